This design comes from an exercise in tuning for small area on the open sky130 flow, not from production work.
RTL that was checked went through simulation tests only; none was proved equivalent to the original.
The runs stand in the order in which they began. Some may have run side by side, so a run need not build on the results above it, and the first need not be the original design.
The series may have gaps, and a smaller design here may also do less where the tests do not look.
For runs 2 to 6, 10 to 12, 14, 20, 24 and 27, only the layout was checked, not whether the RTL still works. The flow treats the clock pin as an ideal source, which a real chip does not have.

==> flow/design.v <==
package glyph_rain_pkg;
    localparam int HEAD_W  = 7;
    localparam int STEP_W  = 2;
    localparam int SPEED_W = 2;
    localparam int TRAIL_W = 4;
    localparam int SEED_W  = 6;
    localparam logic [15:0] LFSR_SEED = 16'hACE1;
    localparam logic [15:0] LFSR_TAPS = 16'hB400;
    localparam logic [SPEED_W-1:0] RESET_SPEED = 2'd1;
    localparam logic [TRAIL_W-1:0] RESET_TRAIL = 4'd4;
    localparam logic [TRAIL_W-1:0] MIN_TRAIL   = 4'd4;
    localparam logic ST_IDLE = 1'b0;
    localparam logic ST_WALK = 1'b1;
endpackage
import glyph_rain_pkg::*;
module glyph_rain_column_state
#(
    parameter int NUM_COLS = 80,
    parameter int NUM_ROWS = 40
) (
    input  logic               clk,
    input  logic               reset,
    input  logic [7:0]         pix_col,
    output logic [HEAD_W-1:0]  pix_head,
    output logic [TRAIL_W-1:0] pix_trail,
    output logic [SEED_W-1:0]  pix_seed,
    input  logic [7:0]         walk_col,
    output logic [20:0]        walk_rdata,
    input  logic               walk_we,
    input  logic [20:0]        walk_wdata
);
    localparam int CW = (NUM_COLS > 1) ? $clog2(NUM_COLS) : 1;
    logic [20:0]      cols [NUM_COLS];
    logic [CW-1:0]    pix_idx;
    logic [CW-1:0]    walk_idx;
    assign pix_idx  = (pix_col  < 8'(NUM_COLS)) ? pix_col[CW-1:0]  : '0;
    assign walk_idx = (walk_col < 8'(NUM_COLS)) ? walk_col[CW-1:0] : '0;
    assign pix_head   = cols[pix_idx][20:14];
    assign pix_trail  = cols[pix_idx][9:6];
    assign pix_seed   = cols[pix_idx][5:0];
    assign walk_rdata = cols[walk_idx];
    always_ff @(posedge clk or posedge reset) begin
        if (reset) begin
            for (int i = 0; i < NUM_COLS; i++) begin
                cols[i] <= {HEAD_W'(i % NUM_ROWS), STEP_W'(0), RESET_SPEED, RESET_TRAIL, SEED_W'(0)};
            end
        end else if (walk_we) begin
            cols[walk_idx] <= walk_wdata;
        end
    end
endmodule
import glyph_rain_pkg::*;
module glyph_rain_engine
#(
    parameter int NUM_COLS   = 80,
    parameter int NUM_ROWS   = 40,
    parameter int GLYPH_H    = 12,
    parameter int NUM_GLYPHS = 51
) (
    input  logic        clk,
    input  logic        reset,
    input  logic        frame_tick,
    input  logic        pause,
    input  logic [1:0]  palette_sel,
    input  logic        display_on,
    input  logic [10:0] hpos,
    input  logic [9:0]  vpos,
    output logic [5:0]  glyph_index,
    output logic [2:0]  glyph_x,
    output logic [3:0]  glyph_y,
    input  logic        glyph_pixel,
    output logic [5:0]  rgb,
    output logic        busy,
    output logic        overrun
);
    function automatic logic [5:0] palette_lookup(input logic [1:0] sel, input logic [2:0] idx);
        logic [5:0] c;
        case ({sel, idx})
            5'd0:  c = 6'h04; 5'd1:  c = 6'h04; 5'd2:  c = 6'h08; 5'd3:  c = 6'h08;
            5'd4:  c = 6'h0C; 5'd5:  c = 6'h0C; 5'd6:  c = 6'h1D; 5'd7:  c = 6'h2E;
            5'd8:  c = 6'h10; 5'd9:  c = 6'h10; 5'd10: c = 6'h20; 5'd11: c = 6'h24;
            5'd12: c = 6'h30; 5'd13: c = 6'h34; 5'd14: c = 6'h38; 5'd15: c = 6'h3C;
            5'd16: c = 6'h01; 5'd17: c = 6'h01; 5'd18: c = 6'h02; 5'd19: c = 6'h05;
            5'd20: c = 6'h06; 5'd21: c = 6'h0A; 5'd22: c = 6'h0F; 5'd23: c = 6'h1F;
            5'd24: c = 6'h15; 5'd25: c = 6'h15; 5'd26: c = 6'h15; 5'd27: c = 6'h2A;
            5'd28: c = 6'h2A; 5'd29: c = 6'h2A; 5'd30: c = 6'h2A; default: c = 6'h2A;
        endcase
        palette_lookup = c;
    endfunction
    function automatic logic [15:0] lfsr_next(input logic [15:0] cur);
        logic [15:0] nxt;
        nxt = {1'b0, cur[15:1]} ^ (cur[0] ? LFSR_TAPS : 16'h0000);
        lfsr_next = (nxt == 16'h0000) ? LFSR_SEED : nxt;
    endfunction
    logic               state;        
    logic [7:0]         walk_col;
    logic [15:0]        lfsr;
    logic [20:0]        walk_rd;      
    logic [20:0]        walk_wr;      
    logic [HEAD_W-1:0]  pix_head;
    logic [TRAIL_W-1:0] pix_trail;
    logic [SEED_W-1:0]  pix_seed;
    logic [7:0]         s1_col;
    logic [9:0]         s1_row;
    logic [15:0]        gi_sum;
    logic [HEAD_W-1:0]  s2_dist;
    logic [TRAIL_W-1:0] s2_trail;
    logic               s2_valid;
    logic [HEAD_W-1:0]  dist_m1;
    logic [2:0]         shade;
    logic [2:0]         pal_idx;
    logic [5:0]         rgb_next;
    glyph_rain_column_state #(
        .NUM_COLS (NUM_COLS),
        .NUM_ROWS (NUM_ROWS)
    ) u_cols (
        .clk        (clk),
        .reset      (reset),
        .pix_col    (s1_col),
        .pix_head   (pix_head),
        .pix_trail  (pix_trail),
        .pix_seed   (pix_seed),
        .walk_col   (walk_col),
        .walk_rdata (walk_rd),
        .walk_we    (state == ST_WALK),
        .walk_wdata (walk_wr)
    );
    assign s1_col = hpos[10:3];
    assign s1_row = vpos / 10'(GLYPH_H);
    assign gi_sum = 16'(s1_col) * 16'd7 + 16'(s1_row) * 16'd13 + 16'(pix_seed);
    always_ff @(posedge clk or posedge reset) begin
        if (reset) begin
            glyph_index <= '0;
            glyph_x     <= '0;
            glyph_y     <= '0;
            s2_dist     <= '0;
            s2_trail    <= '0;
            s2_valid    <= 1'b0;
        end else begin
            glyph_index <= 6'(gi_sum % 16'(NUM_GLYPHS));
            glyph_x     <= hpos[2:0];
            glyph_y     <= 4'(vpos - s1_row * 10'(GLYPH_H));
            s2_dist     <= pix_head - s1_row[HEAD_W-1:0];
            s2_trail    <= pix_trail;
            s2_valid    <= display_on && (s1_col < 8'(NUM_COLS)) && (s1_row < 10'(NUM_ROWS));
        end
    end
    always_comb begin
        rgb_next = '0;
        dist_m1  = s2_dist - 7'd1;
        shade    = (dist_m1 > 7'd7) ? 3'd7 : dist_m1[2:0];
        pal_idx  = 3'd7 - shade;
        if (s2_valid && glyph_pixel) begin
            if (s2_dist == '0)
                rgb_next = 6'h3F;
            else if (s2_dist <= {3'b000, s2_trail})
                rgb_next = palette_lookup(palette_sel, pal_idx);
        end
    end
    always_ff @(posedge clk or posedge reset) begin
        if (reset) rgb <= '0;
        else       rgb <= rgb_next;
    end
    always_comb begin
        logic [HEAD_W-1:0] head_adv;
        logic [7:0]        respawn_at;
        walk_wr    = walk_rd;
        head_adv   = walk_rd[20:14] + 7'd1;
        respawn_at = 8'(NUM_ROWS) + {4'b0000, walk_rd[9:6]};
        if (walk_rd[13:12] == walk_rd[11:10]) begin
            walk_wr[13:12] = '0;
            walk_wr[5:0]   = (walk_rd[5:0] == 6'(NUM_GLYPHS - 1)) ? '0 : walk_rd[5:0] + 6'd1;
            if ({1'b0, head_adv} == respawn_at) begin
                walk_wr[20:14] = '0;
                walk_wr[11:10] = lfsr[1:0];
                walk_wr[9:6]   = MIN_TRAIL + {1'b0, lfsr[4:2]};
            end else begin
                walk_wr[20:14] = head_adv;
            end
        end else begin
            walk_wr[13:12] = walk_rd[13:12] + 2'd1;
        end
    end
    always_ff @(posedge clk or posedge reset) begin
        if (reset) begin
            state    <= ST_IDLE;
            walk_col <= '0;
            lfsr     <= LFSR_SEED;
            busy     <= 1'b0;
            overrun  <= 1'b0;
        end else begin
            case (state)
                ST_IDLE: begin
                    if (frame_tick && !pause) begin
                        state    <= ST_WALK;
                        walk_col <= '0;
                        busy     <= 1'b1;
                    end
                end
                ST_WALK: begin
                    lfsr <= lfsr_next(lfsr);
                    if (frame_tick && !pause)
                        overrun <= 1'b1;
                    if (walk_col == 8'(NUM_COLS - 1)) begin
                        state <= ST_IDLE;
                        busy  <= 1'b0;
                    end else begin
                        walk_col <= walk_col + 8'd1;
                    end
                end
                default: begin
                    state <= ST_IDLE;
                    busy  <= 1'b0;
                end
            endcase
        end
    end
endmodule
==> flow/run.sh <==
#!/bin/bash
# synth_recipe.tcl (not shown) runs the flow's synth.tcl, then flattens the netlist and writes it again
# the make line also repeats each setting of config.mk as NAME=value (left out here)
make -C /OpenROAD-flow-scripts/flow DESIGN_CONFIG=/design/flow/config.mk WORK_HOME=/design/flow/orfs CLKGATE_MAP_FILE= SYNTH_SCRIPT=/design/flow/synth_recipe.tcl finish
==> flow/config.mk <==
export PLATFORM = sky130hd
export DESIGN_NAME = glyph_rain_engine
export DESIGN_NICKNAME = glyph_rain_engine
export VERILOG_FILES = /design/flow/design.v
export SDC_FILE = /design/flow/constraint.sdc
export NUM_CORES = 8
export LEC_CHECK = 0
export CAP_MARGIN = 20
export CORE_MARGIN = 2
export CORE_UTILIZATION = 30
export PLACE_DENSITY = 0.5
export SLEW_MARGIN = 20
==> flow/constraint.sdc <==
create_clock -name core_clock -period 15.0 [get_ports {clk}]
set_input_delay 3.0000 -clock core_clock [delete_from_list [all_inputs] [get_ports {clk}]]
set_output_delay 3.0000 -clock core_clock [all_outputs]
set_load 0.01 [all_outputs]
==> impl_metrics.prom, run 1 <==
# TYPE chip_impl_metric gauge
chip_impl_info{name="result_of_the_run",value="complete, no violations"} 1
chip_impl_info{name="critPathCaptureType",value="register"} 1
chip_impl_metric{name="nNetsFinal",unit=""} 9273
chip_impl_metric{name="die_w",unit="µm"} 534
chip_impl_info{name="layout.cells.most_common_list",value="nand2_1, o21ai_0, dfrtp_1"} 1
chip_impl_metric{name="layout.filler_cells",unit=""} 28100
chip_impl_metric{name="floorplan.initialDensity",unit="%"} 30.1
chip_impl_metric{name="cts_buffer_depth",unit=""} 4
chip_impl_metric{name="rows",unit=""} 194
chip_impl_info{name="hold_class",value="reg -> reg"} 1
chip_impl_metric{name="core_area",unit="µm²"} 279000
chip_impl_metric{name="synth-edff-count",unit=""} 0
chip_impl_metric{name="clock_tree.htree_level_count",unit=""} 4
chip_impl_info{name="top_layer_used",value="met5"} 1
chip_impl_metric{name="crit_path_max_fanout",unit=""} 9
chip_impl_info{name="layout_commonest_cell",value="nand2_1"} 1
chip_impl_metric{name="initial_antenna_violation_count",unit=""} 120
chip_impl_metric{name="postPlaceCellArea",unit="µm²"} 95100
chip_impl_metric{name="route.antenna.remaining_nets",unit=""} 0
chip_impl_metric{name="mappedNetlistArea",unit="µm²"} 84200
chip_impl_metric{name="cp_data_required_time",unit="ps"} 15750
chip_impl_metric{name="grt_max_degree",unit=""} 147
chip_impl_metric{name="worst_tran_pin_value",unit="ps"} 1420
chip_impl_metric{name="layoutNonFillerInstCount",unit=""} 13200
chip_impl_info{name="critical_path.slowest_cell",value="fa_1"} 1
chip_impl_metric{name="finalWorstPathRequiredPeriod",unit="ps"} 14230
chip_impl_metric{name="post-route-cell-area",unit="µm²"} 103000
chip_impl_metric{name="cts-resized-gates",unit=""} 0
chip_impl_metric{name="timing.clock.skew",unit="ps"} 125
chip_impl_metric{name="met3_length",unit="µm"} 99500
chip_impl_metric{name="drive_gt1_share",unit="%"} 21.6
chip_impl_metric{name="crit_path_max_incr_delay",unit="ps"} 550
chip_impl_metric{name="grt_util_all_layers",unit="%"} 47.5
chip_impl_metric{name="first_global_vias",unit=""} 81600
chip_impl_info{name="critical_path.startpoint_type",value="input pin"} 1
chip_impl_metric{name="ys_seq_area_share",unit="%"} 52.2
chip_impl_metric{name="dp_cells",unit=""} 12700
chip_impl_metric{name="num_cts_buffers",unit=""} 210
chip_impl_metric{name="synth.lib_cells_used.distinct",unit=""} 104
chip_impl_metric{name="avgSynthCellArea",unit="µm²"} 9.51
chip_impl_metric{name="total_die_area",unit="µm²"} 285000
chip_impl_metric{name="synth_nets",unit=""} 8967
chip_impl_metric{name="post-route-period-util",unit="%"} 94.9
chip_impl_metric{name="detailed_routing_iterations_pass_1",unit=""} 10
chip_impl_metric{name="clock_edge_transition_at_the_registers_on_the_reported_setup_and_hold_paths",unit="ps"} 60
chip_impl_metric{name="place_congestion",unit=""} 1.08
chip_impl_metric{name="total_half_perimeter_wirelength_after_legalization_and_detailed_placement",unit="µm"} 452000
chip_impl_metric{name="area.growth.synth_to_final",unit="%"} 21.8
chip_impl_metric{name="yosys_register_bits",unit=""} 1738
chip_impl_metric{name="detailroute.wirelength.met2",unit="µm"} 271000
chip_impl_metric{name="cts.hold.buffers_added",unit=""} 0
chip_impl_metric{name="proportion_of_register_bits_with_asynchronous_set_or_reset_after_synthesis",unit="%"} 100
chip_impl_metric{name="ys_warn_count",unit=""} 3
chip_impl_info{name="synth_top_flop_cell",value="dfrtp_1"} 1
chip_impl_metric{name="synthesized_instance_count",unit=""} 8855
chip_impl_metric{name="remaining_drc_errors",unit=""} 0
chip_impl_metric{name="routed_wire_length_per_instance",unit="µm"} 52.6
chip_impl_metric{name="chipHeight",unit="µm"} 534
chip_impl_info{name="cts_tree",value="built"} 1
chip_impl_metric{name="timing.final.hold_violations",unit=""} 0
chip_impl_metric{name="setup_violations",unit=""} 0
chip_impl_metric{name="m1WireLength",unit="µm"} 257000
chip_impl_metric{name="max-cap-violations",unit=""} 0
chip_impl_metric{name="post-cts-setup-buffer-count",unit=""} 0
chip_impl_info{name="critical_path_class",value="in -> reg"} 1
chip_impl_metric{name="io_pins",unit=""} 50
chip_impl_metric{name="worst_hold_slack",unit="ps"} 476
chip_impl_metric{name="route.detailed.vias_per_inst",unit=""} 7.04
chip_impl_metric{name="grt_pass1_wl",unit="µm"} 884000
chip_impl_metric{name="clock_sink_count",unit=""} 1738
chip_impl_metric{name="route.vias.total",unit=""} 92900
chip_impl_metric{name="timing_max_transition_violations_final",unit=""} 0
chip_impl_metric{name="grt_overflow_total",unit=""} 0
chip_impl_metric{name="io_buffer_count",unit=""} 49
chip_impl_info{name="timing.critical_path.mode_cell",value="buf_4"} 1
chip_impl_metric{name="initial_detailed_routing_violation_count",unit=""} 17300
chip_impl_metric{name="aggregate_routed_wire_length",unit="µm"} 694000
chip_impl_info{name="root_buffer",value="clkbuf_16"} 1
chip_impl_metric{name="timing.fmax",unit="MHz"} 70.3
chip_impl_metric{name="finish.utilization",unit="%"} 36.7
chip_impl_metric{name="timing.max_slew.rel_slack",unit="%"} 5.36
chip_impl_info{name="rsz_0062_raised_after_global_routing",value="false"} 1
chip_impl_metric{name="clock_latency",unit="ps"} 960
chip_impl_metric{name="worstPathArrival",unit="ps"} 14980
## sequential cells by signal, indices dropped and copies added (netlist names)
register / cells
glyph_x: 3
walk_col: 8
glyph_y: 4
rgb: 6
state: 1
u_cols.cols: 1680
busy: 1
overrun: 1
glyph_index: 6
s2_trail: 4
s2_dist: 7
s2_valid: 1
lfsr: 16
## layer usage
metal | up-vias | GRT usage [%]
li1 | 33600 | -
met1 | 46700 | 57.5
met2 | 9536 | 63.1
met3 | 3099 | 23.3
met4 | 38 | 37.9
met5 | - | 0.416
## metrics by stage
step | TNS (ps) | worst slack (ps)
after floorplan | - | -11800
after global placement | -2180 | -558
after detailed placement | -1380 | -428
after CTS | 0 | 433
after global routing | 0 | 69.4
final | 0 | 772
## path summary, 6_finish.rpt
check,startpoint,endpoint,slack (ps),cells after the start
min in group asynchronous,reset,u_cols.cols[75][5],2650,2
max in group asynchronous,reset,u_cols.cols[2][17],9020,5
hold / removal,overrun,overrun,480,1
hold reg to reg,overrun,overrun,480,1
setup / recovery,hpos[9],glyph_index[1],770,50
setup reg to reg,u_cols.cols[57][3],glyph_index[1],4120,40
## layout make-up
class	count	area (µm²)	area share (%)
diodes	126	315	0.307
clock buffers	322	6220	6.07
clock inverters	68	820	0.799
inverters	108	409	0.399
multi-input cells	6214	38600	37.6
flip-flops and latches	1738	44000	42.9
well taps	3724	4660	4.54
repair buffers	889	7590	7.40
## cells in the mapped netlist, types with 13 or more instances
cell / count / area [µm²]
a31oi_1: 25 / 156
nor2_1: 248 / 931
buf_1: 46 / 173
nand2_1: 1756 / 6590
and3_1: 13 / 81.3
xnor2_1: 38 / 333
ha_1: 52 / 651
o21ai_0: 1583 / 7920
clkbuf_1: 740 / 2780
nor3_1: 63 / 315
mux2_2: 152 / 1710
dfrtp_1: 1370 / 34300
a221oi_1: 349 / 3060
dfstp_2: 368 / 9670
nand3_1: 114 / 571
a21o_1: 21 / 158
mux2i_1: 19 / 190
a22oi_1: 638 / 4790
inv_1: 108 / 405
nor4_1: 88 / 551
fa_1: 31 / 621
a22o_1: 340 / 2980
a211oi_1: 16 / 120
a21oi_1: 64 / 320
nand2b_1: 15 / 93.8
xor2_1: 20 / 175
nand4_1: 259 / 1620
a222oi_1: 118 / 1180
## cells by family (layout without fill, tap and decap cells)
| logic type | count (synthesis) | count (layout) | share of synthesized area (%) |
|---|---|---|---|
| AOI/OAI and AO/OA | 3277 | 3277 | 25.9 |
| and+or+nand+nor | 2614 | 2614 | 13.3 |
| DFF | 1738 | 1738 | 52.2 |
| buffers and inverters | 903 | 1387 | 4.05 |
| muxes | 172 | 172 | 2.27 |
| adders and majority gates | 86 | 86 | 1.55 |
| xor gates and xnor gates | 65 | 65 | 0.752 |
| other | 0 | 126 | 0 |
## critical path, delay by kind of cell
family,cells,cell delay [ps]
mux,3,840
xor+xnor,1,150
fa+ha+maj,7,2520
compound gates,19,4370
simple gates,11,2270
buf+inv,9,1800
Power of run 1 is not shown: default switching activity piles up to over one toggle a cycle in this logic, so the estimate is an artifact.
==> run 2: changes to the inputs <==
==> flow/design.v (replaced) <==
package glyph_rain_pkg;
    localparam int HEAD_W  = 7;
    localparam int STEP_W  = 2;
    localparam int SPEED_W = 2;
    localparam int TRAIL_W = 4;
    localparam int SEED_W  = 6;
    localparam logic [15:0] LFSR_SEED = 16'hACE1;
    localparam logic [15:0] LFSR_TAPS = 16'hB400;
    localparam logic [SPEED_W-1:0] RESET_SPEED = 2'd1;
    localparam logic [TRAIL_W-1:0] RESET_TRAIL = 4'd4;
    localparam logic [TRAIL_W-1:0] MIN_TRAIL   = 4'd4;
    localparam logic ST_IDLE = 1'b0;
    localparam logic ST_WALK = 1'b1;
endpackage
import glyph_rain_pkg::*;
module glyph_rain_column_state
#(
    parameter int NUM_COLS = 80,
    parameter int W        = 19
) (
    input  logic         clk,
    input  logic [6:0]   rd_slot,     
    output logic [W-1:0] rd_data,
    output logic [W-1:0] head_data,   
    input  logic [W-1:0] tail_data    
);
    logic [W-1:0] ring [NUM_COLS];
    always_ff @(posedge clk) begin
        for (int i = 0; i < NUM_COLS - 1; i++)
            ring[i] <= ring[i + 1];
        ring[NUM_COLS - 1] <= tail_data;
    end
    assign head_data = ring[0];
    always_comb begin
        rd_data = '0;
        for (int i = 0; i < NUM_COLS; i++)
            rd_data = rd_data | (ring[i] & {W{rd_slot == 7'(i)}});
    end
endmodule
import glyph_rain_pkg::*;
module glyph_rain_engine
#(
    parameter int NUM_COLS   = 80,
    parameter int NUM_ROWS   = 40,
    parameter int GLYPH_H    = 12,
    parameter int NUM_GLYPHS = 51
) (
    input  logic        clk,
    input  logic        reset,
    input  logic        frame_tick,
    input  logic        pause,
    input  logic [1:0]  palette_sel,
    input  logic        display_on,
    input  logic [10:0] hpos,
    input  logic [9:0]  vpos,
    output logic [5:0]  glyph_index,
    output logic [2:0]  glyph_x,
    output logic [3:0]  glyph_y,
    input  logic        glyph_pixel,
    output logic [5:0]  rgb,
    output logic        busy,
    output logic        overrun
);
    function automatic logic [5:0] palette_lookup(input logic [1:0] sel, input logic [2:0] idx);
        logic [5:0] c;
        case ({sel, idx})
            5'd0:  c = 6'h04; 5'd1:  c = 6'h04; 5'd2:  c = 6'h08; 5'd3:  c = 6'h08;
            5'd4:  c = 6'h0C; 5'd5:  c = 6'h0C; 5'd6:  c = 6'h1D; 5'd7:  c = 6'h2E;
            5'd8:  c = 6'h10; 5'd9:  c = 6'h10; 5'd10: c = 6'h20; 5'd11: c = 6'h24;
            5'd12: c = 6'h30; 5'd13: c = 6'h34; 5'd14: c = 6'h38; 5'd15: c = 6'h3C;
            5'd16: c = 6'h01; 5'd17: c = 6'h01; 5'd18: c = 6'h02; 5'd19: c = 6'h05;
            5'd20: c = 6'h06; 5'd21: c = 6'h0A; 5'd22: c = 6'h0F; 5'd23: c = 6'h1F;
            5'd24: c = 6'h15; 5'd25: c = 6'h15; 5'd26: c = 6'h15; 5'd27: c = 6'h2A;
            5'd28: c = 6'h2A; 5'd29: c = 6'h2A; 5'd30: c = 6'h2A; default: c = 6'h2A;
        endcase
        palette_lookup = c;
    endfunction
    function automatic logic [15:0] lfsr_next(input logic [15:0] cur);
        lfsr_next = {1'b0, cur[15:1]} ^ (cur[0] ? LFSR_TAPS : 16'h0000);
    endfunction
    localparam int W = 19;
    function automatic logic [3:0] stsp_start(input logic [1:0] spd);
        case (spd)
            2'd0: stsp_start = 4'b1000;
            2'd1: stsp_start = 4'b0000;
            2'd2: stsp_start = 4'b0010;
            default: stsp_start = 4'b0101;
        endcase
    endfunction
    function automatic logic [W-1:0] col_update(input logic [W-1:0] cur, input logic [4:0] rnd);
        logic [5:0] h;
        logic [2:0] tr;
        logic [5:0] sd;
        logic [3:0] ss;
        logic [1:0] spd;
        h  = cur[18:13];
        tr = cur[12:10];
        sd = cur[9:4];
        ss = cur[3:0];
        if (ss[3]) begin
            sd = (sd == 6'd50) ? 6'd0 : sd + 6'd1;
            if (h == 6'd43 + {3'b000, tr}) begin
                h   = 6'd0;
                spd = rnd[1:0];
                tr  = rnd[4:2];
            end else begin
                h   = h + 6'd1;
                spd = ss[1:0];
            end
            ss = stsp_start(spd);
        end else begin
            case (ss[2:0])
                3'd0:    ss = 4'b1001;
                3'd1:    ss = 4'b1010;
                3'd3:    ss = 4'b1011;
                3'd2:    ss = 4'b0001;
                3'd4:    ss = 4'b0011;
                default: ss = 4'b0100;
            endcase
        end
        col_update = {h, tr, sd, ss};
    endfunction
    logic [6:0]  kn;         
    logic [6:0]  ph;         
    logic        pw;         
    logic        owe;        
    logic        fresh;      
    logic [15:0] lfsr;       
    logic        go;
    logic        ph_end;
    assign go     = frame_tick && !pause;
    assign ph_end = (ph == 7'(NUM_COLS - 1));
    always_ff @(posedge clk or posedge reset) begin
        if (reset) begin
            busy    <= 1'b0;
            kn      <= '0;
            overrun <= 1'b0;
            ph      <= '0;
            pw      <= 1'b0;
            owe     <= 1'b0;
            fresh   <= 1'b1;
            lfsr    <= LFSR_SEED;
        end else begin
            if (busy) begin
                if (go) overrun <= 1'b1;
                if (kn == 7'(NUM_COLS - 1)) begin
                    busy <= 1'b0;
                    kn   <= '0;
                end else begin
                    kn <= kn + 7'd1;
                end
            end else if (go) begin
                busy <= 1'b1;
            end
            ph <= ph_end ? 7'd0 : ph + 7'd1;
            if (ph_end) begin
                pw  <= owe || (!busy && go);
                owe <= 1'b0;
                if (pw) fresh <= 1'b0;
            end else if (!busy && go) begin
                owe <= 1'b1;
            end
            if (pw) lfsr <= lfsr_next(lfsr);
        end
    end
    logic [7:0]   s1_col;
    logic [6:0]   cp;           
    logic [6:0]   slot;
    logic [7:0]   slot_d;
    logic [W-1:0] rd_data;
    logic [W-1:0] ring_head;
    logic [W-1:0] ring_tail;
    logic [W-1:0] phys_cur;
    assign s1_col = hpos[10:3];
    assign cp     = (s1_col < 8'(NUM_COLS)) ? s1_col[6:0] : 7'd0;
    assign slot_d = {1'b0, cp} - {1'b0, ph};
    assign slot   = slot_d[7] ? slot_d[6:0] + 7'(NUM_COLS) : slot_d[6:0];
    glyph_rain_column_state #(
        .NUM_COLS (NUM_COLS),
        .W        (W)
    ) u_cols (
        .clk       (clk),
        .rd_slot   (slot),
        .rd_data   (rd_data),
        .head_data (ring_head),
        .tail_data (ring_tail)
    );
    function automatic logic [W-1:0] col_reset(input logic [6:0] c);
        logic [6:0] h;
        h = (c >= 7'(NUM_ROWS)) ? c - 7'(NUM_ROWS) : c;
        col_reset = {h[5:0], 3'd0, 6'd0, 4'b0000};
    endfunction
    assign phys_cur  = fresh ? col_reset(ph) : ring_head;
    assign ring_tail = pw ? col_update(phys_cur, lfsr[4:0]) : ring_head;
    logic [7:0]  q;
    logic [6:0]  row;
    logic [1:0]  r3;
    logic        cp_lt_ph, cp_lt_kn, pend, cfresh;
    logic [5:0]  ch;
    logic [2:0]  ctr;
    logic [5:0]  csd;
    logic        cz;
    logic [6:0]  pdist;
    logic [6:0]  pdm1;
    logic        vis;
    always_comb begin
        logic [1:0] r;
        logic [2:0] t;
        q = vpos[9:2];
        r = 2'd0;
        row = '0;
        for (int i = 7; i >= 0; i--) begin
            t = {r, q[i]};
            if (t >= 3'd3) begin
                r = 2'(t - 3'd3);
                if (i < 7) row[i] = 1'b1;
            end else begin
                r = t[1:0];
            end
        end
        r3 = r;
    end
    assign cp_lt_ph = cp < ph;
    assign cp_lt_kn = cp < kn;
    assign cfresh   = fresh && !(pw && cp_lt_ph);
    assign pend     = (pw && !cp_lt_ph && (owe || !busy || cp_lt_kn)) ||
                      (owe && (!busy || cp_lt_kn));
    always_comb begin
        logic [W-1:0] base;
        base = cfresh ? col_reset(cp) : rd_data;
        ch   = base[18:13];
        ctr  = base[12:10];
        csd  = base[9:4];
        cz   = base[3];
        if (pend && cz) begin
            csd = (csd == 6'd50) ? 6'd0 : csd + 6'd1;
            ch  = (ch == 6'd43 + {3'b000, ctr}) ? 6'd0 : ch + 6'd1;
        end
    end
    logic [11:0] gsum;
    logic [8:0]  gfold;
    logic [7:0]  gred;
    logic [5:0]  gidx;
    always_comb begin
        gsum  = 12'(s1_col) * 12'd7 + 12'(row) * 12'd13 + 12'(csd);
        gfold = 9'(gsum[11:8]) + 9'(gsum[7:0]);
        gred  = (gfold >= 9'd255) ? 8'(gfold - 9'd255) : gfold[7:0];
        if (gred >= 8'd204)      gidx = 6'(gred - 8'd204);
        else if (gred >= 8'd153) gidx = 6'(gred - 8'd153);
        else if (gred >= 8'd102) gidx = 6'(gred - 8'd102);
        else if (gred >= 8'd51)  gidx = 6'(gred - 8'd51);
        else                     gidx = gred[5:0];
    end
    assign pdist    = {1'b0, ch} - row;
    assign pdm1 = pdist - 7'd1;
    assign vis     = display_on && (s1_col < 8'(NUM_COLS)) && (row < 7'(NUM_ROWS));
    logic [1:0] s2_cls;
    logic [2:0] s2_idx;
    always_ff @(posedge clk or posedge reset) begin
        if (reset) begin
            glyph_index <= '0;
            glyph_x     <= '0;
            glyph_y     <= '0;
            s2_cls      <= '0;
        end else begin
            glyph_index <= gidx;
            glyph_x     <= hpos[2:0];
            glyph_y     <= {r3, vpos[1:0]};
            if (!vis)
                s2_cls <= 2'd0;
            else if (pdist == 7'd0)
                s2_cls <= 2'd1;
            else if (pdist <= 7'd4 + {4'b0000, ctr})
                s2_cls <= 2'd2;
            else
                s2_cls <= 2'd0;
        end
    end
    always_ff @(posedge clk) begin
        s2_idx <= 3'd7 - ((pdm1 > 7'd7) ? 3'd7 : pdm1[2:0]);
    end
    always_ff @(posedge clk or posedge reset) begin
        if (reset)
            rgb <= '0;
        else if (!glyph_pixel)
            rgb <= '0;
        else if (s2_cls == 2'd1)
            rgb <= 6'h3F;
        else if (s2_cls == 2'd2)
            rgb <= palette_lookup(palette_sel, s2_idx);
        else
            rgb <= '0;
    end
endmodule
--- a/flow/config.mk
+++ b/flow/config.mk
@@ -5,8 +5,9 @@
 export SDC_FILE = /design/flow/constraint.sdc
 export NUM_CORES = 8
 export LEC_CHECK = 0
+export ABC_AREA = 1
 export CAP_MARGIN = 20
 export CORE_MARGIN = 2
-export CORE_UTILIZATION = 30
-export PLACE_DENSITY = 0.5
+export CORE_UTILIZATION = 55
+export PLACE_DENSITY = 0.65
 export SLEW_MARGIN = 20
==> impl_metrics.prom, run 2 <==
# TYPE chip_impl_metric gauge
chip_impl_metric{name="io_buffer_count",unit=""} 49
chip_impl_metric{name="number_of_flip_flops_under_the_largest_register_name",unit=""} 1520
chip_impl_metric{name="core_area",unit="µm²"} 88500
chip_impl_metric{name="cp_data_required_time",unit="ps"} 15680
chip_impl_metric{name="clock_sink_count",unit=""} 1579
chip_impl_info{name="main_combinational_cell_family_by_area_after_synthesis",value="simple AND/OR/NAND/NOR gates"} 1
chip_impl_metric{name="initial_antenna_violation_count",unit=""} 3
chip_impl_metric{name="routed_wire_length_per_instance",unit="µm"} 24.5
chip_impl_metric{name="grt_overflow_total",unit=""} 0
chip_impl_metric{name="grt_util_all_layers",unit="%"} 36.2
chip_impl_info{name="cts_tree",value="built"} 1
chip_impl_metric{name="worst_hold_slack",unit="ps"} 319
chip_impl_metric{name="post_synth_xor_area_fraction",unit="%"} 0.926
chip_impl_metric{name="ys_seq_area_share",unit="%"} 64.8
chip_impl_info{name="synth_area_leaders",value="dfxtp_1, nand2_1, nor2_1"} 1
chip_impl_metric{name="regToRegSetupSlack",unit="ps"} 3840
chip_impl_metric{name="drive_gt1_share",unit="%"} 10.5
chip_impl_metric{name="timing_max_transition_violations_final",unit=""} 0
chip_impl_info{name="rsz_0062_raised_after_global_routing",value="false"} 1
chip_impl_metric{name="first_global_vias",unit=""} 36400
chip_impl_metric{name="met3_length",unit="µm"} 12700
chip_impl_metric{name="synth_nets",unit=""} 5404
chip_impl_metric{name="min_delay_path_depth",unit=""} 0
chip_impl_metric{name="clock_tree.htree_level_count",unit=""} 4
chip_impl_metric{name="clock_edge_transition_at_the_registers_on_the_reported_setup_and_hold_paths",unit="ps"} 60
chip_impl_metric{name="cts_buffer_depth",unit=""} 3
chip_impl_metric{name="grt_max_degree",unit=""} 79
chip_impl_metric{name="synth-edff-count",unit=""} 0
chip_impl_info{name="netlist.top_cell.by_area",value="dfxtp_1"} 1
chip_impl_info{name="root_buffer",value="clkbuf_16"} 1
chip_impl_metric{name="dp_cells",unit=""} 6531
chip_impl_info{name="top_layer_used",value="met5"} 1
chip_impl_metric{name="num_cts_buffers",unit=""} 150
chip_impl_metric{name="timing.fmax",unit="MHz"} 71.8
chip_impl_metric{name="setup_violations",unit=""} 0
chip_impl_info{name="largest-register",value="u_cols.ring"} 1
chip_impl_metric{name="remaining_drc_errors",unit=""} 0
chip_impl_info{name="crit_family",value="simple AND/OR/NAND/NOR gates"} 1
chip_impl_metric{name="route.detailed.vias_per_inst",unit=""} 5.50
chip_impl_info{name="critical_path_class",value="in -> reg"} 1
chip_impl_info{name="critical_path.startpoint_type",value="input pin"} 1
chip_impl_metric{name="die_w",unit="µm"} 303
chip_impl_info{name="critical_path.slowest_cell",value="clkdlybuf4s50_1"} 1
chip_impl_metric{name="grt_pass1_wl",unit="µm"} 239000
chip_impl_metric{name="mappedNetlistArea",unit="µm²"} 49200
chip_impl_info{name="holdPathEnd",value="u_cols.ring[56][1]"} 1
chip_impl_metric{name="rows",unit=""} 109
chip_impl_metric{name="nNetsFinal",unit=""} 5666
chip_impl_info{name="endpoint_of_the_most_critical_register_to_register_path",value="glyph_index[3]"} 1
chip_impl_info{name="synth.most_common_cell",value="nand2_1"} 1
chip_impl_metric{name="worst_tran_pin_value",unit="ps"} 1180
chip_impl_metric{name="synth-simple-area-share",unit="%"} 23.9
chip_impl_metric{name="area.growth.synth_to_final",unit="%"} 17.2
chip_impl_metric{name="yosys_register_bits",unit=""} 1579
chip_impl_info{name="largest_registers",value="u_cols.ring x1520, lfsr x16"} 1
chip_impl_metric{name="crit_path_max_fanout",unit=""} 13
chip_impl_metric{name="clock_latency",unit="ps"} 770
chip_impl_metric{name="route.vias.total",unit=""} 37400
chip_impl_metric{name="ys_warn_count",unit=""} 3
chip_impl_info{name="synth_top_flop_cell",value="dfxtp_1"} 1
chip_impl_metric{name="synthDominantCellAreaShare",unit="%"} 62.0
chip_impl_metric{name="cts.hold.buffers_added",unit=""} 0
chip_impl_metric{name="buffer_and_inverter_count_on_the_worst_path",unit=""} 15
chip_impl_metric{name="m1WireLength",unit="µm"} 68300
chip_impl_metric{name="postPlaceCellArea",unit="µm²"} 52200
chip_impl_info{name="layout_commonest_cell",value="nand2_1"} 1
chip_impl_metric{name="sequential_cell_area",unit="µm²"} 31900
chip_impl_metric{name="place_congestion",unit=""} 1.03
chip_impl_metric{name="max-cap-violations",unit=""} 0
chip_impl_metric{name="proportion_of_register_bits_with_asynchronous_set_or_reset_after_synthesis",unit="%"} 3.55
chip_impl_metric{name="worstPathArrival",unit="ps"} 14610
chip_impl_metric{name="synth_compound_gate_area_share",unit="%"} 3.22
chip_impl_metric{name="synth.lib_cells_used.distinct",unit=""} 58
chip_impl_info{name="rr_startpoint",value="ph[1]"} 1
chip_impl_info{name="hold_class",value="reg -> reg"} 1
chip_impl_metric{name="multi_input_comb_area",unit="µm²"} 15700
chip_impl_metric{name="detailroute.wirelength.met2",unit="µm"} 73300
chip_impl_metric{name="synthesized_instance_count",unit=""} 5259
chip_impl_metric{name="detailed_routing_iterations_pass_1",unit=""} 7
chip_impl_info{name="synth_commonest_cells",value="nand2_1, dfxtp_1, nor2_1"} 1
chip_impl_metric{name="mux_cell_area_share_after_synthesis",unit="%"} 0.0203
chip_impl_metric{name="layout.filler_cells",unit=""} 7331
chip_impl_metric{name="total_die_area",unit="µm²"} 91900
chip_impl_metric{name="post-route-period-util",unit="%"} 92.8
chip_impl_metric{name="timing.max_slew.rel_slack",unit="%"} 20.3
chip_impl_metric{name="layoutNonFillerInstCount",unit=""} 6806
chip_impl_metric{name="route.antenna.remaining_nets",unit=""} 0
chip_impl_metric{name="aggregate_routed_wire_length",unit="µm"} 166000
chip_impl_info{name="timing.critical_path.mode_cell",value="nand2_1"} 1
chip_impl_metric{name="io_pins",unit=""} 50
chip_impl_metric{name="crit_path_max_incr_delay",unit="ps"} 560
chip_impl_info{name="layout.cells.most_common_list",value="nand2_1, dfxtp_1, nor2_1"} 1
chip_impl_info{name="critPathCaptureType",value="register"} 1
chip_impl_metric{name="floorplan.initialDensity",unit="%"} 55.6
chip_impl_info{name="result_of_the_run",value="complete, no violations"} 1
chip_impl_metric{name="total_half_perimeter_wirelength_after_legalization_and_detailed_placement",unit="µm"} 119000
chip_impl_metric{name="initial_detailed_routing_violation_count",unit=""} 3669
chip_impl_metric{name="timing.clock.skew",unit="ps"} 35.5
chip_impl_metric{name="chipHeight",unit="µm"} 303
chip_impl_metric{name="avgSynthCellArea",unit="µm²"} 9.36
chip_impl_metric{name="rr_worst_depth",unit=""} 70
chip_impl_info{name="hp-start",value="u_cols.ring[57][1]"} 1
chip_impl_metric{name="synth_fa_ha_area_share",unit="%"} 3.44
chip_impl_metric{name="post-route-cell-area",unit="µm²"} 57700
chip_impl_metric{name="finalWorstPathRequiredPeriod",unit="ps"} 13930
chip_impl_metric{name="timing.final.hold_violations",unit=""} 0
[run 2: worst reg2reg max path: cells and delay by family (launching register included)]
kind,cells,cell delay [ps]
flip-flops,1,450
adder cells (fa/ha/maj),8,2940
AO/OA/AOI/OAI,11,1390
XOR/XNOR,1,100
AND/OR/NAND/NOR,37,4670
buffers and inverters,13,1510
[run 2: repair_timing]
| item | in CTS | in global routing |
|---|---|---|
| resized for setup | 0 | 53 |
| hold endpoints to repair | 0 | 0 |
| setup buffers | 0 | 3 |
| endpoints found under the setup margin | 0 | 6 |
[run 2: metal layers]
metal,up-vias,track usage (%)
met2,1723,55.8
li1,17400,-
met4,2,23.8
met3,518,6.60
met1,17800,46.7
met5,-,0
[run 2: cell families (layout without fill, tap and decap cells)]
logic type	after synthesis	after routing
AOI/OAI and AO/OA	255	255
xor gates and xnor gates	52	52
adders and majority gates	116	116
buffers and inverters	454	835
DFF	1579	1579
muxes	1	1
other	0	1
and+or+nand+nor	2802	2802
[run 2: final cells by class]
| class | instances | area share, % |
|---|---|---|
| clock inverter | 60 | 1.36 |
| multi-input combinational | 3226 | 27.2 |
| sequential | 1579 | 55.3 |
| tap | 1165 | 2.53 |
| timing repair buffer | 278 | 3.94 |
| clock buffer | 211 | 7.73 |
| antenna | 1 | 0.00434 |
| inverter | 286 | 1.87 |
[run 2: how the worst max path moves through the flow]
stage,from,endpoint,slack [ps],depth (start not counted)
global route,hpos[10],glyph_index[3],20,83
floorplan,vpos[8],glyph_index[5],1680,70
detailed placement,hpos[10],glyph_index[3],-170,75
CTS,hpos[10],glyph_index[5],600,79
finish,hpos[10],glyph_index[3],1070,75
global placement,hpos[10],glyph_index[5],50,79
[run 2: through the flow]
step | TNS (ps) | setup slack [ps] | utilization, %
final | 0 | 1070 | 65.2
after global routing | 0 | 23.8 | 65.2
after CTS | 0 | 596 | 64.9
after detailed placement | -576 | -167 | 59.0
after global placement | 0 | 46.2 | 59.0
after floorplan | 0 | 1680 | -
Power of run 2 is not shown: the default activity estimate is doubtful for this run.
==> run 3: changes to the inputs <==
--- a/flow/config.mk
+++ b/flow/config.mk
@@ -5,9 +5,10 @@
 export SDC_FILE = /design/flow/constraint.sdc
 export NUM_CORES = 8
 export LEC_CHECK = 0
-export ABC_AREA = 1
+export ABC_AREA = 0
 export CAP_MARGIN = 20
 export CORE_MARGIN = 2
 export CORE_UTILIZATION = 55
+export CTS_BUF_LIST = sky130_fd_sc_hd__clkbuf_4 sky130_fd_sc_hd__clkbuf_8
 export PLACE_DENSITY = 0.65
 export SLEW_MARGIN = 20
==> impl_metrics.prom, run 3 <==
# TYPE chip_impl_metric gauge
chip_impl_metric{name="first_global_vias",unit=""} 33800
chip_impl_metric{name="crit_path_max_incr_delay",unit="ps"} 550
chip_impl_info{name="critical_path.slowest_cell",value="or4b_4"} 1
chip_impl_metric{name="setup_violations",unit=""} 0
chip_impl_metric{name="finish.utilization",unit="%"} 65.3
chip_impl_metric{name="die_w",unit="µm"} 300
chip_impl_metric{name="finalWorstPathRequiredPeriod",unit="ps"} 14140
chip_impl_metric{name="routed_wire_length_per_instance",unit="µm"} 25.4
chip_impl_info{name="critPathCaptureType",value="register"} 1
chip_impl_metric{name="number_of_flip_flops_under_the_largest_register_name",unit=""} 1520
chip_impl_metric{name="worst_tran_pin_value",unit="ps"} 1220
chip_impl_metric{name="clock_edge_transition_at_the_registers_on_the_reported_setup_and_hold_paths",unit="ps"} 80
chip_impl_metric{name="proportion_of_register_bits_with_asynchronous_set_or_reset_after_synthesis",unit="%"} 3.55
chip_impl_metric{name="grt_max_degree",unit=""} 59
chip_impl_metric{name="place_congestion",unit=""} 0.922
chip_impl_info{name="layout_commonest_cell",value="dfxtp_1"} 1
chip_impl_metric{name="grt_overflow_total",unit=""} 0
chip_impl_metric{name="io_pins",unit=""} 50
chip_impl_metric{name="remaining_drc_errors",unit=""} 0
chip_impl_metric{name="ys_seq_area_share",unit="%"} 66.4
chip_impl_metric{name="route.vias.total",unit=""} 34000
chip_impl_metric{name="timing.final.hold_violations",unit=""} 0
chip_impl_info{name="synth.most_common_cell",value="dfxtp_1"} 1
chip_impl_metric{name="num_cts_buffers",unit=""} 227
chip_impl_metric{name="drive_gt1_share",unit="%"} 17.5
chip_impl_metric{name="clock_sink_count",unit=""} 1579
chip_impl_info{name="timing.critical_path.mode_cell",value="ha_1"} 1
chip_impl_metric{name="synthesized_instance_count",unit=""} 4031
chip_impl_metric{name="clock_latency",unit="ps"} 920
chip_impl_metric{name="synth_nets",unit=""} 4176
chip_impl_info{name="synth_commonest_cells",value="dfxtp_1, nand2_1, a21oi_1"} 1
chip_impl_info{name="synth_top_flop_cell",value="dfxtp_1"} 1
chip_impl_info{name="synth_area_leaders",value="dfxtp_1, a22oi_1, dfrtp_1"} 1
chip_impl_info{name="result_of_the_run",value="complete, no violations"} 1
chip_impl_metric{name="cp_data_required_time",unit="ps"} 15770
chip_impl_metric{name="io_buffer_count",unit=""} 49
chip_impl_metric{name="post-cts-setup-buffer-count",unit=""} 0
chip_impl_metric{name="regToRegSetupSlack",unit="ps"} 3410
chip_impl_metric{name="timing.fmax",unit="MHz"} 70.7
chip_impl_metric{name="floorplan.initialDensity",unit="%"} 55.5
chip_impl_metric{name="rows",unit=""} 108
chip_impl_info{name="root_buffer",value="clkbuf_8"} 1
chip_impl_info{name="layout.cells.most_common_list",value="dfxtp_1, clkbuf_8, nand2_1"} 1
chip_impl_info{name="largest-register",value="u_cols.ring"} 1
chip_impl_metric{name="synth.lib_cells_used.distinct",unit=""} 103
chip_impl_metric{name="layoutNonFillerInstCount",unit=""} 5679
chip_impl_metric{name="grt_util_all_layers",unit="%"} 32.1
chip_impl_metric{name="timing_max_transition_violations_final",unit=""} 0
chip_impl_metric{name="initial_antenna_violation_count",unit=""} 1
chip_impl_metric{name="synth-edff-count",unit=""} 0
chip_impl_metric{name="crit_path_max_fanout",unit=""} 18
chip_impl_metric{name="dp_cells",unit=""} 5255
chip_impl_info{name="cts_tree",value="built"} 1
chip_impl_metric{name="route.detailed.vias_per_inst",unit=""} 5.99
chip_impl_metric{name="timing.max_slew.rel_slack",unit="%"} 18.4
chip_impl_info{name="hold_class",value="reg -> reg"} 1
chip_impl_metric{name="synthDominantCellAreaShare",unit="%"} 63.5
chip_impl_metric{name="postPlaceCellArea",unit="µm²"} 51300
chip_impl_metric{name="core_area",unit="µm²"} 86600
chip_impl_info{name="netlist.top_cell.by_area",value="dfxtp_1"} 1
chip_impl_info{name="largest_registers",value="u_cols.ring x1520, lfsr x16"} 1
chip_impl_metric{name="chipHeight",unit="µm"} 300
chip_impl_metric{name="clock_tree.htree_level_count",unit=""} 4
chip_impl_metric{name="aggregate_routed_wire_length",unit="µm"} 144000
chip_impl_metric{name="post-route-period-util",unit="%"} 94.3
chip_impl_metric{name="detailed_routing_iterations_pass_1",unit=""} 15
chip_impl_info{name="critical_path_class",value="in -> reg"} 1
chip_impl_metric{name="mappedNetlistArea",unit="µm²"} 48000
chip_impl_metric{name="cts_buffer_depth",unit=""} 3
chip_impl_metric{name="post-route-cell-area",unit="µm²"} 56600
chip_impl_metric{name="initial_detailed_routing_violation_count",unit=""} 3702
chip_impl_metric{name="ys_warn_count",unit=""} 3
chip_impl_info{name="critical_path.startpoint_type",value="input pin"} 1
chip_impl_metric{name="timing.clock.skew",unit="ps"} 61.1
chip_impl_metric{name="total_half_perimeter_wirelength_after_legalization_and_detailed_placement",unit="µm"} 95900
chip_impl_metric{name="avgSynthCellArea",unit="µm²"} 11.9
chip_impl_metric{name="max-cap-violations",unit=""} 0
chip_impl_metric{name="cts.hold.buffers_added",unit=""} 0
chip_impl_metric{name="yosys_register_bits",unit=""} 1579
chip_impl_metric{name="nNetsFinal",unit=""} 4474
chip_impl_metric{name="area.growth.synth_to_final",unit="%"} 17.7
chip_impl_metric{name="cts-resized-gates",unit=""} 0
chip_impl_metric{name="total_die_area",unit="µm²"} 89700
chip_impl_metric{name="worstPathArrival",unit="ps"} 14910
chip_impl_metric{name="grt_pass1_wl",unit="µm"} 216000
chip_impl_metric{name="route.antenna.remaining_nets",unit=""} 0
## run 3: routing by layer
layer	wire (µm)	up-vias	track usage [%]
met3	14500	378	7.89
met2	61000	1825	47.1
li1	-	15200	-
met5	0	-	0
met4	7020	0	15.6
met1	61800	16600	44.7
## run 3: cell families after synthesis
kind of cell	synth area share [%]
XOR/XNOR	1.09
buffers and inverters	2.79
AND/OR/NAND/NOR	8.04
flip-flops	66.4
multiplexers	2.74
AO/OA/AOI/OAI	15.4
adder cells (fa/ha/maj)	3.52
## run 3: critical path, delay by kind of cell
kind	cells	cell delay, ps
and+or+nand+nor	13	2860
buffers and inverters	13	2190
adders and majority gates	12	3340
xor gates and xnor gates	4	870
AOI/OAI and AO/OA	16	2580
## run 3: final cells by class
type / count / area [µm²]
diodes: 4 / 10.0
clock buffers: 373 / 4660
clock inverters: 47 / 582
fillers: 6667 / 30100
inverters: 111 / 417
multi-input cells: 2131 / 15100
flip-flops and latches: 1579 / 31900
well taps: 1155 / 1450
repair buffers: 279 / 2390
## run 3: path summary, 6_finish.rpt
check / startpoint / end / depth (start not counted)
max in group asynchronous: reset / pw / 3
hold / removal: u_cols.ring[7][0] / u_cols.ring[6][0] / 0
setup / recovery: hpos[10] / glyph_index[3] / 58
setup reg to reg: ph[2] / glyph_index[3] / 50
min in group asynchronous: reset / lfsr[14] / 3
hold reg to reg: u_cols.ring[7][0] / u_cols.ring[6][0] / 0
## run 3: per-stage QoR
step / TNS (ps) / worst slack [ps] / hold slack, ps
floorplan: 0 / 769 / 310
global placement: 0 / 15.4 / 310
detailed placement: -809 / -235 / 312
CTS: 0 / 599 / 299
global route: -5.69 / -5.69 / 312
finish: 0 / 861 / 302
Power of run 3 is not shown: the default activity estimate is doubtful for this run.
==> run 4: changes to the inputs <==
--- a/flow/design.v
+++ b/flow/design.v
@@ -78,26 +78,53 @@
     function automatic logic [15:0] lfsr_next(input logic [15:0] cur);
         lfsr_next = {1'b0, cur[15:1]} ^ (cur[0] ? LFSR_TAPS : 16'h0000);
     endfunction
-    localparam int W = 19;
-    function automatic logic [3:0] stsp_start(input logic [1:0] spd);
-        case (spd)
-            2'd0: stsp_start = 4'b1000;
-            2'd1: stsp_start = 4'b0000;
-            2'd2: stsp_start = 4'b0010;
-            default: stsp_start = 4'b0101;
-        endcase
+    localparam int W = 18;
+    function automatic logic hc_ext(input logic [5:0] hc);
+        hc_ext = (hc >= 6'd51);
+    endfunction
+    function automatic logic [5:0] dec_head(input logic [5:0] hc, input logic [1:0] sc_hi);
+        logic [5:0] d;
+        d = hc - 6'd51;
+        dec_head = hc_ext(hc) ? {d[3:0], sc_hi} : hc;
+    endfunction
+    function automatic logic [3:0] dec_ss(input logic [5:0] hc, input logic [2:0] sc);
+        if (hc_ext(hc))
+            dec_ss = sc[0] ? 4'b1111 : 4'b1110;
+        else if (sc[2])
+            dec_ss = {sc[1:0], 2'b00};
+        else begin
+            case (sc[1:0])
+                2'd0:    dec_ss = 4'b0101;
+                2'd1:    dec_ss = 4'b1001;
+                2'd2:    dec_ss = 4'b1010;
+                default: dec_ss = 4'b1101;
+            endcase
+        end
+    endfunction
+    function automatic logic [8:0] enc_hs(input logic [5:0] head, input logic [1:0] spd, input logic [1:0] rem);
+        if (rem == 2'd0)
+            enc_hs = {head, 1'b1, spd};
+        else if (spd == 2'd3 && rem != 2'd1)
+            enc_hs = {6'd51 + {2'b00, head[5:2]}, head[1:0], rem[0]};
+        else begin
+            case ({spd, rem})
+                4'b0101: enc_hs = {head, 3'd0};
+                4'b1001: enc_hs = {head, 3'd1};
+                4'b1010: enc_hs = {head, 3'd2};
+                default: enc_hs = {head, 3'd3};
+            endcase
+        end
     endfunction
     function automatic logic [W-1:0] col_update(input logic [W-1:0] cur, input logic [4:0] rnd);
         logic [5:0] h;
         logic [2:0] tr;
         logic [5:0] sd;
-        logic [3:0] ss;
-        logic [1:0] spd;
-        h  = cur[18:13];
-        tr = cur[12:10];
-        sd = cur[9:4];
-        ss = cur[3:0];
-        if (ss[3]) begin
+        logic [1:0] spd, rem;
+        h  = dec_head(cur[17:12], cur[11:10]);
+        {spd, rem} = dec_ss(cur[17:12], cur[11:9]);
+        tr = cur[8:6];
+        sd = cur[5:0];
+        if (rem == 2'd0) begin
             sd = (sd == 6'd50) ? 6'd0 : sd + 6'd1;
             if (h == 6'd43 + {3'b000, tr}) begin
                 h   = 6'd0;
@@ -105,20 +132,12 @@
                 tr  = rnd[4:2];
             end else begin
                 h   = h + 6'd1;
-                spd = ss[1:0];
             end
-            ss = stsp_start(spd);
+            rem = spd;
         end else begin
-            case (ss[2:0])
-                3'd0:    ss = 4'b1001;
-                3'd1:    ss = 4'b1010;
-                3'd3:    ss = 4'b1011;
-                3'd2:    ss = 4'b0001;
-                3'd4:    ss = 4'b0011;
-                default: ss = 4'b0100;
-            endcase
+            rem = rem - 2'd1;
         end
-        col_update = {h, tr, sd, ss};
+        col_update = {enc_hs(h, spd, rem), tr, sd};
     endfunction
     logic [6:0]  kn;         
     logic [6:0]  ph;         
@@ -188,7 +207,7 @@
     function automatic logic [W-1:0] col_reset(input logic [6:0] c);
         logic [6:0] h;
         h = (c >= 7'(NUM_ROWS)) ? c - 7'(NUM_ROWS) : c;
-        col_reset = {h[5:0], 3'd0, 6'd0, 4'b0000};
+        col_reset = {h[5:0], 3'd0, 3'd0, 6'd0};
     endfunction
     assign phys_cur  = fresh ? col_reset(ph) : ring_head;
     assign ring_tail = pw ? col_update(phys_cur, lfsr[4:0]) : ring_head;
@@ -228,10 +247,10 @@
     always_comb begin
         logic [W-1:0] base;
         base = cfresh ? col_reset(cp) : rd_data;
-        ch   = base[18:13];
-        ctr  = base[12:10];
-        csd  = base[9:4];
-        cz   = base[3];
+        ch   = dec_head(base[17:12], base[11:10]);
+        ctr  = base[8:6];
+        csd  = base[5:0];
+        cz   = !hc_ext(base[17:12]) && base[11];
         if (pend && cz) begin
             csd = (csd == 6'd50) ? 6'd0 : csd + 6'd1;
             ch  = (ch == 6'd43 + {3'b000, ctr}) ? 6'd0 : ch + 6'd1;
--- a/flow/config.mk
+++ b/flow/config.mk
@@ -9,6 +9,8 @@
 export CAP_MARGIN = 20
 export CORE_MARGIN = 2
 export CORE_UTILIZATION = 55
-export CTS_BUF_LIST = sky130_fd_sc_hd__clkbuf_4 sky130_fd_sc_hd__clkbuf_8
+export CTS_BUF_LIST = sky130_fd_sc_hd__clkbuf_16
+export CTS_CLUSTER_DIAMETER = 100
+export CTS_CLUSTER_SIZE = 28
 export PLACE_DENSITY = 0.65
 export SLEW_MARGIN = 20
==> impl_metrics.prom, run 4 <==
# TYPE chip_impl_metric gauge
chip_impl_info{name="result_of_the_run",value="complete, no violations"} 1
chip_impl_info{name="hp-start",value="u_cols.ring[36][9]"} 1
chip_impl_metric{name="clock_latency",unit="ps"} 690
chip_impl_metric{name="initial_detailed_routing_violation_count",unit=""} 5150
chip_impl_metric{name="layoutNonFillerInstCount",unit=""} 5571
chip_impl_metric{name="grt_pass1_wl",unit="µm"} 241000
chip_impl_info{name="hold_class",value="reg -> reg"} 1
chip_impl_metric{name="crit_path_max_incr_delay",unit="ps"} 870
chip_impl_metric{name="initial_antenna_violation_count",unit=""} 7
chip_impl_info{name="layout_commonest_cell",value="dfxtp_1"} 1
chip_impl_metric{name="ys_seq_area_share",unit="%"} 64.5
chip_impl_info{name="layout.cells.most_common_list",value="dfxtp_1, buf_4, a22oi_1"} 1
chip_impl_metric{name="routed_wire_length_per_instance",unit="µm"} 30.5
chip_impl_metric{name="synth-edff-count",unit=""} 0
chip_impl_metric{name="timing.max_slew.rel_slack",unit="%"} 15.9
chip_impl_metric{name="worst_tran_pin_value",unit="ps"} 1250
chip_impl_metric{name="ys_warn_count",unit=""} 3
chip_impl_metric{name="timing_max_transition_violations_final",unit=""} 0
chip_impl_metric{name="regToRegSetupSlack",unit="ps"} 2950
chip_impl_metric{name="die_w",unit="µm"} 296
chip_impl_metric{name="yosys_register_bits",unit=""} 1499
chip_impl_metric{name="rows",unit=""} 107
chip_impl_info{name="netlist.top_cell.by_area",value="dfxtp_1"} 1
chip_impl_metric{name="clock_sink_count",unit=""} 1499
chip_impl_metric{name="synth.lib_cells_used.distinct",unit=""} 105
chip_impl_metric{name="timing.clock.skew",unit="ps"} 32.7
chip_impl_metric{name="grt_max_degree",unit=""} 57
chip_impl_metric{name="number_of_flip_flops_under_the_largest_register_name",unit=""} 1440
chip_impl_metric{name="route.antenna.remaining_nets",unit=""} 0
chip_impl_metric{name="clock_tree.htree_level_count",unit=""} 2
chip_impl_metric{name="max-cap-violations",unit=""} 0
chip_impl_info{name="critical_path_class",value="in -> reg"} 1
chip_impl_info{name="critical_path.startpoint_type",value="input pin"} 1
chip_impl_info{name="synth_top_flop_cell",value="dfxtp_1"} 1
chip_impl_metric{name="grt_overflow_total",unit=""} 0
chip_impl_metric{name="grt_util_all_layers",unit="%"} 38.2
chip_impl_metric{name="io_pins",unit=""} 50
chip_impl_metric{name="io_buffer_count",unit=""} 49
chip_impl_info{name="synth_commonest_cells",value="dfxtp_1, a22oi_1, nand2_1"} 1
chip_impl_metric{name="min_delay_path_depth",unit=""} 0
chip_impl_metric{name="setup_ws",unit="ps"} 402
chip_impl_metric{name="cts.hold.buffers_added",unit=""} 0
chip_impl_metric{name="route.detailed.vias_per_inst",unit=""} 6.46
chip_impl_metric{name="finalWorstPathRequiredPeriod",unit="ps"} 14600
chip_impl_info{name="endpoint_of_the_most_critical_register_to_register_path",value="glyph_index[3]"} 1
chip_impl_metric{name="synthDominantCellAreaShare",unit="%"} 61.5
chip_impl_info{name="cts_tree",value="built"} 1
chip_impl_metric{name="setup_violations",unit=""} 0
chip_impl_info{name="holdPathEnd",value="u_cols.ring[35][9]"} 1
chip_impl_info{name="synth.most_common_cell",value="dfxtp_1"} 1
chip_impl_metric{name="postPlaceCellArea",unit="µm²"} 52400
chip_impl_metric{name="synthesized_instance_count",unit=""} 4012
chip_impl_metric{name="timing.fmax",unit="MHz"} 68.5
chip_impl_metric{name="timing.final.hold_violations",unit=""} 0
chip_impl_metric{name="proportion_of_register_bits_with_asynchronous_set_or_reset_after_synthesis",unit="%"} 3.74
chip_impl_metric{name="aggregate_routed_wire_length",unit="µm"} 170000
chip_impl_info{name="rr_startpoint",value="ph[3]"} 1
chip_impl_metric{name="setup_tns",unit="ps"} 0
chip_impl_metric{name="route.vias.total",unit=""} 36000
chip_impl_info{name="critPathCaptureType",value="register"} 1
chip_impl_metric{name="total_half_perimeter_wirelength_after_legalization_and_detailed_placement",unit="µm"} 125000
chip_impl_metric{name="clock_edge_transition_at_the_registers_on_the_reported_setup_and_hold_paths",unit="ps"} 110
chip_impl_info{name="synth_area_leaders",value="dfxtp_1, a22oi_1, dfrtp_1"} 1
chip_impl_metric{name="synth_nets",unit=""} 4162
chip_impl_metric{name="worstPathArrival",unit="ps"} 15170
chip_impl_metric{name="cp_data_required_time",unit="ps"} 15580
chip_impl_metric{name="place_congestion",unit=""} 1.10
chip_impl_info{name="root_buffer",value="clkbuf_16"} 1
chip_impl_metric{name="cts_buffer_depth",unit=""} 3
chip_impl_info{name="largest_registers",value="u_cols.ring x1440, lfsr x16"} 1
chip_impl_metric{name="avgSynthCellArea",unit="µm²"} 11.7
chip_impl_metric{name="nNetsFinal",unit=""} 4562
chip_impl_metric{name="post-route-period-util",unit="%"} 97.3
chip_impl_metric{name="area.growth.synth_to_final",unit="%"} 15.7
chip_impl_metric{name="rr_worst_depth",unit=""} 54
chip_impl_metric{name="post-route-cell-area",unit="µm²"} 54400
chip_impl_metric{name="num_cts_buffers",unit=""} 60
chip_impl_metric{name="mappedNetlistArea",unit="µm²"} 47000
chip_impl_metric{name="crit_path_max_fanout",unit=""} 26
chip_impl_metric{name="remaining_drc_errors",unit=""} 0
chip_impl_metric{name="drive_gt1_share",unit="%"} 16.3
chip_impl_metric{name="detailed_routing_iterations_pass_1",unit=""} 9
chip_impl_info{name="largest-register",value="u_cols.ring"} 1
chip_impl_metric{name="floorplan.initialDensity",unit="%"} 55.4
chip_impl_metric{name="core_area",unit="µm²"} 84900
chip_impl_metric{name="post_place_setup_slack",unit="ps"} -562
chip_impl_metric{name="dp_cells",unit=""} 5485
chip_impl_metric{name="chipHeight",unit="µm"} 296
chip_impl_metric{name="first_global_vias",unit=""} 34400
chip_impl_metric{name="total_die_area",unit="µm²"} 87800
chip_impl_info{name="critical_path.slowest_cell",value="nor2_1"} 1
## run 4: cell types whose count changed after synthesis, moves of 27 or more
cell     previous run  this run
a22oi_1           178       247
nand2_1           263       236
and3_1             35        70
nand4_1            30        65
dfxtp_1          1523      1443
o21ai_0           146        98
a32oi_1             7        51
a21oi_1           200       153
mux2i_1            72        38
## run 4: worst max-delay path, delay by kind of cell
family,cells,cell delay (ps)
multiplexers,1,190
AND/OR/NAND/NOR,14,3650
XOR/XNOR,4,630
adder cells (fa/ha/maj),10,2930
buffers and inverters,11,1790
AO/OA/AOI/OAI,17,2910
## run 4: worst max path at each step
stage | start | to | slack (ps) | cells after the start
2_1_floorplan | hpos[10] | glyph_index[4] | 30 | 63
3_3_place_gp | hpos[10] | glyph_index[3] | -310 | 63
3_5_place_dp | hpos[10] | glyph_index[3] | -560 | 62
4_1_cts | hpos[10] | glyph_index[3] | 110 | 63
5_1_grt | hpos[9] | glyph_index[2] | -110 | 68
6_report | hpos[9] | glyph_index[3] | 400 | 57
## run 4: repair_timing
action                                  CTS  global route
endpoints found under the setup margin    0             6
setup buffers                             0             9
resized for setup                         0            54
## run 4: cell type report
type | count | area [µm²]
fill | 6748 | 30500
sequential | 1499 | 30300
multi-input combinational | 2195 | 15900
timing repair buffer | 537 | 4640
clock buffer | 60 | 1500
tap | 1144 | 1430
inverter | 119 | 447
clock inverter | 10 | 111
antenna | 7 | 17.5
## run 4: routing by layer
metal  vias up  track usage (%)  part of all wire [%]
met4         4             21.6                   6.8
met1     17500             51.2                    40
li1      15500                -                     -
met2      2355             57.0                    43
met3       592             8.66                    11
met5         -                0                 0.015
## run 4: cell families after synthesis
group / Yosys count / synth area share (%)
xor gates and xnor gates: 57 / 1.08
DFF: 1499 / 64.5
adders and majority gates: 123 / 3.78
muxes: 68 / 1.56
and+or+nand+nor: 871 / 9.14
buffers and inverters: 318 / 2.82
AOI/OAI and AO/OA: 1076 / 17.1
## run 4: stage by stage
step / utilization [%] / hold slack (ps)
final: 64.0 / 328
after global routing: 64.0 / 329
after CTS: 63.6 / 327
after detailed placement: 61.7 / 312
after global placement: 61.7 / 310
after floorplan: - / 310
Power of run 4 is not shown: the default activity estimate is doubtful for this run.
==> run 5: changes to the inputs <==
--- a/flow/design.v
+++ b/flow/design.v
@@ -256,23 +256,39 @@
             ch  = (ch == 6'd43 + {3'b000, ctr}) ? 6'd0 : ch + 6'd1;
         end
     end
-    logic [11:0] gsum;
-    logic [8:0]  gfold;
-    logic [7:0]  gred;
-    logic [5:0]  gidx;
+    function automatic logic [7:0] rotl(input logic [7:0] x, input int k);
+        rotl = (x << k) | (x >> (8 - k));
+    endfunction
+    function automatic logic [15:0] csa(input logic [7:0] a, input logic [7:0] b, input logic [7:0] c);
+        logic [7:0] s, k;
+        s = a ^ b ^ c;
+        k = (a & b) | (a & c) | (b & c);
+        csa = {rotl(k, 1), s};
+    endfunction
+    logic [5:0] gidx;
     always_comb begin
-        gsum  = 12'(s1_col) * 12'd7 + 12'(row) * 12'd13 + 12'(csd);
-        gfold = 9'(gsum[11:8]) + 9'(gsum[7:0]);
-        gred  = (gfold >= 9'd255) ? 8'(gfold - 9'd255) : gfold[7:0];
-        if (gred >= 8'd204)      gidx = 6'(gred - 8'd204);
-        else if (gred >= 8'd153) gidx = 6'(gred - 8'd153);
-        else if (gred >= 8'd102) gidx = 6'(gred - 8'd102);
-        else if (gred >= 8'd51)  gidx = 6'(gred - 8'd51);
-        else                     gidx = gred[5:0];
+        logic [7:0] r8, ncol, u0, u1, v0, v1, w0, w1, t0, t1, x;
+        logic [8:0] sum;
+        r8   = {1'b0, row};
+        ncol = ~s1_col;
+        {u1, u0} = csa(rotl(s1_col, 3), ncol, rotl(r8, 3));
+        {v1, v0} = csa(rotl(r8, 2), r8, {2'b00, csd});
+        {w1, w0} = csa(u0, u1, v0);
+        {t1, t0} = csa(w0, w1, v1);
+        sum = {1'b0, t0} + {1'b0, t1};
+        x   = sum[7:0] + {7'd0, sum[8]};
+        case (1'b1)
+            (x == 8'd255): gidx = 6'd0;
+            (x >= 8'd204): gidx = 6'(x - 8'd204);
+            (x >= 8'd153): gidx = 6'(x - 8'd153);
+            (x >= 8'd102): gidx = 6'(x - 8'd102);
+            (x >= 8'd51):  gidx = 6'(x - 8'd51);
+            default:       gidx = x[5:0];
+        endcase
     end
     assign pdist    = {1'b0, ch} - row;
     assign pdm1 = pdist - 7'd1;
-    assign vis     = display_on && (s1_col < 8'(NUM_COLS)) && (row < 7'(NUM_ROWS));
+    assign vis     = display_on && (s1_col < 8'(NUM_COLS)) && (vpos < 10'(NUM_ROWS * GLYPH_H));
     logic [1:0] s2_cls;
     logic [2:0] s2_idx;
     always_ff @(posedge clk or posedge reset) begin
==> flow/config.mk (replaced) <==
export PLATFORM = sky130hd
export DESIGN_NAME = glyph_rain_engine
export DESIGN_NICKNAME = glyph_rain_engine
export VERILOG_FILES = /design/flow/design.v
export SDC_FILE = /design/flow/constraint.sdc
export NUM_CORES = 8
export LEC_CHECK = 0
export ABC_AREA = 0
export CAP_MARGIN = 0
export CORE_MARGIN = 2
export CORE_UTILIZATION = 65
export PLACE_DENSITY = 0.7
export SLEW_MARGIN = 0
==> impl_metrics.prom, run 5 <==
# TYPE chip_impl_metric gauge
chip_impl_info{name="crit_family",value="compound AO/OA/AOI/OAI gates"} 1
chip_impl_metric{name="clock_tree.htree_level_count",unit=""} 4
chip_impl_metric{name="synthesized_instance_count",unit=""} 4010
chip_impl_metric{name="nNetsFinal",unit=""} 4288
chip_impl_metric{name="synth_compound_gate_area_share",unit="%"} 17.4
chip_impl_metric{name="rows",unit=""} 98
chip_impl_metric{name="synth.lib_cells_used.distinct",unit=""} 107
chip_impl_metric{name="place_congestion",unit=""} 1.01
chip_impl_metric{name="regToRegSetupSlack",unit="ps"} 3530
chip_impl_metric{name="timing.clock.skew",unit="ps"} 31.9
chip_impl_metric{name="grt_max_degree",unit=""} 74
chip_impl_info{name="synth_area_leaders",value="dfxtp_1, a22oi_1, dfrtp_1"} 1
chip_impl_metric{name="num_cts_buffers",unit=""} 137
chip_impl_metric{name="timing.max_slew.rel_slack",unit="%"} 24.3
chip_impl_metric{name="ys_seq_area_share",unit="%"} 64.1
chip_impl_metric{name="multi_input_comb_area",unit="µm²"} 15800
chip_impl_info{name="synth.most_common_cell",value="dfxtp_1"} 1
chip_impl_metric{name="floorplan.initialDensity",unit="%"} 65.9
chip_impl_metric{name="total_half_perimeter_wirelength_after_legalization_and_detailed_placement",unit="µm"} 104000
chip_impl_metric{name="synthDominantCellAreaShare",unit="%"} 61.1
chip_impl_info{name="endpoint_of_the_most_critical_register_to_register_path",value="glyph_index[4]"} 1
chip_impl_metric{name="grt_pass1_wl",unit="µm"} 233000
chip_impl_info{name="synth_commonest_cells",value="dfxtp_1, a22oi_1, nand2_1"} 1
chip_impl_metric{name="clock_latency",unit="ps"} 740
chip_impl_metric{name="synth-edff-count",unit=""} 0
chip_impl_metric{name="proportion_of_register_bits_with_asynchronous_set_or_reset_after_synthesis",unit="%"} 3.74
chip_impl_metric{name="core_area",unit="µm²"} 71700
chip_impl_info{name="largest-register",value="u_cols.ring"} 1
chip_impl_metric{name="timing_max_transition_violations_final",unit=""} 0
chip_impl_info{name="hold_class",value="reg -> reg"} 1
chip_impl_metric{name="crit_path_max_incr_delay",unit="ps"} 540
chip_impl_metric{name="number_of_flip_flops_under_the_largest_register_name",unit=""} 1440
chip_impl_metric{name="routed_wire_length_per_instance",unit="µm"} 30.7
chip_impl_metric{name="sequential_cell_area",unit="µm²"} 30300
chip_impl_info{name="critical_path.slowest_cell",value="fa_1"} 1
chip_impl_metric{name="io_pins",unit=""} 50
chip_impl_metric{name="clock_sink_count",unit=""} 1499
chip_impl_metric{name="route.vias.total",unit=""} 36100
chip_impl_info{name="cts_tree",value="built"} 1
chip_impl_metric{name="post_synth_xor_area_fraction",unit="%"} 1.13
chip_impl_info{name="layout_commonest_cell",value="dfxtp_1"} 1
chip_impl_metric{name="grt_overflow_total",unit=""} 0
chip_impl_metric{name="post-route-period-util",unit="%"} 94.8
chip_impl_metric{name="buffer_and_inverter_count_on_the_worst_path",unit=""} 9
chip_impl_metric{name="initial_antenna_violation_count",unit=""} 6
chip_impl_metric{name="mux_cell_area_share_after_synthesis",unit="%"} 2.54
chip_impl_metric{name="postPlaceCellArea",unit="µm²"} 49600
chip_impl_info{name="rsz_0062_raised_after_global_routing",value="false"} 1
chip_impl_metric{name="layout.filler_cells",unit=""} 4563
chip_impl_metric{name="remaining_drc_errors",unit=""} 0
chip_impl_metric{name="rr_worst_depth",unit=""} 52
chip_impl_info{name="holdPathEnd",value="u_cols.ring[73][9]"} 1
chip_impl_metric{name="cts_buffer_depth",unit=""} 3
chip_impl_metric{name="route.antenna.remaining_nets",unit=""} 0
chip_impl_info{name="critPathCaptureType",value="register"} 1
chip_impl_metric{name="die_w",unit="µm"} 274
chip_impl_metric{name="area.growth.synth_to_final",unit="%"} 14.5
chip_impl_metric{name="io_buffer_count",unit=""} 49
chip_impl_metric{name="aggregate_routed_wire_length",unit="µm"} 160000
chip_impl_metric{name="route.detailed.vias_per_inst",unit=""} 6.93
chip_impl_metric{name="cp_data_required_time",unit="ps"} 15660
chip_impl_metric{name="worstPathArrival",unit="ps"} 14870
chip_impl_metric{name="total_die_area",unit="µm²"} 74900
chip_impl_metric{name="setup_violations",unit=""} 0
chip_impl_info{name="critical_path_class",value="in -> reg"} 1
chip_impl_metric{name="post-route-cell-area",unit="µm²"} 54200
chip_impl_metric{name="yosys_register_bits",unit=""} 1499
chip_impl_metric{name="first_global_vias",unit=""} 36000
chip_impl_metric{name="synth_nets",unit=""} 4144
chip_impl_info{name="rr_startpoint",value="ph[1]"} 1
chip_impl_info{name="hp-start",value="u_cols.ring[74][9]"} 1
chip_impl_metric{name="worst_tran_pin_value",unit="ps"} 1130
chip_impl_metric{name="avgSynthCellArea",unit="µm²"} 11.8
chip_impl_metric{name="ys_warn_count",unit=""} 3
chip_impl_metric{name="drive_gt1_share",unit="%"} 12.2
chip_impl_metric{name="min_delay_path_depth",unit=""} 0
chip_impl_metric{name="clock_edge_transition_at_the_registers_on_the_reported_setup_and_hold_paths",unit="ps"} 60
chip_impl_metric{name="max-cap-violations",unit=""} 0
chip_impl_info{name="result_of_the_run",value="complete, no violations"} 1
chip_impl_metric{name="crit_path_max_fanout",unit=""} 9
chip_impl_info{name="critical_path.startpoint_type",value="input pin"} 1
chip_impl_info{name="synth_top_flop_cell",value="dfxtp_1"} 1
chip_impl_info{name="largest_registers",value="u_cols.ring x1440, lfsr x16"} 1
chip_impl_metric{name="finalWorstPathRequiredPeriod",unit="ps"} 14220
chip_impl_info{name="timing.critical_path.mode_cell",value="ha_1"} 1
chip_impl_metric{name="timing.final.hold_violations",unit=""} 0
chip_impl_metric{name="cts.hold.buffers_added",unit=""} 0
chip_impl_info{name="main_combinational_cell_family_by_area_after_synthesis",value="compound AO/OA/AOI/OAI gates"} 1
chip_impl_info{name="layout.cells.most_common_list",value="dfxtp_1, a22oi_1, nand2_1"} 1
chip_impl_metric{name="finish.utilization",unit="%"} 75.5
chip_impl_info{name="netlist.top_cell.by_area",value="dfxtp_1"} 1
chip_impl_info{name="root_buffer",value="clkbuf_16"} 1
chip_impl_metric{name="synth-simple-area-share",unit="%"} 8.52
chip_impl_metric{name="mappedNetlistArea",unit="µm²"} 47300
chip_impl_metric{name="initial_detailed_routing_violation_count",unit=""} 5166
chip_impl_metric{name="chipHeight",unit="µm"} 274
chip_impl_metric{name="timing.fmax",unit="MHz"} 70.3
chip_impl_metric{name="grt_util_all_layers",unit="%"} 42.2
chip_impl_metric{name="synth_fa_ha_area_share",unit="%"} 3.28
chip_impl_metric{name="detailed_routing_iterations_pass_1",unit=""} 8
[run 5: cell type report]
| cell class | count | area share (%) |
|---|---|---|
| sequential | 1499 | 56.0 |
| multi-input combinational | 2186 | 29.2 |
| clock buffer | 187 | 7.14 |
| timing repair buffer | 227 | 3.63 |
| tap | 950 | 2.19 |
| clock inverter | 53 | 1.16 |
| inverter | 103 | 0.714 |
| antenna | 2 | 0.00924 |
[run 5: how the worst max path moves through the flow]
| stage | cells past startpoint | to | slack (ps) | start |
|---|---|---|---|---|
| 6_report | 56 | glyph_index[4] | 780 | hpos[7] |
| 4_1_cts | 57 | glyph_index[5] | 830 | hpos[7] |
| 3_3_place_gp | 48 | glyph_index[5] | -130 | hpos[7] |
| 3_5_place_dp | 57 | glyph_index[5] | 90 | hpos[7] |
| 5_1_grt | 57 | glyph_index[3] | 50 | hpos[7] |
| 2_1_floorplan | 60 | glyph_index[5] | 380 | hpos[7] |
[run 5: kinds of logic (layout without fill, tap and decap cells)]
group / Yosys count / in the layout
flip-flops: 1499 / 1499
AO/OA/AOI/OAI: 1094 / 1094
AND/OR/NAND/NOR: 814 / 814
buffers and inverters: 325 / 570
multiplexers: 113 / 113
adder cells (fa/ha/maj): 107 / 107
XOR/XNOR: 58 / 58
other: 0 / 2
[run 5: routing by layer]
metal  vias up  share of wire (%)  global-route usage [%]  routed length (µm)
li1      15100                  -                       -                   -
met1     17700                 38                    54.3               60700
met2      2655                 44                    63.9               69900
met3       638                 12                    10.9               18600
met4         2                6.7                    26.4               10800
met5         -              0.012                       0                  20
[run 5: through the flow]
stage / TNS, ps / setup slack, ps / hold WS (ps) / instances
after detailed placement: 0 / 89.8 / 312 / 4962
final: 0 / 784 / 327 / 5207
after CTS: 0 / 826 / 326 / 5202
after global routing: 0 / 53.2 / 327 / 5205
after global placement: -327 / -131 / 313 / 4961
after floorplan: 0 / 383 / 310 / 4010
[run 5: what timing repair did]
action / 4_1_cts / 5_1_grt
setup buffers: 0 / 3
setup endpoints to repair: 0 / 4
resized for setup: 0 / 2
Power of run 5 is not shown: the default activity estimate is doubtful for this run.
==> run 6: changes to the inputs <==
==> flow/flow/run.sh (new file) <==
#!/bin/bash
# Layout flow: the standard flow (standard.sh, all ORFS steps unchanged)
# run with a copy of ORFS's scripts folder in which only abc_area.script is
# replaced by flow/abc_area.script, an area-oriented ABC mapping script.
# Synthesis is otherwise the standard one (same Yosys passes, same register
# mapping and names); only the combinational mapping differs.
set -euo pipefail
here=$(pwd)
rm -rf "$here/orfs_scripts"
cp -r "$FLOW_HOME/scripts" "$here/orfs_scripts"
cp "$here/flow/abc_area.script" "$here/orfs_scripts/abc_area.script"
bash "$here/standard.sh" "SCRIPTS_DIR=$here/orfs_scripts" ABC_AREA=1 finish > "$here/standard_make.log" 2>&1
==> flow/flow/abc_area.script (new file) <==
&get -n
&st
&dch
&nf -R 1000 -F 8 -A 4 -C 32
&put
==> flow/standard.sh (new file) <==
#!/bin/bash
# synth_recipe.tcl (not shown) runs the flow's synth.tcl, then flattens the netlist and writes it again
# the make line also repeats each setting of config.mk as NAME=value (left out here)
make -C /OpenROAD-flow-scripts/flow DESIGN_CONFIG=/design/flow/config.mk WORK_HOME=/design/flow/orfs CLKGATE_MAP_FILE= SYNTH_SCRIPT=/design/flow/synth_recipe.tcl "${@:-finish}"
--- a/flow/config.mk
+++ b/flow/config.mk
@@ -5,7 +5,7 @@
 export SDC_FILE = /design/flow/constraint.sdc
 export NUM_CORES = 8
 export LEC_CHECK = 0
-export ABC_AREA = 0
+export ABC_AREA = 1
 export CAP_MARGIN = 0
 export CORE_MARGIN = 2
 export CORE_UTILIZATION = 65
removed: flow/run.sh
==> impl_metrics.prom, run 6 <==
# TYPE chip_impl_metric gauge
chip_impl_metric{name="route.detailed.vias_per_inst",unit=""} 6.29
chip_impl_metric{name="chipHeight",unit="µm"} 259
chip_impl_metric{name="io_buffer_count",unit=""} 49
chip_impl_metric{name="mux_cell_area_share_after_synthesis",unit="%"} 0.561
chip_impl_metric{name="ys_warn_count",unit=""} 3
chip_impl_metric{name="max-cap-violations",unit=""} 0
chip_impl_metric{name="synth_fa_ha_area_share",unit="%"} 3.63
chip_impl_metric{name="rr_worst_depth",unit=""} 48
chip_impl_metric{name="proportion_of_register_bits_with_asynchronous_set_or_reset_after_synthesis",unit="%"} 3.74
chip_impl_info{name="critPathLaunch",value="hpos[8]"} 1
chip_impl_info{name="synth_commonest_cells",value="dfxtp_1, a222oi_1, a22oi_1"} 1
chip_impl_info{name="critPathCaptureType",value="register"} 1
chip_impl_metric{name="timing_max_transition_violations_final",unit=""} 0
chip_impl_metric{name="finalWorstPathRequiredPeriod",unit="ps"} 14210
chip_impl_metric{name="clock_latency",unit="ps"} 720
chip_impl_metric{name="post_place_setup_slack",unit="ps"} -320
chip_impl_metric{name="initial_detailed_routing_violation_count",unit=""} 3417
chip_impl_metric{name="mappedNetlistArea",unit="µm²"} 42200
chip_impl_metric{name="grt_util_all_layers",unit="%"} 33.2
chip_impl_metric{name="grt_max_degree",unit=""} 57
chip_impl_metric{name="grt_overflow_total",unit=""} 0
chip_impl_metric{name="setup_ws",unit="ps"} 794
chip_impl_metric{name="timing.fmax",unit="MHz"} 70.4
chip_impl_info{name="synth_area_leaders",value="dfxtp_1, a222oi_1, a22oi_1"} 1
chip_impl_info{name="timing.critical_path.mode_cell",value="ha_1"} 1
chip_impl_info{name="crit_family",value="simple AND/OR/NAND/NOR gates"} 1
chip_impl_metric{name="core_area",unit="µm²"} 64200
chip_impl_info{name="endpoint_of_the_most_critical_register_to_register_path",value="glyph_index[4]"} 1
chip_impl_metric{name="crit_path_max_incr_delay",unit="ps"} 550
chip_impl_metric{name="route.vias.total",unit=""} 28200
chip_impl_metric{name="ys_seq_area_share",unit="%"} 71.9
chip_impl_metric{name="worstPathArrival",unit="ps"} 14820
chip_impl_info{name="critical_path_class",value="in -> reg"} 1
chip_impl_metric{name="post-route-cell-area",unit="µm²"} 49400
chip_impl_metric{name="total_half_perimeter_wirelength_after_legalization_and_detailed_placement",unit="µm"} 75300
chip_impl_metric{name="area.growth.synth_to_final",unit="%"} 17.2
chip_impl_metric{name="setup_violations",unit=""} 0
chip_impl_metric{name="post_synth_xor_area_fraction",unit="%"} 1.62
chip_impl_metric{name="aggregate_routed_wire_length",unit="µm"} 112000
chip_impl_metric{name="cts_buffer_depth",unit=""} 3
chip_impl_metric{name="num_cts_buffers",unit=""} 134
chip_impl_info{name="timing.critical_path.to",value="glyph_index[4]"} 1
chip_impl_info{name="main_combinational_cell_family_by_area_after_synthesis",value="compound AO/OA/AOI/OAI gates"} 1
chip_impl_metric{name="drive_gt1_share",unit="%"} 10.9
chip_impl_info{name="layout.cells.most_common_list",value="dfxtp_1, a222oi_1, a22oi_1"} 1
chip_impl_metric{name="path_depth",unit=""} 53
chip_impl_metric{name="multi_input_comb_area",unit="µm²"} 11600
chip_impl_metric{name="layout.filler_cells",unit=""} 3829
chip_impl_info{name="largest_registers",value="u_cols.ring x1440, lfsr x16"} 1
chip_impl_metric{name="finish.utilization",unit="%"} 76.9
chip_impl_metric{name="die_w",unit="µm"} 259
chip_impl_metric{name="crit_path_max_fanout",unit=""} 16
chip_impl_metric{name="synth_compound_gate_area_share",unit="%"} 14.2
chip_impl_metric{name="sequential_cell_area",unit="µm²"} 30300
chip_impl_metric{name="cts.hold.buffers_added",unit=""} 0
chip_impl_metric{name="floorplan.initialDensity",unit="%"} 65.6
chip_impl_metric{name="postPlaceCellArea",unit="µm²"} 44800
chip_impl_metric{name="synth_nets",unit=""} 3319
chip_impl_info{name="root_buffer",value="clkbuf_16"} 1
chip_impl_metric{name="post-route-period-util",unit="%"} 94.7
chip_impl_info{name="synth.most_common_cell",value="dfxtp_1"} 1
chip_impl_metric{name="total_die_area",unit="µm²"} 66900
chip_impl_metric{name="synth-edff-count",unit=""} 0
chip_impl_metric{name="place_congestion",unit=""} 0.906
chip_impl_metric{name="nNetsFinal",unit=""} 3650
chip_impl_metric{name="timing.final.hold_violations",unit=""} 0
chip_impl_metric{name="clock_edge_transition_at_the_registers_on_the_reported_setup_and_hold_paths",unit="ps"} 70
chip_impl_metric{name="rows",unit=""} 93
chip_impl_info{name="netlist.top_cell.by_area",value="dfxtp_1"} 1
chip_impl_metric{name="synthesized_instance_count",unit=""} 3185
chip_impl_metric{name="worst_tran_pin_value",unit="ps"} 1120
chip_impl_metric{name="io_pins",unit=""} 50
chip_impl_metric{name="synth-simple-area-share",unit="%"} 7.22
chip_impl_info{name="critical_path.startpoint_type",value="input pin"} 1
chip_impl_info{name="cts_tree",value="built"} 1
chip_impl_info{name="rr_startpoint",value="ph[1]"} 1
chip_impl_metric{name="synthDominantCellAreaShare",unit="%"} 68.5
chip_impl_metric{name="routed_wire_length_per_instance",unit="µm"} 25.0
chip_impl_metric{name="synth.lib_cells_used.distinct",unit=""} 56
chip_impl_metric{name="buffer_and_inverter_count_on_the_worst_path",unit=""} 9
chip_impl_info{name="result_of_the_run",value="complete, no violations"} 1
chip_impl_metric{name="grt_pass1_wl",unit="µm"} 170000
chip_impl_metric{name="number_of_flip_flops_under_the_largest_register_name",unit=""} 1440
chip_impl_info{name="largest-register",value="u_cols.ring"} 1
chip_impl_metric{name="detailed_routing_iterations_pass_1",unit=""} 10
chip_impl_metric{name="clock_sink_count",unit=""} 1499
chip_impl_metric{name="route.antenna.remaining_nets",unit=""} 0
chip_impl_metric{name="timing.max_slew.rel_slack",unit="%"} 24.9
chip_impl_info{name="layout_commonest_cell",value="dfxtp_1"} 1
chip_impl_info{name="critical_path.slowest_cell",value="fa_1"} 1
chip_impl_metric{name="remaining_drc_errors",unit=""} 0
chip_impl_metric{name="timing.clock.skew",unit="ps"} 31.7
chip_impl_metric{name="yosys_register_bits",unit=""} 1499
chip_impl_metric{name="cp_data_required_time",unit="ps"} 15610
chip_impl_metric{name="clock_tree.htree_level_count",unit=""} 4
chip_impl_metric{name="initial_antenna_violation_count",unit=""} 1
chip_impl_metric{name="avgSynthCellArea",unit="µm²"} 13.2
chip_impl_info{name="synth_top_flop_cell",value="dfxtp_1"} 1
chip_impl_metric{name="regToRegSetupSlack",unit="ps"} 3740
chip_impl_info{name="hold_class",value="reg -> reg"} 1
chip_impl_metric{name="first_global_vias",unit=""} 28100
-- run 6: cell count changes in the layout (fill, tap and decap cells not counted), sizes merged, moves of 30 or more --
cell and change:
a2111oi -30, a21oi -82, a222oi +196, a22o -36, a31oi -52, and3 -80, buf -31, clkinv +88
inv -100, mux2 -32, mux2i -58, nand3 -100, nand4 +48, o21ai -56
-- run 6: cells by family (layout without fill, tap and decap cells) --
| kind of cell | Yosys count | in the layout |
|---|---|---|
| buffers and inverters | 94 | 531 |
| AO/OA/AOI/OAI | 751 | 751 |
| other | 0 | 1 |
| adder cells (fa/ha/maj) | 105 | 105 |
| XOR/XNOR | 78 | 78 |
| AND/OR/NAND/NOR | 636 | 636 |
| multiplexers | 22 | 22 |
| flip-flops | 1499 | 1499 |
-- run 6: layout make-up --
| type | count | area share [%] |
|---|---|---|
| flip-flops and latches | 1499 | 61.3 |
| multi-input cells | 1592 | 23.5 |
| clock buffers | 191 | 7.79 |
| repair buffers | 195 | 3.22 |
| well taps | 855 | 2.16 |
| clock inverters | 51 | 1.26 |
| inverters | 94 | 0.714 |
| diodes | 1 | 0.00506 |
-- run 6: worst min path at each step --
| stage | start | to | slack, ps | cells past startpoint |
|---|---|---|---|---|
| after floorplan | u_cols.ring[1][9] | u_cols.ring[0][9] | 310 | 0 |
| after global routing | u_cols.ring[74][16] | u_cols.ring[73][16] | 330 | 0 |
| after CTS | u_cols.ring[45][16] | u_cols.ring[44][16] | 320 | 0 |
| after global placement | u_cols.ring[57][9] | u_cols.ring[56][9] | 310 | 0 |
| final | u_cols.ring[24][9] | u_cols.ring[23][9] | 320 | 0 |
| after detailed placement | u_cols.ring[14][9] | u_cols.ring[13][9] | 310 | 0 |
-- run 6: through the flow --
| stage | instances | setup TNS (ps) | hold WS, ps |
|---|---|---|---|
| 6_report | 4478 | 0 | 319 |
| 4_1_cts | 4473 | 0 | 320 |
| 3_3_place_gp | 4231 | -39.7 | 313 |
| 3_5_place_dp | 4231 | -1110 | 312 |
| 2_1_floorplan | 3185 | 0 | 310 |
| 5_1_grt | 4477 | -1.36 | 327 |
-- run 6: timing repair --
item	CTS	global route
setup endpoints to repair	0	6
gates resized for setup	0	30
setup buffers	0	4
-- run 6: per-layer routing --
layer / vias to the layer above / wire [µm] / global-route usage (%)
met5: - / 0 / 0
met4: 0 / 4450 / 14.0
met3: 207 / 7200 / 5.73
met2: 1138 / 53200 / 54.0
met1: 14100 / 47200 / 44.4
li1: 12800 / - / -
Power of run 6 is not shown: the default activity estimate is doubtful for this run.
==> run 7: changes to the inputs <==
--- a/flow/design.v
+++ b/flow/design.v
@@ -83,9 +83,7 @@
         hc_ext = (hc >= 6'd51);
     endfunction
     function automatic logic [5:0] dec_head(input logic [5:0] hc, input logic [1:0] sc_hi);
-        logic [5:0] d;
-        d = hc - 6'd51;
-        dec_head = hc_ext(hc) ? {d[3:0], sc_hi} : hc;
+        dec_head = hc_ext(hc) ? {~hc[3:0], sc_hi} : hc;
     endfunction
     function automatic logic [3:0] dec_ss(input logic [5:0] hc, input logic [2:0] sc);
         if (hc_ext(hc))
@@ -105,7 +103,7 @@
         if (rem == 2'd0)
             enc_hs = {head, 1'b1, spd};
         else if (spd == 2'd3 && rem != 2'd1)
-            enc_hs = {6'd51 + {2'b00, head[5:2]}, head[1:0], rem[0]};
+            enc_hs = {2'b11, ~head[5:2], head[1:0], rem[0]};
         else begin
             case ({spd, rem})
                 4'b0101: enc_hs = {head, 3'd0};
@@ -244,6 +242,7 @@
     assign cfresh   = fresh && !(pw && cp_lt_ph);
     assign pend     = (pw && !cp_lt_ph && (owe || !busy || cp_lt_kn)) ||
                       (owe && (!busy || cp_lt_kn));
+    logic inc, resp;
     always_comb begin
         logic [W-1:0] base;
         base = cfresh ? col_reset(cp) : rd_data;
@@ -251,11 +250,9 @@
         ctr  = base[8:6];
         csd  = base[5:0];
         cz   = !hc_ext(base[17:12]) && base[11];
-        if (pend && cz) begin
-            csd = (csd == 6'd50) ? 6'd0 : csd + 6'd1;
-            ch  = (ch == 6'd43 + {3'b000, ctr}) ? 6'd0 : ch + 6'd1;
-        end
     end
+    assign inc  = pend && cz;
+    assign resp = inc && (ch == 6'd43 + {3'b000, ctr});
     function automatic logic [7:0] rotl(input logic [7:0] x, input int k);
         rotl = (x << k) | (x >> (8 - k));
     endfunction
@@ -267,26 +264,31 @@
     endfunction
     logic [5:0] gidx;
     always_comb begin
-        logic [7:0] r8, ncol, u0, u1, v0, v1, w0, w1, t0, t1, x;
+        logic [7:0] r8, ncol, u0, u1, t0, t1;
         logic [8:0] sum;
+        logic [5:0] c;
+        logic [6:0] y;
         r8   = {1'b0, row};
         ncol = ~s1_col;
-        {u1, u0} = csa(rotl(s1_col, 3), ncol, rotl(r8, 3));
-        {v1, v0} = csa(rotl(r8, 2), r8, {2'b00, csd});
-        {w1, w0} = csa(u0, u1, v0);
-        {t1, t0} = csa(w0, w1, v1);
-        sum = {1'b0, t0} + {1'b0, t1};
-        x   = sum[7:0] + {7'd0, sum[8]};
-        case (1'b1)
-            (x == 8'd255): gidx = 6'd0;
-            (x >= 8'd204): gidx = 6'(x - 8'd204);
-            (x >= 8'd153): gidx = 6'(x - 8'd153);
-            (x >= 8'd102): gidx = 6'(x - 8'd102);
-            (x >= 8'd51):  gidx = 6'(x - 8'd51);
-            default:       gidx = x[5:0];
+        {u1, u0} = csa(rotl(s1_col, 3), ncol, rotl(r8, 6));
+        {t1, t0} = csa(u0, u1, {2'b00, csd});
+        sum = {1'b0, t0} + {1'b0, t1} + {8'd0, inc};
+        case ({sum[7:6], sum[8]})
+            3'b000: c = 6'd0;  3'b001: c = 6'd1;
+            3'b010: c = 6'd13; 3'b011: c = 6'd14;
+            3'b100: c = 6'd26; 3'b101: c = 6'd27;
+            3'b110: c = 6'd39; default: c = 6'd40;
         endcase
+        y = {1'b0, sum[5:0]} + {1'b0, c};
+        if (y >= 7'd102)     gidx = 6'(y - 7'd102);
+        else if (y >= 7'd51) gidx = 6'(y - 7'd51);
+        else                 gidx = y[5:0];
     end
-    assign pdist    = {1'b0, ch} - row;
+    logic [6:0] rowm1, pd0, pd1;
+    assign rowm1 = row - 7'd1;
+    assign pd0   = {1'b0, ch} - row;
+    assign pd1   = {1'b0, ch} - rowm1;
+    assign pdist = resp ? 7'd0 - row : (inc ? pd1 : pd0);
     assign pdm1 = pdist - 7'd1;
     assign vis     = display_on && (s1_col < 8'(NUM_COLS)) && (vpos < 10'(NUM_ROWS * GLYPH_H));
     logic [1:0] s2_cls;
--- a/flow/config.mk
+++ b/flow/config.mk
@@ -9,5 +9,8 @@
 export CAP_MARGIN = 0
 export CORE_MARGIN = 2
 export CORE_UTILIZATION = 65
+export CTS_BUF_LIST = sky130_fd_sc_hd__clkbuf_16
+export CTS_CLUSTER_DIAMETER = 100
+export CTS_CLUSTER_SIZE = 28
 export PLACE_DENSITY = 0.7
 export SLEW_MARGIN = 0
==> impl_metrics.prom, run 7 <==
# TYPE chip_impl_metric gauge
chip_impl_metric{name="avgSynthCellArea",unit="µm²"} 13.3
chip_impl_info{name="netlist.top_cell.by_area",value="dfxtp_1"} 1
chip_impl_metric{name="mux_cell_area_share_after_synthesis",unit="%"} 0.721
chip_impl_info{name="cts_tree",value="built"} 1
chip_impl_metric{name="core_area",unit="µm²"} 63300
chip_impl_metric{name="floorplan.initialDensity",unit="%"} 66.1
chip_impl_info{name="synth_top_flop_cell",value="dfxtp_1"} 1
chip_impl_metric{name="area.growth.synth_to_final",unit="%"} 10.1
chip_impl_info{name="layout_commonest_cell",value="dfxtp_1"} 1
chip_impl_metric{name="ys_warn_count",unit=""} 3
chip_impl_metric{name="timing.final.hold_violations",unit=""} 0
chip_impl_metric{name="route.detailed.vias_per_inst",unit=""} 6.32
chip_impl_info{name="synth_commonest_cells",value="dfxtp_1, a22oi_1, a222oi_1"} 1
chip_impl_metric{name="num_cts_buffers",unit=""} 59
chip_impl_metric{name="die_w",unit="µm"} 258
chip_impl_metric{name="timing.clock.skew",unit="ps"} 50.9
chip_impl_metric{name="synth-edff-count",unit=""} 0
chip_impl_metric{name="finalWorstPathRequiredPeriod",unit="ps"} 13790
chip_impl_metric{name="timing.fmax",unit="MHz"} 72.5
chip_impl_metric{name="proportion_of_register_bits_with_asynchronous_set_or_reset_after_synthesis",unit="%"} 3.74
chip_impl_info{name="rsz_0062_raised_after_global_routing",value="false"} 1
chip_impl_metric{name="grt_util_all_layers",unit="%"} 30.8
chip_impl_metric{name="worstPathArrival",unit="ps"} 14330
chip_impl_info{name="critPathCaptureType",value="register"} 1
chip_impl_metric{name="worst_tran_pin_value",unit="ps"} 1240
chip_impl_metric{name="nNetsFinal",unit=""} 3525
chip_impl_metric{name="route.antenna.remaining_nets",unit=""} 0
chip_impl_metric{name="max-cap-violations",unit=""} 0
chip_impl_metric{name="initial_detailed_routing_violation_count",unit=""} 3673
chip_impl_info{name="critical_path.startpoint_type",value="input pin"} 1
chip_impl_metric{name="timing_max_transition_violations_final",unit=""} 0
chip_impl_metric{name="detailed_routing_iterations_pass_1",unit=""} 9
chip_impl_info{name="synth_area_leaders",value="dfxtp_1, a222oi_1, a22oi_1"} 1
chip_impl_info{name="largest_registers",value="u_cols.ring x1440, lfsr x16"} 1
chip_impl_info{name="synth.most_common_cell",value="dfxtp_1"} 1
chip_impl_metric{name="rows",unit=""} 92
chip_impl_metric{name="grt_pass1_wl",unit="µm"} 158000
chip_impl_metric{name="synthDominantCellAreaShare",unit="%"} 69.1
chip_impl_metric{name="routed_wire_length_per_instance",unit="µm"} 24.5
chip_impl_info{name="layout.cells.most_common_list",value="dfxtp_1, a22oi_1, a222oi_1"} 1
chip_impl_metric{name="initial_antenna_violation_count",unit=""} 5
chip_impl_info{name="root_buffer",value="clkbuf_16"} 1
chip_impl_info{name="critical_path_class",value="in -> reg"} 1
chip_impl_metric{name="remaining_drc_errors",unit=""} 0
chip_impl_metric{name="grt_max_degree",unit=""} 57
chip_impl_metric{name="post_synth_xor_area_fraction",unit="%"} 1.68
chip_impl_metric{name="clock_tree.htree_level_count",unit=""} 2
chip_impl_metric{name="grt_overflow_total",unit=""} 0
chip_impl_metric{name="timing.max_slew.rel_slack",unit="%"} 16.9
chip_impl_metric{name="io_pins",unit=""} 50
chip_impl_metric{name="post-route-period-util",unit="%"} 91.9
chip_impl_info{name="main_combinational_cell_family_by_area_after_synthesis",value="compound AO/OA/AOI/OAI gates"} 1
chip_impl_metric{name="synth.lib_cells_used.distinct",unit=""} 57
chip_impl_metric{name="cts-resized-gates",unit=""} 0
chip_impl_metric{name="ys_seq_area_share",unit="%"} 72.4
chip_impl_metric{name="mappedNetlistArea",unit="µm²"} 41800
chip_impl_metric{name="total_half_perimeter_wirelength_after_legalization_and_detailed_placement",unit="µm"} 75500
chip_impl_metric{name="synth_nets",unit=""} 3277
chip_impl_info{name="hold_class",value="reg -> reg"} 1
chip_impl_metric{name="synth_fa_ha_area_share",unit="%"} 3.26
chip_impl_metric{name="cp_data_required_time",unit="ps"} 15540
chip_impl_metric{name="clock_edge_transition_at_the_registers_on_the_reported_setup_and_hold_paths",unit="ps"} 100
chip_impl_metric{name="synthesized_instance_count",unit=""} 3153
chip_impl_metric{name="first_global_vias",unit=""} 26400
chip_impl_info{name="result_of_the_run",value="complete, no violations"} 1
chip_impl_metric{name="aggregate_routed_wire_length",unit="µm"} 104000
chip_impl_metric{name="chipHeight",unit="µm"} 258
chip_impl_metric{name="crit_path_max_fanout",unit=""} 15
chip_impl_metric{name="synth-simple-area-share",unit="%"} 6.86
chip_impl_metric{name="place_congestion",unit=""} 0.919
chip_impl_metric{name="clock_latency",unit="ps"} 710
chip_impl_metric{name="number_of_flip_flops_under_the_largest_register_name",unit=""} 1440
chip_impl_metric{name="route.vias.total",unit=""} 26900
chip_impl_metric{name="cts_buffer_depth",unit=""} 3
chip_impl_metric{name="clock_sink_count",unit=""} 1499
chip_impl_metric{name="crit_path_max_incr_delay",unit="ps"} 870
chip_impl_metric{name="synth_compound_gate_area_share",unit="%"} 14.2
chip_impl_metric{name="cts.hold.buffers_added",unit=""} 0
chip_impl_metric{name="post-cts-setup-buffer-count",unit=""} 0
chip_impl_metric{name="setup_violations",unit=""} 0
chip_impl_metric{name="setup_tns",unit="ps"} 0
chip_impl_info{name="largest-register",value="u_cols.ring"} 1
chip_impl_metric{name="yosys_register_bits",unit=""} 1499
chip_impl_info{name="critical_path.slowest_cell",value="o41ai_1"} 1
chip_impl_metric{name="io_buffer_count",unit=""} 49
chip_impl_metric{name="layout.filler_cells",unit=""} 4259
chip_impl_metric{name="total_die_area",unit="µm²"} 66400
chip_impl_metric{name="drive_gt1_share",unit="%"} 6.75
[run 7: worst max-delay path: cells and delay by family]
| kind | cells | cell delay, ps |
|---|---|---|
| muxes | 1 | 340 |
| and+or+nand+nor | 14 | 2260 |
| AOI/OAI and AO/OA | 13 | 3850 |
| xor gates and xnor gates | 3 | 580 |
| adders and majority gates | 9 | 2670 |
| buffers and inverters | 8 | 1590 |
[run 7: through the flow]
stage,hold slack (ps),utilization [%],setup WS (ps),std cells,area (µm²)
finish,309,72.7,1210,4255,46000
global route,324,72.7,264,4254,46000
CTS,332,72.7,1370,4254,46000
detailed placement,312,70.2,750,4186,44500
global placement,310,70.2,252,4185,44500
floorplan,310,-,1870,3153,41800
[run 7: routing by layer]
metal	wire length [µm]	up-vias	GRT usage [%]
met5	0	-	0
met4	4010	0	11.5
met3	7360	169	4.44
met2	47000	1025	48.0
met1	45900	13400	44.2
li1	-	12300	-
[run 7: cell families (layout without fill, tap and decap cells)]
family | Yosys count | after routing
AOI/OAI and AO/OA | 742 | 742
xor gates and xnor gates | 80 | 80
adders and majority gates | 96 | 96
buffers and inverters | 91 | 346
DFF | 1499 | 1499
muxes | 28 | 28
other | 0 | 1
and+or+nand+nor | 617 | 617
[run 7: final cells by class]
| type | count | area (µm²) | area share [%] |
|---|---|---|---|
| timing repair buffer | 187 | 1520 | 3.31 |
| clock buffer | 59 | 1480 | 3.21 |
| clock inverter | 9 | 93.8 | 0.204 |
| multi-input combinational | 1563 | 11200 | 24.4 |
| sequential | 1499 | 30300 | 65.8 |
| tap | 846 | 1060 | 2.30 |
| inverter | 91 | 342 | 0.742 |
| antenna | 1 | 2.50 | 0.00544 |
[run 7: final timing paths]
| path | startpoint | end | slack [ps] | cells past startpoint |
|---|---|---|---|---|
| worst max register to register | ph[1] | glyph_index[3] | 4040 | 43 |
| max in group asynchronous | reset | kn[6] | 11670 | 3 |
| worst min-delay path | u_cols.ring[78][7] | u_cols.ring[77][7] | 310 | 0 |
| worst max-delay path | hpos[7] | glyph_index[3] | 1210 | 48 |
| min in group asynchronous | reset | glyph_y[1] | 2850 | 3 |
| worst min register to register | u_cols.ring[78][7] | u_cols.ring[77][7] | 310 | 0 |
Power of run 7 is not shown: the default activity estimate is doubtful for this run.
==> run 8: changes to the inputs <==
==> flow/flow/run.sh (replaced) <==
#!/bin/bash
# Layout flow: the standard flow (standard.sh, all ORFS steps) with:
#  - a copy of ORFS's scripts folder in which only abc_area.script is
#    replaced by flow/abc_area.script, an area-oriented ABC mapping script
#    (synthesis is otherwise the standard one: same Yosys passes, same
#    register mapping and names; only the combinational mapping differs);
#  - port buffers of the smallest buffer cell;
#  - clock tree synthesis without dummy loads.
set -euo pipefail
here=$(pwd)
rm -rf "$here/orfs_scripts"
cp -r "$FLOW_HOME/scripts" "$here/orfs_scripts"
cp "$here/flow/abc_area.script" "$here/orfs_scripts/abc_area.script"
bash "$here/standard.sh" \
  "SCRIPTS_DIR=$here/orfs_scripts" \
  ABC_AREA=1 \
  "BUFFER_PORTS_ARGS=-buffer_cell sky130_fd_sc_hd__buf_1" \
  "CTS_ARGS=-sink_clustering_enable -repair_clock_nets -dont_use_dummy_load -sink_clustering_size 28 -sink_clustering_max_diameter 100 -buf_list sky130_fd_sc_hd__clkbuf_16" \
  finish > "$here/standard_make.log" 2>&1
--- a/flow/config.mk
+++ b/flow/config.mk
@@ -9,8 +9,5 @@
 export CAP_MARGIN = 0
 export CORE_MARGIN = 2
 export CORE_UTILIZATION = 65
-export CTS_BUF_LIST = sky130_fd_sc_hd__clkbuf_16
-export CTS_CLUSTER_DIAMETER = 100
-export CTS_CLUSTER_SIZE = 28
 export PLACE_DENSITY = 0.7
 export SLEW_MARGIN = 0
==> impl_metrics.prom, run 8 <==
# TYPE chip_impl_metric gauge
chip_impl_info{name="result_of_the_run",value="complete, no violations"} 1
chip_impl_metric{name="post-route-cell-area",unit="µm²"} 45400
chip_impl_metric{name="crit_path_max_fanout",unit=""} 8
chip_impl_metric{name="floorplan.initialDensity",unit="%"} 66.1
chip_impl_metric{name="aggregate_routed_wire_length",unit="µm"} 104000
chip_impl_metric{name="synth_compound_gate_area_share",unit="%"} 14.2
chip_impl_metric{name="remaining_drc_errors",unit=""} 0
chip_impl_metric{name="yosys_register_bits",unit=""} 1499
chip_impl_metric{name="route.vias.total",unit=""} 26600
chip_impl_metric{name="timing.final.hold_violations",unit=""} 0
chip_impl_metric{name="setup_ws",unit="ps"} 1230
chip_impl_metric{name="synth-edff-count",unit=""} 0
chip_impl_metric{name="proportion_of_register_bits_with_asynchronous_set_or_reset_after_synthesis",unit="%"} 3.74
chip_impl_metric{name="grt_max_degree",unit=""} 57
chip_impl_metric{name="synth-simple-area-share",unit="%"} 6.86
chip_impl_metric{name="post_synth_xor_area_fraction",unit="%"} 1.68
chip_impl_metric{name="layoutNonFillerInstCount",unit=""} 4211
chip_impl_metric{name="chipHeight",unit="µm"} 258
chip_impl_metric{name="synth_nets",unit=""} 3277
chip_impl_info{name="timing.critical_path.mode_cell",value="ha_1"} 1
chip_impl_metric{name="mux_cell_area_share_after_synthesis",unit="%"} 0.721
chip_impl_metric{name="total_half_perimeter_wirelength_after_legalization_and_detailed_placement",unit="µm"} 74200
chip_impl_info{name="synth.most_common_cell",value="dfxtp_1"} 1
chip_impl_metric{name="num_cts_buffers",unit=""} 59
chip_impl_metric{name="core_area",unit="µm²"} 63300
chip_impl_info{name="hold_class",value="reg -> reg"} 1
chip_impl_metric{name="timing.fmax",unit="MHz"} 72.6
chip_impl_metric{name="die_w",unit="µm"} 258
chip_impl_info{name="main_combinational_cell_family_by_area_after_synthesis",value="compound AO/OA/AOI/OAI gates"} 1
chip_impl_metric{name="rows",unit=""} 92
chip_impl_metric{name="io_pins",unit=""} 50
chip_impl_info{name="critical_path_class",value="in -> reg"} 1
chip_impl_metric{name="worstPathArrival",unit="ps"} 14320
chip_impl_metric{name="initial_antenna_violation_count",unit=""} 6
chip_impl_metric{name="grt_util_all_layers",unit="%"} 30.8
chip_impl_metric{name="synth_fa_ha_area_share",unit="%"} 3.26
chip_impl_metric{name="post-cts-setup-buffer-count",unit=""} 0
chip_impl_info{name="largest-register",value="u_cols.ring"} 1
chip_impl_metric{name="clock_tree.htree_level_count",unit=""} 2
chip_impl_metric{name="setup_tns",unit="ps"} 0
chip_impl_metric{name="cp_data_required_time",unit="ps"} 15540
chip_impl_metric{name="ys_seq_area_share",unit="%"} 72.4
chip_impl_metric{name="clock_latency",unit="ps"} 680
chip_impl_info{name="synth_top_flop_cell",value="dfxtp_1"} 1
chip_impl_metric{name="finalWorstPathRequiredPeriod",unit="ps"} 13770
chip_impl_metric{name="synth.lib_cells_used.distinct",unit=""} 57
chip_impl_metric{name="worst_tran_pin_value",unit="ps"} 1260
chip_impl_metric{name="setup_violations",unit=""} 0
chip_impl_metric{name="rr_worst_depth",unit=""} 42
chip_impl_info{name="critPathCaptureType",value="register"} 1
chip_impl_metric{name="number_of_flip_flops_under_the_largest_register_name",unit=""} 1440
chip_impl_metric{name="first_global_vias",unit=""} 26200
chip_impl_metric{name="max-cap-violations",unit=""} 0
chip_impl_info{name="largest_registers",value="u_cols.ring x1440, lfsr x16"} 1
chip_impl_metric{name="mappedNetlistArea",unit="µm²"} 41800
chip_impl_info{name="rsz_0062_raised_after_global_routing",value="false"} 1
chip_impl_metric{name="crit_path_max_incr_delay",unit="ps"} 490
chip_impl_metric{name="timing.clock.skew",unit="ps"} 68.7
chip_impl_metric{name="clock_edge_transition_at_the_registers_on_the_reported_setup_and_hold_paths",unit="ps"} 100
chip_impl_metric{name="post-route-period-util",unit="%"} 91.8
chip_impl_info{name="synth_area_leaders",value="dfxtp_1, a222oi_1, a22oi_1"} 1
chip_impl_info{name="critical_path.startpoint_type",value="input pin"} 1
chip_impl_metric{name="timing.max_slew.rel_slack",unit="%"} 15.5
chip_impl_metric{name="area.growth.synth_to_final",unit="%"} 8.48
chip_impl_metric{name="nNetsFinal",unit=""} 3489
chip_impl_metric{name="min_delay_path_depth",unit=""} 0
chip_impl_metric{name="synthDominantCellAreaShare",unit="%"} 69.1
chip_impl_info{name="cts_tree",value="built"} 1
chip_impl_metric{name="layout.filler_cells",unit=""} 4357
chip_impl_metric{name="synthesized_instance_count",unit=""} 3153
chip_impl_metric{name="detailed_routing_iterations_pass_1",unit=""} 9
chip_impl_info{name="netlist.top_cell.by_area",value="dfxtp_1"} 1
chip_impl_info{name="root_buffer",value="clkbuf_16"} 1
chip_impl_metric{name="grt_overflow_total",unit=""} 0
chip_impl_metric{name="ys_warn_count",unit=""} 3
chip_impl_info{name="layout.cells.most_common_list",value="dfxtp_1, a22oi_1, a222oi_1"} 1
chip_impl_metric{name="io_buffer_count",unit=""} 49
chip_impl_metric{name="route.antenna.remaining_nets",unit=""} 0
chip_impl_metric{name="initial_detailed_routing_violation_count",unit=""} 3215
chip_impl_metric{name="cts-resized-gates",unit=""} 0
chip_impl_metric{name="postPlaceCellArea",unit="µm²"} 43900
chip_impl_metric{name="post_place_setup_slack",unit="ps"} 676
chip_impl_metric{name="cts_buffer_depth",unit=""} 3
chip_impl_info{name="layout_commonest_cell",value="dfxtp_1"} 1
chip_impl_metric{name="cts.hold.buffers_added",unit=""} 0
chip_impl_metric{name="dp_cells",unit=""} 4150
chip_impl_metric{name="avgSynthCellArea",unit="µm²"} 13.3
chip_impl_info{name="synth_commonest_cells",value="dfxtp_1, a22oi_1, a222oi_1"} 1
chip_impl_metric{name="grt_pass1_wl",unit="µm"} 159000
chip_impl_metric{name="regToRegSetupSlack",unit="ps"} 3970
chip_impl_metric{name="total_die_area",unit="µm²"} 66400
chip_impl_metric{name="drive_gt1_share",unit="%"} 5.68
chip_impl_metric{name="route.detailed.vias_per_inst",unit=""} 6.31
chip_impl_metric{name="place_congestion",unit=""} 0.922
chip_impl_metric{name="routed_wire_length_per_instance",unit="µm"} 24.6
chip_impl_info{name="critical_path.slowest_cell",value="a21oi_1"} 1
chip_impl_metric{name="clock_sink_count",unit=""} 1499
chip_impl_metric{name="timing_max_transition_violations_final",unit=""} 0
-- run 8: cell count changes in the layout (fill, tap and decap cells not counted), sizes merged --
cell / before / now
clkinvlp: 1 / 0
clkinv: 95 / 90
buf: 138 / 151
clkdlybuf4s50: 49 / 0
diode: 1 / 2
inv: 4 / 1
-- run 8: kinds of logic after synthesis --
| logic type | count (synthesis) |
|---|---|
| buf+inv | 91 |
| mux | 28 |
| xor+xnor | 80 |
| flops | 1499 |
| simple gates | 617 |
| fa+ha+maj | 96 |
| compound gates | 742 |
-- run 8: worst paths after layout --
kind | end | startpoint
worst max-delay path | glyph_index[4] | vpos[8]
worst min-delay path | u_cols.ring[72][8] | u_cols.ring[73][8]
worst max register to register | glyph_index[4] | ph[1]
worst min register to register | u_cols.ring[72][8] | u_cols.ring[73][8]
max in group asynchronous | ph[5] | reset
min in group asynchronous | overrun | reset
-- run 8: layer usage --
metal  vias to the layer above  global-route usage (%)  share of wire, %
li1                      12200                       -                 -
met1                     13200                    45.3                45
met3                       151                    4.05               6.9
met2                       946                    48.3                45
met5                         -                       0                 0
met4                         0                    8.96               2.8
-- run 8: worst max-delay path: cells and delay by family --
kind / cells / cell delay, ps
AND/OR/NAND/NOR: 6 / 1020
AO/OA/AOI/OAI: 21 / 4600
adder cells (fa/ha/maj): 12 / 2910
buffers and inverters: 8 / 1180
XOR/XNOR: 7 / 1560
-- run 8: metrics by stage --
step,util [%],hold slack (ps)
finish,71.7,314
global route,71.7,316
CTS,71.7,301
detailed placement,69.3,312
global placement,69.3,310
floorplan,-,310
-- run 8: area by class of cell --
cell class	count	area [µm²]	share of cell area, %
antenna	2	5.00	0.0110
clock buffer	59	1480	3.25
inverter	91	342	0.753
multi-input combinational	1563	11200	24.8
sequential	1499	30300	66.8
tap	846	1060	2.33
timing repair buffer	151	950	2.09
Power of run 8 is not shown: the default activity estimate is doubtful for this run.
==> run 9: changes to the inputs <==
--- a/flow/flow/run.sh
+++ b/flow/flow/run.sh
@@ -15,5 +15,5 @@
   "SCRIPTS_DIR=$here/orfs_scripts" \
   ABC_AREA=1 \
   "BUFFER_PORTS_ARGS=-buffer_cell sky130_fd_sc_hd__buf_1" \
-  "CTS_ARGS=-sink_clustering_enable -repair_clock_nets -dont_use_dummy_load -sink_clustering_size 28 -sink_clustering_max_diameter 100 -buf_list sky130_fd_sc_hd__clkbuf_16" \
+  "CTS_ARGS=-sink_clustering_enable -repair_clock_nets -dont_use_dummy_load -sink_clustering_size 34 -sink_clustering_max_diameter 100 -buf_list sky130_fd_sc_hd__clkbuf_16" \
   finish > "$here/standard_make.log" 2>&1
==> impl_metrics.prom, run 9 <==
# TYPE chip_impl_metric gauge
chip_impl_metric{name="ys_seq_area_share",unit="%"} 72.4
chip_impl_metric{name="remaining_drc_errors",unit=""} 0
chip_impl_metric{name="clock_sink_count",unit=""} 1499
chip_impl_info{name="synth.most_common_cell",value="dfxtp_1"} 1
chip_impl_info{name="root_buffer",value="clkbuf_16"} 1
chip_impl_metric{name="post-route-period-util",unit="%"} 92.3
chip_impl_metric{name="path_depth",unit=""} 54
chip_impl_metric{name="grt_util_all_layers",unit="%"} 30.8
chip_impl_metric{name="initial_detailed_routing_violation_count",unit=""} 3502
chip_impl_metric{name="proportion_of_register_bits_with_asynchronous_set_or_reset_after_synthesis",unit="%"} 3.74
chip_impl_metric{name="rows",unit=""} 92
chip_impl_metric{name="synth-edff-count",unit=""} 0
chip_impl_metric{name="buffer_and_inverter_count_on_the_worst_path",unit=""} 9
chip_impl_metric{name="timing.final.hold_violations",unit=""} 0
chip_impl_metric{name="io_pins",unit=""} 50
chip_impl_info{name="result_of_the_run",value="complete, no violations"} 1
chip_impl_info{name="critical_path.startpoint_type",value="input pin"} 1
chip_impl_metric{name="crit_path_max_fanout",unit=""} 8
chip_impl_metric{name="clock_tree.htree_level_count",unit=""} 2
chip_impl_info{name="hp-start",value="u_cols.ring[8][14]"} 1
chip_impl_info{name="grt_busiest_layer",value="met2"} 1
chip_impl_info{name="largest_registers",value="u_cols.ring x1440, lfsr x16"} 1
chip_impl_metric{name="mappedNetlistArea",unit="µm²"} 41800
chip_impl_metric{name="timing.max_slew.rel_slack",unit="%"} 17.1
chip_impl_metric{name="initial_antenna_violation_count",unit=""} 6
chip_impl_metric{name="nNetsFinal",unit=""} 3480
chip_impl_metric{name="synthesized_instance_count",unit=""} 3153
chip_impl_info{name="synth_area_leaders",value="dfxtp_1, a222oi_1, a22oi_1"} 1
chip_impl_info{name="critPathCaptureType",value="register"} 1
chip_impl_info{name="critical_path_class",value="in -> reg"} 1
chip_impl_metric{name="cts-resized-gates",unit=""} 0
chip_impl_info{name="timing.critical_path.to",value="glyph_index[3]"} 1
chip_impl_metric{name="synth.lib_cells_used.distinct",unit=""} 57
chip_impl_metric{name="regToRegSetupSlack",unit="ps"} 4060
chip_impl_metric{name="num_cts_buffers",unit=""} 50
chip_impl_metric{name="rr_worst_depth",unit=""} 44
chip_impl_metric{name="avgSynthCellArea",unit="µm²"} 13.3
chip_impl_info{name="rr_startpoint",value="ph[1]"} 1
chip_impl_metric{name="route.detailed.vias_per_inst",unit=""} 6.36
chip_impl_info{name="critical_path.slowest_cell",value="a21oi_1"} 1
chip_impl_info{name="critPathLaunch",value="vpos[8]"} 1
chip_impl_metric{name="setup_violations",unit=""} 0
chip_impl_metric{name="route.antenna.remaining_nets",unit=""} 0
chip_impl_info{name="synth_commonest_cells",value="dfxtp_1, a22oi_1, a222oi_1"} 1
chip_impl_metric{name="drive_gt1_share",unit="%"} 5.43
chip_impl_metric{name="clock_edge_transition_at_the_registers_on_the_reported_setup_and_hold_paths",unit="ps"} 110
chip_impl_metric{name="synth_nets",unit=""} 3277
chip_impl_metric{name="worstPathArrival",unit="ps"} 14340
chip_impl_metric{name="number_of_flip_flops_under_the_largest_register_name",unit=""} 1440
chip_impl_metric{name="setup_tns",unit="ps"} 0
chip_impl_metric{name="grt_pass1_wl",unit="µm"} 159000
chip_impl_metric{name="io_buffer_count",unit=""} 49
chip_impl_metric{name="route.vias.total",unit=""} 26700
chip_impl_metric{name="chipHeight",unit="µm"} 258
chip_impl_metric{name="total_half_perimeter_wirelength_after_legalization_and_detailed_placement",unit="µm"} 74200
chip_impl_metric{name="timing.fmax",unit="MHz"} 72.2
chip_impl_metric{name="die_w",unit="µm"} 258
chip_impl_info{name="netlist.top_cell.by_area",value="dfxtp_1"} 1
chip_impl_metric{name="synthDominantCellAreaShare",unit="%"} 69.1
chip_impl_metric{name="grtUsageMet3",unit="%"} 4.34
chip_impl_metric{name="ys_warn_count",unit=""} 3
chip_impl_metric{name="grt_overflow_total",unit=""} 0
chip_impl_metric{name="gr-usage-met2",unit="%"} 47.9
chip_impl_metric{name="cts.hold.buffers_added",unit=""} 0
chip_impl_metric{name="cts_buffer_depth",unit=""} 3
chip_impl_metric{name="worst_tran_pin_value",unit="ps"} 1230
chip_impl_metric{name="max-cap-violations",unit=""} 0
chip_impl_info{name="endpoint_of_the_most_critical_register_to_register_path",value="glyph_index[3]"} 1
chip_impl_metric{name="floorplan.initialDensity",unit="%"} 66.1
chip_impl_metric{name="aggregate_routed_wire_length",unit="µm"} 104000
chip_impl_metric{name="routed_wire_length_per_instance",unit="µm"} 24.7
chip_impl_metric{name="total_die_area",unit="µm²"} 66400
chip_impl_metric{name="place_congestion",unit=""} 0.922
chip_impl_metric{name="cp_data_required_time",unit="ps"} 15500
chip_impl_metric{name="detailed_routing_iterations_pass_1",unit=""} 10
chip_impl_info{name="cts_tree",value="built"} 1
chip_impl_metric{name="clock_latency",unit="ps"} 650
chip_impl_info{name="crit_family",value="compound AO/OA/AOI/OAI gates"} 1
chip_impl_metric{name="post-cts-setup-buffer-count",unit=""} 0
chip_impl_metric{name="global_route.usage.met1",unit="%"} 45.0
chip_impl_metric{name="area.growth.synth_to_final",unit="%"} 7.93
chip_impl_metric{name="timing_max_transition_violations_final",unit=""} 0
chip_impl_info{name="rsz_0062_raised_after_global_routing",value="false"} 1
chip_impl_info{name="synth_top_flop_cell",value="dfxtp_1"} 1
chip_impl_info{name="layout.cells.most_common_list",value="dfxtp_1, a22oi_1, a222oi_1"} 1
chip_impl_metric{name="worst_hold_slack",unit="ps"} 296
chip_impl_metric{name="crit_path_max_incr_delay",unit="ps"} 490
chip_impl_info{name="hold_class",value="reg -> reg"} 1
chip_impl_metric{name="core_area",unit="µm²"} 63300
chip_impl_info{name="layout_commonest_cell",value="dfxtp_1"} 1
chip_impl_metric{name="yosys_register_bits",unit=""} 1499
chip_impl_info{name="largest-register",value="u_cols.ring"} 1
chip_impl_metric{name="first_global_vias",unit=""} 26100
chip_impl_info{name="timing.critical_path.mode_cell",value="ha_1"} 1
chip_impl_metric{name="finalWorstPathRequiredPeriod",unit="ps"} 13840
chip_impl_metric{name="timing.clock.skew",unit="ps"} 85.4
chip_impl_metric{name="grt_max_degree",unit=""} 57
==> run 9: cells by family after synthesis <==
family / Yosys count / synth area share, %
mux: 28 / 0.721
simple gates: 617 / 6.86
compound gates: 742 / 14.2
fa+ha+maj: 96 / 3.26
buf+inv: 91 / 0.817
flops: 1499 / 72.4
xor+xnor: 80 / 1.68
==> run 9: how the worst min path moves through the flow <==
stage / end / cells after the start
floorplan: u_cols.ring[0][9] / 0
global placement: u_cols.ring[39][9] / 0
detailed placement: u_cols.ring[35][9] / 0
CTS: u_cols.ring[7][14] / 0
global route: u_cols.ring[7][14] / 0
finish: u_cols.ring[7][14] / 0
==> run 9: worst reg2reg max path, delay by kind of cell, from the launching register on <==
family	cells	cell delay, ps
AOI/OAI and AO/OA	17	4010
and+or+nand+nor	11	2850
xor gates and xnor gates	3	740
DFF	1	460
adders and majority gates	6	1670
buffers and inverters	7	1130
==> run 9: per-stage QoR <==
step                setup WS (ps)  utilization (%)  area [µm²]  instances
finish                       1160             71.3       45100       4201
global route                  306             71.3       45100       4200
CTS                          1290             71.3       45100       4200
detailed placement            676             69.3       43900       4150
global placement              832             69.3       43900       4150
floorplan                    1870                -       41800       3153
==> run 9: area by class of cell <==
cell class / instances / area [µm²]
Fill cell: 4384 / 18200
Sequential cell: 1499 / 30300
Clock buffer: 50 / 1250
Tap cell: 846 / 1060
Inverter: 91 / 342
Antenna cell: 1 / 2.50
Timing Repair Buffer: 151 / 950
Multi-Input combinational cell: 1563 / 11200
==> run 9: layer usage <==
layer | share of wire (%) | vias to the layer above
li1 | - | 12200
met1 | 44 | 13300
met2 | 45 | 1008
met3 | 7.3 | 164
met4 | 3.3 | 2
met5 | 0.013 | -
Power of run 9 is not shown: the default activity estimate is doubtful for this run.
==> run 10: changes to the inputs <==
--- a/flow/design.v
+++ b/flow/design.v
@@ -31,11 +31,34 @@
         ring[NUM_COLS - 1] <= tail_data;
     end
     assign head_data = ring[0];
+    localparam int NG = (NUM_COLS + 2) / 3;
+    logic [NUM_COLS-1:0] sel;
+    logic [W-1:0]        grp [NG];
     always_comb begin
-        rd_data = '0;
         for (int i = 0; i < NUM_COLS; i++)
-            rd_data = rd_data | (ring[i] & {W{rd_slot == 7'(i)}});
+            sel[i] = (rd_slot == 7'(i));
+        for (int g = 0; g < NG; g++) begin
+            grp[g] = '0;
+            for (int k = 0; k < 3; k++)
+                if (3 * g + k < NUM_COLS)
+                    grp[g] = grp[g] | (ring[3 * g + k] & {W{sel[3 * g + k]}});
+        end
     end
+    logic [W-1:0] lvl [6][NG];
+    always_comb begin
+        int n;
+        for (int g = 0; g < NG; g++) lvl[0][g] = grp[g];
+        n = NG;
+        for (int l = 1; l < 6; l++) begin
+            for (int g = 0; g < NG; g++) begin
+                if (2 * g + 1 < n)      lvl[l][g] = lvl[l-1][2*g] | lvl[l-1][2*g+1];
+                else if (2 * g < n)     lvl[l][g] = lvl[l-1][2*g];
+                else                    lvl[l][g] = '0;
+            end
+            n = (n + 1) / 2;
+        end
+    end
+    assign rd_data = lvl[5][0];
 endmodule
 import glyph_rain_pkg::*;
 module glyph_rain_engine
--- a/flow/flow/run.sh
+++ b/flow/flow/run.sh
@@ -15,5 +15,5 @@
   "SCRIPTS_DIR=$here/orfs_scripts" \
   ABC_AREA=1 \
   "BUFFER_PORTS_ARGS=-buffer_cell sky130_fd_sc_hd__buf_1" \
-  "CTS_ARGS=-sink_clustering_enable -repair_clock_nets -dont_use_dummy_load -sink_clustering_size 34 -sink_clustering_max_diameter 100 -buf_list sky130_fd_sc_hd__clkbuf_16" \
+  "CTS_ARGS=-sink_clustering_enable -repair_clock_nets -dont_use_dummy_load -sink_clustering_size 28 -sink_clustering_max_diameter 100 -buf_list sky130_fd_sc_hd__clkbuf_16" \
   finish > "$here/standard_make.log" 2>&1
==> impl_metrics.prom, run 10 <==
# TYPE chip_impl_metric gauge
chip_impl_info{name="synth_commonest_cells",value="dfxtp_1, a222oi_1, nor2_1"} 1
chip_impl_metric{name="drive_gt1_share",unit="%"} 4.74
chip_impl_metric{name="grt_util_all_layers",unit="%"} 28.2
chip_impl_metric{name="remaining_drc_errors",unit=""} 0
chip_impl_metric{name="worst_tran_pin_value",unit="ps"} 1390
chip_impl_metric{name="clock_sink_count",unit=""} 1499
chip_impl_metric{name="yosys_register_bits",unit=""} 1499
chip_impl_metric{name="timing.final.hold_violations",unit=""} 0
chip_impl_info{name="critical_path_class",value="in -> reg"} 1
chip_impl_metric{name="first_global_vias",unit=""} 24700
chip_impl_metric{name="synthDominantCellAreaShare",unit="%"} 70.1
chip_impl_metric{name="clock_latency",unit="ps"} 670
chip_impl_metric{name="route.vias.total",unit=""} 25600
chip_impl_info{name="critical_path.slowest_cell",value="nor3_1"} 1
chip_impl_info{name="critical_path.startpoint_type",value="input pin"} 1
chip_impl_metric{name="ys_seq_area_share",unit="%"} 73.5
chip_impl_metric{name="timing_max_transition_violations_final",unit=""} 0
chip_impl_metric{name="timing.fmax",unit="MHz"} 71.2
chip_impl_metric{name="cts-resized-gates",unit=""} 0
chip_impl_metric{name="area.growth.synth_to_final",unit="%"} 8.07
chip_impl_metric{name="rows",unit=""} 92
chip_impl_metric{name="total_half_perimeter_wirelength_after_legalization_and_detailed_placement",unit="µm"} 66700
chip_impl_metric{name="nNetsFinal",unit=""} 3276
chip_impl_metric{name="max-cap-violations",unit=""} 0
chip_impl_info{name="synth_top_flop_cell",value="dfxtp_1"} 1
chip_impl_metric{name="synthesized_instance_count",unit=""} 2960
chip_impl_info{name="largest_registers",value="u_cols.ring x1440, lfsr x16"} 1
chip_impl_metric{name="io_pins",unit=""} 50
chip_impl_metric{name="worstPathArrival",unit="ps"} 14520
chip_impl_metric{name="detailed_routing_iterations_pass_1",unit=""} 10
chip_impl_metric{name="post-cts-setup-buffer-count",unit=""} 0
chip_impl_metric{name="proportion_of_register_bits_with_asynchronous_set_or_reset_after_synthesis",unit="%"} 3.74
chip_impl_metric{name="timing.clock.skew",unit="ps"} 66.0
chip_impl_metric{name="io_buffer_count",unit=""} 49
chip_impl_metric{name="crit_path_max_fanout",unit=""} 17
chip_impl_metric{name="post-route-period-util",unit="%"} 93.6
chip_impl_info{name="synth_area_leaders",value="dfxtp_1, a222oi_1, dfrtp_1"} 1
chip_impl_info{name="root_buffer",value="clkbuf_16"} 1
chip_impl_info{name="synth.most_common_cell",value="dfxtp_1"} 1
chip_impl_metric{name="floorplan.initialDensity",unit="%"} 65.6
chip_impl_info{name="result_of_the_run",value="complete, no violations"} 1
chip_impl_info{name="largest-register",value="u_cols.ring"} 1
chip_impl_metric{name="timing.max_slew.rel_slack",unit="%"} 6.67
chip_impl_metric{name="grt_pass1_wl",unit="µm"} 145000
chip_impl_metric{name="avgSynthCellArea",unit="µm²"} 13.9
chip_impl_metric{name="synth-edff-count",unit=""} 0
chip_impl_metric{name="ys_warn_count",unit=""} 5
chip_impl_metric{name="die_w",unit="µm"} 256
chip_impl_info{name="rsz_0062_raised_after_global_routing",value="false"} 1
chip_impl_metric{name="cp_data_required_time",unit="ps"} 15480
chip_impl_info{name="timing.critical_path.mode_cell",value="nand2_1"} 1
chip_impl_metric{name="initial_detailed_routing_violation_count",unit=""} 3771
chip_impl_info{name="layout_commonest_cell",value="dfxtp_1"} 1
chip_impl_metric{name="grt_overflow_total",unit=""} 0
chip_impl_metric{name="chipHeight",unit="µm"} 256
chip_impl_info{name="hold_class",value="reg -> reg"} 1
chip_impl_metric{name="initial_antenna_violation_count",unit=""} 9
chip_impl_metric{name="core_area",unit="µm²"} 62900
chip_impl_metric{name="number_of_flip_flops_under_the_largest_register_name",unit=""} 1440
chip_impl_metric{name="routed_wire_length_per_instance",unit="µm"} 23.6
chip_impl_metric{name="mappedNetlistArea",unit="µm²"} 41200
chip_impl_metric{name="setup_tns",unit="ps"} 0
chip_impl_metric{name="grt_max_degree",unit=""} 58
chip_impl_metric{name="cts_buffer_depth",unit=""} 3
chip_impl_metric{name="cts.hold.buffers_added",unit=""} 0
chip_impl_metric{name="synth_nets",unit=""} 3090
chip_impl_metric{name="place_congestion",unit=""} 0.930
chip_impl_info{name="critPathCaptureType",value="register"} 1
chip_impl_metric{name="aggregate_routed_wire_length",unit="µm"} 94000
chip_impl_metric{name="total_die_area",unit="µm²"} 65400
chip_impl_info{name="layout.cells.most_common_list",value="dfxtp_1, a222oi_1, nor2_1"} 1
chip_impl_metric{name="finalWorstPathRequiredPeriod",unit="ps"} 14040
chip_impl_metric{name="route.detailed.vias_per_inst",unit=""} 6.41
chip_impl_info{name="cts_tree",value="built"} 1
chip_impl_metric{name="clock_tree.htree_level_count",unit=""} 2
chip_impl_metric{name="setup_violations",unit=""} 0
chip_impl_metric{name="route.antenna.remaining_nets",unit=""} 0
chip_impl_metric{name="synth.lib_cells_used.distinct",unit=""} 50
chip_impl_metric{name="crit_path_max_incr_delay",unit="ps"} 650
chip_impl_metric{name="num_cts_buffers",unit=""} 60
chip_impl_metric{name="clock_edge_transition_at_the_registers_on_the_reported_setup_and_hold_paths",unit="ps"} 90
chip_impl_info{name="netlist.top_cell.by_area",value="dfxtp_1"} 1
## run 10: cell count changes in the layout (fill, tap and decap cells not counted), sizes merged, moves of 8 or more
cell     previous run  this run
a222oi            219       442
a22oi             231        17
nand2             203        90
a221oi             41         3
a22o               38         0
buf               151       124
nand4             122       111
clkbuf             50        60
clkinv             90       100
or4                 1        10
o2bb2ai             8         0
## run 10: path summary, 6_finish.rpt
path | startpoint | endpoint | slack, ps | cells after the start
min in group asynchronous | reset | glyph_y[1] | 2200 | 2
worst min-delay path | u_cols.ring[70][9] | u_cols.ring[69][9] | 300 | 0
max in group asynchronous | reset | pw | 11910 | 3
worst min register to register | u_cols.ring[70][9] | u_cols.ring[69][9] | 300 | 0
worst max-delay path | hpos[7] | glyph_index[4] | 960 | 48
worst max register to register | ph[2] | glyph_index[4] | 3710 | 45
## run 10: final cells by class
type / count / area (µm²)
repair buffers: 124 / 747
inverters: 101 / 379
clock buffers: 60 / 1500
fillers: 4382 / 18300
multi-input cells: 1360 / 10500
flip-flops and latches: 1499 / 30300
diodes: 2 / 5.00
well taps: 846 / 1060
## run 10: logic make-up (layout without fill, tap and decap cells)
family,count (synthesis),after routing,share of synthesized area (%)
other cells,0,2,0
simple gates,503,503,5.94
flops,1499,1499,73.5
mux,23,23,0.598
compound gates,654,654,13.9
fa+ha+maj,102,102,3.49
buf+inv,101,285,0.920
xor+xnor,78,78,1.66
## run 10: worst max-delay path, delay by kind of cell
kind | cells | cell delay, ps
xor+xnor | 4 | 850
simple gates | 21 | 4740
buf+inv | 7 | 860
compound gates | 8 | 2350
fa+ha+maj | 8 | 2690
## run 10: per-layer routing
layer	vias to the layer above	wire length [µm]	GRT usage, %
met5	-	12	0
met3	131	6250	3.66
met4	2	2870	9.39
met2	976	41200	42.7
li1	11800	-	-
met1	12700	43700	42.1
## run 10: through the flow
step	util (%)	std cells	setup WS, ps	hold slack [ps]	instance area, µm²
6_report	70.9	3992	963	300	44500
5_1_grt	70.9	3990	160	302	44500
4_1_cts	70.9	3990	1150	308	44500
3_5_place_dp	68.5	3930	551	312	43000
3_3_place_gp	68.5	3930	1070	310	43000
2_1_floorplan	-	2960	2390	310	41200
Power of run 10 is not shown: the default activity estimate is doubtful for this run.
==> run 11: changes to the inputs <==
--- a/flow/config.mk
+++ b/flow/config.mk
@@ -8,6 +8,6 @@
 export ABC_AREA = 1
 export CAP_MARGIN = 0
 export CORE_MARGIN = 2
-export CORE_UTILIZATION = 65
-export PLACE_DENSITY = 0.7
+export CORE_UTILIZATION = 75
+export PLACE_DENSITY = 0.8
 export SLEW_MARGIN = 0
==> impl_metrics.prom, run 11 <==
# TYPE chip_impl_metric gauge
chip_impl_info{name="result_of_the_run",value="complete, no violations"} 1
chip_impl_metric{name="m1WireLength",unit="µm"} 41500
chip_impl_metric{name="route.antenna.remaining_nets",unit=""} 0
chip_impl_metric{name="worst_tran_pin_value",unit="ps"} 1310
chip_impl_metric{name="finish.utilization",unit="%"} 82.0
chip_impl_metric{name="clock_latency",unit="ps"} 690
chip_impl_metric{name="grt_pass1_wl",unit="µm"} 155000
chip_impl_metric{name="area.growth.synth_to_final",unit="%"} 7.53
chip_impl_metric{name="cp_data_required_time",unit="ps"} 15480
chip_impl_metric{name="setup_violations",unit=""} 0
chip_impl_metric{name="clock_sink_count",unit=""} 1499
chip_impl_metric{name="io_buffer_count",unit=""} 49
chip_impl_metric{name="cts_buffer_depth",unit=""} 3
chip_impl_metric{name="num_cts_buffers",unit=""} 59
chip_impl_metric{name="place_congestion",unit=""} 0.920
chip_impl_info{name="critPathCaptureType",value="register"} 1
chip_impl_metric{name="crit_path_max_incr_delay",unit="ps"} 570
chip_impl_metric{name="grt_overflow_total",unit=""} 0
chip_impl_metric{name="clock_tree.htree_level_count",unit=""} 2
chip_impl_metric{name="ys_warn_count",unit=""} 5
chip_impl_info{name="synth_commonest_cells",value="dfxtp_1, a222oi_1, nor2_1"} 1
chip_impl_metric{name="timing.max_slew.rel_slack",unit="%"} 12.4
chip_impl_metric{name="max-cap-violations",unit=""} 0
chip_impl_metric{name="worst_hold_slack",unit="ps"} 286
chip_impl_metric{name="synth.lib_cells_used.distinct",unit=""} 50
chip_impl_metric{name="core_area",unit="µm²"} 54000
chip_impl_info{name="synth.most_common_cell",value="dfxtp_1"} 1
chip_impl_metric{name="timing.final.hold_violations",unit=""} 0
chip_impl_metric{name="synth-edff-count",unit=""} 0
chip_impl_metric{name="cts.hold.buffers_added",unit=""} 0
chip_impl_info{name="top_layer_used",value="met5"} 1
chip_impl_metric{name="drive_gt1_share",unit="%"} 4.74
chip_impl_info{name="netlist.top_cell.by_area",value="dfxtp_1"} 1
chip_impl_metric{name="avgSynthCellArea",unit="µm²"} 13.9
chip_impl_metric{name="timing.clock.skew",unit="ps"} 88.5
chip_impl_metric{name="nNetsFinal",unit=""} 3274
chip_impl_metric{name="floorplan.initialDensity",unit="%"} 76.3
chip_impl_metric{name="multi_input_comb_area",unit="µm²"} 10500
chip_impl_metric{name="first_global_vias",unit=""} 26200
chip_impl_metric{name="synthesized_instance_count",unit=""} 2960
chip_impl_metric{name="io_pins",unit=""} 50
chip_impl_metric{name="rows",unit=""} 85
chip_impl_metric{name="proportion_of_register_bits_with_asynchronous_set_or_reset_after_synthesis",unit="%"} 3.74
chip_impl_metric{name="setup_tns",unit="ps"} 0
chip_impl_metric{name="ys_seq_area_share",unit="%"} 73.5
chip_impl_metric{name="remaining_drc_errors",unit=""} 0
chip_impl_info{name="layout_commonest_cell",value="dfxtp_1"} 1
chip_impl_metric{name="aggregate_routed_wire_length",unit="µm"} 102000
chip_impl_metric{name="grt_util_all_layers",unit="%"} 35.4
chip_impl_metric{name="clock_edge_transition_at_the_registers_on_the_reported_setup_and_hold_paths",unit="ps"} 100
chip_impl_metric{name="initial_detailed_routing_violation_count",unit=""} 4544
chip_impl_metric{name="worstPathArrival",unit="ps"} 14590
chip_impl_metric{name="detailroute.wirelength.met2",unit="µm"} 47100
chip_impl_info{name="largest-register",value="u_cols.ring"} 1
chip_impl_metric{name="routed_wire_length_per_instance",unit="µm"} 26.5
chip_impl_metric{name="synth_nets",unit=""} 3090
chip_impl_metric{name="total_half_perimeter_wirelength_after_legalization_and_detailed_placement",unit="µm"} 69300
chip_impl_metric{name="total_die_area",unit="µm²"} 56800
chip_impl_metric{name="timing_max_transition_violations_final",unit=""} 0
chip_impl_metric{name="route.detailed.vias_per_inst",unit=""} 6.97
chip_impl_metric{name="grt_max_degree",unit=""} 57
chip_impl_metric{name="crit_path_max_fanout",unit=""} 16
chip_impl_info{name="cts_tree",value="built"} 1
chip_impl_metric{name="route.vias.total",unit=""} 26800
chip_impl_metric{name="mappedNetlistArea",unit="µm²"} 41200
chip_impl_info{name="layout.cells.most_common_list",value="dfxtp_1, a222oi_1, nor2_1"} 1
chip_impl_info{name="largest_registers",value="u_cols.ring x1440, lfsr x16"} 1
chip_impl_metric{name="detailed_routing_iterations_pass_1",unit=""} 12
chip_impl_metric{name="post-cts-setup-buffer-count",unit=""} 0
chip_impl_metric{name="chipHeight",unit="µm"} 238
chip_impl_metric{name="min_delay_path_depth",unit=""} 0
chip_impl_metric{name="timing.fmax",unit="MHz"} 70.9
chip_impl_metric{name="rr_worst_depth",unit=""} 45
chip_impl_metric{name="synthDominantCellAreaShare",unit="%"} 70.1
chip_impl_metric{name="post-route-period-util",unit="%"} 94.0
chip_impl_metric{name="initial_antenna_violation_count",unit=""} 8
chip_impl_metric{name="die_w",unit="µm"} 238
chip_impl_metric{name="yosys_register_bits",unit=""} 1499
chip_impl_info{name="synth_area_leaders",value="dfxtp_1, a222oi_1, dfrtp_1"} 1
chip_impl_metric{name="met3_length",unit="µm"} 9010
chip_impl_info{name="critical_path.slowest_cell",value="a222oi_1"} 1
chip_impl_info{name="root_buffer",value="clkbuf_16"} 1
chip_impl_info{name="hold_class",value="reg -> reg"} 1
chip_impl_info{name="rsz_0062_raised_after_global_routing",value="false"} 1
chip_impl_metric{name="sequential_cell_area",unit="µm²"} 30300
chip_impl_info{name="critical_path.startpoint_type",value="input pin"} 1
chip_impl_metric{name="finalWorstPathRequiredPeriod",unit="ps"} 14110
chip_impl_info{name="synth_top_flop_cell",value="dfxtp_1"} 1
chip_impl_metric{name="layout.filler_cells",unit=""} 2890
chip_impl_info{name="critical_path_class",value="in -> reg"} 1
chip_impl_metric{name="number_of_flip_flops_under_the_largest_register_name",unit=""} 1440
run 11: cell counts after synthesis:
Identical to the previous run, type by type.
run 11: area by class of cell:
cell class | instances | area share (%)
timing repair buffer | 123 | 1.67
sequential | 1499 | 68.4
tap | 696 | 1.96
antenna | 2 | 0.0113
multi-input combinational | 1360 | 23.8
clock buffer | 59 | 3.33
inverter | 101 | 0.855
run 11: routing by layer:
layer  vias to the layer above  GRT usage [%]
met1                     13300           49.4
met2                      1493           56.4
met5                         -              0
li1                      11800              -
met3                       220           5.00
met4                         6           14.4
run 11: through the flow:
stage	worst slack [ps]	cells	instance area (µm²)
2_1_floorplan	2390	2960	41200
3_3_place_gp	929	3779	42800
3_5_place_dp	305	3779	42800
4_1_cts	736	3838	44300
5_1_grt	156	3838	44300
6_report	895	3840	44300
run 11: logic make-up after synthesis:
| logic type | share of synthesized area [%] |
|---|---|
| adders and majority gates | 3.49 |
| and+or+nand+nor | 5.94 |
| buffers and inverters | 0.920 |
| muxes | 0.598 |
| AOI/OAI and AO/OA | 13.9 |
| xor gates and xnor gates | 1.66 |
| DFF | 73.5 |
run 11: worst max-delay path, delay by kind of cell:
kind            cells  cell delay [ps]
compound gates      9             2490
buf+inv             7             1020
fa+ha+maj           9             3100
xor+xnor            4             1280
simple gates       18             3690
run 11: worst paths after layout:
kind / slack (ps) / endpoint / startpoint
max: 890 / glyph_index[5] / hpos[7]
min: 290 / u_cols.ring[76][4] / u_cols.ring[77][4]
max reg2reg: 3500 / glyph_index[5] / ph[2]
min reg2reg: 290 / u_cols.ring[76][4] / u_cols.ring[77][4]
max in group asynchronous: 11790 / fresh / reset
min in group asynchronous: 2370 / glyph_x[1] / reset
run 11: repair_timing:
action,4_1_cts,5_1_grt
endpoints found under the setup margin,0,6
hold endpoints to repair,0,0
resized for setup,0,2
Power of run 11 is not shown: the default activity estimate is doubtful for this run.
==> run 12: changes to the inputs <==
--- a/flow/config.mk
+++ b/flow/config.mk
@@ -8,6 +8,6 @@
 export ABC_AREA = 1
 export CAP_MARGIN = 0
 export CORE_MARGIN = 2
-export CORE_UTILIZATION = 75
-export PLACE_DENSITY = 0.8
+export CORE_UTILIZATION = 82
+export PLACE_DENSITY = 0.88
 export SLEW_MARGIN = 0
==> impl_metrics.prom, run 12 <==
# TYPE chip_impl_metric gauge
chip_impl_metric{name="route.antenna.remaining_nets",unit=""} 0
chip_impl_metric{name="synthesized_instance_count",unit=""} 2960
chip_impl_metric{name="die_w",unit="µm"} 228
chip_impl_metric{name="timing.fmax",unit="MHz"} 70.1
chip_impl_metric{name="yosys_register_bits",unit=""} 1499
chip_impl_metric{name="clock_latency",unit="ps"} 710
chip_impl_metric{name="max-cap-violations",unit=""} 2
chip_impl_metric{name="grt_util_all_layers",unit="%"} 45.7
chip_impl_info{name="timing.critical_path.to",value="glyph_index[4]"} 1
chip_impl_metric{name="remaining_drc_errors",unit=""} 0
chip_impl_metric{name="synth_nets",unit=""} 3090
chip_impl_info{name="critical_path_class",value="in -> reg"} 1
chip_impl_info{name="check.faults",value="capacitance limit, slew limit"} 1
chip_impl_info{name="critical_path.startpoint_type",value="input pin"} 1
chip_impl_info{name="rsz_0062_raised_after_global_routing",value="false"} 1
chip_impl_metric{name="layout.filler_cells",unit=""} 1914
chip_impl_metric{name="io_buffer_count",unit=""} 49
chip_impl_metric{name="drive_gt1_share",unit="%"} 4.68
chip_impl_metric{name="rr_worst_depth",unit=""} 43
chip_impl_info{name="layout_commonest_cell",value="dfxtp_1"} 1
chip_impl_metric{name="post-cts-setup-buffer-count",unit=""} 0
chip_impl_metric{name="total_half_perimeter_wirelength_after_legalization_and_detailed_placement",unit="µm"} 75800
chip_impl_metric{name="timing.max_slew.rel_slack",unit="%"} -3.46
chip_impl_metric{name="total_die_area",unit="µm²"} 52100
chip_impl_metric{name="worst_tran_pin_value",unit="ps"} 1550
chip_impl_info{name="netlist.top_cell.by_area",value="dfxtp_1"} 1
chip_impl_metric{name="post-route-period-util",unit="%"} 95.1
chip_impl_info{name="synth_commonest_cells",value="dfxtp_1, a222oi_1, nor2_1"} 1
chip_impl_metric{name="initial_antenna_violation_count",unit=""} 8
chip_impl_info{name="timing.critical_path.mode_cell",value="nand2_1"} 1
chip_impl_metric{name="mappedNetlistArea",unit="µm²"} 41200
chip_impl_metric{name="nNetsFinal",unit=""} 3273
chip_impl_info{name="synth_top_flop_cell",value="dfxtp_1"} 1
chip_impl_info{name="endpoint_of_the_most_critical_register_to_register_path",value="glyph_index[4]"} 1
chip_impl_metric{name="regToRegSetupSlack",unit="ps"} 3280
chip_impl_metric{name="first_global_vias",unit=""} 28600
chip_impl_metric{name="finalWorstPathRequiredPeriod",unit="ps"} 14260
chip_impl_info{name="largest_registers",value="u_cols.ring x1440, lfsr x16"} 1
chip_impl_metric{name="timing_max_transition_violations_final",unit=""} 18
chip_impl_metric{name="num_cts_buffers",unit=""} 59
chip_impl_metric{name="proportion_of_register_bits_with_asynchronous_set_or_reset_after_synthesis",unit="%"} 3.74
chip_impl_info{name="result_of_the_run",value="complete, but fails checks"} 1
chip_impl_metric{name="aggregate_routed_wire_length",unit="µm"} 121000
chip_impl_metric{name="grt_pass1_wl",unit="µm"} 180000
chip_impl_metric{name="grt_max_degree",unit=""} 57
chip_impl_info{name="largest-register",value="u_cols.ring"} 1
chip_impl_metric{name="synth-edff-count",unit=""} 0
chip_impl_metric{name="setup_violations",unit=""} 0
chip_impl_info{name="synth_area_leaders",value="dfxtp_1, a222oi_1, dfrtp_1"} 1
chip_impl_metric{name="number_of_flip_flops_under_the_largest_register_name",unit=""} 1440
chip_impl_metric{name="clock_tree.htree_level_count",unit=""} 2
chip_impl_metric{name="synth.lib_cells_used.distinct",unit=""} 50
chip_impl_metric{name="floorplan.initialDensity",unit="%"} 82.7
chip_impl_metric{name="avgSynthCellArea",unit="µm²"} 13.9
chip_impl_info{name="critPathCaptureType",value="register"} 1
chip_impl_metric{name="cp_data_required_time",unit="ps"} 15510
chip_impl_metric{name="route.detailed.vias_per_inst",unit=""} 7.61
chip_impl_info{name="layout.cells.most_common_list",value="dfxtp_1, a222oi_1, nor2_1"} 1
chip_impl_metric{name="clock_edge_transition_at_the_registers_on_the_reported_setup_and_hold_paths",unit="ps"} 120
chip_impl_info{name="cts_tree",value="built"} 1
chip_impl_metric{name="synthDominantCellAreaShare",unit="%"} 70.1
chip_impl_metric{name="place_congestion",unit=""} 0.995
chip_impl_info{name="synth.most_common_cell",value="dfxtp_1"} 1
chip_impl_metric{name="setup_tns",unit="ps"} 0
chip_impl_metric{name="finish.utilization",unit="%"} 88.8
chip_impl_metric{name="cts_buffer_depth",unit=""} 3
chip_impl_metric{name="area.growth.synth_to_final",unit="%"} 7.46
chip_impl_metric{name="crit_path_max_fanout",unit=""} 16
chip_impl_info{name="rr_startpoint",value="ph[2]"} 1
chip_impl_metric{name="timing.clock.skew",unit="ps"} 88.0
chip_impl_metric{name="core_area",unit="µm²"} 49900
chip_impl_metric{name="crit_path_max_incr_delay",unit="ps"} 720
chip_impl_metric{name="ys_seq_area_share",unit="%"} 73.5
chip_impl_metric{name="detailed_routing_iterations_pass_1",unit=""} 13
chip_impl_metric{name="io_pins",unit=""} 50
chip_impl_metric{name="timing.final.hold_violations",unit=""} 0
chip_impl_info{name="root_buffer",value="clkbuf_16"} 1
chip_impl_info{name="critical_path.slowest_cell",value="nand3_1"} 1
chip_impl_metric{name="initial_detailed_routing_violation_count",unit=""} 6360
chip_impl_metric{name="rows",unit=""} 82
chip_impl_metric{name="clock_sink_count",unit=""} 1499
chip_impl_metric{name="route.vias.total",unit=""} 29100
chip_impl_info{name="critPathLaunch",value="hpos[7]"} 1
chip_impl_metric{name="ys_warn_count",unit=""} 5
chip_impl_metric{name="chipHeight",unit="µm"} 228
chip_impl_metric{name="grt_overflow_total",unit=""} 0
chip_impl_metric{name="routed_wire_length_per_instance",unit="µm"} 31.7
chip_impl_metric{name="worstPathArrival",unit="ps"} 14770
chip_impl_info{name="hold_class",value="reg -> reg"} 1
-- run 12: worst max-delay path, delay by kind of cell --
kind	cells	cell delay, ps
AO/OA/AOI/OAI	10	2830
AND/OR/NAND/NOR	19	4160
buffers and inverters	8	1170
adder cells (fa/ha/maj)	8	2660
XOR/XNOR	4	880
-- run 12: worst min path at each step --
stage,cells after the start,to,start,slack (ps)
after CTS,0,u_cols.ring[75][17],u_cols.ring[76][17],300
after floorplan,0,u_cols.ring[0][9],u_cols.ring[1][9],310
final,0,u_cols.ring[49][12],u_cols.ring[50][12],300
after global routing,0,u_cols.ring[75][17],u_cols.ring[76][17],310
after global placement,0,u_cols.ring[36][9],u_cols.ring[37][9],310
after detailed placement,0,u_cols.ring[68][9],u_cols.ring[69][9],310
-- run 12: layer usage --
layer  wire length, µm  share of wire (%)  vias up  track usage, %
li1                  -                  -    11800               -
met1             41600                 34    14000            56.5
met2             56700                 47     2630            74.4
met3             14300                 12      602            11.1
met4              8200                6.8        8            25.2
met5                89              0.074        -           0.551
-- run 12: through the flow --
stage               cells  hold slack, ps  worst slack, ps  cell area [µm²]
floorplan            2960             310             2390            41200
global placement     3753             310             1060            42800
detailed placement   3753             313              518            42800
CTS                  3812             301              988            44300
global route         3813             308              127            44300
finish               3817             297              742            44300
-- run 12: kinds of logic after synthesis --
group | count (synthesis) | synth area share [%]
compound gates | 654 | 13.9
xor+xnor | 78 | 1.66
fa+ha+maj | 102 | 3.49
buf+inv | 101 | 0.920
flops | 1499 | 73.5
mux | 23 | 0.598
simple gates | 503 | 5.94
-- run 12: layout make-up --
class                           count  area [µm²]  area share, %
Antenna cell                        4        10.0         0.0226
Clock buffer                       59        1480           3.33
Inverter                          101         379          0.856
Multi-Input combinational cell   1360       10600           23.8
Sequential cell                  1499       30300           68.4
Tap cell                          672         841           1.90
Timing Repair Buffer              122         732           1.65
-- run 12: timing repair --
action / CTS / global route
resized for setup: 0 / 1
hold buffers: 0 / 0
endpoints found under the setup margin: 0 / 4
Power of run 12 is not shown: the default activity estimate is doubtful for this run.
==> run 13: changes to the inputs <==
--- a/flow/design.v
+++ b/flow/design.v
@@ -307,12 +307,11 @@
         else if (y >= 7'd51) gidx = 6'(y - 7'd51);
         else                 gidx = y[5:0];
     end
-    logic [6:0] rowm1, pd0, pd1;
+    logic [6:0] rowm1, rowi;
     assign rowm1 = row - 7'd1;
-    assign pd0   = {1'b0, ch} - row;
-    assign pd1   = {1'b0, ch} - rowm1;
-    assign pdist = resp ? 7'd0 - row : (inc ? pd1 : pd0);
-    assign pdm1 = pdist - 7'd1;
+    assign rowi  = inc ? rowm1 : row;
+    assign pdist = {1'b0, ch} - rowi;
+    assign pdm1  = pdist - 7'd1;
     assign vis     = display_on && (s1_col < 8'(NUM_COLS)) && (vpos < 10'(NUM_ROWS * GLYPH_H));
     logic [1:0] s2_cls;
     logic [2:0] s2_idx;
@@ -328,6 +327,8 @@
             glyph_y     <= {r3, vpos[1:0]};
             if (!vis)
                 s2_cls <= 2'd0;
+            else if (resp)
+                s2_cls <= (row == 7'd0) ? 2'd1 : 2'd0;
             else if (pdist == 7'd0)
                 s2_cls <= 2'd1;
             else if (pdist <= 7'd4 + {4'b0000, ctr})
--- a/flow/config.mk
+++ b/flow/config.mk
@@ -6,8 +6,9 @@
 export NUM_CORES = 8
 export LEC_CHECK = 0
 export ABC_AREA = 1
-export CAP_MARGIN = 0
+export CAP_MARGIN = 10
 export CORE_MARGIN = 2
-export CORE_UTILIZATION = 82
-export PLACE_DENSITY = 0.88
-export SLEW_MARGIN = 0
+export CORE_UTILIZATION = 65
+export GPL_TIMING_DRIVEN = 0
+export PLACE_DENSITY = 0.7
+export SLEW_MARGIN = 10
==> impl_metrics.prom, run 13 <==
# TYPE chip_impl_metric gauge
chip_impl_metric{name="ys_warn_count",unit=""} 5
chip_impl_info{name="largest-register",value="u_cols.ring"} 1
chip_impl_info{name="critical_path.slowest_cell",value="nor4_2"} 1
chip_impl_metric{name="post-route-cell-area",unit="µm²"} 44300
chip_impl_metric{name="min_delay_path_depth",unit=""} 0
chip_impl_metric{name="cp_data_required_time",unit="ps"} 15480
chip_impl_metric{name="cts_buffer_depth",unit=""} 3
chip_impl_metric{name="grt_max_degree",unit=""} 53
chip_impl_metric{name="num_cts_buffers",unit=""} 59
chip_impl_metric{name="post-route-period-util",unit="%"} 94.9
chip_impl_metric{name="cts.hold.buffers_added",unit=""} 0
chip_impl_info{name="timing.critical_path.mode_cell",value="clkinv_1"} 1
chip_impl_metric{name="initial_antenna_violation_count",unit=""} 4
chip_impl_metric{name="worst_tran_pin_value",unit="ps"} 1170
chip_impl_metric{name="io_buffer_count",unit=""} 49
chip_impl_info{name="cts_tree",value="built"} 1
chip_impl_metric{name="timing.max_slew.rel_slack",unit="%"} 21.5
chip_impl_metric{name="initial_detailed_routing_violation_count",unit=""} 3696
chip_impl_info{name="layout.cells.most_common_list",value="dfxtp_1, a222oi_1, nand4_1"} 1
chip_impl_metric{name="postPlaceCellArea",unit="µm²"} 42700
chip_impl_metric{name="yosys_register_bits",unit=""} 1499
chip_impl_metric{name="synth_nets",unit=""} 3033
chip_impl_metric{name="route.vias.total",unit=""} 25000
chip_impl_info{name="netlist.top_cell.by_area",value="dfxtp_1"} 1
chip_impl_info{name="hold_class",value="reg -> reg"} 1
chip_impl_metric{name="chipHeight",unit="µm"} 255
chip_impl_metric{name="rows",unit=""} 91
chip_impl_metric{name="mappedNetlistArea",unit="µm²"} 40800
chip_impl_metric{name="total_die_area",unit="µm²"} 64900
chip_impl_metric{name="dp_cells",unit=""} 3838
chip_impl_metric{name="total_half_perimeter_wirelength_after_legalization_and_detailed_placement",unit="µm"} 65600
chip_impl_metric{name="timing.final.hold_violations",unit=""} 0
chip_impl_metric{name="layoutNonFillerInstCount",unit=""} 3902
chip_impl_metric{name="first_global_vias",unit=""} 24200
chip_impl_metric{name="die_w",unit="µm"} 255
chip_impl_metric{name="place_congestion",unit=""} 0.884
chip_impl_metric{name="met3_length",unit="µm"} 6330
chip_impl_info{name="synth_top_flop_cell",value="dfxtp_1"} 1
chip_impl_metric{name="synthesized_instance_count",unit=""} 2915
chip_impl_metric{name="detailroute.wirelength.met2",unit="µm"} 41800
chip_impl_metric{name="floorplan.initialDensity",unit="%"} 65.9
chip_impl_info{name="critical_path.startpoint_type",value="input pin"} 1
chip_impl_metric{name="timing_max_transition_violations_final",unit=""} 0
chip_impl_info{name="critical_path_class",value="in -> reg"} 1
chip_impl_info{name="hp-start",value="u_cols.ring[76][6]"} 1
chip_impl_metric{name="route.antenna.remaining_nets",unit=""} 0
chip_impl_metric{name="area.growth.synth_to_final",unit="%"} 8.48
chip_impl_metric{name="synth.lib_cells_used.distinct",unit=""} 49
chip_impl_metric{name="io_pins",unit=""} 50
chip_impl_metric{name="proportion_of_register_bits_with_asynchronous_set_or_reset_after_synthesis",unit="%"} 3.74
chip_impl_info{name="layout_commonest_cell",value="dfxtp_1"} 1
chip_impl_metric{name="clock_tree.htree_level_count",unit=""} 2
chip_impl_info{name="result_of_the_run",value="complete, no violations"} 1
chip_impl_metric{name="m1WireLength",unit="µm"} 41500
chip_impl_metric{name="number_of_flip_flops_under_the_largest_register_name",unit=""} 1440
chip_impl_metric{name="remaining_drc_errors",unit=""} 0
chip_impl_info{name="rr_startpoint",value="ph[2]"} 1
chip_impl_metric{name="route.detailed.vias_per_inst",unit=""} 6.40
chip_impl_info{name="top_layer_used",value="met5"} 1
chip_impl_metric{name="drive_gt1_share",unit="%"} 5.74
chip_impl_metric{name="routed_wire_length_per_instance",unit="µm"} 23.8
chip_impl_metric{name="setup_violations",unit=""} 0
chip_impl_info{name="synth_area_leaders",value="dfxtp_1, a222oi_1, dfrtp_1"} 1
chip_impl_metric{name="clock_latency",unit="ps"} 680
chip_impl_metric{name="worst_hold_slack",unit="ps"} 275
chip_impl_info{name="endpoint_of_the_most_critical_register_to_register_path",value="glyph_index[3]"} 1
chip_impl_metric{name="max-cap-violations",unit=""} 0
chip_impl_metric{name="crit_path_max_fanout",unit=""} 16
chip_impl_metric{name="grt_util_all_layers",unit="%"} 28.3
chip_impl_metric{name="grt_overflow_total",unit=""} 0
chip_impl_metric{name="clock_sink_count",unit=""} 1499
chip_impl_info{name="synth.most_common_cell",value="dfxtp_1"} 1
chip_impl_info{name="synth_commonest_cells",value="dfxtp_1, a222oi_1, nor2_1"} 1
chip_impl_metric{name="rr_worst_depth",unit=""} 40
chip_impl_metric{name="worstPathArrival",unit="ps"} 14710
chip_impl_metric{name="core_area",unit="µm²"} 61900
chip_impl_metric{name="regToRegSetupSlack",unit="ps"} 3590
chip_impl_metric{name="avgSynthCellArea",unit="µm²"} 14.0
chip_impl_metric{name="timing.clock.skew",unit="ps"} 88.4
chip_impl_metric{name="synth-edff-count",unit=""} 0
chip_impl_info{name="critPathCaptureType",value="register"} 1
chip_impl_metric{name="timing.fmax",unit="MHz"} 70.2
chip_impl_info{name="holdPathEnd",value="u_cols.ring[75][6]"} 1
chip_impl_metric{name="aggregate_routed_wire_length",unit="µm"} 92900
chip_impl_metric{name="clock_edge_transition_at_the_registers_on_the_reported_setup_and_hold_paths",unit="ps"} 100
chip_impl_metric{name="crit_path_max_incr_delay",unit="ps"} 710
chip_impl_metric{name="ys_seq_area_share",unit="%"} 74.2
chip_impl_metric{name="detailed_routing_iterations_pass_1",unit=""} 10
chip_impl_info{name="largest_registers",value="u_cols.ring x1440, lfsr x16"} 1
chip_impl_metric{name="grt_pass1_wl",unit="µm"} 141000
chip_impl_metric{name="finalWorstPathRequiredPeriod",unit="ps"} 14240
chip_impl_metric{name="synthDominantCellAreaShare",unit="%"} 70.7
chip_impl_metric{name="finish.utilization",unit="%"} 71.5
chip_impl_metric{name="nNetsFinal",unit=""} 3184
chip_impl_info{name="critPathLaunch",value="hpos[7]"} 1
chip_impl_info{name="root_buffer",value="clkbuf_16"} 1
==> run 13: metrics by stage <==
step                      setup TNS (ps)  setup WS, ps
final                                  0           764
after global placement              -366          -176
after detailed placement           -1500          -387
after CTS                              0           229
after floorplan                        0          2440
after global routing               -92.2         -48.0
==> run 13: layer usage <==
layer	global-route usage (%)	up-vias
met1	39.6	12400
met2	44.9	872
met5	0.902	-
met4	9.41	2
li1	-	11600
met3	4.77	125
==> run 13: worst max-delay path by stage <==
stage / to / slack [ps]
floorplan: glyph_index[4] / 2440
global placement: glyph_index[4] / -180
detailed placement: glyph_index[3] / -390
CTS: glyph_index[3] / 230
global route: glyph_index[3] / -50
finish: glyph_index[3] / 760
==> run 13: kinds of logic (layout without fill, tap and decap cells) <==
| kind of cell | count (synthesis) | count (layout) | share of synthesized area (%) |
|---|---|---|---|
| other cells | 0 | 1 | 0 |
| flops | 1499 | 1499 | 74.2 |
| simple gates | 497 | 497 | 5.93 |
| xor+xnor | 68 | 68 | 1.46 |
| mux | 21 | 21 | 0.567 |
| compound gates | 651 | 651 | 14.0 |
| buf+inv | 89 | 238 | 0.818 |
| fa+ha+maj | 90 | 90 | 3.08 |
==> run 13: cell type report <==
class / count / area (µm²)
flip-flops and latches: 1499 / 30300
well taps: 837 / 1050
diodes: 1 / 2.50
multi-input cells: 1327 / 10400
fillers: 4234 / 17600
inverters: 89 / 335
clock buffers: 59 / 1480
repair buffers: 90 / 726
==> run 13: what timing repair did <==
action,CTS,global route
setup buffers,0,4
setup endpoints to repair,0,6
gates resized for setup,0,6
==> run 13: worst max-delay path, delay by kind of cell <==
kind                       cells  cell delay (ps)
AOI/OAI and AO/OA             10             2680
xor gates and xnor gates       5             1610
adders and majority gates      8             2870
buffers and inverters          7             1150
and+or+nand+nor               12             3380
Power of run 13 is not shown: the default activity estimate is doubtful for this run.
==> run 14: changes to the inputs <==
--- a/flow/design.v
+++ b/flow/design.v
@@ -241,7 +241,6 @@
     logic [5:0]  csd;
     logic        cz;
     logic [6:0]  pdist;
-    logic [6:0]  pdm1;
     logic        vis;
     always_comb begin
         logic [1:0] r;
@@ -307,11 +306,7 @@
         else if (y >= 7'd51) gidx = 6'(y - 7'd51);
         else                 gidx = y[5:0];
     end
-    logic [6:0] rowm1, rowi;
-    assign rowm1 = row - 7'd1;
-    assign rowi  = inc ? rowm1 : row;
-    assign pdist = {1'b0, ch} - rowi;
-    assign pdm1  = pdist - 7'd1;
+    assign pdist = {1'b0, ch} - row + {6'd0, inc};
     assign vis     = display_on && (s1_col < 8'(NUM_COLS)) && (vpos < 10'(NUM_ROWS * GLYPH_H));
     logic [1:0] s2_cls;
     logic [2:0] s2_idx;
@@ -338,7 +333,7 @@
         end
     end
     always_ff @(posedge clk) begin
-        s2_idx <= 3'd7 - ((pdm1 > 7'd7) ? 3'd7 : pdm1[2:0]);
+        s2_idx <= (pdist[6:3] != 4'd0) ? 3'd0 : 3'd0 - pdist[2:0];
     end
     always_ff @(posedge clk or posedge reset) begin
         if (reset)
--- a/flow/config.mk
+++ b/flow/config.mk
@@ -6,9 +6,8 @@
 export NUM_CORES = 8
 export LEC_CHECK = 0
 export ABC_AREA = 1
-export CAP_MARGIN = 10
+export CAP_MARGIN = 0
 export CORE_MARGIN = 2
 export CORE_UTILIZATION = 65
-export GPL_TIMING_DRIVEN = 0
 export PLACE_DENSITY = 0.7
-export SLEW_MARGIN = 10
+export SLEW_MARGIN = 0
==> impl_metrics.prom, run 14 <==
# TYPE chip_impl_metric gauge
chip_impl_info{name="root_buffer",value="clkbuf_16"} 1
chip_impl_metric{name="cts.hold.buffers_added",unit=""} 0
chip_impl_metric{name="grt_pass1_wl",unit="µm"} 148000
chip_impl_metric{name="route.antenna.remaining_nets",unit=""} 0
chip_impl_metric{name="initial_detailed_routing_violation_count",unit=""} 4193
chip_impl_info{name="critical_path_class",value="in -> reg"} 1
chip_impl_metric{name="synthDominantCellAreaShare",unit="%"} 70.8
chip_impl_metric{name="antenna-diode-count",unit=""} 0
chip_impl_metric{name="total_die_area",unit="µm²"} 64800
chip_impl_metric{name="drive_gt1_share",unit="%"} 5.51
chip_impl_info{name="timing.critical_path.mode_cell",value="ha_1"} 1
chip_impl_metric{name="cts_buffer_depth",unit=""} 3
chip_impl_info{name="result_of_the_run",value="complete, no violations"} 1
chip_impl_metric{name="aggregate_routed_wire_length",unit="µm"} 96600
chip_impl_metric{name="routed_wire_length_per_instance",unit="µm"} 24.6
chip_impl_metric{name="io_buffer_count",unit=""} 49
chip_impl_metric{name="route.vias.total",unit=""} 25500
chip_impl_metric{name="clock_edge_transition_at_the_registers_on_the_reported_setup_and_hold_paths",unit="ps"} 100
chip_impl_metric{name="timing.max_slew.rel_slack",unit="%"} 22.3
chip_impl_metric{name="core_area",unit="µm²"} 61800
chip_impl_metric{name="place_congestion",unit=""} 0.900
chip_impl_metric{name="avgSynthCellArea",unit="µm²"} 14.1
chip_impl_info{name="synth_area_leaders",value="dfxtp_1, a222oi_1, dfrtp_1"} 1
chip_impl_metric{name="setup_tns",unit="ps"} 0
chip_impl_metric{name="worstPathArrival",unit="ps"} 14020
chip_impl_metric{name="route.detailed.vias_per_inst",unit=""} 6.50
chip_impl_metric{name="clock_tree.htree_level_count",unit=""} 2
chip_impl_metric{name="remaining_drc_errors",unit=""} 0
chip_impl_info{name="largest-register",value="u_cols.ring"} 1
chip_impl_metric{name="chipHeight",unit="µm"} 255
chip_impl_info{name="layout_commonest_cell",value="dfxtp_1"} 1
chip_impl_metric{name="total_half_perimeter_wirelength_after_legalization_and_detailed_placement",unit="µm"} 66600
chip_impl_metric{name="clock_sink_count",unit=""} 1499
chip_impl_metric{name="max-cap-violations",unit=""} 0
chip_impl_metric{name="timing.clock.skew",unit="ps"} 52.3
chip_impl_metric{name="proportion_of_register_bits_with_asynchronous_set_or_reset_after_synthesis",unit="%"} 3.74
chip_impl_info{name="synth.most_common_cell",value="dfxtp_1"} 1
chip_impl_metric{name="grt_max_degree",unit=""} 57
chip_impl_metric{name="initial_antenna_violation_count",unit=""} 2
chip_impl_metric{name="cp_data_required_time",unit="ps"} 15480
chip_impl_metric{name="timing.final.hold_violations",unit=""} 0
chip_impl_metric{name="timing.fmax",unit="MHz"} 73.8
chip_impl_metric{name="io_pins",unit=""} 50
chip_impl_metric{name="post-cts-setup-buffer-count",unit=""} 0
chip_impl_info{name="cts_tree",value="built"} 1
chip_impl_info{name="critPathCaptureType",value="register"} 1
chip_impl_metric{name="worst_tran_pin_value",unit="ps"} 1160
chip_impl_metric{name="rows",unit=""} 91
chip_impl_info{name="hold_class",value="reg -> reg"} 1
chip_impl_metric{name="die_w",unit="µm"} 255
chip_impl_metric{name="setup_ws",unit="ps"} 1460
chip_impl_metric{name="post_place_setup_slack",unit="ps"} 967
chip_impl_metric{name="synthesized_instance_count",unit=""} 2896
chip_impl_metric{name="num_cts_buffers",unit=""} 60
chip_impl_metric{name="finish.utilization",unit="%"} 71.5
chip_impl_info{name="rsz_0062_raised_after_global_routing",value="false"} 1
chip_impl_metric{name="crit_path_max_fanout",unit=""} 6
chip_impl_info{name="critical_path.slowest_cell",value="fa_1"} 1
chip_impl_metric{name="yosys_register_bits",unit=""} 1499
chip_impl_metric{name="post-route-cell-area",unit="µm²"} 44200
chip_impl_info{name="largest_registers",value="u_cols.ring x1440, lfsr x16"} 1
chip_impl_metric{name="area.growth.synth_to_final",unit="%"} 8.34
chip_impl_metric{name="finalWorstPathRequiredPeriod",unit="ps"} 13540
chip_impl_metric{name="clock_latency",unit="ps"} 650
chip_impl_metric{name="number_of_flip_flops_under_the_largest_register_name",unit=""} 1440
chip_impl_info{name="synth_commonest_cells",value="dfxtp_1, a222oi_1, nor2_1"} 1
chip_impl_metric{name="ys_warn_count",unit=""} 5
chip_impl_metric{name="crit_path_max_incr_delay",unit="ps"} 450
chip_impl_metric{name="cts-resized-gates",unit=""} 0
chip_impl_metric{name="synth_nets",unit=""} 3019
chip_impl_metric{name="timing_max_transition_violations_final",unit=""} 0
chip_impl_info{name="netlist.top_cell.by_area",value="dfxtp_1"} 1
chip_impl_metric{name="floorplan.initialDensity",unit="%"} 66.0
chip_impl_metric{name="first_global_vias",unit=""} 24800
chip_impl_info{name="layout.cells.most_common_list",value="dfxtp_1, a222oi_1, nor2_1"} 1
chip_impl_metric{name="postPlaceCellArea",unit="µm²"} 42700
chip_impl_metric{name="grt_overflow_total",unit=""} 0
chip_impl_metric{name="detailed_routing_iterations_pass_1",unit=""} 10
chip_impl_metric{name="layout.filler_cells",unit=""} 4286
chip_impl_metric{name="post-route-period-util",unit="%"} 90.3
chip_impl_info{name="critical_path.startpoint_type",value="input pin"} 1
chip_impl_metric{name="nNetsFinal",unit=""} 3213
chip_impl_info{name="synth_top_flop_cell",value="dfxtp_1"} 1
chip_impl_metric{name="grt_util_all_layers",unit="%"} 29.6
chip_impl_metric{name="synth-edff-count",unit=""} 0
chip_impl_metric{name="synth.lib_cells_used.distinct",unit=""} 51
chip_impl_metric{name="mappedNetlistArea",unit="µm²"} 40800
chip_impl_metric{name="ys_seq_area_share",unit="%"} 74.3
chip_impl_metric{name="setup_violations",unit=""} 0
## run 14: cell types whose count changed after synthesis, sizes merged, moves of 3 or more
| cell | before | now |
|---|---|---|
| a21o | 14 | 10 |
| a221o | 0 | 4 |
| and2 | 0 | 3 |
| clkinv | 89 | 95 |
| ha | 71 | 76 |
| mux2i | 4 | 7 |
| nand2 | 98 | 78 |
| nand3 | 43 | 46 |
| nand4 | 118 | 113 |
| xnor2 | 39 | 31 |
## run 14: per-layer routing
layer  vias up  GRT usage, %  part of all wire [%]
li1      11600             -                     -
met1     12700          43.3                    45
met2      1039          45.7                    45
met3       133          3.99                   7.3
met4         2          10.0                   3.3
met5         -             0                 0.013
## run 14: logic make-up after synthesis
kind of cell	count (synthesis)	synth area share (%)
mux	22	0.586
buf+inv	95	0.874
simple gates	473	5.68
xor+xnor	62	1.33
compound gates	650	14.0
flops	1499	74.3
fa+ha+maj	95	3.24
## run 14: layout make-up
class                      instances  area [µm²]  share of cell area (%)
inverter                          95         357                   0.807
sequential                      1499       30300                    68.6
tap                              837        1050                    2.37
timing repair buffer             132         807                    1.83
clock buffer                      60        1500                    3.40
multi-input combinational       1302       10200                    23.0
## run 14: stage by stage
| step | std cells | hold WS [ps] |
|---|---|---|
| after floorplan | 2896 | 310 |
| after global placement | 3865 | 313 |
| after detailed placement | 3865 | 312 |
| after CTS | 3925 | 327 |
| after global routing | 3925 | 330 |
| final | 3925 | 324 |
## run 14: path summary, 6_finish.rpt
kind	from	endpoint	slack, ps	cells past startpoint
max	vpos[8]	glyph_index[4]	1460	52
min	u_cols.ring[78][1]	u_cols.ring[77][1]	320	0
max reg2reg	ph[2]	glyph_index[4]	4270	46
min reg2reg	u_cols.ring[78][1]	u_cols.ring[77][1]	320	0
max in group asynchronous	reset	glyph_index[2]	11950	3
min in group asynchronous	reset	glyph_y[1]	2490	3
## run 14: critical path, delay by kind of cell
kind | cells | cell delay [ps]
AND/OR/NAND/NOR | 7 | 1090
adder cells (fa/ha/maj) | 14 | 3610
AO/OA/AOI/OAI | 17 | 4240
buffers and inverters | 7 | 750
XOR/XNOR | 7 | 1320
Power of run 14 is not shown: the default activity estimate is doubtful for this run.
==> run 15: changes to the inputs <==
--- a/flow/design.v
+++ b/flow/design.v
@@ -241,6 +241,7 @@
     logic [5:0]  csd;
     logic        cz;
     logic [6:0]  pdist;
+    logic [6:0]  pdm1;
     logic        vis;
     always_comb begin
         logic [1:0] r;
@@ -306,7 +307,11 @@
         else if (y >= 7'd51) gidx = 6'(y - 7'd51);
         else                 gidx = y[5:0];
     end
-    assign pdist = {1'b0, ch} - row + {6'd0, inc};
+    logic [6:0] rowm1, rowi;
+    assign rowm1 = row - 7'd1;
+    assign rowi  = inc ? rowm1 : row;
+    assign pdist = {1'b0, ch} - rowi;
+    assign pdm1  = pdist - 7'd1;
     assign vis     = display_on && (s1_col < 8'(NUM_COLS)) && (vpos < 10'(NUM_ROWS * GLYPH_H));
     logic [1:0] s2_cls;
     logic [2:0] s2_idx;
@@ -333,7 +338,7 @@
         end
     end
     always_ff @(posedge clk) begin
-        s2_idx <= (pdist[6:3] != 4'd0) ? 3'd0 : 3'd0 - pdist[2:0];
+        s2_idx <= 3'd7 - ((pdm1 > 7'd7) ? 3'd7 : pdm1[2:0]);
     end
     always_ff @(posedge clk or posedge reset) begin
         if (reset)
==> impl_metrics.prom, run 15 <==
# TYPE chip_impl_metric gauge
chip_impl_metric{name="aggregate_routed_wire_length",unit="µm"} 94700
chip_impl_metric{name="avgSynthCellArea",unit="µm²"} 14.0
chip_impl_metric{name="core_area",unit="µm²"} 61900
chip_impl_metric{name="setup_tns",unit="ps"} 0
chip_impl_metric{name="timing.max_slew.rel_slack",unit="%"} 9.65
chip_impl_info{name="critical_path_class",value="in -> reg"} 1
chip_impl_metric{name="first_global_vias",unit=""} 24500
chip_impl_metric{name="drive_gt1_share",unit="%"} 4.48
chip_impl_metric{name="synth.lib_cells_used.distinct",unit=""} 49
chip_impl_metric{name="io_pins",unit=""} 50
chip_impl_info{name="layout_commonest_cell",value="dfxtp_1"} 1
chip_impl_info{name="critical_path.startpoint_type",value="input pin"} 1
chip_impl_info{name="synth_area_leaders",value="dfxtp_1, a222oi_1, dfrtp_1"} 1
chip_impl_metric{name="proportion_of_register_bits_with_asynchronous_set_or_reset_after_synthesis",unit="%"} 3.74
chip_impl_metric{name="timing.fmax",unit="MHz"} 70.3
chip_impl_metric{name="mappedNetlistArea",unit="µm²"} 40800
chip_impl_metric{name="clock_latency",unit="ps"} 680
chip_impl_metric{name="post-cts-setup-buffer-count",unit=""} 0
chip_impl_metric{name="area.growth.synth_to_final",unit="%"} 7.74
chip_impl_metric{name="m1WireLength",unit="µm"} 43300
chip_impl_info{name="cts_tree",value="built"} 1
chip_impl_metric{name="num_cts_buffers",unit=""} 59
chip_impl_metric{name="synth_nets",unit=""} 3033
chip_impl_metric{name="max-cap-violations",unit=""} 0
chip_impl_metric{name="grt_max_degree",unit=""} 58
chip_impl_metric{name="chipHeight",unit="µm"} 255
chip_impl_info{name="largest_registers",value="u_cols.ring x1440, lfsr x16"} 1
chip_impl_metric{name="post-route-period-util",unit="%"} 94.8
chip_impl_metric{name="io_buffer_count",unit=""} 49
chip_impl_metric{name="worstPathArrival",unit="ps"} 14690
chip_impl_metric{name="synth-edff-count",unit=""} 0
chip_impl_info{name="root_buffer",value="clkbuf_16"} 1
chip_impl_info{name="synth_top_flop_cell",value="dfxtp_1"} 1
chip_impl_metric{name="route.antenna.remaining_nets",unit=""} 0
chip_impl_metric{name="total_die_area",unit="µm²"} 64900
chip_impl_metric{name="clock_tree.htree_level_count",unit=""} 2
chip_impl_metric{name="detailed_routing_iterations_pass_1",unit=""} 12
chip_impl_metric{name="initial_antenna_violation_count",unit=""} 2
chip_impl_info{name="netlist.top_cell.by_area",value="dfxtp_1"} 1
chip_impl_info{name="synth.most_common_cell",value="dfxtp_1"} 1
chip_impl_metric{name="initial_detailed_routing_violation_count",unit=""} 3967
chip_impl_metric{name="die_w",unit="µm"} 255
chip_impl_metric{name="grt_util_all_layers",unit="%"} 29.1
chip_impl_metric{name="crit_path_max_incr_delay",unit="ps"} 710
chip_impl_metric{name="ys_warn_count",unit=""} 5
chip_impl_metric{name="postPlaceCellArea",unit="µm²"} 42500
chip_impl_metric{name="cts_buffer_depth",unit=""} 3
chip_impl_metric{name="worst_tran_pin_value",unit="ps"} 1350
chip_impl_info{name="critPathCaptureType",value="register"} 1
chip_impl_metric{name="timing.final.hold_violations",unit=""} 0
chip_impl_metric{name="ys_seq_area_share",unit="%"} 74.2
chip_impl_info{name="top_layer_used",value="met4"} 1
chip_impl_metric{name="finalWorstPathRequiredPeriod",unit="ps"} 14220
chip_impl_metric{name="finish.utilization",unit="%"} 71.0
chip_impl_metric{name="timing_max_transition_violations_final",unit=""} 0
chip_impl_metric{name="synthDominantCellAreaShare",unit="%"} 70.7
chip_impl_metric{name="timing.clock.skew",unit="ps"} 85.3
chip_impl_info{name="synth_commonest_cells",value="dfxtp_1, a222oi_1, nor2_1"} 1
chip_impl_metric{name="routed_wire_length_per_instance",unit="µm"} 24.2
chip_impl_metric{name="cp_data_required_time",unit="ps"} 15480
chip_impl_metric{name="met3_length",unit="µm"} 6370
chip_impl_info{name="result_of_the_run",value="complete, no violations"} 1
chip_impl_metric{name="post-route-cell-area",unit="µm²"} 44000
chip_impl_metric{name="detailroute.wirelength.met2",unit="µm"} 42700
chip_impl_metric{name="total_half_perimeter_wirelength_after_legalization_and_detailed_placement",unit="µm"} 67300
chip_impl_metric{name="nNetsFinal",unit=""} 3199
chip_impl_info{name="largest-register",value="u_cols.ring"} 1
chip_impl_metric{name="cts.hold.buffers_added",unit=""} 0
chip_impl_metric{name="remaining_drc_errors",unit=""} 0
chip_impl_info{name="critical_path.slowest_cell",value="nor4_1"} 1
chip_impl_metric{name="setup_violations",unit=""} 0
chip_impl_metric{name="worst_hold_slack",unit="ps"} 293
chip_impl_metric{name="cts-resized-gates",unit=""} 0
chip_impl_metric{name="clock_sink_count",unit=""} 1499
chip_impl_metric{name="grt_pass1_wl",unit="µm"} 145000
chip_impl_info{name="rsz_0062_raised_after_global_routing",value="false"} 1
chip_impl_metric{name="place_congestion",unit=""} 0.922
chip_impl_metric{name="clock_edge_transition_at_the_registers_on_the_reported_setup_and_hold_paths",unit="ps"} 100
chip_impl_metric{name="crit_path_max_fanout",unit=""} 17
chip_impl_metric{name="floorplan.initialDensity",unit="%"} 65.9
chip_impl_metric{name="number_of_flip_flops_under_the_largest_register_name",unit=""} 1440
chip_impl_info{name="hold_class",value="reg -> reg"} 1
chip_impl_metric{name="yosys_register_bits",unit=""} 1499
chip_impl_info{name="layout.cells.most_common_list",value="dfxtp_1, a222oi_1, nor2_1"} 1
chip_impl_info{name="timing.critical_path.mode_cell",value="clkinv_1"} 1
chip_impl_metric{name="grt_overflow_total",unit=""} 0
chip_impl_metric{name="synthesized_instance_count",unit=""} 2915
chip_impl_metric{name="route.detailed.vias_per_inst",unit=""} 6.49
chip_impl_metric{name="rows",unit=""} 91
chip_impl_metric{name="route.vias.total",unit=""} 25400
==> run 15: changes by cell type in the layout (fill, tap and decap cells not counted), moves of 3 or more <==
cell / delta
a221o_1: -4
ha_1: -5
nand4_1: +5
mux2i_1: -3
a21o_1: +4
nand3_1: -3
xnor2_1: +8
nor2_2: -3
buf_4: -27
nor2_1: +5
nand2_1: +20
clkinv_1: -6
and2_0: -3
==> run 15: logic make-up after synthesis <==
family                     share of synthesized area, %
muxes                                             0.567
buffers and inverters                             0.818
and+or+nand+nor                                    5.93
DFF                                                74.2
AOI/OAI and AO/OA                                  14.0
xor gates and xnor gates                           1.46
adders and majority gates                          3.08
==> run 15: cell type report <==
| cell class | count | area [µm²] |
|---|---|---|
| fill | 4294 | 17900 |
| timing repair buffer | 105 | 604 |
| inverter | 89 | 334 |
| multi-input combinational | 1327 | 10200 |
| tap | 837 | 1050 |
| sequential | 1499 | 30300 |
| clock buffer | 59 | 1480 |
| antenna | 1 | 2.50 |
==> run 15: final timing paths <==
check / startpoint / end / slack (ps) / depth (start not counted)
max: hpos[7] / glyph_index[4] / 780 / 42
min: u_cols.ring[75][5] / u_cols.ring[74][5] / 290 / 0
max reg2reg: ph[2] / glyph_index[4] / 3570 / 39
min reg2reg: u_cols.ring[75][5] / u_cols.ring[74][5] / 290 / 0
max in group asynchronous: reset / pw / 11970 / 3
min in group asynchronous: reset / kn[2] / 2550 / 3
==> run 15: per-stage QoR <==
| stage | setup WS (ps) | cells |
|---|---|---|
| global route | 74.7 | 3916 |
| CTS | 964 | 3916 |
| floorplan | 2440 | 2915 |
| finish | 783 | 3917 |
| global placement | 552 | 3856 |
| detailed placement | 351 | 3857 |
==> run 15: worst max-delay path, delay by kind of cell <==
family                   cells  cell delay (ps)
AO/OA/AOI/OAI               11             3000
buffers and inverters        6              870
AND/OR/NAND/NOR             14             4120
adder cells (fa/ha/maj)      7             2550
XOR/XNOR                     4             1180
==> run 15: layer usage <==
metal | GRT usage, % | vias up
met1 | 42.8 | 12700
met3 | 4.08 | 132
met4 | 7.95 | 0
met2 | 45.3 | 928
met5 | 0 | -
li1 | - | 11700
Power of run 15 is not shown: the default activity estimate is doubtful for this run.
==> run 16: changes to the inputs <==
--- a/flow/design.v
+++ b/flow/design.v
@@ -136,7 +136,7 @@
             endcase
         end
     endfunction
-    function automatic logic [W-1:0] col_update(input logic [W-1:0] cur, input logic [4:0] rnd);
+    function automatic logic [W-1:0] col_update(input logic [W-1:0] cur, input logic [4:0] rnd, input logic en);
         logic [5:0] h;
         logic [2:0] tr;
         logic [5:0] sd;
@@ -145,7 +145,8 @@
         {spd, rem} = dec_ss(cur[17:12], cur[11:9]);
         tr = cur[8:6];
         sd = cur[5:0];
-        if (rem == 2'd0) begin
+        if (!en) begin
+        end else if (rem == 2'd0) begin
             sd = (sd == 6'd50) ? 6'd0 : sd + 6'd1;
             if (h == 6'd43 + {3'b000, tr}) begin
                 h   = 6'd0;
@@ -158,7 +159,7 @@
         end else begin
             rem = rem - 2'd1;
         end
-        col_update = {enc_hs(h, spd, rem), tr, sd};
+        col_update = {en ? enc_hs(h, spd, rem) : cur[17:9], tr, sd};
     endfunction
     logic [6:0]  kn;         
     logic [6:0]  ph;         
@@ -231,7 +232,7 @@
         col_reset = {h[5:0], 3'd0, 3'd0, 6'd0};
     endfunction
     assign phys_cur  = fresh ? col_reset(ph) : ring_head;
-    assign ring_tail = pw ? col_update(phys_cur, lfsr[4:0]) : ring_head;
+    assign ring_tail = col_update(phys_cur, lfsr[4:0], pw);
     logic [7:0]  q;
     logic [6:0]  row;
     logic [1:0]  r3;
@@ -241,7 +242,6 @@
     logic [5:0]  csd;
     logic        cz;
     logic [6:0]  pdist;
-    logic [6:0]  pdm1;
     logic        vis;
     always_comb begin
         logic [1:0] r;
@@ -307,11 +307,7 @@
         else if (y >= 7'd51) gidx = 6'(y - 7'd51);
         else                 gidx = y[5:0];
     end
-    logic [6:0] rowm1, rowi;
-    assign rowm1 = row - 7'd1;
-    assign rowi  = inc ? rowm1 : row;
-    assign pdist = {1'b0, ch} - rowi;
-    assign pdm1  = pdist - 7'd1;
+    assign pdist = {1'b0, ch} - row + {6'd0, inc};
     assign vis     = display_on && (s1_col < 8'(NUM_COLS)) && (vpos < 10'(NUM_ROWS * GLYPH_H));
     logic [1:0] s2_cls;
     logic [2:0] s2_idx;
@@ -338,7 +334,7 @@
         end
     end
     always_ff @(posedge clk) begin
-        s2_idx <= 3'd7 - ((pdm1 > 7'd7) ? 3'd7 : pdm1[2:0]);
+        s2_idx <= (pdist[6:3] != 4'd0) ? 3'd0 : 3'd0 - pdist[2:0];
     end
     always_ff @(posedge clk or posedge reset) begin
         if (reset)
==> impl_metrics.prom, run 16 <==
# TYPE chip_impl_metric gauge
chip_impl_metric{name="finalWorstPathRequiredPeriod",unit="ps"} 13660
chip_impl_info{name="hold_class",value="reg -> reg"} 1
chip_impl_metric{name="grt_max_degree",unit=""} 48
chip_impl_metric{name="drive_gt1_share",unit="%"} 4.63
chip_impl_metric{name="route.antenna.remaining_nets",unit=""} 0
chip_impl_metric{name="number_of_flip_flops_under_the_largest_register_name",unit=""} 1440
chip_impl_metric{name="avgSynthCellArea",unit="µm²"} 14.1
chip_impl_metric{name="synth_nets",unit=""} 3010
chip_impl_info{name="critical_path.slowest_cell",value="a221oi_1"} 1
chip_impl_metric{name="chipHeight",unit="µm"} 254
chip_impl_info{name="result_of_the_run",value="complete, no violations"} 1
chip_impl_metric{name="clock_edge_transition_at_the_registers_on_the_reported_setup_and_hold_paths",unit="ps"} 100
chip_impl_metric{name="synth.lib_cells_used.distinct",unit=""} 49
chip_impl_metric{name="grt_util_all_layers",unit="%"} 28.4
chip_impl_metric{name="synthDominantCellAreaShare",unit="%"} 70.9
chip_impl_metric{name="timing.max_slew.rel_slack",unit="%"} 16.8
chip_impl_metric{name="initial_antenna_violation_count",unit=""} 0
chip_impl_info{name="critPathCaptureType",value="register"} 1
chip_impl_info{name="synth_top_flop_cell",value="dfxtp_1"} 1
chip_impl_info{name="largest-register",value="u_cols.ring"} 1
chip_impl_metric{name="post-route-period-util",unit="%"} 91.1
chip_impl_metric{name="rows",unit=""} 91
chip_impl_metric{name="proportion_of_register_bits_with_asynchronous_set_or_reset_after_synthesis",unit="%"} 3.74
chip_impl_metric{name="cts-resized-gates",unit=""} 0
chip_impl_metric{name="core_area",unit="µm²"} 61800
chip_impl_metric{name="total_half_perimeter_wirelength_after_legalization_and_detailed_placement",unit="µm"} 65100
chip_impl_metric{name="aggregate_routed_wire_length",unit="µm"} 93000
chip_impl_metric{name="remaining_drc_errors",unit=""} 0
chip_impl_info{name="critical_path_class",value="in -> reg"} 1
chip_impl_info{name="timing.critical_path.mode_cell",value="nand2_1"} 1
chip_impl_info{name="synth.most_common_cell",value="dfxtp_1"} 1
chip_impl_info{name="netlist.top_cell.by_area",value="dfxtp_1"} 1
chip_impl_metric{name="cts.hold.buffers_added",unit=""} 0
chip_impl_metric{name="synth-edff-count",unit=""} 0
chip_impl_metric{name="clock_tree.htree_level_count",unit=""} 2
chip_impl_metric{name="ys_warn_count",unit=""} 5
chip_impl_info{name="critical_path.startpoint_type",value="input pin"} 1
chip_impl_metric{name="io_pins",unit=""} 50
chip_impl_metric{name="io_buffer_count",unit=""} 49
chip_impl_metric{name="route.detailed.vias_per_inst",unit=""} 6.43
chip_impl_info{name="synth_area_leaders",value="dfxtp_1, a222oi_1, dfrtp_1"} 1
chip_impl_metric{name="mappedNetlistArea",unit="µm²"} 40700
chip_impl_info{name="root_buffer",value="clkbuf_16"} 1
chip_impl_metric{name="timing.fmax",unit="MHz"} 73.2
chip_impl_metric{name="clock_latency",unit="ps"} 670
chip_impl_metric{name="clock_sink_count",unit=""} 1499
chip_impl_metric{name="setup_tns",unit="ps"} 0
chip_impl_info{name="rsz_0062_raised_after_global_routing",value="false"} 1
chip_impl_metric{name="crit_path_max_incr_delay",unit="ps"} 640
chip_impl_metric{name="floorplan.initialDensity",unit="%"} 65.9
chip_impl_metric{name="grt_pass1_wl",unit="µm"} 142000
chip_impl_info{name="largest_registers",value="u_cols.ring x1440, lfsr x16"} 1
chip_impl_metric{name="grt_overflow_total",unit=""} 0
chip_impl_metric{name="area.growth.synth_to_final",unit="%"} 8.03
chip_impl_metric{name="first_global_vias",unit=""} 24300
chip_impl_metric{name="post-cts-setup-buffer-count",unit=""} 0
chip_impl_metric{name="num_cts_buffers",unit=""} 60
chip_impl_metric{name="antenna-diode-count",unit=""} 0
chip_impl_metric{name="yosys_register_bits",unit=""} 1499
chip_impl_metric{name="initial_detailed_routing_violation_count",unit=""} 4134
chip_impl_metric{name="timing_max_transition_violations_final",unit=""} 0
chip_impl_info{name="layout_commonest_cell",value="dfxtp_1"} 1
chip_impl_metric{name="max-cap-violations",unit=""} 0
chip_impl_metric{name="route.vias.total",unit=""} 25100
chip_impl_metric{name="place_congestion",unit=""} 0.898
chip_impl_metric{name="ys_seq_area_share",unit="%"} 74.4
chip_impl_metric{name="synthesized_instance_count",unit=""} 2887
chip_impl_metric{name="detailed_routing_iterations_pass_1",unit=""} 10
chip_impl_info{name="layout.cells.most_common_list",value="dfxtp_1, a222oi_1, nor2_1"} 1
chip_impl_metric{name="nNetsFinal",unit=""} 3193
chip_impl_info{name="synth_commonest_cells",value="dfxtp_1, a222oi_1, nor2_1"} 1
chip_impl_metric{name="setup_violations",unit=""} 0
chip_impl_metric{name="cp_data_required_time",unit="ps"} 15490
chip_impl_metric{name="crit_path_max_fanout",unit=""} 16
chip_impl_metric{name="die_w",unit="µm"} 254
chip_impl_metric{name="timing.final.hold_violations",unit=""} 0
chip_impl_metric{name="worstPathArrival",unit="ps"} 14150
chip_impl_metric{name="total_die_area",unit="µm²"} 64700
chip_impl_metric{name="worst_tran_pin_value",unit="ps"} 1230
chip_impl_info{name="cts_tree",value="built"} 1
chip_impl_metric{name="routed_wire_length_per_instance",unit="µm"} 23.8
chip_impl_metric{name="cts_buffer_depth",unit=""} 3
chip_impl_metric{name="timing.clock.skew",unit="ps"} 82.6
## run 16: cell types whose count changed after synthesis, moves of 5 or more
cell      previous run  this run
ha_1                71        76
o21a_1               5        10
nand2b_1             9        14
xnor2_1             39        32
o21ai_0             48        43
xor2_1              29        24
clkinv_1            89        80
nand2_1             98        88
mux2i_1              4        10
nand4_1            118       108
o211ai_1             4         9
o22ai_1             15         9
## run 16: critical path, delay by kind of cell
family | cells | cell delay, ps
adders and majority gates | 8 | 2500
and+or+nand+nor | 18 | 3110
AOI/OAI and AO/OA | 10 | 3060
buffers and inverters | 9 | 1340
xor gates and xnor gates | 4 | 1100
## run 16: cell type report
type                            instances  area, µm²
Sequential cell                      1499      30300
Clock buffer                           60       1500
Tap cell                              837       1050
Inverter                               80        300
Timing Repair Buffer                  121        724
Multi-Input combinational cell       1308      10100
Fill cell                            4249      17800
## run 16: worst paths after layout
check                                         end              start  slack (ps)  cells past startpoint
worst min-delay path            u_cols.ring[2][9]  u_cols.ring[3][9]         300                      0
worst max-delay path               glyph_index[4]            hpos[7]        1340                     49
worst max register to register     glyph_index[4]              ph[2]        3850                     43
min in group asynchronous              glyph_x[2]              reset        2390                      2
max in group asynchronous                lfsr[11]              reset       11770                      3
worst min register to register  u_cols.ring[2][9]  u_cols.ring[3][9]         300                      0
## run 16: per-layer routing
metal | global-route usage (%) | part of all wire, % | up-vias
li1 | - | - | 11600
met1 | 41.7 | 46 | 12500
met2 | 44.9 | 45 | 913
met3 | 3.56 | 6.9 | 114
met4 | 7.39 | 2.4 | 0
met5 | 0 | 0 | -
## run 16: metrics by stage
step	cell area, µm²	hold WS, ps	worst slack [ps]	std cells	utilization, %
after global placement	42500	311	1360	3845	68.8
after detailed placement	42500	312	915	3845	68.8
after floorplan	40700	310	2880	2887	-
final	44000	303	1340	3905	71.2
after CTS	44000	302	1550	3905	71.2
after global routing	44000	305	429	3905	71.2
## run 16: cells by family (layout without fill, tap and decap cells)
kind of cell	after synthesis	after routing	synth area share [%]
AOI/OAI and AO/OA	648	648	14.0
xor gates and xnor gates	56	56	1.20
adders and majority gates	94	94	3.22
buffers and inverters	80	261	0.737
DFF	1499	1499	74.4
muxes	23	23	0.605
and+or+nand+nor	487	487	5.84
Power of run 16 is not shown: the default activity estimate is doubtful for this run.
==> run 17: changes to the inputs <==
--- a/flow/flow/run.sh
+++ b/flow/flow/run.sh
@@ -15,5 +15,5 @@
   "SCRIPTS_DIR=$here/orfs_scripts" \
   ABC_AREA=1 \
   "BUFFER_PORTS_ARGS=-buffer_cell sky130_fd_sc_hd__buf_1" \
-  "CTS_ARGS=-sink_clustering_enable -repair_clock_nets -dont_use_dummy_load -sink_clustering_size 28 -sink_clustering_max_diameter 100 -buf_list sky130_fd_sc_hd__clkbuf_16" \
+  "CTS_ARGS=-sink_clustering_enable -repair_clock_nets -dont_use_dummy_load -sink_clustering_size 31 -sink_clustering_max_diameter 100 -buf_list sky130_fd_sc_hd__clkbuf_16" \
   finish > "$here/standard_make.log" 2>&1
==> impl_metrics.prom, run 17 <==
# TYPE chip_impl_metric gauge
chip_impl_metric{name="grt_max_degree",unit=""} 48
chip_impl_info{name="layout.cells.most_common_list",value="dfxtp_1, a222oi_1, nor2_1"} 1
chip_impl_metric{name="io_pins",unit=""} 50
chip_impl_metric{name="timing.final.hold_violations",unit=""} 0
chip_impl_info{name="largest_registers",value="u_cols.ring x1440, lfsr x16"} 1
chip_impl_info{name="hold_class",value="reg -> reg"} 1
chip_impl_metric{name="max-cap-violations",unit=""} 0
chip_impl_metric{name="cts.hold.buffers_added",unit=""} 0
chip_impl_metric{name="route.antenna.remaining_nets",unit=""} 0
chip_impl_info{name="holdPathEnd",value="u_cols.ring[38][5]"} 1
chip_impl_info{name="result_of_the_run",value="complete, no violations"} 1
chip_impl_info{name="endpoint_of_the_most_critical_register_to_register_path",value="glyph_index[4]"} 1
chip_impl_metric{name="crit_path_max_fanout",unit=""} 16
chip_impl_metric{name="synthesized_instance_count",unit=""} 2887
chip_impl_metric{name="setup_violations",unit=""} 0
chip_impl_metric{name="initial_detailed_routing_violation_count",unit=""} 4249
chip_impl_metric{name="core_area",unit="µm²"} 61800
chip_impl_metric{name="layoutNonFillerInstCount",unit=""} 3902
chip_impl_info{name="critical_path.slowest_cell",value="a221oi_1"} 1
chip_impl_metric{name="chipHeight",unit="µm"} 254
chip_impl_metric{name="io_buffer_count",unit=""} 49
chip_impl_metric{name="drive_gt1_share",unit="%"} 4.47
chip_impl_metric{name="synth-edff-count",unit=""} 0
chip_impl_metric{name="place_congestion",unit=""} 0.898
chip_impl_metric{name="min_delay_path_depth",unit=""} 0
chip_impl_metric{name="setup_tns",unit="ps"} 0
chip_impl_metric{name="nNetsFinal",unit=""} 3188
chip_impl_info{name="critPathCaptureType",value="register"} 1
chip_impl_info{name="synth.most_common_cell",value="dfxtp_1"} 1
chip_impl_metric{name="finish.utilization",unit="%"} 71.0
chip_impl_metric{name="ys_seq_area_share",unit="%"} 74.4
chip_impl_metric{name="timing.max_slew.rel_slack",unit="%"} 11.9
chip_impl_metric{name="ys_warn_count",unit=""} 5
chip_impl_metric{name="cts-resized-gates",unit=""} 0
chip_impl_metric{name="crit_path_max_incr_delay",unit="ps"} 640
chip_impl_metric{name="post-cts-setup-buffer-count",unit=""} 0
chip_impl_metric{name="avgSynthCellArea",unit="µm²"} 14.1
chip_impl_info{name="critical_path_class",value="in -> reg"} 1
chip_impl_metric{name="clock_edge_transition_at_the_registers_on_the_reported_setup_and_hold_paths",unit="ps"} 100
chip_impl_info{name="cts_tree",value="built"} 1
chip_impl_info{name="rr_startpoint",value="ph[2]"} 1
chip_impl_metric{name="routed_wire_length_per_instance",unit="µm"} 23.9
chip_impl_metric{name="clock_latency",unit="ps"} 660
chip_impl_metric{name="remaining_drc_errors",unit=""} 0
chip_impl_metric{name="worst_tran_pin_value",unit="ps"} 1320
chip_impl_info{name="hp-start",value="u_cols.ring[39][5]"} 1
chip_impl_info{name="root_buffer",value="clkbuf_16"} 1
chip_impl_metric{name="grt_pass1_wl",unit="µm"} 143000
chip_impl_metric{name="total_half_perimeter_wirelength_after_legalization_and_detailed_placement",unit="µm"} 65100
chip_impl_metric{name="buffer_and_inverter_count_on_the_worst_path",unit=""} 7
chip_impl_metric{name="number_of_flip_flops_under_the_largest_register_name",unit=""} 1440
chip_impl_metric{name="rows",unit=""} 91
chip_impl_metric{name="mappedNetlistArea",unit="µm²"} 40700
chip_impl_metric{name="timing.fmax",unit="MHz"} 72.8
chip_impl_metric{name="rr_worst_depth",unit=""} 43
chip_impl_metric{name="grt_overflow_total",unit=""} 0
chip_impl_metric{name="initial_antenna_violation_count",unit=""} 0
chip_impl_info{name="synth_commonest_cells",value="dfxtp_1, a222oi_1, nor2_1"} 1
chip_impl_metric{name="yosys_register_bits",unit=""} 1499
chip_impl_info{name="synth_area_leaders",value="dfxtp_1, a222oi_1, dfrtp_1"} 1
chip_impl_metric{name="worst_hold_slack",unit="ps"} 286
chip_impl_metric{name="total_die_area",unit="µm²"} 64700
chip_impl_metric{name="aggregate_routed_wire_length",unit="µm"} 93400
chip_impl_metric{name="num_cts_buffers",unit=""} 55
chip_impl_info{name="crit_family",value="simple AND/OR/NAND/NOR gates"} 1
chip_impl_metric{name="detailed_routing_iterations_pass_1",unit=""} 10
chip_impl_metric{name="dp_cells",unit=""} 3845
chip_impl_info{name="synth_top_flop_cell",value="dfxtp_1"} 1
chip_impl_info{name="rsz_0062_raised_after_global_routing",value="false"} 1
chip_impl_info{name="critical_path.startpoint_type",value="input pin"} 1
chip_impl_metric{name="synthDominantCellAreaShare",unit="%"} 70.9
chip_impl_metric{name="cts_buffer_depth",unit=""} 3
chip_impl_info{name="layout_commonest_cell",value="dfxtp_1"} 1
chip_impl_metric{name="synth.lib_cells_used.distinct",unit=""} 49
chip_impl_metric{name="grt_util_all_layers",unit="%"} 28.6
chip_impl_metric{name="die_w",unit="µm"} 254
chip_impl_metric{name="clock_tree.htree_level_count",unit=""} 2
chip_impl_metric{name="post-route-period-util",unit="%"} 91.6
chip_impl_info{name="largest-register",value="u_cols.ring"} 1
chip_impl_metric{name="clock_sink_count",unit=""} 1499
chip_impl_metric{name="regToRegSetupSlack",unit="ps"} 3790
chip_impl_metric{name="worstPathArrival",unit="ps"} 14210
chip_impl_info{name="timing.critical_path.mode_cell",value="nand2_1"} 1
chip_impl_metric{name="timing.clock.skew",unit="ps"} 64.1
chip_impl_metric{name="area.growth.synth_to_final",unit="%"} 7.74
chip_impl_metric{name="floorplan.initialDensity",unit="%"} 65.9
chip_impl_metric{name="route.vias.total",unit=""} 25100
chip_impl_metric{name="cp_data_required_time",unit="ps"} 15470
chip_impl_metric{name="finalWorstPathRequiredPeriod",unit="ps"} 13740
chip_impl_metric{name="route.detailed.vias_per_inst",unit=""} 6.43
chip_impl_metric{name="first_global_vias",unit=""} 24300
chip_impl_metric{name="proportion_of_register_bits_with_asynchronous_set_or_reset_after_synthesis",unit="%"} 3.74
chip_impl_metric{name="timing_max_transition_violations_final",unit=""} 0
chip_impl_metric{name="synth_nets",unit=""} 3010
chip_impl_info{name="netlist.top_cell.by_area",value="dfxtp_1"} 1
-- run 17: cell types whose count changed in the layout (fill, tap and decap cells not counted), sizes merged --
cell    before  now
clkbuf      60   55
diode        0    2
-- run 17: logic make-up (layout without fill, tap and decap cells) --
group / Yosys count / in the layout / synth area share (%)
xor gates and xnor gates: 56 / 56 / 1.20
muxes: 23 / 23 / 0.605
AOI/OAI and AO/OA: 648 / 648 / 14.0
adders and majority gates: 94 / 94 / 3.22
buffers and inverters: 80 / 256 / 0.737
and+or+nand+nor: 487 / 487 / 5.84
DFF: 1499 / 1499 / 74.4
other: 0 / 2 / 0
-- run 17: metal layers --
layer  part of all wire [%]  GRT usage (%)  vias up  routed length, µm
li1                       -              -    11600                  -
met1                     46           41.6    12500              42900
met2                     45           45.4      905              42400
met3                    6.2           3.52      105               5840
met4                    2.4           7.71        0               2230
met5                      0              0        -                  0
-- run 17: final cells by class --
type | instances | area, µm²
Multi-Input combinational cell | 1308 | 10100
Sequential cell | 1499 | 30300
Tap cell | 837 | 1050
Clock buffer | 55 | 1380
Fill cell | 4263 | 17900
Antenna cell | 2 | 5.00
Inverter | 80 | 300
Timing Repair Buffer | 121 | 724
-- run 17: metrics by stage --
step | setup slack (ps) | cell area, µm²
final | 1260 | 43900
after global routing | 362 | 43900
after CTS | 1430 | 43900
after detailed placement | 915 | 42500
after global placement | 1360 | 42500
after floorplan | 2880 | 40700
-- run 17: how the worst max path moves through the flow --
stage,start,endpoint,slack (ps),cells past startpoint
after floorplan,vpos[8],glyph_index[4],2880,49
after global placement,hpos[7],glyph_index[4],1360,43
after detailed placement,hpos[9],glyph_index[4],920,49
after CTS,hpos[9],glyph_index[4],1430,48
after global routing,hpos[7],glyph_index[4],360,48
final,hpos[7],glyph_index[4],1260,46
Power of run 17 is not shown: the default activity estimate is doubtful for this run.
==> run 18: changes to the inputs <==
==> flow/flow/abc_area.script (replaced) <==
&get -n
&st
&dch
&nf -R 1000 -F 8 -A 4 -C 32
&put
buffer -c
topo
stime -c
upsize -c
dnsize -c
==> impl_metrics.prom, run 18 <==
# TYPE chip_impl_metric gauge
chip_impl_metric{name="clock_sink_count",unit=""} 1499
chip_impl_metric{name="first_global_vias",unit=""} 24600
chip_impl_metric{name="route.detailed.vias_per_inst",unit=""} 6.45
chip_impl_metric{name="die_w",unit="µm"} 257
chip_impl_metric{name="worst_tran_pin_value",unit="ps"} 1130
chip_impl_metric{name="initial_antenna_violation_count",unit=""} 3
chip_impl_metric{name="synth_nets",unit=""} 3115
chip_impl_metric{name="setup_ws",unit="ps"} 1860
chip_impl_metric{name="crit_path_max_incr_delay",unit="ps"} 660
chip_impl_info{name="rsz_0062_raised_after_global_routing",value="false"} 1
chip_impl_metric{name="number_of_flip_flops_under_the_largest_register_name",unit=""} 1440
chip_impl_metric{name="clock_edge_transition_at_the_registers_on_the_reported_setup_and_hold_paths",unit="ps"} 110
chip_impl_metric{name="dp_cells",unit=""} 3839
chip_impl_info{name="cts_tree",value="built"} 1
chip_impl_metric{name="regToRegSetupSlack",unit="ps"} 4720
chip_impl_info{name="critical_path_class",value="in -> reg"} 1
chip_impl_metric{name="cts-resized-gates",unit=""} 0
chip_impl_metric{name="timing.final.hold_violations",unit=""} 0
chip_impl_metric{name="rr_worst_depth",unit=""} 40
chip_impl_info{name="largest-register",value="u_cols.ring"} 1
chip_impl_metric{name="cts_buffer_depth",unit=""} 3
chip_impl_metric{name="mappedNetlistArea",unit="µm²"} 41600
chip_impl_metric{name="timing_max_transition_violations_final",unit=""} 0
chip_impl_metric{name="finalWorstPathRequiredPeriod",unit="ps"} 13140
chip_impl_metric{name="cts.hold.buffers_added",unit=""} 0
chip_impl_metric{name="timing.fmax",unit="MHz"} 76.1
chip_impl_metric{name="proportion_of_register_bits_with_asynchronous_set_or_reset_after_synthesis",unit="%"} 3.74
chip_impl_metric{name="area.growth.synth_to_final",unit="%"} 6.09
chip_impl_metric{name="min_delay_path_depth",unit=""} 0
chip_impl_info{name="critical_path.slowest_cell",value="a221oi_1"} 1
chip_impl_metric{name="routed_wire_length_per_instance",unit="µm"} 23.8
chip_impl_metric{name="detailed_routing_iterations_pass_1",unit=""} 10
chip_impl_metric{name="route.vias.total",unit=""} 25100
chip_impl_metric{name="synth.lib_cells_used.distinct",unit=""} 73
chip_impl_metric{name="rows",unit=""} 92
chip_impl_metric{name="ys_seq_area_share",unit="%"} 72.9
chip_impl_info{name="netlist.top_cell.by_area",value="dfxtp_1"} 1
chip_impl_metric{name="antenna-diode-count",unit=""} 0
chip_impl_metric{name="clock_tree.htree_level_count",unit=""} 2
chip_impl_metric{name="clock_latency",unit="ps"} 660
chip_impl_metric{name="worstPathArrival",unit="ps"} 13610
chip_impl_metric{name="place_congestion",unit=""} 0.939
chip_impl_info{name="layout.cells.most_common_list",value="dfxtp_1, a222oi_1, nor2_1"} 1
chip_impl_metric{name="post-cts-setup-buffer-count",unit=""} 0
chip_impl_metric{name="nNetsFinal",unit=""} 3172
chip_impl_info{name="critPathCaptureType",value="register"} 1
chip_impl_metric{name="timing.max_slew.rel_slack",unit="%"} 24.9
chip_impl_metric{name="synthDominantCellAreaShare",unit="%"} 69.5
chip_impl_info{name="hp-start",value="u_cols.ring[76][4]"} 1
chip_impl_metric{name="avgSynthCellArea",unit="µm²"} 13.9
chip_impl_metric{name="crit_path_max_fanout",unit=""} 17
chip_impl_metric{name="buffer_and_inverter_count_on_the_worst_path",unit=""} 7
chip_impl_metric{name="timing.clock.skew",unit="ps"} 62.0
chip_impl_info{name="hold_class",value="reg -> reg"} 1
chip_impl_info{name="largest_registers",value="u_cols.ring x1440, lfsr x16"} 1
chip_impl_metric{name="total_die_area",unit="µm²"} 66000
chip_impl_metric{name="route.antenna.remaining_nets",unit=""} 0
chip_impl_metric{name="yosys_register_bits",unit=""} 1499
chip_impl_metric{name="grt_pass1_wl",unit="µm"} 143000
chip_impl_info{name="synth_top_flop_cell",value="dfxtp_1"} 1
chip_impl_info{name="endpoint_of_the_most_critical_register_to_register_path",value="glyph_index[4]"} 1
chip_impl_info{name="rr_startpoint",value="ph[0]"} 1
chip_impl_metric{name="total_half_perimeter_wirelength_after_legalization_and_detailed_placement",unit="µm"} 65500
chip_impl_metric{name="core_area",unit="µm²"} 63200
chip_impl_metric{name="post-route-period-util",unit="%"} 87.6
chip_impl_metric{name="setup_violations",unit=""} 0
chip_impl_metric{name="grt_max_degree",unit=""} 57
chip_impl_metric{name="setup_tns",unit="ps"} 0
chip_impl_metric{name="drive_gt1_share",unit="%"} 6.40
chip_impl_metric{name="layoutNonFillerInstCount",unit=""} 3893
chip_impl_metric{name="grt_overflow_total",unit=""} 0
chip_impl_info{name="holdPathEnd",value="u_cols.ring[75][4]"} 1
chip_impl_info{name="critical_path.startpoint_type",value="input pin"} 1
chip_impl_info{name="synth.most_common_cell",value="dfxtp_1"} 1
chip_impl_metric{name="floorplan.initialDensity",unit="%"} 65.8
chip_impl_metric{name="io_pins",unit=""} 50
chip_impl_info{name="root_buffer",value="clkbuf_16"} 1
chip_impl_metric{name="max-cap-violations",unit=""} 0
chip_impl_metric{name="initial_detailed_routing_violation_count",unit=""} 4214
chip_impl_metric{name="cp_data_required_time",unit="ps"} 15470
chip_impl_metric{name="ys_warn_count",unit=""} 5
chip_impl_metric{name="chipHeight",unit="µm"} 257
chip_impl_info{name="crit_family",value="adder cells"} 1
chip_impl_metric{name="aggregate_routed_wire_length",unit="µm"} 92600
chip_impl_metric{name="num_cts_buffers",unit=""} 54
chip_impl_info{name="synth_commonest_cells",value="dfxtp_1, a222oi_1, nor2_1"} 1
chip_impl_metric{name="synthesized_instance_count",unit=""} 2992
chip_impl_info{name="result_of_the_run",value="complete, no violations"} 1
chip_impl_metric{name="post_place_setup_slack",unit="ps"} 1290
chip_impl_metric{name="synth-edff-count",unit=""} 0
chip_impl_metric{name="io_buffer_count",unit=""} 49
chip_impl_metric{name="grt_util_all_layers",unit="%"} 27.6
chip_impl_info{name="synth_area_leaders",value="dfxtp_1, a222oi_1, dfrtp_1"} 1
chip_impl_metric{name="remaining_drc_errors",unit=""} 0
chip_impl_info{name="layout_commonest_cell",value="dfxtp_1"} 1
[run 18: cell count changes after synthesis, sizes merged]
cell and delta:
clkinv -80, inv +80, clkbuf +68, buf +37
[run 18: layout make-up]
cell class              count  area, µm²
fillers                  4368      19100
flip-flops and latches   1499      30300
inverters                  80        300
well taps                 846       1060
repair buffers            106        612
clock buffers              54       1350
multi-input cells        1308      10500
[run 18: per-stage QoR]
stage               hold slack [ps]  area, µm²  utilization [%]
floorplan                       310      41600                -
global placement                313      42700             67.6
detailed placement              312      42700             67.6
CTS                             311      44100             69.8
global route                    323      44100             69.8
finish                          318      44100             69.8
[run 18: worst max-delay path by stage]
stage                     startpoint  slack, ps             end  cells past startpoint
final                        hpos[7]       1860  glyph_index[4]                     45
after global routing         hpos[7]       1050  glyph_index[4]                     45
after CTS                    hpos[7]       1900  glyph_index[4]                     45
after detailed placement     hpos[7]       1290  glyph_index[4]                     45
after global placement       hpos[7]       1590  glyph_index[4]                     45
after floorplan              vpos[8]       3250  glyph_index[4]                     49
[run 18: cell families (layout without fill, tap and decap cells)]
kind of cell	after synthesis	in the layout	share of synthesized area, %
flops	1499	1499	72.9
compound gates	648	648	14.0
simple gates	487	487	6.15
buf+inv	185	240	1.91
fa+ha+maj	94	94	3.16
xor+xnor	56	56	1.26
mux	23	23	0.602
[run 18: routing by layer]
layer  vias to the layer above  part of all wire (%)  track usage [%]
met5                         -                     0                0
met4                         0                   2.7             7.83
met3                       120                   6.7             3.31
met2                       978                    45             43.0
met1                     12500                    46             40.9
li1                      11500                     -                -
Power of run 18 is not shown: the default activity estimate is doubtful for this run.
==> run 19: changes to the inputs <==
--- a/flow/flow/run.sh
+++ b/flow/flow/run.sh
@@ -15,5 +15,5 @@
   "SCRIPTS_DIR=$here/orfs_scripts" \
   ABC_AREA=1 \
   "BUFFER_PORTS_ARGS=-buffer_cell sky130_fd_sc_hd__buf_1" \
-  "CTS_ARGS=-sink_clustering_enable -repair_clock_nets -dont_use_dummy_load -sink_clustering_size 31 -sink_clustering_max_diameter 100 -buf_list sky130_fd_sc_hd__clkbuf_16" \
+  "CTS_ARGS=-sink_clustering_enable -repair_clock_nets -dont_use_dummy_load -sink_clustering_size 34 -sink_clustering_max_diameter 60 -buf_list sky130_fd_sc_hd__clkbuf_16" \
   finish > "$here/standard_make.log" 2>&1
==> flow/flow/abc_area.script (replaced) <==
&get -n
&st
&dch
&nf -R 1000 -F 8 -A 4 -C 32
&put
==> impl_metrics.prom, run 19 <==
# TYPE chip_impl_metric gauge
chip_impl_info{name="result_of_the_run",value="complete, no violations"} 1
chip_impl_metric{name="rr_worst_depth",unit=""} 42
chip_impl_metric{name="crit_path_max_incr_delay",unit="ps"} 640
chip_impl_metric{name="synth.lib_cells_used.distinct",unit=""} 49
chip_impl_metric{name="floorplan.initialDensity",unit="%"} 65.9
chip_impl_metric{name="initial_detailed_routing_violation_count",unit=""} 4393
chip_impl_info{name="layout.cells.most_common_list",value="dfxtp_1, a222oi_1, nor2_1"} 1
chip_impl_metric{name="timing.fmax",unit="MHz"} 72.8
chip_impl_metric{name="layoutNonFillerInstCount",unit=""} 3903
chip_impl_metric{name="aggregate_routed_wire_length",unit="µm"} 93400
chip_impl_metric{name="cp_data_required_time",unit="ps"} 15480
chip_impl_metric{name="finalWorstPathRequiredPeriod",unit="ps"} 13740
chip_impl_metric{name="post-route-period-util",unit="%"} 91.6
chip_impl_metric{name="synthesized_instance_count",unit=""} 2887
chip_impl_metric{name="ys_warn_count",unit=""} 5
chip_impl_metric{name="synth-edff-count",unit=""} 0
chip_impl_metric{name="dp_cells",unit=""} 3845
chip_impl_metric{name="total_half_perimeter_wirelength_after_legalization_and_detailed_placement",unit="µm"} 65100
chip_impl_metric{name="core_area",unit="µm²"} 61800
chip_impl_metric{name="clock_tree.htree_level_count",unit=""} 2
chip_impl_info{name="critical_path_class",value="in -> reg"} 1
chip_impl_metric{name="proportion_of_register_bits_with_asynchronous_set_or_reset_after_synthesis",unit="%"} 3.74
chip_impl_metric{name="mappedNetlistArea",unit="µm²"} 40700
chip_impl_metric{name="rows",unit=""} 91
chip_impl_metric{name="grt_util_all_layers",unit="%"} 28.5
chip_impl_metric{name="number_of_flip_flops_under_the_largest_register_name",unit=""} 1440
chip_impl_metric{name="route.detailed.vias_per_inst",unit=""} 6.43
chip_impl_metric{name="first_global_vias",unit=""} 24300
chip_impl_metric{name="timing.final.hold_violations",unit=""} 0
chip_impl_metric{name="cts-resized-gates",unit=""} 0
chip_impl_metric{name="crit_path_max_fanout",unit=""} 17
chip_impl_metric{name="timing.clock.skew",unit="ps"} 110
chip_impl_metric{name="buffer_and_inverter_count_on_the_worst_path",unit=""} 8
chip_impl_metric{name="io_buffer_count",unit=""} 49
chip_impl_info{name="hold_class",value="reg -> reg"} 1
chip_impl_metric{name="drive_gt1_share",unit="%"} 4.57
chip_impl_info{name="timing.critical_path.mode_cell",value="nand2_1"} 1
chip_impl_metric{name="route.antenna.remaining_nets",unit=""} 0
chip_impl_metric{name="clock_edge_transition_at_the_registers_on_the_reported_setup_and_hold_paths",unit="ps"} 100
chip_impl_metric{name="synthDominantCellAreaShare",unit="%"} 70.9
chip_impl_metric{name="clock_latency",unit="ps"} 680
chip_impl_metric{name="die_w",unit="µm"} 254
chip_impl_info{name="critPathCaptureType",value="register"} 1
chip_impl_metric{name="total_die_area",unit="µm²"} 64700
chip_impl_metric{name="cts.hold.buffers_added",unit=""} 0
chip_impl_metric{name="worst_tran_pin_value",unit="ps"} 1290
chip_impl_info{name="crit_family",value="simple AND/OR/NAND/NOR gates"} 1
chip_impl_info{name="synth_area_leaders",value="dfxtp_1, a222oi_1, dfrtp_1"} 1
chip_impl_metric{name="area.growth.synth_to_final",unit="%"} 7.91
chip_impl_metric{name="chipHeight",unit="µm"} 254
chip_impl_metric{name="synth_nets",unit=""} 3010
chip_impl_metric{name="setup_violations",unit=""} 0
chip_impl_metric{name="io_pins",unit=""} 50
chip_impl_metric{name="max-cap-violations",unit=""} 0
chip_impl_metric{name="route.vias.total",unit=""} 25100
chip_impl_metric{name="num_cts_buffers",unit=""} 58
chip_impl_metric{name="setup_tns",unit="ps"} 0
chip_impl_metric{name="grt_overflow_total",unit=""} 0
chip_impl_info{name="synth.most_common_cell",value="dfxtp_1"} 1
chip_impl_metric{name="nNetsFinal",unit=""} 3191
chip_impl_metric{name="ys_seq_area_share",unit="%"} 74.4
chip_impl_info{name="netlist.top_cell.by_area",value="dfxtp_1"} 1
chip_impl_info{name="largest-register",value="u_cols.ring"} 1
chip_impl_metric{name="path_depth",unit=""} 48
chip_impl_metric{name="routed_wire_length_per_instance",unit="µm"} 23.9
chip_impl_metric{name="post-cts-setup-buffer-count",unit=""} 0
chip_impl_metric{name="yosys_register_bits",unit=""} 1499
chip_impl_info{name="layout_commonest_cell",value="dfxtp_1"} 1
chip_impl_info{name="synth_commonest_cells",value="dfxtp_1, a222oi_1, nor2_1"} 1
chip_impl_info{name="rsz_0062_raised_after_global_routing",value="false"} 1
chip_impl_metric{name="min_delay_path_depth",unit=""} 0
chip_impl_metric{name="timing.max_slew.rel_slack",unit="%"} 13.5
chip_impl_info{name="critical_path.slowest_cell",value="nor4_1"} 1
chip_impl_metric{name="detailed_routing_iterations_pass_1",unit=""} 9
chip_impl_metric{name="grt_max_degree",unit=""} 48
chip_impl_metric{name="avgSynthCellArea",unit="µm²"} 14.1
chip_impl_metric{name="cts_buffer_depth",unit=""} 3
chip_impl_info{name="synth_top_flop_cell",value="dfxtp_1"} 1
chip_impl_metric{name="grt_pass1_wl",unit="µm"} 142000
chip_impl_metric{name="initial_antenna_violation_count",unit=""} 1
chip_impl_info{name="root_buffer",value="clkbuf_16"} 1
chip_impl_metric{name="place_congestion",unit=""} 0.898
chip_impl_metric{name="antenna-diode-count",unit=""} 0
chip_impl_metric{name="clock_sink_count",unit=""} 1499
chip_impl_info{name="critical_path.startpoint_type",value="input pin"} 1
chip_impl_metric{name="timing_max_transition_violations_final",unit=""} 0
chip_impl_info{name="cts_tree",value="built"} 1
chip_impl_info{name="largest_registers",value="u_cols.ring x1440, lfsr x16"} 1
chip_impl_metric{name="remaining_drc_errors",unit=""} 0
chip_impl_metric{name="worstPathArrival",unit="ps"} 14220
[run 19: cell types whose count changed in the layout (fill, tap and decap cells not counted), sizes merged]
cell	before	now
clkinv	0	79
inv	80	1
buf	106	121
clkbuf	54	58
[run 19: area by class of cell]
class / instances / area [µm²]
multi-input combinational: 1308 / 10100
clock buffer: 58 / 1450
tap: 837 / 1050
timing repair buffer: 121 / 724
sequential: 1499 / 30300
inverter: 80 / 300
fill: 4247 / 17900
[run 19: kinds of logic after synthesis]
| family | Yosys count | share of synthesized area, % |
|---|---|---|
| xor gates and xnor gates | 56 | 1.20 |
| buffers and inverters | 80 | 0.737 |
| adders and majority gates | 94 | 3.22 |
| muxes | 23 | 0.605 |
| DFF | 1499 | 74.4 |
| and+or+nand+nor | 487 | 5.84 |
| AOI/OAI and AO/OA | 648 | 14.0 |
[run 19: metrics by stage]
step | util, % | worst slack (ps) | instance area (µm²) | hold slack, ps
3_5_place_dp | 68.8 | 915 | 42500 | 312
6_report | 71.1 | 1260 | 44000 | 217
5_1_grt | 71.1 | 407 | 44000 | 208
3_3_place_gp | 68.8 | 1360 | 42500 | 311
4_1_cts | 71.1 | 1500 | 44000 | 217
2_1_floorplan | - | 2880 | 40700 | 310
[run 19: final timing paths]
| path | startpoint | to | slack [ps] |
|---|---|---|---|
| hold reg to reg | u_cols.ring[79][9] | u_cols.ring[78][9] | 220 |
| max in group asynchronous | reset | fresh | 11770 |
| min in group asynchronous | reset | glyph_x[2] | 2390 |
| setup reg to reg | ph[2] | glyph_index[4] | 3800 |
| setup / recovery | hpos[7] | glyph_index[4] | 1260 |
| hold / removal | u_cols.ring[79][9] | u_cols.ring[78][9] | 220 |
[run 19: routing by layer]
layer	track usage, %	vias to the layer above	part of all wire, %
li1	-	11600	-
met1	41.6	12500	46
met2	45.3	903	45
met3	3.36	122	6.3
met4	7.61	0	2.4
met5	0	-	0
Power of run 19 is not shown: the default activity estimate is doubtful for this run.
==> run 20: changes to the inputs <==
--- a/flow/design.v
+++ b/flow/design.v
@@ -19,6 +19,7 @@
     parameter int W        = 19
 ) (
     input  logic         clk,
+    input  logic         rd_en_lo,    
     input  logic [6:0]   rd_slot,     
     output logic [W-1:0] rd_data,
     output logic [W-1:0] head_data,   
@@ -32,16 +33,18 @@
     end
     assign head_data = ring[0];
     localparam int NG = (NUM_COLS + 2) / 3;
-    logic [NUM_COLS-1:0] sel;
+    logic [NUM_COLS-1:0] sel, sel_lo;
     logic [W-1:0]        grp [NG];
     always_comb begin
-        for (int i = 0; i < NUM_COLS; i++)
-            sel[i] = (rd_slot == 7'(i));
+        for (int i = 0; i < NUM_COLS; i++) begin
+            sel[i]    = (rd_slot == 7'(i));
+            sel_lo[i] = rd_en_lo && (rd_slot == 7'(i));
+        end
         for (int g = 0; g < NG; g++) begin
             grp[g] = '0;
             for (int k = 0; k < 3; k++)
                 if (3 * g + k < NUM_COLS)
-                    grp[g] = grp[g] | (ring[3 * g + k] & {W{sel[3 * g + k]}});
+                    grp[g] = grp[g] | (ring[3 * g + k] & {{(W-9){sel[3 * g + k]}}, {9{sel_lo[3 * g + k]}}});
         end
     end
     logic [W-1:0] lvl [6][NG];
@@ -208,6 +211,7 @@
     logic [6:0]   cp;           
     logic [6:0]   slot;
     logic [7:0]   slot_d;
+    logic         cfresh;
     logic [W-1:0] rd_data;
     logic [W-1:0] ring_head;
     logic [W-1:0] ring_tail;
@@ -221,6 +225,7 @@
         .W        (W)
     ) u_cols (
         .clk       (clk),
+        .rd_en_lo  (!cfresh),
         .rd_slot   (slot),
         .rd_data   (rd_data),
         .head_data (ring_head),
@@ -236,7 +241,7 @@
     logic [7:0]  q;
     logic [6:0]  row;
     logic [1:0]  r3;
-    logic        cp_lt_ph, cp_lt_kn, pend, cfresh;
+    logic        cp_lt_ph, cp_lt_kn, pend;
     logic [5:0]  ch;
     logic [2:0]  ctr;
     logic [5:0]  csd;
@@ -268,7 +273,7 @@
     logic inc, resp;
     always_comb begin
         logic [W-1:0] base;
-        base = cfresh ? col_reset(cp) : rd_data;
+        base = {cfresh ? col_reset(cp) >> 9 : rd_data >> 9, 9'd0} | {9'd0, rd_data[8:0]};
         ch   = dec_head(base[17:12], base[11:10]);
         ctr  = base[8:6];
         csd  = base[5:0];
--- a/flow/flow/run.sh
+++ b/flow/flow/run.sh
@@ -15,5 +15,5 @@
   "SCRIPTS_DIR=$here/orfs_scripts" \
   ABC_AREA=1 \
   "BUFFER_PORTS_ARGS=-buffer_cell sky130_fd_sc_hd__buf_1" \
-  "CTS_ARGS=-sink_clustering_enable -repair_clock_nets -dont_use_dummy_load -sink_clustering_size 34 -sink_clustering_max_diameter 60 -buf_list sky130_fd_sc_hd__clkbuf_16" \
+  "CTS_ARGS=-sink_clustering_enable -repair_clock_nets -dont_use_dummy_load -sink_clustering_size 31 -sink_clustering_max_diameter 100 -buf_list sky130_fd_sc_hd__clkbuf_16" \
   finish > "$here/standard_make.log" 2>&1
==> impl_metrics.prom, run 20 <==
# TYPE chip_impl_metric gauge
chip_impl_info{name="synth.most_common_cell",value="dfxtp_1"} 1
chip_impl_info{name="hold_class",value="reg -> reg"} 1
chip_impl_info{name="timing.critical_path.mode_cell",value="nand2_1"} 1
chip_impl_metric{name="grt_pass1_wl",unit="µm"} 148000
chip_impl_metric{name="worst_hold_slack",unit="ps"} 300
chip_impl_info{name="synth_top_flop_cell",value="dfxtp_1"} 1
chip_impl_metric{name="clock_tree.htree_level_count",unit=""} 2
chip_impl_metric{name="aggregate_routed_wire_length",unit="µm"} 96200
chip_impl_metric{name="finalWorstPathRequiredPeriod",unit="ps"} 13740
chip_impl_metric{name="proportion_of_register_bits_with_asynchronous_set_or_reset_after_synthesis",unit="%"} 3.74
chip_impl_info{name="netlist.top_cell.by_area",value="dfxtp_1"} 1
chip_impl_metric{name="setup_violations",unit=""} 0
chip_impl_info{name="synth_commonest_cells",value="dfxtp_1, a222oi_1, nor2_1"} 1
chip_impl_metric{name="synthDominantCellAreaShare",unit="%"} 70.2
chip_impl_metric{name="remaining_drc_errors",unit=""} 0
chip_impl_metric{name="num_cts_buffers",unit=""} 55
chip_impl_metric{name="setup_ws",unit="ps"} 1260
chip_impl_metric{name="cts-resized-gates",unit=""} 0
chip_impl_info{name="critPathCaptureType",value="register"} 1
chip_impl_metric{name="cts.hold.buffers_added",unit=""} 0
chip_impl_metric{name="initial_antenna_violation_count",unit=""} 1
chip_impl_metric{name="chipHeight",unit="µm"} 256
chip_impl_metric{name="setup_tns",unit="ps"} 0
chip_impl_metric{name="synth_nets",unit=""} 3076
chip_impl_info{name="critical_path.startpoint_type",value="input pin"} 1
chip_impl_metric{name="crit_path_max_incr_delay",unit="ps"} 960
chip_impl_metric{name="route.detailed.vias_per_inst",unit=""} 6.53
chip_impl_metric{name="post_place_setup_slack",unit="ps"} 926
chip_impl_metric{name="ys_warn_count",unit=""} 5
chip_impl_metric{name="timing.final.hold_violations",unit=""} 0
chip_impl_info{name="largest_registers",value="u_cols.ring x1440, lfsr x16"} 1
chip_impl_metric{name="total_half_perimeter_wirelength_after_legalization_and_detailed_placement",unit="µm"} 67500
chip_impl_metric{name="timing.fmax",unit="MHz"} 72.8
chip_impl_metric{name="core_area",unit="µm²"} 62900
chip_impl_metric{name="post-route-period-util",unit="%"} 91.6
chip_impl_metric{name="synthesized_instance_count",unit=""} 2954
chip_impl_info{name="rr_startpoint",value="ph[0]"} 1
chip_impl_info{name="synth_area_leaders",value="dfxtp_1, a222oi_1, dfrtp_1"} 1
chip_impl_metric{name="detailed_routing_iterations_pass_1",unit=""} 14
chip_impl_metric{name="mappedNetlistArea",unit="µm²"} 41100
chip_impl_metric{name="cts_buffer_depth",unit=""} 3
chip_impl_metric{name="crit_path_max_fanout",unit=""} 32
chip_impl_metric{name="first_global_vias",unit=""} 25700
chip_impl_metric{name="initial_detailed_routing_violation_count",unit=""} 4283
chip_impl_metric{name="timing_max_transition_violations_final",unit=""} 0
chip_impl_info{name="hp-start",value="u_cols.ring[75][14]"} 1
chip_impl_metric{name="floorplan.initialDensity",unit="%"} 65.4
chip_impl_metric{name="timing.max_slew.rel_slack",unit="%"} 7.46
chip_impl_metric{name="timing.clock.skew",unit="ps"} 53.2
chip_impl_metric{name="synth-edff-count",unit=""} 0
chip_impl_metric{name="max-cap-violations",unit=""} 0
chip_impl_metric{name="place_congestion",unit=""} 0.907
chip_impl_metric{name="cp_data_required_time",unit="ps"} 15510
chip_impl_metric{name="routed_wire_length_per_instance",unit="µm"} 24.3
chip_impl_metric{name="io_buffer_count",unit=""} 49
chip_impl_metric{name="clock_edge_transition_at_the_registers_on_the_reported_setup_and_hold_paths",unit="ps"} 110
chip_impl_metric{name="route.vias.total",unit=""} 25900
chip_impl_info{name="layout.cells.most_common_list",value="dfxtp_1, a222oi_1, nor2_1"} 1
chip_impl_metric{name="total_die_area",unit="µm²"} 65300
chip_impl_info{name="cts_tree",value="built"} 1
chip_impl_metric{name="postPlaceCellArea",unit="µm²"} 42800
chip_impl_metric{name="die_w",unit="µm"} 256
chip_impl_metric{name="grt_util_all_layers",unit="%"} 28.7
chip_impl_metric{name="worstPathArrival",unit="ps"} 14250
chip_impl_info{name="endpoint_of_the_most_critical_register_to_register_path",value="glyph_index[4]"} 1
chip_impl_metric{name="drive_gt1_share",unit="%"} 4.10
chip_impl_metric{name="ys_seq_area_share",unit="%"} 73.7
chip_impl_info{name="largest-register",value="u_cols.ring"} 1
chip_impl_metric{name="io_pins",unit=""} 50
chip_impl_metric{name="rr_worst_depth",unit=""} 40
chip_impl_info{name="holdPathEnd",value="u_cols.ring[74][14]"} 1
chip_impl_info{name="rsz_0062_raised_after_global_routing",value="false"} 1
chip_impl_metric{name="synth.lib_cells_used.distinct",unit=""} 51
chip_impl_metric{name="number_of_flip_flops_under_the_largest_register_name",unit=""} 1440
chip_impl_metric{name="avgSynthCellArea",unit="µm²"} 13.9
chip_impl_metric{name="area.growth.synth_to_final",unit="%"} 7.53
chip_impl_metric{name="regToRegSetupSlack",unit="ps"} 3970
chip_impl_metric{name="clock_latency",unit="ps"} 630
chip_impl_metric{name="grt_max_degree",unit=""} 63
chip_impl_info{name="critical_path_class",value="in -> reg"} 1
chip_impl_info{name="layout_commonest_cell",value="dfxtp_1"} 1
chip_impl_metric{name="post-route-cell-area",unit="µm²"} 44200
chip_impl_metric{name="nNetsFinal",unit=""} 3243
chip_impl_info{name="root_buffer",value="clkbuf_16"} 1
chip_impl_metric{name="clock_sink_count",unit=""} 1499
chip_impl_metric{name="grt_overflow_total",unit=""} 0
chip_impl_metric{name="rows",unit=""} 92
chip_impl_info{name="result_of_the_run",value="complete, no violations"} 1
chip_impl_metric{name="min_delay_path_depth",unit=""} 0
chip_impl_metric{name="route.antenna.remaining_nets",unit=""} 0
chip_impl_metric{name="worst_tran_pin_value",unit="ps"} 1390
chip_impl_metric{name="yosys_register_bits",unit=""} 1499
chip_impl_metric{name="post-cts-setup-buffer-count",unit=""} 0
chip_impl_info{name="critical_path.slowest_cell",value="nand2_1"} 1
-- run 20: worst max-delay path by stage --
stage                 start             end  slack [ps]  cells after the start
finish              hpos[7]  glyph_index[4]        1260                     45
global placement    hpos[7]  glyph_index[4]        1410                     45
CTS                 hpos[7]  glyph_index[4]        1530                     45
floorplan           hpos[7]  glyph_index[4]         660                     37
global route        hpos[7]  glyph_index[4]         560                     45
detailed placement  hpos[7]  glyph_index[4]         930                     45
-- run 20: area by class of cell --
class                   count  area (µm²)
flip-flops and latches   1499       30300
fillers                  4387       18600
multi-input cells        1370       10500
clock buffers              55        1380
well taps                 846        1060
repair buffers            110         642
inverters                  85         319
diodes                      1        2.50
-- run 20: per-stage QoR --
| stage | cells | utilization, % |
|---|---|---|
| 3_5_place_dp | 3910 | 68.2 |
| 5_1_grt | 3965 | 70.4 |
| 2_1_floorplan | 2954 | - |
| 6_report | 3966 | 70.4 |
| 4_1_cts | 3965 | 70.4 |
| 3_3_place_gp | 3910 | 68.2 |
-- run 20: cells by family after synthesis --
kind of cell               after synthesis  share of synthesized area (%)
buffers and inverters                   85                          0.776
muxes                                   23                          0.608
DFF                                   1499                           73.7
and+or+nand+nor                        549                           6.65
AOI/OAI and AO/OA                      645                           13.8
adders and majority gates               94                           3.18
xor gates and xnor gates                59                           1.26
-- run 20: worst max-delay path, delay by kind of cell --
family,cells,cell delay (ps)
AOI/OAI and AO/OA,12,2950
xor gates and xnor gates,4,1110
adders and majority gates,8,2560
buffers and inverters,4,720
muxes,1,240
and+or+nand+nor,16,3660
-- run 20: per-layer routing --
layer,wire length [µm],GRT usage (%),up-vias
met2,45300,47.1,981
li1,-,-,11800
met3,5480,3.61,162
met4,3490,10.5,0
met1,41900,39.6,12900
met5,0,0,-
Power of run 20 is not shown: the default activity estimate is doubtful for this run.
==> run 21: changes to the inputs <==
--- a/flow/design.v
+++ b/flow/design.v
@@ -19,7 +19,6 @@
     parameter int W        = 19
 ) (
     input  logic         clk,
-    input  logic         rd_en_lo,    
     input  logic [6:0]   rd_slot,     
     output logic [W-1:0] rd_data,
     output logic [W-1:0] head_data,   
@@ -33,18 +32,16 @@
     end
     assign head_data = ring[0];
     localparam int NG = (NUM_COLS + 2) / 3;
-    logic [NUM_COLS-1:0] sel, sel_lo;
+    logic [NUM_COLS-1:0] sel;
     logic [W-1:0]        grp [NG];
     always_comb begin
-        for (int i = 0; i < NUM_COLS; i++) begin
-            sel[i]    = (rd_slot == 7'(i));
-            sel_lo[i] = rd_en_lo && (rd_slot == 7'(i));
-        end
+        for (int i = 0; i < NUM_COLS; i++)
+            sel[i] = (rd_slot == 7'(i));
         for (int g = 0; g < NG; g++) begin
             grp[g] = '0;
             for (int k = 0; k < 3; k++)
                 if (3 * g + k < NUM_COLS)
-                    grp[g] = grp[g] | (ring[3 * g + k] & {{(W-9){sel[3 * g + k]}}, {9{sel_lo[3 * g + k]}}});
+                    grp[g] = grp[g] | (ring[3 * g + k] & {W{sel[3 * g + k]}});
         end
     end
     logic [W-1:0] lvl [6][NG];
@@ -211,7 +208,6 @@
     logic [6:0]   cp;           
     logic [6:0]   slot;
     logic [7:0]   slot_d;
-    logic         cfresh;
     logic [W-1:0] rd_data;
     logic [W-1:0] ring_head;
     logic [W-1:0] ring_tail;
@@ -225,7 +221,6 @@
         .W        (W)
     ) u_cols (
         .clk       (clk),
-        .rd_en_lo  (!cfresh),
         .rd_slot   (slot),
         .rd_data   (rd_data),
         .head_data (ring_head),
@@ -241,7 +236,7 @@
     logic [7:0]  q;
     logic [6:0]  row;
     logic [1:0]  r3;
-    logic        cp_lt_ph, cp_lt_kn, pend;
+    logic        cp_lt_ph, cp_lt_kn, pend, cfresh;
     logic [5:0]  ch;
     logic [2:0]  ctr;
     logic [5:0]  csd;
@@ -273,7 +268,7 @@
     logic inc, resp;
     always_comb begin
         logic [W-1:0] base;
-        base = {cfresh ? col_reset(cp) >> 9 : rd_data >> 9, 9'd0} | {9'd0, rd_data[8:0]};
+        base = cfresh ? col_reset(cp) : rd_data;
         ch   = dec_head(base[17:12], base[11:10]);
         ctr  = base[8:6];
         csd  = base[5:0];
==> flow/run.sh (new file) <==
#!/bin/bash
# synth_recipe.tcl (not shown) runs the flow's synth.tcl, then flattens the netlist and writes it again
# the make line also repeats each setting of config.mk as NAME=value (left out here)
make -C /OpenROAD-flow-scripts/flow DESIGN_CONFIG=/design/flow/config.mk WORK_HOME=/design/flow/orfs CLKGATE_MAP_FILE= SYNTH_SCRIPT=/design/flow/synth_recipe.tcl finish
--- a/flow/config.mk
+++ b/flow/config.mk
@@ -9,5 +9,8 @@
 export CAP_MARGIN = 0
 export CORE_MARGIN = 2
 export CORE_UTILIZATION = 65
+export CTS_BUF_LIST = sky130_fd_sc_hd__clkbuf_16
+export CTS_CLUSTER_DIAMETER = 100
+export CTS_CLUSTER_SIZE = 31
 export PLACE_DENSITY = 0.7
 export SLEW_MARGIN = 0
removed: flow/flow/run.sh
removed: flow/flow/abc_area.script
removed: flow/standard.sh
==> impl_metrics.prom, run 21 <==
# TYPE chip_impl_metric gauge
chip_impl_info{name="result_of_the_run",value="complete, no violations"} 1
chip_impl_info{name="synth_top_flop_cell",value="dfxtp_1"} 1
chip_impl_metric{name="route.detailed.vias_per_inst",unit=""} 5.87
chip_impl_info{name="endpoint_of_the_most_critical_register_to_register_path",value="glyph_index[3]"} 1
chip_impl_metric{name="proportion_of_register_bits_with_asynchronous_set_or_reset_after_synthesis",unit="%"} 3.74
chip_impl_metric{name="first_global_vias",unit=""} 32200
chip_impl_metric{name="initial_antenna_violation_count",unit=""} 9
chip_impl_info{name="netlist.top_cell.by_area",value="dfxtp_1"} 1
chip_impl_metric{name="synth_nets",unit=""} 4964
chip_impl_metric{name="post-cts-setup-buffer-count",unit=""} 0
chip_impl_metric{name="setup_violations",unit=""} 0
chip_impl_metric{name="worst_tran_pin_value",unit="ps"} 1310
chip_impl_info{name="layout.cells.most_common_list",value="dfxtp_1, nand2_1, nand3_1"} 1
chip_impl_info{name="cts_tree",value="built"} 1
chip_impl_metric{name="core_area",unit="µm²"} 71200
chip_impl_metric{name="synth.lib_cells_used.distinct",unit=""} 57
chip_impl_info{name="timing.critical_path.mode_cell",value="inv_1"} 1
chip_impl_info{name="largest_registers",value="u_cols.ring x1440, lfsr x16"} 1
chip_impl_metric{name="timing.clock.skew",unit="ps"} 24.2
chip_impl_metric{name="ys_warn_count",unit=""} 5
chip_impl_info{name="critical_path.startpoint_type",value="input pin"} 1
chip_impl_info{name="hold_class",value="reg -> reg"} 1
chip_impl_metric{name="clock_tree.htree_level_count",unit=""} 2
chip_impl_metric{name="number_of_flip_flops_under_the_largest_register_name",unit=""} 1440
chip_impl_metric{name="regToRegSetupSlack",unit="ps"} 4120
chip_impl_metric{name="synthesized_instance_count",unit=""} 4841
chip_impl_metric{name="route.antenna.remaining_nets",unit=""} 0
chip_impl_metric{name="timing.final.hold_violations",unit=""} 0
chip_impl_metric{name="clock_latency",unit="ps"} 680
chip_impl_metric{name="timing.fmax",unit="MHz"} 71.5
chip_impl_info{name="holdPathEnd",value="u_cols.ring[45][9]"} 1
chip_impl_metric{name="routed_wire_length_per_instance",unit="µm"} 25.7
chip_impl_metric{name="post-route-period-util",unit="%"} 93.2
chip_impl_metric{name="chipHeight",unit="µm"} 272
chip_impl_metric{name="floorplan.initialDensity",unit="%"} 65.4
chip_impl_metric{name="cts.hold.buffers_added",unit=""} 0
chip_impl_info{name="root_buffer",value="clkbuf_16"} 1
chip_impl_info{name="layout_commonest_cell",value="dfxtp_1"} 1
chip_impl_metric{name="grt_overflow_total",unit=""} 0
chip_impl_metric{name="crit_path_max_fanout",unit=""} 34
chip_impl_metric{name="remaining_drc_errors",unit=""} 0
chip_impl_info{name="rsz_0062_raised_after_global_routing",value="false"} 1
chip_impl_metric{name="drive_gt1_share",unit="%"} 5.04
chip_impl_info{name="critical_path.slowest_cell",value="nor4_1"} 1
chip_impl_metric{name="initial_detailed_routing_violation_count",unit=""} 3943
chip_impl_metric{name="rows",unit=""} 98
chip_impl_metric{name="place_congestion",unit=""} 1.04
chip_impl_metric{name="route.vias.total",unit=""} 34300
chip_impl_metric{name="worstPathArrival",unit="ps"} 14520
chip_impl_metric{name="min_delay_path_depth",unit=""} 0
chip_impl_metric{name="cts_buffer_depth",unit=""} 3
chip_impl_metric{name="die_w",unit="µm"} 272
chip_impl_metric{name="total_half_perimeter_wirelength_after_legalization_and_detailed_placement",unit="µm"} 111000
chip_impl_info{name="hp-start",value="u_cols.ring[46][9]"} 1
chip_impl_metric{name="grt_util_all_layers",unit="%"} 40.1
chip_impl_metric{name="yosys_register_bits",unit=""} 1499
chip_impl_metric{name="aggregate_routed_wire_length",unit="µm"} 150000
chip_impl_info{name="critPathCaptureType",value="register"} 1
chip_impl_metric{name="timing_max_transition_violations_final",unit=""} 0
chip_impl_metric{name="layout.filler_cells",unit=""} 5612
chip_impl_info{name="critical_path_class",value="in -> reg"} 1
chip_impl_metric{name="num_cts_buffers",unit=""} 54
chip_impl_metric{name="max-cap-violations",unit=""} 0
chip_impl_metric{name="io_buffer_count",unit=""} 49
chip_impl_metric{name="setup_tns",unit="ps"} 0
chip_impl_metric{name="detailed_routing_iterations_pass_1",unit=""} 5
chip_impl_metric{name="timing.max_slew.rel_slack",unit="%"} 11.6
chip_impl_metric{name="clock_edge_transition_at_the_registers_on_the_reported_setup_and_hold_paths",unit="ps"} 110
chip_impl_info{name="largest-register",value="u_cols.ring"} 1
chip_impl_metric{name="nNetsFinal",unit=""} 4998
chip_impl_metric{name="mappedNetlistArea",unit="µm²"} 46600
chip_impl_metric{name="cp_data_required_time",unit="ps"} 15550
chip_impl_metric{name="io_pins",unit=""} 50
chip_impl_metric{name="finalWorstPathRequiredPeriod",unit="ps"} 13980
chip_impl_metric{name="ys_seq_area_share",unit="%"} 65.1
chip_impl_metric{name="cts-resized-gates",unit=""} 0
chip_impl_metric{name="grt_max_degree",unit=""} 59
chip_impl_metric{name="avgSynthCellArea",unit="µm²"} 9.62
chip_impl_info{name="synth.most_common_cell",value="dfxtp_1"} 1
chip_impl_metric{name="rr_worst_depth",unit=""} 43
chip_impl_info{name="synth_commonest_cells",value="dfxtp_1, nand2_1, nand3_1"} 1
chip_impl_metric{name="grt_pass1_wl",unit="µm"} 215000
chip_impl_info{name="rr_startpoint",value="ph[0]"} 1
chip_impl_metric{name="area.growth.synth_to_final",unit="%"} 6.43
chip_impl_metric{name="crit_path_max_incr_delay",unit="ps"} 1020
chip_impl_metric{name="synth-edff-count",unit=""} 0
chip_impl_info{name="synth_area_leaders",value="dfxtp_1, nand2_1, nand3_1"} 1
chip_impl_metric{name="clock_sink_count",unit=""} 1499
chip_impl_metric{name="total_die_area",unit="µm²"} 73800
chip_impl_metric{name="synthDominantCellAreaShare",unit="%"} 62.0
run 21: cell count changes after synthesis, moves of 38 or more:
cell	delta
a21oi_1	+48
a222oi_1	-442
nor3_1	-84
inv_1	+327
a22o_1	+57
nand2_1	+1251
nor2_1	+216
buf_2	+115
nand3_1	+350
a221oi_1	+38
clkinv_1	-85
run 21: area by class of cell:
cell class	count	area (µm²)	share of cell area, %
multi-input combinational	2839	14200	28.6
clock buffer	54	1350	2.73
inverter	344	1290	2.61
sequential	1499	30300	61.1
antenna	2	5.00	0.0101
tap	950	1190	2.40
timing repair buffer	137	1150	2.32
clock inverter	10	73.8	0.149
run 21: worst max path at each step:
stage | slack, ps | depth (start not counted) | from | end
global placement | 680 | 49 | hpos[7] | glyph_index[4]
CTS | 1270 | 49 | hpos[7] | glyph_index[3]
floorplan | 3900 | 59 | vpos[8] | glyph_index[4]
detailed placement | 560 | 49 | hpos[7] | glyph_index[3]
global route | 470 | 50 | hpos[7] | glyph_index[5]
finish | 1020 | 49 | hpos[7] | glyph_index[3]
run 21: cell families after synthesis:
group | Yosys count | synth area share [%]
AND/OR/NAND/NOR | 2322 | 21.2
flip-flops | 1499 | 65.1
buffers and inverters | 503 | 4.58
AO/OA/AOI/OAI | 383 | 5.56
adder cells (fa/ha/maj) | 94 | 2.82
XOR/XNOR | 39 | 0.734
multiplexers | 1 | 0.0215
run 21: worst max-delay path, delay by kind of cell:
kind / cells / cell delay, ps
fa+ha+maj: 8 / 2370
buf+inv: 11 / 1570
compound gates: 8 / 2330
xor+xnor: 3 / 740
simple gates: 19 / 4480
run 21: layer usage:
layer | up-vias | global-route usage, % | routed length [µm]
li1 | 15700 | - | -
met1 | 16300 | 54.1 | 60100
met2 | 1834 | 58.0 | 62300
met3 | 443 | 7.85 | 14800
met4 | 6 | 28.9 | 12800
met5 | - | 0 | 41
run 21: through the flow:
| step | hold slack [ps] | std cells | area (µm²) | setup slack [ps] | utilization, % |
|---|---|---|---|---|---|
| finish | 332 | 5835 | 49600 | 1020 | 69.6 |
| global route | 334 | 5833 | 49600 | 473 | 69.6 |
| CTS | 333 | 5833 | 49600 | 1270 | 69.6 |
| detailed placement | 312 | 5769 | 48100 | 564 | 67.6 |
| global placement | 311 | 5769 | 48100 | 678 | 67.6 |
| floorplan | 310 | 4841 | 46600 | 3900 | - |
Power of run 21 is not shown: the default activity estimate is doubtful for this run.
==> run 22: changes to the inputs <==
--- a/flow/config.mk
+++ b/flow/config.mk
@@ -5,7 +5,7 @@
 export SDC_FILE = /design/flow/constraint.sdc
 export NUM_CORES = 8
 export LEC_CHECK = 0
-export ABC_AREA = 1
+export ABC_AREA = 0
 export CAP_MARGIN = 0
 export CORE_MARGIN = 2
 export CORE_UTILIZATION = 65
==> impl_metrics.prom, run 22 <==
# TYPE chip_impl_metric gauge
chip_impl_metric{name="synth-simple-area-share",unit="%"} 9.22
chip_impl_metric{name="nNetsFinal",unit=""} 3924
chip_impl_metric{name="io_pins",unit=""} 50
chip_impl_metric{name="number_of_flip_flops_under_the_largest_register_name",unit=""} 1440
chip_impl_metric{name="timing_max_transition_violations_final",unit=""} 0
chip_impl_metric{name="floorplan.initialDensity",unit="%"} 65.9
chip_impl_metric{name="post_synth_xor_area_fraction",unit="%"} 1.03
chip_impl_metric{name="yosys_register_bits",unit=""} 1499
chip_impl_metric{name="synth.lib_cells_used.distinct",unit=""} 106
chip_impl_info{name="critical_path_class",value="in -> reg"} 1
chip_impl_metric{name="num_cts_buffers",unit=""} 55
chip_impl_metric{name="avgSynthCellArea",unit="µm²"} 12.2
chip_impl_info{name="synth_top_flop_cell",value="dfxtp_1"} 1
chip_impl_metric{name="clock_edge_transition_at_the_registers_on_the_reported_setup_and_hold_paths",unit="ps"} 120
chip_impl_info{name="synth_area_leaders",value="dfxtp_1, a22oi_1, dfrtp_1"} 1
chip_impl_info{name="layout_commonest_cell",value="dfxtp_1"} 1
chip_impl_metric{name="die_w",unit="µm"} 268
chip_impl_metric{name="worstPathArrival",unit="ps"} 15130
chip_impl_metric{name="grt_overflow_total",unit=""} 0
chip_impl_metric{name="cts_buffer_depth",unit=""} 3
chip_impl_info{name="critical_path.slowest_cell",value="a222oi_1"} 1
chip_impl_metric{name="synthDominantCellAreaShare",unit="%"} 63.7
chip_impl_metric{name="crit_path_max_fanout",unit=""} 20
chip_impl_metric{name="initial_antenna_violation_count",unit=""} 8
chip_impl_metric{name="post-route-period-util",unit="%"} 97.0
chip_impl_metric{name="cp_data_required_time",unit="ps"} 15580
chip_impl_metric{name="drive_gt1_share",unit="%"} 11.0
chip_impl_metric{name="timing.max_slew.rel_slack",unit="%"} 7.84
chip_impl_info{name="hold_class",value="reg -> reg"} 1
chip_impl_metric{name="ys_warn_count",unit=""} 5
chip_impl_metric{name="total_die_area",unit="µm²"} 71900
chip_impl_metric{name="clock_sink_count",unit=""} 1499
chip_impl_info{name="timing.critical_path.mode_cell",value="inv_1"} 1
chip_impl_metric{name="initial_detailed_routing_violation_count",unit=""} 6027
chip_impl_metric{name="area.growth.synth_to_final",unit="%"} 9.25
chip_impl_metric{name="synth_fa_ha_area_share",unit="%"} 2.91
chip_impl_metric{name="timing.final.hold_violations",unit=""} 0
chip_impl_metric{name="grt_pass1_wl",unit="µm"} 242000
chip_impl_metric{name="detailed_routing_iterations_pass_1",unit=""} 8
chip_impl_metric{name="timing.clock.skew",unit="ps"} 61.9
chip_impl_metric{name="place_congestion",unit=""} 1.11
chip_impl_metric{name="proportion_of_register_bits_with_asynchronous_set_or_reset_after_synthesis",unit="%"} 3.74
chip_impl_metric{name="io_buffer_count",unit=""} 49
chip_impl_metric{name="finalWorstPathRequiredPeriod",unit="ps"} 14560
chip_impl_metric{name="aggregate_routed_wire_length",unit="µm"} 175000
chip_impl_metric{name="first_global_vias",unit=""} 33300
chip_impl_metric{name="rows",unit=""} 96
chip_impl_info{name="result_of_the_run",value="complete, no violations"} 1
chip_impl_metric{name="route.detailed.vias_per_inst",unit=""} 7.22
chip_impl_info{name="netlist.top_cell.by_area",value="dfxtp_1"} 1
chip_impl_info{name="synth_commonest_cells",value="dfxtp_1, a22oi_1, nand2_1"} 1
chip_impl_metric{name="synth_compound_gate_area_share",unit="%"} 15.1
chip_impl_metric{name="synth-edff-count",unit=""} 0
chip_impl_metric{name="worst_hold_slack",unit="ps"} 322
chip_impl_metric{name="total_half_perimeter_wirelength_after_legalization_and_detailed_placement",unit="µm"} 122000
chip_impl_info{name="largest-register",value="u_cols.ring"} 1
chip_impl_metric{name="buffer_and_inverter_count_on_the_worst_path",unit=""} 9
chip_impl_metric{name="mux_cell_area_share_after_synthesis",unit="%"} 2.33
chip_impl_info{name="layout.cells.most_common_list",value="dfxtp_1, a22oi_1, nand2_1"} 1
chip_impl_metric{name="timing.fmax",unit="MHz"} 68.7
chip_impl_info{name="main_combinational_cell_family_by_area_after_synthesis",value="compound AO/OA/AOI/OAI gates"} 1
chip_impl_metric{name="grt_max_degree",unit=""} 53
chip_impl_info{name="crit_family",value="compound AO/OA/AOI/OAI gates"} 1
chip_impl_metric{name="chipHeight",unit="µm"} 268
chip_impl_metric{name="synth_nets",unit=""} 3835
chip_impl_metric{name="synthesized_instance_count",unit=""} 3712
chip_impl_metric{name="dp_cells",unit=""} 4672
chip_impl_info{name="rsz_0062_raised_after_global_routing",value="false"} 1
chip_impl_metric{name="mappedNetlistArea",unit="µm²"} 45400
chip_impl_metric{name="ys_seq_area_share",unit="%"} 66.8
chip_impl_metric{name="crit_path_max_incr_delay",unit="ps"} 740
chip_impl_metric{name="layout.filler_cells",unit=""} 4788
chip_impl_metric{name="grt_util_all_layers",unit="%"} 48.0
chip_impl_metric{name="remaining_drc_errors",unit=""} 0
chip_impl_metric{name="core_area",unit="µm²"} 68800
chip_impl_metric{name="route.vias.total",unit=""} 34300
chip_impl_metric{name="clock_tree.htree_level_count",unit=""} 2
chip_impl_info{name="cts_tree",value="built"} 1
chip_impl_info{name="critical_path.startpoint_type",value="input pin"} 1
chip_impl_metric{name="setup_tns",unit="ps"} 0
chip_impl_metric{name="routed_wire_length_per_instance",unit="µm"} 36.8
chip_impl_info{name="critPathCaptureType",value="register"} 1
chip_impl_info{name="largest_registers",value="u_cols.ring x1440, lfsr x16"} 1
chip_impl_info{name="synth.most_common_cell",value="dfxtp_1"} 1
chip_impl_metric{name="max-cap-violations",unit=""} 0
chip_impl_metric{name="layoutNonFillerInstCount",unit=""} 4745
chip_impl_metric{name="worst_tran_pin_value",unit="ps"} 1380
chip_impl_metric{name="setup_violations",unit=""} 0
chip_impl_info{name="root_buffer",value="clkbuf_16"} 1
chip_impl_metric{name="route.antenna.remaining_nets",unit=""} 0
chip_impl_metric{name="clock_latency",unit="ps"} 720
[run 22: cell types whose count changed after synthesis, moves of 43 or more]
cell	previous run	this run
inv_1	327	91
clkbuf_1	22	112
nand2_1	1327	223
nand3_1	399	101
a221oi_1	40	101
nor2_1	348	100
a22oi_1	2	281
nand4_1	137	93
mux2_2	0	43
nor4_1	16	99
buf_2	115	46
mux2i_1	1	50
a222oi_1	0	44
[run 22: worst register-to-register path, delay by kind of cell, from the launching register on]
kind                     cells  cell delay [ps]
XOR/XNOR                     4             1610
adder cells (fa/ha/maj)      8             2380
buffers and inverters        8             1170
AO/OA/AOI/OAI               15             3820
flip-flops                   1              780
AND/OR/NAND/NOR             12             1950
[run 22: kinds of logic after synthesis]
kind of cell / Yosys count
AO/OA/AOI/OAI: 896
AND/OR/NAND/NOR: 800
flip-flops: 1499
adder cells (fa/ha/maj): 95
XOR/XNOR: 48
multiplexers: 97
buffers and inverters: 277
[run 22: area by class of cell]
class / count / area [µm²] / share of cell area (%)
clock inverters: 11 / 141 / 0.285
clock buffers: 55 / 1380 / 2.78
flip-flops and latches: 1499 / 30300 / 61.1
multi-input cells: 1936 / 14400 / 29.1
inverters: 92 / 345 / 0.697
well taps: 931 / 1160 / 2.35
repair buffers: 217 / 1800 / 3.64
diodes: 4 / 10.0 / 0.0202
[run 22: what timing repair did]
action                                  in CTS  in global routing
setup buffers                                0                  2
endpoints found under the setup margin       0                  6
hold buffers                                 0                  0
resized for setup                            0                  3
[run 22: final timing paths]
check,endpoint,cells past startpoint,slack [ps],from
hold / removal,u_cols.ring[4][2],0,320,u_cols.ring[5][2]
max in group asynchronous,rgb[5],3,11440,reset
min in group asynchronous,overrun,2,2480,reset
hold reg to reg,u_cols.ring[4][2],0,320,u_cols.ring[5][2]
setup / recovery,glyph_index[4],51,440,hpos[7]
setup reg to reg,glyph_index[4],47,3180,ph[1]
[run 22: per-stage QoR]
step | setup slack, ps | utilization [%] | cell area [µm²]
2_1_floorplan | 2680 | - | 45400
3_5_place_dp | -181 | 69.7 | 48000
3_3_place_gp | 282 | 69.7 | 48000
6_report | 445 | 72.0 | 49600
5_1_grt | 74.0 | 72.0 | 49600
4_1_cts | 447 | 71.9 | 49500
[run 22: per-layer routing]
metal / track usage, % / part of all wire (%) / vias to the layer above
met5: 0.135 / 0.028 / -
met4: 41.9 / 11 / 8
met3: 16.2 / 13 / 942
met2: 69.3 / 41 / 2957
met1: 57.2 / 34 / 16500
li1: - / - / 13800
Power of run 22 is not shown: the default activity estimate is doubtful for this run.
==> run 23: changes to the inputs <==
--- a/flow/config.mk
+++ b/flow/config.mk
@@ -5,12 +5,12 @@
 export SDC_FILE = /design/flow/constraint.sdc
 export NUM_CORES = 8
 export LEC_CHECK = 0
-export ABC_AREA = 0
+export ABC_AREA = 1
 export CAP_MARGIN = 0
 export CORE_MARGIN = 2
 export CORE_UTILIZATION = 65
 export CTS_BUF_LIST = sky130_fd_sc_hd__clkbuf_16
 export CTS_CLUSTER_DIAMETER = 100
-export CTS_CLUSTER_SIZE = 31
+export CTS_CLUSTER_SIZE = 28
 export PLACE_DENSITY = 0.7
 export SLEW_MARGIN = 0
==> impl_metrics.prom, run 23 <==
# TYPE chip_impl_metric gauge
chip_impl_metric{name="avgSynthCellArea",unit="µm²"} 9.62
chip_impl_metric{name="yosys_register_bits",unit=""} 1499
chip_impl_metric{name="first_global_vias",unit=""} 32200
chip_impl_metric{name="place_congestion",unit=""} 1.04
chip_impl_info{name="hold_class",value="reg -> reg"} 1
chip_impl_metric{name="finalWorstPathRequiredPeriod",unit="ps"} 13940
chip_impl_metric{name="detailed_routing_iterations_pass_1",unit=""} 6
chip_impl_metric{name="core_area",unit="µm²"} 71200
chip_impl_info{name="critical_path_class",value="in -> reg"} 1
chip_impl_metric{name="cts_buffer_depth",unit=""} 3
chip_impl_info{name="holdPathEnd",value="u_cols.ring[8][9]"} 1
chip_impl_metric{name="grt_max_degree",unit=""} 59
chip_impl_info{name="hp-start",value="u_cols.ring[9][9]"} 1
chip_impl_info{name="layout_commonest_cell",value="dfxtp_1"} 1
chip_impl_metric{name="cts-resized-gates",unit=""} 0
chip_impl_metric{name="cts.hold.buffers_added",unit=""} 0
chip_impl_metric{name="floorplan.initialDensity",unit="%"} 65.4
chip_impl_metric{name="grt_overflow_total",unit=""} 0
chip_impl_metric{name="clock_latency",unit="ps"} 700
chip_impl_metric{name="initial_antenna_violation_count",unit=""} 12
chip_impl_info{name="netlist.top_cell.by_area",value="dfxtp_1"} 1
chip_impl_metric{name="timing.max_slew.rel_slack",unit="%"} 4.67
chip_impl_metric{name="timing.clock.skew",unit="ps"} 29.3
chip_impl_metric{name="route.antenna.remaining_nets",unit=""} 0
chip_impl_metric{name="worst_tran_pin_value",unit="ps"} 1420
chip_impl_metric{name="min_delay_path_depth",unit=""} 0
chip_impl_metric{name="num_cts_buffers",unit=""} 59
chip_impl_metric{name="crit_path_max_fanout",unit=""} 34
chip_impl_metric{name="sequential_cell_area",unit="µm²"} 30300
chip_impl_metric{name="synthesized_instance_count",unit=""} 4841
chip_impl_info{name="largest-register",value="u_cols.ring"} 1
chip_impl_metric{name="total_half_perimeter_wirelength_after_legalization_and_detailed_placement",unit="µm"} 111000
chip_impl_metric{name="die_w",unit="µm"} 272
chip_impl_metric{name="setup_violations",unit=""} 0
chip_impl_info{name="endpoint_of_the_most_critical_register_to_register_path",value="glyph_index[3]"} 1
chip_impl_metric{name="aggregate_routed_wire_length",unit="µm"} 150000
chip_impl_metric{name="post-route-period-util",unit="%"} 92.9
chip_impl_metric{name="crit_path_max_incr_delay",unit="ps"} 1010
chip_impl_metric{name="routed_wire_length_per_instance",unit="µm"} 25.8
chip_impl_metric{name="synthDominantCellAreaShare",unit="%"} 62.0
chip_impl_metric{name="clock_sink_count",unit=""} 1499
chip_impl_metric{name="worstPathArrival",unit="ps"} 14500
chip_impl_metric{name="cp_data_required_time",unit="ps"} 15560
chip_impl_info{name="synth_commonest_cells",value="dfxtp_1, nand2_1, nand3_1"} 1
chip_impl_info{name="rr_startpoint",value="ph[0]"} 1
chip_impl_metric{name="proportion_of_register_bits_with_asynchronous_set_or_reset_after_synthesis",unit="%"} 3.74
chip_impl_metric{name="post-cts-setup-buffer-count",unit=""} 0
chip_impl_info{name="cts_tree",value="built"} 1
chip_impl_metric{name="io_buffer_count",unit=""} 49
chip_impl_metric{name="total_die_area",unit="µm²"} 73800
chip_impl_info{name="rsz_0062_raised_after_global_routing",value="false"} 1
chip_impl_metric{name="layout.filler_cells",unit=""} 5582
chip_impl_info{name="largest_registers",value="u_cols.ring x1440, lfsr x16"} 1
chip_impl_metric{name="setup_tns",unit="ps"} 0
chip_impl_metric{name="remaining_drc_errors",unit=""} 0
chip_impl_metric{name="chipHeight",unit="µm"} 272
chip_impl_metric{name="rows",unit=""} 98
chip_impl_metric{name="route.vias.total",unit=""} 34400
chip_impl_metric{name="timing.final.hold_violations",unit=""} 0
chip_impl_metric{name="clock_edge_transition_at_the_registers_on_the_reported_setup_and_hold_paths",unit="ps"} 100
chip_impl_info{name="root_buffer",value="clkbuf_16"} 1
chip_impl_metric{name="regToRegSetupSlack",unit="ps"} 4160
chip_impl_info{name="synth.most_common_cell",value="dfxtp_1"} 1
chip_impl_metric{name="clock_tree.htree_level_count",unit=""} 2
chip_impl_metric{name="synth_nets",unit=""} 4964
chip_impl_metric{name="max-cap-violations",unit=""} 0
chip_impl_metric{name="grt_util_all_layers",unit="%"} 40.3
chip_impl_info{name="critical_path.startpoint_type",value="input pin"} 1
chip_impl_info{name="synth_top_flop_cell",value="dfxtp_1"} 1
chip_impl_metric{name="ys_seq_area_share",unit="%"} 65.1
chip_impl_metric{name="io_pins",unit=""} 50
chip_impl_metric{name="ys_warn_count",unit=""} 5
chip_impl_metric{name="grt_pass1_wl",unit="µm"} 216000
chip_impl_metric{name="nNetsFinal",unit=""} 5003
chip_impl_metric{name="drive_gt1_share",unit="%"} 5.11
chip_impl_metric{name="timing.fmax",unit="MHz"} 71.8
chip_impl_metric{name="mappedNetlistArea",unit="µm²"} 46600
chip_impl_info{name="timing.critical_path.mode_cell",value="nand2_1"} 1
chip_impl_info{name="critPathCaptureType",value="register"} 1
chip_impl_info{name="layout.cells.most_common_list",value="dfxtp_1, nand2_1, nand3_1"} 1
chip_impl_metric{name="buffer_and_inverter_count_on_the_worst_path",unit=""} 8
chip_impl_info{name="critical_path.slowest_cell",value="nor4_1"} 1
chip_impl_metric{name="rr_worst_depth",unit=""} 43
chip_impl_metric{name="synth-edff-count",unit=""} 0
chip_impl_info{name="crit_family",value="simple AND/OR/NAND/NOR gates"} 1
chip_impl_metric{name="synth.lib_cells_used.distinct",unit=""} 57
chip_impl_metric{name="initial_detailed_routing_violation_count",unit=""} 4334
chip_impl_metric{name="area.growth.synth_to_final",unit="%"} 6.72
chip_impl_metric{name="number_of_flip_flops_under_the_largest_register_name",unit=""} 1440
chip_impl_info{name="synth_area_leaders",value="dfxtp_1, nand2_1, nand3_1"} 1
chip_impl_metric{name="multi_input_comb_area",unit="µm²"} 14200
chip_impl_metric{name="route.detailed.vias_per_inst",unit=""} 5.88
chip_impl_info{name="result_of_the_run",value="complete, no violations"} 1
chip_impl_metric{name="timing_max_transition_violations_final",unit=""} 0
-- run 23: logic make-up after synthesis --
| family | after synthesis | synth area share, % |
|---|---|---|
| multiplexers | 1 | 0.0215 |
| AO/OA/AOI/OAI | 383 | 5.56 |
| AND/OR/NAND/NOR | 2322 | 21.2 |
| buffers and inverters | 503 | 4.58 |
| XOR/XNOR | 39 | 0.734 |
| adder cells (fa/ha/maj) | 94 | 2.82 |
| flip-flops | 1499 | 65.1 |
-- run 23: area by class of cell --
type | instances | area share (%)
clock buffer | 60 | 3.02
tap | 950 | 2.39
inverter | 344 | 2.60
antenna | 1 | 0.00504
timing repair buffer | 137 | 2.32
multi-input combinational | 2839 | 28.6
clock inverter | 9 | 0.118
sequential | 1499 | 61.0
-- run 23: worst max path at each step --
stage | startpoint | end | slack [ps] | cells after the start
floorplan | vpos[8] | glyph_index[4] | 3900 | 59
global placement | hpos[7] | glyph_index[4] | 680 | 49
detailed placement | hpos[7] | glyph_index[3] | 560 | 49
CTS | hpos[7] | glyph_index[3] | 1270 | 49
global route | hpos[7] | glyph_index[5] | 470 | 50
finish | hpos[7] | glyph_index[3] | 1060 | 49
-- run 23: per-stage QoR --
stage / hold slack [ps] / cell area, µm² / util, % / instances / setup WS, ps
final: 329 / 49700 / 69.8 / 5839 / 1060
after detailed placement: 312 / 48100 / 67.6 / 5769 / 564
after global routing: 333 / 49700 / 69.7 / 5838 / 475
after global placement: 311 / 48100 / 67.6 / 5769 / 678
after floorplan: 310 / 46600 / - / 4841 / 3900
after CTS: 330 / 49700 / 69.7 / 5838 / 1270
-- run 23: layer usage --
layer	GRT usage [%]	vias up	part of all wire, %
li1	-	15700	-
met1	54.5	16300	40
met2	58.0	1835	41
met3	7.56	478	10
met4	29.9	6	8.8
met5	0	-	0.019
Power of run 23 is not shown: the default activity estimate is doubtful for this run.
==> run 24: changes to the inputs <==
--- a/flow/design.v
+++ b/flow/design.v
@@ -31,34 +31,30 @@
         ring[NUM_COLS - 1] <= tail_data;
     end
     assign head_data = ring[0];
-    localparam int NG = (NUM_COLS + 2) / 3;
-    logic [NUM_COLS-1:0] sel;
+    localparam int NG = NUM_COLS / 2;
+    logic [NUM_COLS-1:0] nsel;
     logic [W-1:0]        grp [NG];
     always_comb begin
         for (int i = 0; i < NUM_COLS; i++)
-            sel[i] = (rd_slot == 7'(i));
-        for (int g = 0; g < NG; g++) begin
-            grp[g] = '0;
-            for (int k = 0; k < 3; k++)
-                if (3 * g + k < NUM_COLS)
-                    grp[g] = grp[g] | (ring[3 * g + k] & {W{sel[3 * g + k]}});
-        end
+            nsel[i] = (rd_slot != 7'(i));
+        for (int g = 0; g < NG; g++)
+            grp[g] = (ring[2 * g] | {W{nsel[2 * g]}}) & (ring[2 * g + 1] | {W{nsel[2 * g + 1]}});
     end
-    logic [W-1:0] lvl [6][NG];
+    logic [W-1:0] lvl [7][NG];
     always_comb begin
         int n;
         for (int g = 0; g < NG; g++) lvl[0][g] = grp[g];
         n = NG;
-        for (int l = 1; l < 6; l++) begin
+        for (int l = 1; l < 7; l++) begin
             for (int g = 0; g < NG; g++) begin
-                if (2 * g + 1 < n)      lvl[l][g] = lvl[l-1][2*g] | lvl[l-1][2*g+1];
+                if (2 * g + 1 < n)      lvl[l][g] = lvl[l-1][2*g] & lvl[l-1][2*g+1];
                 else if (2 * g < n)     lvl[l][g] = lvl[l-1][2*g];
-                else                    lvl[l][g] = '0;
+                else                    lvl[l][g] = '1;
             end
             n = (n + 1) / 2;
         end
     end
-    assign rd_data = lvl[5][0];
+    assign rd_data = lvl[6][0];
 endmodule
 import glyph_rain_pkg::*;
 module glyph_rain_engine
==> flow/flow/run.sh (new file) <==
#!/bin/bash
# Layout flow: the standard flow (standard.sh, all ORFS steps) with:
#  - a copy of ORFS's scripts folder in which only abc_area.script is
#    replaced by flow/abc_area.script, an area-oriented ABC mapping script
#    (synthesis is otherwise the standard one: same Yosys passes, same
#    register mapping and names; only the combinational mapping differs);
#  - port buffers of the smallest buffer cell;
#  - clock tree synthesis without dummy loads.
set -euo pipefail
here=$(pwd)
rm -rf "$here/orfs_scripts"
cp -r "$FLOW_HOME/scripts" "$here/orfs_scripts"
cp "$here/flow/abc_area.script" "$here/orfs_scripts/abc_area.script"
bash "$here/standard.sh" \
  "SCRIPTS_DIR=$here/orfs_scripts" \
  ABC_AREA=1 \
  "BUFFER_PORTS_ARGS=-buffer_cell sky130_fd_sc_hd__buf_1" \
  "CTS_ARGS=-sink_clustering_enable -repair_clock_nets -dont_use_dummy_load -sink_clustering_size 31 -sink_clustering_max_diameter 100 -buf_list sky130_fd_sc_hd__clkbuf_16" \
  finish > "$here/standard_make.log" 2>&1
==> flow/flow/abc_area.script (new file) <==
&get -n
&st
&dch
&nf -R 1000 -F 8 -A 4 -C 32
&put
==> flow/standard.sh (new file) <==
#!/bin/bash
# synth_recipe.tcl (not shown) runs the flow's synth.tcl, then flattens the netlist and writes it again
# the make line also repeats each setting of config.mk as NAME=value (left out here)
make -C /OpenROAD-flow-scripts/flow DESIGN_CONFIG=/design/flow/config.mk WORK_HOME=/design/flow/orfs CLKGATE_MAP_FILE= SYNTH_SCRIPT=/design/flow/synth_recipe.tcl "${@:-finish}"
--- a/flow/config.mk
+++ b/flow/config.mk
@@ -9,8 +9,5 @@
 export CAP_MARGIN = 0
 export CORE_MARGIN = 2
 export CORE_UTILIZATION = 65
-export CTS_BUF_LIST = sky130_fd_sc_hd__clkbuf_16
-export CTS_CLUSTER_DIAMETER = 100
-export CTS_CLUSTER_SIZE = 28
 export PLACE_DENSITY = 0.7
 export SLEW_MARGIN = 0
removed: flow/run.sh
==> impl_metrics.prom, run 24 <==
# TYPE chip_impl_metric gauge
chip_impl_metric{name="yosys_register_bits",unit=""} 1499
chip_impl_info{name="synth_commonest_cells",value="dfxtp_1, o22ai_1, nor4_1"} 1
chip_impl_info{name="synth_top_flop_cell",value="dfxtp_1"} 1
chip_impl_metric{name="drive_gt1_share",unit="%"} 3.49
chip_impl_metric{name="number_of_flip_flops_under_the_largest_register_name",unit=""} 1440
chip_impl_metric{name="route.antenna.remaining_nets",unit=""} 0
chip_impl_metric{name="timing_max_transition_violations_final",unit=""} 0
chip_impl_metric{name="finalWorstPathRequiredPeriod",unit="ps"} 14370
chip_impl_metric{name="clock_latency",unit="ps"} 670
chip_impl_metric{name="setup_tns",unit="ps"} 0
chip_impl_info{name="root_buffer",value="clkbuf_16"} 1
chip_impl_metric{name="worstPathArrival",unit="ps"} 14860
chip_impl_metric{name="cp_data_required_time",unit="ps"} 15490
chip_impl_metric{name="worst_tran_pin_value",unit="ps"} 1250
chip_impl_metric{name="max-cap-violations",unit=""} 0
chip_impl_info{name="hold_class",value="reg -> reg"} 1
chip_impl_metric{name="timing.final.hold_violations",unit=""} 0
chip_impl_info{name="critical_path_class",value="in -> reg"} 1
chip_impl_metric{name="die_w",unit="µm"} 255
chip_impl_info{name="endpoint_of_the_most_critical_register_to_register_path",value="glyph_index[4]"} 1
chip_impl_metric{name="ys_seq_area_share",unit="%"} 74.1
chip_impl_metric{name="clock_sink_count",unit=""} 1499
chip_impl_info{name="largest_registers",value="u_cols.ring x1440, lfsr x16"} 1
chip_impl_metric{name="timing.clock.skew",unit="ps"} 65.9
chip_impl_info{name="layout.cells.most_common_list",value="dfxtp_1, o22ai_1, nor4_1"} 1
chip_impl_metric{name="post-route-period-util",unit="%"} 95.8
chip_impl_metric{name="timing.fmax",unit="MHz"} 69.6
chip_impl_metric{name="floorplan.initialDensity",unit="%"} 66.0
chip_impl_metric{name="grt_util_all_layers",unit="%"} 30.2
chip_impl_metric{name="detailed_routing_iterations_pass_1",unit=""} 5
chip_impl_metric{name="initial_antenna_violation_count",unit=""} 0
chip_impl_info{name="timing.critical_path.mode_cell",value="nand2_1"} 1
chip_impl_metric{name="crit_path_max_incr_delay",unit="ps"} 930
chip_impl_info{name="rsz_0062_raised_after_global_routing",value="false"} 1
chip_impl_metric{name="rr_worst_depth",unit=""} 41
chip_impl_metric{name="route.detailed.vias_per_inst",unit=""} 6.25
chip_impl_metric{name="ys_warn_count",unit=""} 5
chip_impl_metric{name="dp_cells",unit=""} 4105
chip_impl_info{name="rr_startpoint",value="ph[0]"} 1
chip_impl_metric{name="nNetsFinal",unit=""} 3448
chip_impl_metric{name="post_place_setup_slack",unit="ps"} 554
chip_impl_metric{name="place_congestion",unit=""} 0.918
chip_impl_info{name="critical_path.slowest_cell",value="nor4_1"} 1
chip_impl_metric{name="remaining_drc_errors",unit=""} 0
chip_impl_metric{name="crit_path_max_fanout",unit=""} 17
chip_impl_metric{name="io_buffer_count",unit=""} 49
chip_impl_info{name="critPathCaptureType",value="register"} 1
chip_impl_info{name="critical_path.startpoint_type",value="input pin"} 1
chip_impl_info{name="cts_tree",value="built"} 1
chip_impl_info{name="netlist.top_cell.by_area",value="dfxtp_1"} 1
chip_impl_info{name="result_of_the_run",value="complete, no violations"} 1
chip_impl_info{name="timing.critical_path.to",value="glyph_index[4]"} 1
chip_impl_info{name="synth.most_common_cell",value="dfxtp_1"} 1
chip_impl_metric{name="io_pins",unit=""} 50
chip_impl_metric{name="first_global_vias",unit=""} 25700
chip_impl_metric{name="cts.hold.buffers_added",unit=""} 0
chip_impl_info{name="largest-register",value="u_cols.ring"} 1
chip_impl_info{name="synth_area_leaders",value="dfxtp_1, o22ai_1, dfrtp_1"} 1
chip_impl_metric{name="setup_violations",unit=""} 0
chip_impl_metric{name="synth.lib_cells_used.distinct",unit=""} 46
chip_impl_info{name="hp-start",value="u_cols.ring[73][7]"} 1
chip_impl_metric{name="routed_wire_length_per_instance",unit="µm"} 23.7
chip_impl_metric{name="grt_pass1_wl",unit="µm"} 151000
chip_impl_metric{name="num_cts_buffers",unit=""} 55
chip_impl_metric{name="avgSynthCellArea",unit="µm²"} 12.9
chip_impl_metric{name="initial_detailed_routing_violation_count",unit=""} 2166
chip_impl_metric{name="total_die_area",unit="µm²"} 64900
chip_impl_info{name="critPathLaunch",value="hpos[7]"} 1
chip_impl_metric{name="clock_edge_transition_at_the_registers_on_the_reported_setup_and_hold_paths",unit="ps"} 110
chip_impl_metric{name="mappedNetlistArea",unit="µm²"} 40900
chip_impl_metric{name="route.vias.total",unit=""} 26000
chip_impl_metric{name="worst_hold_slack",unit="ps"} 294
chip_impl_metric{name="clock_tree.htree_level_count",unit=""} 2
chip_impl_metric{name="setup_ws",unit="ps"} 627
chip_impl_metric{name="layoutNonFillerInstCount",unit=""} 4160
chip_impl_metric{name="core_area",unit="µm²"} 61900
chip_impl_metric{name="cts_buffer_depth",unit=""} 3
chip_impl_metric{name="post-cts-setup-buffer-count",unit=""} 0
chip_impl_metric{name="synth_nets",unit=""} 3296
chip_impl_metric{name="area.growth.synth_to_final",unit="%"} 7.28
chip_impl_metric{name="synthDominantCellAreaShare",unit="%"} 70.6
chip_impl_info{name="layout_commonest_cell",value="dfxtp_1"} 1
chip_impl_metric{name="chipHeight",unit="µm"} 255
chip_impl_metric{name="cts-resized-gates",unit=""} 0
chip_impl_metric{name="synthesized_instance_count",unit=""} 3173
chip_impl_metric{name="regToRegSetupSlack",unit="ps"} 3460
chip_impl_metric{name="antenna-diode-count",unit=""} 0
chip_impl_metric{name="proportion_of_register_bits_with_asynchronous_set_or_reset_after_synthesis",unit="%"} 3.74
chip_impl_metric{name="grt_max_degree",unit=""} 57
chip_impl_metric{name="synth-edff-count",unit=""} 0
chip_impl_metric{name="rows",unit=""} 91
chip_impl_metric{name="timing.max_slew.rel_slack",unit="%"} 15.9
chip_impl_metric{name="total_half_perimeter_wirelength_after_legalization_and_detailed_placement",unit="µm"} 69100
chip_impl_metric{name="grt_overflow_total",unit=""} 0
chip_impl_metric{name="aggregate_routed_wire_length",unit="µm"} 98400
[run 24: cell count changes after synthesis, moves of 31 or more]
cell and change:
nand2_1 -1183, o22ai_1 +681, nand3_1 -382, inv_1 -327, nor2_1 -272, nor4_1 +165
buf_2 -115, clkinv_1 +87, nand4_1 -84, a22o_1 -57, a221oi_1 -38, a21oi_1 -33
o21ai_0 -31
[run 24: how the worst min path moves through the flow]
stage,depth (start not counted),slack [ps],to
final,0,290,u_cols.ring[72][7]
after global routing,0,280,u_cols.ring[72][7]
after CTS,0,290,u_cols.ring[72][7]
after detailed placement,0,310,u_cols.ring[19][9]
after global placement,0,310,u_cols.ring[52][9]
after floorplan,0,310,u_cols.ring[0][9]
[run 24: metrics by stage]
| stage | util (%) | instance area [µm²] |
|---|---|---|
| after global routing | 70.8 | 43900 |
| after global placement | 68.6 | 42500 |
| after detailed placement | 68.6 | 42500 |
| after floorplan | - | 40900 |
| after CTS | 70.8 | 43800 |
| final | 70.8 | 43900 |
[run 24: cells by family (layout without fill, tap and decap cells)]
kind of cell / Yosys count / count (layout) / share of synthesized area [%]
buffers and inverters: 87 / 237 / 0.799
multiplexers: 22 / 22 / 0.587
adder cells (fa/ha/maj): 95 / 95 / 3.23
AND/OR/NAND/NOR: 547 / 547 / 6.91
XOR/XNOR: 56 / 56 / 1.20
AO/OA/AOI/OAI: 867 / 867 / 13.2
flip-flops: 1499 / 1499 / 74.1
[run 24: critical path: cells and delay by family]
kind	cells	cell delay (ps)
simple gates	16	4260
compound gates	12	2560
fa+ha+maj	8	2410
xor+xnor	5	1860
buf+inv	5	750
[run 24: metal layers]
layer / up-vias / share of wire [%] / global-route usage [%]
met5: - / 0 / 0
met4: 0 / 3.3 / 9.99
met3: 143 / 5.6 / 3.57
met2: 783 / 45 / 47.7
met1: 12900 / 46 / 43.6
li1: 12100 / - / -
[run 24: layout make-up]
class	instances	area [µm²]
Fill cell	4417	18100
Timing Repair Buffer	95	529
Clock buffer	55	1380
Multi-Input combinational cell	1587	10300
Sequential cell	1499	30300
Inverter	87	327
Tap cell	837	1050
Power of run 24 is not shown: the default activity estimate is doubtful for this run.
==> run 25: changes to the inputs <==
--- a/flow/design.v
+++ b/flow/design.v
@@ -31,30 +31,34 @@
         ring[NUM_COLS - 1] <= tail_data;
     end
     assign head_data = ring[0];
-    localparam int NG = NUM_COLS / 2;
-    logic [NUM_COLS-1:0] nsel;
+    localparam int NG = (NUM_COLS + 2) / 3;
+    logic [NUM_COLS-1:0] sel;
     logic [W-1:0]        grp [NG];
     always_comb begin
         for (int i = 0; i < NUM_COLS; i++)
-            nsel[i] = (rd_slot != 7'(i));
-        for (int g = 0; g < NG; g++)
-            grp[g] = (ring[2 * g] | {W{nsel[2 * g]}}) & (ring[2 * g + 1] | {W{nsel[2 * g + 1]}});
+            sel[i] = (rd_slot == 7'(i));
+        for (int g = 0; g < NG; g++) begin
+            grp[g] = '0;
+            for (int k = 0; k < 3; k++)
+                if (3 * g + k < NUM_COLS)
+                    grp[g] = grp[g] | (ring[3 * g + k] & {W{sel[3 * g + k]}});
+        end
     end
-    logic [W-1:0] lvl [7][NG];
+    logic [W-1:0] lvl [6][NG];
     always_comb begin
         int n;
         for (int g = 0; g < NG; g++) lvl[0][g] = grp[g];
         n = NG;
-        for (int l = 1; l < 7; l++) begin
+        for (int l = 1; l < 6; l++) begin
             for (int g = 0; g < NG; g++) begin
-                if (2 * g + 1 < n)      lvl[l][g] = lvl[l-1][2*g] & lvl[l-1][2*g+1];
+                if (2 * g + 1 < n)      lvl[l][g] = lvl[l-1][2*g] | lvl[l-1][2*g+1];
                 else if (2 * g < n)     lvl[l][g] = lvl[l-1][2*g];
-                else                    lvl[l][g] = '1;
+                else                    lvl[l][g] = '0;
             end
             n = (n + 1) / 2;
         end
     end
-    assign rd_data = lvl[6][0];
+    assign rd_data = lvl[5][0];
 endmodule
 import glyph_rain_pkg::*;
 module glyph_rain_engine
@@ -292,16 +296,26 @@
         {u1, u0} = csa(rotl(s1_col, 3), ncol, rotl(r8, 6));
         {t1, t0} = csa(u0, u1, {2'b00, csd});
         sum = {1'b0, t0} + {1'b0, t1} + {8'd0, inc};
-        case ({sum[7:6], sum[8]})
-            3'b000: c = 6'd0;  3'b001: c = 6'd1;
-            3'b010: c = 6'd13; 3'b011: c = 6'd14;
-            3'b100: c = 6'd26; 3'b101: c = 6'd27;
-            3'b110: c = 6'd39; default: c = 6'd40;
+        case (sum[8:5])
+            4'd0: c = 6'd0;
+            4'd1: c = 6'd32;
+            4'd2: c = 6'd13;
+            4'd3: c = 6'd45;
+            4'd4: c = 6'd26;
+            4'd5: c = 6'd7;
+            4'd6: c = 6'd39;
+            4'd7: c = 6'd20;
+            4'd8: c = 6'd1;
+            4'd9: c = 6'd33;
+            4'd10: c = 6'd14;
+            4'd11: c = 6'd46;
+            4'd12: c = 6'd27;
+            4'd13: c = 6'd8;
+            4'd14: c = 6'd40;
+            4'd15: c = 6'd21;
         endcase
-        y = {1'b0, sum[5:0]} + {1'b0, c};
-        if (y >= 7'd102)     gidx = 6'(y - 7'd102);
-        else if (y >= 7'd51) gidx = 6'(y - 7'd51);
-        else                 gidx = y[5:0];
+        y = {1'b0, c} + {2'b00, sum[4:0]};
+        gidx = (y >= 7'd51) ? 6'(y - 7'd51) : y[5:0];
     end
     assign pdist = {1'b0, ch} - row + {6'd0, inc};
     assign vis     = display_on && (s1_col < 8'(NUM_COLS)) && (vpos < 10'(NUM_ROWS * GLYPH_H));
--- a/flow/flow/run.sh
+++ b/flow/flow/run.sh
@@ -15,5 +15,5 @@
   "SCRIPTS_DIR=$here/orfs_scripts" \
   ABC_AREA=1 \
   "BUFFER_PORTS_ARGS=-buffer_cell sky130_fd_sc_hd__buf_1" \
-  "CTS_ARGS=-sink_clustering_enable -repair_clock_nets -dont_use_dummy_load -sink_clustering_size 31 -sink_clustering_max_diameter 100 -buf_list sky130_fd_sc_hd__clkbuf_16" \
+  "CTS_ARGS=-sink_clustering_enable -repair_clock_nets -dont_use_dummy_load -sink_clustering_size 28 -sink_clustering_max_diameter 100 -buf_list sky130_fd_sc_hd__clkbuf_16" \
   finish > "$here/standard_make.log" 2>&1
==> impl_metrics.prom, run 25 <==
# TYPE chip_impl_metric gauge
chip_impl_metric{name="ys_warn_count",unit=""} 5
chip_impl_info{name="layout.cells.most_common_list",value="dfxtp_1, a222oi_1, nor2_1"} 1
chip_impl_metric{name="timing.fmax",unit="MHz"} 73.6
chip_impl_info{name="largest-register",value="u_cols.ring"} 1
chip_impl_metric{name="initial_antenna_violation_count",unit=""} 4
chip_impl_metric{name="place_congestion",unit=""} 0.928
chip_impl_info{name="netlist.top_cell.by_area",value="dfxtp_1"} 1
chip_impl_info{name="rsz_0062_raised_after_global_routing",value="false"} 1
chip_impl_metric{name="antenna-diode-count",unit=""} 0
chip_impl_metric{name="timing.clock.skew",unit="ps"} 65.9
chip_impl_metric{name="setup_violations",unit=""} 0
chip_impl_metric{name="crit_path_max_incr_delay",unit="ps"} 660
chip_impl_metric{name="worstPathArrival",unit="ps"} 14090
chip_impl_metric{name="yosys_register_bits",unit=""} 1499
chip_impl_metric{name="number_of_flip_flops_under_the_largest_register_name",unit=""} 1440
chip_impl_metric{name="routed_wire_length_per_instance",unit="µm"} 25.0
chip_impl_metric{name="post-cts-setup-buffer-count",unit=""} 0
chip_impl_info{name="critical_path.startpoint_type",value="input pin"} 1
chip_impl_metric{name="die_w",unit="µm"} 254
chip_impl_info{name="cts_tree",value="built"} 1
chip_impl_metric{name="grt_pass1_wl",unit="µm"} 147000
chip_impl_metric{name="area.growth.synth_to_final",unit="%"} 7.85
chip_impl_metric{name="route.vias.total",unit=""} 25300
chip_impl_metric{name="synth-edff-count",unit=""} 0
chip_impl_metric{name="total_die_area",unit="µm²"} 64600
chip_impl_metric{name="clock_sink_count",unit=""} 1499
chip_impl_info{name="grt_busiest_layer",value="met2"} 1
chip_impl_metric{name="route.detailed.vias_per_inst",unit=""} 6.52
chip_impl_metric{name="detailed_routing_iterations_pass_1",unit=""} 12
chip_impl_metric{name="grt_util_all_layers",unit="%"} 29.6
chip_impl_metric{name="cp_data_required_time",unit="ps"} 15510
chip_impl_metric{name="proportion_of_register_bits_with_asynchronous_set_or_reset_after_synthesis",unit="%"} 3.74
chip_impl_metric{name="max-cap-violations",unit=""} 0
chip_impl_metric{name="initial_detailed_routing_violation_count",unit=""} 3945
chip_impl_metric{name="io_pins",unit=""} 50
chip_impl_metric{name="avgSynthCellArea",unit="µm²"} 14.2
chip_impl_metric{name="floorplan.initialDensity",unit="%"} 65.8
chip_impl_metric{name="clock_edge_transition_at_the_registers_on_the_reported_setup_and_hold_paths",unit="ps"} 100
chip_impl_info{name="root_buffer",value="clkbuf_16"} 1
chip_impl_info{name="largest_registers",value="u_cols.ring x1440, lfsr x16"} 1
chip_impl_metric{name="cts.hold.buffers_added",unit=""} 0
chip_impl_info{name="critical_path.slowest_cell",value="nor4_1"} 1
chip_impl_metric{name="timing.final.hold_violations",unit=""} 0
chip_impl_info{name="critPathCaptureType",value="register"} 1
chip_impl_metric{name="chipHeight",unit="µm"} 254
chip_impl_info{name="hold_class",value="reg -> reg"} 1
chip_impl_metric{name="worst_hold_slack",unit="ps"} 304
chip_impl_metric{name="global_route.usage.met1",unit="%"} 41.2
chip_impl_metric{name="total_half_perimeter_wirelength_after_legalization_and_detailed_placement",unit="µm"} 67400
chip_impl_metric{name="worst_tran_pin_value",unit="ps"} 1390
chip_impl_metric{name="crit_path_max_fanout",unit=""} 17
chip_impl_metric{name="timing_max_transition_violations_final",unit=""} 0
chip_impl_metric{name="grt_max_degree",unit=""} 57
chip_impl_metric{name="nNetsFinal",unit=""} 3163
chip_impl_metric{name="ys_seq_area_share",unit="%"} 74.5
chip_impl_metric{name="synthesized_instance_count",unit=""} 2868
chip_impl_info{name="critical_path_class",value="in -> reg"} 1
chip_impl_metric{name="first_global_vias",unit=""} 25100
chip_impl_metric{name="drive_gt1_share",unit="%"} 4.44
chip_impl_info{name="layout_commonest_cell",value="dfxtp_1"} 1
chip_impl_info{name="timing.critical_path.mode_cell",value="nand2_1"} 1
chip_impl_metric{name="grtUsageMet3",unit="%"} 3.90
chip_impl_info{name="synth.most_common_cell",value="dfxtp_1"} 1
chip_impl_metric{name="finalWorstPathRequiredPeriod",unit="ps"} 13580
chip_impl_info{name="result_of_the_run",value="complete, no violations"} 1
chip_impl_metric{name="route.antenna.remaining_nets",unit=""} 0
chip_impl_info{name="synth_area_leaders",value="dfxtp_1, a222oi_1, dfrtp_1"} 1
chip_impl_metric{name="remaining_drc_errors",unit=""} 0
chip_impl_metric{name="grt_overflow_total",unit=""} 0
chip_impl_metric{name="clock_tree.htree_level_count",unit=""} 2
chip_impl_metric{name="aggregate_routed_wire_length",unit="µm"} 97000
chip_impl_metric{name="synthDominantCellAreaShare",unit="%"} 71.0
chip_impl_metric{name="timing.max_slew.rel_slack",unit="%"} 6.92
chip_impl_metric{name="clock_latency",unit="ps"} 680
chip_impl_metric{name="core_area",unit="µm²"} 61800
chip_impl_metric{name="gr-usage-met2",unit="%"} 48.8
chip_impl_metric{name="num_cts_buffers",unit=""} 59
chip_impl_metric{name="mappedNetlistArea",unit="µm²"} 40700
chip_impl_metric{name="io_buffer_count",unit=""} 49
chip_impl_info{name="synth_top_flop_cell",value="dfxtp_1"} 1
chip_impl_info{name="synth_commonest_cells",value="dfxtp_1, a222oi_1, nor2_1"} 1
chip_impl_metric{name="synth.lib_cells_used.distinct",unit=""} 47
chip_impl_metric{name="rows",unit=""} 91
chip_impl_metric{name="cts_buffer_depth",unit=""} 3
chip_impl_metric{name="cts-resized-gates",unit=""} 0
chip_impl_metric{name="setup_tns",unit="ps"} 0
chip_impl_metric{name="post-route-period-util",unit="%"} 90.5
chip_impl_metric{name="synth_nets",unit=""} 2989
run 25: cell types whose count changed after synthesis, sizes merged, moves of 5 or more:
| cell | before | now |
|---|---|---|
| o22ai | 688 | 7 |
| a21oi | 72 | 66 |
| xor2 | 19 | 25 |
| nor4 | 181 | 13 |
| a22oi | 0 | 17 |
| clkinv | 87 | 77 |
| nand2 | 144 | 71 |
| a21o | 11 | 16 |
| nor2 | 76 | 150 |
| a222oi | 0 | 442 |
| nand4 | 53 | 109 |
| or4 | 0 | 8 |
| nand3 | 17 | 48 |
| o41ai | 0 | 8 |
run 25: cell type report:
class / instances / area (µm²)
fill: 4228 / 18000
tap: 837 / 1050
multi-input combinational: 1292 / 10100
timing repair buffer: 113 / 664
sequential: 1499 / 30300
inverter: 77 / 289
clock buffer: 59 / 1480
run 25: through the flow:
stage / instance area, µm² / utilization [%] / instances / setup slack [ps]
finish: 43900 / 71.0 / 3877 / 1420
CTS: 43900 / 71.0 / 3876 / 1610
global placement: 42400 / 68.6 / 3817 / 1390
detailed placement: 42400 / 68.6 / 3817 / 960
floorplan: 40700 / - / 2868 / 2840
global route: 43900 / 71.0 / 3877 / 576
run 25: kinds of logic (layout without fill, tap and decap cells):
logic type / count (synthesis) / in the layout / synth area share (%)
flip-flops: 1499 / 1499 / 74.5
AO/OA/AOI/OAI: 645 / 645 / 14.0
AND/OR/NAND/NOR: 472 / 472 / 5.72
adder cells (fa/ha/maj): 93 / 93 / 3.19
buffers and inverters: 77 / 249 / 0.710
XOR/XNOR: 60 / 60 / 1.29
multiplexers: 22 / 22 / 0.584
run 25: critical path, delay by kind of cell:
| kind | cells | cell delay (ps) |
|---|---|---|
| and+or+nand+nor | 13 | 3320 |
| xor gates and xnor gates | 4 | 930 |
| adders and majority gates | 8 | 2840 |
| buffers and inverters | 5 | 750 |
| muxes | 1 | 340 |
| AOI/OAI and AO/OA | 13 | 2870 |
run 25: metal layers:
metal / vias to the layer above / share of wire, %
met2: 1030 / 48
met1: 12600 / 42
met4: 0 / 3.0
met3: 134 / 7.1
met5: - / 0
li1: 11500 / -
run 25: worst paths after layout:
kind	from	to	slack [ps]	cells after the start
worst min register to register	u_cols.ring[66][13]	u_cols.ring[65][13]	300	0
worst max-delay path	hpos[7]	glyph_index[1]	1420	44
worst max register to register	ph[2]	glyph_index[1]	4060	40
max in group asynchronous	reset	glyph_index[4]	11620	2
min in group asynchronous	reset	overrun	2640	2
worst min-delay path	u_cols.ring[66][13]	u_cols.ring[65][13]	300	0
Power of run 25 is not shown: the default activity estimate is doubtful for this run.
==> run 26: changes to the inputs <==
--- a/flow/flow/run.sh
+++ b/flow/flow/run.sh
@@ -15,5 +15,5 @@
   "SCRIPTS_DIR=$here/orfs_scripts" \
   ABC_AREA=1 \
   "BUFFER_PORTS_ARGS=-buffer_cell sky130_fd_sc_hd__buf_1" \
-  "CTS_ARGS=-sink_clustering_enable -repair_clock_nets -dont_use_dummy_load -sink_clustering_size 28 -sink_clustering_max_diameter 100 -buf_list sky130_fd_sc_hd__clkbuf_16" \
+  "CTS_ARGS=-sink_clustering_enable -repair_clock_nets -dont_use_dummy_load -sink_clustering_size 31 -sink_clustering_max_diameter 100 -buf_list sky130_fd_sc_hd__clkbuf_16" \
   finish > "$here/standard_make.log" 2>&1
==> impl_metrics.prom, run 26 <==
# TYPE chip_impl_metric gauge
chip_impl_metric{name="rr_worst_depth",unit=""} 40
chip_impl_metric{name="timing.max_slew.rel_slack",unit="%"} 7.79
chip_impl_metric{name="crit_path_max_fanout",unit=""} 17
chip_impl_metric{name="ys_warn_count",unit=""} 5
chip_impl_metric{name="aggregate_routed_wire_length",unit="µm"} 96200
chip_impl_metric{name="post-route-cell-area",unit="µm²"} 43800
chip_impl_metric{name="num_cts_buffers",unit=""} 54
chip_impl_info{name="timing.critical_path.mode_cell",value="nand2_1"} 1
chip_impl_metric{name="worst_tran_pin_value",unit="ps"} 1380
chip_impl_metric{name="avgSynthCellArea",unit="µm²"} 14.2
chip_impl_info{name="synth_top_flop_cell",value="dfxtp_1"} 1
chip_impl_metric{name="grt_util_all_layers",unit="%"} 29.5
chip_impl_metric{name="synth_nets",unit=""} 2989
chip_impl_metric{name="initial_detailed_routing_violation_count",unit=""} 4197
chip_impl_metric{name="initial_antenna_violation_count",unit=""} 6
chip_impl_metric{name="crit_path_max_incr_delay",unit="ps"} 670
chip_impl_metric{name="grt_max_degree",unit=""} 57
chip_impl_metric{name="nNetsFinal",unit=""} 3158
chip_impl_info{name="layout_commonest_cell",value="dfxtp_1"} 1
chip_impl_metric{name="routed_wire_length_per_instance",unit="µm"} 24.8
chip_impl_metric{name="drive_gt1_share",unit="%"} 4.32
chip_impl_metric{name="timing.final.hold_violations",unit=""} 0
chip_impl_metric{name="post-route-period-util",unit="%"} 90.8
chip_impl_metric{name="timing.clock.skew",unit="ps"} 67.9
chip_impl_metric{name="proportion_of_register_bits_with_asynchronous_set_or_reset_after_synthesis",unit="%"} 3.74
chip_impl_metric{name="synthDominantCellAreaShare",unit="%"} 71.0
chip_impl_info{name="critical_path.startpoint_type",value="input pin"} 1
chip_impl_metric{name="grt_overflow_total",unit=""} 0
chip_impl_metric{name="postPlaceCellArea",unit="µm²"} 42400
chip_impl_info{name="synth.most_common_cell",value="dfxtp_1"} 1
chip_impl_metric{name="synth-edff-count",unit=""} 0
chip_impl_metric{name="cts_buffer_depth",unit=""} 3
chip_impl_metric{name="yosys_register_bits",unit=""} 1499
chip_impl_metric{name="total_die_area",unit="µm²"} 64600
chip_impl_metric{name="mappedNetlistArea",unit="µm²"} 40700
chip_impl_metric{name="timing.fmax",unit="MHz"} 73.5
chip_impl_metric{name="clock_tree.htree_level_count",unit=""} 2
chip_impl_info{name="synth_area_leaders",value="dfxtp_1, a222oi_1, dfrtp_1"} 1
chip_impl_metric{name="cts.hold.buffers_added",unit=""} 0
chip_impl_metric{name="setup_violations",unit=""} 0
chip_impl_info{name="root_buffer",value="clkbuf_16"} 1
chip_impl_info{name="layout.cells.most_common_list",value="dfxtp_1, a222oi_1, nor2_1"} 1
chip_impl_metric{name="cp_data_required_time",unit="ps"} 15500
chip_impl_metric{name="floorplan.initialDensity",unit="%"} 65.8
chip_impl_info{name="critical_path.slowest_cell",value="nor4_1"} 1
chip_impl_metric{name="number_of_flip_flops_under_the_largest_register_name",unit=""} 1440
chip_impl_metric{name="total_half_perimeter_wirelength_after_legalization_and_detailed_placement",unit="µm"} 67400
chip_impl_metric{name="cts-resized-gates",unit=""} 0
chip_impl_metric{name="worstPathArrival",unit="ps"} 14110
chip_impl_info{name="endpoint_of_the_most_critical_register_to_register_path",value="glyph_index[1]"} 1
chip_impl_metric{name="core_area",unit="µm²"} 61800
chip_impl_info{name="cts_tree",value="built"} 1
chip_impl_info{name="critical_path_class",value="in -> reg"} 1
chip_impl_metric{name="remaining_drc_errors",unit=""} 0
chip_impl_info{name="netlist.top_cell.by_area",value="dfxtp_1"} 1
chip_impl_info{name="result_of_the_run",value="complete, no violations"} 1
chip_impl_metric{name="ys_seq_area_share",unit="%"} 74.5
chip_impl_metric{name="regToRegSetupSlack",unit="ps"} 4050
chip_impl_info{name="hp-start",value="u_cols.ring[26][9]"} 1
chip_impl_metric{name="clock_sink_count",unit=""} 1499
chip_impl_metric{name="synthesized_instance_count",unit=""} 2868
chip_impl_metric{name="die_w",unit="µm"} 254
chip_impl_metric{name="clock_latency",unit="ps"} 650
chip_impl_metric{name="place_congestion",unit=""} 0.928
chip_impl_metric{name="max-cap-violations",unit=""} 0
chip_impl_metric{name="antenna-diode-count",unit=""} 0
chip_impl_metric{name="first_global_vias",unit=""} 24800
chip_impl_metric{name="grt_pass1_wl",unit="µm"} 147000
chip_impl_metric{name="synth.lib_cells_used.distinct",unit=""} 47
chip_impl_info{name="hold_class",value="reg -> reg"} 1
chip_impl_metric{name="timing_max_transition_violations_final",unit=""} 0
chip_impl_info{name="critPathLaunch",value="hpos[7]"} 1
chip_impl_metric{name="route.antenna.remaining_nets",unit=""} 0
chip_impl_metric{name="finalWorstPathRequiredPeriod",unit="ps"} 13610
chip_impl_metric{name="chipHeight",unit="µm"} 254
chip_impl_metric{name="rows",unit=""} 91
chip_impl_metric{name="io_buffer_count",unit=""} 49
chip_impl_info{name="holdPathEnd",value="u_cols.ring[25][9]"} 1
chip_impl_metric{name="setup_tns",unit="ps"} 0
chip_impl_metric{name="io_pins",unit=""} 50
chip_impl_metric{name="detailed_routing_iterations_pass_1",unit=""} 13
chip_impl_info{name="largest_registers",value="u_cols.ring x1440, lfsr x16"} 1
chip_impl_metric{name="route.detailed.vias_per_inst",unit=""} 6.55
chip_impl_info{name="largest-register",value="u_cols.ring"} 1
chip_impl_metric{name="min_delay_path_depth",unit=""} 0
chip_impl_metric{name="post-cts-setup-buffer-count",unit=""} 0
chip_impl_metric{name="route.vias.total",unit=""} 25300
chip_impl_metric{name="area.growth.synth_to_final",unit="%"} 7.55
chip_impl_info{name="critPathCaptureType",value="register"} 1
chip_impl_info{name="rsz_0062_raised_after_global_routing",value="false"} 1
chip_impl_info{name="synth_commonest_cells",value="dfxtp_1, a222oi_1, nor2_1"} 1
chip_impl_info{name="rr_startpoint",value="ph[2]"} 1
chip_impl_metric{name="clock_edge_transition_at_the_registers_on_the_reported_setup_and_hold_paths",unit="ps"} 110
run 26: cell types whose count changed in the layout (fill, tap and decap cells not counted):
cell,before,now
nor2_1,148,147
nor2_2,2,3
clkbuf_16,59,54
run 26: worst max-delay path by stage:
stage                           to  slack [ps]  depth (start not counted)
floorplan           glyph_index[1]        2840                         46
global placement    glyph_index[1]        1390                         42
detailed placement  glyph_index[1]         960                         44
CTS                 glyph_index[1]        1590                         44
global route        glyph_index[1]         550                         43
finish              glyph_index[1]        1390                         44
run 26: kinds of logic after synthesis:
family                     after synthesis  share of synthesized area (%)
DFF                                   1499                           74.5
and+or+nand+nor                        472                           5.72
xor gates and xnor gates                60                           1.29
adders and majority gates               93                           3.19
buffers and inverters                   77                          0.710
muxes                                   22                          0.584
AOI/OAI and AO/OA                      645                           14.0
run 26: area by class of cell:
class / count / area (µm²)
Clock buffer: 54 / 1350
Sequential cell: 1499 / 30300
Timing Repair Buffer: 113 / 664
Multi-Input combinational cell: 1292 / 10100
Inverter: 77 / 289
Tap cell: 837 / 1050
Fill cell: 4265 / 18100
run 26: worst max-delay path, delay by kind of cell:
| kind | cells | cell delay (ps) |
|---|---|---|
| simple gates | 13 | 3340 |
| compound gates | 13 | 2850 |
| fa+ha+maj | 8 | 2830 |
| xor+xnor | 4 | 930 |
| buf+inv | 5 | 760 |
| mux | 1 | 350 |
run 26: metrics by stage:
stage	hold WS, ps	util (%)	setup slack (ps)	std cells
global route	319	70.8	546	3872
finish	316	70.8	1390	3872
floorplan	310	-	2840	2868
detailed placement	312	68.6	960	3817
CTS	318	70.7	1590	3871
global placement	312	68.6	1390	3817
run 26: per-layer routing:
metal  wire length, µm  global-route usage (%)  part of all wire, %  up-vias
met5                13                       0                0.014        -
met4              3150                    9.46                  3.3        2
met3              6310                    3.55                  6.6      141
met2             45700                    47.8                   48      986
met1             41000                    41.6                   43    12700
li1                  -                       -                    -    11500
Power of run 26 is not shown: the default activity estimate is doubtful for this run.
==> run 27: changes to the inputs <==
--- a/flow/design.v
+++ b/flow/design.v
@@ -31,34 +31,30 @@
         ring[NUM_COLS - 1] <= tail_data;
     end
     assign head_data = ring[0];
-    localparam int NG = (NUM_COLS + 2) / 3;
-    logic [NUM_COLS-1:0] sel;
+    localparam int NG = NUM_COLS / 2;
+    logic [NUM_COLS-1:0] nsel;
     logic [W-1:0]        grp [NG];
     always_comb begin
         for (int i = 0; i < NUM_COLS; i++)
-            sel[i] = (rd_slot == 7'(i));
-        for (int g = 0; g < NG; g++) begin
-            grp[g] = '0;
-            for (int k = 0; k < 3; k++)
-                if (3 * g + k < NUM_COLS)
-                    grp[g] = grp[g] | (ring[3 * g + k] & {W{sel[3 * g + k]}});
-        end
+            nsel[i] = (rd_slot != 7'(i));
+        for (int g = 0; g < NG; g++)
+            grp[g] = (ring[2 * g] | {W{nsel[2 * g]}}) & (ring[2 * g + 1] | {W{nsel[2 * g + 1]}});
     end
-    logic [W-1:0] lvl [6][NG];
+    logic [W-1:0] lvl [7][NG];
     always_comb begin
         int n;
         for (int g = 0; g < NG; g++) lvl[0][g] = grp[g];
         n = NG;
-        for (int l = 1; l < 6; l++) begin
+        for (int l = 1; l < 7; l++) begin
             for (int g = 0; g < NG; g++) begin
-                if (2 * g + 1 < n)      lvl[l][g] = lvl[l-1][2*g] | lvl[l-1][2*g+1];
+                if (2 * g + 1 < n)      lvl[l][g] = lvl[l-1][2*g] & lvl[l-1][2*g+1];
                 else if (2 * g < n)     lvl[l][g] = lvl[l-1][2*g];
-                else                    lvl[l][g] = '0;
+                else                    lvl[l][g] = '1;
             end
             n = (n + 1) / 2;
         end
     end
-    assign rd_data = lvl[5][0];
+    assign rd_data = lvl[6][0];
 endmodule
 import glyph_rain_pkg::*;
 module glyph_rain_engine
==> impl_metrics.prom, run 27 <==
# TYPE chip_impl_metric gauge
chip_impl_metric{name="clock_sink_count",unit=""} 1499
chip_impl_metric{name="timing_max_transition_violations_final",unit=""} 0
chip_impl_metric{name="aggregate_routed_wire_length",unit="µm"} 103000
chip_impl_metric{name="floorplan.initialDensity",unit="%"} 65.9
chip_impl_metric{name="rows",unit=""} 91
chip_impl_metric{name="proportion_of_register_bits_with_asynchronous_set_or_reset_after_synthesis",unit="%"} 3.74
chip_impl_metric{name="multi_input_comb_area",unit="µm²"} 10300
chip_impl_info{name="result_of_the_run",value="complete, no violations"} 1
chip_impl_metric{name="timing.final.hold_violations",unit=""} 0
chip_impl_metric{name="timing.fmax",unit="MHz"} 70.8
chip_impl_metric{name="crit_path_max_incr_delay",unit="ps"} 810
chip_impl_metric{name="avgSynthCellArea",unit="µm²"} 12.9
chip_impl_metric{name="total_die_area",unit="µm²"} 64800
chip_impl_info{name="largest_registers",value="u_cols.ring x1440, lfsr x16"} 1
chip_impl_metric{name="detailed_routing_iterations_pass_1",unit=""} 7
chip_impl_metric{name="drive_gt1_share",unit="%"} 3.33
chip_impl_metric{name="grt_max_degree",unit=""} 57
chip_impl_metric{name="first_global_vias",unit=""} 25900
chip_impl_metric{name="initial_antenna_violation_count",unit=""} 1
chip_impl_metric{name="io_buffer_count",unit=""} 49
chip_impl_metric{name="synth_fa_ha_area_share",unit="%"} 3.21
chip_impl_info{name="synth_commonest_cells",value="dfxtp_1, o22ai_1, nor4_1"} 1
chip_impl_info{name="layout.cells.most_common_list",value="dfxtp_1, o22ai_1, nor4_1"} 1
chip_impl_metric{name="cts.hold.buffers_added",unit=""} 0
chip_impl_metric{name="mux_cell_area_share_after_synthesis",unit="%"} 0.607
chip_impl_metric{name="place_congestion",unit=""} 0.929
chip_impl_metric{name="route.antenna.remaining_nets",unit=""} 0
chip_impl_metric{name="io_pins",unit=""} 50
chip_impl_info{name="layout_commonest_cell",value="dfxtp_1"} 1
chip_impl_info{name="largest-register",value="u_cols.ring"} 1
chip_impl_metric{name="route.detailed.vias_per_inst",unit=""} 6.34
chip_impl_metric{name="clock_latency",unit="ps"} 650
chip_impl_metric{name="cp_data_required_time",unit="ps"} 15520
chip_impl_metric{name="setup_tns",unit="ps"} 0
chip_impl_info{name="critical_path_class",value="in -> reg"} 1
chip_impl_metric{name="nNetsFinal",unit=""} 3423
chip_impl_metric{name="die_w",unit="µm"} 255
chip_impl_info{name="critPathCaptureType",value="register"} 1
chip_impl_metric{name="max-cap-violations",unit=""} 0
chip_impl_metric{name="synth_nets",unit=""} 3275
chip_impl_info{name="crit_family",value="simple AND/OR/NAND/NOR gates"} 1
chip_impl_info{name="critical_path.slowest_cell",value="nor2b_1"} 1
chip_impl_metric{name="sequential_cell_area",unit="µm²"} 30300
chip_impl_metric{name="worst_tran_pin_value",unit="ps"} 1400
chip_impl_metric{name="mappedNetlistArea",unit="µm²"} 40800
chip_impl_metric{name="regToRegSetupSlack",unit="ps"} 3880
chip_impl_metric{name="route.vias.total",unit=""} 26200
chip_impl_metric{name="remaining_drc_errors",unit=""} 0
chip_impl_metric{name="synth-simple-area-share",unit="%"} 6.80
chip_impl_metric{name="grt_overflow_total",unit=""} 0
chip_impl_metric{name="initial_detailed_routing_violation_count",unit=""} 2441
chip_impl_metric{name="yosys_register_bits",unit=""} 1499
chip_impl_metric{name="buffer_and_inverter_count_on_the_worst_path",unit=""} 2
chip_impl_metric{name="core_area",unit="µm²"} 61900
chip_impl_metric{name="cts-resized-gates",unit=""} 0
chip_impl_metric{name="setup_violations",unit=""} 0
chip_impl_metric{name="grt_pass1_wl",unit="µm"} 155000
chip_impl_info{name="timing.critical_path.mode_cell",value="nand2_1"} 1
chip_impl_metric{name="synth_compound_gate_area_share",unit="%"} 13.1
chip_impl_metric{name="ys_seq_area_share",unit="%"} 74.2
chip_impl_metric{name="area.growth.synth_to_final",unit="%"} 7.21
chip_impl_metric{name="post-route-period-util",unit="%"} 94.1
chip_impl_info{name="root_buffer",value="clkbuf_16"} 1
chip_impl_info{name="synth.most_common_cell",value="dfxtp_1"} 1
chip_impl_info{name="main_combinational_cell_family_by_area_after_synthesis",value="compound AO/OA/AOI/OAI gates"} 1
chip_impl_metric{name="total_half_perimeter_wirelength_after_legalization_and_detailed_placement",unit="µm"} 71500
chip_impl_info{name="critical_path.startpoint_type",value="input pin"} 1
chip_impl_metric{name="clock_edge_transition_at_the_registers_on_the_reported_setup_and_hold_paths",unit="ps"} 100
chip_impl_metric{name="synthDominantCellAreaShare",unit="%"} 70.8
chip_impl_metric{name="chipHeight",unit="µm"} 255
chip_impl_metric{name="synth-edff-count",unit=""} 0
chip_impl_metric{name="num_cts_buffers",unit=""} 55
chip_impl_metric{name="cts_buffer_depth",unit=""} 3
chip_impl_metric{name="layout.filler_cells",unit=""} 4381
chip_impl_metric{name="synthesized_instance_count",unit=""} 3153
chip_impl_metric{name="crit_path_max_fanout",unit=""} 17
chip_impl_metric{name="post_synth_xor_area_fraction",unit="%"} 1.31
chip_impl_metric{name="worstPathArrival",unit="ps"} 14640
chip_impl_metric{name="post-cts-setup-buffer-count",unit=""} 0
chip_impl_metric{name="number_of_flip_flops_under_the_largest_register_name",unit=""} 1440
chip_impl_info{name="netlist.top_cell.by_area",value="dfxtp_1"} 1
chip_impl_metric{name="timing.max_slew.rel_slack",unit="%"} 5.71
chip_impl_info{name="synth_area_leaders",value="dfxtp_1, o22ai_1, dfrtp_1"} 1
chip_impl_info{name="hold_class",value="reg -> reg"} 1
chip_impl_info{name="rsz_0062_raised_after_global_routing",value="false"} 1
chip_impl_info{name="synth_top_flop_cell",value="dfxtp_1"} 1
chip_impl_metric{name="grt_util_all_layers",unit="%"} 31.5
chip_impl_metric{name="ys_warn_count",unit=""} 5
chip_impl_metric{name="synth.lib_cells_used.distinct",unit=""} 46
chip_impl_metric{name="finalWorstPathRequiredPeriod",unit="ps"} 14120
chip_impl_info{name="cts_tree",value="built"} 1
chip_impl_metric{name="clock_tree.htree_level_count",unit=""} 2
chip_impl_metric{name="routed_wire_length_per_instance",unit="µm"} 24.8
chip_impl_metric{name="timing.clock.skew",unit="ps"} 64.7
run 27: cell count changes after synthesis, sizes merged, moves of 6 or more:
| cell | change |
|---|---|
| nor4 | +170 |
| a22oi | -17 |
| nand4 | -68 |
| nand2 | +81 |
| o22ai | +683 |
| nor2 | -91 |
| a211oi | +6 |
| a222oi | -442 |
| xnor2 | +9 |
| nand3 | -30 |
| xor2 | -8 |
| o21ai | +11 |
| o41ai | -8 |
run 27: path summary, 6_finish.rpt:
path,from,depth (start not counted),endpoint
min in group asynchronous,reset,3,glyph_y[3]
setup / recovery,hpos[7],42,glyph_index[4]
hold reg to reg,u_cols.ring[61][9],0,u_cols.ring[60][9]
setup reg to reg,ph[2],40,glyph_index[4]
max in group asynchronous,reset,3,lfsr[14]
hold / removal,u_cols.ring[61][9],0,u_cols.ring[60][9]
run 27: area by class of cell:
cell class	count	share of cell area (%)
antenna	1	0.00572
sequential	1499	69.2
clock buffer	55	3.14
inverter	77	0.660
multi-input combinational	1577	23.4
tap	837	2.39
timing repair buffer	91	1.14
run 27: stage by stage:
stage | std cells | hold slack, ps | setup WS [ps] | util [%] | area [µm²]
after floorplan | 3153 | 310 | 2590 | - | 40800
after global placement | 4081 | 311 | 1010 | 68.4 | 42400
after detailed placement | 4081 | 312 | 656 | 68.4 | 42400
after CTS | 4136 | 296 | 1260 | 70.7 | 43800
after global routing | 4136 | 292 | 156 | 70.7 | 43800
final | 4137 | 290 | 880 | 70.7 | 43800
run 27: routing by layer:
metal,GRT usage (%),vias up,part of all wire [%]
met2,49.3,985,45
met3,4.19,229,6.1
li1,-,12100,-
met4,14.1,2,4.9
met5,0,-,0.013
met1,44.1,13000,44
run 27: cell families after synthesis:
family,after synthesis
flops,1499
xor+xnor,61
simple gates,533
buf+inv,77
fa+ha+maj,94
compound gates,866
mux,23
run 27: worst register-to-register path: cells and delay by family (launching register included):
family | cells | cell delay [ps]
AO/OA/AOI/OAI | 11 | 2620
flip-flops | 1 | 470
buffers and inverters | 2 | 370
XOR/XNOR | 5 | 940
adder cells (fa/ha/maj) | 7 | 2600
multiplexers | 1 | 620
AND/OR/NAND/NOR | 14 | 3430
Power of run 27 is not shown: the default activity estimate is doubtful for this run.

## port drivers added, routing unchanged
In the flow no input, the clock included, has a driving cell. The finished layouts below were timed again as built, in two steps.
Step 1 (the two cells are an assumption about what drives the block):
set clk [get_ports {clk}]
set_driving_cell -lib_cell sky130_fd_sc_hd__clkbuf_16 $clk
set_driving_cell -lib_cell sky130_fd_sc_hd__buf_2 [delete_from_list [all_inputs] $clk]
Step 2 moves the port delays by t, midway between the first and last clock arrival at a register: inputs arrive t later, outputs are due t later. That takes back most of the time a late clock gives input paths.
Three values: no drivers, after step 1, after step 2; two values: the first two.
| run | t (ns) | slack for setup (ns) | worst setup path after step 2 | slew at the worst register clock pin (ns) | worst data-port slew with drivers (ns) |
|---|---|---|---|---|---|
| run 1 | 1.008 | 0.772 / 0.852 / -0.156 | input to register | 0.07 / 0.07 | 0.08 |
| run 2 | 0.832 | 1.073 / 1.121 / 0.289 | input to register | 0.07 / 0.07 | 0.05 |
| run 3 | 0.953 | 0.861 / 0.869 / -0.084 | input to register | 0.08 / 0.08 | 0.06 |
| run 4 | 0.740 | 0.402 / 0.447 / -0.294 | input to register | 0.11 / 0.11 | 0.05 |
| run 5 | 0.807 | 0.784 / 0.830 / 0.023 | input to register | 0.07 / 0.07 | 0.09 |
| run 6 | 0.783 | 0.794 / 0.836 / 0.053 | input to register | 0.08 / 0.08 | 0.05 |
| run 7 | 0.754 | 1.209 / 1.244 / 0.491 | input to register | 0.11 / 0.11 | 0.04 |
| run 8 | 0.722 | 1.227 / 1.276 / 0.555 | input to register | 0.11 / 0.11 | 0.05 |
| run 9 | 0.679 | 1.157 / 1.204 / 0.524 | input to register | 0.12 / 0.12 | 0.05 |
| run 10 | 0.708 | 0.963 / 1.009 / 0.302 | input to register | 0.10 / 0.10 | 0.05 |
| run 11 | 0.706 | 0.895 / 0.933 / 0.227 | input to register | 0.11 / 0.11 | 0.04 |
| run 12 | 0.727 | 0.742 / 0.780 / 0.053 | input to register | 0.12 / 0.12 | 0.04 |
| run 13 | 0.703 | 0.764 / 0.802 / 0.099 | input to register | 0.11 / 0.11 | 0.03 |
| run 14 | 0.692 | 1.457 / 1.489 / 0.797 | input to register | 0.11 / 0.11 | 0.04 |
| run 15 | 0.707 | 0.783 / 0.823 / 0.117 | input to register | 0.11 / 0.11 | 0.04 |
| run 16 | 0.695 | 1.335 / 1.375 / 0.680 | input to register | 0.11 / 0.11 | 0.03 |
| run 17 | 0.692 | 1.263 / 1.308 / 0.616 | input to register | 0.12 / 0.12 | 0.03 |
| run 18 | 0.693 | 1.862 / 1.908 / 1.215 | input to register | 0.11 / 0.11 | 0.04 |
| run 19 | 0.685 | 1.257 / 1.296 / 0.611 | input to register | 0.12 / 0.12 | 0.03 |
| run 20 | 0.685 | 1.263 / 1.301 / 0.615 | input to register | 0.12 / 0.12 | 0.04 |
| run 21 | 0.738 | 1.024 / 1.067 / 0.329 | input to register | 0.12 / 0.12 | 0.06 |
| run 22 | 0.753 | 0.445 / 0.487 / -0.266 | input to register | 0.12 / 0.12 | 0.04 |
| run 23 | 0.751 | 1.063 / 1.105 / 0.354 | input to register | 0.12 / 0.12 | 0.06 |
| run 24 | 0.680 | 0.627 / 0.665 / -0.015 | input to register | 0.12 / 0.12 | 0.04 |
| run 25 | 0.713 | 1.421 / 1.436 / 0.723 | input to register | 0.11 / 0.11 | 0.05 |
| run 26 | 0.679 | 1.386 / 1.405 / 0.726 | input to register | 0.12 / 0.12 | 0.05 |
| run 27 | 0.685 | 0.880 / 0.905 / 0.220 | input to register | 0.12 / 0.12 | 0.05 |
With both steps, setup timing fails in 5 of these runs, where it was met with ideal ports. The setup slack of run 3, which loses most, moves by +0.008 ns with the drivers and by -0.945 ns with both steps.
